This design comes from an exercise in tuning for small area, a short achievable clock period and few clock cycles per item on the open sky130 flow, not from production work. Where RTL was checked, it was by simulation tests only, not by an equivalence proof against the original. Runs are listed by start time; runs that overlapped did not see each other's results, and the first one shown may already differ from the original design. The series may have gaps, and a smaller design here may also do less where the tests do not look. Function not checked in runs 2 to 5, 8, 10 and 11: the RTL went through the layout flow alone. No activity file was given, so power comes from the tool's default toggle rates.

<file path="flow/run.sh">
#!/bin/bash
# synth_recipe.tcl (not shown) runs the flow's synth.tcl, then flattens the netlist and writes it again
# the make line also repeats each setting of config.mk as NAME=value (left out here)
make -C /OpenROAD-flow-scripts/flow DESIGN_CONFIG=/design/flow/config.mk WORK_HOME=/design/flow/orfs CLKGATE_MAP_FILE= SYNTH_SCRIPT=/design/flow/synth_recipe.tcl finish
</file>
<file path="flow/config.mk">
export PLATFORM = sky130hd
export DESIGN_NAME = piecewise_linear_interpolator
export DESIGN_NICKNAME = piecewise_linear_interpolator
export VERILOG_FILES = /design/flow/design.v
export SDC_FILE = /design/flow/constraint.sdc
export NUM_CORES = 4
export LEC_CHECK = 0
export CAP_MARGIN = 20
export CORE_MARGIN = 2
export CORE_UTILIZATION = 40
export SLEW_MARGIN = 20
</file>
<file path="flow/constraint.sdc">
create_clock -name core_clock -period 8.0 [get_ports {clk_i}]
set_input_delay 1.6000 -clock core_clock [delete_from_list [all_inputs] [get_ports {clk_i}]]
set_output_delay 1.6000 -clock core_clock [all_outputs]
set_load 0.01 [all_outputs]
</file>
<file path="flow/design.v">
`default_nettype none
package plint_pkg;
  localparam int XW        = 16;           
  localparam int SW        = 24;           
  localparam int STW       = 2;            
  localparam int AW        = 3;            
  localparam int DW        = 24;           
  localparam int PW        = XW + SW;      
  localparam int DIV_STEPS = SW;           
  localparam int NUM_STAGES = DIV_STEPS + 4;
  typedef enum logic [STW-1:0] {
    ST_OK    = 2'd0,
    ST_EMPTY = 2'd1,
    ST_NOSEG = 2'd2
  } status_e;
  typedef enum logic [AW-1:0] {
    REG_COUNT = 3'd0,
    REG_X0    = 3'd1,
    REG_X1    = 3'd2,
    REG_X2    = 3'd3,
    REG_S0    = 3'd4,
    REG_S1    = 3'd5,
    REG_S2    = 3'd6
  } reg_e;
  localparam logic [1:0]    RST_COUNT = 2'd3;
  localparam logic [XW-1:0] RST_X0    = 16'd0;
  localparam logic [XW-1:0] RST_X1    = 16'd60;
  localparam logic [XW-1:0] RST_X2    = 16'd500;
  localparam logic [SW-1:0] RST_S0    = 24'd65536;
  localparam logic [SW-1:0] RST_S1    = 24'd65536;
  localparam logic [SW-1:0] RST_S2    = 24'd0;
  typedef struct packed {
    status_e         status;
    logic [SW-1:0]   base;
    logic [XW-1:0]   dx;
    logic [SW:0]     dy;
    logic [XW-1:0]   dvs;
  } sel_t;
  typedef struct packed {
    status_e         status;
    logic [SW-1:0]   base;
    logic [XW-1:0]   dx;
    logic [SW-1:0]   mag;
    logic            neg;
    logic [XW-1:0]   dvs;
  } mag_t;
  typedef struct packed {
    status_e         status;
    logic [SW-1:0]   base;
    logic [PW-1:0]   prod;
    logic            neg;
    logic [XW-1:0]   dvs;
  } mul_t;
  typedef struct packed {
    status_e         status;
    logic [SW-1:0]   base;
    logic            neg;
    logic [XW-1:0]   dvs;
    logic [XW-1:0]   rem;
    logic [SW-1:0]   lo;
  } div_t;
  function automatic div_t div_step(div_t a);
    logic [XW:0] t;
    logic [XW:0] d;
    logic        ge;
    div_t        r;
    t  = {a.rem, a.lo[SW-1]};
    ge = (t >= {1'b0, a.dvs});
    r  = a;
    d  = t - {1'b0, a.dvs};
    r.rem = ge ? d[XW-1:0] : t[XW-1:0];
    r.lo  = {a.lo[SW-2:0], ge};
    div_step = r;
  endfunction
endpackage
`default_nettype wire
`default_nettype none
module piecewise_linear_interpolator (
  input  wire logic                     clk_i,
  input  wire logic                     rst_ni,
  input  wire logic                     cfg_valid_i,
  output logic                          cfg_ready_o,
  input  wire logic [plint_pkg::AW-1:0] cfg_addr_i,
  input  wire logic [plint_pkg::DW-1:0] cfg_data_i,
  input  wire logic                     s_axis_tvalid,
  output logic                          s_axis_tready,
  input  wire logic [15:0]              s_axis_tdata,    
  output logic                          m_axis_tvalid,
  input  wire logic                     m_axis_tready,
  output logic [23:0]                   m_axis_tdata,    
  output logic [1:0]                    m_axis_tuser     
);
  localparam int NS    = plint_pkg::NUM_STAGES;
  localparam int S_SEL = 0;
  localparam int S_MAG = 1;
  localparam int S_MUL = 2;
  localparam int S_DV0 = 3;
  localparam int S_OUT = NS - 1;
  localparam int ND    = plint_pkg::DIV_STEPS;
  localparam int XW    = plint_pkg::XW;
  localparam int SW    = plint_pkg::SW;
  logic [1:0]    cnt_q;
  logic [XW-1:0] x0_q, x1_q, x2_q;
  logic [SW-1:0] s0_q, s1_q, s2_q;
  assign cfg_ready_o = 1'b1;
  always_ff @(posedge clk_i or negedge rst_ni) begin
    if (!rst_ni) begin
      cnt_q <= plint_pkg::RST_COUNT;
      x0_q  <= plint_pkg::RST_X0;
      x1_q  <= plint_pkg::RST_X1;
      x2_q  <= plint_pkg::RST_X2;
      s0_q  <= plint_pkg::RST_S0;
      s1_q  <= plint_pkg::RST_S1;
      s2_q  <= plint_pkg::RST_S2;
    end else if (cfg_valid_i) begin
      unique case (cfg_addr_i)
        plint_pkg::REG_COUNT: cnt_q <= cfg_data_i[1:0];
        plint_pkg::REG_X0:    x0_q  <= cfg_data_i[XW-1:0];
        plint_pkg::REG_X1:    x1_q  <= cfg_data_i[XW-1:0];
        plint_pkg::REG_X2:    x2_q  <= cfg_data_i[XW-1:0];
        plint_pkg::REG_S0:    s0_q  <= cfg_data_i[SW-1:0];
        plint_pkg::REG_S1:    s1_q  <= cfg_data_i[SW-1:0];
        plint_pkg::REG_S2:    s2_q  <= cfg_data_i[SW-1:0];
        default: ;
      endcase
    end
  end
  logic [NS-1:0] vld_q, vld_d, adv;
  always_comb begin
    adv[S_OUT] = !vld_q[S_OUT] || m_axis_tready;
    for (int k = NS - 2; k >= 0; k--) begin
      adv[k] = !vld_q[k] || adv[k+1];
    end
  end
  always_comb begin
    for (int k = 0; k < NS; k++) begin
      if (adv[k]) begin
        vld_d[k] = (k == 0) ? s_axis_tvalid : vld_q[(k == 0) ? 0 : k-1];
      end else begin
        vld_d[k] = vld_q[k];
      end
    end
  end
  always_ff @(posedge clk_i or negedge rst_ni) begin
    if (!rst_ni) begin
      vld_q <= '0;
    end else begin
      vld_q <= vld_d;
    end
  end
  assign s_axis_tready = adv[S_SEL];
  logic [XW-1:0]      x;
  logic [XW-1:0]      xl;
  logic [SW-1:0]      sl;
  logic [XW-1:0]      xa, xb;
  logic [SW-1:0]      sa, sb;
  logic               seg_ok;
  plint_pkg::sel_t    sel_d, sel_q;
  assign x = s_axis_tdata[XW-1:0];
  always_comb begin
    unique case (cnt_q)
      2'd2:    begin xl = x1_q; sl = s1_q; end
      2'd3:    begin xl = x2_q; sl = s2_q; end
      default: begin xl = x0_q; sl = s0_q; end
    endcase
  end
  always_comb begin
    xa = x0_q; xb = x1_q; sa = s0_q; sb = s1_q;
    seg_ok = 1'b0;
    priority if (cnt_q >= 2'd2 && x <= x1_q) begin
      seg_ok = 1'b1;
    end else if (cnt_q == 2'd3 && x > x1_q && x <= x2_q) begin
      xa = x1_q; xb = x2_q; sa = s1_q; sb = s2_q;
      seg_ok = 1'b1;
    end else begin
      seg_ok = 1'b0;
    end
  end
  always_comb begin
    sel_d.status = plint_pkg::ST_OK;
    sel_d.base   = '0;
    sel_d.dx     = '0;
    sel_d.dy     = '0;
    sel_d.dvs    = XW'(1);   
    priority if (cnt_q == 2'd0) begin
      sel_d.status = plint_pkg::ST_EMPTY;
    end else if (x <= x0_q) begin
      sel_d.base = s0_q;
    end else if (x >= xl) begin
      sel_d.base = sl;
    end else if (seg_ok) begin
      sel_d.base = sa;
      sel_d.dx   = x - xa;
      sel_d.dy   = {sb[SW-1], sb} - {sa[SW-1], sa};
      sel_d.dvs  = xb - xa;
    end else begin
      sel_d.status = plint_pkg::ST_NOSEG;
    end
  end
  plint_pkg::mag_t mag_d, mag_q;
  plint_pkg::mul_t mul_d, mul_q;
  logic [SW:0]     dy_abs;
  always_comb begin
    dy_abs       = sel_q.dy[SW] ? -sel_q.dy : sel_q.dy;
    mag_d.status = sel_q.status;
    mag_d.base   = sel_q.base;
    mag_d.dx     = sel_q.dx;
    mag_d.mag    = dy_abs[SW-1:0];
    mag_d.neg    = sel_q.dy[SW];
    mag_d.dvs    = sel_q.dvs;
  end
  always_comb begin
    mul_d.status = mag_q.status;
    mul_d.base   = mag_q.base;
    mul_d.prod   = {{SW{1'b0}}, mag_q.dx} * {{XW{1'b0}}, mag_q.mag};
    mul_d.neg    = mag_q.neg;
    mul_d.dvs    = mag_q.dvs;
  end
  localparam int DTW = plint_pkg::STW + SW + 1 + XW + XW + SW;   
  plint_pkg::div_t      div_in, div_last;
  logic [ND:0][DTW-1:0] div_bus;   
  always_comb begin
    div_in.status = mul_q.status;
    div_in.base   = mul_q.base;
    div_in.neg    = mul_q.neg;
    div_in.dvs    = mul_q.dvs;
    div_in.rem    = mul_q.prod[plint_pkg::PW-1:SW];
    div_in.lo     = mul_q.prod[SW-1:0];
  end
  assign div_bus[0] = div_in;
  for (genvar k = 0; k < ND; k++) begin : g_div
    plint_pkg::div_t cur, nxt;
    logic [DTW-1:0]  q;
    assign cur = div_bus[k];
    assign nxt = plint_pkg::div_step(cur);
    always_ff @(posedge clk_i) begin
      if (adv[S_DV0 + k]) q <= nxt;
    end
    assign div_bus[k+1] = q;
  end
  assign div_last = div_bus[ND];
  logic [SW-1:0] quo_s;
  logic [SW-1:0] score_q;
  logic [1:0]    status_q;
  assign quo_s = div_last.neg ? -div_last.lo : div_last.lo;
  always_ff @(posedge clk_i) begin
    if (adv[S_SEL]) sel_q <= sel_d;
    if (adv[S_MAG]) mag_q <= mag_d;
    if (adv[S_MUL]) mul_q <= mul_d;
    if (adv[S_OUT]) begin
      score_q  <= div_last.base + quo_s;
      status_q <= div_last.status;
    end
  end
  assign m_axis_tvalid = vld_q[S_OUT];
  assign m_axis_tdata  = score_q;
  assign m_axis_tuser  = status_q;
endmodule
`default_nettype wire
</file>
==> summary.txt, run 1 <==
The number of hold buffers added after CTS was 0. After synthesis, flip-flops and latches occupy about three fifths of the total area. In this run the most critical hold path is launched from g_div[3].q[65]$_DFFE_PP_. The number of buffers added by the clock tree synthesis step came out at 245.

The tree built by TritonCTS fans out to around 2,400 sinks. After detailed routing, the average wire length per cell comes to around 20 µm. The number of rows created at floorplan is 196. At the worst endpoint, the arrival time is about 8.2 ns.

The clock transition time at the flip-flop clock pins of the worst setup and hold paths is ~0.06 ns. Setup slack closes at between 0.3 and 0.4 ns. The number of antenna violations at the first check in global routing is 8. The maximum number of buffers from clock root to sink is 4.

Cells fill approximately 45% of the core in the end. Static timing analysis puts the maximum clock frequency at 0.1307 GHz. The number of buffers inserted by port buffering is 75.

The global route total overflow came out at 0. Setup repair after global routing left no endpoint under its margin. The kind of end point of the critical path is a flop. The starting density of the core came out at between 40% and 50%. The number of nets in the layout is 9,799. The largest net degree at the start of global routing came out at 88. The proportion of netlist area held by the largest area contributor came out at 58.35%.

The global placer's final weighted congestion came out at roughly 0.89. The post-synthesis async set-or-reset flop share came out at ~6.3%. The data required time of the critical path came out at around 8.6 ns. The area growth from synthesis to layout is 12.44%. The minimum clock period after layout is 7.649 ns. The worst ir drop on vdd came out at 0.2758 mV. TritonCTS built the clock tree. The relative max-transition margin came out at a little under a third.

For the pin with the worst max-slew slack, the measured transition is approximately 1.0 ns. The classification of the worst-slack hold path is reg -> reg. The mean cell area of the mapped netlist came out at 13.50 µm². The setup path with the least slack is of type reg -> reg. The cell accounting for the most synthesized area is edfxtp_1. Once detailed placement completed, the half-perimeter wirelength came to between 150,000 and 200,000 µm. The detailed-routing iteration count for the pre-antenna-repair pass came out at 8. The share of final-layout standard cells stronger than drive strength 1 came out at under 10%. In the layout the commonest cells are 2,235 x edfxtp_1, 924 x inv_1, 639 x ha_1. The worst setup path is launched from a flop. The via count of the first global-routing pass came out at approximately 68,000. The number of fill cells is around 25,000.

For this block, the initial DRC count from the detailed router was roughly 3,900. Global routing used approximately 17% of the available tracks. Using the TritonRoute via totals, the vias-per-cell ratio works out to between 5 and 6. The final number of hold-violating endpoints is 0.

The die height came out at ~540 µm. The final antenna-violating net count came out at 0. The pre-CTS setup slack came out at -0.05090 ns.

The core footprint is roughly 0.29 mm². The max-slew violation count came out at 0. The count of flip-flops with a built-in enable after synthesis is 2,235. The count of endpoints failing setup in the final report came out at 0. 77 I/O pins were placed. The run finished with no timing, DRC or antenna violations. The first global-routing pass estimated between 300,000 and 400,000 µm of wire. The total vias in the final route is roughly 65,000. Summed over all layers, the routed wires come to between 200,000 and 300,000 µm. The synthesized netlist cell count is 8,522. In this run the clock root is driven by a clkbuf_16.

The design draws about 0.048 W. The static leakage came out at between 50 and 60 nW. The power density over the cells came out at 370.6 mW/mm². The number of instances resized during post-cts repair came out at 0. The setup skew after layout is roughly 0.096 ns.

The post-synthesis cell type count is 76. The clock latency on the worst-skew pair came out at ~0.9 ns. Leaving out fill and tap cells, the most frequent cell in the layout is edfxtp_1.

The post-synthesis register bit count is roughly 2,400. The die boundary width came out at around 540 µm. The die outline area is a little under 0.3 mm². The net count after synthesis came out at about 9,500. The critical path starts at mag_q[47]$_DFFE_PP_. The commonest register cell after synthesis is edfxtp_1. The minimum hold slack came out at 0.3472 ns. The final worst-path cycle share came out at a little over nine tenths. The source of the worst register-to-register timing path is mag_q[47]$_DFFE_PP_. For this run, the number of Yosys warnings is 1. The top fanout value on the critical path came out at 15. For this run, design rule violations remaining after detail routing come to 0. In this run the number of H-tree levels came out at 4. The post-synthesis cell area is ~0.12 mm². By area the synthesized netlist is led by edfxtp_1 58%, ha_1 7.0%, fa_1 5.8%, inv_1 3.0%, dfrtp_1 3.0%.

The setup fix buffers added after clock tree synthesis came out at 0. The tool flagged a number of max-cap violations equal to 0.
logic make-up after synthesis:
| family | share of synthesized area [%] |
|---|---|
| other | 0.003260 |
| and+or+nand+nor | 8.074 |
| muxes | 3.530 |
| buffers and inverters | 3.680 |
| adders and majority gates | 12.75 |
| DFF | 61.63 |
| xor gates and xnor gates | 2.970 |
| AOI/OAI and AO/OA | 7.367 |
metrics by stage:
step / std cells / setup TNS (ns) / instance area (µm²)
after detailed placement: 12290 / -0.05090 / 120900
after CTS: 12730 / 0 / 129200
after floorplan: 8522 / -180.22 / 115100
final: 12750 / 0 / 129300
after global routing: 12740 / 0 / 129300
after global placement: 12290 / 0 / 120800
layer usage:
layer	share of wire, %	global-route usage (%)	wire length, µm
met4	4.2	6.861	10660
met2	51	31.38	129900
met3	3.6	2.231	9062
met1	41	20.90	103000
met5	0.011	0	27
worst paths after layout:
kind	endpoint	slack, ns	depth (start not counted)
setup / recovery	mul_q[53]$_DFFE_PP_	0.35	22
hold / removal	g_div[4].q[65]$_DFFE_PP_	0.35	0
setup reg to reg	mul_q[53]$_DFFE_PP_	0.35	22
hold reg to reg	g_div[4].q[65]$_DFFE_PP_	0.35	0
max in group asynchronous	s2_q[10]$_DFFE_PN0P_	5.63	2
min in group asynchronous	x1_q[7]$_DFFE_PN0P_	0.80	1
where the power goes:
group	total, W	internal (W)	switching [W]
sequential	0.0207	0.0189	0.00181
clock	0.0117	0.00698	0.00474
combinational	0.0155	0.00662	0.00888
flip-flops by register name, summed over array words and instances (netlist names):
register  flops
cnt_q         2
g_div.q    1960
mag_q        83
mul_q        83
s0_q         24
s1_q         24
s2_q         24
score_q      24
sel_q        83
status_q      2
vld_q        28
x0_q         16
x1_q         16
x2_q         16
area by class of cell:
class / count / area (µm²) / share of cell area (%)
diodes: 8 / 20.02 / 0.01548
inverters: 932 / 3511 / 2.715
repair buffers: 185 / 1664 / 1.287
clock buffers: 290 / 6411 / 4.957
multi-input cells: 5030 / 40170 / 31.07
well taps: 3762 / 4707 / 3.640
flip-flops and latches: 2385 / 70890 / 54.82
clock inverters: 156 / 1947 / 1.505
synthesized netlist by cell type, types with 18 or more instances:
library cell  number
and3_1            18
o211ai_1          26
nor4_1            29
nand4_1           62
inv_1            932
and2_1           174
a21oi_1          357
edfxtp_1        2235
ha_1             639
o31ai_1           59
a31o_2            22
xor2_1           143
or3_1             67
nor3_1           180
a21o_1           114
dfrtp_1          136
o22a_1            22
mux2i_1          112
nor2b_1           68
fa_1             333
xnor2_1          247
o21bai_1          48
a31oi_1           23
or2_2             26
nand2b_1          83
and4_1            20
nand3_1          119
a211oi_1          53
mux2_2           261
o21a_1            91
clkbuf_1         142
o21ai_0          363
nand2_1          625
a21boi_0          25
nor2_1           432
buf_2             19
worst max-delay path, stage by stage, from the launching register on:
cell      delay (ns)
edfxtp_1        0.66
buf_12          0.27
and2_1          0.15
fa_1            0.53
inv_1           0.06
fa_1            0.49
fa_1            0.51
inv_1           0.05
fa_1            0.47
fa_1            0.54
inv_1           0.05
fa_1            0.61
inv_1           0.07
ha_1            0.36
a211oi_1        0.27
o21bai_1        0.14
a221oi_1        0.74
a21oi_1         0.24
o221ai_1        0.38
o31ai_1         0.16
buf_4           0.16
o41ai_1         0.31
xnor2_1         0.13
Testbench counts, summed over its fixed seeds: cycles 4,688, items 4,096.
==> inputs of run 2 (changes only) <==
==> flow/design.v (replaced) <==
`default_nettype none
package plint_pkg;
  localparam int XW  = 16;           
  localparam int SW  = 24;           
  localparam int STW = 2;            
  localparam int AW  = 3;            
  localparam int DW  = 24;           
  localparam int GW  = 41;           
  localparam logic [STW-1:0] ST_OK    = 2'd0;
  localparam logic [STW-1:0] ST_EMPTY = 2'd1;
  localparam logic [STW-1:0] ST_NOSEG = 2'd2;
  localparam logic [AW-1:0] REG_COUNT = 3'd0;
  localparam logic [AW-1:0] REG_X0    = 3'd1;
  localparam logic [AW-1:0] REG_X1    = 3'd2;
  localparam logic [AW-1:0] REG_X2    = 3'd3;
  localparam logic [AW-1:0] REG_S0    = 3'd4;
  localparam logic [AW-1:0] REG_S1    = 3'd5;
  localparam logic [AW-1:0] REG_S2    = 3'd6;
  localparam logic [1:0]    RST_COUNT = 2'd3;
  localparam logic [XW-1:0] RST_X0    = 16'd0;
  localparam logic [XW-1:0] RST_X1    = 16'd60;
  localparam logic [XW-1:0] RST_X2    = 16'd500;
  localparam logic [SW-1:0] RST_S0    = 24'd65536;
  localparam logic [SW-1:0] RST_S1    = 24'd65536;
  localparam logic [SW-1:0] RST_S2    = 24'd0;
endpackage
`default_nettype wire
`default_nettype none
module plint_slope (
  input  wire logic        clk_i,
  input  wire logic        rst_ni,
  input  wire logic        start_i,    
  input  wire logic [15:0] xa_i,
  input  wire logic [15:0] xb_i,
  input  wire logic [23:0] sa_i,
  input  wire logic [23:0] sb_i,
  output logic             rdy_o,
  output logic [40:0]      g_o,
  output logic [3:0]       sh_o,
  output logic             neg_o
);
  localparam int K     = 2;             
  localparam int NCYC  = 42 / K;
  typedef enum logic [1:0] {PH_LOAD, PH_NORM, PH_DIV, PH_DONE} ph_e;
  ph_e         ph_q;
  logic [4:0]  cnt_q;
  logic [15:0] v_q;       
  logic [15:0] rem_q;     
  logic [41:0] q_q;       
  logic [3:0]  sh_q;
  logic        neg_q;
  logic [24:0] dy;
  logic [23:0] dmag;
  assign dy   = {sb_i[23], sb_i} - {sa_i[23], sa_i};
  assign dmag = dy[24] ? 24'(-dy) : dy[23:0];
  logic [15:0] vn;
  logic [3:0]  shn;
  always_comb begin
    vn  = v_q;
    shn = '0;
    if (vn[15:8] == '0) begin vn = {vn[7:0], 8'd0};  shn[3] = 1'b1; end
    if (vn[15:12] == '0) begin vn = {vn[11:0], 4'd0}; shn[2] = 1'b1; end
    if (vn[15:14] == '0) begin vn = {vn[13:0], 2'd0}; shn[1] = 1'b1; end
    if (vn[15] == 1'b0) begin vn = {vn[14:0], 1'b0};  shn[0] = 1'b1; end
  end
  logic [15:0] rem_n;
  logic [41:0] q_n;
  always_comb begin
    logic [16:0] t;
    logic [16:0] d;
    rem_n = rem_q;
    q_n   = q_q;
    for (int i = 0; i < K; i++) begin
      t     = {rem_n, q_n[41]};
      d     = t - {1'b0, v_q};
      q_n   = {q_n[40:0], !d[16]};
      rem_n = d[16] ? t[15:0] : d[15:0];
    end
  end
  always_ff @(posedge clk_i or negedge rst_ni) begin
    if (!rst_ni) begin
      ph_q  <= PH_LOAD;
      rdy_o <= 1'b0;
    end else if (start_i) begin
      ph_q  <= PH_LOAD;
      rdy_o <= 1'b0;
    end else begin
      unique case (ph_q)
        PH_LOAD: ph_q <= PH_NORM;
        PH_NORM: ph_q <= PH_DIV;
        PH_DIV:  if (cnt_q == 5'(NCYC - 1)) begin
          ph_q  <= PH_DONE;
          rdy_o <= 1'b1;
        end
        default: ;
      endcase
    end
  end
  always_ff @(posedge clk_i) begin
    unique case (ph_q)
      PH_LOAD: begin
        v_q   <= xb_i - xa_i;
        neg_q <= dy[24];
        rem_q <= {2'b00, dmag[23:10]};
        q_q   <= {dmag[9:0], 32'd0};
      end
      PH_NORM: begin
        v_q        <= vn;
        sh_q       <= shn;
        q_q[15:0]  <= vn;
        cnt_q      <= '0;
      end
      PH_DIV: begin
        rem_q <= rem_n;
        q_q   <= q_n;
        cnt_q <= cnt_q + 5'd1;
      end
      default: ;
    endcase
  end
  assign g_o   = q_q[40:0];
  assign sh_o  = sh_q;
  assign neg_o = neg_q;
endmodule
module piecewise_linear_interpolator (
  input  wire logic                     clk_i,
  input  wire logic                     rst_ni,
  input  wire logic                     cfg_valid_i,
  output logic                          cfg_ready_o,
  input  wire logic [plint_pkg::AW-1:0] cfg_addr_i,
  input  wire logic [plint_pkg::DW-1:0] cfg_data_i,
  input  wire logic                     s_axis_tvalid,
  output logic                          s_axis_tready,
  input  wire logic [15:0]              s_axis_tdata,    
  output logic                          m_axis_tvalid,
  input  wire logic                     m_axis_tready,
  output logic [23:0]                   m_axis_tdata,    
  output logic [1:0]                    m_axis_tuser     
);
  localparam int XW = plint_pkg::XW;
  localparam int SW = plint_pkg::SW;
  localparam int GW = plint_pkg::GW;
  logic [1:0]    cnt_q;
  logic [XW-1:0] x0_q, x1_q, x2_q;
  logic [SW-1:0] s0_q, s1_q, s2_q;
  assign cfg_ready_o = 1'b1;
  always_ff @(posedge clk_i or negedge rst_ni) begin
    if (!rst_ni) begin
      cnt_q <= plint_pkg::RST_COUNT;
      x0_q  <= plint_pkg::RST_X0;
      x1_q  <= plint_pkg::RST_X1;
      x2_q  <= plint_pkg::RST_X2;
      s0_q  <= plint_pkg::RST_S0;
      s1_q  <= plint_pkg::RST_S1;
      s2_q  <= plint_pkg::RST_S2;
    end else if (cfg_valid_i) begin
      unique case (cfg_addr_i)
        plint_pkg::REG_COUNT: cnt_q <= cfg_data_i[1:0];
        plint_pkg::REG_X0:    x0_q  <= cfg_data_i[XW-1:0];
        plint_pkg::REG_X1:    x1_q  <= cfg_data_i[XW-1:0];
        plint_pkg::REG_X2:    x2_q  <= cfg_data_i[XW-1:0];
        plint_pkg::REG_S0:    s0_q  <= cfg_data_i[SW-1:0];
        plint_pkg::REG_S1:    s1_q  <= cfg_data_i[SW-1:0];
        plint_pkg::REG_S2:    s2_q  <= cfg_data_i[SW-1:0];
        default: ;
      endcase
    end
  end
  logic start_q;
  always_ff @(posedge clk_i or negedge rst_ni) begin
    if (!rst_ni) start_q <= 1'b0;
    else         start_q <= cfg_valid_i && cfg_addr_i != plint_pkg::REG_COUNT &&
                            cfg_addr_i != 3'd7;
  end
  logic          rdy0, rdy1, neg0, neg1;
  logic [GW-1:0] g0, g1;
  logic [3:0]    sh0, sh1;
  plint_slope u_seg0 (
    .clk_i, .rst_ni, .start_i(start_q),
    .xa_i(x0_q), .xb_i(x1_q), .sa_i(s0_q), .sb_i(s1_q),
    .rdy_o(rdy0), .g_o(g0), .sh_o(sh0), .neg_o(neg0)
  );
  plint_slope u_seg1 (
    .clk_i, .rst_ni, .start_i(start_q),
    .xa_i(x1_q), .xb_i(x2_q), .sa_i(s1_q), .sb_i(s2_q),
    .rdy_o(rdy1), .g_o(g1), .sh_o(sh1), .neg_o(neg1)
  );
  logic en;           
  logic ov_q, skv_q;  
  logic va_q, vb_q;
  assign en            = !skv_q;
  assign s_axis_tready = en && rdy0 && rdy1 && !start_q;
  logic [XW-1:0] xs_q;
  always_ff @(posedge clk_i or negedge rst_ni) begin
    if (!rst_ni)  va_q <= 1'b0;
    else if (en)  va_q <= s_axis_tvalid && s_axis_tready;
  end
  always_ff @(posedge clk_i) begin
    if (en) xs_q <= s_axis_tdata;
  end
  logic          le0, le1, le2, ge_last;
  logic [XW-1:0] dx, dxs;
  logic [3:0]    sh;
  logic          seg;
  logic [1:0]    bsel, status;    
  assign le0 = xs_q <= x0_q;
  assign le1 = xs_q <= x1_q;
  assign le2 = xs_q <= x2_q;
  always_comb begin
    unique case (cnt_q)
      2'd2:    ge_last = xs_q >= x1_q;
      2'd3:    ge_last = xs_q >= x2_q;
      default: ge_last = xs_q >= x0_q;
    endcase
  end
  always_comb begin
    status = plint_pkg::ST_OK;
    bsel   = 2'd3;
    seg    = 1'b0;
    if (cnt_q == 2'd0) begin
      status = plint_pkg::ST_EMPTY;
    end else if (le0) begin
      bsel = 2'd0;
    end else if (ge_last) begin
      bsel = (cnt_q == 2'd3) ? 2'd2 : (cnt_q == 2'd2) ? 2'd1 : 2'd0;
    end else if (cnt_q[1] && le1) begin
      bsel = 2'd0;
      seg  = 1'b0;
    end else if (cnt_q == 2'd3 && le2) begin
      bsel = 2'd1;
      seg  = 1'b1;
    end else begin
      status = plint_pkg::ST_NOSEG;
    end
  end
  logic interp;
  assign interp = cnt_q != 2'd0 && !le0 && !ge_last &&
                  ((cnt_q[1] && le1) || (cnt_q == 2'd3 && le2));
  assign dx = interp ? (seg ? xs_q - x1_q : xs_q - x0_q) : '0;
  assign sh = seg ? sh1 : sh0;
  always_comb begin
    dxs = dx;
    if (sh[3]) dxs = {dxs[7:0], 8'd0};
    if (sh[2]) dxs = {dxs[11:0], 4'd0};
    if (sh[1]) dxs = {dxs[13:0], 2'd0};
    if (sh[0]) dxs = {dxs[14:0], 1'b0};
  end
  logic [XW-1:0] dxs_q;
  logic          seg_q;
  logic [1:0]    bsel_q, status_q;
  always_ff @(posedge clk_i or negedge rst_ni) begin
    if (!rst_ni)  vb_q <= 1'b0;
    else if (en)  vb_q <= va_q;
  end
  always_ff @(posedge clk_i) begin
    if (en) begin
      dxs_q    <= dxs;
      seg_q    <= seg;
      bsel_q   <= bsel;
      status_q <= status;
    end
  end
  logic [GW-1:0] gm;
  logic          negm;
  logic [SW-1:0] base;
  logic [55:0]   ra, rb;
  assign gm   = seg_q ? g1 : g0;
  assign negm = seg_q ? neg1 : neg0;
  always_comb begin
    unique case (bsel_q)
      2'd0:    base = s0_q;
      2'd1:    base = s1_q;
      2'd2:    base = s2_q;
      default: base = '0;
    endcase
  end
  plint_mac u_mac (.dxs(dxs_q), .g(gm), .negm(negm), .base(base), .ra(ra), .rb(rb));
  logic [55:0] ra_q, rb_q;
  logic [1:0]  stc_q;
  logic        vc_q;
  always_ff @(posedge clk_i or negedge rst_ni) begin
    if (!rst_ni)  vc_q <= 1'b0;
    else if (en)  vc_q <= vb_q;
  end
  always_ff @(posedge clk_i) begin
    if (en) begin
      ra_q  <= ra;
      rb_q  <= rb;
      stc_q <= status_q;
    end
  end
  logic [55:0]   sum;
  logic [SW-1:0] score;
  assign sum   = ra_q + rb_q;
  assign score = sum[32 +: SW];
  logic [SW+1:0] od_q, skd_q;
  always_ff @(posedge clk_i or negedge rst_ni) begin
    if (!rst_ni) begin
      ov_q  <= 1'b0;
      skv_q <= 1'b0;
    end else if (skv_q) begin
      if (m_axis_tready) skv_q <= 1'b0;
    end else if (!ov_q || m_axis_tready) begin
      ov_q <= vc_q;
    end else if (vc_q) begin
      skv_q <= 1'b1;
    end
  end
  always_ff @(posedge clk_i) begin
    if (skv_q) begin
      if (m_axis_tready) od_q <= skd_q;
    end else if (!ov_q || m_axis_tready) begin
      od_q <= {stc_q, score};
    end else begin
      skd_q <= {stc_q, score};
    end
  end
  assign m_axis_tvalid = ov_q;
  assign m_axis_tdata  = od_q[SW-1:0];
  assign m_axis_tuser  = od_q[SW+1:SW];
endmodule
module plint_mac (
  input  wire logic [15:0] dxs,
  input  wire logic [40:0] g,
  input  wire logic        negm,
  input  wire logic [23:0] base,
  output logic [55:0] ra,
  output logic [55:0] rb
);
  wire w0 = dxs[0] ^ 1'b0;
  wire w1 = (dxs[1] & ~dxs[0] & ~1'b0) | (~dxs[1] & dxs[0] & 1'b0);
  wire w2 = dxs[1] ^ negm;
  wire w3 = ((w0 & g[0])) ^ w2;
  wire w4 = ((w0 & g[1]) | (w1 & g[0])) ^ w2;
  wire w5 = ((w0 & g[2]) | (w1 & g[1])) ^ w2;
  wire w6 = ((w0 & g[3]) | (w1 & g[2])) ^ w2;
  wire w7 = ((w0 & g[4]) | (w1 & g[3])) ^ w2;
  wire w8 = ((w0 & g[5]) | (w1 & g[4])) ^ w2;
  wire w9 = ((w0 & g[6]) | (w1 & g[5])) ^ w2;
  wire w10 = ((w0 & g[7]) | (w1 & g[6])) ^ w2;
  wire w11 = ((w0 & g[8]) | (w1 & g[7])) ^ w2;
  wire w12 = ((w0 & g[9]) | (w1 & g[8])) ^ w2;
  wire w13 = ((w0 & g[10]) | (w1 & g[9])) ^ w2;
  wire w14 = ((w0 & g[11]) | (w1 & g[10])) ^ w2;
  wire w15 = ((w0 & g[12]) | (w1 & g[11])) ^ w2;
  wire w16 = ((w0 & g[13]) | (w1 & g[12])) ^ w2;
  wire w17 = ((w0 & g[14]) | (w1 & g[13])) ^ w2;
  wire w18 = ((w0 & g[15]) | (w1 & g[14])) ^ w2;
  wire w19 = ((w0 & g[16]) | (w1 & g[15])) ^ w2;
  wire w20 = ((w0 & g[17]) | (w1 & g[16])) ^ w2;
  wire w21 = ((w0 & g[18]) | (w1 & g[17])) ^ w2;
  wire w22 = ((w0 & g[19]) | (w1 & g[18])) ^ w2;
  wire w23 = ((w0 & g[20]) | (w1 & g[19])) ^ w2;
  wire w24 = ((w0 & g[21]) | (w1 & g[20])) ^ w2;
  wire w25 = ((w0 & g[22]) | (w1 & g[21])) ^ w2;
  wire w26 = ((w0 & g[23]) | (w1 & g[22])) ^ w2;
  wire w27 = ((w0 & g[24]) | (w1 & g[23])) ^ w2;
  wire w28 = ((w0 & g[25]) | (w1 & g[24])) ^ w2;
  wire w29 = ((w0 & g[26]) | (w1 & g[25])) ^ w2;
  wire w30 = ((w0 & g[27]) | (w1 & g[26])) ^ w2;
  wire w31 = ((w0 & g[28]) | (w1 & g[27])) ^ w2;
  wire w32 = ((w0 & g[29]) | (w1 & g[28])) ^ w2;
  wire w33 = ((w0 & g[30]) | (w1 & g[29])) ^ w2;
  wire w34 = ((w0 & g[31]) | (w1 & g[30])) ^ w2;
  wire w35 = ((w0 & g[32]) | (w1 & g[31])) ^ w2;
  wire w36 = ((w0 & g[33]) | (w1 & g[32])) ^ w2;
  wire w37 = ((w0 & g[34]) | (w1 & g[33])) ^ w2;
  wire w38 = ((w0 & g[35]) | (w1 & g[34])) ^ w2;
  wire w39 = ((w0 & g[36]) | (w1 & g[35])) ^ w2;
  wire w40 = ((w0 & g[37]) | (w1 & g[36])) ^ w2;
  wire w41 = ((w0 & g[38]) | (w1 & g[37])) ^ w2;
  wire w42 = ((w0 & g[39]) | (w1 & g[38])) ^ w2;
  wire w43 = ((w0 & g[40]) | (w1 & g[39])) ^ w2;
  wire w44 = ((w1 & g[40])) ^ w2;
  wire w45 = ~w2;
  wire w46 = dxs[2] ^ dxs[1];
  wire w47 = (dxs[3] & ~dxs[2] & ~dxs[1]) | (~dxs[3] & dxs[2] & dxs[1]);
  wire w48 = dxs[3] ^ negm;
  wire w49 = ((w46 & g[0])) ^ w48;
  wire w50 = ((w46 & g[1]) | (w47 & g[0])) ^ w48;
  wire w51 = ((w46 & g[2]) | (w47 & g[1])) ^ w48;
  wire w52 = ((w46 & g[3]) | (w47 & g[2])) ^ w48;
  wire w53 = ((w46 & g[4]) | (w47 & g[3])) ^ w48;
  wire w54 = ((w46 & g[5]) | (w47 & g[4])) ^ w48;
  wire w55 = ((w46 & g[6]) | (w47 & g[5])) ^ w48;
  wire w56 = ((w46 & g[7]) | (w47 & g[6])) ^ w48;
  wire w57 = ((w46 & g[8]) | (w47 & g[7])) ^ w48;
  wire w58 = ((w46 & g[9]) | (w47 & g[8])) ^ w48;
  wire w59 = ((w46 & g[10]) | (w47 & g[9])) ^ w48;
  wire w60 = ((w46 & g[11]) | (w47 & g[10])) ^ w48;
  wire w61 = ((w46 & g[12]) | (w47 & g[11])) ^ w48;
  wire w62 = ((w46 & g[13]) | (w47 & g[12])) ^ w48;
  wire w63 = ((w46 & g[14]) | (w47 & g[13])) ^ w48;
  wire w64 = ((w46 & g[15]) | (w47 & g[14])) ^ w48;
  wire w65 = ((w46 & g[16]) | (w47 & g[15])) ^ w48;
  wire w66 = ((w46 & g[17]) | (w47 & g[16])) ^ w48;
  wire w67 = ((w46 & g[18]) | (w47 & g[17])) ^ w48;
  wire w68 = ((w46 & g[19]) | (w47 & g[18])) ^ w48;
  wire w69 = ((w46 & g[20]) | (w47 & g[19])) ^ w48;
  wire w70 = ((w46 & g[21]) | (w47 & g[20])) ^ w48;
  wire w71 = ((w46 & g[22]) | (w47 & g[21])) ^ w48;
  wire w72 = ((w46 & g[23]) | (w47 & g[22])) ^ w48;
  wire w73 = ((w46 & g[24]) | (w47 & g[23])) ^ w48;
  wire w74 = ((w46 & g[25]) | (w47 & g[24])) ^ w48;
  wire w75 = ((w46 & g[26]) | (w47 & g[25])) ^ w48;
  wire w76 = ((w46 & g[27]) | (w47 & g[26])) ^ w48;
  wire w77 = ((w46 & g[28]) | (w47 & g[27])) ^ w48;
  wire w78 = ((w46 & g[29]) | (w47 & g[28])) ^ w48;
  wire w79 = ((w46 & g[30]) | (w47 & g[29])) ^ w48;
  wire w80 = ((w46 & g[31]) | (w47 & g[30])) ^ w48;
  wire w81 = ((w46 & g[32]) | (w47 & g[31])) ^ w48;
  wire w82 = ((w46 & g[33]) | (w47 & g[32])) ^ w48;
  wire w83 = ((w46 & g[34]) | (w47 & g[33])) ^ w48;
  wire w84 = ((w46 & g[35]) | (w47 & g[34])) ^ w48;
  wire w85 = ((w46 & g[36]) | (w47 & g[35])) ^ w48;
  wire w86 = ((w46 & g[37]) | (w47 & g[36])) ^ w48;
  wire w87 = ((w46 & g[38]) | (w47 & g[37])) ^ w48;
  wire w88 = ((w46 & g[39]) | (w47 & g[38])) ^ w48;
  wire w89 = ((w46 & g[40]) | (w47 & g[39])) ^ w48;
  wire w90 = ((w47 & g[40])) ^ w48;
  wire w91 = ~w48;
  wire w92 = dxs[4] ^ dxs[3];
  wire w93 = (dxs[5] & ~dxs[4] & ~dxs[3]) | (~dxs[5] & dxs[4] & dxs[3]);
  wire w94 = dxs[5] ^ negm;
  wire w95 = ((w92 & g[0])) ^ w94;
  wire w96 = ((w92 & g[1]) | (w93 & g[0])) ^ w94;
  wire w97 = ((w92 & g[2]) | (w93 & g[1])) ^ w94;
  wire w98 = ((w92 & g[3]) | (w93 & g[2])) ^ w94;
  wire w99 = ((w92 & g[4]) | (w93 & g[3])) ^ w94;
  wire w100 = ((w92 & g[5]) | (w93 & g[4])) ^ w94;
  wire w101 = ((w92 & g[6]) | (w93 & g[5])) ^ w94;
  wire w102 = ((w92 & g[7]) | (w93 & g[6])) ^ w94;
  wire w103 = ((w92 & g[8]) | (w93 & g[7])) ^ w94;
  wire w104 = ((w92 & g[9]) | (w93 & g[8])) ^ w94;
  wire w105 = ((w92 & g[10]) | (w93 & g[9])) ^ w94;
  wire w106 = ((w92 & g[11]) | (w93 & g[10])) ^ w94;
  wire w107 = ((w92 & g[12]) | (w93 & g[11])) ^ w94;
  wire w108 = ((w92 & g[13]) | (w93 & g[12])) ^ w94;
  wire w109 = ((w92 & g[14]) | (w93 & g[13])) ^ w94;
  wire w110 = ((w92 & g[15]) | (w93 & g[14])) ^ w94;
  wire w111 = ((w92 & g[16]) | (w93 & g[15])) ^ w94;
  wire w112 = ((w92 & g[17]) | (w93 & g[16])) ^ w94;
  wire w113 = ((w92 & g[18]) | (w93 & g[17])) ^ w94;
  wire w114 = ((w92 & g[19]) | (w93 & g[18])) ^ w94;
  wire w115 = ((w92 & g[20]) | (w93 & g[19])) ^ w94;
  wire w116 = ((w92 & g[21]) | (w93 & g[20])) ^ w94;
  wire w117 = ((w92 & g[22]) | (w93 & g[21])) ^ w94;
  wire w118 = ((w92 & g[23]) | (w93 & g[22])) ^ w94;
  wire w119 = ((w92 & g[24]) | (w93 & g[23])) ^ w94;
  wire w120 = ((w92 & g[25]) | (w93 & g[24])) ^ w94;
  wire w121 = ((w92 & g[26]) | (w93 & g[25])) ^ w94;
  wire w122 = ((w92 & g[27]) | (w93 & g[26])) ^ w94;
  wire w123 = ((w92 & g[28]) | (w93 & g[27])) ^ w94;
  wire w124 = ((w92 & g[29]) | (w93 & g[28])) ^ w94;
  wire w125 = ((w92 & g[30]) | (w93 & g[29])) ^ w94;
  wire w126 = ((w92 & g[31]) | (w93 & g[30])) ^ w94;
  wire w127 = ((w92 & g[32]) | (w93 & g[31])) ^ w94;
  wire w128 = ((w92 & g[33]) | (w93 & g[32])) ^ w94;
  wire w129 = ((w92 & g[34]) | (w93 & g[33])) ^ w94;
  wire w130 = ((w92 & g[35]) | (w93 & g[34])) ^ w94;
  wire w131 = ((w92 & g[36]) | (w93 & g[35])) ^ w94;
  wire w132 = ((w92 & g[37]) | (w93 & g[36])) ^ w94;
  wire w133 = ((w92 & g[38]) | (w93 & g[37])) ^ w94;
  wire w134 = ((w92 & g[39]) | (w93 & g[38])) ^ w94;
  wire w135 = ((w92 & g[40]) | (w93 & g[39])) ^ w94;
  wire w136 = ((w93 & g[40])) ^ w94;
  wire w137 = ~w94;
  wire w138 = dxs[6] ^ dxs[5];
  wire w139 = (dxs[7] & ~dxs[6] & ~dxs[5]) | (~dxs[7] & dxs[6] & dxs[5]);
  wire w140 = dxs[7] ^ negm;
  wire w141 = ((w138 & g[0])) ^ w140;
  wire w142 = ((w138 & g[1]) | (w139 & g[0])) ^ w140;
  wire w143 = ((w138 & g[2]) | (w139 & g[1])) ^ w140;
  wire w144 = ((w138 & g[3]) | (w139 & g[2])) ^ w140;
  wire w145 = ((w138 & g[4]) | (w139 & g[3])) ^ w140;
  wire w146 = ((w138 & g[5]) | (w139 & g[4])) ^ w140;
  wire w147 = ((w138 & g[6]) | (w139 & g[5])) ^ w140;
  wire w148 = ((w138 & g[7]) | (w139 & g[6])) ^ w140;
  wire w149 = ((w138 & g[8]) | (w139 & g[7])) ^ w140;
  wire w150 = ((w138 & g[9]) | (w139 & g[8])) ^ w140;
  wire w151 = ((w138 & g[10]) | (w139 & g[9])) ^ w140;
  wire w152 = ((w138 & g[11]) | (w139 & g[10])) ^ w140;
  wire w153 = ((w138 & g[12]) | (w139 & g[11])) ^ w140;
  wire w154 = ((w138 & g[13]) | (w139 & g[12])) ^ w140;
  wire w155 = ((w138 & g[14]) | (w139 & g[13])) ^ w140;
  wire w156 = ((w138 & g[15]) | (w139 & g[14])) ^ w140;
  wire w157 = ((w138 & g[16]) | (w139 & g[15])) ^ w140;
  wire w158 = ((w138 & g[17]) | (w139 & g[16])) ^ w140;
  wire w159 = ((w138 & g[18]) | (w139 & g[17])) ^ w140;
  wire w160 = ((w138 & g[19]) | (w139 & g[18])) ^ w140;
  wire w161 = ((w138 & g[20]) | (w139 & g[19])) ^ w140;
  wire w162 = ((w138 & g[21]) | (w139 & g[20])) ^ w140;
  wire w163 = ((w138 & g[22]) | (w139 & g[21])) ^ w140;
  wire w164 = ((w138 & g[23]) | (w139 & g[22])) ^ w140;
  wire w165 = ((w138 & g[24]) | (w139 & g[23])) ^ w140;
  wire w166 = ((w138 & g[25]) | (w139 & g[24])) ^ w140;
  wire w167 = ((w138 & g[26]) | (w139 & g[25])) ^ w140;
  wire w168 = ((w138 & g[27]) | (w139 & g[26])) ^ w140;
  wire w169 = ((w138 & g[28]) | (w139 & g[27])) ^ w140;
  wire w170 = ((w138 & g[29]) | (w139 & g[28])) ^ w140;
  wire w171 = ((w138 & g[30]) | (w139 & g[29])) ^ w140;
  wire w172 = ((w138 & g[31]) | (w139 & g[30])) ^ w140;
  wire w173 = ((w138 & g[32]) | (w139 & g[31])) ^ w140;
  wire w174 = ((w138 & g[33]) | (w139 & g[32])) ^ w140;
  wire w175 = ((w138 & g[34]) | (w139 & g[33])) ^ w140;
  wire w176 = ((w138 & g[35]) | (w139 & g[34])) ^ w140;
  wire w177 = ((w138 & g[36]) | (w139 & g[35])) ^ w140;
  wire w178 = ((w138 & g[37]) | (w139 & g[36])) ^ w140;
  wire w179 = ((w138 & g[38]) | (w139 & g[37])) ^ w140;
  wire w180 = ((w138 & g[39]) | (w139 & g[38])) ^ w140;
  wire w181 = ((w138 & g[40]) | (w139 & g[39])) ^ w140;
  wire w182 = ((w139 & g[40])) ^ w140;
  wire w183 = ~w140;
  wire w184 = dxs[8] ^ dxs[7];
  wire w185 = (dxs[9] & ~dxs[8] & ~dxs[7]) | (~dxs[9] & dxs[8] & dxs[7]);
  wire w186 = dxs[9] ^ negm;
  wire w187 = ((w184 & g[0])) ^ w186;
  wire w188 = ((w184 & g[1]) | (w185 & g[0])) ^ w186;
  wire w189 = ((w184 & g[2]) | (w185 & g[1])) ^ w186;
  wire w190 = ((w184 & g[3]) | (w185 & g[2])) ^ w186;
  wire w191 = ((w184 & g[4]) | (w185 & g[3])) ^ w186;
  wire w192 = ((w184 & g[5]) | (w185 & g[4])) ^ w186;
  wire w193 = ((w184 & g[6]) | (w185 & g[5])) ^ w186;
  wire w194 = ((w184 & g[7]) | (w185 & g[6])) ^ w186;
  wire w195 = ((w184 & g[8]) | (w185 & g[7])) ^ w186;
  wire w196 = ((w184 & g[9]) | (w185 & g[8])) ^ w186;
  wire w197 = ((w184 & g[10]) | (w185 & g[9])) ^ w186;
  wire w198 = ((w184 & g[11]) | (w185 & g[10])) ^ w186;
  wire w199 = ((w184 & g[12]) | (w185 & g[11])) ^ w186;
  wire w200 = ((w184 & g[13]) | (w185 & g[12])) ^ w186;
  wire w201 = ((w184 & g[14]) | (w185 & g[13])) ^ w186;
  wire w202 = ((w184 & g[15]) | (w185 & g[14])) ^ w186;
  wire w203 = ((w184 & g[16]) | (w185 & g[15])) ^ w186;
  wire w204 = ((w184 & g[17]) | (w185 & g[16])) ^ w186;
  wire w205 = ((w184 & g[18]) | (w185 & g[17])) ^ w186;
  wire w206 = ((w184 & g[19]) | (w185 & g[18])) ^ w186;
  wire w207 = ((w184 & g[20]) | (w185 & g[19])) ^ w186;
  wire w208 = ((w184 & g[21]) | (w185 & g[20])) ^ w186;
  wire w209 = ((w184 & g[22]) | (w185 & g[21])) ^ w186;
  wire w210 = ((w184 & g[23]) | (w185 & g[22])) ^ w186;
  wire w211 = ((w184 & g[24]) | (w185 & g[23])) ^ w186;
  wire w212 = ((w184 & g[25]) | (w185 & g[24])) ^ w186;
  wire w213 = ((w184 & g[26]) | (w185 & g[25])) ^ w186;
  wire w214 = ((w184 & g[27]) | (w185 & g[26])) ^ w186;
  wire w215 = ((w184 & g[28]) | (w185 & g[27])) ^ w186;
  wire w216 = ((w184 & g[29]) | (w185 & g[28])) ^ w186;
  wire w217 = ((w184 & g[30]) | (w185 & g[29])) ^ w186;
  wire w218 = ((w184 & g[31]) | (w185 & g[30])) ^ w186;
  wire w219 = ((w184 & g[32]) | (w185 & g[31])) ^ w186;
  wire w220 = ((w184 & g[33]) | (w185 & g[32])) ^ w186;
  wire w221 = ((w184 & g[34]) | (w185 & g[33])) ^ w186;
  wire w222 = ((w184 & g[35]) | (w185 & g[34])) ^ w186;
  wire w223 = ((w184 & g[36]) | (w185 & g[35])) ^ w186;
  wire w224 = ((w184 & g[37]) | (w185 & g[36])) ^ w186;
  wire w225 = ((w184 & g[38]) | (w185 & g[37])) ^ w186;
  wire w226 = ((w184 & g[39]) | (w185 & g[38])) ^ w186;
  wire w227 = ((w184 & g[40]) | (w185 & g[39])) ^ w186;
  wire w228 = ((w185 & g[40])) ^ w186;
  wire w229 = ~w186;
  wire w230 = dxs[10] ^ dxs[9];
  wire w231 = (dxs[11] & ~dxs[10] & ~dxs[9]) | (~dxs[11] & dxs[10] & dxs[9]);
  wire w232 = dxs[11] ^ negm;
  wire w233 = ((w230 & g[0])) ^ w232;
  wire w234 = ((w230 & g[1]) | (w231 & g[0])) ^ w232;
  wire w235 = ((w230 & g[2]) | (w231 & g[1])) ^ w232;
  wire w236 = ((w230 & g[3]) | (w231 & g[2])) ^ w232;
  wire w237 = ((w230 & g[4]) | (w231 & g[3])) ^ w232;
  wire w238 = ((w230 & g[5]) | (w231 & g[4])) ^ w232;
  wire w239 = ((w230 & g[6]) | (w231 & g[5])) ^ w232;
  wire w240 = ((w230 & g[7]) | (w231 & g[6])) ^ w232;
  wire w241 = ((w230 & g[8]) | (w231 & g[7])) ^ w232;
  wire w242 = ((w230 & g[9]) | (w231 & g[8])) ^ w232;
  wire w243 = ((w230 & g[10]) | (w231 & g[9])) ^ w232;
  wire w244 = ((w230 & g[11]) | (w231 & g[10])) ^ w232;
  wire w245 = ((w230 & g[12]) | (w231 & g[11])) ^ w232;
  wire w246 = ((w230 & g[13]) | (w231 & g[12])) ^ w232;
  wire w247 = ((w230 & g[14]) | (w231 & g[13])) ^ w232;
  wire w248 = ((w230 & g[15]) | (w231 & g[14])) ^ w232;
  wire w249 = ((w230 & g[16]) | (w231 & g[15])) ^ w232;
  wire w250 = ((w230 & g[17]) | (w231 & g[16])) ^ w232;
  wire w251 = ((w230 & g[18]) | (w231 & g[17])) ^ w232;
  wire w252 = ((w230 & g[19]) | (w231 & g[18])) ^ w232;
  wire w253 = ((w230 & g[20]) | (w231 & g[19])) ^ w232;
  wire w254 = ((w230 & g[21]) | (w231 & g[20])) ^ w232;
  wire w255 = ((w230 & g[22]) | (w231 & g[21])) ^ w232;
  wire w256 = ((w230 & g[23]) | (w231 & g[22])) ^ w232;
  wire w257 = ((w230 & g[24]) | (w231 & g[23])) ^ w232;
  wire w258 = ((w230 & g[25]) | (w231 & g[24])) ^ w232;
  wire w259 = ((w230 & g[26]) | (w231 & g[25])) ^ w232;
  wire w260 = ((w230 & g[27]) | (w231 & g[26])) ^ w232;
  wire w261 = ((w230 & g[28]) | (w231 & g[27])) ^ w232;
  wire w262 = ((w230 & g[29]) | (w231 & g[28])) ^ w232;
  wire w263 = ((w230 & g[30]) | (w231 & g[29])) ^ w232;
  wire w264 = ((w230 & g[31]) | (w231 & g[30])) ^ w232;
  wire w265 = ((w230 & g[32]) | (w231 & g[31])) ^ w232;
  wire w266 = ((w230 & g[33]) | (w231 & g[32])) ^ w232;
  wire w267 = ((w230 & g[34]) | (w231 & g[33])) ^ w232;
  wire w268 = ((w230 & g[35]) | (w231 & g[34])) ^ w232;
  wire w269 = ((w230 & g[36]) | (w231 & g[35])) ^ w232;
  wire w270 = ((w230 & g[37]) | (w231 & g[36])) ^ w232;
  wire w271 = ((w230 & g[38]) | (w231 & g[37])) ^ w232;
  wire w272 = ((w230 & g[39]) | (w231 & g[38])) ^ w232;
  wire w273 = ((w230 & g[40]) | (w231 & g[39])) ^ w232;
  wire w274 = ((w231 & g[40])) ^ w232;
  wire w275 = ~w232;
  wire w276 = dxs[12] ^ dxs[11];
  wire w277 = (dxs[13] & ~dxs[12] & ~dxs[11]) | (~dxs[13] & dxs[12] & dxs[11]);
  wire w278 = dxs[13] ^ negm;
  wire w279 = ((w276 & g[0])) ^ w278;
  wire w280 = ((w276 & g[1]) | (w277 & g[0])) ^ w278;
  wire w281 = ((w276 & g[2]) | (w277 & g[1])) ^ w278;
  wire w282 = ((w276 & g[3]) | (w277 & g[2])) ^ w278;
  wire w283 = ((w276 & g[4]) | (w277 & g[3])) ^ w278;
  wire w284 = ((w276 & g[5]) | (w277 & g[4])) ^ w278;
  wire w285 = ((w276 & g[6]) | (w277 & g[5])) ^ w278;
  wire w286 = ((w276 & g[7]) | (w277 & g[6])) ^ w278;
  wire w287 = ((w276 & g[8]) | (w277 & g[7])) ^ w278;
  wire w288 = ((w276 & g[9]) | (w277 & g[8])) ^ w278;
  wire w289 = ((w276 & g[10]) | (w277 & g[9])) ^ w278;
  wire w290 = ((w276 & g[11]) | (w277 & g[10])) ^ w278;
  wire w291 = ((w276 & g[12]) | (w277 & g[11])) ^ w278;
  wire w292 = ((w276 & g[13]) | (w277 & g[12])) ^ w278;
  wire w293 = ((w276 & g[14]) | (w277 & g[13])) ^ w278;
  wire w294 = ((w276 & g[15]) | (w277 & g[14])) ^ w278;
  wire w295 = ((w276 & g[16]) | (w277 & g[15])) ^ w278;
  wire w296 = ((w276 & g[17]) | (w277 & g[16])) ^ w278;
  wire w297 = ((w276 & g[18]) | (w277 & g[17])) ^ w278;
  wire w298 = ((w276 & g[19]) | (w277 & g[18])) ^ w278;
  wire w299 = ((w276 & g[20]) | (w277 & g[19])) ^ w278;
  wire w300 = ((w276 & g[21]) | (w277 & g[20])) ^ w278;
  wire w301 = ((w276 & g[22]) | (w277 & g[21])) ^ w278;
  wire w302 = ((w276 & g[23]) | (w277 & g[22])) ^ w278;
  wire w303 = ((w276 & g[24]) | (w277 & g[23])) ^ w278;
  wire w304 = ((w276 & g[25]) | (w277 & g[24])) ^ w278;
  wire w305 = ((w276 & g[26]) | (w277 & g[25])) ^ w278;
  wire w306 = ((w276 & g[27]) | (w277 & g[26])) ^ w278;
  wire w307 = ((w276 & g[28]) | (w277 & g[27])) ^ w278;
  wire w308 = ((w276 & g[29]) | (w277 & g[28])) ^ w278;
  wire w309 = ((w276 & g[30]) | (w277 & g[29])) ^ w278;
  wire w310 = ((w276 & g[31]) | (w277 & g[30])) ^ w278;
  wire w311 = ((w276 & g[32]) | (w277 & g[31])) ^ w278;
  wire w312 = ((w276 & g[33]) | (w277 & g[32])) ^ w278;
  wire w313 = ((w276 & g[34]) | (w277 & g[33])) ^ w278;
  wire w314 = ((w276 & g[35]) | (w277 & g[34])) ^ w278;
  wire w315 = ((w276 & g[36]) | (w277 & g[35])) ^ w278;
  wire w316 = ((w276 & g[37]) | (w277 & g[36])) ^ w278;
  wire w317 = ((w276 & g[38]) | (w277 & g[37])) ^ w278;
  wire w318 = ((w276 & g[39]) | (w277 & g[38])) ^ w278;
  wire w319 = ((w276 & g[40]) | (w277 & g[39])) ^ w278;
  wire w320 = ((w277 & g[40])) ^ w278;
  wire w321 = ~w278;
  wire w322 = dxs[14] ^ dxs[13];
  wire w323 = (dxs[15] & ~dxs[14] & ~dxs[13]) | (~dxs[15] & dxs[14] & dxs[13]);
  wire w324 = dxs[15] ^ negm;
  wire w325 = ((w322 & g[0])) ^ w324;
  wire w326 = ((w322 & g[1]) | (w323 & g[0])) ^ w324;
  wire w327 = ((w322 & g[2]) | (w323 & g[1])) ^ w324;
  wire w328 = ((w322 & g[3]) | (w323 & g[2])) ^ w324;
  wire w329 = ((w322 & g[4]) | (w323 & g[3])) ^ w324;
  wire w330 = ((w322 & g[5]) | (w323 & g[4])) ^ w324;
  wire w331 = ((w322 & g[6]) | (w323 & g[5])) ^ w324;
  wire w332 = ((w322 & g[7]) | (w323 & g[6])) ^ w324;
  wire w333 = ((w322 & g[8]) | (w323 & g[7])) ^ w324;
  wire w334 = ((w322 & g[9]) | (w323 & g[8])) ^ w324;
  wire w335 = ((w322 & g[10]) | (w323 & g[9])) ^ w324;
  wire w336 = ((w322 & g[11]) | (w323 & g[10])) ^ w324;
  wire w337 = ((w322 & g[12]) | (w323 & g[11])) ^ w324;
  wire w338 = ((w322 & g[13]) | (w323 & g[12])) ^ w324;
  wire w339 = ((w322 & g[14]) | (w323 & g[13])) ^ w324;
  wire w340 = ((w322 & g[15]) | (w323 & g[14])) ^ w324;
  wire w341 = ((w322 & g[16]) | (w323 & g[15])) ^ w324;
  wire w342 = ((w322 & g[17]) | (w323 & g[16])) ^ w324;
  wire w343 = ((w322 & g[18]) | (w323 & g[17])) ^ w324;
  wire w344 = ((w322 & g[19]) | (w323 & g[18])) ^ w324;
  wire w345 = ((w322 & g[20]) | (w323 & g[19])) ^ w324;
  wire w346 = ((w322 & g[21]) | (w323 & g[20])) ^ w324;
  wire w347 = ((w322 & g[22]) | (w323 & g[21])) ^ w324;
  wire w348 = ((w322 & g[23]) | (w323 & g[22])) ^ w324;
  wire w349 = ((w322 & g[24]) | (w323 & g[23])) ^ w324;
  wire w350 = ((w322 & g[25]) | (w323 & g[24])) ^ w324;
  wire w351 = ((w322 & g[26]) | (w323 & g[25])) ^ w324;
  wire w352 = ((w322 & g[27]) | (w323 & g[26])) ^ w324;
  wire w353 = ((w322 & g[28]) | (w323 & g[27])) ^ w324;
  wire w354 = ((w322 & g[29]) | (w323 & g[28])) ^ w324;
  wire w355 = ((w322 & g[30]) | (w323 & g[29])) ^ w324;
  wire w356 = ((w322 & g[31]) | (w323 & g[30])) ^ w324;
  wire w357 = ((w322 & g[32]) | (w323 & g[31])) ^ w324;
  wire w358 = ((w322 & g[33]) | (w323 & g[32])) ^ w324;
  wire w359 = ((w322 & g[34]) | (w323 & g[33])) ^ w324;
  wire w360 = ((w322 & g[35]) | (w323 & g[34])) ^ w324;
  wire w361 = ((w322 & g[36]) | (w323 & g[35])) ^ w324;
  wire w362 = ((w322 & g[37]) | (w323 & g[36])) ^ w324;
  wire w363 = ((w322 & g[38]) | (w323 & g[37])) ^ w324;
  wire w364 = ((w322 & g[39]) | (w323 & g[38])) ^ w324;
  wire w365 = ((w322 & g[40]) | (w323 & g[39])) ^ w324;
  wire w366 = ((w323 & g[40])) ^ w324;
  wire w367 = 1'b0 ^ dxs[15];
  wire w368 = (1'b0 & ~1'b0 & ~dxs[15]) | (~1'b0 & 1'b0 & dxs[15]);
  wire w369 = 1'b0 ^ negm;
  wire w370 = ((w367 & g[0])) ^ w369;
  wire w371 = ((w367 & g[1]) | (w368 & g[0])) ^ w369;
  wire w372 = ((w367 & g[2]) | (w368 & g[1])) ^ w369;
  wire w373 = ((w367 & g[3]) | (w368 & g[2])) ^ w369;
  wire w374 = ((w367 & g[4]) | (w368 & g[3])) ^ w369;
  wire w375 = ((w367 & g[5]) | (w368 & g[4])) ^ w369;
  wire w376 = ((w367 & g[6]) | (w368 & g[5])) ^ w369;
  wire w377 = ((w367 & g[7]) | (w368 & g[6])) ^ w369;
  wire w378 = ((w367 & g[8]) | (w368 & g[7])) ^ w369;
  wire w379 = ((w367 & g[9]) | (w368 & g[8])) ^ w369;
  wire w380 = ((w367 & g[10]) | (w368 & g[9])) ^ w369;
  wire w381 = ((w367 & g[11]) | (w368 & g[10])) ^ w369;
  wire w382 = ((w367 & g[12]) | (w368 & g[11])) ^ w369;
  wire w383 = ((w367 & g[13]) | (w368 & g[12])) ^ w369;
  wire w384 = ((w367 & g[14]) | (w368 & g[13])) ^ w369;
  wire w385 = ((w367 & g[15]) | (w368 & g[14])) ^ w369;
  wire w386 = ((w367 & g[16]) | (w368 & g[15])) ^ w369;
  wire w387 = ((w367 & g[17]) | (w368 & g[16])) ^ w369;
  wire w388 = ((w367 & g[18]) | (w368 & g[17])) ^ w369;
  wire w389 = ((w367 & g[19]) | (w368 & g[18])) ^ w369;
  wire w390 = ((w367 & g[20]) | (w368 & g[19])) ^ w369;
  wire w391 = ((w367 & g[21]) | (w368 & g[20])) ^ w369;
  wire w392 = ((w367 & g[22]) | (w368 & g[21])) ^ w369;
  wire w393 = ((w367 & g[23]) | (w368 & g[22])) ^ w369;
  wire w394 = ((w367 & g[24]) | (w368 & g[23])) ^ w369;
  wire w395 = ((w367 & g[25]) | (w368 & g[24])) ^ w369;
  wire w396 = ((w367 & g[26]) | (w368 & g[25])) ^ w369;
  wire w397 = ((w367 & g[27]) | (w368 & g[26])) ^ w369;
  wire w398 = ((w367 & g[28]) | (w368 & g[27])) ^ w369;
  wire w399 = ((w367 & g[29]) | (w368 & g[28])) ^ w369;
  wire w400 = ((w367 & g[30]) | (w368 & g[29])) ^ w369;
  wire w401 = ((w367 & g[31]) | (w368 & g[30])) ^ w369;
  wire w402 = ((w367 & g[32]) | (w368 & g[31])) ^ w369;
  wire w403 = ((w367 & g[33]) | (w368 & g[32])) ^ w369;
  wire w404 = ((w367 & g[34]) | (w368 & g[33])) ^ w369;
  wire w405 = ((w367 & g[35]) | (w368 & g[34])) ^ w369;
  wire w406 = ((w367 & g[36]) | (w368 & g[35])) ^ w369;
  wire w407 = ((w367 & g[37]) | (w368 & g[36])) ^ w369;
  wire w408 = ((w367 & g[38]) | (w368 & g[37])) ^ w369;
  wire w409 = ((w367 & g[39]) | (w368 & g[38])) ^ w369;
  wire w410 = w17 ^ w61;
  wire w411 = w17 & w61;
  wire w412 = w18 ^ w62;
  wire w413 = w18 & w62;
  wire w414 = w19 ^ w63 ^ w107;
  wire w415 = (w19 & w63) | (w19 & w107) | (w63 & w107);
  wire w416 = w151 ^ w195;
  wire w417 = w151 & w195;
  wire w418 = w20 ^ w64 ^ w108;
  wire w419 = (w20 & w64) | (w20 & w108) | (w64 & w108);
  wire w420 = w152 ^ w196;
  wire w421 = w152 & w196;
  wire w422 = w21 ^ w65 ^ w109;
  wire w423 = (w21 & w65) | (w21 & w109) | (w65 & w109);
  wire w424 = w153 ^ w197;
  wire w425 = w153 & w197;
  wire w426 = w22 ^ w66 ^ w110;
  wire w427 = (w22 & w66) | (w22 & w110) | (w66 & w110);
  wire w428 = w154 ^ w198;
  wire w429 = w154 & w198;
  wire w430 = w23 ^ w67 ^ w111;
  wire w431 = (w23 & w67) | (w23 & w111) | (w67 & w111);
  wire w432 = w155 ^ w199;
  wire w433 = w155 & w199;
  wire w434 = w24 ^ w68 ^ w112;
  wire w435 = (w24 & w68) | (w24 & w112) | (w68 & w112);
  wire w436 = w156 ^ w200;
  wire w437 = w156 & w200;
  wire w438 = w25 ^ w69 ^ w113;
  wire w439 = (w25 & w69) | (w25 & w113) | (w69 & w113);
  wire w440 = w157 ^ w201;
  wire w441 = w157 & w201;
  wire w442 = w26 ^ w70 ^ w114;
  wire w443 = (w26 & w70) | (w26 & w114) | (w70 & w114);
  wire w444 = w158 ^ w202;
  wire w445 = w158 & w202;
  wire w446 = w27 ^ w71 ^ w115;
  wire w447 = (w27 & w71) | (w27 & w115) | (w71 & w115);
  wire w448 = w159 ^ w203;
  wire w449 = w159 & w203;
  wire w450 = w28 ^ w72 ^ w116;
  wire w451 = (w28 & w72) | (w28 & w116) | (w72 & w116);
  wire w452 = w160 ^ w204;
  wire w453 = w160 & w204;
  wire w454 = w29 ^ w73 ^ w117;
  wire w455 = (w29 & w73) | (w29 & w117) | (w73 & w117);
  wire w456 = w161 ^ w205;
  wire w457 = w161 & w205;
  wire w458 = w30 ^ w74 ^ w118;
  wire w459 = (w30 & w74) | (w30 & w118) | (w74 & w118);
  wire w460 = w162 ^ w206;
  wire w461 = w162 & w206;
  wire w462 = w31 ^ w75 ^ w119;
  wire w463 = (w31 & w75) | (w31 & w119) | (w75 & w119);
  wire w464 = w163 ^ w207;
  wire w465 = w163 & w207;
  wire w466 = w32 ^ w76 ^ w120;
  wire w467 = (w32 & w76) | (w32 & w120) | (w76 & w120);
  wire w468 = w164 ^ w208;
  wire w469 = w164 & w208;
  wire w470 = w33 ^ w77 ^ w121;
  wire w471 = (w33 & w77) | (w33 & w121) | (w77 & w121);
  wire w472 = w165 ^ w209;
  wire w473 = w165 & w209;
  wire w474 = w34 ^ w78 ^ w122;
  wire w475 = (w34 & w78) | (w34 & w122) | (w78 & w122);
  wire w476 = w166 ^ w210;
  wire w477 = w166 & w210;
  wire w478 = w35 ^ w79 ^ w123;
  wire w479 = (w35 & w79) | (w35 & w123) | (w79 & w123);
  wire w480 = w167 ^ w211;
  wire w481 = w167 & w211;
  wire w482 = w36 ^ w80 ^ w124;
  wire w483 = (w36 & w80) | (w36 & w124) | (w80 & w124);
  wire w484 = w168 ^ w212;
  wire w485 = w168 & w212;
  wire w486 = w37 ^ w81 ^ w125;
  wire w487 = (w37 & w81) | (w37 & w125) | (w81 & w125);
  wire w488 = w169 ^ w213;
  wire w489 = w169 & w213;
  wire w490 = w38 ^ w82 ^ w126;
  wire w491 = (w38 & w82) | (w38 & w126) | (w82 & w126);
  wire w492 = w170 ^ w214;
  wire w493 = w170 & w214;
  wire w494 = w39 ^ w83 ^ w127;
  wire w495 = (w39 & w83) | (w39 & w127) | (w83 & w127);
  wire w496 = w171 ^ w215;
  wire w497 = w171 & w215;
  wire w498 = w40 ^ w84 ^ w128;
  wire w499 = (w40 & w84) | (w40 & w128) | (w84 & w128);
  wire w500 = w172 ^ w216;
  wire w501 = w172 & w216;
  wire w502 = w41 ^ w85 ^ w129;
  wire w503 = (w41 & w85) | (w41 & w129) | (w85 & w129);
  wire w504 = w173 ^ w217;
  wire w505 = w173 & w217;
  wire w506 = w42 ^ w86 ^ w130;
  wire w507 = (w42 & w86) | (w42 & w130) | (w86 & w130);
  wire w508 = w174 ^ w218;
  wire w509 = w174 & w218;
  wire w510 = w43 ^ w87 ^ w131;
  wire w511 = (w43 & w87) | (w43 & w131) | (w87 & w131);
  wire w512 = w175 ^ w219;
  wire w513 = w175 & w219;
  wire w514 = w44 ^ w88 ^ w132;
  wire w515 = (w44 & w88) | (w44 & w132) | (w88 & w132);
  wire w516 = w176 ^ w220;
  wire w517 = w176 & w220;
  wire w518 = w45 ^ w89 ^ w133;
  wire w519 = (w45 & w89) | (w45 & w133) | (w89 & w133);
  wire w520 = w177 ^ w221 ^ w265;
  wire w521 = (w177 & w221) | (w177 & w265) | (w221 & w265);
  wire w522 = w90 ^ w134 ^ w178;
  wire w523 = (w90 & w134) | (w90 & w178) | (w134 & w178);
  wire w524 = w222 ^ w266;
  wire w525 = w222 & w266;
  wire w526 = w91 ^ w135 ^ w179;
  wire w527 = (w91 & w135) | (w91 & w179) | (w135 & w179);
  wire w528 = w136 ^ w180;
  wire w529 = w136 & w180;
  wire w530 = w11 ^ w55;
  wire w531 = w11 & w55;
  wire w532 = w12 ^ w56;
  wire w533 = w12 & w56;
  wire w534 = w13 ^ w57 ^ w101;
  wire w535 = (w13 & w57) | (w13 & w101) | (w57 & w101);
  wire w536 = w145 ^ w189;
  wire w537 = w145 & w189;
  wire w538 = w14 ^ w58 ^ w102;
  wire w539 = (w14 & w58) | (w14 & w102) | (w58 & w102);
  wire w540 = w146 ^ w190;
  wire w541 = w146 & w190;
  wire w542 = w15 ^ w59 ^ w103;
  wire w543 = (w15 & w59) | (w15 & w103) | (w59 & w103);
  wire w544 = w147 ^ w191 ^ w235;
  wire w545 = (w147 & w191) | (w147 & w235) | (w191 & w235);
  wire w546 = w279 ^ w278;
  wire w547 = w279 & w278;
  wire w548 = w16 ^ w60 ^ w104;
  wire w549 = (w16 & w60) | (w16 & w104) | (w60 & w104);
  wire w550 = w148 ^ w192 ^ w236;
  wire w551 = (w148 & w192) | (w148 & w236) | (w192 & w236);
  wire w552 = w280 ^ negm;
  wire w553 = w280 & negm;
  wire w554 = w410 ^ w105 ^ w149;
  wire w555 = (w410 & w105) | (w410 & w149) | (w105 & w149);
  wire w556 = w193 ^ w237 ^ w281;
  wire w557 = (w193 & w237) | (w193 & w281) | (w237 & w281);
  wire w558 = w325 ^ w324 ^ negm;
  wire w559 = (w325 & w324) | (w325 & negm) | (w324 & negm);
  wire w560 = w412 ^ w106 ^ w150;
  wire w561 = (w412 & w106) | (w412 & w150) | (w106 & w150);
  wire w562 = w194 ^ w238 ^ w282;
  wire w563 = (w194 & w238) | (w194 & w282) | (w238 & w282);
  wire w564 = w326 ^ negm ^ w411;
  wire w565 = (w326 & negm) | (w326 & w411) | (negm & w411);
  wire w566 = w414 ^ w416 ^ w239;
  wire w567 = (w414 & w416) | (w414 & w239) | (w416 & w239);
  wire w568 = w283 ^ w327 ^ w370;
  wire w569 = (w283 & w327) | (w283 & w370) | (w327 & w370);
  wire w570 = w369 ^ negm ^ w413;
  wire w571 = (w369 & negm) | (w369 & w413) | (negm & w413);
  wire w572 = w418 ^ w420 ^ w240;
  wire w573 = (w418 & w420) | (w418 & w240) | (w420 & w240);
  wire w574 = w284 ^ w328 ^ w371;
  wire w575 = (w284 & w328) | (w284 & w371) | (w328 & w371);
  wire w576 = negm ^ w415 ^ w417;
  wire w577 = (negm & w415) | (negm & w417) | (w415 & w417);
  wire w578 = w422 ^ w424 ^ w241;
  wire w579 = (w422 & w424) | (w422 & w241) | (w424 & w241);
  wire w580 = w285 ^ w329 ^ w372;
  wire w581 = (w285 & w329) | (w285 & w372) | (w329 & w372);
  wire w582 = negm ^ w419 ^ w421;
  wire w583 = (negm & w419) | (negm & w421) | (w419 & w421);
  wire w584 = w426 ^ w428 ^ w242;
  wire w585 = (w426 & w428) | (w426 & w242) | (w428 & w242);
  wire w586 = w286 ^ w330 ^ w373;
  wire w587 = (w286 & w330) | (w286 & w373) | (w330 & w373);
  wire w588 = negm ^ w423 ^ w425;
  wire w589 = (negm & w423) | (negm & w425) | (w423 & w425);
  wire w590 = w430 ^ w432 ^ w243;
  wire w591 = (w430 & w432) | (w430 & w243) | (w432 & w243);
  wire w592 = w287 ^ w331 ^ w374;
  wire w593 = (w287 & w331) | (w287 & w374) | (w331 & w374);
  wire w594 = negm ^ w427 ^ w429;
  wire w595 = (negm & w427) | (negm & w429) | (w427 & w429);
  wire w596 = w434 ^ w436 ^ w244;
  wire w597 = (w434 & w436) | (w434 & w244) | (w436 & w244);
  wire w598 = w288 ^ w332 ^ w375;
  wire w599 = (w288 & w332) | (w288 & w375) | (w332 & w375);
  wire w600 = negm ^ w431 ^ w433;
  wire w601 = (negm & w431) | (negm & w433) | (w431 & w433);
  wire w602 = w438 ^ w440 ^ w245;
  wire w603 = (w438 & w440) | (w438 & w245) | (w440 & w245);
  wire w604 = w289 ^ w333 ^ w376;
  wire w605 = (w289 & w333) | (w289 & w376) | (w333 & w376);
  wire w606 = negm ^ w435 ^ w437;
  wire w607 = (negm & w435) | (negm & w437) | (w435 & w437);
  wire w608 = w442 ^ w444 ^ w246;
  wire w609 = (w442 & w444) | (w442 & w246) | (w444 & w246);
  wire w610 = w290 ^ w334 ^ w377;
  wire w611 = (w290 & w334) | (w290 & w377) | (w334 & w377);
  wire w612 = negm ^ w439 ^ w441;
  wire w613 = (negm & w439) | (negm & w441) | (w439 & w441);
  wire w614 = w446 ^ w448 ^ w247;
  wire w615 = (w446 & w448) | (w446 & w247) | (w448 & w247);
  wire w616 = w291 ^ w335 ^ w378;
  wire w617 = (w291 & w335) | (w291 & w378) | (w335 & w378);
  wire w618 = negm ^ w443 ^ w445;
  wire w619 = (negm & w443) | (negm & w445) | (w443 & w445);
  wire w620 = w450 ^ w452 ^ w248;
  wire w621 = (w450 & w452) | (w450 & w248) | (w452 & w248);
  wire w622 = w292 ^ w336 ^ w379;
  wire w623 = (w292 & w336) | (w292 & w379) | (w336 & w379);
  wire w624 = negm ^ w447 ^ w449;
  wire w625 = (negm & w447) | (negm & w449) | (w447 & w449);
  wire w626 = w454 ^ w456 ^ w249;
  wire w627 = (w454 & w456) | (w454 & w249) | (w456 & w249);
  wire w628 = w293 ^ w337 ^ w380;
  wire w629 = (w293 & w337) | (w293 & w380) | (w337 & w380);
  wire w630 = negm ^ w451 ^ w453;
  wire w631 = (negm & w451) | (negm & w453) | (w451 & w453);
  wire w632 = w458 ^ w460 ^ w250;
  wire w633 = (w458 & w460) | (w458 & w250) | (w460 & w250);
  wire w634 = w294 ^ w338 ^ w381;
  wire w635 = (w294 & w338) | (w294 & w381) | (w338 & w381);
  wire w636 = negm ^ w455 ^ w457;
  wire w637 = (negm & w455) | (negm & w457) | (w455 & w457);
  wire w638 = w462 ^ w464 ^ w251;
  wire w639 = (w462 & w464) | (w462 & w251) | (w464 & w251);
  wire w640 = w295 ^ w339 ^ w382;
  wire w641 = (w295 & w339) | (w295 & w382) | (w339 & w382);
  wire w642 = negm ^ w459 ^ w461;
  wire w643 = (negm & w459) | (negm & w461) | (w459 & w461);
  wire w644 = w466 ^ w468 ^ w252;
  wire w645 = (w466 & w468) | (w466 & w252) | (w468 & w252);
  wire w646 = w296 ^ w340 ^ w383;
  wire w647 = (w296 & w340) | (w296 & w383) | (w340 & w383);
  wire w648 = negm ^ w463 ^ w465;
  wire w649 = (negm & w463) | (negm & w465) | (w463 & w465);
  wire w650 = w470 ^ w472 ^ w253;
  wire w651 = (w470 & w472) | (w470 & w253) | (w472 & w253);
  wire w652 = w297 ^ w341 ^ w384;
  wire w653 = (w297 & w341) | (w297 & w384) | (w341 & w384);
  wire w654 = negm ^ w467 ^ w469;
  wire w655 = (negm & w467) | (negm & w469) | (w467 & w469);
  wire w656 = w474 ^ w476 ^ w254;
  wire w657 = (w474 & w476) | (w474 & w254) | (w476 & w254);
  wire w658 = w298 ^ w342 ^ w385;
  wire w659 = (w298 & w342) | (w298 & w385) | (w342 & w385);
  wire w660 = negm ^ w471 ^ w473;
  wire w661 = (negm & w471) | (negm & w473) | (w471 & w473);
  wire w662 = w478 ^ w480 ^ w255;
  wire w663 = (w478 & w480) | (w478 & w255) | (w480 & w255);
  wire w664 = w299 ^ w343 ^ w386;
  wire w665 = (w299 & w343) | (w299 & w386) | (w343 & w386);
  wire w666 = base[0] ^ w475 ^ w477;
  wire w667 = (base[0] & w475) | (base[0] & w477) | (w475 & w477);
  wire w668 = w482 ^ w484 ^ w256;
  wire w669 = (w482 & w484) | (w482 & w256) | (w484 & w256);
  wire w670 = w300 ^ w344 ^ w387;
  wire w671 = (w300 & w344) | (w300 & w387) | (w344 & w387);
  wire w672 = base[1] ^ w479 ^ w481;
  wire w673 = (base[1] & w479) | (base[1] & w481) | (w479 & w481);
  wire w674 = w486 ^ w488 ^ w257;
  wire w675 = (w486 & w488) | (w486 & w257) | (w488 & w257);
  wire w676 = w301 ^ w345 ^ w388;
  wire w677 = (w301 & w345) | (w301 & w388) | (w345 & w388);
  wire w678 = base[2] ^ w483 ^ w485;
  wire w679 = (base[2] & w483) | (base[2] & w485) | (w483 & w485);
  wire w680 = w490 ^ w492 ^ w258;
  wire w681 = (w490 & w492) | (w490 & w258) | (w492 & w258);
  wire w682 = w302 ^ w346 ^ w389;
  wire w683 = (w302 & w346) | (w302 & w389) | (w346 & w389);
  wire w684 = base[3] ^ w487 ^ w489;
  wire w685 = (base[3] & w487) | (base[3] & w489) | (w487 & w489);
  wire w686 = w494 ^ w496 ^ w259;
  wire w687 = (w494 & w496) | (w494 & w259) | (w496 & w259);
  wire w688 = w303 ^ w347 ^ w390;
  wire w689 = (w303 & w347) | (w303 & w390) | (w347 & w390);
  wire w690 = base[4] ^ w491 ^ w493;
  wire w691 = (base[4] & w491) | (base[4] & w493) | (w491 & w493);
  wire w692 = w498 ^ w500 ^ w260;
  wire w693 = (w498 & w500) | (w498 & w260) | (w500 & w260);
  wire w694 = w304 ^ w348 ^ w391;
  wire w695 = (w304 & w348) | (w304 & w391) | (w348 & w391);
  wire w696 = base[5] ^ w495 ^ w497;
  wire w697 = (base[5] & w495) | (base[5] & w497) | (w495 & w497);
  wire w698 = w502 ^ w504 ^ w261;
  wire w699 = (w502 & w504) | (w502 & w261) | (w504 & w261);
  wire w700 = w305 ^ w349 ^ w392;
  wire w701 = (w305 & w349) | (w305 & w392) | (w349 & w392);
  wire w702 = base[6] ^ w499 ^ w501;
  wire w703 = (base[6] & w499) | (base[6] & w501) | (w499 & w501);
  wire w704 = w506 ^ w508 ^ w262;
  wire w705 = (w506 & w508) | (w506 & w262) | (w508 & w262);
  wire w706 = w306 ^ w350 ^ w393;
  wire w707 = (w306 & w350) | (w306 & w393) | (w350 & w393);
  wire w708 = base[7] ^ w503 ^ w505;
  wire w709 = (base[7] & w503) | (base[7] & w505) | (w503 & w505);
  wire w710 = w510 ^ w512 ^ w263;
  wire w711 = (w510 & w512) | (w510 & w263) | (w512 & w263);
  wire w712 = w307 ^ w351 ^ w394;
  wire w713 = (w307 & w351) | (w307 & w394) | (w351 & w394);
  wire w714 = base[8] ^ w507 ^ w509;
  wire w715 = (base[8] & w507) | (base[8] & w509) | (w507 & w509);
  wire w716 = w514 ^ w516 ^ w264;
  wire w717 = (w514 & w516) | (w514 & w264) | (w516 & w264);
  wire w718 = w308 ^ w352 ^ w395;
  wire w719 = (w308 & w352) | (w308 & w395) | (w352 & w395);
  wire w720 = base[9] ^ w511 ^ w513;
  wire w721 = (base[9] & w511) | (base[9] & w513) | (w511 & w513);
  wire w722 = w518 ^ w520 ^ w309;
  wire w723 = (w518 & w520) | (w518 & w309) | (w520 & w309);
  wire w724 = w353 ^ w396 ^ base[10];
  wire w725 = (w353 & w396) | (w353 & base[10]) | (w396 & base[10]);
  wire w726 = 1'b1 ^ w515 ^ w517;
  wire w727 = (1'b1 & w515) | (1'b1 & w517) | (w515 & w517);
  wire w728 = w522 ^ w524 ^ w310;
  wire w729 = (w522 & w524) | (w522 & w310) | (w524 & w310);
  wire w730 = w354 ^ w397 ^ base[11];
  wire w731 = (w354 & w397) | (w354 & base[11]) | (w397 & base[11]);
  wire w732 = 1'b1 ^ w519 ^ w521;
  wire w733 = (1'b1 & w519) | (1'b1 & w521) | (w519 & w521);
  wire w734 = w526 ^ w223 ^ w267;
  wire w735 = (w526 & w223) | (w526 & w267) | (w223 & w267);
  wire w736 = w311 ^ w355 ^ w398;
  wire w737 = (w311 & w355) | (w311 & w398) | (w355 & w398);
  wire w738 = base[12] ^ w523 ^ w525;
  wire w739 = (base[12] & w523) | (base[12] & w525) | (w523 & w525);
  wire w740 = w528 ^ w224 ^ w268;
  wire w741 = (w528 & w224) | (w528 & w268) | (w224 & w268);
  wire w742 = w312 ^ w356 ^ w399;
  wire w743 = (w312 & w356) | (w312 & w399) | (w356 & w399);
  wire w744 = base[13] ^ 1'b1 ^ w527;
  wire w745 = (base[13] & 1'b1) | (base[13] & w527) | (1'b1 & w527);
  wire w746 = w137 ^ w181 ^ w225;
  wire w747 = (w137 & w181) | (w137 & w225) | (w181 & w225);
  wire w748 = w269 ^ w313 ^ w357;
  wire w749 = (w269 & w313) | (w269 & w357) | (w313 & w357);
  wire w750 = w400 ^ base[14] ^ w529;
  wire w751 = (w400 & base[14]) | (w400 & w529) | (base[14] & w529);
  wire w752 = w182 ^ w226 ^ w270;
  wire w753 = (w182 & w226) | (w182 & w270) | (w226 & w270);
  wire w754 = w314 ^ w358 ^ w401;
  wire w755 = (w314 & w358) | (w314 & w401) | (w358 & w401);
  wire w756 = base[15] ^ 1'b1;
  wire w757 = base[15] & 1'b1;
  wire w758 = w183 ^ w227 ^ w271;
  wire w759 = (w183 & w227) | (w183 & w271) | (w227 & w271);
  wire w760 = w315 ^ w359 ^ w402;
  wire w761 = (w315 & w359) | (w315 & w402) | (w359 & w402);
  wire w762 = w228 ^ w272 ^ w316;
  wire w763 = (w228 & w272) | (w228 & w316) | (w272 & w316);
  wire w764 = w360 ^ w403;
  wire w765 = w360 & w403;
  wire w766 = w229 ^ w273 ^ w317;
  wire w767 = (w229 & w273) | (w229 & w317) | (w273 & w317);
  wire w768 = w274 ^ w318;
  wire w769 = w274 & w318;
  wire w770 = w7 ^ w51;
  wire w771 = w7 & w51;
  wire w772 = w8 ^ w52;
  wire w773 = w8 & w52;
  wire w774 = w9 ^ w53 ^ w97;
  wire w775 = (w9 & w53) | (w9 & w97) | (w53 & w97);
  wire w776 = w141 ^ w140;
  wire w777 = w141 & w140;
  wire w778 = w10 ^ w54 ^ w98;
  wire w779 = (w10 & w54) | (w10 & w98) | (w54 & w98);
  wire w780 = w142 ^ negm;
  wire w781 = w142 & negm;
  wire w782 = w530 ^ w99 ^ w143;
  wire w783 = (w530 & w99) | (w530 & w143) | (w99 & w143);
  wire w784 = w187 ^ w186 ^ negm;
  wire w785 = (w187 & w186) | (w187 & negm) | (w186 & negm);
  wire w786 = w532 ^ w100 ^ w144;
  wire w787 = (w532 & w100) | (w532 & w144) | (w100 & w144);
  wire w788 = w188 ^ negm ^ w531;
  wire w789 = (w188 & negm) | (w188 & w531) | (negm & w531);
  wire w790 = w534 ^ w536 ^ w233;
  wire w791 = (w534 & w536) | (w534 & w233) | (w536 & w233);
  wire w792 = w232 ^ negm ^ w533;
  wire w793 = (w232 & negm) | (w232 & w533) | (negm & w533);
  wire w794 = w538 ^ w540 ^ w234;
  wire w795 = (w538 & w540) | (w538 & w234) | (w540 & w234);
  wire w796 = negm ^ w535 ^ w537;
  wire w797 = (negm & w535) | (negm & w537) | (w535 & w537);
  wire w798 = w542 ^ w544 ^ w546;
  wire w799 = (w542 & w544) | (w542 & w546) | (w544 & w546);
  wire w800 = negm ^ w539 ^ w541;
  wire w801 = (negm & w539) | (negm & w541) | (w539 & w541);
  wire w802 = w548 ^ w550 ^ w552;
  wire w803 = (w548 & w550) | (w548 & w552) | (w550 & w552);
  wire w804 = w543 ^ w545 ^ w547;
  wire w805 = (w543 & w545) | (w543 & w547) | (w545 & w547);
  wire w806 = w554 ^ w556 ^ w558;
  wire w807 = (w554 & w556) | (w554 & w558) | (w556 & w558);
  wire w808 = w549 ^ w551 ^ w553;
  wire w809 = (w549 & w551) | (w549 & w553) | (w551 & w553);
  wire w810 = w560 ^ w562 ^ w564;
  wire w811 = (w560 & w562) | (w560 & w564) | (w562 & w564);
  wire w812 = w555 ^ w557 ^ w559;
  wire w813 = (w555 & w557) | (w555 & w559) | (w557 & w559);
  wire w814 = w566 ^ w568 ^ w570;
  wire w815 = (w566 & w568) | (w566 & w570) | (w568 & w570);
  wire w816 = w561 ^ w563 ^ w565;
  wire w817 = (w561 & w563) | (w561 & w565) | (w563 & w565);
  wire w818 = w572 ^ w574 ^ w576;
  wire w819 = (w572 & w574) | (w572 & w576) | (w574 & w576);
  wire w820 = w567 ^ w569 ^ w571;
  wire w821 = (w567 & w569) | (w567 & w571) | (w569 & w571);
  wire w822 = w578 ^ w580 ^ w582;
  wire w823 = (w578 & w580) | (w578 & w582) | (w580 & w582);
  wire w824 = w573 ^ w575 ^ w577;
  wire w825 = (w573 & w575) | (w573 & w577) | (w575 & w577);
  wire w826 = w584 ^ w586 ^ w588;
  wire w827 = (w584 & w586) | (w584 & w588) | (w586 & w588);
  wire w828 = w579 ^ w581 ^ w583;
  wire w829 = (w579 & w581) | (w579 & w583) | (w581 & w583);
  wire w830 = w590 ^ w592 ^ w594;
  wire w831 = (w590 & w592) | (w590 & w594) | (w592 & w594);
  wire w832 = w585 ^ w587 ^ w589;
  wire w833 = (w585 & w587) | (w585 & w589) | (w587 & w589);
  wire w834 = w596 ^ w598 ^ w600;
  wire w835 = (w596 & w598) | (w596 & w600) | (w598 & w600);
  wire w836 = w591 ^ w593 ^ w595;
  wire w837 = (w591 & w593) | (w591 & w595) | (w593 & w595);
  wire w838 = w602 ^ w604 ^ w606;
  wire w839 = (w602 & w604) | (w602 & w606) | (w604 & w606);
  wire w840 = w597 ^ w599 ^ w601;
  wire w841 = (w597 & w599) | (w597 & w601) | (w599 & w601);
  wire w842 = w608 ^ w610 ^ w612;
  wire w843 = (w608 & w610) | (w608 & w612) | (w610 & w612);
  wire w844 = w603 ^ w605 ^ w607;
  wire w845 = (w603 & w605) | (w603 & w607) | (w605 & w607);
  wire w846 = w614 ^ w616 ^ w618;
  wire w847 = (w614 & w616) | (w614 & w618) | (w616 & w618);
  wire w848 = w609 ^ w611 ^ w613;
  wire w849 = (w609 & w611) | (w609 & w613) | (w611 & w613);
  wire w850 = w620 ^ w622 ^ w624;
  wire w851 = (w620 & w622) | (w620 & w624) | (w622 & w624);
  wire w852 = w615 ^ w617 ^ w619;
  wire w853 = (w615 & w617) | (w615 & w619) | (w617 & w619);
  wire w854 = w626 ^ w628 ^ w630;
  wire w855 = (w626 & w628) | (w626 & w630) | (w628 & w630);
  wire w856 = w621 ^ w623 ^ w625;
  wire w857 = (w621 & w623) | (w621 & w625) | (w623 & w625);
  wire w858 = w632 ^ w634 ^ w636;
  wire w859 = (w632 & w634) | (w632 & w636) | (w634 & w636);
  wire w860 = w627 ^ w629 ^ w631;
  wire w861 = (w627 & w629) | (w627 & w631) | (w629 & w631);
  wire w862 = w638 ^ w640 ^ w642;
  wire w863 = (w638 & w640) | (w638 & w642) | (w640 & w642);
  wire w864 = w633 ^ w635 ^ w637;
  wire w865 = (w633 & w635) | (w633 & w637) | (w635 & w637);
  wire w866 = w644 ^ w646 ^ w648;
  wire w867 = (w644 & w646) | (w644 & w648) | (w646 & w648);
  wire w868 = w639 ^ w641 ^ w643;
  wire w869 = (w639 & w641) | (w639 & w643) | (w641 & w643);
  wire w870 = w650 ^ w652 ^ w654;
  wire w871 = (w650 & w652) | (w650 & w654) | (w652 & w654);
  wire w872 = w645 ^ w647 ^ w649;
  wire w873 = (w645 & w647) | (w645 & w649) | (w647 & w649);
  wire w874 = w656 ^ w658 ^ w660;
  wire w875 = (w656 & w658) | (w656 & w660) | (w658 & w660);
  wire w876 = w651 ^ w653 ^ w655;
  wire w877 = (w651 & w653) | (w651 & w655) | (w653 & w655);
  wire w878 = w662 ^ w664 ^ w666;
  wire w879 = (w662 & w664) | (w662 & w666) | (w664 & w666);
  wire w880 = w657 ^ w659 ^ w661;
  wire w881 = (w657 & w659) | (w657 & w661) | (w659 & w661);
  wire w882 = w668 ^ w670 ^ w672;
  wire w883 = (w668 & w670) | (w668 & w672) | (w670 & w672);
  wire w884 = w663 ^ w665 ^ w667;
  wire w885 = (w663 & w665) | (w663 & w667) | (w665 & w667);
  wire w886 = w674 ^ w676 ^ w678;
  wire w887 = (w674 & w676) | (w674 & w678) | (w676 & w678);
  wire w888 = w669 ^ w671 ^ w673;
  wire w889 = (w669 & w671) | (w669 & w673) | (w671 & w673);
  wire w890 = w680 ^ w682 ^ w684;
  wire w891 = (w680 & w682) | (w680 & w684) | (w682 & w684);
  wire w892 = w675 ^ w677 ^ w679;
  wire w893 = (w675 & w677) | (w675 & w679) | (w677 & w679);
  wire w894 = w686 ^ w688 ^ w690;
  wire w895 = (w686 & w688) | (w686 & w690) | (w688 & w690);
  wire w896 = w681 ^ w683 ^ w685;
  wire w897 = (w681 & w683) | (w681 & w685) | (w683 & w685);
  wire w898 = w692 ^ w694 ^ w696;
  wire w899 = (w692 & w694) | (w692 & w696) | (w694 & w696);
  wire w900 = w687 ^ w689 ^ w691;
  wire w901 = (w687 & w689) | (w687 & w691) | (w689 & w691);
  wire w902 = w698 ^ w700 ^ w702;
  wire w903 = (w698 & w700) | (w698 & w702) | (w700 & w702);
  wire w904 = w693 ^ w695 ^ w697;
  wire w905 = (w693 & w695) | (w693 & w697) | (w695 & w697);
  wire w906 = w704 ^ w706 ^ w708;
  wire w907 = (w704 & w706) | (w704 & w708) | (w706 & w708);
  wire w908 = w699 ^ w701 ^ w703;
  wire w909 = (w699 & w701) | (w699 & w703) | (w701 & w703);
  wire w910 = w710 ^ w712 ^ w714;
  wire w911 = (w710 & w712) | (w710 & w714) | (w712 & w714);
  wire w912 = w705 ^ w707 ^ w709;
  wire w913 = (w705 & w707) | (w705 & w709) | (w707 & w709);
  wire w914 = w716 ^ w718 ^ w720;
  wire w915 = (w716 & w718) | (w716 & w720) | (w718 & w720);
  wire w916 = w711 ^ w713 ^ w715;
  wire w917 = (w711 & w713) | (w711 & w715) | (w713 & w715);
  wire w918 = w722 ^ w724 ^ w726;
  wire w919 = (w722 & w724) | (w722 & w726) | (w724 & w726);
  wire w920 = w717 ^ w719 ^ w721;
  wire w921 = (w717 & w719) | (w717 & w721) | (w719 & w721);
  wire w922 = w728 ^ w730 ^ w732;
  wire w923 = (w728 & w730) | (w728 & w732) | (w730 & w732);
  wire w924 = w723 ^ w725 ^ w727;
  wire w925 = (w723 & w725) | (w723 & w727) | (w725 & w727);
  wire w926 = w734 ^ w736 ^ w738;
  wire w927 = (w734 & w736) | (w734 & w738) | (w736 & w738);
  wire w928 = w729 ^ w731 ^ w733;
  wire w929 = (w729 & w731) | (w729 & w733) | (w731 & w733);
  wire w930 = w740 ^ w742 ^ w744;
  wire w931 = (w740 & w742) | (w740 & w744) | (w742 & w744);
  wire w932 = w735 ^ w737 ^ w739;
  wire w933 = (w735 & w737) | (w735 & w739) | (w737 & w739);
  wire w934 = w746 ^ w748 ^ w750;
  wire w935 = (w746 & w748) | (w746 & w750) | (w748 & w750);
  wire w936 = w741 ^ w743 ^ w745;
  wire w937 = (w741 & w743) | (w741 & w745) | (w743 & w745);
  wire w938 = w752 ^ w754 ^ w756;
  wire w939 = (w752 & w754) | (w752 & w756) | (w754 & w756);
  wire w940 = w747 ^ w749 ^ w751;
  wire w941 = (w747 & w749) | (w747 & w751) | (w749 & w751);
  wire w942 = w758 ^ w760 ^ base[16];
  wire w943 = (w758 & w760) | (w758 & base[16]) | (w760 & base[16]);
  wire w944 = w753 ^ w755 ^ w757;
  wire w945 = (w753 & w755) | (w753 & w757) | (w755 & w757);
  wire w946 = w762 ^ w764 ^ base[17];
  wire w947 = (w762 & w764) | (w762 & base[17]) | (w764 & base[17]);
  wire w948 = 1'b1 ^ w759 ^ w761;
  wire w949 = (1'b1 & w759) | (1'b1 & w761) | (w759 & w761);
  wire w950 = w766 ^ w361 ^ w404;
  wire w951 = (w766 & w361) | (w766 & w404) | (w361 & w404);
  wire w952 = base[18] ^ w763 ^ w765;
  wire w953 = (base[18] & w763) | (base[18] & w765) | (w763 & w765);
  wire w954 = w768 ^ w362 ^ w405;
  wire w955 = (w768 & w362) | (w768 & w405) | (w362 & w405);
  wire w956 = base[19] ^ 1'b1 ^ w767;
  wire w957 = (base[19] & 1'b1) | (base[19] & w767) | (1'b1 & w767);
  wire w958 = w275 ^ w319 ^ w363;
  wire w959 = (w275 & w319) | (w275 & w363) | (w319 & w363);
  wire w960 = w406 ^ base[20] ^ w769;
  wire w961 = (w406 & base[20]) | (w406 & w769) | (base[20] & w769);
  wire w962 = w320 ^ w364 ^ w407;
  wire w963 = (w320 & w364) | (w320 & w407) | (w364 & w407);
  wire w964 = base[21] ^ 1'b1;
  wire w965 = base[21] & 1'b1;
  wire w966 = w321 ^ w365 ^ w408;
  wire w967 = (w321 & w365) | (w321 & w408) | (w365 & w408);
  wire w968 = w366 ^ w409;
  wire w969 = w366 & w409;
  wire w970 = w5 ^ w49;
  wire w971 = w5 & w49;
  wire w972 = w6 ^ w50;
  wire w973 = w6 & w50;
  wire w974 = w770 ^ w95 ^ w94;
  wire w975 = (w770 & w95) | (w770 & w94) | (w95 & w94);
  wire w976 = w772 ^ w96 ^ negm;
  wire w977 = (w772 & w96) | (w772 & negm) | (w96 & negm);
  wire w978 = w774 ^ w776 ^ negm;
  wire w979 = (w774 & w776) | (w774 & negm) | (w776 & negm);
  wire w980 = w778 ^ w780 ^ w775;
  wire w981 = (w778 & w780) | (w778 & w775) | (w780 & w775);
  wire w982 = w782 ^ w784 ^ w779;
  wire w983 = (w782 & w784) | (w782 & w779) | (w784 & w779);
  wire w984 = w786 ^ w788 ^ w783;
  wire w985 = (w786 & w788) | (w786 & w783) | (w788 & w783);
  wire w986 = w790 ^ w792 ^ w787;
  wire w987 = (w790 & w792) | (w790 & w787) | (w792 & w787);
  wire w988 = w794 ^ w796 ^ w791;
  wire w989 = (w794 & w796) | (w794 & w791) | (w796 & w791);
  wire w990 = w798 ^ w800 ^ w795;
  wire w991 = (w798 & w800) | (w798 & w795) | (w800 & w795);
  wire w992 = w802 ^ w804 ^ w799;
  wire w993 = (w802 & w804) | (w802 & w799) | (w804 & w799);
  wire w994 = w806 ^ w808 ^ w803;
  wire w995 = (w806 & w808) | (w806 & w803) | (w808 & w803);
  wire w996 = w810 ^ w812 ^ w807;
  wire w997 = (w810 & w812) | (w810 & w807) | (w812 & w807);
  wire w998 = w814 ^ w816 ^ w811;
  wire w999 = (w814 & w816) | (w814 & w811) | (w816 & w811);
  wire w1000 = w818 ^ w820 ^ w815;
  wire w1001 = (w818 & w820) | (w818 & w815) | (w820 & w815);
  wire w1002 = w822 ^ w824 ^ w819;
  wire w1003 = (w822 & w824) | (w822 & w819) | (w824 & w819);
  wire w1004 = w826 ^ w828 ^ w823;
  wire w1005 = (w826 & w828) | (w826 & w823) | (w828 & w823);
  wire w1006 = w830 ^ w832 ^ w827;
  wire w1007 = (w830 & w832) | (w830 & w827) | (w832 & w827);
  wire w1008 = w834 ^ w836 ^ w831;
  wire w1009 = (w834 & w836) | (w834 & w831) | (w836 & w831);
  wire w1010 = w838 ^ w840 ^ w835;
  wire w1011 = (w838 & w840) | (w838 & w835) | (w840 & w835);
  wire w1012 = w842 ^ w844 ^ w839;
  wire w1013 = (w842 & w844) | (w842 & w839) | (w844 & w839);
  wire w1014 = w846 ^ w848 ^ w843;
  wire w1015 = (w846 & w848) | (w846 & w843) | (w848 & w843);
  wire w1016 = w850 ^ w852 ^ w847;
  wire w1017 = (w850 & w852) | (w850 & w847) | (w852 & w847);
  wire w1018 = w854 ^ w856 ^ w851;
  wire w1019 = (w854 & w856) | (w854 & w851) | (w856 & w851);
  wire w1020 = w858 ^ w860 ^ w855;
  wire w1021 = (w858 & w860) | (w858 & w855) | (w860 & w855);
  wire w1022 = w862 ^ w864 ^ w859;
  wire w1023 = (w862 & w864) | (w862 & w859) | (w864 & w859);
  wire w1024 = w866 ^ w868 ^ w863;
  wire w1025 = (w866 & w868) | (w866 & w863) | (w868 & w863);
  wire w1026 = w870 ^ w872 ^ w867;
  wire w1027 = (w870 & w872) | (w870 & w867) | (w872 & w867);
  wire w1028 = w874 ^ w876 ^ w871;
  wire w1029 = (w874 & w876) | (w874 & w871) | (w876 & w871);
  wire w1030 = w878 ^ w880 ^ w875;
  wire w1031 = (w878 & w880) | (w878 & w875) | (w880 & w875);
  wire w1032 = w882 ^ w884 ^ w879;
  wire w1033 = (w882 & w884) | (w882 & w879) | (w884 & w879);
  wire w1034 = w886 ^ w888 ^ w883;
  wire w1035 = (w886 & w888) | (w886 & w883) | (w888 & w883);
  wire w1036 = w890 ^ w892 ^ w887;
  wire w1037 = (w890 & w892) | (w890 & w887) | (w892 & w887);
  wire w1038 = w894 ^ w896 ^ w891;
  wire w1039 = (w894 & w896) | (w894 & w891) | (w896 & w891);
  wire w1040 = w898 ^ w900 ^ w895;
  wire w1041 = (w898 & w900) | (w898 & w895) | (w900 & w895);
  wire w1042 = w902 ^ w904 ^ w899;
  wire w1043 = (w902 & w904) | (w902 & w899) | (w904 & w899);
  wire w1044 = w906 ^ w908 ^ w903;
  wire w1045 = (w906 & w908) | (w906 & w903) | (w908 & w903);
  wire w1046 = w910 ^ w912 ^ w907;
  wire w1047 = (w910 & w912) | (w910 & w907) | (w912 & w907);
  wire w1048 = w914 ^ w916 ^ w911;
  wire w1049 = (w914 & w916) | (w914 & w911) | (w916 & w911);
  wire w1050 = w918 ^ w920 ^ w915;
  wire w1051 = (w918 & w920) | (w918 & w915) | (w920 & w915);
  wire w1052 = w922 ^ w924 ^ w919;
  wire w1053 = (w922 & w924) | (w922 & w919) | (w924 & w919);
  wire w1054 = w926 ^ w928 ^ w923;
  wire w1055 = (w926 & w928) | (w926 & w923) | (w928 & w923);
  wire w1056 = w930 ^ w932 ^ w927;
  wire w1057 = (w930 & w932) | (w930 & w927) | (w932 & w927);
  wire w1058 = w934 ^ w936 ^ w931;
  wire w1059 = (w934 & w936) | (w934 & w931) | (w936 & w931);
  wire w1060 = w938 ^ w940 ^ w935;
  wire w1061 = (w938 & w940) | (w938 & w935) | (w940 & w935);
  wire w1062 = w942 ^ w944 ^ w939;
  wire w1063 = (w942 & w944) | (w942 & w939) | (w944 & w939);
  wire w1064 = w946 ^ w948 ^ w943;
  wire w1065 = (w946 & w948) | (w946 & w943) | (w948 & w943);
  wire w1066 = w950 ^ w952 ^ w947;
  wire w1067 = (w950 & w952) | (w950 & w947) | (w952 & w947);
  wire w1068 = w954 ^ w956 ^ w951;
  wire w1069 = (w954 & w956) | (w954 & w951) | (w956 & w951);
  wire w1070 = w958 ^ w960 ^ w955;
  wire w1071 = (w958 & w960) | (w958 & w955) | (w960 & w955);
  wire w1072 = w962 ^ w964 ^ w959;
  wire w1073 = (w962 & w964) | (w962 & w959) | (w964 & w959);
  wire w1074 = w966 ^ base[22] ^ w963;
  wire w1075 = (w966 & base[22]) | (w966 & w963) | (base[22] & w963);
  wire w1076 = w968 ^ base[23] ^ 1'b1;
  wire w1077 = (w968 & base[23]) | (w968 & 1'b1) | (base[23] & 1'b1);
  wire w1078 = w3 ^ w2;
  wire w1079 = w3 & w2;
  wire w1080 = w4 ^ negm;
  wire w1081 = w4 & negm;
  wire w1082 = w970 ^ w48 ^ negm;
  wire w1083 = (w970 & w48) | (w970 & negm) | (w48 & negm);
  wire w1084 = w972 ^ negm ^ w971;
  wire w1085 = (w972 & negm) | (w972 & w971) | (negm & w971);
  wire w1086 = w974 ^ negm ^ w973;
  wire w1087 = (w974 & negm) | (w974 & w973) | (negm & w973);
  wire w1088 = w976 ^ w771 ^ w975;
  wire w1089 = (w976 & w771) | (w976 & w975) | (w771 & w975);
  wire w1090 = w978 ^ w773 ^ w977;
  wire w1091 = (w978 & w773) | (w978 & w977) | (w773 & w977);
  wire w1092 = w980 ^ w777 ^ w979;
  wire w1093 = (w980 & w777) | (w980 & w979) | (w777 & w979);
  wire w1094 = w982 ^ w781 ^ w981;
  wire w1095 = (w982 & w781) | (w982 & w981) | (w781 & w981);
  wire w1096 = w984 ^ w785 ^ w983;
  wire w1097 = (w984 & w785) | (w984 & w983) | (w785 & w983);
  wire w1098 = w986 ^ w789 ^ w985;
  wire w1099 = (w986 & w789) | (w986 & w985) | (w789 & w985);
  wire w1100 = w988 ^ w793 ^ w987;
  wire w1101 = (w988 & w793) | (w988 & w987) | (w793 & w987);
  wire w1102 = w990 ^ w797 ^ w989;
  wire w1103 = (w990 & w797) | (w990 & w989) | (w797 & w989);
  wire w1104 = w992 ^ w801 ^ w991;
  wire w1105 = (w992 & w801) | (w992 & w991) | (w801 & w991);
  wire w1106 = w994 ^ w805 ^ w993;
  wire w1107 = (w994 & w805) | (w994 & w993) | (w805 & w993);
  wire w1108 = w996 ^ w809 ^ w995;
  wire w1109 = (w996 & w809) | (w996 & w995) | (w809 & w995);
  wire w1110 = w998 ^ w813 ^ w997;
  wire w1111 = (w998 & w813) | (w998 & w997) | (w813 & w997);
  wire w1112 = w1000 ^ w817 ^ w999;
  wire w1113 = (w1000 & w817) | (w1000 & w999) | (w817 & w999);
  wire w1114 = w1002 ^ w821 ^ w1001;
  wire w1115 = (w1002 & w821) | (w1002 & w1001) | (w821 & w1001);
  wire w1116 = w1004 ^ w825 ^ w1003;
  wire w1117 = (w1004 & w825) | (w1004 & w1003) | (w825 & w1003);
  wire w1118 = w1006 ^ w829 ^ w1005;
  wire w1119 = (w1006 & w829) | (w1006 & w1005) | (w829 & w1005);
  wire w1120 = w1008 ^ w833 ^ w1007;
  wire w1121 = (w1008 & w833) | (w1008 & w1007) | (w833 & w1007);
  wire w1122 = w1010 ^ w837 ^ w1009;
  wire w1123 = (w1010 & w837) | (w1010 & w1009) | (w837 & w1009);
  wire w1124 = w1012 ^ w841 ^ w1011;
  wire w1125 = (w1012 & w841) | (w1012 & w1011) | (w841 & w1011);
  wire w1126 = w1014 ^ w845 ^ w1013;
  wire w1127 = (w1014 & w845) | (w1014 & w1013) | (w845 & w1013);
  wire w1128 = w1016 ^ w849 ^ w1015;
  wire w1129 = (w1016 & w849) | (w1016 & w1015) | (w849 & w1015);
  wire w1130 = w1018 ^ w853 ^ w1017;
  wire w1131 = (w1018 & w853) | (w1018 & w1017) | (w853 & w1017);
  wire w1132 = w1020 ^ w857 ^ w1019;
  wire w1133 = (w1020 & w857) | (w1020 & w1019) | (w857 & w1019);
  wire w1134 = w1022 ^ w861 ^ w1021;
  wire w1135 = (w1022 & w861) | (w1022 & w1021) | (w861 & w1021);
  wire w1136 = w1024 ^ w865 ^ w1023;
  wire w1137 = (w1024 & w865) | (w1024 & w1023) | (w865 & w1023);
  wire w1138 = w1026 ^ w869 ^ w1025;
  wire w1139 = (w1026 & w869) | (w1026 & w1025) | (w869 & w1025);
  wire w1140 = w1028 ^ w873 ^ w1027;
  wire w1141 = (w1028 & w873) | (w1028 & w1027) | (w873 & w1027);
  wire w1142 = w1030 ^ w877 ^ w1029;
  wire w1143 = (w1030 & w877) | (w1030 & w1029) | (w877 & w1029);
  wire w1144 = w1032 ^ w881 ^ w1031;
  wire w1145 = (w1032 & w881) | (w1032 & w1031) | (w881 & w1031);
  wire w1146 = w1034 ^ w885 ^ w1033;
  wire w1147 = (w1034 & w885) | (w1034 & w1033) | (w885 & w1033);
  wire w1148 = w1036 ^ w889 ^ w1035;
  wire w1149 = (w1036 & w889) | (w1036 & w1035) | (w889 & w1035);
  wire w1150 = w1038 ^ w893 ^ w1037;
  wire w1151 = (w1038 & w893) | (w1038 & w1037) | (w893 & w1037);
  wire w1152 = w1040 ^ w897 ^ w1039;
  wire w1153 = (w1040 & w897) | (w1040 & w1039) | (w897 & w1039);
  wire w1154 = w1042 ^ w901 ^ w1041;
  wire w1155 = (w1042 & w901) | (w1042 & w1041) | (w901 & w1041);
  wire w1156 = w1044 ^ w905 ^ w1043;
  wire w1157 = (w1044 & w905) | (w1044 & w1043) | (w905 & w1043);
  wire w1158 = w1046 ^ w909 ^ w1045;
  wire w1159 = (w1046 & w909) | (w1046 & w1045) | (w909 & w1045);
  wire w1160 = w1048 ^ w913 ^ w1047;
  wire w1161 = (w1048 & w913) | (w1048 & w1047) | (w913 & w1047);
  wire w1162 = w1050 ^ w917 ^ w1049;
  wire w1163 = (w1050 & w917) | (w1050 & w1049) | (w917 & w1049);
  wire w1164 = w1052 ^ w921 ^ w1051;
  wire w1165 = (w1052 & w921) | (w1052 & w1051) | (w921 & w1051);
  wire w1166 = w1054 ^ w925 ^ w1053;
  wire w1167 = (w1054 & w925) | (w1054 & w1053) | (w925 & w1053);
  wire w1168 = w1056 ^ w929 ^ w1055;
  wire w1169 = (w1056 & w929) | (w1056 & w1055) | (w929 & w1055);
  wire w1170 = w1058 ^ w933 ^ w1057;
  wire w1171 = (w1058 & w933) | (w1058 & w1057) | (w933 & w1057);
  wire w1172 = w1060 ^ w937 ^ w1059;
  wire w1173 = (w1060 & w937) | (w1060 & w1059) | (w937 & w1059);
  wire w1174 = w1062 ^ w941 ^ w1061;
  wire w1175 = (w1062 & w941) | (w1062 & w1061) | (w941 & w1061);
  wire w1176 = w1064 ^ w945 ^ w1063;
  wire w1177 = (w1064 & w945) | (w1064 & w1063) | (w945 & w1063);
  wire w1178 = w1066 ^ w949 ^ w1065;
  wire w1179 = (w1066 & w949) | (w1066 & w1065) | (w949 & w1065);
  wire w1180 = w1068 ^ w953 ^ w1067;
  wire w1181 = (w1068 & w953) | (w1068 & w1067) | (w953 & w1067);
  wire w1182 = w1070 ^ w957 ^ w1069;
  wire w1183 = (w1070 & w957) | (w1070 & w1069) | (w957 & w1069);
  wire w1184 = w1072 ^ w961 ^ w1071;
  wire w1185 = (w1072 & w961) | (w1072 & w1071) | (w961 & w1071);
  wire w1186 = w1074 ^ w965 ^ w1073;
  wire w1187 = (w1074 & w965) | (w1074 & w1073) | (w965 & w1073);
  wire w1188 = w1076 ^ w967 ^ w1075;
  wire w1189 = (w1076 & w967) | (w1076 & w1075) | (w967 & w1075);
  assign ra[0] = w1078;
  assign rb[0] = negm;
  assign ra[1] = w1080;
  assign rb[1] = w1079;
  assign ra[2] = w1082;
  assign rb[2] = w1081;
  assign ra[3] = w1084;
  assign rb[3] = w1083;
  assign ra[4] = w1086;
  assign rb[4] = w1085;
  assign ra[5] = w1088;
  assign rb[5] = w1087;
  assign ra[6] = w1090;
  assign rb[6] = w1089;
  assign ra[7] = w1092;
  assign rb[7] = w1091;
  assign ra[8] = w1094;
  assign rb[8] = w1093;
  assign ra[9] = w1096;
  assign rb[9] = w1095;
  assign ra[10] = w1098;
  assign rb[10] = w1097;
  assign ra[11] = w1100;
  assign rb[11] = w1099;
  assign ra[12] = w1102;
  assign rb[12] = w1101;
  assign ra[13] = w1104;
  assign rb[13] = w1103;
  assign ra[14] = w1106;
  assign rb[14] = w1105;
  assign ra[15] = w1108;
  assign rb[15] = w1107;
  assign ra[16] = w1110;
  assign rb[16] = w1109;
  assign ra[17] = w1112;
  assign rb[17] = w1111;
  assign ra[18] = w1114;
  assign rb[18] = w1113;
  assign ra[19] = w1116;
  assign rb[19] = w1115;
  assign ra[20] = w1118;
  assign rb[20] = w1117;
  assign ra[21] = w1120;
  assign rb[21] = w1119;
  assign ra[22] = w1122;
  assign rb[22] = w1121;
  assign ra[23] = w1124;
  assign rb[23] = w1123;
  assign ra[24] = w1126;
  assign rb[24] = w1125;
  assign ra[25] = w1128;
  assign rb[25] = w1127;
  assign ra[26] = w1130;
  assign rb[26] = w1129;
  assign ra[27] = w1132;
  assign rb[27] = w1131;
  assign ra[28] = w1134;
  assign rb[28] = w1133;
  assign ra[29] = w1136;
  assign rb[29] = w1135;
  assign ra[30] = w1138;
  assign rb[30] = w1137;
  assign ra[31] = w1140;
  assign rb[31] = w1139;
  assign ra[32] = w1142;
  assign rb[32] = w1141;
  assign ra[33] = w1144;
  assign rb[33] = w1143;
  assign ra[34] = w1146;
  assign rb[34] = w1145;
  assign ra[35] = w1148;
  assign rb[35] = w1147;
  assign ra[36] = w1150;
  assign rb[36] = w1149;
  assign ra[37] = w1152;
  assign rb[37] = w1151;
  assign ra[38] = w1154;
  assign rb[38] = w1153;
  assign ra[39] = w1156;
  assign rb[39] = w1155;
  assign ra[40] = w1158;
  assign rb[40] = w1157;
  assign ra[41] = w1160;
  assign rb[41] = w1159;
  assign ra[42] = w1162;
  assign rb[42] = w1161;
  assign ra[43] = w1164;
  assign rb[43] = w1163;
  assign ra[44] = w1166;
  assign rb[44] = w1165;
  assign ra[45] = w1168;
  assign rb[45] = w1167;
  assign ra[46] = w1170;
  assign rb[46] = w1169;
  assign ra[47] = w1172;
  assign rb[47] = w1171;
  assign ra[48] = w1174;
  assign rb[48] = w1173;
  assign ra[49] = w1176;
  assign rb[49] = w1175;
  assign ra[50] = w1178;
  assign rb[50] = w1177;
  assign ra[51] = w1180;
  assign rb[51] = w1179;
  assign ra[52] = w1182;
  assign rb[52] = w1181;
  assign ra[53] = w1184;
  assign rb[53] = w1183;
  assign ra[54] = w1186;
  assign rb[54] = w1185;
  assign ra[55] = w1188;
  assign rb[55] = w1187;
endmodule
`default_nettype wire
==> run 2 against run 1 <==
Against the previous run: area after synthesis shrank 56%; wire length shrank 42%; clock-buffer cell count shrank 217; critical path type unchanged; critical endpoint is now u_seg1.rem_q[10]$_DFFE_PN_; largest cell class is now multi-input gates.
==> summary.txt, run 2 <==
For the worst setup path, the data arrival time is between 7 and 8 ns. The maximum number of buffers from clock root to sink came out at 3. The kind of end point of the critical path is a flop. The core region is 0.1240 mm². The launching element type of the critical path is a flop. The most critical setup path has its startpoint at u_seg1.v_q[0]$_DFFE_PP_. The minimum clock period after layout came out at 7.101 ns.

TritonCTS created 60 clock buffers. The largest net degree at the start of global routing came out at ~110. The adder-cell share of the synthesized area came out at 21.22%. The count of endpoints failing setup in the final report is 0. 0 antenna diodes ended up in the layout. The portion of netlist area occupied by mux cells is just over 7%. The flow ran to the end and the layout has no timing, DRC or antenna violations.

The transition time at the pin with the least slew margin is about 1.1 ns. The worst register-to-register path ends at u_seg1.rem_q[10]$_DFFE_PN_. The tightest hold path in the finished design has a slack of between 0.4 and 0.5 ns. The number of fill cells is approximately 12,000.

The critical path is of the reg -> reg type. The reg-to-reg setup timing slack came out at around 0.9 ns. After synthesis, the share of flip-flops with an asynchronous set or reset is a little over a quarter. The number of hold-repair buffers added at the cts stage is 0. After synthesis, the mean cell area works out to 9.748 µm².

The via count of the first global-routing pass is ~38,000. Following the worst setup path forward leads to its endpoint at u_seg1.rem_q[10]$_DFFE_PN_. The clock tree synthesis step divided the H-tree into 2 levels. The total vias in the final route came out at 38,230. The average detailed-routed wire length per instance came out at 21.83 µm. The final worst-path cycle share came out at 88.77%. The final number of hold-violating endpoints is 0. During I/O placement, the number of pins put on the boundary was 77.

The die height is 357.9 µm. Input and output buffers added on the ports amount to 75. The first-pass GRT wire length is between 200,000 and 250,000 µm. The starting density of the core came out at approximately two fifths. The total number of yosys warnings came out at 2. The setup skew after layout came out at around 0.033 ns. The synthesized netlist contains approximately 110 unique library cells. The synthesized netlist cell count is a little over 5,000. The final antenna-violating net count is 0. The via-per-instance ratio came out at 5.658. The number of rows created at floorplan is ~130. The count of flip-flops with a built-in enable after synthesis is around 370. The commonest cells after synthesis are 514 x inv_1, 470 x xnor2_1, 371 x edfxtp_1.

Clock-pin slew was measured on the worst setup and hold paths at 0.07 ns. The combined global-route utilization of all metal layers is 22.72%. The net count after synthesis is 5,834.

Max-cap violations in this run came to 0. The setup fix buffers added after clock tree synthesis came out at 0. The max-slew violation count was 0. At the end of routability-driven placement, the weighted congestion stood at roughly 0.91. The sequential cell area fraction in the yosys report came out at 28.97%. The maximum achievable frequency is between 0.1 and 0.15 GHz. Setup repair after global routing left no endpoint under its margin. The largest registers in the layout are ra_q x56, rb_q x56. CTS saw slightly above 500 sinks.

The area added between synthesis and finish is 9.224%. The path depth of the worst reg2reg path came out at 24. The proportion of netlist area held by the largest area contributor came out at around 22%. The library cell used most frequently in the layout, excluding fill and tap cells, is inv_1. The post-synthesis simple-gate area fraction came out at roughly a tenth. By area the synthesized netlist is led by edfxtp_1 22%, fa_1 14%, xnor2_1 8.2%, ha_1 7.7%, dfrtp_1 6.0%. The detailed-routing iteration count for the pre-antenna-repair pass is 5. The commonest register cell after synthesis is edfxtp_1. After synthesis, the largest family of logic cells by area is adder cells.

In this run the worst path has a maximum fanout of 11. At the worst endpoint, the required time is 8.38 ns. The number of instances resized during post-cts repair came out at 0. The tree is rooted in a clkbuf_16.

The number of nets in the layout came out at 5,763. Synthesis inferred just over 500 register bits. The top cell types in the final layout, fill and taps aside, are 514 x inv_1, 462 x xnor2_1, 371 x edfxtp_1. The overall routed net length is ~150,000 µm. The most common cell in the synthesized netlist is inv_1. The share of final-layout standard cells stronger than drive strength 1 is under 10%. The final-layout setup total negative slack is 0 ns. The fraction of the mapped netlist area in compound gates is roughly 17%. Global routing finished with a remaining overflow of 0.

The number of antenna violations at the first check in global routing came to 1. TritonCTS built the clock tree. The HPWL reported at the end of detailed placement came out at 112,600 µm.

The clock latency on the worst-skew pair is just under 0.7 ns. The post-synthesis cell area is 0.05010 mm². The DRC violations left is 0. The relative max-transition margin is 26.93%. The classification of the worst-slack hold path is reg -> reg. The die outline area came out at approximately 0.13 mm². The detailed router's first-iteration violation count came out at 3,567. Of the total synthesized cell area, the portion taken by XOR and XNOR cells is 10.24%. The source of the worst register-to-register timing path is u_seg1.v_q[0]$_DFFE_PP_. The cell accounting for the most synthesized area is edfxtp_1. In this run the horizontal extent of the chip is roughly 360 µm.
[run 2: cell type report]
class                      count  area, µm²  area share, %
tap                         1637       2048          3.743
timing repair buffer         140       1256          2.296
clock inverter                41      504.2         0.9215
clock buffer                  73       1623          2.966
inverter                     526       1988          3.634
multi-input combinational   3835      32790          59.92
sequential                   505      14510          26.52
[run 2: per-stage QoR]
stage / utilization, % / worst slack (ns) / area, µm² / instances
CTS: 44.11 / 0.9187 / 54680 / 6756
floorplan: - / 1.575 / 50100 / 5139
finish: 44.14 / 0.8986 / 54720 / 6757
global route: 44.14 / 0.2928 / 54720 / 6757
global placement: 42.39 / 1.112 / 52550 / 6642
detailed placement: 42.40 / 0.9410 / 52550 / 6642
[run 2: worst min-delay path by stage]
stage / start / endpoint / slack [ns] / cells past startpoint
after CTS: status_q[1]$_SDFFCE_PP0N_ / stc_q[1]$_DFFE_PN_ / 0.43 / 0
final: status_q[1]$_SDFFCE_PP0N_ / stc_q[1]$_DFFE_PN_ / 0.42 / 0
after detailed placement: status_q[1]$_SDFFCE_PP0N_ / stc_q[1]$_DFFE_PN_ / 0.41 / 0
after floorplan: status_q[0]$_SDFFCE_PP1N_ / stc_q[0]$_DFFE_PN_ / 0.40 / 0
after global routing: status_q[1]$_SDFFCE_PP0N_ / stc_q[1]$_DFFE_PN_ / 0.44 / 0
after global placement: status_q[1]$_SDFFCE_PP0N_ / stc_q[1]$_DFFE_PN_ / 0.40 / 0
[run 2: logic make-up after synthesis]
| group | count (synthesis) |
|---|---|
| xor gates and xnor gates | 582 |
| AOI/OAI and AO/OA | 1273 |
| other | 2 |
| muxes | 332 |
| DFF | 505 |
| and+or+nand+nor | 999 |
| buffers and inverters | 799 |
| adders and majority gates | 647 |
[run 2: worst max-delay path, stage by stage, from the launching register on]
cell and delay [ns]:
edfxtp_1 0.52, ha_1 0.23, inv_1 0.06, fa_1 0.41
a21oi_1 0.29, o211ai_1 0.18, a211oi_1 0.36, o31ai_1 0.21
a21oi_1 0.20, o21bai_1 0.11, xor2_2 0.50, mux2_2 0.44
fa_1 0.40, nand2b_1 0.16, a21boi_0 0.24, o21ai_0 0.16
a21oi_1 0.23, nand4_1 0.14, a31oi_1 0.25, a31oi_1 0.17
o21ai_0 0.31, xor2_2 0.57, buf_4 0.33, mux2i_1 0.22
a21oi_1 0.09
[run 2: routing by layer]
layer | up-vias | share of wire, % | track usage (%)
met3 | 188 | 6.4 | 3.588
li1 | 17930 | - | -
met1 | 18930 | 45 | 31.66
met4 | 2 | 3.1 | 6.770
met2 | 1183 | 45 | 36.36
met5 | - | 0.0088 | 0
Power of run 2 is not shown: default switching activity piles up to over one toggle a cycle in this logic, so the estimate is an artifact.
==> inputs of run 3 (changes only) <==
--- a/flow/design.v
+++ b/flow/design.v
@@ -41,3 +41,3 @@
 );
-  localparam int K     = 2;             
+  localparam int K     = 1;             
   localparam int NCYC  = 42 / K;
==> run 3 against run 2 <==
Against the previous run: still clean on timing, DRC and antenna; register-to-register slack better by 1.2 ns; sequential share of layout area is 0.82 points higher; maximum frequency rose by 21%; die area decreased by 2.9%; clock-buffer cell count grew 13; hold slack lost 0.0083 ns; core utilization is essentially flat; synthesized cell count is 3.0% lower; via count fell by 1.7%; critical path depth down 13; area after synthesis is 2.9% lower; non-clock buffer count down 7; largest cell class unchanged.
==> summary.txt, run 3 <==
The setup fix buffers added after clock tree synthesis is 0. Counting the fill cells in the layout gives between 10,000 and 15,000. The utilization of the core after routing came out at between 40% and 50%. The worst hold path was traced through 0 stages. The type of the worst setup path is reg -> reg.

The most common library cell in the layout ignoring fill and taps is inv_1. After global routing the overflow that remains totals 0. The launching element type of the critical path is a flop. The global placer's final weighted congestion came out at approximately 0.92. Setup violations remaining at the end of the flow were counted as 0.

The starting density of the core came out at around 40%. The CTS tree is built. The data required time of the critical path came out at roughly 8.4 ns.

The total number of yosys warnings is 2. In this run the tightest slew margin relative to its limit is 28.04%. The share of final-layout standard cells stronger than drive strength 1 is 8.148%. The setup skew after layout is 0.02691 ns. The via count of the first global-routing pass came out at ~36,000.

The share of synthesized area in the top cell type comes to 22.91%. The post-synthesis register bit count is about 500. In this run, post-CTS hold repair placed 0 buffers.

The largest net degree at the start of global routing came out at between 100 and 150. The maximum number of buffers from clock root to sink is 3. The combined global-route utilization of all metal layers came out at between 20% and 30%. The number of violations of the max-capacitance limit came out at 0.

The path depth of the worst reg2reg path came out at 11. Data arrives at the worst endpoint at 6.30 ns. edfxtp_1 takes more of the synthesized area than any other cell. Sorting the synthesized cells by area gives the leading types as edfxtp_1 23%, fa_1 14%, xnor2_1 8.1%, ha_1 7.1%, dfrtp_1 6.2%. Counting flops with a built-in enable in the synthesized netlist gives roughly 370. In the final layout, the multi-input gates occupy 0.03146 mm². The root buffer cell is clkbuf_16.

The final antenna-violating net count is 0. The die height is around 350 µm. After layout, the minimum clock period comes to 5.881 ns. The DRC violations left came out at 0. The number of buffers added by the clock tree synthesis step came out at 60.

The net count after synthesis is around 5,600. After floorplanning, the core was sized to cover approximately 0.12 mm². The first-pass GRT wire length is 223,100 µm.

The sequential cell area fraction in the yosys report came out at 29.84%. Dividing the detail-routed via count by the number of cells gives approximately 5.7. The number of antenna violations at the first check in global routing came out at 3. The post-synthesis cell type count is between 90 and 100.

The wire-length estimate of the detail-placed layout is around 110,000 µm. Among all flip-flop cells after synthesis, the most frequent one is edfxtp_1. In this run the critical register-to-register path is captured at ra_q[46]$_DFFE_PN_. The reg-to-reg setup timing slack is 2.12 ns.

The total vias in the final route is 37,600. The clock latency on the worst-skew pair came out at roughly 0.68 ns. The maximum achievable frequency came out at approximately 0.17 GHz. The worst hold path begins at status_q[0]$_SDFFCE_PP1N_. The die boundary width is 352.7 µm. The mean cell area of the mapped netlist is 9.753 µm². The final number of hold-violating endpoints is 0. The number of buffers inserted by port buffering came out at 75.

The kind of end point of the critical path is a flop. The final worst-path cycle share is between 70% and 80%. Across the whole layout, storage elements account for around 0.015 mm². The die outline area is 0.1244 mm².

The top fanout value on the critical path came out at 40. Synthesis handed over a netlist of roughly 5,000 instances. In the layout the commonest cells are 488 x inv_1, 443 x xnor2_1, 371 x edfxtp_1.

The final layout contains around 5,600 nets. At the pin with the least slew margin, the transition time is approximately 1.1 ns. In this run the critical register-to-register path is launched from seg_q$_DFFE_PN_. The run finished with no timing, DRC or antenna violations. Counting instances in the post-synthesis netlist gives the leading cell types as 489 x inv_1, 451 x xnor2_1, 371 x edfxtp_1. The H-tree depth reported by CTS came out at 2. Setup repair after global routing left no endpoint under its margin. By instance count, the leading cell after synthesis is inv_1.

The number of rows created at floorplan is about 130. The average detailed-routed wire length per instance came out at roughly 22 µm. The detailed-routing iteration count for the pre-antenna-repair pass is 8. For this design the top-level I/O count stands at 77.

The clock net sink count came out at just over 500. The number of instances resized during post-cts repair is 0. The path with the worst hold slack has its endpoint at stc_q[0]$_DFFE_PN_. The area added between synthesis and finish came out at 9.160%.

The clock transition time at the flip-flop clock pins of the worst setup and hold paths came out at about 0.060 ns. The post-synthesis cell area is roughly 0.049 mm². The overall routed net length is approximately 140,000 µm.

The post-synthesis async set-or-reset flop share came out at 26.53%. The path class of the tightest hold or removal check is reg -> reg. In the final layout, the registers with the most flip-flops are ra_q x56, rb_q x56. For the final routed database, the setup TNS stands at 0 ns. The first routing iteration left approximately 3,400 violations. The max-slew violation count came out at 0.
[run 3: cell families after synthesis]
family                   count (synthesis)  synth area share, %
AO/OA/AOI/OAI                         1238                16.95
multiplexers                           297                6.525
other                                    2              0.01544
adder cells (fa/ha/maj)                613                20.96
flip-flops                             505                29.84
AND/OR/NAND/NOR                       1028                10.15
XOR/XNOR                               531                9.564
buffers and inverters                  772                5.995
[run 3: critical path: stages (launching register included)]
cell	delay, ns
edfxtp_1	0.32
buf_4	0.46
mux2i_4	0.58
buf_4	0.58
xnor2_1	0.23
clkinv_2	0.72
xnor2_1	0.53
fa_1	0.49
fa_1	0.51
inv_1	0.05
fa_1	0.52
fa_1	0.49
[run 3: final cells by class]
cell class | count | share of cell area (%)
multi-input combinational | 3709 | 59.26
sequential | 505 | 27.34
tap | 1612 | 3.800
inverter | 500 | 3.547
clock buffer | 86 | 3.187
timing repair buffer | 133 | 2.312
clock inverter | 25 | 0.5563
antenna | 1 | 0.004714
[run 3: metal layers]
layer	GRT usage (%)	wire [µm]	vias to the layer above
met2	36.82	66620	1268
li1	-	-	17560
met4	6.274	4114	0
met3	2.825	8563	212
met5	0	0	-
met1	32.23	65420	18560
[run 3: how the worst max path moves through the flow]
stage	from	end	depth (start not counted)
5_1_grt	seg_q$_DFFE_PN_	ra_q[46]$_DFFE_PN_	11
3_5_place_dp	seg_q$_DFFE_PN_	ra_q[33]$_DFFE_PN_	11
2_1_floorplan	skv_q$_DFF_PN0_	od_q[17]$_DFFE_PP_	4
4_1_cts	seg_q$_DFFE_PN_	ra_q[18]$_DFFE_PN_	11
6_report	seg_q$_DFFE_PN_	ra_q[46]$_DFFE_PN_	11
3_3_place_gp	seg_q$_DFFE_PN_	ra_q[42]$_DFFE_PN_	12
[run 3: per-stage QoR]
stage               setup slack [ns]  hold WS (ns)  cell area [µm²]  std cells
detailed placement             2.311        0.4056            51060       6458
finish                         2.119        0.4164            53080       6571
global placement               2.404        0.4006            51030       6457
CTS                            2.315        0.4125            53040       6569
global route                   1.826        0.4198            53080       6570
floorplan                      2.203        0.4003            48630       4986
Power of run 3 is left out for the same reason.
==> inputs of run 4 (changes only) <==
--- a/flow/design.v
+++ b/flow/design.v
@@ -45,3 +45,3 @@
   ph_e         ph_q;
-  logic [4:0]  cnt_q;
+  logic [5:0]  cnt_q;
   logic [15:0] v_q;       
@@ -90,3 +90,3 @@
         PH_NORM: ph_q <= PH_DIV;
-        PH_DIV:  if (cnt_q == 5'(NCYC - 1)) begin
+        PH_DIV:  if (cnt_q == 6'(NCYC - 1)) begin
           ph_q  <= PH_DONE;
@@ -115,3 +115,3 @@
         q_q   <= q_n;
-        cnt_q <= cnt_q + 5'd1;
+        cnt_q <= cnt_q + 6'd1;
       end
--- a/flow/config.mk
+++ b/flow/config.mk
@@ -7,2 +7,3 @@
 export LEC_CHECK = 0
+export ABC_CLOCK_PERIOD_IN_PS = 3500
 export CAP_MARGIN = 20
@@ -10,2 +11,3 @@
 export CORE_UTILIZATION = 40
+export SETUP_SLACK_MARGIN = 4.5
 export SLEW_MARGIN = 20
==> run 4 against run 3 <==
Against the previous run: largest cell class unchanged; critical endpoint is now ra_q[35]$_DFFE_PN_; critical path depth grew 4; critical path type unchanged; cell count grew 5.6%; register-to-register slack gained 1.2 ns; first-iteration DRC count grew 13%.
==> summary.txt, run 4 <==
The run finished with no timing, DRC or antenna violations. The DRC violations left is 0. The starting density of the core is approximately 40%.

The combined global-route utilization of all metal layers came out at between 20% and 30%. The post-synthesis register bit count is roughly 500. The worst register-to-register path has a setup slack of 3.29 ns.

STA classifies the critical path startpoint as a flop. The minimum clock period after layout is ~4.7 ns. The detailed-routing iteration count for the pre-antenna-repair pass is 9.

The pre-CTS setup slack is between 2 and 2.5 ns. After detailed routing, the number of vias per cell comes to 5.791. The library cells used most frequently in the layout, excluding fill and tap cells, are 428 x inv_1, 373 x edfxtp_1, 350 x nand2_1.

The largest net degree at the start of global routing is 83. The library cell used most frequently in the layout, excluding fill and tap cells, is inv_1. Summed over its instances, the top area cell type makes up 23.23% of the synthesized netlist area.

The die outline area is about 0.12 mm². The number of buffers inserted by port buffering is 75. By area the synthesized netlist is led by edfxtp_1 23%, fa_1 14%, xnor2_1 8.4%, ha_1 7.2%, dfrtp_1 6.2%. The final number of hold-violating endpoints was 0. Setup repair after global routing could not meet its margin everywhere. Relative to the synthesized area, the layout overhead comes to 29.17%.

Summing all non-filler instances in the final layout gives an area of slightly above 0.06 mm². The number of nets in the layout came out at around 5,900. The average instance in the mapped netlist occupies approximately 10 µm². 0 antenna diodes ended up in the layout. The global placer's final weighted congestion is approximately 0.93. The type of the worst setup path is reg -> reg. The top fanout value on the critical path came out at 6. The average detailed-routed wire length per instance came out at around 24 µm. The final antenna-violating net count is 0. The number of antenna violations at the first check in global routing came out at 2. The relative max-transition margin came out at 24.17%. The clock transition time at the flip-flop clock pins of the worst setup and hold paths came out at 0.06 ns.

The detailed router's first-iteration violation count came out at 3,897. The number of buffers added by the clock tree synthesis step came out at 60. The die is about 350 µm tall.

The largest family of logic cells by synthesized area is adder cells. The maximum achievable frequency came out at around 0.21 GHz. For the worst setup path, the data arrival time is between 5 and 6 ns. The via count of the first global-routing pass is just under 40,000. The most used flip-flop cell after synthesis is edfxtp_1. The core footprint came out at roughly 0.12 mm². The transition time at the pin with the least slew margin came out at 1.126 ns. The share of the synthesized netlist area taken by xor and xnor gates is between 10% and 20%. The clock net sink count is 507. The routed design has ~160,000 µm of wire.

The synthesized netlist devotes between 10% and 20% of its cell area to compound gates. During synthesis, Yosys emitted a total of 2 warnings. Across all hold checks on the routed design, the worst slack comes to 0.4218 ns. The synthesized netlist contains about 110 unique library cells.

The max-slew violation count came out at 0. The number of violations of the max-capacitance limit came out at 0. In this run the most critical hold path is launched from status_q[1]$_SDFFCE_PP0N_. The count of flip-flops with a built-in enable after synthesis is 373. The sequential cell area fraction in the yosys report is slightly above 30%. Summed over all instances, the cell type with the most area after synthesis is edfxtp_1. After legalization and detailed placement, the total HPWL measured about 110,000 µm. The first global-routing pass estimated roughly 240,000 µm of wire. The final-layout setup total negative slack is 0 ns.

The final worst-path cycle share came out at between 50% and 60%. The number of rows created at floorplan came out at 127. The setup skew after layout is between 0.02 and 0.03 ns. The H-tree depth reported by CTS is 2. After global routing the overflow that remains totals 0. The post-synthesis cell area is about 0.048 mm². The I/O pin count is 77. The capturing point of the worst reg2reg path is ra_q[35]$_DFFE_PN_. The clock passes through at most 3 buffers. The post-route worst setup slack came out at about 3.3 ns. The cell count after synthesis came out at just under 5,000. The count of endpoints failing setup in the final report is 0. The clock latency on the worst-skew pair came out at between 0.6 and 0.7 ns. The post-synthesis simple-gate area fraction is ~9.7%. For hold timing, the worst endpoint is stc_q[1]$_DFFE_PN_. The adder-cell share of the synthesized area is roughly a fifth. Counting cells, the worst reg-to-reg path comes to 15. The total vias in the final route came out at about 40,000.

STA classifies the critical path endpoint as a flop. The cell sitting at the root of the clock tree is a clkbuf_16. The floorplan step set the die width to 351.2 µm. The largest registers in the layout are ra_q x56, rb_q x56. The data required time of the critical path came out at approximately 8.4 ns. The most common cell in the synthesized netlist is inv_1. The classification of the worst-slack hold path is reg -> reg. After synthesis, the share of cell area in mux cells is approximately 6.7%. The CTS tree is built. Sorting the synthesized cells by how often they occur yields 473 x inv_1, 464 x xnor2_1, 373 x edfxtp_1. The cell depth of the worst min-delay path came out at 0.

The startpoint identified for the worst register-to-register timing path is seg_q$_DFFE_PN_. The placement-stage cell area is approximately 0.05 mm². The post-synthesis async set-or-reset flop share came out at roughly a quarter. The net count after synthesis came out at between 5,000 and 6,000. The share of final-layout standard cells stronger than drive strength 1 is about 28%.
[run 4: cell count changes after synthesis, sizes merged, moves of 11 or more]
cell / previous run / this run
nor2: 216 / 235
a211oi: 40 / 29
xnor2: 451 / 464
inv: 494 / 482
nor3b: 20 / 8
nor3: 92 / 59
xor2: 80 / 94
o21bai: 10 / 25
[run 4: timing repair]
| item | 4_1_cts | 5_1_grt |
|---|---|---|
| endpoints found under the setup margin | 271 | 231 |
| gates resized for setup | 548 | 403 |
| cloned | 34 | 3 |
| setup buffers | 233 | 175 |
| hold buffers | 0 | 0 |
| pin swaps | 220 | 256 |
[run 4: metrics by stage]
step	util (%)	instances
4_1_cts	49.24	6763
5_1_grt	51.97	6941
6_report	51.97	6941
3_3_place_gp	43.01	6383
3_5_place_dp	43.01	6383
2_1_floorplan	-	4909
[run 4: worst max path at each step]
stage / slack, ns / endpoint / from / depth (start not counted)
after floorplan: 3.51 / ra_q[16]$_DFFE_PN_ / seg_q$_DFFE_PN_ / 12
after CTS: 3.37 / ra_q[44]$_DFFE_PN_ / seg_q$_DFFE_PN_ / 15
after global routing: 3.23 / ra_q[17]$_DFFE_PN_ / seg_q$_DFFE_PN_ / 11
after detailed placement: 2.22 / ra_q[33]$_DFFE_PN_ / seg_q$_DFFE_PN_ / 10
after global placement: 2.34 / ra_q[41]$_DFFE_PN_ / seg_q$_DFFE_PN_ / 10
final: 3.29 / ra_q[35]$_DFFE_PN_ / seg_q$_DFFE_PN_ / 15
[run 4: per-layer routing]
metal	up-vias	share of wire [%]	routed length, µm	GRT usage (%)
met3	459	8.4	13670	4.600
met2	1877	45	73120	40.14
li1	17990	-	-	-
met1	19870	42	68540	35.26
met4	4	5.0	8128	9.777
met5	-	0.014	23	0
[run 4: layout make-up]
class                           count  area, µm²
Fill cell                       10590      57540
Multi-Input combinational cell   3649      35550
Sequential cell                   507      14580
Timing Repair Buffer              570       6058
Tap cell                         1612       2017
Inverter                          485       1929
Clock buffer                       90       1809
Clock inverter                     23      261.5
Timing Repair inverter              5      67.56
[run 4: kinds of logic (layout without fill, tap and decap cells)]
kind of cell               after synthesis  count (layout)
adders and majority gates              613             613
xor gates and xnor gates               558             559
muxes                                  298             301
AOI/OAI and AO/OA                     1181            1183
and+or+nand+nor                        991             991
buffers and inverters                  759            1173
other                                    2               2
DFF                                    507             507
[run 4: critical path, stage by stage, from the launching register on]
cell and delay, ns:
edfxtp_1 0.41, buf_12 0.17, mux2i_4 0.18, buf_12 0.16, buf_8 0.12, xnor2_4 0.15
buf_12 0.15, buf_12 0.12, buf_16 0.15, buf_12 0.14, xnor2_4 0.13, fa_1 0.48
fa_2 0.63, fa_2 0.46, fa_2 0.56, fa_2 0.41
Power of run 4 is left out for the same reason.
==> inputs of run 5 (changes only) <==
--- a/flow/config.mk
+++ b/flow/config.mk
@@ -7,3 +7,3 @@
 export LEC_CHECK = 0
-export ABC_CLOCK_PERIOD_IN_PS = 3500
+export ABC_CLOCK_PERIOD_IN_PS = 3000
 export CAP_MARGIN = 20
@@ -11,3 +11,3 @@
 export CORE_UTILIZATION = 40
-export SETUP_SLACK_MARGIN = 4.5
+export SETUP_SLACK_MARGIN = 5.0
 export SLEW_MARGIN = 20
==> run 5 against run 4 <==
Against the previous run: sequential share of layout area shrank 0.49 points; flip-flop and latch count is the same; via count grew 0.57%; register-to-register slack gained 0.09 ns; first-iteration DRC count grew 0.18%; area after synthesis is the same; maximum frequency grew 1.9%; non-clock buffer count grew 36; cell count grew 0.49%; global-route usage shrank 0.22 points; die area is the same; critical path depth shrank 4; highest routed layer unchanged.
==> summary.txt, run 5 <==
The flow ran to the end and the layout has no timing, DRC or antenna violations. The clock transition time at the flip-flop clock pins of the worst setup and hold paths came out at around 0.060 ns. The startpoint identified for the worst hold timing path is status_q[1]$_SDFFCE_PP0N_. The tree is rooted in a clkbuf_16.

The starting density of the core came out at 40.24%. The die height is roughly 350 µm. The floorplan step defined a die boundary enclosing between 0.1 and 0.15 mm². Summing every instance area after synthesis gives a little under 0.05 mm². The total number of yosys warnings came out at 2. In the final layout, the registers with the most flip-flops are ra_q x56, rb_q x56.

Setup repair after global routing could not meet its margin everywhere. The H-tree depth reported by CTS came out at 2. Of all flip-flops after synthesis, the portion carrying an async set or reset was a little over a quarter. The detailed router's first-iteration violation count came out at between 3,000 and 4,000. The minimum hold slack is 0.4273 ns.

The data arrival time at the worst-slack endpoint is between 5 and 6 ns. The first global-routing pass estimated 240,500 µm of wire. The region available for standard cell placement spans about 0.12 mm². The source of the worst register-to-register timing path is seg_q$_DFFE_PN_. The number of fill cells is a little over 10,000. The average detailed-routed wire length per instance is 23.34 µm. The via count of the first global-routing pass came out at about 40,000. The worst hold path belongs to the class reg -> reg. In this run the cell area measured after placement is between 0.05 and 0.06 mm².

The relative max-transition margin is 23.26%. The launching element type of the critical path is a flop. The top fanout value on the critical path is 11. The I/O pin count came out at 77.

The global placer's final weighted congestion came out at about 0.9. The maximum number of buffers from clock root to sink is 3. The overall routed net length came out at approximately 160,000 µm. The post-synthesis register bit count is roughly 510. The data required time of the critical path came out at about 8.4 ns.

The die boundary width is approximately 350 µm. The HPWL reported at the end of detailed placement came out at around 110,000 µm. The DRC violations left came out at 0. The area occupied by multi-input gates came out at between 0.03 and 0.04 mm². The synthesized netlist cell count came out at between 4,000 and 5,000.

TritonCTS created between 60 and 70 clock buffers. The transition time at the pin with the least slew margin came out at about 1.1 ns. The total vias in the final route came out at 40,430.

Of the post-synthesis cell area, the dominant cell type holds between 20 and 25%. The combined global-route utilization of all metal layers is around a quarter. The number of rows created at floorplan is ~130. By area the synthesized netlist is led by edfxtp_1 23%, fa_1 14%, xnor2_1 8.4%, ha_1 7.2%, dfrtp_1 6.2%. TritonCTS built the clock tree.

In the synthesized netlist, the cells that appear most often are 473 x inv_1, 464 x xnor2_1, 373 x edfxtp_1. By startpoint and endpoint, the worst setup path is classified as reg -> reg. The minimum clock period after layout is roughly 4.6 ns. The number of nets in the layout is between 5,000 and 6,000.

Synthesis produced a netlist with a net count of 5,570. The worst setup path is captured at a flop. The final antenna-violating net count came out at 0.

The max-slew violation count came out at 0. 0 antenna diodes ended up in the layout. The cell accounting for the most synthesized area is edfxtp_1. The sequential cell area fraction in the yosys report came out at between 30 and 40%.

The detailed-routing iteration count for the pre-antenna-repair pass is 6. The mean cell area of the mapped netlist came out at a little under 10 µm². The largest net degree at the start of global routing came out at 97.

In this run the worst setup path begins at seg_q$_DFFE_PN_. Yosys instantiated no cell more often than inv_1. After routing the design area is around 0.064 mm². The area added between synthesis and finish came out at 31.94%. The share of final-layout standard cells stronger than drive strength 1 is approximately a third.

The post-synthesis cell type count is roughly 110. The final worst-path cycle share is between 50 and 60%. The utilization of the core after routing is roughly 53%. The commonest register cell after synthesis is edfxtp_1.

In the final layout, flip-flops and latches occupy roughly 0.015 mm². At the later pin of the worst-skew pair, clock insertion delay measures 0.70 ns. The number of violations of the max-capacitance limit is 0.

The number of antenna violations at the first check in global routing is 1. In the final timing run, aggregate negative setup slack is 0 ns. In the layout the commonest cells are 434 x inv_1, 373 x edfxtp_1, 351 x xnor2_1. The final number of hold-violating endpoints came out at 0. The most common library cell in the layout ignoring fill and taps is inv_1. The maximum achievable frequency is around 0.22 GHz. The via-per-instance ratio is a little under 6.

The global route total overflow came out at 0. The count of buffers added on input and output ports is 75. The synthesized design contains ~370 enable-type register cells.

The clock arrives with between 0.02 and 0.03 ns of skew. The count of endpoints failing setup in the final report is 0. The clock net sink count is 507.
run 5: kinds of logic after synthesis:
family | share of synthesized area, %
flops | 30.23
buf+inv | 6.076
simple gates | 9.684
compound gates | 16.01
other cells | 0.01558
fa+ha+maj | 21.14
mux | 6.712
xor+xnor | 10.14
run 5: critical path, stage by stage (launching register included):
cell       delay [ns]
edfxtp_1         0.38
buf_6            0.24
clkbuf_16        0.25
mux2_4           0.41
o21ai_0          0.28
a22oi_2          0.15
xnor2_1          0.18
fa_1             0.60
fa_2             0.45
fa_1             0.41
fa_2             0.58
fa_2             0.42
run 5: final cells by class:
| class | instances | share of cell area, % |
|---|---|---|
| Tap cell | 1612 | 3.171 |
| Sequential cell | 507 | 22.92 |
| Multi-Input combinational cell | 3648 | 57.51 |
| Timing Repair inverter | 2 | 0.02754 |
| Clock buffer | 91 | 3.000 |
| Clock inverter | 24 | 0.3600 |
| Inverter | 485 | 3.041 |
| Timing Repair Buffer | 606 | 9.969 |
run 5: path summary, 6_finish.rpt:
check	to	slack [ns]	cells after the start
worst max-delay path	ra_q[32]$_DFFE_PN_	3.38	11
worst min-delay path	stc_q[1]$_DFFE_PN_	0.43	0
worst max register to register	ra_q[32]$_DFFE_PN_	3.38	11
worst min register to register	stc_q[1]$_DFFE_PN_	0.43	0
max in group asynchronous	skv_q$_DFF_PN0_	5.61	2
min in group asynchronous	x2_q[14]$_DFFE_PN0P_	0.91	1
run 5: stage by stage:
step	setup WS (ns)	cells
after floorplan	3.680	4909
after global placement	2.352	6388
after detailed placement	2.307	6388
after CTS	3.390	6843
after global routing	3.273	6975
final	3.378	6975
run 5: repair_timing:
item	4_1_cts	5_1_grt
gates resized for setup	715	485
pin swaps	215	272
setup endpoints to repair	335	279
hold buffers	0	0
setup buffers	311	121
cloned	29	10
run 5: per-layer routing:
layer / GRT usage [%] / routed length (µm)
met4: 10.23 / 8052
met2: 40.23 / 74210
met5: 0 / 33
met1: 34.72 / 68790
met3: 4.019 / 11710
Power of run 5 is left out for the same reason.
==> inputs of run 6 (changes only) <==
--- a/flow/design.v
+++ b/flow/design.v
@@ -54,3 +54,3 @@
   assign dy   = {sb_i[23], sb_i} - {sa_i[23], sa_i};
-  assign dmag = dy[24] ? 24'(-dy) : dy[23:0];
+  assign dmag = neg_q ? 24'(-q_q[23:0]) : q_q[23:0];
   logic [15:0] vn;
@@ -101,12 +101,12 @@
       PH_LOAD: begin
-        v_q   <= xb_i - xa_i;
-        neg_q <= dy[24];
-        rem_q <= {2'b00, dmag[23:10]};
-        q_q   <= {dmag[9:0], 32'd0};
+        v_q       <= xb_i - xa_i;
+        neg_q     <= dy[24];
+        q_q[24:0] <= dy;
       end
       PH_NORM: begin
-        v_q        <= vn;
-        sh_q       <= shn;
-        q_q[15:0]  <= vn;
-        cnt_q      <= '0;
+        v_q   <= vn;
+        sh_q  <= shn;
+        rem_q <= {2'b00, dmag[23:10]};
+        q_q   <= {dmag[9:0], 16'd0, vn};
+        cnt_q <= '0;
       end
@@ -192,23 +192,16 @@
   assign s_axis_tready = en && rdy0 && rdy1 && !start_q;
-  logic [XW-1:0] xs_q;
-  always_ff @(posedge clk_i or negedge rst_ni) begin
-    if (!rst_ni)  va_q <= 1'b0;
-    else if (en)  va_q <= s_axis_tvalid && s_axis_tready;
-  end
-  always_ff @(posedge clk_i) begin
-    if (en) xs_q <= s_axis_tdata;
-  end
-  logic          le0, le1, le2, ge_last;
-  logic [XW-1:0] dx, dxs;
-  logic [3:0]    sh;
+  logic [XW-1:0] x;
+  logic          le0, le1, le2, ge_last, interp;
   logic          seg;
   logic [1:0]    bsel, status;    
-  assign le0 = xs_q <= x0_q;
-  assign le1 = xs_q <= x1_q;
-  assign le2 = xs_q <= x2_q;
+  logic [XW-1:0] dx;
+  assign x   = s_axis_tdata;
+  assign le0 = x <= x0_q;
+  assign le1 = x <= x1_q;
+  assign le2 = x <= x2_q;
   always_comb begin
     unique case (cnt_q)
-      2'd2:    ge_last = xs_q >= x1_q;
-      2'd3:    ge_last = xs_q >= x2_q;
-      default: ge_last = xs_q >= x0_q;
+      2'd2:    ge_last = x >= x1_q;
+      2'd3:    ge_last = x >= x2_q;
+      default: ge_last = x >= x0_q;
     endcase
@@ -219,2 +212,3 @@
     seg    = 1'b0;
+    interp = 1'b0;
     if (cnt_q == 2'd0) begin
@@ -226,7 +220,8 @@
     end else if (cnt_q[1] && le1) begin
-      bsel = 2'd0;
-      seg  = 1'b0;
+      bsel   = 2'd0;
+      interp = 1'b1;
     end else if (cnt_q == 2'd3 && le2) begin
-      bsel = 2'd1;
-      seg  = 1'b1;
+      bsel   = 2'd1;
+      seg    = 1'b1;
+      interp = 1'b1;
     end else begin
@@ -235,9 +230,23 @@
   end
-  logic interp;
-  assign interp = cnt_q != 2'd0 && !le0 && !ge_last &&
-                  ((cnt_q[1] && le1) || (cnt_q == 2'd3 && le2));
-  assign dx = interp ? (seg ? xs_q - x1_q : xs_q - x0_q) : '0;
-  assign sh = seg ? sh1 : sh0;
+  assign dx = interp ? (seg ? x - x1_q : x - x0_q) : '0;
+  logic [XW-1:0] dx_q;
+  logic          sega_q;
+  logic [1:0]    bsela_q, sta_q;
+  always_ff @(posedge clk_i or negedge rst_ni) begin
+    if (!rst_ni)  va_q <= 1'b0;
+    else if (en)  va_q <= s_axis_tvalid && s_axis_tready;
+  end
+  always_ff @(posedge clk_i) begin
+    if (en) begin
+      dx_q    <= dx;
+      sega_q  <= seg;
+      bsela_q <= bsel;
+      sta_q   <= status;
+    end
+  end
+  logic [XW-1:0] dxs;
+  logic [3:0]    sh;
+  assign sh = sega_q ? sh1 : sh0;
   always_comb begin
-    dxs = dx;
+    dxs = dx_q;
     if (sh[3]) dxs = {dxs[7:0], 8'd0};
@@ -248,3 +257,4 @@
   logic [XW-1:0] dxs_q;
-  logic          seg_q;
+  logic [GW-1:0] gm_q;
+  logic          negm_q;
   logic [1:0]    bsel_q, status_q;
@@ -257,13 +267,10 @@
       dxs_q    <= dxs;
-      seg_q    <= seg;
-      bsel_q   <= bsel;
-      status_q <= status;
+      gm_q     <= sega_q ? g1 : g0;
+      negm_q   <= sega_q ? neg1 : neg0;
+      bsel_q   <= bsela_q;
+      status_q <= sta_q;
     end
   end
-  logic [GW-1:0] gm;
-  logic          negm;
   logic [SW-1:0] base;
   logic [55:0]   ra, rb;
-  assign gm   = seg_q ? g1 : g0;
-  assign negm = seg_q ? neg1 : neg0;
   always_comb begin
@@ -276,3 +283,3 @@
   end
-  plint_mac u_mac (.dxs(dxs_q), .g(gm), .negm(negm), .base(base), .ra(ra), .rb(rb));
+  plint_mac u_mac (.dxs(dxs_q), .g(gm_q), .negm(negm_q), .base(base), .ra(ra), .rb(rb));
   logic [55:0] ra_q, rb_q;
--- a/flow/config.mk
+++ b/flow/config.mk
@@ -7,3 +7,3 @@
 export LEC_CHECK = 0
-export ABC_CLOCK_PERIOD_IN_PS = 3000
+export ABC_CLOCK_PERIOD_IN_PS = 3500
 export CAP_MARGIN = 20
@@ -11,3 +11,3 @@
 export CORE_UTILIZATION = 40
-export SETUP_SLACK_MARGIN = 5.0
+export SETUP_SLACK_MARGIN = 4.5
 export SLEW_MARGIN = 20
==> run 6 against run 5 <==
Against the previous run: wire length grew 0.82%; die area grew 2.6%; register-to-register slack gained 0.21 ns; area after synthesis grew 2.6%; first-iteration DRC count grew 1.1%; setup slack gained 0.21 ns; sequential share of layout area grew 3.7 points; flip-flop and latch count grew 46; global-route usage shrank 0.50 points; via count shrank 1.9%; critical endpoint is now ra_q[39]$_DFFE_PN_; highest routed layer is now met4.
==> summary.txt, run 6 <==
The run finished with no timing, DRC or antenna violations. Setup repair after global routing could not meet its margin everywhere. Using the TritonRoute via totals, the vias-per-cell ratio works out to a little under 6. The minimum clock period after layout came out at around 4.4 ns. The HPWL reported at the end of detailed placement came out at 110,500 µm. The die boundary width came out at roughly 360 µm. The post-synthesis cell area came out at about 0.049 mm². The I/O pin count is between 70 and 80. The library cells used most frequently in the layout, excluding fill and tap cells, are 430 x nand2_1, 419 x edfxtp_1, 414 x inv_1.

The detailed-routing iteration count for the pre-antenna-repair pass is 7. OpenSTA, run right after detailed placement, puts the worst setup slack at 2.546 ns. The proportion of netlist area held by the largest area contributor came out at approximately 25%. The tightest hold path in the finished design has a slack of 0.4203 ns.

The number of buffers added by the clock tree synthesis step is 67. The number of antenna repair diodes is 0. The largest registers in the layout are ra_q x56, rb_q x56. The region available for standard cell placement spans 0.1232 mm². The number of rows created at floorplan is ~130. The mean cell area of the mapped netlist is 9.803 µm². The area added between synthesis and finish is 21.20%. The classification of the worst-slack hold path is reg -> reg. The max-slew violation count came to 0. The most common cell in the synthesized netlist is inv_1. The count of endpoints failing setup in the final report is 0.

TritonCTS built the clock tree. The transition time at the pin with the least slew margin is about 1.3 ns. The die outline area came out at roughly 0.13 mm².

In the synthesized netlist the dominant register cell turns out to be edfxtp_1. The reg-to-reg setup timing slack is around 3.6 ns. Leaving out fill and tap cells, the most frequent cell in the layout is nand2_1. The worst hold path terminates at stc_q[1]$_DFFE_PN_. The final layout contains 5,850 nets.

The maximum achievable frequency is approximately 0.23 GHz. By startpoint and endpoint, the worst setup path is classified as reg -> reg. During synthesis, Yosys emitted a total of 2 warnings.

In the synthesized netlist, the cells that appear most often are 453 x inv_1, 440 x nand2_1, 420 x xnor2_1. The via count of the first global-routing pass is between 30,000 and 40,000. In this design, the critical path's most frequently occurring cell is fa_2. The global placer's final weighted congestion is 0.9362.

The die height is between 300 and 400 µm. The number of buffers inserted by port buffering is 75. The final number of hold-violating endpoints came to 0. The worst setup path is launched from a flop. The slowest stage of the critical path is the fa_2 cell. Counting cells, the worst reg-to-reg path comes to 13. In this run the critical register-to-register path is launched from dxs_q[3]$_DFFE_PN_.

The setup skew after layout came out at about 0.048 ns. The hold path startpoint is status_q[1]$_DFFE_PN_. The count of flip-flops with a built-in enable after synthesis came out at between 400 and 500. Yosys attributes the largest share of cell area to edfxtp_1 25%, fa_1 14%, xnor2_1 7.4%, ha_1 7.0%, dfrtp_1 6.1%.

The clock latency on the worst-skew pair is 0.67 ns. The placement-stage cell area came out at roughly 0.052 mm². The number of hold-repair buffers added at the cts stage is 0. The detailed router's first-iteration violation count came out at roughly 4,000. The worst register-to-register path ends at ra_q[39]$_DFFE_PN_. The overall routed net length is around 160,000 µm. The top fanout value on the critical path is 5. The first global-routing pass estimated approximately 240,000 µm of wire. The cell count after synthesis came out at between 5,000 and 6,000.

The post-synthesis register bit count came out at 553. The DRC violations left came out at 0. Clock tree synthesis selected as its root buffer the cell clkbuf_16. The cell depth of the worst min-delay path is 0. The cell accounting for the most synthesized area is edfxtp_1. The clock net sink count is approximately 550.

The post-route netlist has approximately a fifth of its cells at a drive strength greater than 1. The largest stage delay on the critical path came out at around 0.56 ns. The net count after synthesis is around 5,700. The tool flagged a number of max-cap violations equal to 0. The data arrival time at the worst-slack endpoint is a little under 5 ns. After synthesis, the share of flip-flops with an asynchronous set or reset is around a quarter. The maximum number of buffers from clock root to sink came out at 3. Across all layers, the routed design uses 39,680 vias.

After layout, the worst path uses between 50% and 60% of the clock period. For the final routed database, the setup TNS stands at 0 ns. The register area is around 0.016 mm². Setup slack on the critical path of the routed design comes to roughly 3.6 ns. STA classifies the critical path endpoint as a flop. The multi-input combinational cells in the finished layout cover a total of about 0.033 mm².

Once layout is done, the placed cells without fillers occupy around 0.06 mm². The post-synthesis cell type count is 93. The final antenna-violating net count came out at 0. Global routing finished with a remaining overflow of 0. The number of antenna violations at the first check in global routing came out at 1. The combined global-route utilization of all metal layers came out at around 25%.

The H-tree depth reported by CTS is 3. The relative max-transition margin came out at ~12%. The average detailed-routed wire length per instance came out at 23.86 µm. The number of fill cells is roughly 11,000. Entering global routing, the biggest net connects ~90 pins. The sequential cell area fraction in the yosys report is between 30% and 40%. The clock transition time at the flip-flop clock pins of the worst setup and hold paths is approximately 0.060 ns.

For the worst setup path, the data required time is between 8 and 9 ns. Walking the worst path, the cells encountered are buf_6 -> nand3b_1 -> o21ai_4 -> buf_12 -> buf_12 -> buf_16 -> a22oi_2 -> xor2_2 -> fa_2 -> fa_2 -> fa_2 -> fa_2 -> fa_2. The starting density of the core came out at 40.18%.
-- run 6: cell type report --
class                   count  share of cell area (%)
inverters                 462                   3.037
well taps                1637                   3.415
multi-input cells        3717                   55.31
repair buffers            388                   7.856
repair inverters            1                 0.01043
clock buffers              86                   3.067
clock inverters            36                  0.6989
flip-flops and latches    553                   26.61
-- run 6: stage by stage --
stage / std cells / util [%]
2_1_floorplan: 5048 / -
3_3_place_gp: 6502 / 42.59
3_5_place_dp: 6502 / 42.59
4_1_cts: 6784 / 47.15
5_1_grt: 6880 / 48.70
6_report: 6880 / 48.70
-- run 6: logic make-up after synthesis --
| logic type | Yosys count | share of synthesized area [%] |
|---|---|---|
| AO/OA/AOI/OAI | 1250 | 16.26 |
| XOR/XNOR | 572 | 10.15 |
| multiplexers | 215 | 4.698 |
| AND/OR/NAND/NOR | 1060 | 10.00 |
| adder cells (fa/ha/maj) | 612 | 20.57 |
| flip-flops | 553 | 32.24 |
| other | 2 | 0.01518 |
| buffers and inverters | 784 | 6.061 |
-- run 6: how the worst max path moves through the flow --
stage,end,slack (ns),from
global placement,dx_q[8]$_SDFFCE_PN0N_,2.59,s_axis_tdata[0]
detailed placement,dx_q[0]$_SDFFCE_PN0N_,2.55,s_axis_tdata[0]
finish,ra_q[39]$_DFFE_PN_,3.59,dxs_q[3]$_DFFE_PN_
global route,ra_q[35]$_DFFE_PN_,3.49,dxs_q[3]$_DFFE_PN_
CTS,ra_q[39]$_DFFE_PN_,3.67,dxs_q[1]$_DFFE_PN_
floorplan,ra_q[36]$_DFFE_PN_,3.10,negm_q$_DFFE_PN_
-- run 6: repair_timing --
item                                    CTS  global route
endpoints found under the setup margin  203           184
cloned                                   25            14
resized for setup                       354           226
pin swaps                               145           209
setup buffers                           135            81
-- run 6: metal layers --
metal / vias to the layer above / GRT usage, % / wire length (µm)
li1: 17880 / - / -
met2: 1755 / 40.07 / 74650
met5: - / 0 / 0
met1: 19530 / 32.58 / 66510
met3: 515 / 4.343 / 13170
met4: 0 / 11.75 / 9801
-- run 6: worst max-delay path, delay by kind of cell, from the launching register on --
kind	cells	cell delay (ns)
simple gates	1	0.19
fa+ha+maj	5	2.47
xor+xnor	1	0.23
buf+inv	4	0.64
compound gates	2	0.17
flops	1	0.46
Testbench counts for the RTL of run 6, summed over its fixed seeds: cycles 5,016, items 4,096.
Power of run 6 is left out for the same reason.
==> inputs of run 7 (changes only) <==
--- a/flow/config.mk
+++ b/flow/config.mk
@@ -7,3 +7,3 @@
 export LEC_CHECK = 0
-export ABC_CLOCK_PERIOD_IN_PS = 3500
+export ABC_CLOCK_PERIOD_IN_PS = 4000
 export CAP_MARGIN = 20
@@ -11,3 +11,3 @@
 export CORE_UTILIZATION = 40
-export SETUP_SLACK_MARGIN = 4.5
+export SETUP_SLACK_MARGIN = 4.0
 export SLEW_MARGIN = 20
==> run 7 against run 6 <==
Against the previous run: via count down 0.86%; register-to-register slack better by 0.08 ns; still clean; hold slack about the same; design area down 3.0%; clock-buffer cell count down 4; area after synthesis unchanged.
==> summary.txt, run 7 <==
The run finished with no timing, DRC or antenna violations. The proportion of netlist area held by the largest area contributor came out at 25.43%. The maximum number of buffers from clock root to sink came out at 3. The final worst-path cycle share came out at between 50% and 60%. The number of buffers inserted by port buffering came out at 75. The mean cell area of the mapped netlist is 9.803 µm². The library cells used most frequently in the layout, excluding fill and tap cells, are 444 x inv_1, 440 x nand2_1, 419 x edfxtp_1. The sequential cell area fraction in the yosys report came out at 32.24%.

TritonCTS built the clock tree. The data arrival time at the worst-slack endpoint is about 4.7 ns. The synthesized design contains roughly 550 register bits.

The tightest min-delay check is of the reg -> reg type. The top fanout value on the critical path is 5. The clock transition time at the flip-flop clock pins of the worst setup and hold paths is ~0.060 ns.

The max-slew violation count is 0. The global placer's final weighted congestion is a little over 0.9. Measured against its own limit, the worst slew margin works out to between 10% and 20%.

The via count of the first global-routing pass came out at around 39,000. The share of final-layout standard cells stronger than drive strength 1 is 15.23%. The post-synthesis async set-or-reset flop share came out at ~24%. For hold timing, the worst endpoint is stc_q[0]$_DFFE_PN_. Leaving out fill and tap cells, the most frequent cell in the layout is inv_1. The total overflow left after global routing is 0. Setup repair after global routing could not meet its margin everywhere. The cell count after placement is around 6,500.

The detailed router's first-iteration violation count is 3,860. The clock arrives with roughly 0.034 ns of skew. The launching element type of the critical path is a flop. By area the synthesized netlist is led by edfxtp_1 25%, fa_1 14%, xnor2_1 7.4%, ha_1 7.0%, dfrtp_1 6.1%.

The largest net degree at the start of global routing is between 80 and 90. Pin placement for this block handled 77 I/O pins. The clock latency on the worst-skew pair is ~0.66 ns. The minimum clock period after layout is approximately 4.3 ns. The number of violations of the max-capacitance limit came out at 0.

The endpoint identified for the worst register-to-register timing path is ra_q[37]$_DFFE_PN_. Counting distinct cell types in the post-synthesis netlist gives 93. The cell depth of the worst min-delay path is 0. The detailed router placed 39,340 vias in this run. In the final layout, the registers with the most flip-flops are ra_q x56, rb_q x56. The commonest register cell after synthesis is edfxtp_1. After detailed routing, the number of vias per cell comes to about 5.8. Counting cells, the worst reg-to-reg path comes to 12.

The number of nets in the layout came out at around 5,800. The cell accounting for the most synthesized area is edfxtp_1. The net count after synthesis is 5,708. For the pin with the worst max-slew slack, the measured transition is roughly 1.3 ns. The die covers between 0.1 and 0.15 mm². In the final timing run, aggregate negative setup slack is 0 ns. The worst register-to-register path begins at dxs_q[3]$_DFFE_PN_. After detailed routing, the average wire length per cell comes to roughly 24 µm. The final antenna-violating net count is 0.

The die height is between 300 and 400 µm. 0 antenna diodes ended up in the layout. The most critical setup path has its startpoint at dxs_q[3]$_DFFE_PN_. The data required time of the critical path is between 8 and 9 ns. The total number of yosys warnings is 2. The number of standard cells in the layout, taps in and fillers out came out at about 6,800. The number of fill cells is 11,380. The H-tree depth reported by CTS came out at 3.

From synthesis to final layout, the design area changed by 17.60%. The reg-to-reg setup timing slack is roughly 3.7 ns. Counting instances in the post-synthesis netlist gives the leading cell types as 453 x inv_1, 440 x nand2_1, 420 x xnor2_1.

The count of endpoints failing setup in the final report came out at 0. The combined global-route utilization of all metal layers is between 20% and 30%. The critical path in this run is classified as reg -> reg. inv_1 is the most common cell in the netlist. The starting density of the core is 40.18%. The DRC violations left came out at 0. In this run the most critical hold path is launched from status_q[0]$_DFFE_PN_. The final number of hold-violating endpoints is 0. The HPWL reported at the end of detailed placement came out at 111,200 µm.

The worst setup path is captured at a flop. The placement-stage cell area is ~0.052 mm². The first global-routing pass estimated between 200,000 and 250,000 µm of wire. The core footprint came out at approximately 0.12 mm².

The overall routed net length is between 150,000 and 200,000 µm. The die boundary width is 355.7 µm. The maximum achievable frequency is between 0.2 and 0.25 GHz. The detailed-routing iteration count for the pre-antenna-repair pass came out at 6. The synthesized netlist cell count came out at 5,048. The clock net sink count is 553. The number of clock buffers added by TritonCTS is between 60 and 70.

The number of rows created at floorplan came out at 129. The count of flip-flops with a built-in enable after synthesis is 419. The root buffer cell chosen for the clock tree is clkbuf_16. With fillers left out, the area of the finished cells amounts to between 0.05 and 0.06 mm². In this run the cell area of the synthesized design comes to between 0.04 and 0.05 mm². The utilization of the core after routing came out at roughly 47%.

The number of antenna violations at the first check in global routing was 2.
run 7: repair_timing:
item,in CTS,in global routing
gates resized for setup,173,80
endpoints found under the setup margin,120,107
pin swaps,85,43
setup buffers,106,66
cloned,23,4
hold buffers,0,0
run 7: cell type report:
class	instances	area (µm²)	area share (%)
inverters	462	1809	3.109
multi-input cells	3713	32050	55.08
repair inverters	1	8.758	0.01505
clock buffers	82	1805	3.103
well taps	1637	2048	3.520
flip-flops and latches	553	15950	27.41
clock inverters	42	503.0	0.8643
repair buffers	341	4013	6.895
run 7: critical path, stage by stage, from the launching register on:
cell and delay, ns:
edfxtp_1 0.44, buf_4 0.20, nand3b_1 0.15, o21ai_4 0.09, buf_12 0.15, buf_16 0.15, a22oi_1 0.24, xnor2_1 0.18
fa_1 0.49, fa_1 0.56, fa_1 0.45, fa_1 0.55, fa_2 0.43
run 7: cell families (layout without fill, tap and decap cells):
family	after synthesis	in the layout	share of synthesized area, %
other cells	2	2	0.01518
simple gates	1060	1060	10.00
flops	553	553	32.24
compound gates	1250	1251	16.26
mux	215	215	4.698
xor+xnor	572	573	10.15
fa+ha+maj	612	612	20.57
buf+inv	784	928	6.061
run 7: through the flow:
step / hold WS (ns) / setup slack (ns)
floorplan: 0.4003 / 3.063
global placement: 0.4012 / 2.531
detailed placement: 0.4045 / 2.518
CTS: 0.4220 / 3.678
global route: 0.4230 / 3.492
finish: 0.4200 / 3.669
run 7: metal layers:
metal / global-route usage, % / share of wire (%) / vias to the layer above
met1: 32.96 / 41 / 19400
met4: 12.37 / 5.8 / 4
li1: - / - / 17790
met5: 0 / 0.023 / -
met2: 39.82 / 45 / 1695
met3: 5.060 / 8.2 / 453
run 7: how the worst max path moves through the flow:
stage                             end
6_report           ra_q[37]$_DFFE_PN_
5_1_grt            ra_q[37]$_DFFE_PN_
4_1_cts            ra_q[40]$_DFFE_PN_
3_5_place_dp   dx_q[15]$_SDFFCE_PN0N_
3_3_place_gp   dx_q[15]$_SDFFCE_PN0N_
2_1_floorplan      ra_q[33]$_DFFE_PN_
Power of run 7 is left out for the same reason.
==> inputs of run 8 (changes only) <==
--- a/flow/design.v
+++ b/flow/design.v
@@ -196,3 +196,2 @@
   logic [1:0]    bsel, status;    
-  logic [XW-1:0] dx;
   assign x   = s_axis_tdata;
@@ -230,5 +229,7 @@
   end
-  assign dx = interp ? (seg ? x - x1_q : x - x0_q) : '0;
-  logic [XW-1:0] dx_q;
-  logic          sega_q;
+  logic [XW-1:0] dx0, dx1;
+  assign dx0 = x - x0_q;
+  assign dx1 = x - x1_q;
+  logic [XW-1:0] dx0_q, dx1_q;
+  logic          sega_q, inta_q;
   logic [1:0]    bsela_q, sta_q;
@@ -240,4 +241,6 @@
     if (en) begin
-      dx_q    <= dx;
+      dx0_q   <= dx0;
+      dx1_q   <= dx1;
       sega_q  <= seg;
+      inta_q  <= interp;
       bsela_q <= bsel;
@@ -246,7 +249,8 @@
   end
-  logic [XW-1:0] dxs;
+  logic [XW-1:0] dx, dxs;
   logic [3:0]    sh;
   assign sh = sega_q ? sh1 : sh0;
+  assign dx = !inta_q ? '0 : sega_q ? dx1_q : dx0_q;
   always_comb begin
-    dxs = dx_q;
+    dxs = dx;
     if (sh[3]) dxs = {dxs[7:0], 8'd0};
@@ -890,194 +894,194 @@
   wire w553 = w280 & negm;
-  wire w554 = w410 ^ w105 ^ w149;
-  wire w555 = (w410 & w105) | (w410 & w149) | (w105 & w149);
-  wire w556 = w193 ^ w237 ^ w281;
-  wire w557 = (w193 & w237) | (w193 & w281) | (w237 & w281);
-  wire w558 = w325 ^ w324 ^ negm;
-  wire w559 = (w325 & w324) | (w325 & negm) | (w324 & negm);
-  wire w560 = w412 ^ w106 ^ w150;
-  wire w561 = (w412 & w106) | (w412 & w150) | (w106 & w150);
-  wire w562 = w194 ^ w238 ^ w282;
-  wire w563 = (w194 & w238) | (w194 & w282) | (w238 & w282);
-  wire w564 = w326 ^ negm ^ w411;
-  wire w565 = (w326 & negm) | (w326 & w411) | (negm & w411);
-  wire w566 = w414 ^ w416 ^ w239;
-  wire w567 = (w414 & w416) | (w414 & w239) | (w416 & w239);
-  wire w568 = w283 ^ w327 ^ w370;
-  wire w569 = (w283 & w327) | (w283 & w370) | (w327 & w370);
-  wire w570 = w369 ^ negm ^ w413;
-  wire w571 = (w369 & negm) | (w369 & w413) | (negm & w413);
-  wire w572 = w418 ^ w420 ^ w240;
-  wire w573 = (w418 & w420) | (w418 & w240) | (w420 & w240);
-  wire w574 = w284 ^ w328 ^ w371;
-  wire w575 = (w284 & w328) | (w284 & w371) | (w328 & w371);
-  wire w576 = negm ^ w415 ^ w417;
-  wire w577 = (negm & w415) | (negm & w417) | (w415 & w417);
-  wire w578 = w422 ^ w424 ^ w241;
-  wire w579 = (w422 & w424) | (w422 & w241) | (w424 & w241);
-  wire w580 = w285 ^ w329 ^ w372;
-  wire w581 = (w285 & w329) | (w285 & w372) | (w329 & w372);
-  wire w582 = negm ^ w419 ^ w421;
-  wire w583 = (negm & w419) | (negm & w421) | (w419 & w421);
-  wire w584 = w426 ^ w428 ^ w242;
-  wire w585 = (w426 & w428) | (w426 & w242) | (w428 & w242);
-  wire w586 = w286 ^ w330 ^ w373;
-  wire w587 = (w286 & w330) | (w286 & w373) | (w330 & w373);
-  wire w588 = negm ^ w423 ^ w425;
-  wire w589 = (negm & w423) | (negm & w425) | (w423 & w425);
-  wire w590 = w430 ^ w432 ^ w243;
-  wire w591 = (w430 & w432) | (w430 & w243) | (w432 & w243);
-  wire w592 = w287 ^ w331 ^ w374;
-  wire w593 = (w287 & w331) | (w287 & w374) | (w331 & w374);
-  wire w594 = negm ^ w427 ^ w429;
-  wire w595 = (negm & w427) | (negm & w429) | (w427 & w429);
-  wire w596 = w434 ^ w436 ^ w244;
-  wire w597 = (w434 & w436) | (w434 & w244) | (w436 & w244);
-  wire w598 = w288 ^ w332 ^ w375;
-  wire w599 = (w288 & w332) | (w288 & w375) | (w332 & w375);
-  wire w600 = negm ^ w431 ^ w433;
-  wire w601 = (negm & w431) | (negm & w433) | (w431 & w433);
-  wire w602 = w438 ^ w440 ^ w245;
-  wire w603 = (w438 & w440) | (w438 & w245) | (w440 & w245);
-  wire w604 = w289 ^ w333 ^ w376;
-  wire w605 = (w289 & w333) | (w289 & w376) | (w333 & w376);
-  wire w606 = negm ^ w435 ^ w437;
-  wire w607 = (negm & w435) | (negm & w437) | (w435 & w437);
-  wire w608 = w442 ^ w444 ^ w246;
-  wire w609 = (w442 & w444) | (w442 & w246) | (w444 & w246);
-  wire w610 = w290 ^ w334 ^ w377;
-  wire w611 = (w290 & w334) | (w290 & w377) | (w334 & w377);
-  wire w612 = negm ^ w439 ^ w441;
-  wire w613 = (negm & w439) | (negm & w441) | (w439 & w441);
-  wire w614 = w446 ^ w448 ^ w247;
-  wire w615 = (w446 & w448) | (w446 & w247) | (w448 & w247);
-  wire w616 = w291 ^ w335 ^ w378;
-  wire w617 = (w291 & w335) | (w291 & w378) | (w335 & w378);
-  wire w618 = negm ^ w443 ^ w445;
-  wire w619 = (negm & w443) | (negm & w445) | (w443 & w445);
-  wire w620 = w450 ^ w452 ^ w248;
-  wire w621 = (w450 & w452) | (w450 & w248) | (w452 & w248);
-  wire w622 = w292 ^ w336 ^ w379;
-  wire w623 = (w292 & w336) | (w292 & w379) | (w336 & w379);
-  wire w624 = negm ^ w447 ^ w449;
-  wire w625 = (negm & w447) | (negm & w449) | (w447 & w449);
-  wire w626 = w454 ^ w456 ^ w249;
-  wire w627 = (w454 & w456) | (w454 & w249) | (w456 & w249);
-  wire w628 = w293 ^ w337 ^ w380;
-  wire w629 = (w293 & w337) | (w293 & w380) | (w337 & w380);
-  wire w630 = negm ^ w451 ^ w453;
-  wire w631 = (negm & w451) | (negm & w453) | (w451 & w453);
-  wire w632 = w458 ^ w460 ^ w250;
-  wire w633 = (w458 & w460) | (w458 & w250) | (w460 & w250);
-  wire w634 = w294 ^ w338 ^ w381;
-  wire w635 = (w294 & w338) | (w294 & w381) | (w338 & w381);
-  wire w636 = negm ^ w455 ^ w457;
-  wire w637 = (negm & w455) | (negm & w457) | (w455 & w457);
-  wire w638 = w462 ^ w464 ^ w251;
-  wire w639 = (w462 & w464) | (w462 & w251) | (w464 & w251);
-  wire w640 = w295 ^ w339 ^ w382;
-  wire w641 = (w295 & w339) | (w295 & w382) | (w339 & w382);
-  wire w642 = negm ^ w459 ^ w461;
-  wire w643 = (negm & w459) | (negm & w461) | (w459 & w461);
-  wire w644 = w466 ^ w468 ^ w252;
-  wire w645 = (w466 & w468) | (w466 & w252) | (w468 & w252);
-  wire w646 = w296 ^ w340 ^ w383;
-  wire w647 = (w296 & w340) | (w296 & w383) | (w340 & w383);
-  wire w648 = negm ^ w463 ^ w465;
-  wire w649 = (negm & w463) | (negm & w465) | (w463 & w465);
-  wire w650 = w470 ^ w472 ^ w253;
-  wire w651 = (w470 & w472) | (w470 & w253) | (w472 & w253);
-  wire w652 = w297 ^ w341 ^ w384;
-  wire w653 = (w297 & w341) | (w297 & w384) | (w341 & w384);
-  wire w654 = negm ^ w467 ^ w469;
-  wire w655 = (negm & w467) | (negm & w469) | (w467 & w469);
-  wire w656 = w474 ^ w476 ^ w254;
-  wire w657 = (w474 & w476) | (w474 & w254) | (w476 & w254);
-  wire w658 = w298 ^ w342 ^ w385;
-  wire w659 = (w298 & w342) | (w298 & w385) | (w342 & w385);
-  wire w660 = negm ^ w471 ^ w473;
-  wire w661 = (negm & w471) | (negm & w473) | (w471 & w473);
-  wire w662 = w478 ^ w480 ^ w255;
-  wire w663 = (w478 & w480) | (w478 & w255) | (w480 & w255);
-  wire w664 = w299 ^ w343 ^ w386;
-  wire w665 = (w299 & w343) | (w299 & w386) | (w343 & w386);
-  wire w666 = base[0] ^ w475 ^ w477;
-  wire w667 = (base[0] & w475) | (base[0] & w477) | (w475 & w477);
-  wire w668 = w482 ^ w484 ^ w256;
-  wire w669 = (w482 & w484) | (w482 & w256) | (w484 & w256);
-  wire w670 = w300 ^ w344 ^ w387;
-  wire w671 = (w300 & w344) | (w300 & w387) | (w344 & w387);
-  wire w672 = base[1] ^ w479 ^ w481;
-  wire w673 = (base[1] & w479) | (base[1] & w481) | (w479 & w481);
-  wire w674 = w486 ^ w488 ^ w257;
-  wire w675 = (w486 & w488) | (w486 & w257) | (w488 & w257);
-  wire w676 = w301 ^ w345 ^ w388;
-  wire w677 = (w301 & w345) | (w301 & w388) | (w345 & w388);
-  wire w678 = base[2] ^ w483 ^ w485;
-  wire w679 = (base[2] & w483) | (base[2] & w485) | (w483 & w485);
-  wire w680 = w490 ^ w492 ^ w258;
-  wire w681 = (w490 & w492) | (w490 & w258) | (w492 & w258);
-  wire w682 = w302 ^ w346 ^ w389;
-  wire w683 = (w302 & w346) | (w302 & w389) | (w346 & w389);
-  wire w684 = base[3] ^ w487 ^ w489;
-  wire w685 = (base[3] & w487) | (base[3] & w489) | (w487 & w489);
-  wire w686 = w494 ^ w496 ^ w259;
-  wire w687 = (w494 & w496) | (w494 & w259) | (w496 & w259);
-  wire w688 = w303 ^ w347 ^ w390;
-  wire w689 = (w303 & w347) | (w303 & w390) | (w347 & w390);
-  wire w690 = base[4] ^ w491 ^ w493;
-  wire w691 = (base[4] & w491) | (base[4] & w493) | (w491 & w493);
-  wire w692 = w498 ^ w500 ^ w260;
-  wire w693 = (w498 & w500) | (w498 & w260) | (w500 & w260);
-  wire w694 = w304 ^ w348 ^ w391;
-  wire w695 = (w304 & w348) | (w304 & w391) | (w348 & w391);
-  wire w696 = base[5] ^ w495 ^ w497;
-  wire w697 = (base[5] & w495) | (base[5] & w497) | (w495 & w497);
-  wire w698 = w502 ^ w504 ^ w261;
-  wire w699 = (w502 & w504) | (w502 & w261) | (w504 & w261);
-  wire w700 = w305 ^ w349 ^ w392;
-  wire w701 = (w305 & w349) | (w305 & w392) | (w349 & w392);
-  wire w702 = base[6] ^ w499 ^ w501;
-  wire w703 = (base[6] & w499) | (base[6] & w501) | (w499 & w501);
-  wire w704 = w506 ^ w508 ^ w262;
-  wire w705 = (w506 & w508) | (w506 & w262) | (w508 & w262);
-  wire w706 = w306 ^ w350 ^ w393;
-  wire w707 = (w306 & w350) | (w306 & w393) | (w350 & w393);
-  wire w708 = base[7] ^ w503 ^ w505;
-  wire w709 = (base[7] & w503) | (base[7] & w505) | (w503 & w505);
-  wire w710 = w510 ^ w512 ^ w263;
-  wire w711 = (w510 & w512) | (w510 & w263) | (w512 & w263);
-  wire w712 = w307 ^ w351 ^ w394;
-  wire w713 = (w307 & w351) | (w307 & w394) | (w351 & w394);
-  wire w714 = base[8] ^ w507 ^ w509;
-  wire w715 = (base[8] & w507) | (base[8] & w509) | (w507 & w509);
-  wire w716 = w514 ^ w516 ^ w264;
-  wire w717 = (w514 & w516) | (w514 & w264) | (w516 & w264);
-  wire w718 = w308 ^ w352 ^ w395;
-  wire w719 = (w308 & w352) | (w308 & w395) | (w352 & w395);
-  wire w720 = base[9] ^ w511 ^ w513;
-  wire w721 = (base[9] & w511) | (base[9] & w513) | (w511 & w513);
-  wire w722 = w518 ^ w520 ^ w309;
-  wire w723 = (w518 & w520) | (w518 & w309) | (w520 & w309);
-  wire w724 = w353 ^ w396 ^ base[10];
-  wire w725 = (w353 & w396) | (w353 & base[10]) | (w396 & base[10]);
-  wire w726 = 1'b1 ^ w515 ^ w517;
-  wire w727 = (1'b1 & w515) | (1'b1 & w517) | (w515 & w517);
-  wire w728 = w522 ^ w524 ^ w310;
-  wire w729 = (w522 & w524) | (w522 & w310) | (w524 & w310);
-  wire w730 = w354 ^ w397 ^ base[11];
-  wire w731 = (w354 & w397) | (w354 & base[11]) | (w397 & base[11]);
-  wire w732 = 1'b1 ^ w519 ^ w521;
-  wire w733 = (1'b1 & w519) | (1'b1 & w521) | (w519 & w521);
-  wire w734 = w526 ^ w223 ^ w267;
-  wire w735 = (w526 & w223) | (w526 & w267) | (w223 & w267);
-  wire w736 = w311 ^ w355 ^ w398;
-  wire w737 = (w311 & w355) | (w311 & w398) | (w355 & w398);
-  wire w738 = base[12] ^ w523 ^ w525;
-  wire w739 = (base[12] & w523) | (base[12] & w525) | (w523 & w525);
-  wire w740 = w528 ^ w224 ^ w268;
-  wire w741 = (w528 & w224) | (w528 & w268) | (w224 & w268);
-  wire w742 = w312 ^ w356 ^ w399;
-  wire w743 = (w312 & w356) | (w312 & w399) | (w356 & w399);
-  wire w744 = base[13] ^ 1'b1 ^ w527;
-  wire w745 = (base[13] & 1'b1) | (base[13] & w527) | (1'b1 & w527);
+  wire w554 = w105 ^ w149 ^ w193;
+  wire w555 = (w105 & w149) | (w105 & w193) | (w149 & w193);
+  wire w556 = w237 ^ w281 ^ w325;
+  wire w557 = (w237 & w281) | (w237 & w325) | (w281 & w325);
+  wire w558 = w324 ^ w410 ^ negm;
+  wire w559 = (w324 & w410) | (w324 & negm) | (w410 & negm);
+  wire w560 = w106 ^ w150 ^ w194;
+  wire w561 = (w106 & w150) | (w106 & w194) | (w150 & w194);
+  wire w562 = w238 ^ w282 ^ w326;
+  wire w563 = (w238 & w282) | (w238 & w326) | (w282 & w326);
+  wire w564 = w411 ^ w412 ^ negm;
+  wire w565 = (w411 & w412) | (w411 & negm) | (w412 & negm);
+  wire w566 = w239 ^ w283 ^ w327;
+  wire w567 = (w239 & w283) | (w239 & w327) | (w283 & w327);
+  wire w568 = w370 ^ w369 ^ w413;
+  wire w569 = (w370 & w369) | (w370 & w413) | (w369 & w413);
+  wire w570 = w416 ^ w414 ^ negm;
+  wire w571 = (w416 & w414) | (w416 & negm) | (w414 & negm);
+  wire w572 = w240 ^ w284 ^ w328;
+  wire w573 = (w240 & w284) | (w240 & w328) | (w284 & w328);
+  wire w574 = w371 ^ w417 ^ w420;
+  wire w575 = (w371 & w417) | (w371 & w420) | (w417 & w420);
+  wire w576 = w415 ^ w418 ^ negm;
+  wire w577 = (w415 & w418) | (w415 & negm) | (w418 & negm);
+  wire w578 = w241 ^ w285 ^ w329;
+  wire w579 = (w241 & w285) | (w241 & w329) | (w285 & w329);
+  wire w580 = w372 ^ w421 ^ w424;
+  wire w581 = (w372 & w421) | (w372 & w424) | (w421 & w424);
+  wire w582 = w419 ^ w422 ^ negm;
+  wire w583 = (w419 & w422) | (w419 & negm) | (w422 & negm);
+  wire w584 = w242 ^ w286 ^ w330;
+  wire w585 = (w242 & w286) | (w242 & w330) | (w286 & w330);
+  wire w586 = w373 ^ w425 ^ w428;
+  wire w587 = (w373 & w425) | (w373 & w428) | (w425 & w428);
+  wire w588 = w423 ^ w426 ^ negm;
+  wire w589 = (w423 & w426) | (w423 & negm) | (w426 & negm);
+  wire w590 = w243 ^ w287 ^ w331;
+  wire w591 = (w243 & w287) | (w243 & w331) | (w287 & w331);
+  wire w592 = w374 ^ w429 ^ w432;
+  wire w593 = (w374 & w429) | (w374 & w432) | (w429 & w432);
+  wire w594 = w427 ^ w430 ^ negm;
+  wire w595 = (w427 & w430) | (w427 & negm) | (w430 & negm);
+  wire w596 = w244 ^ w288 ^ w332;
+  wire w597 = (w244 & w288) | (w244 & w332) | (w288 & w332);
+  wire w598 = w375 ^ w433 ^ w436;
+  wire w599 = (w375 & w433) | (w375 & w436) | (w433 & w436);
+  wire w600 = w431 ^ w434 ^ negm;
+  wire w601 = (w431 & w434) | (w431 & negm) | (w434 & negm);
+  wire w602 = w245 ^ w289 ^ w333;
+  wire w603 = (w245 & w289) | (w245 & w333) | (w289 & w333);
+  wire w604 = w376 ^ w437 ^ w440;
+  wire w605 = (w376 & w437) | (w376 & w440) | (w437 & w440);
+  wire w606 = w435 ^ w438 ^ negm;
+  wire w607 = (w435 & w438) | (w435 & negm) | (w438 & negm);
+  wire w608 = w246 ^ w290 ^ w334;
+  wire w609 = (w246 & w290) | (w246 & w334) | (w290 & w334);
+  wire w610 = w377 ^ w441 ^ w444;
+  wire w611 = (w377 & w441) | (w377 & w444) | (w441 & w444);
+  wire w612 = w439 ^ w442 ^ negm;
+  wire w613 = (w439 & w442) | (w439 & negm) | (w442 & negm);
+  wire w614 = w247 ^ w291 ^ w335;
+  wire w615 = (w247 & w291) | (w247 & w335) | (w291 & w335);
+  wire w616 = w378 ^ w445 ^ w448;
+  wire w617 = (w378 & w445) | (w378 & w448) | (w445 & w448);
+  wire w618 = w443 ^ w446 ^ negm;
+  wire w619 = (w443 & w446) | (w443 & negm) | (w446 & negm);
+  wire w620 = w248 ^ w292 ^ w336;
+  wire w621 = (w248 & w292) | (w248 & w336) | (w292 & w336);
+  wire w622 = w379 ^ w449 ^ w452;
+  wire w623 = (w379 & w449) | (w379 & w452) | (w449 & w452);
+  wire w624 = w447 ^ w450 ^ negm;
+  wire w625 = (w447 & w450) | (w447 & negm) | (w450 & negm);
+  wire w626 = w249 ^ w293 ^ w337;
+  wire w627 = (w249 & w293) | (w249 & w337) | (w293 & w337);
+  wire w628 = w380 ^ w453 ^ w456;
+  wire w629 = (w380 & w453) | (w380 & w456) | (w453 & w456);
+  wire w630 = w451 ^ w454 ^ negm;
+  wire w631 = (w451 & w454) | (w451 & negm) | (w454 & negm);
+  wire w632 = w250 ^ w294 ^ w338;
+  wire w633 = (w250 & w294) | (w250 & w338) | (w294 & w338);
+  wire w634 = w381 ^ w457 ^ w460;
+  wire w635 = (w381 & w457) | (w381 & w460) | (w457 & w460);
+  wire w636 = w455 ^ w458 ^ negm;
+  wire w637 = (w455 & w458) | (w455 & negm) | (w458 & negm);
+  wire w638 = w251 ^ w295 ^ w339;
+  wire w639 = (w251 & w295) | (w251 & w339) | (w295 & w339);
+  wire w640 = w382 ^ w461 ^ w464;
+  wire w641 = (w382 & w461) | (w382 & w464) | (w461 & w464);
+  wire w642 = w459 ^ w462 ^ negm;
+  wire w643 = (w459 & w462) | (w459 & negm) | (w462 & negm);
+  wire w644 = w252 ^ w296 ^ w340;
+  wire w645 = (w252 & w296) | (w252 & w340) | (w296 & w340);
+  wire w646 = w383 ^ w465 ^ w468;
+  wire w647 = (w383 & w465) | (w383 & w468) | (w465 & w468);
+  wire w648 = w463 ^ w466 ^ negm;
+  wire w649 = (w463 & w466) | (w463 & negm) | (w466 & negm);
+  wire w650 = w253 ^ w297 ^ w341;
+  wire w651 = (w253 & w297) | (w253 & w341) | (w297 & w341);
+  wire w652 = w384 ^ w469 ^ w472;
+  wire w653 = (w384 & w469) | (w384 & w472) | (w469 & w472);
+  wire w654 = w467 ^ w470 ^ negm;
+  wire w655 = (w467 & w470) | (w467 & negm) | (w470 & negm);
+  wire w656 = w254 ^ w298 ^ w342;
+  wire w657 = (w254 & w298) | (w254 & w342) | (w298 & w342);
+  wire w658 = w385 ^ w473 ^ w476;
+  wire w659 = (w385 & w473) | (w385 & w476) | (w473 & w476);
+  wire w660 = w471 ^ w474 ^ negm;
+  wire w661 = (w471 & w474) | (w471 & negm) | (w474 & negm);
+  wire w662 = w255 ^ w299 ^ w343;
+  wire w663 = (w255 & w299) | (w255 & w343) | (w299 & w343);
+  wire w664 = w386 ^ w477 ^ w480;
+  wire w665 = (w386 & w477) | (w386 & w480) | (w477 & w480);
+  wire w666 = w475 ^ w478 ^ base[0];
+  wire w667 = (w475 & w478) | (w475 & base[0]) | (w478 & base[0]);
+  wire w668 = w256 ^ w300 ^ w344;
+  wire w669 = (w256 & w300) | (w256 & w344) | (w300 & w344);
+  wire w670 = w387 ^ w481 ^ w484;
+  wire w671 = (w387 & w481) | (w387 & w484) | (w481 & w484);
+  wire w672 = w479 ^ w482 ^ base[1];
+  wire w673 = (w479 & w482) | (w479 & base[1]) | (w482 & base[1]);
+  wire w674 = w257 ^ w301 ^ w345;
+  wire w675 = (w257 & w301) | (w257 & w345) | (w301 & w345);
+  wire w676 = w388 ^ w485 ^ w488;
+  wire w677 = (w388 & w485) | (w388 & w488) | (w485 & w488);
+  wire w678 = w483 ^ w486 ^ base[2];
+  wire w679 = (w483 & w486) | (w483 & base[2]) | (w486 & base[2]);
+  wire w680 = w258 ^ w302 ^ w346;
+  wire w681 = (w258 & w302) | (w258 & w346) | (w302 & w346);
+  wire w682 = w389 ^ w489 ^ w492;
+  wire w683 = (w389 & w489) | (w389 & w492) | (w489 & w492);
+  wire w684 = w487 ^ w490 ^ base[3];
+  wire w685 = (w487 & w490) | (w487 & base[3]) | (w490 & base[3]);
+  wire w686 = w259 ^ w303 ^ w347;
+  wire w687 = (w259 & w303) | (w259 & w347) | (w303 & w347);
+  wire w688 = w390 ^ w493 ^ w496;
+  wire w689 = (w390 & w493) | (w390 & w496) | (w493 & w496);
+  wire w690 = w491 ^ w494 ^ base[4];
+  wire w691 = (w491 & w494) | (w491 & base[4]) | (w494 & base[4]);
+  wire w692 = w260 ^ w304 ^ w348;
+  wire w693 = (w260 & w304) | (w260 & w348) | (w304 & w348);
+  wire w694 = w391 ^ w497 ^ w500;
+  wire w695 = (w391 & w497) | (w391 & w500) | (w497 & w500);
+  wire w696 = w495 ^ w498 ^ base[5];
+  wire w697 = (w495 & w498) | (w495 & base[5]) | (w498 & base[5]);
+  wire w698 = w261 ^ w305 ^ w349;
+  wire w699 = (w261 & w305) | (w261 & w349) | (w305 & w349);
+  wire w700 = w392 ^ w501 ^ w504;
+  wire w701 = (w392 & w501) | (w392 & w504) | (w501 & w504);
+  wire w702 = w499 ^ w502 ^ base[6];
+  wire w703 = (w499 & w502) | (w499 & base[6]) | (w502 & base[6]);
+  wire w704 = w262 ^ w306 ^ w350;
+  wire w705 = (w262 & w306) | (w262 & w350) | (w306 & w350);
+  wire w706 = w393 ^ w505 ^ w508;
+  wire w707 = (w393 & w505) | (w393 & w508) | (w505 & w508);
+  wire w708 = w503 ^ w506 ^ base[7];
+  wire w709 = (w503 & w506) | (w503 & base[7]) | (w506 & base[7]);
+  wire w710 = w263 ^ w307 ^ w351;
+  wire w711 = (w263 & w307) | (w263 & w351) | (w307 & w351);
+  wire w712 = w394 ^ w509 ^ w512;
+  wire w713 = (w394 & w509) | (w394 & w512) | (w509 & w512);
+  wire w714 = w507 ^ w510 ^ base[8];
+  wire w715 = (w507 & w510) | (w507 & base[8]) | (w510 & base[8]);
+  wire w716 = w264 ^ w308 ^ w352;
+  wire w717 = (w264 & w308) | (w264 & w352) | (w308 & w352);
+  wire w718 = w395 ^ w513 ^ w516;
+  wire w719 = (w395 & w513) | (w395 & w516) | (w513 & w516);
+  wire w720 = w511 ^ w514 ^ base[9];
+  wire w721 = (w511 & w514) | (w511 & base[9]) | (w514 & base[9]);
+  wire w722 = w309 ^ w353 ^ w396;
+  wire w723 = (w309 & w353) | (w309 & w396) | (w353 & w396);
+  wire w724 = 1'b1 ^ w517 ^ w515;
+  wire w725 = (1'b1 & w517) | (1'b1 & w515) | (w517 & w515);
+  wire w726 = w518 ^ w520 ^ base[10];
+  wire w727 = (w518 & w520) | (w518 & base[10]) | (w520 & base[10]);
+  wire w728 = w310 ^ w354 ^ w397;
+  wire w729 = (w310 & w354) | (w310 & w397) | (w354 & w397);
+  wire w730 = 1'b1 ^ w524 ^ w519;
+  wire w731 = (1'b1 & w524) | (1'b1 & w519) | (w524 & w519);
+  wire w732 = w521 ^ w522 ^ base[11];
+  wire w733 = (w521 & w522) | (w521 & base[11]) | (w522 & base[11]);
+  wire w734 = w223 ^ w267 ^ w311;
+  wire w735 = (w223 & w267) | (w223 & w311) | (w267 & w311);
+  wire w736 = w355 ^ w398 ^ w525;
+  wire w737 = (w355 & w398) | (w355 & w525) | (w398 & w525);
+  wire w738 = w523 ^ w526 ^ base[12];
+  wire w739 = (w523 & w526) | (w523 & base[12]) | (w526 & base[12]);
+  wire w740 = w224 ^ w268 ^ w312;
+  wire w741 = (w224 & w268) | (w224 & w312) | (w268 & w312);
+  wire w742 = w356 ^ w399 ^ 1'b1;
+  wire w743 = (w356 & w399) | (w356 & 1'b1) | (w399 & 1'b1);
+  wire w744 = w528 ^ w527 ^ base[13];
+  wire w745 = (w528 & w527) | (w528 & base[13]) | (w527 & base[13]);
   wire w746 = w137 ^ w181 ^ w225;
@@ -1086,4 +1090,4 @@
   wire w749 = (w269 & w313) | (w269 & w357) | (w313 & w357);
-  wire w750 = w400 ^ base[14] ^ w529;
-  wire w751 = (w400 & base[14]) | (w400 & w529) | (base[14] & w529);
+  wire w750 = w400 ^ w529 ^ base[14];
+  wire w751 = (w400 & w529) | (w400 & base[14]) | (w529 & base[14]);
   wire w752 = w182 ^ w226 ^ w270;
@@ -1092,4 +1096,4 @@
   wire w755 = (w314 & w358) | (w314 & w401) | (w358 & w401);
-  wire w756 = base[15] ^ 1'b1;
-  wire w757 = base[15] & 1'b1;
+  wire w756 = 1'b1 ^ base[15];
+  wire w757 = 1'b1 & base[15];
   wire w758 = w183 ^ w227 ^ w271;
@@ -1118,186 +1122,186 @@
   wire w781 = w142 & negm;
-  wire w782 = w530 ^ w99 ^ w143;
-  wire w783 = (w530 & w99) | (w530 & w143) | (w99 & w143);
-  wire w784 = w187 ^ w186 ^ negm;
-  wire w785 = (w187 & w186) | (w187 & negm) | (w186 & negm);
-  wire w786 = w532 ^ w100 ^ w144;
-  wire w787 = (w532 & w100) | (w532 & w144) | (w100 & w144);
-  wire w788 = w188 ^ negm ^ w531;
-  wire w789 = (w188 & negm) | (w188 & w531) | (negm & w531);
-  wire w790 = w534 ^ w536 ^ w233;
-  wire w791 = (w534 & w536) | (w534 & w233) | (w536 & w233);
-  wire w792 = w232 ^ negm ^ w533;
-  wire w793 = (w232 & negm) | (w232 & w533) | (negm & w533);
-  wire w794 = w538 ^ w540 ^ w234;
-  wire w795 = (w538 & w540) | (w538 & w234) | (w540 & w234);
-  wire w796 = negm ^ w535 ^ w537;
-  wire w797 = (negm & w535) | (negm & w537) | (w535 & w537);
-  wire w798 = w542 ^ w544 ^ w546;
-  wire w799 = (w542 & w544) | (w542 & w546) | (w544 & w546);
-  wire w800 = negm ^ w539 ^ w541;
-  wire w801 = (negm & w539) | (negm & w541) | (w539 & w541);
-  wire w802 = w548 ^ w550 ^ w552;
-  wire w803 = (w548 & w550) | (w548 & w552) | (w550 & w552);
-  wire w804 = w543 ^ w545 ^ w547;
-  wire w805 = (w543 & w545) | (w543 & w547) | (w545 & w547);
-  wire w806 = w554 ^ w556 ^ w558;
-  wire w807 = (w554 & w556) | (w554 & w558) | (w556 & w558);
-  wire w808 = w549 ^ w551 ^ w553;
-  wire w809 = (w549 & w551) | (w549 & w553) | (w551 & w553);
-  wire w810 = w560 ^ w562 ^ w564;
-  wire w811 = (w560 & w562) | (w560 & w564) | (w562 & w564);
-  wire w812 = w555 ^ w557 ^ w559;
-  wire w813 = (w555 & w557) | (w555 & w559) | (w557 & w559);
-  wire w814 = w566 ^ w568 ^ w570;
-  wire w815 = (w566 & w568) | (w566 & w570) | (w568 & w570);
-  wire w816 = w561 ^ w563 ^ w565;
-  wire w817 = (w561 & w563) | (w561 & w565) | (w563 & w565);
-  wire w818 = w572 ^ w574 ^ w576;
-  wire w819 = (w572 & w574) | (w572 & w576) | (w574 & w576);
-  wire w820 = w567 ^ w569 ^ w571;
-  wire w821 = (w567 & w569) | (w567 & w571) | (w569 & w571);
-  wire w822 = w578 ^ w580 ^ w582;
-  wire w823 = (w578 & w580) | (w578 & w582) | (w580 & w582);
-  wire w824 = w573 ^ w575 ^ w577;
-  wire w825 = (w573 & w575) | (w573 & w577) | (w575 & w577);
-  wire w826 = w584 ^ w586 ^ w588;
-  wire w827 = (w584 & w586) | (w584 & w588) | (w586 & w588);
-  wire w828 = w579 ^ w581 ^ w583;
-  wire w829 = (w579 & w581) | (w579 & w583) | (w581 & w583);
-  wire w830 = w590 ^ w592 ^ w594;
-  wire w831 = (w590 & w592) | (w590 & w594) | (w592 & w594);
-  wire w832 = w585 ^ w587 ^ w589;
-  wire w833 = (w585 & w587) | (w585 & w589) | (w587 & w589);
-  wire w834 = w596 ^ w598 ^ w600;
-  wire w835 = (w596 & w598) | (w596 & w600) | (w598 & w600);
-  wire w836 = w591 ^ w593 ^ w595;
-  wire w837 = (w591 & w593) | (w591 & w595) | (w593 & w595);
-  wire w838 = w602 ^ w604 ^ w606;
-  wire w839 = (w602 & w604) | (w602 & w606) | (w604 & w606);
-  wire w840 = w597 ^ w599 ^ w601;
-  wire w841 = (w597 & w599) | (w597 & w601) | (w599 & w601);
-  wire w842 = w608 ^ w610 ^ w612;
-  wire w843 = (w608 & w610) | (w608 & w612) | (w610 & w612);
-  wire w844 = w603 ^ w605 ^ w607;
-  wire w845 = (w603 & w605) | (w603 & w607) | (w605 & w607);
-  wire w846 = w614 ^ w616 ^ w618;
-  wire w847 = (w614 & w616) | (w614 & w618) | (w616 & w618);
-  wire w848 = w609 ^ w611 ^ w613;
-  wire w849 = (w609 & w611) | (w609 & w613) | (w611 & w613);
-  wire w850 = w620 ^ w622 ^ w624;
-  wire w851 = (w620 & w622) | (w620 & w624) | (w622 & w624);
-  wire w852 = w615 ^ w617 ^ w619;
-  wire w853 = (w615 & w617) | (w615 & w619) | (w617 & w619);
-  wire w854 = w626 ^ w628 ^ w630;
-  wire w855 = (w626 & w628) | (w626 & w630) | (w628 & w630);
-  wire w856 = w621 ^ w623 ^ w625;
-  wire w857 = (w621 & w623) | (w621 & w625) | (w623 & w625);
-  wire w858 = w632 ^ w634 ^ w636;
-  wire w859 = (w632 & w634) | (w632 & w636) | (w634 & w636);
-  wire w860 = w627 ^ w629 ^ w631;
-  wire w861 = (w627 & w629) | (w627 & w631) | (w629 & w631);
-  wire w862 = w638 ^ w640 ^ w642;
-  wire w863 = (w638 & w640) | (w638 & w642) | (w640 & w642);
-  wire w864 = w633 ^ w635 ^ w637;
-  wire w865 = (w633 & w635) | (w633 & w637) | (w635 & w637);
-  wire w866 = w644 ^ w646 ^ w648;
-  wire w867 = (w644 & w646) | (w644 & w648) | (w646 & w648);
-  wire w868 = w639 ^ w641 ^ w643;
-  wire w869 = (w639 & w641) | (w639 & w643) | (w641 & w643);
-  wire w870 = w650 ^ w652 ^ w654;
-  wire w871 = (w650 & w652) | (w650 & w654) | (w652 & w654);
-  wire w872 = w645 ^ w647 ^ w649;
-  wire w873 = (w645 & w647) | (w645 & w649) | (w647 & w649);
-  wire w874 = w656 ^ w658 ^ w660;
-  wire w875 = (w656 & w658) | (w656 & w660) | (w658 & w660);
-  wire w876 = w651 ^ w653 ^ w655;
-  wire w877 = (w651 & w653) | (w651 & w655) | (w653 & w655);
-  wire w878 = w662 ^ w664 ^ w666;
-  wire w879 = (w662 & w664) | (w662 & w666) | (w664 & w666);
-  wire w880 = w657 ^ w659 ^ w661;
-  wire w881 = (w657 & w659) | (w657 & w661) | (w659 & w661);
-  wire w882 = w668 ^ w670 ^ w672;
-  wire w883 = (w668 & w670) | (w668 & w672) | (w670 & w672);
-  wire w884 = w663 ^ w665 ^ w667;
-  wire w885 = (w663 & w665) | (w663 & w667) | (w665 & w667);
-  wire w886 = w674 ^ w676 ^ w678;
-  wire w887 = (w674 & w676) | (w674 & w678) | (w676 & w678);
-  wire w888 = w669 ^ w671 ^ w673;
-  wire w889 = (w669 & w671) | (w669 & w673) | (w671 & w673);
-  wire w890 = w680 ^ w682 ^ w684;
-  wire w891 = (w680 & w682) | (w680 & w684) | (w682 & w684);
-  wire w892 = w675 ^ w677 ^ w679;
-  wire w893 = (w675 & w677) | (w675 & w679) | (w677 & w679);
-  wire w894 = w686 ^ w688 ^ w690;
-  wire w895 = (w686 & w688) | (w686 & w690) | (w688 & w690);
-  wire w896 = w681 ^ w683 ^ w685;
-  wire w897 = (w681 & w683) | (w681 & w685) | (w683 & w685);
-  wire w898 = w692 ^ w694 ^ w696;
-  wire w899 = (w692 & w694) | (w692 & w696) | (w694 & w696);
-  wire w900 = w687 ^ w689 ^ w691;
-  wire w901 = (w687 & w689) | (w687 & w691) | (w689 & w691);
-  wire w902 = w698 ^ w700 ^ w702;
-  wire w903 = (w698 & w700) | (w698 & w702) | (w700 & w702);
-  wire w904 = w693 ^ w695 ^ w697;
-  wire w905 = (w693 & w695) | (w693 & w697) | (w695 & w697);
-  wire w906 = w704 ^ w706 ^ w708;
-  wire w907 = (w704 & w706) | (w704 & w708) | (w706 & w708);
-  wire w908 = w699 ^ w701 ^ w703;
-  wire w909 = (w699 & w701) | (w699 & w703) | (w701 & w703);
-  wire w910 = w710 ^ w712 ^ w714;
-  wire w911 = (w710 & w712) | (w710 & w714) | (w712 & w714);
-  wire w912 = w705 ^ w707 ^ w709;
-  wire w913 = (w705 & w707) | (w705 & w709) | (w707 & w709);
-  wire w914 = w716 ^ w718 ^ w720;
-  wire w915 = (w716 & w718) | (w716 & w720) | (w718 & w720);
-  wire w916 = w711 ^ w713 ^ w715;
-  wire w917 = (w711 & w713) | (w711 & w715) | (w713 & w715);
-  wire w918 = w722 ^ w724 ^ w726;
-  wire w919 = (w722 & w724) | (w722 & w726) | (w724 & w726);
-  wire w920 = w717 ^ w719 ^ w721;
-  wire w921 = (w717 & w719) | (w717 & w721) | (w719 & w721);
-  wire w922 = w728 ^ w730 ^ w732;
-  wire w923 = (w728 & w730) | (w728 & w732) | (w730 & w732);
-  wire w924 = w723 ^ w725 ^ w727;
-  wire w925 = (w723 & w725) | (w723 & w727) | (w725 & w727);
-  wire w926 = w734 ^ w736 ^ w738;
-  wire w927 = (w734 & w736) | (w734 & w738) | (w736 & w738);
-  wire w928 = w729 ^ w731 ^ w733;
-  wire w929 = (w729 & w731) | (w729 & w733) | (w731 & w733);
-  wire w930 = w740 ^ w742 ^ w744;
-  wire w931 = (w740 & w742) | (w740 & w744) | (w742 & w744);
-  wire w932 = w735 ^ w737 ^ w739;
-  wire w933 = (w735 & w737) | (w735 & w739) | (w737 & w739);
-  wire w934 = w746 ^ w748 ^ w750;
-  wire w935 = (w746 & w748) | (w746 & w750) | (w748 & w750);
-  wire w936 = w741 ^ w743 ^ w745;
-  wire w937 = (w741 & w743) | (w741 & w745) | (w743 & w745);
-  wire w938 = w752 ^ w754 ^ w756;
-  wire w939 = (w752 & w754) | (w752 & w756) | (w754 & w756);
-  wire w940 = w747 ^ w749 ^ w751;
-  wire w941 = (w747 & w749) | (w747 & w751) | (w749 & w751);
-  wire w942 = w758 ^ w760 ^ base[16];
-  wire w943 = (w758 & w760) | (w758 & base[16]) | (w760 & base[16]);
-  wire w944 = w753 ^ w755 ^ w757;
-  wire w945 = (w753 & w755) | (w753 & w757) | (w755 & w757);
-  wire w946 = w762 ^ w764 ^ base[17];
-  wire w947 = (w762 & w764) | (w762 & base[17]) | (w764 & base[17]);
-  wire w948 = 1'b1 ^ w759 ^ w761;
-  wire w949 = (1'b1 & w759) | (1'b1 & w761) | (w759 & w761);
-  wire w950 = w766 ^ w361 ^ w404;
-  wire w951 = (w766 & w361) | (w766 & w404) | (w361 & w404);
-  wire w952 = base[18] ^ w763 ^ w765;
-  wire w953 = (base[18] & w763) | (base[18] & w765) | (w763 & w765);
-  wire w954 = w768 ^ w362 ^ w405;
-  wire w955 = (w768 & w362) | (w768 & w405) | (w362 & w405);
-  wire w956 = base[19] ^ 1'b1 ^ w767;
-  wire w957 = (base[19] & 1'b1) | (base[19] & w767) | (1'b1 & w767);
+  wire w782 = w99 ^ w143 ^ w187;
+  wire w783 = (w99 & w143) | (w99 & w187) | (w143 & w187);
+  wire w784 = w186 ^ w530 ^ negm;
+  wire w785 = (w186 & w530) | (w186 & negm) | (w530 & negm);
+  wire w786 = w100 ^ w144 ^ w188;
+  wire w787 = (w100 & w144) | (w100 & w188) | (w144 & w188);
+  wire w788 = w531 ^ w532 ^ negm;
+  wire w789 = (w531 & w532) | (w531 & negm) | (w532 & negm);
+  wire w790 = w233 ^ w232 ^ w533;
+  wire w791 = (w233 & w232) | (w233 & w533) | (w232 & w533);
+  wire w792 = w536 ^ w534 ^ negm;
+  wire w793 = (w536 & w534) | (w536 & negm) | (w534 & negm);
+  wire w794 = w234 ^ w537 ^ w540;
+  wire w795 = (w234 & w537) | (w234 & w540) | (w537 & w540);
+  wire w796 = w535 ^ w538 ^ negm;
+  wire w797 = (w535 & w538) | (w535 & negm) | (w538 & negm);
+  wire w798 = w541 ^ w546 ^ w539;
+  wire w799 = (w541 & w546) | (w541 & w539) | (w546 & w539);
+  wire w800 = w542 ^ w544 ^ negm;
+  wire w801 = (w542 & w544) | (w542 & negm) | (w544 & negm);
+  wire w802 = w547 ^ w543 ^ w545;
+  wire w803 = (w547 & w543) | (w547 & w545) | (w543 & w545);
+  wire w804 = w548 ^ w550 ^ w552;
+  wire w805 = (w548 & w550) | (w548 & w552) | (w550 & w552);
+  wire w806 = w549 ^ w551 ^ w554;
+  wire w807 = (w549 & w551) | (w549 & w554) | (w551 & w554);
+  wire w808 = w556 ^ w553 ^ w558;
+  wire w809 = (w556 & w553) | (w556 & w558) | (w553 & w558);
+  wire w810 = w555 ^ w557 ^ w560;
+  wire w811 = (w555 & w557) | (w555 & w560) | (w557 & w560);
+  wire w812 = w562 ^ w559 ^ w564;
+  wire w813 = (w562 & w559) | (w562 & w564) | (w559 & w564);
+  wire w814 = w561 ^ w563 ^ w566;
+  wire w815 = (w561 & w563) | (w561 & w566) | (w563 & w566);
+  wire w816 = w568 ^ w565 ^ w570;
+  wire w817 = (w568 & w565) | (w568 & w570) | (w565 & w570);
+  wire w818 = w567 ^ w572 ^ w569;
+  wire w819 = (w567 & w572) | (w567 & w569) | (w572 & w569);
+  wire w820 = w574 ^ w571 ^ w576;
+  wire w821 = (w574 & w571) | (w574 & w576) | (w571 & w576);
+  wire w822 = w573 ^ w578 ^ w575;
+  wire w823 = (w573 & w578) | (w573 & w575) | (w578 & w575);
+  wire w824 = w580 ^ w577 ^ w582;
+  wire w825 = (w580 & w577) | (w580 & w582) | (w577 & w582);
+  wire w826 = w579 ^ w584 ^ w581;
+  wire w827 = (w579 & w584) | (w579 & w581) | (w584 & w581);
+  wire w828 = w586 ^ w583 ^ w588;
+  wire w829 = (w586 & w583) | (w586 & w588) | (w583 & w588);
+  wire w830 = w585 ^ w590 ^ w587;
+  wire w831 = (w585 & w590) | (w585 & w587) | (w590 & w587);
+  wire w832 = w592 ^ w589 ^ w594;
+  wire w833 = (w592 & w589) | (w592 & w594) | (w589 & w594);
+  wire w834 = w591 ^ w596 ^ w593;
+  wire w835 = (w591 & w596) | (w591 & w593) | (w596 & w593);
+  wire w836 = w598 ^ w595 ^ w600;
+  wire w837 = (w598 & w595) | (w598 & w600) | (w595 & w600);
+  wire w838 = w597 ^ w602 ^ w599;
+  wire w839 = (w597 & w602) | (w597 & w599) | (w602 & w599);
+  wire w840 = w604 ^ w601 ^ w606;
+  wire w841 = (w604 & w601) | (w604 & w606) | (w601 & w606);
+  wire w842 = w603 ^ w608 ^ w605;
+  wire w843 = (w603 & w608) | (w603 & w605) | (w608 & w605);
+  wire w844 = w610 ^ w607 ^ w612;
+  wire w845 = (w610 & w607) | (w610 & w612) | (w607 & w612);
+  wire w846 = w609 ^ w614 ^ w611;
+  wire w847 = (w609 & w614) | (w609 & w611) | (w614 & w611);
+  wire w848 = w616 ^ w613 ^ w618;
+  wire w849 = (w616 & w613) | (w616 & w618) | (w613 & w618);
+  wire w850 = w615 ^ w620 ^ w617;
+  wire w851 = (w615 & w620) | (w615 & w617) | (w620 & w617);
+  wire w852 = w622 ^ w619 ^ w624;
+  wire w853 = (w622 & w619) | (w622 & w624) | (w619 & w624);
+  wire w854 = w621 ^ w626 ^ w623;
+  wire w855 = (w621 & w626) | (w621 & w623) | (w626 & w623);
+  wire w856 = w628 ^ w625 ^ w630;
+  wire w857 = (w628 & w625) | (w628 & w630) | (w625 & w630);
+  wire w858 = w627 ^ w632 ^ w629;
+  wire w859 = (w627 & w632) | (w627 & w629) | (w632 & w629);
+  wire w860 = w634 ^ w631 ^ w636;
+  wire w861 = (w634 & w631) | (w634 & w636) | (w631 & w636);
+  wire w862 = w633 ^ w638 ^ w635;
+  wire w863 = (w633 & w638) | (w633 & w635) | (w638 & w635);
+  wire w864 = w640 ^ w637 ^ w642;
+  wire w865 = (w640 & w637) | (w640 & w642) | (w637 & w642);
+  wire w866 = w639 ^ w644 ^ w641;
+  wire w867 = (w639 & w644) | (w639 & w641) | (w644 & w641);
+  wire w868 = w646 ^ w643 ^ w648;
+  wire w869 = (w646 & w643) | (w646 & w648) | (w643 & w648);
+  wire w870 = w645 ^ w650 ^ w647;
+  wire w871 = (w645 & w650) | (w645 & w647) | (w650 & w647);
+  wire w872 = w652 ^ w649 ^ w654;
+  wire w873 = (w652 & w649) | (w652 & w654) | (w649 & w654);
+  wire w874 = w651 ^ w656 ^ w653;
+  wire w875 = (w651 & w656) | (w651 & w653) | (w656 & w653);
+  wire w876 = w658 ^ w655 ^ w660;
+  wire w877 = (w658 & w655) | (w658 & w660) | (w655 & w660);
+  wire w878 = w657 ^ w662 ^ w659;
+  wire w879 = (w657 & w662) | (w657 & w659) | (w662 & w659);
+  wire w880 = w664 ^ w661 ^ w666;
+  wire w881 = (w664 & w661) | (w664 & w666) | (w661 & w666);
+  wire w882 = w663 ^ w668 ^ w665;
+  wire w883 = (w663 & w668) | (w663 & w665) | (w668 & w665);
+  wire w884 = w670 ^ w667 ^ w672;
+  wire w885 = (w670 & w667) | (w670 & w672) | (w667 & w672);
+  wire w886 = w669 ^ w674 ^ w671;
+  wire w887 = (w669 & w674) | (w669 & w671) | (w674 & w671);
+  wire w888 = w676 ^ w673 ^ w678;
+  wire w889 = (w676 & w673) | (w676 & w678) | (w673 & w678);
+  wire w890 = w675 ^ w680 ^ w677;
+  wire w891 = (w675 & w680) | (w675 & w677) | (w680 & w677);
+  wire w892 = w682 ^ w679 ^ w684;
+  wire w893 = (w682 & w679) | (w682 & w684) | (w679 & w684);
+  wire w894 = w681 ^ w686 ^ w683;
+  wire w895 = (w681 & w686) | (w681 & w683) | (w686 & w683);
+  wire w896 = w688 ^ w685 ^ w690;
+  wire w897 = (w688 & w685) | (w688 & w690) | (w685 & w690);
+  wire w898 = w687 ^ w692 ^ w689;
+  wire w899 = (w687 & w692) | (w687 & w689) | (w692 & w689);
+  wire w900 = w694 ^ w691 ^ w696;
+  wire w901 = (w694 & w691) | (w694 & w696) | (w691 & w696);
+  wire w902 = w693 ^ w698 ^ w695;
+  wire w903 = (w693 & w698) | (w693 & w695) | (w698 & w695);
+  wire w904 = w700 ^ w697 ^ w702;
+  wire w905 = (w700 & w697) | (w700 & w702) | (w697 & w702);
+  wire w906 = w699 ^ w704 ^ w701;
+  wire w907 = (w699 & w704) | (w699 & w701) | (w704 & w701);
+  wire w908 = w706 ^ w703 ^ w708;
+  wire w909 = (w706 & w703) | (w706 & w708) | (w703 & w708);
+  wire w910 = w705 ^ w710 ^ w707;
+  wire w911 = (w705 & w710) | (w705 & w707) | (w710 & w707);
+  wire w912 = w712 ^ w709 ^ w714;
+  wire w913 = (w712 & w709) | (w712 & w714) | (w709 & w714);
+  wire w914 = w711 ^ w716 ^ w713;
+  wire w915 = (w711 & w716) | (w711 & w713) | (w716 & w713);
+  wire w916 = w718 ^ w715 ^ w720;
+  wire w917 = (w718 & w715) | (w718 & w720) | (w715 & w720);
+  wire w918 = w717 ^ w722 ^ w719;
+  wire w919 = (w717 & w722) | (w717 & w719) | (w722 & w719);
+  wire w920 = w724 ^ w721 ^ w726;
+  wire w921 = (w724 & w721) | (w724 & w726) | (w721 & w726);
+  wire w922 = w723 ^ w728 ^ w725;
+  wire w923 = (w723 & w728) | (w723 & w725) | (w728 & w725);
+  wire w924 = w730 ^ w727 ^ w732;
+  wire w925 = (w730 & w727) | (w730 & w732) | (w727 & w732);
+  wire w926 = w729 ^ w734 ^ w736;
+  wire w927 = (w729 & w734) | (w729 & w736) | (w734 & w736);
+  wire w928 = w731 ^ w733 ^ w738;
+  wire w929 = (w731 & w733) | (w731 & w738) | (w733 & w738);
+  wire w930 = w735 ^ w740 ^ w742;
+  wire w931 = (w735 & w740) | (w735 & w742) | (w740 & w742);
+  wire w932 = w737 ^ w739 ^ w744;
+  wire w933 = (w737 & w739) | (w737 & w744) | (w739 & w744);
+  wire w934 = w741 ^ w743 ^ w746;
+  wire w935 = (w741 & w743) | (w741 & w746) | (w743 & w746);
+  wire w936 = w748 ^ w745 ^ w750;
+  wire w937 = (w748 & w745) | (w748 & w750) | (w745 & w750);
+  wire w938 = w747 ^ w749 ^ w752;
+  wire w939 = (w747 & w749) | (w747 & w752) | (w749 & w752);
+  wire w940 = w754 ^ w756 ^ w751;
+  wire w941 = (w754 & w756) | (w754 & w751) | (w756 & w751);
+  wire w942 = w753 ^ w755 ^ w758;
+  wire w943 = (w753 & w755) | (w753 & w758) | (w755 & w758);
+  wire w944 = w760 ^ base[16] ^ w757;
+  wire w945 = (w760 & base[16]) | (w760 & w757) | (base[16] & w757);
+  wire w946 = 1'b1 ^ w764 ^ w759;
+  wire w947 = (1'b1 & w764) | (1'b1 & w759) | (w764 & w759);
+  wire w948 = w761 ^ w762 ^ base[17];
+  wire w949 = (w761 & w762) | (w761 & base[17]) | (w762 & base[17]);
+  wire w950 = w361 ^ w404 ^ w765;
+  wire w951 = (w361 & w404) | (w361 & w765) | (w404 & w765);
+  wire w952 = w763 ^ w766 ^ base[18];
+  wire w953 = (w763 & w766) | (w763 & base[18]) | (w766 & base[18]);
+  wire w954 = w362 ^ w405 ^ 1'b1;
+  wire w955 = (w362 & w405) | (w362 & 1'b1) | (w405 & 1'b1);
+  wire w956 = w768 ^ w767 ^ base[19];
+  wire w957 = (w768 & w767) | (w768 & base[19]) | (w767 & base[19]);
   wire w958 = w275 ^ w319 ^ w363;
   wire w959 = (w275 & w319) | (w275 & w363) | (w319 & w363);
-  wire w960 = w406 ^ base[20] ^ w769;
-  wire w961 = (w406 & base[20]) | (w406 & w769) | (base[20] & w769);
+  wire w960 = w406 ^ w769 ^ base[20];
+  wire w961 = (w406 & w769) | (w406 & base[20]) | (w769 & base[20]);
   wire w962 = w320 ^ w364 ^ w407;
   wire w963 = (w320 & w364) | (w320 & w407) | (w364 & w407);
-  wire w964 = base[21] ^ 1'b1;
-  wire w965 = base[21] & 1'b1;
+  wire w964 = 1'b1 ^ base[21];
+  wire w965 = 1'b1 & base[21];
   wire w966 = w321 ^ w365 ^ w408;
@@ -1310,106 +1314,106 @@
   wire w973 = w6 & w50;
-  wire w974 = w770 ^ w95 ^ w94;
-  wire w975 = (w770 & w95) | (w770 & w94) | (w95 & w94);
-  wire w976 = w772 ^ w96 ^ negm;
-  wire w977 = (w772 & w96) | (w772 & negm) | (w96 & negm);
-  wire w978 = w774 ^ w776 ^ negm;
-  wire w979 = (w774 & w776) | (w774 & negm) | (w776 & negm);
-  wire w980 = w778 ^ w780 ^ w775;
-  wire w981 = (w778 & w780) | (w778 & w775) | (w780 & w775);
-  wire w982 = w782 ^ w784 ^ w779;
-  wire w983 = (w782 & w784) | (w782 & w779) | (w784 & w779);
-  wire w984 = w786 ^ w788 ^ w783;
-  wire w985 = (w786 & w788) | (w786 & w783) | (w788 & w783);
-  wire w986 = w790 ^ w792 ^ w787;
-  wire w987 = (w790 & w792) | (w790 & w787) | (w792 & w787);
-  wire w988 = w794 ^ w796 ^ w791;
-  wire w989 = (w794 & w796) | (w794 & w791) | (w796 & w791);
-  wire w990 = w798 ^ w800 ^ w795;
-  wire w991 = (w798 & w800) | (w798 & w795) | (w800 & w795);
-  wire w992 = w802 ^ w804 ^ w799;
-  wire w993 = (w802 & w804) | (w802 & w799) | (w804 & w799);
-  wire w994 = w806 ^ w808 ^ w803;
-  wire w995 = (w806 & w808) | (w806 & w803) | (w808 & w803);
-  wire w996 = w810 ^ w812 ^ w807;
-  wire w997 = (w810 & w812) | (w810 & w807) | (w812 & w807);
-  wire w998 = w814 ^ w816 ^ w811;
-  wire w999 = (w814 & w816) | (w814 & w811) | (w816 & w811);
-  wire w1000 = w818 ^ w820 ^ w815;
-  wire w1001 = (w818 & w820) | (w818 & w815) | (w820 & w815);
-  wire w1002 = w822 ^ w824 ^ w819;
-  wire w1003 = (w822 & w824) | (w822 & w819) | (w824 & w819);
-  wire w1004 = w826 ^ w828 ^ w823;
-  wire w1005 = (w826 & w828) | (w826 & w823) | (w828 & w823);
-  wire w1006 = w830 ^ w832 ^ w827;
-  wire w1007 = (w830 & w832) | (w830 & w827) | (w832 & w827);
-  wire w1008 = w834 ^ w836 ^ w831;
-  wire w1009 = (w834 & w836) | (w834 & w831) | (w836 & w831);
-  wire w1010 = w838 ^ w840 ^ w835;
-  wire w1011 = (w838 & w840) | (w838 & w835) | (w840 & w835);
-  wire w1012 = w842 ^ w844 ^ w839;
-  wire w1013 = (w842 & w844) | (w842 & w839) | (w844 & w839);
-  wire w1014 = w846 ^ w848 ^ w843;
-  wire w1015 = (w846 & w848) | (w846 & w843) | (w848 & w843);
-  wire w1016 = w850 ^ w852 ^ w847;
-  wire w1017 = (w850 & w852) | (w850 & w847) | (w852 & w847);
-  wire w1018 = w854 ^ w856 ^ w851;
-  wire w1019 = (w854 & w856) | (w854 & w851) | (w856 & w851);
-  wire w1020 = w858 ^ w860 ^ w855;
-  wire w1021 = (w858 & w860) | (w858 & w855) | (w860 & w855);
-  wire w1022 = w862 ^ w864 ^ w859;
-  wire w1023 = (w862 & w864) | (w862 & w859) | (w864 & w859);
-  wire w1024 = w866 ^ w868 ^ w863;
-  wire w1025 = (w866 & w868) | (w866 & w863) | (w868 & w863);
-  wire w1026 = w870 ^ w872 ^ w867;
-  wire w1027 = (w870 & w872) | (w870 & w867) | (w872 & w867);
-  wire w1028 = w874 ^ w876 ^ w871;
-  wire w1029 = (w874 & w876) | (w874 & w871) | (w876 & w871);
-  wire w1030 = w878 ^ w880 ^ w875;
-  wire w1031 = (w878 & w880) | (w878 & w875) | (w880 & w875);
-  wire w1032 = w882 ^ w884 ^ w879;
-  wire w1033 = (w882 & w884) | (w882 & w879) | (w884 & w879);
-  wire w1034 = w886 ^ w888 ^ w883;
-  wire w1035 = (w886 & w888) | (w886 & w883) | (w888 & w883);
-  wire w1036 = w890 ^ w892 ^ w887;
-  wire w1037 = (w890 & w892) | (w890 & w887) | (w892 & w887);
-  wire w1038 = w894 ^ w896 ^ w891;
-  wire w1039 = (w894 & w896) | (w894 & w891) | (w896 & w891);
-  wire w1040 = w898 ^ w900 ^ w895;
-  wire w1041 = (w898 & w900) | (w898 & w895) | (w900 & w895);
-  wire w1042 = w902 ^ w904 ^ w899;
-  wire w1043 = (w902 & w904) | (w902 & w899) | (w904 & w899);
-  wire w1044 = w906 ^ w908 ^ w903;
-  wire w1045 = (w906 & w908) | (w906 & w903) | (w908 & w903);
-  wire w1046 = w910 ^ w912 ^ w907;
-  wire w1047 = (w910 & w912) | (w910 & w907) | (w912 & w907);
-  wire w1048 = w914 ^ w916 ^ w911;
-  wire w1049 = (w914 & w916) | (w914 & w911) | (w916 & w911);
-  wire w1050 = w918 ^ w920 ^ w915;
-  wire w1051 = (w918 & w920) | (w918 & w915) | (w920 & w915);
-  wire w1052 = w922 ^ w924 ^ w919;
-  wire w1053 = (w922 & w924) | (w922 & w919) | (w924 & w919);
-  wire w1054 = w926 ^ w928 ^ w923;
-  wire w1055 = (w926 & w928) | (w926 & w923) | (w928 & w923);
-  wire w1056 = w930 ^ w932 ^ w927;
-  wire w1057 = (w930 & w932) | (w930 & w927) | (w932 & w927);
-  wire w1058 = w934 ^ w936 ^ w931;
-  wire w1059 = (w934 & w936) | (w934 & w931) | (w936 & w931);
-  wire w1060 = w938 ^ w940 ^ w935;
-  wire w1061 = (w938 & w940) | (w938 & w935) | (w940 & w935);
-  wire w1062 = w942 ^ w944 ^ w939;
-  wire w1063 = (w942 & w944) | (w942 & w939) | (w944 & w939);
-  wire w1064 = w946 ^ w948 ^ w943;
-  wire w1065 = (w946 & w948) | (w946 & w943) | (w948 & w943);
-  wire w1066 = w950 ^ w952 ^ w947;
-  wire w1067 = (w950 & w952) | (w950 & w947) | (w952 & w947);
-  wire w1068 = w954 ^ w956 ^ w951;
-  wire w1069 = (w954 & w956) | (w954 & w951) | (w956 & w951);
-  wire w1070 = w958 ^ w960 ^ w955;
-  wire w1071 = (w958 & w960) | (w958 & w955) | (w960 & w955);
-  wire w1072 = w962 ^ w964 ^ w959;
-  wire w1073 = (w962 & w964) | (w962 & w959) | (w964 & w959);
-  wire w1074 = w966 ^ base[22] ^ w963;
-  wire w1075 = (w966 & base[22]) | (w966 & w963) | (base[22] & w963);
-  wire w1076 = w968 ^ base[23] ^ 1'b1;
-  wire w1077 = (w968 & base[23]) | (w968 & 1'b1) | (base[23] & 1'b1);
+  wire w974 = w95 ^ w94 ^ w770;
+  wire w975 = (w95 & w94) | (w95 & w770) | (w94 & w770);
+  wire w976 = w96 ^ w771 ^ w772;
+  wire w977 = (w96 & w771) | (w96 & w772) | (w771 & w772);
+  wire w978 = w773 ^ w776 ^ w774;
+  wire w979 = (w773 & w776) | (w773 & w774) | (w776 & w774);
+  wire w980 = w777 ^ w775 ^ w778;
+  wire w981 = (w777 & w775) | (w777 & w778) | (w775 & w778);
+  wire w982 = w779 ^ w782 ^ w781;
+  wire w983 = (w779 & w782) | (w779 & w781) | (w782 & w781);
+  wire w984 = w783 ^ w786 ^ w785;
+  wire w985 = (w783 & w786) | (w783 & w785) | (w786 & w785);
+  wire w986 = w787 ^ w790 ^ w789;
+  wire w987 = (w787 & w790) | (w787 & w789) | (w790 & w789);
+  wire w988 = w791 ^ w794 ^ w793;
+  wire w989 = (w791 & w794) | (w791 & w793) | (w794 & w793);
+  wire w990 = w795 ^ w798 ^ w797;
+  wire w991 = (w795 & w798) | (w795 & w797) | (w798 & w797);
+  wire w992 = w799 ^ w802 ^ w801;
+  wire w993 = (w799 & w802) | (w799 & w801) | (w802 & w801);
+  wire w994 = w803 ^ w806 ^ w805;
+  wire w995 = (w803 & w806) | (w803 & w805) | (w806 & w805);
+  wire w996 = w807 ^ w810 ^ w809;
+  wire w997 = (w807 & w810) | (w807 & w809) | (w810 & w809);
+  wire w998 = w811 ^ w814 ^ w813;
+  wire w999 = (w811 & w814) | (w811 & w813) | (w814 & w813);
+  wire w1000 = w815 ^ w818 ^ w817;
+  wire w1001 = (w815 & w818) | (w815 & w817) | (w818 & w817);
+  wire w1002 = w819 ^ w822 ^ w821;
+  wire w1003 = (w819 & w822) | (w819 & w821) | (w822 & w821);
+  wire w1004 = w823 ^ w826 ^ w825;
+  wire w1005 = (w823 & w826) | (w823 & w825) | (w826 & w825);
+  wire w1006 = w827 ^ w830 ^ w829;
+  wire w1007 = (w827 & w830) | (w827 & w829) | (w830 & w829);
+  wire w1008 = w831 ^ w834 ^ w833;
+  wire w1009 = (w831 & w834) | (w831 & w833) | (w834 & w833);
+  wire w1010 = w835 ^ w838 ^ w837;
+  wire w1011 = (w835 & w838) | (w835 & w837) | (w838 & w837);
+  wire w1012 = w839 ^ w842 ^ w841;
+  wire w1013 = (w839 & w842) | (w839 & w841) | (w842 & w841);
+  wire w1014 = w843 ^ w846 ^ w845;
+  wire w1015 = (w843 & w846) | (w843 & w845) | (w846 & w845);
+  wire w1016 = w847 ^ w850 ^ w849;
+  wire w1017 = (w847 & w850) | (w847 & w849) | (w850 & w849);
+  wire w1018 = w851 ^ w854 ^ w853;
+  wire w1019 = (w851 & w854) | (w851 & w853) | (w854 & w853);
+  wire w1020 = w855 ^ w858 ^ w857;
+  wire w1021 = (w855 & w858) | (w855 & w857) | (w858 & w857);
+  wire w1022 = w859 ^ w862 ^ w861;
+  wire w1023 = (w859 & w862) | (w859 & w861) | (w862 & w861);
+  wire w1024 = w863 ^ w866 ^ w865;
+  wire w1025 = (w863 & w866) | (w863 & w865) | (w866 & w865);
+  wire w1026 = w867 ^ w870 ^ w869;
+  wire w1027 = (w867 & w870) | (w867 & w869) | (w870 & w869);
+  wire w1028 = w871 ^ w874 ^ w873;
+  wire w1029 = (w871 & w874) | (w871 & w873) | (w874 & w873);
+  wire w1030 = w875 ^ w878 ^ w877;
+  wire w1031 = (w875 & w878) | (w875 & w877) | (w878 & w877);
+  wire w1032 = w879 ^ w882 ^ w881;
+  wire w1033 = (w879 & w882) | (w879 & w881) | (w882 & w881);
+  wire w1034 = w883 ^ w886 ^ w885;
+  wire w1035 = (w883 & w886) | (w883 & w885) | (w886 & w885);
+  wire w1036 = w887 ^ w890 ^ w889;
+  wire w1037 = (w887 & w890) | (w887 & w889) | (w890 & w889);
+  wire w1038 = w891 ^ w894 ^ w893;
+  wire w1039 = (w891 & w894) | (w891 & w893) | (w894 & w893);
+  wire w1040 = w895 ^ w898 ^ w897;
+  wire w1041 = (w895 & w898) | (w895 & w897) | (w898 & w897);
+  wire w1042 = w899 ^ w902 ^ w901;
+  wire w1043 = (w899 & w902) | (w899 & w901) | (w902 & w901);
+  wire w1044 = w903 ^ w906 ^ w905;
+  wire w1045 = (w903 & w906) | (w903 & w905) | (w906 & w905);
+  wire w1046 = w907 ^ w910 ^ w909;
+  wire w1047 = (w907 & w910) | (w907 & w909) | (w910 & w909);
+  wire w1048 = w911 ^ w914 ^ w913;
+  wire w1049 = (w911 & w914) | (w911 & w913) | (w914 & w913);
+  wire w1050 = w915 ^ w918 ^ w917;
+  wire w1051 = (w915 & w918) | (w915 & w917) | (w918 & w917);
+  wire w1052 = w919 ^ w922 ^ w921;
+  wire w1053 = (w919 & w922) | (w919 & w921) | (w922 & w921);
+  wire w1054 = w926 ^ w923 ^ w925;
+  wire w1055 = (w926 & w923) | (w926 & w925) | (w923 & w925);
+  wire w1056 = w930 ^ w927 ^ w929;
+  wire w1057 = (w930 & w927) | (w930 & w929) | (w927 & w929);
+  wire w1058 = w931 ^ w934 ^ w933;
+  wire w1059 = (w931 & w934) | (w931 & w933) | (w934 & w933);
+  wire w1060 = w935 ^ w938 ^ w940;
+  wire w1061 = (w935 & w938) | (w935 & w940) | (w938 & w940);
+  wire w1062 = w939 ^ w942 ^ w944;
+  wire w1063 = (w939 & w942) | (w939 & w944) | (w942 & w944);
+  wire w1064 = w946 ^ w943 ^ w948;
+  wire w1065 = (w946 & w943) | (w946 & w948) | (w943 & w948);
+  wire w1066 = w950 ^ w947 ^ w949;
+  wire w1067 = (w950 & w947) | (w950 & w949) | (w947 & w949);
+  wire w1068 = w954 ^ w951 ^ w953;
+  wire w1069 = (w954 & w951) | (w954 & w953) | (w951 & w953);
+  wire w1070 = w955 ^ w958 ^ w957;
+  wire w1071 = (w955 & w958) | (w955 & w957) | (w958 & w957);
+  wire w1072 = w959 ^ w962 ^ w964;
+  wire w1073 = (w959 & w962) | (w959 & w964) | (w962 & w964);
+  wire w1074 = w963 ^ w966 ^ base[22];
+  wire w1075 = (w963 & w966) | (w963 & base[22]) | (w966 & base[22]);
+  wire w1076 = 1'b1 ^ w968 ^ w967;
+  wire w1077 = (1'b1 & w968) | (1'b1 & w967) | (w968 & w967);
   wire w1078 = w3 ^ w2;
@@ -1418,110 +1422,110 @@
   wire w1081 = w4 & negm;
-  wire w1082 = w970 ^ w48 ^ negm;
-  wire w1083 = (w970 & w48) | (w970 & negm) | (w48 & negm);
-  wire w1084 = w972 ^ negm ^ w971;
-  wire w1085 = (w972 & negm) | (w972 & w971) | (negm & w971);
-  wire w1086 = w974 ^ negm ^ w973;
-  wire w1087 = (w974 & negm) | (w974 & w973) | (negm & w973);
-  wire w1088 = w976 ^ w771 ^ w975;
-  wire w1089 = (w976 & w771) | (w976 & w975) | (w771 & w975);
-  wire w1090 = w978 ^ w773 ^ w977;
-  wire w1091 = (w978 & w773) | (w978 & w977) | (w773 & w977);
-  wire w1092 = w980 ^ w777 ^ w979;
-  wire w1093 = (w980 & w777) | (w980 & w979) | (w777 & w979);
-  wire w1094 = w982 ^ w781 ^ w981;
-  wire w1095 = (w982 & w781) | (w982 & w981) | (w781 & w981);
-  wire w1096 = w984 ^ w785 ^ w983;
-  wire w1097 = (w984 & w785) | (w984 & w983) | (w785 & w983);
-  wire w1098 = w986 ^ w789 ^ w985;
-  wire w1099 = (w986 & w789) | (w986 & w985) | (w789 & w985);
-  wire w1100 = w988 ^ w793 ^ w987;
-  wire w1101 = (w988 & w793) | (w988 & w987) | (w793 & w987);
-  wire w1102 = w990 ^ w797 ^ w989;
-  wire w1103 = (w990 & w797) | (w990 & w989) | (w797 & w989);
-  wire w1104 = w992 ^ w801 ^ w991;
-  wire w1105 = (w992 & w801) | (w992 & w991) | (w801 & w991);
-  wire w1106 = w994 ^ w805 ^ w993;
-  wire w1107 = (w994 & w805) | (w994 & w993) | (w805 & w993);
-  wire w1108 = w996 ^ w809 ^ w995;
-  wire w1109 = (w996 & w809) | (w996 & w995) | (w809 & w995);
-  wire w1110 = w998 ^ w813 ^ w997;
-  wire w1111 = (w998 & w813) | (w998 & w997) | (w813 & w997);
-  wire w1112 = w1000 ^ w817 ^ w999;
-  wire w1113 = (w1000 & w817) | (w1000 & w999) | (w817 & w999);
-  wire w1114 = w1002 ^ w821 ^ w1001;
-  wire w1115 = (w1002 & w821) | (w1002 & w1001) | (w821 & w1001);
-  wire w1116 = w1004 ^ w825 ^ w1003;
-  wire w1117 = (w1004 & w825) | (w1004 & w1003) | (w825 & w1003);
-  wire w1118 = w1006 ^ w829 ^ w1005;
-  wire w1119 = (w1006 & w829) | (w1006 & w1005) | (w829 & w1005);
-  wire w1120 = w1008 ^ w833 ^ w1007;
-  wire w1121 = (w1008 & w833) | (w1008 & w1007) | (w833 & w1007);
-  wire w1122 = w1010 ^ w837 ^ w1009;
-  wire w1123 = (w1010 & w837) | (w1010 & w1009) | (w837 & w1009);
-  wire w1124 = w1012 ^ w841 ^ w1011;
-  wire w1125 = (w1012 & w841) | (w1012 & w1011) | (w841 & w1011);
-  wire w1126 = w1014 ^ w845 ^ w1013;
-  wire w1127 = (w1014 & w845) | (w1014 & w1013) | (w845 & w1013);
-  wire w1128 = w1016 ^ w849 ^ w1015;
-  wire w1129 = (w1016 & w849) | (w1016 & w1015) | (w849 & w1015);
-  wire w1130 = w1018 ^ w853 ^ w1017;
-  wire w1131 = (w1018 & w853) | (w1018 & w1017) | (w853 & w1017);
-  wire w1132 = w1020 ^ w857 ^ w1019;
-  wire w1133 = (w1020 & w857) | (w1020 & w1019) | (w857 & w1019);
-  wire w1134 = w1022 ^ w861 ^ w1021;
-  wire w1135 = (w1022 & w861) | (w1022 & w1021) | (w861 & w1021);
-  wire w1136 = w1024 ^ w865 ^ w1023;
-  wire w1137 = (w1024 & w865) | (w1024 & w1023) | (w865 & w1023);
-  wire w1138 = w1026 ^ w869 ^ w1025;
-  wire w1139 = (w1026 & w869) | (w1026 & w1025) | (w869 & w1025);
-  wire w1140 = w1028 ^ w873 ^ w1027;
-  wire w1141 = (w1028 & w873) | (w1028 & w1027) | (w873 & w1027);
-  wire w1142 = w1030 ^ w877 ^ w1029;
-  wire w1143 = (w1030 & w877) | (w1030 & w1029) | (w877 & w1029);
-  wire w1144 = w1032 ^ w881 ^ w1031;
-  wire w1145 = (w1032 & w881) | (w1032 & w1031) | (w881 & w1031);
-  wire w1146 = w1034 ^ w885 ^ w1033;
-  wire w1147 = (w1034 & w885) | (w1034 & w1033) | (w885 & w1033);
-  wire w1148 = w1036 ^ w889 ^ w1035;
-  wire w1149 = (w1036 & w889) | (w1036 & w1035) | (w889 & w1035);
-  wire w1150 = w1038 ^ w893 ^ w1037;
-  wire w1151 = (w1038 & w893) | (w1038 & w1037) | (w893 & w1037);
-  wire w1152 = w1040 ^ w897 ^ w1039;
-  wire w1153 = (w1040 & w897) | (w1040 & w1039) | (w897 & w1039);
-  wire w1154 = w1042 ^ w901 ^ w1041;
-  wire w1155 = (w1042 & w901) | (w1042 & w1041) | (w901 & w1041);
-  wire w1156 = w1044 ^ w905 ^ w1043;
-  wire w1157 = (w1044 & w905) | (w1044 & w1043) | (w905 & w1043);
-  wire w1158 = w1046 ^ w909 ^ w1045;
-  wire w1159 = (w1046 & w909) | (w1046 & w1045) | (w909 & w1045);
-  wire w1160 = w1048 ^ w913 ^ w1047;
-  wire w1161 = (w1048 & w913) | (w1048 & w1047) | (w913 & w1047);
-  wire w1162 = w1050 ^ w917 ^ w1049;
-  wire w1163 = (w1050 & w917) | (w1050 & w1049) | (w917 & w1049);
-  wire w1164 = w1052 ^ w921 ^ w1051;
-  wire w1165 = (w1052 & w921) | (w1052 & w1051) | (w921 & w1051);
-  wire w1166 = w1054 ^ w925 ^ w1053;
-  wire w1167 = (w1054 & w925) | (w1054 & w1053) | (w925 & w1053);
-  wire w1168 = w1056 ^ w929 ^ w1055;
-  wire w1169 = (w1056 & w929) | (w1056 & w1055) | (w929 & w1055);
-  wire w1170 = w1058 ^ w933 ^ w1057;
-  wire w1171 = (w1058 & w933) | (w1058 & w1057) | (w933 & w1057);
-  wire w1172 = w1060 ^ w937 ^ w1059;
-  wire w1173 = (w1060 & w937) | (w1060 & w1059) | (w937 & w1059);
-  wire w1174 = w1062 ^ w941 ^ w1061;
-  wire w1175 = (w1062 & w941) | (w1062 & w1061) | (w941 & w1061);
-  wire w1176 = w1064 ^ w945 ^ w1063;
-  wire w1177 = (w1064 & w945) | (w1064 & w1063) | (w945 & w1063);
-  wire w1178 = w1066 ^ w949 ^ w1065;
-  wire w1179 = (w1066 & w949) | (w1066 & w1065) | (w949 & w1065);
-  wire w1180 = w1068 ^ w953 ^ w1067;
-  wire w1181 = (w1068 & w953) | (w1068 & w1067) | (w953 & w1067);
-  wire w1182 = w1070 ^ w957 ^ w1069;
-  wire w1183 = (w1070 & w957) | (w1070 & w1069) | (w957 & w1069);
-  wire w1184 = w1072 ^ w961 ^ w1071;
-  wire w1185 = (w1072 & w961) | (w1072 & w1071) | (w961 & w1071);
-  wire w1186 = w1074 ^ w965 ^ w1073;
-  wire w1187 = (w1074 & w965) | (w1074 & w1073) | (w965 & w1073);
-  wire w1188 = w1076 ^ w967 ^ w1075;
-  wire w1189 = (w1076 & w967) | (w1076 & w1075) | (w967 & w1075);
+  wire w1082 = w48 ^ w970 ^ negm;
+  wire w1083 = (w48 & w970) | (w48 & negm) | (w970 & negm);
+  wire w1084 = w971 ^ w972 ^ negm;
+  wire w1085 = (w971 & w972) | (w971 & negm) | (w972 & negm);
+  wire w1086 = w973 ^ negm ^ w974;
+  wire w1087 = (w973 & negm) | (w973 & w974) | (negm & w974);
+  wire w1088 = negm ^ w975 ^ w976;
+  wire w1089 = (negm & w975) | (negm & w976) | (w975 & w976);
+  wire w1090 = negm ^ w977 ^ w978;
+  wire w1091 = (negm & w977) | (negm & w978) | (w977 & w978);
+  wire w1092 = w780 ^ w979 ^ w980;
+  wire w1093 = (w780 & w979) | (w780 & w980) | (w979 & w980);
+  wire w1094 = w981 ^ w784 ^ w982;
+  wire w1095 = (w981 & w784) | (w981 & w982) | (w784 & w982);
+  wire w1096 = w788 ^ w983 ^ w984;
+  wire w1097 = (w788 & w983) | (w788 & w984) | (w983 & w984);
+  wire w1098 = w792 ^ w985 ^ w986;
+  wire w1099 = (w792 & w985) | (w792 & w986) | (w985 & w986);
+  wire w1100 = w796 ^ w987 ^ w988;
+  wire w1101 = (w796 & w987) | (w796 & w988) | (w987 & w988);
+  wire w1102 = w800 ^ w989 ^ w990;
+  wire w1103 = (w800 & w989) | (w800 & w990) | (w989 & w990);
+  wire w1104 = w804 ^ w991 ^ w992;
+  wire w1105 = (w804 & w991) | (w804 & w992) | (w991 & w992);
+  wire w1106 = w993 ^ w808 ^ w994;
+  wire w1107 = (w993 & w808) | (w993 & w994) | (w808 & w994);
+  wire w1108 = w812 ^ w995 ^ w996;
+  wire w1109 = (w812 & w995) | (w812 & w996) | (w995 & w996);
+  wire w1110 = w816 ^ w997 ^ w998;
+  wire w1111 = (w816 & w997) | (w816 & w998) | (w997 & w998);
+  wire w1112 = w820 ^ w999 ^ w1000;
+  wire w1113 = (w820 & w999) | (w820 & w1000) | (w999 & w1000);
+  wire w1114 = w824 ^ w1001 ^ w1002;
+  wire w1115 = (w824 & w1001) | (w824 & w1002) | (w1001 & w1002);
+  wire w1116 = w828 ^ w1003 ^ w1004;
+  wire w1117 = (w828 & w1003) | (w828 & w1004) | (w1003 & w1004);
+  wire w1118 = w832 ^ w1005 ^ w1006;
+  wire w1119 = (w832 & w1005) | (w832 & w1006) | (w1005 & w1006);
+  wire w1120 = w836 ^ w1007 ^ w1008;
+  wire w1121 = (w836 & w1007) | (w836 & w1008) | (w1007 & w1008);
+  wire w1122 = w840 ^ w1009 ^ w1010;
+  wire w1123 = (w840 & w1009) | (w840 & w1010) | (w1009 & w1010);
+  wire w1124 = w844 ^ w1011 ^ w1012;
+  wire w1125 = (w844 & w1011) | (w844 & w1012) | (w1011 & w1012);
+  wire w1126 = w848 ^ w1013 ^ w1014;
+  wire w1127 = (w848 & w1013) | (w848 & w1014) | (w1013 & w1014);
+  wire w1128 = w852 ^ w1015 ^ w1016;
+  wire w1129 = (w852 & w1015) | (w852 & w1016) | (w1015 & w1016);
+  wire w1130 = w856 ^ w1017 ^ w1018;
+  wire w1131 = (w856 & w1017) | (w856 & w1018) | (w1017 & w1018);
+  wire w1132 = w860 ^ w1019 ^ w1020;
+  wire w1133 = (w860 & w1019) | (w860 & w1020) | (w1019 & w1020);
+  wire w1134 = w864 ^ w1021 ^ w1022;
+  wire w1135 = (w864 & w1021) | (w864 & w1022) | (w1021 & w1022);
+  wire w1136 = w868 ^ w1023 ^ w1024;
+  wire w1137 = (w868 & w1023) | (w868 & w1024) | (w1023 & w1024);
+  wire w1138 = w872 ^ w1025 ^ w1026;
+  wire w1139 = (w872 & w1025) | (w872 & w1026) | (w1025 & w1026);
+  wire w1140 = w876 ^ w1027 ^ w1028;
+  wire w1141 = (w876 & w1027) | (w876 & w1028) | (w1027 & w1028);
+  wire w1142 = w880 ^ w1029 ^ w1030;
+  wire w1143 = (w880 & w1029) | (w880 & w1030) | (w1029 & w1030);
+  wire w1144 = w884 ^ w1031 ^ w1032;
+  wire w1145 = (w884 & w1031) | (w884 & w1032) | (w1031 & w1032);
+  wire w1146 = w888 ^ w1033 ^ w1034;
+  wire w1147 = (w888 & w1033) | (w888 & w1034) | (w1033 & w1034);
+  wire w1148 = w892 ^ w1035 ^ w1036;
+  wire w1149 = (w892 & w1035) | (w892 & w1036) | (w1035 & w1036);
+  wire w1150 = w896 ^ w1037 ^ w1038;
+  wire w1151 = (w896 & w1037) | (w896 & w1038) | (w1037 & w1038);
+  wire w1152 = w900 ^ w1039 ^ w1040;
+  wire w1153 = (w900 & w1039) | (w900 & w1040) | (w1039 & w1040);
+  wire w1154 = w904 ^ w1041 ^ w1042;
+  wire w1155 = (w904 & w1041) | (w904 & w1042) | (w1041 & w1042);
+  wire w1156 = w908 ^ w1043 ^ w1044;
+  wire w1157 = (w908 & w1043) | (w908 & w1044) | (w1043 & w1044);
+  wire w1158 = w912 ^ w1045 ^ w1046;
+  wire w1159 = (w912 & w1045) | (w912 & w1046) | (w1045 & w1046);
+  wire w1160 = w916 ^ w1047 ^ w1048;
+  wire w1161 = (w916 & w1047) | (w916 & w1048) | (w1047 & w1048);
+  wire w1162 = w920 ^ w1049 ^ w1050;
+  wire w1163 = (w920 & w1049) | (w920 & w1050) | (w1049 & w1050);
+  wire w1164 = w924 ^ w1051 ^ w1052;
+  wire w1165 = (w924 & w1051) | (w924 & w1052) | (w1051 & w1052);
+  wire w1166 = w928 ^ w1053 ^ w1054;
+  wire w1167 = (w928 & w1053) | (w928 & w1054) | (w1053 & w1054);
+  wire w1168 = w932 ^ w1055 ^ w1056;
+  wire w1169 = (w932 & w1055) | (w932 & w1056) | (w1055 & w1056);
+  wire w1170 = w936 ^ w1057 ^ w1058;
+  wire w1171 = (w936 & w1057) | (w936 & w1058) | (w1057 & w1058);
+  wire w1172 = w937 ^ w1059 ^ w1060;
+  wire w1173 = (w937 & w1059) | (w937 & w1060) | (w1059 & w1060);
+  wire w1174 = w941 ^ w1062 ^ w1061;
+  wire w1175 = (w941 & w1062) | (w941 & w1061) | (w1062 & w1061);
+  wire w1176 = w945 ^ w1064 ^ w1063;
+  wire w1177 = (w945 & w1064) | (w945 & w1063) | (w1064 & w1063);
+  wire w1178 = w952 ^ w1066 ^ w1065;
+  wire w1179 = (w952 & w1066) | (w952 & w1065) | (w1066 & w1065);
+  wire w1180 = w956 ^ w1067 ^ w1068;
+  wire w1181 = (w956 & w1067) | (w956 & w1068) | (w1067 & w1068);
+  wire w1182 = w960 ^ w1069 ^ w1070;
+  wire w1183 = (w960 & w1069) | (w960 & w1070) | (w1069 & w1070);
+  wire w1184 = w961 ^ w1072 ^ w1071;
+  wire w1185 = (w961 & w1072) | (w961 & w1071) | (w1072 & w1071);
+  wire w1186 = w965 ^ w1074 ^ w1073;
+  wire w1187 = (w965 & w1074) | (w965 & w1073) | (w1074 & w1073);
+  wire w1188 = base[23] ^ w1076 ^ w1075;
+  wire w1189 = (base[23] & w1076) | (base[23] & w1075) | (w1076 & w1075);
   assign ra[0] = w1078;
--- a/flow/config.mk
+++ b/flow/config.mk
@@ -7,3 +7,3 @@
 export LEC_CHECK = 0
-export ABC_CLOCK_PERIOD_IN_PS = 4000
+export ABC_CLOCK_PERIOD_IN_PS = 3600
 export CAP_MARGIN = 20
@@ -11,3 +11,3 @@
 export CORE_UTILIZATION = 40
-export SETUP_SLACK_MARGIN = 4.0
+export SETUP_SLACK_MARGIN = 4.4
 export SLEW_MARGIN = 20
==> run 8 against run 7 <==
Against the previous run: clock skew increased by 0.00056 ns; critical path depth increased by 3; still clean; die area increased by 2.7%; sequential share of layout area increased by 0.25 points.
==> summary.txt, run 8 <==
The run finished with no timing, DRC or antenna violations. The register area came out at 0.01646 mm². STA classifies the critical path startpoint as a flop. Counting instances in the post-synthesis netlist gives the leading cell types as 644 x inv_1, 436 x edfxtp_1, 411 x nand2_1. After detailed routing, the average wire length per cell comes to about 23 µm. For this run, the detailed router's first-pass iteration total came to 9. In this run the most critical hold path is launched from sta_q[1]$_SDFFCE_PP0N_. The post-synthesis cell area came out at a little over 0.05 mm². The worst setup path is captured at a flop. The max-slew violation count came out at 0. The total vias in the final route came out at about 40,000. The clock latency on the worst-skew pair is around 0.67 ns.

The HPWL reported at the end of detailed placement came out at 108,900 µm. The number of antenna violations at the first check in global routing is 0. By area the synthesized netlist is led by edfxtp_1 26%, fa_1 13%, xnor2_1 7.0%, ha_1 6.8%, dfrtp_1 5.9%.

Summing all multi-input logic gate instances after layout gives approximately 0.032 mm². The first-pass GRT wire length is between 200,000 and 250,000 µm. Wires add up to 159,800 µm. By instance count, the leading cell after synthesis is inv_1. The relative max-transition margin is 31.04%. The area added between synthesis and finish is 17.05%. The number of antenna repair diodes came out at 0. The starting density of the core came out at 40.38%. STA puts the critical path data required time at between 8 and 9 ns. After synthesis, the mean cell area works out to 9.709 µm². CTS placed an instance of clkbuf_16 at the clock tree root. TritonCTS built the clock tree.

The core footprint came out at approximately 0.13 mm². The global route total overflow came out at 0. The proportion of netlist area held by the largest area contributor is 25.75%. The via count of the first global-routing pass is around 39,000. The number of rows created at floorplan is 130. The most common library cell in the layout ignoring fill and taps is inv_1.

In the final timing run, aggregate negative setup slack is 0 ns. The synthesized netlist cell count is around 5,200. The final antenna-violating net count came out at 0. The top cell types in the final layout, fill and taps aside, are 555 x inv_1, 436 x edfxtp_1, 410 x nand2_1. The number of buffers inserted by port buffering came out at 75. The combined global-route utilization of all metal layers came out at between 20% and 30%. The cell depth of the worst min-delay path came out at 0.

The number of violations of the max-capacitance limit came out at 0. The die outline area came out at between 0.1 and 0.15 mm². In the final layout, the registers with the most flip-flops are ra_q x56, rb_q x56.

The top fanout value on the critical path is 21. The clock transition time at the flip-flop clock pins of the worst setup and hold paths came out at approximately 0.060 ns. The congestion estimate from routability-driven global placement came to around 0.9. The die height came out at around 360 µm. The post-synthesis register bit count is 570.

The via-per-instance ratio is approximately 5.7. The number of nets in the layout is roughly 5,900. The maximum number of buffers from clock root to sink is 3. The number of buffers added by the clock tree synthesis step came out at 67. Of all flip-flops after synthesis, the portion carrying an async set or reset was approximately a quarter. Among all flip-flop cells after synthesis, the most frequent one is edfxtp_1.

The minimum clock period after layout came out at between 4 and 5 ns. The post-synthesis cell type count is 90. Setup violations remaining at the end of the flow were counted as 0. The share of final-layout standard cells stronger than drive strength 1 is 17.41%. The number of fill cells is ~12,000. Data on the critical path arrives at its endpoint at 4.68 ns. Tracing the worst setup path back leads to its startpoint at dxs_q[3]$_DFFE_PN_. The sequential cell area fraction in the yosys report came out at between 30% and 40%. The final worst-path cycle share came out at between 50% and 60%. The critical path is of the reg -> reg type. The die boundary width is between 300 and 400 µm. In this run the worst hold path is classified as reg -> reg.

The reg-to-reg setup timing slack came out at approximately 3.7 ns. Summed over all instances, the cell type with the most area after synthesis is edfxtp_1. CTS built an H-tree with a depth of 3. The detailed router finished its first iteration with approximately 3,900 violations. The final number of hold-violating endpoints was 0. The startpoint identified for the worst register-to-register timing path is dxs_q[3]$_DFFE_PN_. The setup skew after layout is 0.03493 ns.

Entering global routing, the biggest net connects roughly 130 pins. The maximum achievable frequency came out at about 0.23 GHz. The number of hold-repair buffers added at the cts stage came out at 0. The path depth of the worst reg2reg path came out at 15. The transition time at the pin with the least slew margin is between 1 and 1.5 ns. The Yosys step of the flow raised 2 warnings. Clock tree synthesis found a total of 570 sinks.

77 I/O pins were placed. When the netlist entered floorplanning its net count stood at between 5,000 and 6,000. In the routed design, unresolved DRC markers number 0. Setup repair after global routing could not meet its margin everywhere. The count of flip-flops with a built-in enable after synthesis is 436.
==> run 8: changes by cell type after synthesis, sizes merged, moves of 20 or more <==
cell    before  now
inv        461  650
a21oi      250  211
nand2      441  411
mux2       132  159
clkbuf     265  245
==> run 8: stage by stage <==
stage | util (%) | hold slack, ns | instance area [µm²] | worst slack, ns | std cells
after floorplan | - | 0.4003 | 51570 | 3.875 | 5236
after global placement | 42.58 | 0.4028 | 53610 | 2.780 | 6699
after detailed placement | 42.60 | 0.4045 | 53640 | 2.708 | 6700
after CTS | 46.60 | 0.4194 | 58660 | 3.771 | 6944
after global routing | 47.27 | 0.4334 | 59500 | 3.615 | 6991
final | 47.27 | 0.4188 | 59500 | 3.699 | 6991
==> run 8: cell type report <==
| cell class | count | area share (%) |
|---|---|---|
| Tap cell | 1650 | 3.469 |
| Inverter | 654 | 4.254 |
| Multi-Input combinational cell | 3692 | 54.54 |
| Clock buffer | 82 | 2.982 |
| Sequential cell | 570 | 27.67 |
| Timing Repair inverter | 1 | 0.02734 |
| Clock inverter | 39 | 0.5278 |
| Timing Repair Buffer | 303 | 6.533 |
==> run 8: worst paths after layout <==
kind | to
worst max register to register | ra_q[36]$_DFFE_PN_
worst min register to register | status_q[1]$_DFFE_PN_
worst max-delay path | ra_q[36]$_DFFE_PN_
min in group asynchronous | start_q$_DFF_PN0_
max in group asynchronous | x2_q[0]$_DFFE_PN0P_
worst min-delay path | status_q[1]$_DFFE_PN_
==> run 8: what timing repair did <==
item | CTS | global route
cloned | 30 | 2
setup buffers | 93 | 45
setup endpoints to repair | 164 | 150
resized for setup | 331 | 120
pin swaps | 119 | 124
==> run 8: worst max-delay path: stages, from the launching register on <==
cell      delay (ns)
edfxtp_1        0.43
buf_4           0.17
buf_6           0.11
xor2_4          0.20
buf_12          0.21
a22oi_1         0.15
xnor2_2         0.21
fa_1            0.51
inv_2           0.05
fa_2            0.60
inv_2           0.05
fa_2            0.35
inv_2           0.06
fa_1            0.39
inv_1           0.08
fa_2            0.42
==> run 8: metal layers <==
| layer | part of all wire (%) | track usage (%) | routed length [µm] |
|---|---|---|---|
| met5 | 0 | 0 | 0 |
| met4 | 5.4 | 10.85 | 8610 |
| met3 | 7.7 | 3.803 | 12300 |
| met2 | 45 | 38.06 | 71140 |
| met1 | 42 | 32.79 | 67710 |
==> run 8: logic make-up after synthesis <==
| family | Yosys count | synth area share [%] |
|---|---|---|
| adders and majority gates | 612 | 20.02 |
| and+or+nand+nor | 1070 | 9.901 |
| other | 2 | 0.01477 |
| xor gates and xnor gates | 576 | 9.923 |
| buffers and inverters | 974 | 7.238 |
| muxes | 252 | 5.353 |
| DFF | 570 | 32.38 |
| AOI/OAI and AO/OA | 1180 | 15.16 |
Power of run 8 is left out for the same reason.
## Run 9: large edit since run 8, in outline
flow/design.v: 1644 -> 1634 lines; modules unchanged: 1
  piecewise_linear_interpolator: edited, 208 -> 223 lines
  plint_mac: edited, 1311 -> 1286 lines, shown in part
==> module piecewise_linear_interpolator, changes in run 9 <==
@@ -69,5 +69,3 @@
   logic [XW-1:0] x;
-  logic          le0, le1, le2, ge_last, interp;
-  logic          seg;
-  logic [1:0]    bsel, status;    
+  logic          le0, le1, le2;
   assign x   = s_axis_tdata;
@@ -76,7 +74,30 @@
   assign le2 = x <= x2_q;
+  logic ge0, ge1, ge2;
+  assign ge0 = x >= x0_q;
+  assign ge1 = x >= x1_q;
+  assign ge2 = x >= x2_q;
+  logic [XW-1:0] dx0, dx1;
+  assign dx0 = x - x0_q;
+  assign dx1 = x - x1_q;
+  logic [XW-1:0] dx0_q, dx1_q;
+  logic [5:0]    cmp_q;
+  always_ff @(posedge clk_i or negedge rst_ni) begin
+    if (!rst_ni)  va_q <= 1'b0;
+    else if (en)  va_q <= s_axis_tvalid && s_axis_tready;
+  end
+  always_ff @(posedge clk_i) begin
+    if (en) begin
+      dx0_q   <= dx0;
+      dx1_q   <= dx1;
+      cmp_q   <= {le0, le1, le2, ge0, ge1, ge2};
+    end
+  end
+  logic       ble0, ble1, ble2, ge_last, interp, seg;
+  logic [1:0] bsel, status;    
+  assign {ble0, ble1, ble2} = cmp_q[5:3];
   always_comb begin
     unique case (cnt_q)
-      2'd2:    ge_last = x >= x1_q;
-      2'd3:    ge_last = x >= x2_q;
-      default: ge_last = x >= x0_q;
+      2'd2:    ge_last = cmp_q[1];
+      2'd3:    ge_last = cmp_q[0];
+      default: ge_last = cmp_q[2];
     endcase
@@ -90,3 +111,3 @@
       status = plint_pkg::ST_EMPTY;
-    end else if (le0) begin
+    end else if (ble0) begin
       bsel = 2'd0;
@@ -94,6 +115,6 @@
       bsel = (cnt_q == 2'd3) ? 2'd2 : (cnt_q == 2'd2) ? 2'd1 : 2'd0;
-    end else if (cnt_q[1] && le1) begin
+    end else if (cnt_q[1] && ble1) begin
       bsel   = 2'd0;
       interp = 1'b1;
-    end else if (cnt_q == 2'd3 && le2) begin
+    end else if (cnt_q == 2'd3 && ble2) begin
       bsel   = 2'd1;
@@ -105,26 +126,6 @@
   end
-  logic [XW-1:0] dx0, dx1;
-  assign dx0 = x - x0_q;
-  assign dx1 = x - x1_q;
-  logic [XW-1:0] dx0_q, dx1_q;
-  logic          sega_q, inta_q;
-  logic [1:0]    bsela_q, sta_q;
-  always_ff @(posedge clk_i or negedge rst_ni) begin
-    if (!rst_ni)  va_q <= 1'b0;
-    else if (en)  va_q <= s_axis_tvalid && s_axis_tready;
-  end
-  always_ff @(posedge clk_i) begin
-    if (en) begin
-      dx0_q   <= dx0;
-      dx1_q   <= dx1;
-      sega_q  <= seg;
-      inta_q  <= interp;
-      bsela_q <= bsel;
-      sta_q   <= status;
-    end
-  end
   logic [XW-1:0] dx, dxs;
   logic [3:0]    sh;
-  assign sh = sega_q ? sh1 : sh0;
-  assign dx = !inta_q ? '0 : sega_q ? dx1_q : dx0_q;
+  assign sh = seg ? sh1 : sh0;
+  assign dx = !interp ? '0 : seg ? dx1_q : dx0_q;
   always_comb begin
@@ -136,3 +137,15 @@
   end
-  logic [XW-1:0] dxs_q;
+  logic       negs;
+  logic [8:0] bone, btwo, bneg;
+  logic [18:0] bx;
+  assign negs = seg ? neg1 : neg0;
+  assign bx   = {2'b00, dxs, 1'b0};
+  always_comb begin
+    for (int j = 0; j < 9; j++) begin
+      bone[j] = bx[2*j+1] ^ bx[2*j];
+      btwo[j] = (bx[2*j+2] & !bx[2*j+1] & !bx[2*j]) | (!bx[2*j+2] & bx[2*j+1] & bx[2*j]);
+      bneg[j] = bx[2*j+2] ^ negs;
+    end
+  end
+  logic [8:0]    bone_q, btwo_q, bneg_q;
   logic [GW-1:0] gm_q;
@@ -146,7 +159,9 @@
     if (en) begin
-      dxs_q    <= dxs;
-      gm_q     <= sega_q ? g1 : g0;
-      negm_q   <= sega_q ? neg1 : neg0;
-      bsel_q   <= bsela_q;
-      status_q <= sta_q;
+      bone_q   <= bone;
+      btwo_q   <= btwo;
+      bneg_q   <= bneg;
+      gm_q     <= seg ? g1 : g0;
+      negm_q   <= negs;
+      bsel_q   <= bsel;
+      status_q <= status;
     end
@@ -163,3 +178,3 @@
   end
-  plint_mac u_mac (.dxs(dxs_q), .g(gm_q), .negm(negm_q), .base(base), .ra(ra), .rb(rb));
+  plint_mac u_mac (.bone(bone_q), .btwo(btwo_q), .bneg(bneg_q), .g(gm_q), .negm(negm_q), .base(base), .ra(ra), .rb(rb));
   logic [55:0] ra_q, rb_q;
==> module plint_mac as of run 9, first 34 of 1286 lines <==
module plint_mac (
  input  wire logic [8:0]  bone,    
  input  wire logic [8:0]  btwo,    
  input  wire logic [8:0]  bneg,    
  input  wire logic [40:0] g,
  input  wire logic        negm,
  input  wire logic [23:0] base,
  output logic [55:0] ra,
  output logic [55:0] rb
);
  wire w0 = ((bone[0] & g[0])) ^ bneg[0];
  wire w1 = ((bone[0] & g[1]) | (btwo[0] & g[0])) ^ bneg[0];
  wire w2 = ((bone[0] & g[2]) | (btwo[0] & g[1])) ^ bneg[0];
  wire w3 = ((bone[0] & g[3]) | (btwo[0] & g[2])) ^ bneg[0];
  wire w4 = ((bone[0] & g[4]) | (btwo[0] & g[3])) ^ bneg[0];
  wire w5 = ((bone[0] & g[5]) | (btwo[0] & g[4])) ^ bneg[0];
  wire w6 = ((bone[0] & g[6]) | (btwo[0] & g[5])) ^ bneg[0];
  wire w7 = ((bone[0] & g[7]) | (btwo[0] & g[6])) ^ bneg[0];
  wire w8 = ((bone[0] & g[8]) | (btwo[0] & g[7])) ^ bneg[0];
  wire w9 = ((bone[0] & g[9]) | (btwo[0] & g[8])) ^ bneg[0];
  wire w10 = ((bone[0] & g[10]) | (btwo[0] & g[9])) ^ bneg[0];
  wire w11 = ((bone[0] & g[11]) | (btwo[0] & g[10])) ^ bneg[0];
  wire w12 = ((bone[0] & g[12]) | (btwo[0] & g[11])) ^ bneg[0];
  wire w13 = ((bone[0] & g[13]) | (btwo[0] & g[12])) ^ bneg[0];
  wire w14 = ((bone[0] & g[14]) | (btwo[0] & g[13])) ^ bneg[0];
  wire w15 = ((bone[0] & g[15]) | (btwo[0] & g[14])) ^ bneg[0];
  wire w16 = ((bone[0] & g[16]) | (btwo[0] & g[15])) ^ bneg[0];
  wire w17 = ((bone[0] & g[17]) | (btwo[0] & g[16])) ^ bneg[0];
  wire w18 = ((bone[0] & g[18]) | (btwo[0] & g[17])) ^ bneg[0];
  wire w19 = ((bone[0] & g[19]) | (btwo[0] & g[18])) ^ bneg[0];
  wire w20 = ((bone[0] & g[20]) | (btwo[0] & g[19])) ^ bneg[0];
  wire w21 = ((bone[0] & g[21]) | (btwo[0] & g[20])) ^ bneg[0];
  wire w22 = ((bone[0] & g[22]) | (btwo[0] & g[21])) ^ bneg[0];
  wire w23 = ((bone[0] & g[23]) | (btwo[0] & g[22])) ^ bneg[0];
--- a/flow/config.mk
+++ b/flow/config.mk
@@ -7,3 +7,3 @@
 export LEC_CHECK = 0
-export ABC_CLOCK_PERIOD_IN_PS = 3600
+export ABC_CLOCK_PERIOD_IN_PS = 3300
 export CAP_MARGIN = 20
@@ -11,3 +11,3 @@
 export CORE_UTILIZATION = 40
-export SETUP_SLACK_MARGIN = 4.4
+export SETUP_SLACK_MARGIN = 4.7
 export SLEW_MARGIN = 20
==> run 9 against run 8 <==
Against the previous run: still clean on timing, DRC and antenna; non-clock buffer count increased by 143; first-iteration DRC count increased by 1.6%; synthesized cell count decreased by 1.3%; clock skew increased by 0.0082 ns; hold slack improved by 0.0025 ns; design area increased by 3.2%; die area decreased by 0.50%.
==> summary.txt, run 9 <==
The flow ran to the end and the layout has no timing, DRC or antenna violations. Across all layers, the routed design uses just over 40,000 vias. The H-tree depth reported by CTS came out at 3.

The number of hold-repair buffers added at the cts stage came out at 0. The routing usage on met2 is roughly two fifths. The commonest cells after synthesis are 548 x inv_1, 498 x nand2_1, 446 x xnor2_1.

CTS placed an instance of clkbuf_16 at the clock tree root. After floorplanning, the core was sized to cover between 0.1 and 0.15 mm². The number of rows created at floorplan came out at 130.

The critical path starts at btwo_q[0]$_DFFE_PN_. The first-pass GRT wire length is between 200,000 and 250,000 µm. Input and output buffers added on the ports amount to 75. In the layout the commonest cells are 494 x nand2_1, 468 x inv_1, 445 x edfxtp_1. The data arrival time at the worst-slack endpoint is roughly 4.2 ns. Sorting the synthesized cells by area gives the leading types as edfxtp_1 26%, fa_1 13%, xnor2_1 7.7%, ha_1 6.8%, dfrtp_1 5.9%.

The I/O pin count came out at 77. The number of fill cells came out at approximately 11,000. The starting density of the core came out at 40.28%.

The largest net degree at the start of global routing came out at roughly 130. In this run the worst path has a maximum fanout of 6. The overall routed net length is between 150,000 and 200,000 µm.

The average detailed-routed wire length per instance is about 23 µm. The floorplan step set the die width to between 300 and 400 µm. The met1 demand-to-capacity share in global routing came out at 32.93%. The clock latency on the worst-skew pair is approximately 0.67 ns. Measured in cells, the most critical reg-to-reg path has a length of 12.

The global route total overflow is 0. Setup repair after global routing could not meet its margin everywhere. After detailed routing, the number of remaining DRC violations is 0. The detailed-routing iteration count for the pre-antenna-repair pass came out at 6. The startpoint identified for the worst register-to-register timing path is btwo_q[0]$_DFFE_PN_.

For this run, asynchronously set or reset flops after synthesis account for a little under a quarter. The floorplan step defined a die boundary enclosing ~0.13 mm². The final antenna-violating net count came out at 0. The clock drives roughly 580 sinks.

Synthesis produced a netlist with a net count of a little under 6,000. The kind of end point of the critical path is a flop. The relative max-transition margin came out at between 20 and 30%. The netlist uses 91 different library cells. The type of the worst setup path is reg -> reg. The reg-to-reg setup timing slack came out at ~4.2 ns. The synthesized design contains about 450 enable-type register cells.

The final number of hold-violating endpoints is 0. The critical path ends at ra_q[24]$_DFFE_PN_. The mean cell area of the mapped netlist is 9.792 µm². The max-slew violation count is 0. The via count of the first global-routing pass came out at slightly above 40,000.

Relative to the synthesized area, the layout overhead comes to 21.44%. The proportion of netlist area held by the largest area contributor came out at about a quarter. The detailed router's first-iteration violation count is a little under 4,000.

The number of buffers added by the clock tree synthesis step came out at 72. In the global route stage, overall resource usage came out at between 20% and 30%. For this run, global-route usage on met3 was measured as 3.470%. Registers take between 0.015 and 0.02 mm². The share of the Yosys chip area taken by registers is 33.08%.

The die height is between 300 and 400 µm. In the post-synthesis netlist, the cell with the most instances is inv_1. Max-cap violations in this run came to 0.

The cell count after placement is 6,620. The post-synthesis register bit count came out at between 500 and 600. The post-synthesis cell area came out at ~0.05 mm².

The maximum number of buffers from clock root to sink is 3. The number of antenna violations at the first check in global routing came out at 1. After routing the design area is approximately 0.06 mm².

The busiest layer in global routing is met2. The multi-input combinational cells in the finished layout cover a total of ~0.033 mm². The largest registers in the layout are ra_q x56, rb_q x56.

The placed instances occupy a cell area of ~0.053 mm². The global placer's final weighted congestion came out at a little over 0.9. The setup skew after layout came out at approximately 0.043 ns.

Leaving out fill and tap cells, the most frequent cell in the layout is nand2_1. The finished layout holds 7,073 standard cells, fillers aside. During synthesis, Yosys emitted a total of 2 warnings.

The post-route netlist has about 22% of its cells at a drive strength greater than 1. The classification of the worst-slack hold path is reg -> reg. Summed over all failing endpoints, the final setup total negative slack is 0 ns. The minimum clock period after layout is 3.830 ns. The final worst-path cycle share is a little under half. For the pin with the worst max-slew slack, the measured transition is ~1.1 ns.

The final layout contains ~6,000 nets. The capturing point of the worst reg2reg path is ra_q[24]$_DFFE_PN_. The utilization of the core after routing came out at about 49%. Dividing the detail-routed via count by the number of cells gives 5.791. The synthesized netlist cell count is a little over 5,000.

The wire-length estimate of the detail-placed layout is between 100,000 and 150,000 µm. The synthesized design spends more area on one cell type than any other, namely edfxtp_1. The launching element type of the critical path is a flop.

The data required time of the critical path is approximately 8.4 ns. The count of endpoints failing setup in the final report came out at 0. For this run, the leading register cell type out of synthesis is edfxtp_1.

TritonCTS built the clock tree. The clock transition time at the flip-flop clock pins of the worst setup and hold paths came out at 0.06 ns. The maximum achievable frequency came out at about 0.26 GHz.
==> run 9: changes by cell type after synthesis, sizes merged, moves of 22 or more <==
| cell | previous run | this run |
|---|---|---|
| inv | 650 | 556 |
| clkbuf | 245 | 267 |
| and3 | 5 | 32 |
| nand3 | 113 | 68 |
| mux2i | 93 | 115 |
| xor2 | 170 | 104 |
| o21ai | 317 | 244 |
| nand2b | 73 | 22 |
| nor2 | 218 | 241 |
| a22oi | 293 | 328 |
| nand2 | 411 | 498 |
| mux2 | 159 | 101 |
| xnor2 | 406 | 446 |
==> run 9: final cells by class <==
type	instances	area share (%)
Multi-Input combinational cell	3708	53.96
Sequential cell	579	27.26
Timing Repair Buffer	446	7.980
Inverter	558	3.538
Tap cell	1650	3.361
Clock buffer	90	3.230
Clock inverter	41	0.6721
Antenna cell	1	0.004074
==> run 9: through the flow <==
step	hold slack, ns	setup slack [ns]
floorplan	0.4003	4.310
global placement	0.4041	3.488
detailed placement	0.4089	3.423
CTS	0.4242	4.229
global route	0.4441	4.070
finish	0.4213	4.170
==> run 9: worst min path at each step <==
stage	slack [ns]	cells past startpoint	from	endpoint
final	0.42	0	status_q[0]$_SDFFCE_PP1N_	stc_q[0]$_DFFE_PN_
after global routing	0.44	0	status_q[0]$_SDFFCE_PP1N_	stc_q[0]$_DFFE_PN_
after CTS	0.42	0	status_q[0]$_SDFFCE_PP1N_	stc_q[0]$_DFFE_PN_
after detailed placement	0.41	0	status_q[0]$_SDFFCE_PP1N_	stc_q[0]$_DFFE_PN_
after global placement	0.40	0	status_q[0]$_SDFFCE_PP1N_	stc_q[0]$_DFFE_PN_
after floorplan	0.40	0	status_q[0]$_SDFFCE_PP1N_	stc_q[0]$_DFFE_PN_
==> run 9: cell families after synthesis <==
logic type	count (synthesis)	share of synthesized area, %
other cells	1	0.007413
mux	216	4.539
buf+inv	887	6.669
xor+xnor	550	9.523
simple gates	1144	10.41
flops	579	33.08
fa+ha+maj	615	20.24
compound gates	1174	15.53
==> run 9: timing repair <==
action | 4_1_cts | 5_1_grt
pin swaps | 130 | 128
gates cloned | 16 | 9
setup endpoints to repair | 280 | 236
resized for setup | 427 | 257
setup buffers | 213 | 82
==> run 9: critical path, cell delays in order, from the launching register on <==
cell and delay (ns):
edfxtp_1 0.44, buf_6 0.18, clkbuf_16 0.17, a22oi_2 0.17, xor2_1 0.25, fa_1 0.46, fa_2 0.55, inv_2 0.05
fa_2 0.34, inv_2 0.06, fa_1 0.41, inv_2 0.07, fa_2 0.41
==> run 9: metal layers <==
layer  vias up  part of all wire [%]
met5         -                     0
met4         0                   5.3
met3       413                   7.3
met2      1729                    46
met1     20400                    41
li1      18420                     -
Testbench counts for the RTL of run 9, summed over its fixed seeds: cycles 5,016, items 4,096.
Power of run 9 is left out for the same reason.
==> inputs of run 10 (changes only) <==
--- a/flow/design.v
+++ b/flow/design.v
@@ -41,8 +41,8 @@
 );
-  localparam int K     = 1;             
-  localparam int NCYC  = 42 / K;
-  typedef enum logic [1:0] {PH_LOAD, PH_NORM, PH_DIV, PH_DONE} ph_e;
+  localparam int NCYC = 21;            
+  typedef enum logic [2:0] {PH_LOAD, PH_NORM, PH_TRIP, PH_DIV, PH_DONE} ph_e;
   ph_e         ph_q;
-  logic [5:0]  cnt_q;
+  logic [4:0]  cnt_q;
   logic [15:0] v_q;       
+  logic [17:0] v3_q;      
   logic [15:0] rem_q;     
@@ -65,15 +65,15 @@
   end
+  logic [17:0] t;
+  logic [18:0] d1, d2, d3;
   logic [15:0] rem_n;
-  logic [41:0] q_n;
+  logic [1:0]  qd;
+  assign t  = {rem_q, q_q[41:40]};
+  assign d1 = {1'b0, t} - {3'b000, v_q};
+  assign d2 = {1'b0, t} - {2'b00, v_q, 1'b0};
+  assign d3 = {1'b0, t} - {1'b0, v3_q};
   always_comb begin
-    logic [16:0] t;
-    logic [16:0] d;
-    rem_n = rem_q;
-    q_n   = q_q;
-    for (int i = 0; i < K; i++) begin
-      t     = {rem_n, q_n[41]};
-      d     = t - {1'b0, v_q};
-      q_n   = {q_n[40:0], !d[16]};
-      rem_n = d[16] ? t[15:0] : d[15:0];
-    end
+    if (!d3[18])      begin qd = 2'd3; rem_n = d3[15:0]; end
+    else if (!d2[18]) begin qd = 2'd2; rem_n = d2[15:0]; end
+    else if (!d1[18]) begin qd = 2'd1; rem_n = d1[15:0]; end
+    else              begin qd = 2'd0; rem_n = t[15:0];  end
   end
@@ -89,4 +89,5 @@
         PH_LOAD: ph_q <= PH_NORM;
-        PH_NORM: ph_q <= PH_DIV;
-        PH_DIV:  if (cnt_q == 6'(NCYC - 1)) begin
+        PH_NORM: ph_q <= PH_TRIP;
+        PH_TRIP: ph_q <= PH_DIV;
+        PH_DIV:  if (cnt_q == 5'(NCYC - 1)) begin
           ph_q  <= PH_DONE;
@@ -110,2 +111,5 @@
         q_q   <= {dmag[9:0], 16'd0, vn};
+      end
+      PH_TRIP: begin
+        v3_q  <= {2'b00, v_q} + {1'b0, v_q, 1'b0};
         cnt_q <= '0;
@@ -114,4 +118,4 @@
         rem_q <= rem_n;
-        q_q   <= q_n;
-        cnt_q <= cnt_q + 6'd1;
+        q_q   <= {q_q[39:0], qd};
+        cnt_q <= cnt_q + 5'd1;
       end
--- a/flow/config.mk
+++ b/flow/config.mk
@@ -7,3 +7,3 @@
 export LEC_CHECK = 0
-export ABC_CLOCK_PERIOD_IN_PS = 3300
+export ABC_CLOCK_PERIOD_IN_PS = 3600
 export CAP_MARGIN = 20
@@ -11,3 +11,3 @@
 export CORE_UTILIZATION = 40
-export SETUP_SLACK_MARGIN = 4.7
+export SETUP_SLACK_MARGIN = 4.4
 export SLEW_MARGIN = 20
==> run 10 against run 9 <==
Against the previous run: cell count rose by 10%; flip-flop and latch count up 36; critical endpoint is now ra_q[36]$_DFFE_PN_; die area increased by 10%; synthesized cell count up 11%; still clean on timing, DRC and antenna; first-iteration DRC count grew 9.2%; critical path type unchanged; clock-buffer cell count up 6; via count rose by 7.6%; highest routed layer is now met5.
==> summary.txt, run 10 <==
For this block, the via count after detailed routing is 44,090. The net count after synthesis is approximately 6,500. The post-synthesis async set-or-reset flop share came out at 22.11%. The most common library cell in the layout ignoring fill and taps is inv_1. Summed over its instances, the top area cell type makes up 25.78% of the synthesized netlist area. The classification of the worst-slack hold path is reg -> reg. The commonest cells after synthesis are 611 x inv_1, 499 x nand2_1, 479 x edfxtp_1. The count of endpoints failing setup in the final report is 0. The largest registers in the layout are ra_q x56, rb_q x56. The maximum number of buffers from clock root to sink is 3. The detailed router's first-iteration violation count is about 4,300. The overall routed net length came out at ~170,000 µm. The setup skew after layout is a little over 0.04 ns. The largest net degree at the start of global routing is 105. The first global-routing pass estimated between 200,000 and 300,000 µm of wire. The count of flip-flops with a built-in enable after synthesis is around 480. Static timing analysis puts the maximum clock frequency at between 0.2 and 0.3 GHz. The floorplan step defined a die boundary enclosing approximately 0.14 mm².

The type of the worst setup path is reg -> reg. In this run the clock root is driven by a clkbuf_16. TritonCTS built the clock tree. The global placer's final weighted congestion is ~0.91. The minimum clock period after layout is between 3 and 4 ns. The die height came out at 377.5 µm. The final number of hold-violating endpoints is 0. The core region is roughly 0.14 mm². Summed over all instances, the cell type with the most area after synthesis is edfxtp_1.

STA classifies the critical path startpoint as a flop. The top routing layer in use is met5. Setup repair after global routing could not meet its margin everywhere. The detailed route wirelength on metal2 came out at a little under 80,000 µm. The detailed-routing iteration count for the pre-antenna-repair pass came out at 6. Dividing the detail-routed wire length by the instance count gives 21.97 µm. Clock latency on the worst-skew pair, taken at its later pin, is 0.70 ns. The worst setup path is captured at a flop. The synthesized netlist cell count is 5,740. The clock transition time at the flip-flop clock pins of the worst setup and hold paths came out at around 0.07 ns. In this run, post-CTS hold repair placed 0 buffers. The area added between synthesis and finish is 16.07%. The final-layout setup total negative slack is 0 ns. The post-synthesis register bit count came out at 615. The number of antenna violations at the first check in global routing came to 4. The flow ran to the end and the layout has no timing, DRC or antenna violations. The final layout contains between 6,000 and 7,000 nets. The post-synthesis cell type count is 105. The combined global-route utilization of all metal layers is between 20% and 30%.

The sequential cell area fraction in the yosys report is between 30% and 40%. The most used flip-flop cell after synthesis is edfxtp_1. The I/O pin count came out at 77. A synthesized cell averages slightly below 10 µm². The met3 layer wire length in the routed design is about 13,000 µm. The number of rows created at floorplan is 137. In the layout the commonest cells are 580 x inv_1, 497 x nand2_1, 479 x edfxtp_1. The number of buffers inserted by port buffering came out at 75. The max-slew violation count is 0. The clock net sink count is just over 600. Yosys instantiated no cell more often than inv_1. The data arrival time at the worst-slack endpoint came out at 4.20 ns. The HPWL reported at the end of detailed placement came out at 125,000 µm.

Summed over all layers, the global routing overflow is 0. The number of violations of the max-capacitance limit is 0. The number of fill cells is approximately 13,000. The starting density of the core is 40.13%. The via count of the first global-routing pass is roughly 43,000.

The post-synthesis cell area came out at 0.05579 mm². Sorting the synthesized cells by area gives the leading types as edfxtp_1 26%, fa_1 12%, ha_1 8.5%, xnor2_1 7.5%, dfrtp_1 5.5%. In this run the remaining antenna-violating nets after routing total 0. The top fanout value on the critical path came out at 5. The final worst-path cycle share came out at ~48%. The relative max-transition margin came out at ~29%.

The DRC violations left is 0. In the routed layout, each cell is associated on average with a via count of ~5.7. Counting the buffers created by CTS gives 75. The transition time at the pin with the least slew margin came out at between 1 and 1.5 ns. The H-tree depth reported by CTS is 3. The die boundary width came out at 377.5 µm.

STA puts the critical path data required time at approximately 8.4 ns. The total number of yosys warnings is 2. The share of final-layout standard cells stronger than drive strength 1 came out at 15.75%. The detailed-route wire length on metal 1 came out at 74,460 µm.
run 10: repair_timing:
item | CTS | global route
setup buffers | 154 | 67
endpoints found under the hold margin | 0 | 0
cloned | 4 | 12
endpoints found under the setup margin | 250 | 199
gates resized for setup | 177 | 274
pin swaps | 19 | 114
run 10: final timing paths:
| check | startpoint | to | slack, ns | depth (start not counted) |
|---|---|---|---|---|
| worst max-delay path | bone_q[0]$_DFFE_PN_ | ra_q[36]$_DFFE_PN_ | 4.19 | 13 |
| worst min-delay path | status_q[1]$_SDFFCE_PP0N_ | stc_q[1]$_DFFE_PN_ | 0.42 | 0 |
| worst max register to register | bone_q[0]$_DFFE_PN_ | ra_q[36]$_DFFE_PN_ | 4.19 | 13 |
| worst min register to register | status_q[1]$_SDFFCE_PP0N_ | stc_q[1]$_DFFE_PN_ | 0.42 | 0 |
| max in group asynchronous | rst_ni | u_seg1.rdy_o$_DFFE_PN0P_ | 5.49 | 2 |
| min in group asynchronous | rst_ni | x0_q[15]$_DFFE_PN0P_ | 0.94 | 1 |
run 10: cells by family (layout without fill, tap and decap cells):
logic type | Yosys count | after routing | synth area share (%)
AO/OA/AOI/OAI | 1332 | 1334 | 15.97
XOR/XNOR | 615 | 615 | 9.654
adder cells (fa/ha/maj) | 723 | 723 | 20.86
buffers and inverters | 955 | 1137 | 6.504
flip-flops | 615 | 615 | 31.91
multiplexers | 229 | 229 | 4.454
other | 1 | 3 | 0.006721
AND/OR/NAND/NOR | 1270 | 1270 | 10.64
run 10: final cells by class:
type | instances | area [µm²] | share of cell area, %
Multi-Input combinational cell | 4172 | 35760 | 55.22
Clock inverter | 44 | 467.9 | 0.7226
Timing Repair Buffer | 374 | 3850 | 5.945
Sequential cell | 615 | 17810 | 27.51
Clock buffer | 96 | 2091 | 3.229
Inverter | 623 | 2424 | 3.743
Tap cell | 1876 | 2347 | 3.625
Antenna cell | 2 | 5.005 | 0.007729
run 10: worst max-delay path: stages, from the launching register on:
cell,delay [ns]
edfxtp_1,0.38
buf_6,0.16
clkbuf_16,0.17
a22oi_2,0.17
xnor2_1,0.12
fa_1,0.54
inv_1,0.05
fa_1,0.51
inv_1,0.07
fa_1,0.37
inv_1,0.10
fa_1,0.41
inv_1,0.08
fa_1,0.41
run 10: layer usage:
metal  GRT usage [%]  vias to the layer above
met3           3.747                      269
li1                -                    20280
met2           37.76                     1751
met1           32.84                    21780
met5               0                        -
met4           5.592                        2
run 10: stage by stage:
stage          cells  setup WS, ns  instance area (µm²)  utilization (%)  hold WS (ns)
6_report        7802         4.186                64760            46.58        0.4180
5_1_grt         7800         4.060                64750            46.58        0.4393
4_1_cts         7721         4.220                63020            45.33        0.4183
3_5_place_dp    7423         3.412                58240            41.89        0.4045
3_3_place_gp    7422         3.411                58230            41.89        0.4008
2_1_floorplan   5740         4.293                56010                -        0.4003
Power of run 10 is left out for the same reason.
==> inputs of run 11 (changes only) <==
--- a/flow/config.mk
+++ b/flow/config.mk
@@ -10,3 +10,3 @@
 export CORE_MARGIN = 2
-export CORE_UTILIZATION = 40
+export CORE_UTILIZATION = 60
 export SETUP_SLACK_MARGIN = 4.4
==> run 11 against run 10 <==
Against the previous run: cell count shrank 7.7%; area after synthesis did not move; critical path depth decreased by 1; setup slack got worse by 0.090 ns; wire length rose by 1.5%; first-iteration DRC count is 2.8% higher; largest cell class unchanged; die area shrank 33%; global-route usage up 12 points; design area shrank 0.53%.
==> summary.txt, run 11 <==
The flow ran to the end and the layout has no timing, DRC or antenna violations. The CTS tree is built. The final-layout setup total negative slack is 0 ns. For hold timing, the worst endpoint is stc_q[1]$_DFFE_PN_. Once placement finished, the instance area stood at between 0.05 and 0.06 mm². Clock skew on the completed layout was measured at between 0.03 and 0.04 ns. In the layout the commonest cells are 553 x inv_1, 498 x nand2_1, 479 x edfxtp_1. The portion of netlist area occupied by mux cells is under 10%.

The largest stage delay on the critical path is 0.51 ns. The hold path startpoint is status_q[1]$_SDFFCE_PP0N_. In this run the count of I/O pins placed on the die edge is slightly below 80. The critical path is of the reg -> reg type.

Detailed routing inserted a total of 45,190 vias. The count of endpoints failing setup in the final report came out at 0. The via-per-instance ratio came out at 6.275. Setup repair after global routing could not meet its margin everywhere. Compared with the post-synthesis result, the final layout area differs by 15.46%. The register area came out at ~0.018 mm². Ranked by total cell area, the synthesized netlist is headed by edfxtp_1 26%, fa_1 12%, ha_1 8.5%, xnor2_1 7.5%, dfrtp_1 5.5%. Entering global routing, the biggest net connects between 100 and 150 pins. The signal on the critical path passes through buf_6 -> buf_16 -> a22oi_1 -> xnor2_1 -> fa_1 -> fa_1 -> inv_1 -> fa_1 -> inv_1 -> fa_1 -> inv_1 -> fa_1. The number of antenna violations at the first check in global routing came out at 1. The met3 track demand over resource in global routing is under 10%.

The top fanout value on the critical path is 5. The total number of yosys warnings is 2. Summing the areas of all compound-gate instances in the mapped netlist gives between 15 and 20% of the synthesized area. The cell type of the slowest stage on the worst timing path is fa_1. The final design instance area without fill came out at about 0.064 mm². The proportion of netlist area held by the largest area contributor came out at around a quarter. The mean cell area of the mapped netlist is ~9.7 µm². The transition time at the pin with the least slew margin is around 1.1 ns.

The starting density of the core is between 60% and 70%. The cell depth of the worst min-delay path came out at 0. Based on the critical path, the design can be clocked at up to around 0.26 GHz. The overall routed net length is approximately 170,000 µm. edfxtp_1 takes more of the synthesized area than any other cell.

In the final layout, the registers with the most flip-flops are ra_q x56, rb_q x56. The logic depth of the worst setup path including buffers came out at 12. The clock transition time at the flip-flop clock pins of the worst setup and hold paths came out at approximately 0.06 ns. The first-pass GRT wire length came out at between 200,000 and 300,000 µm.

The post-synthesis async set-or-reset flop share is between 20 and 25%. The max-slew violation count came out at 0. The HPWL reported at the end of detailed placement came out at 120,800 µm. In this design, the critical path's most frequently occurring cell is fa_1. In this run the clock root is driven by a clkbuf_16. Before antenna repair, the detailed router went through 6 iterations. In this run the tightest slew margin relative to its limit is about a quarter.

Among all cell types in the netlist, the one instantiated most often is inv_1. The number of rows created at floorplan came out at approximately 110. In this design, the largest share of critical-path delay is due to adder cells.

The number of buffers inserted by port buffering came out at 75. No sink is reached through more buffers than the 3 on the longest clock path. The net count after synthesis came out at between 6,000 and 7,000. After synthesis, the largest family of logic cells by area is adder cells. The number of violations of the max-capacitance limit is 0. For the worst setup path, the data arrival time is approximately 4.3 ns. CTS saw slightly above 600 sinks.

The number of antenna diodes in the final layout is 0. The cell area that synthesis handed to floorplanning was around 0.056 mm². The core footprint is around 0.092 mm². The DRC violations left came out at 0. For met2 alone, demand over resource in global routing was roughly three fifths. The adder-cell share of the synthesized area came out at about a fifth.

The number of fill cells came out at slightly above 7,000. The die boundary width came out at ~310 µm. The final number of hold-violating endpoints came to 0. The final worst-path cycle share came out at approximately half. The worst setup path is launched from a flop.

The share of final-layout standard cells stronger than drive strength 1 is 17.27%. The share of the synthesized netlist area taken by xor and xnor gates came out at about a tenth. The post-synthesis simple-gate area fraction is 10.64%. For flop-to-flop paths, the worst setup slack is between 4 and 5 ns.

For this run, the post-layout net count is roughly 6,700. The share of the Yosys chip area taken by registers is a little under a third. The combined global-route utilization of all metal layers is 35.61%. The clock tree synthesis step divided the H-tree into 3 levels. At the later pin of the worst-skew pair, clock insertion delay measures about 0.66 ns. The commonest register cell after synthesis is edfxtp_1. The via count of the first global-routing pass is ~44,000. The post-synthesis cell type count is ~110.

Leaving out fill and tap cells, the most frequent cell in the layout is inv_1. The tightest min-delay check is of the reg -> reg type. The minimum clock period after layout is 3.904 ns. The floorplan step defined a die boundary enclosing ~0.095 mm².

Global routing finished with a remaining overflow of 0. In the synthesized netlist, the cells that appear most often are 611 x inv_1, 499 x nand2_1, 479 x edfxtp_1. The number of cells on the worst reg-to-reg path is 12. Synthesis inferred roughly 620 register bits. The count of flip-flops with a built-in enable after synthesis is roughly 480. In this run the critical register-to-register path is captured at ra_q[22]$_DFFE_PN_. The startpoint identified for the worst register-to-register timing path is btwo_q[2]$_DFFE_PN_. The global placer's final weighted congestion is between 0.9 and 1. The average detailed-routed wire length per instance is roughly 24 µm. For the worst setup path, the data required time is 8.38 ns.

The synthesized netlist cell count came out at approximately 5,700. The first routing iteration left between 4,000 and 5,000 violations. Summing all multi-input logic gate instances after layout gives approximately 0.036 mm².

The die height is between 300 and 400 µm. In this run the most used layer during global routing was met2. The number of buffers and inverters on the critical path is 5. The kind of end point of the critical path is a flop. The met1 demand-to-capacity share in global routing is 46.31%.

The number of buffers added by the clock tree synthesis step is 74. In this run the remaining antenna-violating nets after routing total 0.
run 11: cell count changes in the layout (fill, tap and decap cells not counted), sizes merged, moves of 2 or more:
cell and delta:
buf +38, clkinv -8, clkbuf -5, bufbuf +3
inv +3, bufinv -2, clkdlybuf4s50 +2, clkinvlp +2
diode -2, dlygate4sd2 -2, nor2 +2
run 11: cell type report:
type                    instances  area share [%]
multi-input cells            4175           55.86
flip-flops and latches        615           27.65
repair buffers                412           6.703
inverters                     623           3.747
clock buffers                  95           3.125
well taps                    1243           2.414
clock inverters                39          0.5089
run 11: worst max-delay path by stage:
stage                        start            endpoint  slack, ns
3_3_place_gp       s_axis_tdata[0]  cmp_q[5]$_DFFE_PN_       3.46
5_1_grt        btwo_q[2]$_DFFE_PN_  ra_q[22]$_DFFE_PN_       4.03
6_report       btwo_q[2]$_DFFE_PN_  ra_q[22]$_DFFE_PN_       4.10
2_1_floorplan      s_axis_tdata[0]  cmp_q[2]$_DFFE_PN_       4.29
4_1_cts        btwo_q[1]$_DFFE_PN_  ra_q[26]$_DFFE_PN_       4.17
3_5_place_dp       s_axis_tdata[0]  cmp_q[5]$_DFFE_PN_       3.37
run 11: through the flow:
stage / std cells / setup WS, ns / hold slack, ns / util (%)
global route: 7202 / 4.033 / 0.4385 / 70.06
global placement: 6785 / 3.461 / 0.4022 / 62.47
finish: 7202 / 4.096 / 0.4320 / 70.06
CTS: 7122 / 4.174 / 0.4306 / 68.41
detailed placement: 6785 / 3.368 / 0.4169 / 62.47
floorplan: 5740 / 4.293 / 0.4003 / -
run 11: logic make-up after synthesis:
logic type               after synthesis
AO/OA/AOI/OAI                       1332
AND/OR/NAND/NOR                     1270
buffers and inverters                955
adder cells (fa/ha/maj)              723
XOR/XNOR                             615
flip-flops                           615
multiplexers                         229
other                                  1
run 11: repair_timing:
item / CTS / global route
gates cloned: 16 / 6
resized for setup: 274 / 234
hold buffers: 0 / 0
endpoints found under the setup margin: 236 / 202
setup buffers: 187 / 74
pin swaps: 73 / 118
run 11: per-layer routing:
metal	vias to the layer above	part of all wire, %
li1	20360	-
met1	22260	40
met2	2053	47
met3	516	7.5
met4	2	5.7
met5	-	0.0075
Power of run 11 is left out for the same reason.
==> inputs of run 12 (changes only) <==
--- a/flow/design.v
+++ b/flow/design.v
@@ -41,8 +41,8 @@
 );
-  localparam int NCYC = 21;            
-  typedef enum logic [2:0] {PH_LOAD, PH_NORM, PH_TRIP, PH_DIV, PH_DONE} ph_e;
+  localparam int K     = 1;             
+  localparam int NCYC  = 42 / K;
+  typedef enum logic [1:0] {PH_LOAD, PH_NORM, PH_DIV, PH_DONE} ph_e;
   ph_e         ph_q;
-  logic [4:0]  cnt_q;
+  logic [5:0]  cnt_q;
   logic [15:0] v_q;       
-  logic [17:0] v3_q;      
   logic [15:0] rem_q;     
@@ -65,15 +65,15 @@
   end
-  logic [17:0] t;
-  logic [18:0] d1, d2, d3;
   logic [15:0] rem_n;
-  logic [1:0]  qd;
-  assign t  = {rem_q, q_q[41:40]};
-  assign d1 = {1'b0, t} - {3'b000, v_q};
-  assign d2 = {1'b0, t} - {2'b00, v_q, 1'b0};
-  assign d3 = {1'b0, t} - {1'b0, v3_q};
+  logic [41:0] q_n;
   always_comb begin
-    if (!d3[18])      begin qd = 2'd3; rem_n = d3[15:0]; end
-    else if (!d2[18]) begin qd = 2'd2; rem_n = d2[15:0]; end
-    else if (!d1[18]) begin qd = 2'd1; rem_n = d1[15:0]; end
-    else              begin qd = 2'd0; rem_n = t[15:0];  end
+    logic [16:0] t;
+    logic [16:0] d;
+    rem_n = rem_q;
+    q_n   = q_q;
+    for (int i = 0; i < K; i++) begin
+      t     = {rem_n, q_n[41]};
+      d     = t - {1'b0, v_q};
+      q_n   = {q_n[40:0], !d[16]};
+      rem_n = d[16] ? t[15:0] : d[15:0];
+    end
   end
@@ -89,5 +89,4 @@
         PH_LOAD: ph_q <= PH_NORM;
-        PH_NORM: ph_q <= PH_TRIP;
-        PH_TRIP: ph_q <= PH_DIV;
-        PH_DIV:  if (cnt_q == 5'(NCYC - 1)) begin
+        PH_NORM: ph_q <= PH_DIV;
+        PH_DIV:  if (cnt_q == 6'(NCYC - 1)) begin
           ph_q  <= PH_DONE;
@@ -111,5 +110,2 @@
         q_q   <= {dmag[9:0], 16'd0, vn};
-      end
-      PH_TRIP: begin
-        v3_q  <= {2'b00, v_q} + {1'b0, v_q, 1'b0};
         cnt_q <= '0;
@@ -118,4 +114,4 @@
         rem_q <= rem_n;
-        q_q   <= {q_q[39:0], qd};
-        cnt_q <= cnt_q + 5'd1;
+        q_q   <= q_n;
+        cnt_q <= cnt_q + 6'd1;
       end
--- a/flow/config.mk
+++ b/flow/config.mk
@@ -10,3 +10,3 @@
 export CORE_MARGIN = 2
-export CORE_UTILIZATION = 60
+export CORE_UTILIZATION = 40
 export SETUP_SLACK_MARGIN = 4.4
==> run 12 against run 11 <==
Against the previous run: setup slack gained 0.090 ns; die area increased by 35%; wire length fell by 11%; maximum frequency up 2.4%; first-iteration DRC count is 14% lower; clock-buffer cell count did not move; global-route usage is 12 points lower; critical path type unchanged; critical endpoint is now ra_q[26]$_DFFE_PN_.
==> summary.txt, run 12 <==
The run finished with no timing, DRC or antenna violations. The relative max-transition margin is between 30% and 40%. The critical path goes through buf_4 -> clkbuf_16 -> a22oi_2 -> xor2_1 -> fa_2 -> fa_1 -> inv_1 -> fa_1 -> inv_1 -> fa_1 -> inv_1 -> fa_1. The mean cell area of the mapped netlist is between 9 and 10 µm². The largest stage delay on the critical path is around 0.50 ns. The post-synthesis register bit count came out at 579. The logic depth of the worst setup path including buffers came out at 12. The DRC violations left came out at 0. Global routing used 23.32% of the available tracks. The via-per-instance ratio came out at roughly 5.7. The maximum number of buffers from clock root to sink is 3. The overall routed net length is about 150,000 µm. The proportion of netlist area held by the largest area contributor came out at roughly a quarter. The count of flip-flops with a built-in enable after synthesis is about 450.

The transition time at the pin with the least slew margin is ~1 ns. The min-delay analysis places its worst path in the category reg -> reg. The HPWL reported at the end of detailed placement is approximately 110,000 µm. The kind of end point of the critical path is a flop.

The cell type of the slowest stage on the worst timing path is fa_1. The net count after synthesis came out at between 5,000 and 6,000. Yosys attributes the largest share of cell area to edfxtp_1 26%, fa_1 13%, xnor2_1 7.7%, ha_1 6.8%, dfrtp_1 5.9%. During placement, the flow inserted port buffers numbering 75.

The largest registers in the layout are ra_q x56, rb_q x56. The max-slew violation count came out at 0. The sequential cell area fraction in the yosys report is roughly a third. The global placer's final weighted congestion came out at roughly 0.9. The root buffer cell is clkbuf_16. TritonCTS built the clock tree. Counting instances in the post-synthesis netlist gives the leading cell types as 548 x inv_1, 498 x nand2_1, 446 x xnor2_1. The starting density of the core is between 40% and 50%.

The die covers 0.1293 mm². The data required time of the critical path came out at roughly 8.4 ns. In the synthesized netlist, the number of instances is 5,166.

The data arrival time at the worst-slack endpoint is about 4.2 ns. Setup repair after global routing could not meet its margin everywhere. The worst setup path is launched from a flop. The detailed-routing iteration count for the pre-antenna-repair pass came out at 6. The worst path needs around 3.8 ns of the cycle, external delays included.

The most used flip-flop cell after synthesis is edfxtp_1. The floorplan has 130 rows. The library cell used most frequently in the layout, excluding fill and tap cells, is inv_1. Entering global routing, the biggest net connects between 100 and 150 pins. The post-synthesis cell area came out at ~0.05 mm². The final worst-path cycle share came out at 47.67%. The critical path is of the reg -> reg type. The post-synthesis cell type count is 91.

The detailed router's first-iteration violation count came out at between 3,000 and 4,000. The cell depth of the worst min-delay path is 0. For this design, the CTS-stage hold fixing added 0 buffers.

For the worst flop-to-flop path, the logic depth is 12. Among the stages of the critical path, the cell type that occurs most often is fa_1. The maximum achievable frequency came out at 0.2622 GHz.

The die boundary width is 359.6 µm. The family with the most delay on the worst path is adder cells. Dividing the detail-routed wire length by the instance count gives 22.18 µm.

The number of buffers added by the clock tree synthesis step came out at 71. The critical path contains buffers and inverters numbering 5 combined. Setup violations remaining at the end of the flow were counted as 0. The share of final-layout standard cells stronger than drive strength 1 came out at between 10 and 15%. The setup skew after layout came out at around 0.034 ns.

The cell accounting for the most synthesized area is edfxtp_1. The final number of hold-violating endpoints is 0. The floorplan step defined a core boundary enclosing roughly 0.13 mm². The clock net sink count came out at around 580.

The area added between synthesis and finish is 15.69%. The total number of yosys warnings is 2. The top fanout value on the critical path came out at 10. The total vias in the final route is between 30,000 and 40,000. The floorplan step set the die height to around 360 µm.

The via count of the first global-routing pass is just under 40,000. The number of antenna violations at the first check in global routing came out at 1. The number of violations of the max-capacitance limit is 0.

The count of nets left with antenna violations once routing finished came out at 0. The clock latency on the worst-skew pair is around 0.67 ns. The I/O pin count came out at 77. The clock transition time at the flip-flop clock pins of the worst setup and hold paths is 0.06 ns. Global routing finished with a remaining overflow of 0.

The number of nets in the layout is slightly below 6,000. The number of fill cells came out at between 10,000 and 15,000. The first-pass GRT wire length is between 200,000 and 250,000 µm.

Among all cell types in the netlist, the one instantiated most often is inv_1. The final-layout setup total negative slack came out at 0 ns. For this run, asynchronously set or reset flops after synthesis account for 23.14%. The H-tree depth reported by CTS came out at 3. The top cell types in the final layout, fill and taps aside, are 533 x inv_1, 498 x nand2_1, 445 x edfxtp_1.
==> run 12: stage by stage <==
stage | area (µm²) | worst slack, ns | std cells | utilization, % | hold slack [ns]
6_report | 58520 | 4.187 | 6954 | 46.61 | 0.4194
5_1_grt | 58520 | 4.069 | 6953 | 46.60 | 0.4244
4_1_cts | 57180 | 4.252 | 6884 | 45.54 | 0.4185
3_5_place_dp | 52720 | 3.498 | 6621 | 41.98 | 0.4045
3_3_place_gp | 52690 | 3.510 | 6619 | 41.96 | 0.4031
2_1_floorplan | 50780 | 4.310 | 5166 | - | 0.4003
==> run 12: final cells by class <==
class / instances / area, µm² / share of cell area, %
Antenna cell: 1 / 2.502 / 0.004276
Clock inverter: 36 / 415.4 / 0.7098
Multi-Input combinational cell: 3704 / 31690 / 54.15
Inverter: 558 / 2165 / 3.699
Sequential cell: 579 / 16740 / 28.60
Timing Repair Buffer: 330 / 3446 / 5.888
Clock buffer: 95 / 1991 / 3.402
Tap cell: 1650 / 2064 / 3.528
Timing Repair inverter: 1 / 8.758 / 0.01497
==> run 12: path summary, 6_finish.rpt <==
kind | start | to | slack [ns]
worst max register to register | btwo_q[0]$_DFFE_PN_ | ra_q[26]$_DFFE_PN_ | 4.19
worst min register to register | status_q[1]$_SDFFCE_PP0N_ | stc_q[1]$_DFFE_PN_ | 0.42
max in group asynchronous | rst_ni | u_seg0.rdy_o$_DFFE_PN0P_ | 5.62
min in group asynchronous | rst_ni | x2_q[15]$_DFFE_PN0P_ | 0.99
worst min-delay path | status_q[1]$_SDFFCE_PP0N_ | stc_q[1]$_DFFE_PN_ | 0.42
worst max-delay path | btwo_q[0]$_DFFE_PN_ | ra_q[26]$_DFFE_PN_ | 4.19
==> run 12: repair_timing <==
| item | CTS | global route |
|---|---|---|
| pin swaps | 17 | 61 |
| gates cloned | 5 | 6 |
| resized for setup | 173 | 185 |
| setup buffers | 127 | 62 |
| setup endpoints to repair | 238 | 167 |
==> run 12: routing by layer <==
| metal | vias to the layer above | global-route usage, % | share of wire [%] |
|---|---|---|---|
| li1 | 18150 | - | - |
| met1 | 19690 | 31.64 | 42 |
| met2 | 1517 | 37.57 | 46 |
| met3 | 335 | 3.962 | 7.4 |
| met4 | 0 | 8.239 | 4.2 |
| met5 | - | 0 | 0 |
==> run 12: worst reg2reg max path, cell delays in order, from the launching register on <==
cell and delay, ns:
edfxtp_1 0.39, buf_4 0.20, clkbuf_16 0.20, a22oi_2 0.18, xor2_1 0.23, fa_2 0.47
fa_1 0.50, inv_1 0.07, fa_1 0.38, inv_1 0.08, fa_1 0.40, inv_1 0.07
fa_1 0.40
==> run 12: logic make-up after synthesis <==
group | synth area share, %
flip-flops | 33.08
XOR/XNOR | 9.523
AO/OA/AOI/OAI | 15.53
adder cells (fa/ha/maj) | 20.24
other | 0.007413
buffers and inverters | 6.669
multiplexers | 4.539
AND/OR/NAND/NOR | 10.41
Testbench counts for the RTL of run 12, summed over its fixed seeds: cycles 5,016, items 4,096.
Power of run 12 is left out for the same reason.
==> inputs of run 13 (changes only) <==
--- a/flow/config.mk
+++ b/flow/config.mk
@@ -13 +13,2 @@
 export SLEW_MARGIN = 20
+export TNS_END_PERCENT = 10
==> run 13 against run 12 <==
Against the previous run: still clean on timing, DRC and antenna; die area unchanged; hold slack about the same; maximum frequency down 0.16%; non-clock buffer count down 52; area after synthesis unchanged; critical path depth down 2; flip-flop and latch count unchanged; setup slack worse by 0.0060 ns; core utilization down 0.67 points; clock skew down 0.0072 ns; via count about the same.
==> summary.txt, run 13 <==
The die is between 300 and 400 µm tall. The number of hold-repair buffers added at the cts stage came out at 0. The area added between synthesis and finish is 14.04%. The clock transition time at the flip-flop clock pins of the worst setup and hold paths came out at around 0.060 ns. The run finished with no timing, DRC or antenna violations.

The global placer's final weighted congestion came out at between 0.9 and 1. For this run, the number of Yosys warnings is 2. The starting density of the core came out at 40.28%. The mean cell area of the mapped netlist came out at around 9.8 µm². The classification of the worst-slack hold path is reg -> reg. The average detailed-routed wire length per instance came out at roughly 22 µm.

The final antenna-violating net count came out at 0. The core footprint came out at roughly 0.13 mm². Grouping stages by cell kind, the critical path spends the most delay in adder cells. The count of flip-flops with a built-in enable after synthesis came out at roughly 450. The floorplan has 130 rows.

The max-slew violation count is 0. In this run the number of H-tree levels came out at 3. The combined global-route utilization of all metal layers is between 20% and 30%. The commonest register cell after synthesis is edfxtp_1. The number of antenna violations at the first check in global routing was 5.

The DRC violations left is 0. The launching element type of the critical path is a flop. The die outline area is around 0.13 mm².

The number of violations of the max-capacitance limit is 0. The number of buffers added by the clock tree synthesis step came out at 71. The die boundary width came out at between 300 and 400 µm. The cell accounting for the most synthesized area is edfxtp_1. Dividing the final minimum period by the clock period gives roughly 48%. Clock tree synthesis selected as its root buffer the cell clkbuf_16. Setup repair after global routing could not meet its margin everywhere.

The post-synthesis register bit count came out at around 580. The library cell used most frequently in the layout, excluding fill and tap cells, is inv_1. The post-synthesis async set-or-reset flop share came out at 23.14%. The I/O pin count is 77. Summed over all layers, the global routing overflow is 0.

The first detailed-routing pass took 6 iterations. The data arrival time at the worst-slack endpoint came out at between 4 and 5 ns. For this run, the slowest stage of the critical path takes just over 0.5 ns. The HPWL reported at the end of detailed placement came out at between 100,000 and 150,000 µm. The minimum clock period after layout is between 3 and 4 ns. The number of antenna diodes in the final layout is 0. The dominant cell by count in the synthesized netlist is inv_1. The signal on the critical path passes through clkbuf_8 -> inv_2 -> xnor2_1 -> fa_1 -> inv_1 -> fa_1 -> inv_1 -> fa_1 -> inv_1 -> fa_1. By count the netlist is led by 548 x inv_1, 498 x nand2_1, 446 x xnor2_1. The first-pass GRT wire length is 236,800 µm. The number of nets in the layout is 5,857. The detailed router's first-iteration violation count came out at 3,571.

The top fanout value on the critical path came out at 38. When the netlist entered floorplanning its net count stood at 5,829. Entering global routing, the biggest net connects ~140 pins. Yosys attributes the largest share of cell area to edfxtp_1 26%, fa_1 13%, xnor2_1 7.7%, ha_1 6.8%, dfrtp_1 5.9%. TritonCTS built the clock tree. Data on the critical path is required at its endpoint by between 8 and 9 ns. The count of buffers added on input and output ports is 75. No sink is reached through more buffers than the 3 on the longest clock path. The setup skew after layout came out at between 0.02 and 0.03 ns. The post-synthesis cell type count is between 90 and 100. The kind of end point of the critical path is a flop.

The maximum achievable frequency is roughly 0.26 GHz. The final-layout setup total negative slack is 0 ns. The via-per-instance ratio came out at 5.755.

Of the post-synthesis cell area, the dominant cell type holds 26.42%. The share of final-layout standard cells stronger than drive strength 1 came out at between 10% and 20%. The area occupied by multi-input gates is 0.03134 mm². The critical path is of the reg -> reg type. The cell with the most instances on the worst path is fa_1. The total vias in the final route came out at 39,720. The sequential cell area fraction in the yosys report is roughly a third. The transition time at the pin with the least slew margin came out at 1.283 ns. Leaving out fill and tap cells, the most frequent cells in the layout are 536 x inv_1, 498 x nand2_1, 445 x edfxtp_1.

The via count of the first global-routing pass came out at about 39,000. The register area is about 0.017 mm². At the later pin of the worst-skew pair, clock insertion delay measures around 0.67 ns. The overall routed net length is approximately 150,000 µm. The post-synthesis cell area came out at slightly above 0.05 mm². The final number of hold-violating endpoints came out at 0.

The buffering stage count on the worst path with inverters included came out at 5. The clock net sink count came out at 579. The largest individual stage delay along the critical path comes from the cell fa_1. Counting the fill cells in the layout gives about 12,000.

Headroom to the max-slew limit came out at between 10% and 20%. The count of endpoints failing setup in the final report came out at 0. Synthesis handed over a netlist of between 5,000 and 6,000 instances. In the final layout, the registers with the most flip-flops are ra_q x56, rb_q x56.
-- run 13: final cells by class --
type / count / area share [%]
Multi-Input combinational cell: 3705 / 54.33
Timing Repair inverter: 1 / 0.01952
Timing Repair Buffer: 278 / 5.149
Inverter: 558 / 3.700
Sequential cell: 579 / 29.01
Clock inverter: 36 / 0.8069
Clock buffer: 96 / 3.403
Tap cell: 1650 / 3.579
-- run 13: cell families (layout without fill, tap and decap cells) --
group / count (synthesis) / after routing / synth area share, %
AOI/OAI and AO/OA: 1174 / 1175 / 15.53
xor gates and xnor gates: 550 / 550 / 9.523
adders and majority gates: 615 / 615 / 20.24
buffers and inverters: 887 / 969 / 6.669
DFF: 579 / 579 / 33.08
muxes: 216 / 216 / 4.539
other: 1 / 1 / 0.007413
and+or+nand+nor: 1144 / 1148 / 10.41
-- run 13: timing repair --
| item | CTS | global route |
|---|---|---|
| setup buffers | 127 | 16 |
| resized for setup | 142 | 114 |
| pin swaps | 19 | 37 |
| cloned | 3 | 7 |
| setup endpoints to repair | 240 | 219 |
-- run 13: final timing paths --
path | startpoint | to | slack, ns | cells past startpoint
worst min-delay path | status_q[1]$_SDFFCE_PP0N_ | stc_q[1]$_DFFE_PN_ | 0.42 | 0
max in group asynchronous | rst_ni | u_seg0.rdy_o$_DFFE_PN0P_ | 5.61 | 2
worst min register to register | status_q[1]$_SDFFCE_PP0N_ | stc_q[1]$_DFFE_PN_ | 0.42 | 0
worst max-delay path | bneg_q[4]$_DFFE_PN_ | ra_q[48]$_DFFE_PN_ | 4.18 | 10
worst max register to register | bneg_q[4]$_DFFE_PN_ | ra_q[48]$_DFFE_PN_ | 4.18 | 10
min in group asynchronous | rst_ni | x0_q[15]$_DFFE_PN0P_ | 0.96 | 1
-- run 13: metrics by stage --
stage	utilization [%]	instance area (µm²)	hold slack (ns)	instances	setup WS, ns
finish	45.94	57680	0.4191	6903	4.181
global route	45.94	57680	0.4443	6903	4.094
CTS	45.37	56970	0.4193	6880	4.199
detailed placement	41.90	52610	0.4054	6618	3.191
global placement	41.90	52610	0.4060	6618	3.174
floorplan	-	50590	0.4003	5166	4.033
-- run 13: per-layer routing --
metal	up-vias	part of all wire, %	global-route usage [%]
li1	18050	-	-
met1	19700	42	31.74
met4	2	4.1	8.782
met5	-	0.0084	0
met2	1619	46	37.82
met3	350	7.1	3.684
Power of run 13 is left out for the same reason.
==> inputs of run 14 (changes only) <==
--- a/flow/config.mk
+++ b/flow/config.mk
@@ -7,3 +7,3 @@
 export LEC_CHECK = 0
-export ABC_CLOCK_PERIOD_IN_PS = 3600
+export ABC_AREA = 1
 export CAP_MARGIN = 20
==> run 14 against run 13 <==
Against the previous run: still clean; highest routed layer unchanged; area after synthesis grew 1.6%; critical path depth is 2 higher; maximum frequency decreased by 2.1%; non-clock buffer count decreased by 16; synthesized cell count rose by 19%; register-to-register slack worse by 0.08 ns.
==> summary.txt, run 14 <==
The first global-routing pass estimated around 270,000 µm of wire. Data on the critical path is required at its endpoint by approximately 8.4 ns. The overall routed net length came out at 178,700 µm. Counting every sink on the clock net gives between 500 and 600. The number of nets in the layout is a little under 7,000. The tool flagged a number of max-cap violations equal to 0. The total number of yosys warnings came out at 2.

The number of antenna violations at the first check in global routing came out at 1. The minimum clock period after layout is approximately 3.9 ns. Buffers inserted to repair hold after CTS numbered 0. Dividing the detail-routed via count by the number of cells gives approximately 5.6. By count the netlist is led by 1,236 x nand2_1, 973 x inv_1, 445 x edfxtp_1.

Setup repair after global routing could not meet its margin everywhere. The tree is rooted in a clkbuf_16. After detailed routing, the number of remaining DRC violations is 0. The average instance in the mapped netlist occupies ~8.3 µm². The core footprint came out at 0.1275 mm². Counting flops and latches in the post-synthesis netlist gives ~580. The later pin in the worst-skew pair is clocked with a latency of slightly below 0.7 ns. The synthesized design spends more area on one cell type than any other, namely edfxtp_1. No sink is reached through more buffers than the 3 on the longest clock path. The number of antenna diodes in the final layout is 0. The utilization of the core after routing is between 40% and 50%. For this run the aggregate overflow at the end of global routing stands at 0. The final-layout setup total negative slack is 0 ns. The post-synthesis cell area came out at a little over 0.05 mm². The top fanout value on the critical path came out at 20. The global placer's final weighted congestion came out at approximately 0.99. The H-tree depth reported by CTS is 3. The count of endpoints failing setup in the final report is 0.

The share of final-layout standard cells stronger than drive strength 1 came out at 8.147%. The dominant cell by count in the synthesized netlist is nand2_1. The die boundary width is around 360 µm.

Headroom to the max-slew limit came out at about a third. The commonest register cell after synthesis is edfxtp_1. The most common library cell in the layout ignoring fill and taps is nand2_1. The final worst-path cycle share came out at between 40% and 50%. The max-slew violation count is 0. Across all layers, the routed design uses 44,320 vias. The sequential cell area fraction in the yosys report came out at between 30% and 40%. The maximum achievable frequency came out at 0.2564 GHz. The kind of end point of the critical path is a flop.

After floorplanning, the core was divided into around 130 placement rows. The net count after synthesis is roughly 7,000. The number of buffers inserted by port buffering is 75. The proportion of netlist area held by the largest area contributor is 26.01%.

The via count of the first global-routing pass came to 43,500. Pin placement for this block handled 77 I/O pins. The detailed router's first-iteration violation count is 4,423. The area added between synthesis and finish came out at 13.65%. After synthesis, the share of flip-flops with an asynchronous set or reset is 23.14%. The die height came out at 362.4 µm. By area the synthesized netlist is led by edfxtp_1 26%, fa_1 13%, nand2_1 9.0%, xor2_1 7.5%, inv_1 7.1%. The CTS tree is built.

The die covers 0.1313 mm². The average detailed-routed wire length per instance is between 20 and 25 µm. Entering global routing, the biggest net connects between 70 and 80 pins. The post-synthesis cell type count is 60.

The final antenna-violating net count is 0. The worst setup path is launched from a flop. The path class of the tightest hold or removal check is reg -> reg. The synthesized netlist cell count came out at ~6,200. The data arrival time at the worst-slack endpoint came out at between 4 and 5 ns. The pre-antenna-repair detailed-routing pass consisted of 6 iterations. The HPWL reported at the end of detailed placement is between 100,000 and 150,000 µm.

In the final layout, the registers with the most flip-flops are ra_q x56, rb_q x56. The type of the worst setup path is reg -> reg. The count of flip-flops with a built-in enable after synthesis is approximately 450. The clock transition time at the flip-flop clock pins of the worst setup and hold paths is 0.06 ns.

The starting density of the core is roughly two fifths. Across the routed clock network, the largest skew measured is 0.02726 ns. For this run, the total global-route usage over all layers was measured as between 20% and 30%.

The transition time at the pin with the least slew margin came out at approximately 1 ns. The final number of hold-violating endpoints came out at 0. The number of fill cells came out at 12,300. The number of clock buffers added by TritonCTS is 70. The run finished with no timing, DRC or antenna violations. Leaving out fill and tap cells, the most frequent cells in the layout are 1,235 x nand2_1, 913 x inv_1, 445 x edfxtp_1.
run 14: cells by family after synthesis:
logic type	count (synthesis)	synth area share (%)
buffers and inverters	1253	9.287
DFF	579	32.57
AOI/OAI and AO/OA	1276	14.17
xor gates and xnor gates	488	8.318
adders and majority gates	615	19.93
and+or+nand+nor	1950	15.70
other	1	0.007298
muxes	1	0.02191
run 14: area by class of cell:
cell class,instances,area [µm²],area share (%)
clock buffer,90,1972,3.377
timing repair inverter,13,95.09,0.1628
clock inverter,36,382.9,0.6556
timing repair buffer,262,2975,5.095
inverter,998,3979,6.814
sequential,579,16740,28.66
multi-input combinational,4331,30180,51.68
tap,1662,2079,3.561
run 14: what timing repair did:
action                     4_1_cts  5_1_grt
setup buffers                  106       15
gates cloned                    23        5
gates resized for setup        171       57
setup endpoints to repair      114      169
pin swaps                       18        5
run 14: metrics by stage:
stage,std cells,cell area (µm²),worst slack (ns),hold WS [ns]
detailed placement,7695,53580,3.334,0.4147
finish,7971,58400,4.100,0.4267
CTS,7950,57950,4.061,0.4282
floorplan,6163,51390,3.932,0.4003
global route,7971,58400,3.997,0.4547
global placement,7694,53580,3.377,0.4222
run 14: final timing paths:
path	from	to	slack (ns)	cells past startpoint
max	btwo_q[0]$_DFFE_PN_	ra_q[28]$_DFFE_PN_	4.10	12
min	status_q[0]$_SDFFCE_PP1N_	stc_q[0]$_DFFE_PN_	0.43	0
max reg2reg	btwo_q[0]$_DFFE_PN_	ra_q[28]$_DFFE_PN_	4.10	12
min reg2reg	status_q[0]$_SDFFCE_PP1N_	stc_q[0]$_DFFE_PN_	0.43	0
max in group asynchronous	rst_ni	x0_q[11]$_DFFE_PN0P_	5.62	2
min in group asynchronous	rst_ni	s1_q[13]$_DFFE_PN0P_	0.92	1
run 14: metal layers:
metal  share of wire [%]  vias up  global-route usage (%)  wire, µm
li1                    -    20520                       -         -
met1                  41    21170                   34.54     73340
met4                 6.2        2                   14.37     11020
met3                 7.9      507                   5.138     14200
met2                  45     2123                   42.44     80110
met5              0.0073        -                       0        13
run 14: worst max-delay path: stages, from the launching register on:
cell and delay (ns):
edfxtp_1 0.41, inv_2 0.16, bufbuf_16 0.34, o22ai_1 0.11, xor2_1 0.22, fa_2 0.47
fa_1 0.50, inv_1 0.07, fa_1 0.38, inv_1 0.11, fa_1 0.41, inv_1 0.07
fa_1 0.39
Power of run 14 is left out for the same reason.
==> inputs of run 15 (changes only) <==
--- a/flow/config.mk
+++ b/flow/config.mk
@@ -7,3 +7,3 @@
 export LEC_CHECK = 0
-export ABC_AREA = 1
+export ABC_CLOCK_PERIOD_IN_PS = 3300
 export CAP_MARGIN = 20
@@ -11,3 +11,3 @@
 export CORE_UTILIZATION = 40
-export SETUP_SLACK_MARGIN = 4.4
+export SETUP_SLACK_MARGIN = 4.7
 export SLEW_MARGIN = 20
==> run 15 against run 14 <==
Against the previous run: non-clock buffer count up 46; maximum frequency grew 2.7%; register-to-register slack gained 0.10 ns; via count shrank 10%; clock skew shrank 0.0032 ns; setup slack better by 0.10 ns; die area down 1.5%; highest routed layer is now met4.
==> summary.txt, run 15 <==
The CTS tree is built. edfxtp_1 takes more of the synthesized area than any other cell. At the end of routability-driven placement, the weighted congestion stood at 0.9076. The combined global-route utilization of all metal layers is a little under a quarter.

The min-delay analysis places its worst path in the category reg -> reg. The register area is 0.01674 mm². After synthesis the netlist holds a flip-flop and latch count of 579.

Data arrives at the worst endpoint at between 4 and 5 ns. The cell type of the slowest stage on the worst timing path is fa_1. The clock tree synthesis step divided the H-tree into 3 levels. STA classifies the critical path endpoint as a flop. Setup violations remaining at the end of the flow were counted as 0.

The critical path goes through buf_4 -> buf_12 -> a22oi_2 -> xor2_1 -> fa_1 -> fa_1 -> inv_1 -> fa_1 -> inv_1 -> fa_1 -> inv_1 -> fa_1. The number of violations of the max-capacitance limit came out at 0. The post-synthesis cell type count is 91. The largest net degree at the start of global routing came out at 142. After routing, the total negative slack on setup checks comes to 0 ns.

The area occupied by multi-input gates came out at roughly 0.032 mm². The detailed router's first-iteration violation count came out at between 3,000 and 4,000. Clock tree synthesis selected as its root buffer the cell clkbuf_16. The number of buffers inserted by port buffering is 75. The largest registers in the layout are ra_q x56, rb_q x56.

The clock passes through at most 3 buffers. Sorting the synthesized cells by area gives the leading types as edfxtp_1 26%, fa_1 13%, xnor2_1 7.7%, ha_1 6.8%, dfrtp_1 5.9%. The relative max-transition margin came out at approximately 21%. After synthesis, the most frequently instantiated cells are 548 x inv_1, 498 x nand2_1, 446 x xnor2_1.

The die height came out at between 300 and 400 µm. The total number of yosys warnings is 2. The number of hold-repair buffers added at the cts stage came out at 0. The data required time of the critical path is ~8.4 ns.

The detailed-routing iteration count for the pre-antenna-repair pass is 8. The first-pass GRT wire length is between 200,000 and 250,000 µm. The die is between 300 and 400 µm wide. The area added between synthesis and finish came out at 15.36%. The sequential cell area fraction in the yosys report is about a third. The core region is between 0.1 and 0.15 mm². The run finished with no timing, DRC or antenna violations. The final number of hold-violating endpoints came to 0. For this run, the share of the core covered by cells in the final layout is around 46%. The cell that appears most often on the critical path is fa_1. The commonest register cell after synthesis is edfxtp_1. The setup skew after layout is 0.02401 ns.

The post-synthesis cell area is just over 0.05 mm². Leaving out fill and tap cells, the most frequent cell in the layout is inv_1. The net count after synthesis came out at 5,829. The library cells used most frequently in the layout, excluding fill and tap cells, are 536 x inv_1, 497 x nand2_1, 445 x edfxtp_1. The top fanout value on the critical path came out at 21. The number of antenna violations at the first check in global routing is 3. The largest stage delay on the critical path is a little under 0.5 ns.

For this run, design rule violations remaining after detail routing come to 0. Synthesis produced a netlist whose cell count is between 5,000 and 6,000. The post-synthesis async set-or-reset flop share is 23.14%. The HPWL reported at the end of detailed placement came out at 109,800 µm. The buffering stage count on the worst path with inverters included came out at 5. The global route total overflow is 0. Of the cells placed in the final design, the portion with a size suffix greater than 1 is between 10% and 20%. A synthesized cell averages between 9 and 10 µm².

The average detailed-routed wire length per instance came out at 22.64 µm. The max-slew violation count came out at 0. The via count of the first global-routing pass is 39,510. Clock-pin slew was measured on the worst setup and hold paths at approximately 0.060 ns. The die covers around 0.13 mm². The maximum achievable frequency is between 0.2 and 0.3 GHz. The clock net sink count is 579.

The number of fill cells came out at 11,760. The final antenna-violating net count is 0. The dominant cell by count in the synthesized netlist is inv_1. The proportion of netlist area held by the largest area contributor is 26.42%. The transition time at the pin with the least slew margin came out at 1.189 ns. The number of nets in the layout is between 5,000 and 6,000. Final hold analysis gives a worst-case slack of around 0.42 ns. The later pin in the worst-skew pair is clocked with a latency of between 0.6 and 0.7 ns. The count of flip-flops with a built-in enable after synthesis came out at roughly 450. Once the floorplan was initialized, standard cells occupied 40.28% of the core. The total vias in the final route came out at between 30,000 and 40,000. Prior to clock tree synthesis, the placed netlist has a worst setup slack of between 3 and 4 ns.

The via-per-instance ratio is ~5.8. The post-route worst setup slack is 4.201 ns. Setup repair after global routing could not meet its margin everywhere. The critical path is of the reg -> reg type.

The family with the most delay on the worst path is adder cells. The worst setup path is launched from a flop. In this run the core area contains 130 standard-cell rows. The number of buffers added by the clock tree synthesis step came out at between 70 and 80. The final worst-path cycle share is 47.48%. Subtracting the final worst setup slack from the clock period gives about 3.8 ns.

The I/O pin count is 77. The final layout contains routed wiring with a total length of 156,900 µm. The number of antenna repair diodes came out at 0. The setup check on the worst reg-to-reg path leaves a slack of 4.20 ns.
==> run 15: final timing paths <==
check / cells after the start / start / endpoint
max: 12 / bone_q[0]$_DFFE_PN_ / ra_q[22]$_DFFE_PN_
min: 0 / status_q[1]$_SDFFCE_PP0N_ / stc_q[1]$_DFFE_PN_
max reg2reg: 12 / bone_q[0]$_DFFE_PN_ / ra_q[22]$_DFFE_PN_
min reg2reg: 0 / status_q[1]$_SDFFCE_PP0N_ / stc_q[1]$_DFFE_PN_
max in group asynchronous: 2 / rst_ni / u_seg0.rdy_o$_DFFE_PN0P_
min in group asynchronous: 1 / rst_ni / x0_q[15]$_DFFE_PN0P_
==> run 15: layout make-up <==
| class | instances | share of cell area (%) |
|---|---|---|
| repair inverters | 1 | 0.01930 |
| inverters | 558 | 3.667 |
| multi-input cells | 3705 | 54.22 |
| clock inverters | 36 | 0.7976 |
| repair buffers | 308 | 5.714 |
| flip-flops and latches | 579 | 28.68 |
| well taps | 1650 | 3.538 |
| clock buffers | 96 | 3.364 |
==> run 15: repair_timing <==
action                     4_1_cts  5_1_grt
setup buffers                  135       34
pin swaps                       37       51
gates cloned                     6        8
setup endpoints to repair      287      275
resized for setup              173      169
==> run 15: stage by stage <==
stage / cells / cell area (µm²)
detailed placement: 6618 / 52610
CTS: 6891 / 57250
floorplan: 5166 / 50590
finish: 6933 / 58350
global route: 6933 / 58350
global placement: 6618 / 52610
==> run 15: kinds of logic after synthesis <==
kind of cell	synth area share, %
AND/OR/NAND/NOR	10.41
AO/OA/AOI/OAI	15.53
adder cells (fa/ha/maj)	20.24
XOR/XNOR	9.523
other	0.007413
flip-flops	33.08
multiplexers	4.539
buffers and inverters	6.669
==> run 15: routing by layer <==
| layer | vias up | track usage (%) | part of all wire, % |
|---|---|---|---|
| met2 | 1615 | 38.41 | 47 |
| met4 | 0 | 8.799 | 4.0 |
| met1 | 19810 | 32.14 | 42 |
| li1 | 18110 | - | - |
| met3 | 342 | 3.475 | 7.1 |
| met5 | - | 0 | 0 |
Power of run 15 is left out for the same reason.
==> inputs of run 16 (changes only) <==
--- a/flow/design.v
+++ b/flow/design.v
@@ -188,5 +188,5 @@
   logic en;           
-  logic ov_q, skv_q;  
+  logic ov_q;         
   logic va_q, vb_q;
-  assign en            = !skv_q;
+  assign en            = !ov_q || m_axis_tready;
   assign s_axis_tready = en && rdy0 && rdy1 && !start_q;
@@ -321,23 +321,9 @@
   assign score = sum[32 +: SW];
-  logic [SW+1:0] od_q, skd_q;
+  logic [SW+1:0] od_q;
   always_ff @(posedge clk_i or negedge rst_ni) begin
-    if (!rst_ni) begin
-      ov_q  <= 1'b0;
-      skv_q <= 1'b0;
-    end else if (skv_q) begin
-      if (m_axis_tready) skv_q <= 1'b0;
-    end else if (!ov_q || m_axis_tready) begin
-      ov_q <= vc_q;
-    end else if (vc_q) begin
-      skv_q <= 1'b1;
-    end
+    if (!rst_ni)  ov_q <= 1'b0;
+    else if (en)  ov_q <= vc_q;
   end
   always_ff @(posedge clk_i) begin
-    if (skv_q) begin
-      if (m_axis_tready) od_q <= skd_q;
-    end else if (!ov_q || m_axis_tready) begin
-      od_q <= {stc_q, score};
-    end else begin
-      skd_q <= {stc_q, score};
-    end
+    if (en) od_q <= {stc_q, score};
   end
--- a/flow/config.mk
+++ b/flow/config.mk
@@ -7,3 +7,3 @@
 export LEC_CHECK = 0
-export ABC_CLOCK_PERIOD_IN_PS = 3300
+export ABC_CLOCK_PERIOD_IN_PS = 3600
 export CAP_MARGIN = 20
@@ -11,3 +11,3 @@
 export CORE_UTILIZATION = 40
-export SETUP_SLACK_MARGIN = 4.7
+export SETUP_SLACK_MARGIN = 4.4
 export SLEW_MARGIN = 20
==> run 16 against run 15 <==
Against the previous run: wire length fell by 5.6%; synthesized cell count decreased by 3.3%; area after synthesis shrank 3.5%; setup slack better by 0.0042 ns; via count shrank 4.0%; sequential share of layout area is 0.087 points higher; highest routed layer is now met5; non-clock buffer count down 16; still clean on timing, DRC and antenna; die area decreased by 3.5%.
==> summary.txt, run 16 <==
For this run, the number of Yosys warnings is 2. Based on the critical path, the design can be clocked at up to about 0.26 GHz. The signal on the critical path passes through buf_12 -> a22oi_2 -> xnor2_1 -> fa_1 -> inv_1 -> fa_1 -> inv_1 -> fa_1 -> inv_1 -> fa_1 -> inv_1 -> fa_1. The die boundary width came out at approximately 350 µm. The starting density of the core came out at about two fifths.

In the global route stage, met3 resource usage came out at approximately 3.7%. The number of nets in the layout is ~5,700. For the final database, setup skew stands at about 0.045 ns. The minimum clock period after layout is around 3.8 ns. TritonCTS created between 60 and 70 clock buffers. After detailed routing, the number of vias per cell comes to around 5.7. Counting stages on the worst path, the most repeated cell is fa_1. The HPWL reported at the end of detailed placement is approximately 110,000 µm. The setup path with the least slack is of type reg -> reg. The kind of end point of the critical path is a flop. The final-layout setup total negative slack is 0 ns. Yosys attributes the largest share of cell area to edfxtp_1 26%, fa_1 14%, xnor2_1 8.1%, ha_1 7.1%, dfrtp_1 6.1%. The H-tree depth reported by CTS is 3.

The classification of the worst-slack hold path is reg -> reg. The largest registers in the layout are ra_q x56, rb_q x56. The clock transition time at the flip-flop clock pins of the worst setup and hold paths is approximately 0.060 ns.

The max-slew violation count was 0. The relative max-transition margin is 27.60%. The number of antenna violations at the first check in global routing is 2. The number of rows created at floorplan came out at around 130.

The total vias in the final route came out at about 38,000. Leaving out fill and tap cells, the most frequent cells in the layout are 562 x inv_1, 474 x nand2_1, 449 x xnor2_1. The tree is rooted in a clkbuf_16. The global placer's final weighted congestion is approximately 0.93. The global route total overflow came out at 0. In the synthesized netlist the async set-or-reset flop fraction comes to about a quarter. The most common library cell in the layout ignoring fill and taps is inv_1. The routing usage on met2 is ~37%. The share of final-layout standard cells stronger than drive strength 1 is between 10 and 15%.

The I/O pin count is 77. The DRC violations left is 0. The post-synthesis cell type count came out at 96.

TritonCTS built the clock tree. STA classifies the critical path startpoint as a flop. The data required time of the critical path came out at about 8.4 ns.

Along the worst path, the maximum fanout reaches 41. The first-pass GRT wire length came out at roughly 230,000 µm. The number of fill cells came out at around 11,000. The mean cell area of the mapped netlist came out at 9.763 µm². The data arrival time at the worst-slack endpoint came out at about 4.2 ns. The count of endpoints failing setup in the final report came out at 0. The sequential cell area fraction in the yosys report came out at about a third. The clock net sink count is approximately 550. After floorplanning, the core was sized to cover 0.1214 mm². The maximum number of buffers from clock root to sink came out at 3. The proportion of netlist area held by the largest area contributor came out at about 26%. Among all flip-flop cells after synthesis, the most frequent one is edfxtp_1. The busiest layer in global routing is met2. The post-synthesis register bit count is approximately 550. The slowest stage of the critical path is the fa_1 cell. Yosys mapped a number of flops with a built-in enable equal to between 400 and 500. Across the run, the number of max-cap violations was 0. The via count of the first global-routing pass came to 37,560. The die height came out at between 300 and 400 µm. The overall routed net length is around 150,000 µm. Setup repair after global routing could not meet its margin everywhere. The combined global-route utilization of all metal layers is a little under a quarter. edfxtp_1 takes more of the synthesized area than any other cell. Summing every instance area after synthesis gives around 0.05 mm².

The transition time at the pin with the least slew margin came out at around 1.1 ns. The first routing iteration left 3,452 violations. The largest stage delay on the critical path came out at between 0.5 and 0.6 ns. The final antenna-violating net count came out at 0.

The average detailed-routed wire length per instance is roughly 22 µm. The run finished with no timing, DRC or antenna violations. The final number of hold-violating endpoints came out at 0. The clock latency on the worst-skew pair came out at 0.66 ns. The die outline area is roughly 0.12 mm².

The net count after synthesis is roughly 5,700. The synthesized netlist cell count came out at roughly 5,000. The largest net degree at the start of global routing is 79. The first detailed-routing pass ran for 5 iterations.

For this run, global-route usage on met1 was measured as between 30% and 40%. By count the netlist is led by 564 x inv_1, 474 x nand2_1, 450 x xnor2_1. The final worst-path cycle share came out at roughly 47%.

The area added between synthesis and finish is 13.50%. In the post-synthesis netlist, the cell with the most instances is inv_1. The number of buffers inserted by port buffering is 75.
-- run 16: cell types whose count changed after synthesis, sizes merged, moves of 14 or more --
cell | previous run | this run
nor2 | 241 | 214
inv | 556 | 570
mux2i | 115 | 71
mux2 | 101 | 86
edfxtp | 445 | 419
nand2 | 498 | 475
-- run 16: final cells by class --
cell class | instances | area, µm² | area share, %
Timing Repair inverter | 1 | 16.27 | 0.02937
Clock inverter | 27 | 276.5 | 0.4993
Inverter | 572 | 2180 | 3.936
Clock buffer | 92 | 1979 | 3.574
Antenna cell | 1 | 2.502 | 0.004519
Sequential cell | 552 | 15930 | 28.77
Multi-Input combinational cell | 3557 | 30010 | 54.19
Tap cell | 1625 | 2033 | 3.671
Timing Repair Buffer | 292 | 2952 | 5.330
-- run 16: through the flow --
step	cell area [µm²]	cells	utilization (%)	setup WS, ns	hold WS [ns]
2_1_floorplan	48800	4998	-	2.577	0.4003
3_3_place_gp	50790	6433	41.84	2.902	0.4019
3_5_place_dp	50790	6433	41.84	2.889	0.4062
4_1_cts	55090	6709	45.38	4.209	0.4195
5_1_grt	55380	6718	45.62	4.063	0.4236
6_report	55380	6719	45.62	4.206	0.4220
-- run 16: per-layer routing --
layer	routed length (µm)	part of all wire, %
met1	63500	43
met2	67890	46
met3	10490	7.1
met4	6233	4.2
met5	26	0.018
-- run 16: kinds of logic after synthesis --
logic type | share of synthesized area [%]
xor gates and xnor gates | 9.819
AOI/OAI and AO/OA | 16.10
and+or+nand+nor | 10.02
buffers and inverters | 6.972
adders and majority gates | 20.99
other | 0.007686
muxes | 3.449
DFF | 32.64
-- run 16: worst paths after layout --
check / startpoint / end / slack [ns] / depth (start not counted)
worst max register to register: btwo_q[0]$_DFFE_PN_ / ra_q[39]$_DFFE_PN_ / 4.21 / 12
max in group asynchronous: rst_ni / s2_q[23]$_DFFE_PN0P_ / 5.65 / 2
worst max-delay path: btwo_q[0]$_DFFE_PN_ / ra_q[39]$_DFFE_PN_ / 4.21 / 12
worst min register to register: status_q[0]$_SDFFCE_PP1N_ / stc_q[0]$_DFFE_PN_ / 0.42 / 0
worst min-delay path: status_q[0]$_SDFFCE_PP1N_ / stc_q[0]$_DFFE_PN_ / 0.42 / 0
min in group asynchronous: rst_ni / x1_q[15]$_DFFE_PN0P_ / 0.95 / 1
-- run 16: worst max-delay path: cells and delay by family (launching register included) --
kind	cells	cell delay, ns
AO/OA/AOI/OAI	1	0.19
XOR/XNOR	1	0.11
adder cells (fa/ha/maj)	5	2.26
buffers and inverters	5	0.51
flip-flops	1	0.41
-- run 16: repair_timing --
| action | CTS | global route |
|---|---|---|
| setup buffers | 148 | 7 |
| gates resized for setup | 170 | 46 |
| pin swaps | 25 | 16 |
| cloned | 9 | 1 |
| hold buffers | 0 | 0 |
| endpoints found under the hold margin | 0 | 0 |
| endpoints found under the setup margin | 324 | 198 |
Testbench counts for the RTL of run 16, summed over its fixed seeds: cycles 5,016, items 4,096.
Power of run 16 is left out for the same reason.
==> inputs of run 17 (changes only) <==
--- a/flow/config.mk
+++ b/flow/config.mk
@@ -7,3 +7,3 @@
 export LEC_CHECK = 0
-export ABC_CLOCK_PERIOD_IN_PS = 3600
+export ABC_CLOCK_PERIOD_IN_PS = 4000
 export CAP_MARGIN = 20
@@ -11,3 +11,3 @@
 export CORE_UTILIZATION = 40
-export SETUP_SLACK_MARGIN = 4.4
+export SETUP_SLACK_MARGIN = 4.0
 export SLEW_MARGIN = 20
==> run 17 against run 16 <==
Against the previous run: hold slack barely moved; critical path type unchanged; register-to-register slack got worse by 0.36 ns; design area fell by 3.3%; cell count fell by 2.0%; clock-buffer cell count did not move; critical endpoint is now ra_q[35]$_DFFE_PN_; setup slack got worse by 0.36 ns; global-route usage fell by 0.54 points.
==> summary.txt, run 17 <==
Of all nets on the critical path, the largest fanout is 25. In this run the count of I/O pins placed on the die edge is between 70 and 80. The maximum number of buffers from clock root to sink is 3.

The largest registers in the layout are ra_q x56, rb_q x56. edfxtp_1 takes more of the synthesized area than any other cell. The mean cell area of the mapped netlist is 9.763 µm². In the routed design, unresolved DRC markers number 0. The most common library cell in the layout ignoring fill and taps is inv_1.

The detailed router's first-iteration violation count is between 3,000 and 4,000. After legalization and detailed placement, the total HPWL measured between 100,000 and 150,000 µm. The worst register-to-register path begins at bsel_q[1]$_SDFFCE_PP1N_. Setup repair after global routing could not meet its margin everywhere. The worst hold path begins at status_q[0]$_SDFFCE_PP1N_. The end point of the worst hold path is stc_q[0]$_DFFE_PN_. The synthesized netlist cell count is approximately 5,000. The minimum clock period after layout came out at around 4.2 ns. The post-synthesis async set-or-reset flop share is approximately a quarter.

The die covers 0.1248 mm². The transition time at the pin with the least slew margin came out at between 1 and 1.5 ns. The clock net sink count is ~550. Counting cells, the worst reg-to-reg path comes to 11. In the synthesized netlist the dominant register cell turns out to be edfxtp_1. The post-synthesis register bit count is between 500 and 600.

The launching element type of the critical path is a flop. The relative max-transition margin came out at 28.33%. The congestion estimate from routability-driven global placement came to between 0.9 and 1.

In this run the critical register-to-register path is captured at ra_q[35]$_DFFE_PN_. The number of antenna violations at the first check in global routing is 1. The post-synthesis cell area came out at between 0.04 and 0.05 mm². The setup skew after layout is ~0.042 ns.

The die boundary width came out at around 350 µm. The CTS tree is built. The flow ran to the end and the layout has no timing, DRC or antenna violations. In this run the standard cell core region covers between 0.1 and 0.15 mm². The total vias in the final route is ~38,000. In the final layout, the share of cells above drive strength 1 is ~7.6%.

The final number of hold-violating endpoints was 0. The average detailed-routed wire length per instance came out at about 22 µm. The first-pass GRT wire length is between 200,000 and 250,000 µm. The worst setup path is of the reg -> reg kind. The final-layout setup total negative slack is 0 ns. The repair_antennas step left the layout with diodes totalling 0. The total overflow left after global routing is 0. The clock transition time at the flip-flop clock pins of the worst setup and hold paths came out at approximately 0.060 ns. The pre-antenna-repair detailed-routing pass consisted of 6 iterations.

In the layout the commonest cells are 564 x inv_1, 474 x nand2_1, 450 x xnor2_1. The number of hold-repair buffers added at the cts stage is 0. The data arrival time at the worst-slack endpoint came out at roughly 4.5 ns.

Counting every net in the synthesized netlist gives 5,661. The largest net degree at the start of global routing came out at 79. The count of endpoints failing setup in the final report is 0. Timing would allow up to about 0.24 GHz. Input and output buffers added on the ports amount to between 70 and 80.

The post-synthesis cell type count came out at 96. The data required time of the critical path came out at between 8 and 9 ns. Of the available clock period, the critical path in the final layout requires between 50% and 60%. The die height is 353.3 µm. The area added between synthesis and finish came out at 9.719%. The combined global-route utilization of all metal layers came out at between 20% and 30%. The tree is rooted in a clkbuf_16. The initial utilization of the core area, before any placement, comes to 40.19%.

The kind of end point of the critical path is a flop. Ranked by total cell area, the synthesized netlist is headed by edfxtp_1 26%, fa_1 14%, xnor2_1 8.1%, ha_1 7.1%, dfrtp_1 6.1%. After the last flow step, the layout net total stands at 5,575. The reg-to-reg setup timing slack came out at 3.85 ns. The final antenna-violating net count came out at 0. The number of violations of the max-capacitance limit came out at 0. In this run the worst hold path is classified as reg -> reg.

The total number of yosys warnings is 2. The dominant cell by count in the synthesized netlist is inv_1. The H-tree depth reported by CTS came out at 3. The commonest cells after synthesis are 564 x inv_1, 474 x nand2_1, 450 x xnor2_1. The cell depth of the worst min-delay path came out at 0.

The via count of the first global-routing pass came out at approximately 37,000. The sequential cell area fraction in the yosys report is 32.64%. The max-slew violation count came out at 0. The clock latency on the worst-skew pair is 0.65 ns. The proportion of netlist area held by the largest area contributor came out at between 20% and 30%. The count of flip-flops with a built-in enable after synthesis came out at roughly 420. The via-per-instance ratio is 5.730. The number of rows created at floorplan is roughly 130.

For this block, the routed nets add up to roughly 140,000 µm of wire. The number of buffers added by the clock tree synthesis step is between 60 and 70.
==> run 17: logic make-up (layout without fill, tap and decap cells) <==
logic type	after synthesis	after routing	synth area share, %
muxes	157	157	3.449
buffers and inverters	893	855	6.972
and+or+nand+nor	1068	1070	10.02
other	1	1	0.007686
xor gates and xnor gates	547	547	9.819
AOI/OAI and AO/OA	1165	1165	16.10
adders and majority gates	615	615	20.99
DFF	552	552	32.64
==> run 17: per-layer routing <==
metal  global-route usage (%)  part of all wire [%]  up-vias
met1                    31.72                    44    18850
met3                    3.339                   6.8      263
met5                        0                     0        -
met4                    7.949                   3.7        0
met2                    35.90                    46     1443
li1                         -                     -    17190
==> run 17: through the flow <==
| stage | instances | worst slack (ns) | util (%) | instance area (µm²) | hold WS (ns) |
|---|---|---|---|---|---|
| floorplan | 4998 | 2.577 | - | 48800 | 0.4003 |
| global placement | 6433 | 2.902 | 41.84 | 50790 | 0.4019 |
| detailed placement | 6433 | 2.889 | 41.84 | 50790 | 0.4062 |
| CTS | 6569 | 3.779 | 43.88 | 53270 | 0.4195 |
| global route | 6587 | 3.792 | 44.10 | 53540 | 0.4236 |
| finish | 6587 | 3.849 | 44.10 | 53540 | 0.4216 |
==> run 17: how the worst max path moves through the flow <==
stage / slack (ns) / to / start / cells past startpoint
2_1_floorplan: 2.58 / s_axis_tready / m_axis_tready / 3
6_report: 3.85 / ra_q[35]$_DFFE_PN_ / bsel_q[1]$_SDFFCE_PP1N_ / 11
3_3_place_gp: 2.90 / s_axis_tready / m_axis_tready / 5
3_5_place_dp: 2.89 / s_axis_tready / m_axis_tready / 5
5_1_grt: 3.79 / ra_q[36]$_DFFE_PN_ / gm_q[34]$_DFFE_PN_ / 11
4_1_cts: 3.78 / od_q[23]$_DFFE_PN_ / ra_q[26]$_DFFE_PN_ / 11
==> run 17: layout make-up <==
class | instances | area (µm²)
clock buffers | 92 | 1979
clock inverters | 27 | 276.5
fillers | 11650 | 67860
inverters | 572 | 2157
multi-input cells | 3555 | 29650
flip-flops and latches | 552 | 15930
well taps | 1625 | 2033
repair buffers | 164 | 1508
==> run 17: timing repair <==
action,CTS,global route
setup buffers,15,16
cloned,2,1
resized for setup,25,32
pin swaps,2,9
setup endpoints to repair,191,119
==> run 17: critical path: stages (launching register included) <==
cell      delay [ns]
edfxtp_1        0.32
buf_4           0.43
nor2b_4         0.15
buf_4           0.25
a21oi_1         0.81
fa_1            0.55
inv_1           0.09
fa_1            0.20
inv_1           0.07
fa_1            0.47
inv_1           0.05
fa_1            0.42
Power of run 17 is left out for the same reason.
==> inputs of run 18 (changes only) <==
--- a/flow/config.mk
+++ b/flow/config.mk
@@ -7,7 +7,7 @@
 export LEC_CHECK = 0
-export ABC_CLOCK_PERIOD_IN_PS = 4000
+export ABC_CLOCK_PERIOD_IN_PS = 3600
 export CAP_MARGIN = 20
 export CORE_MARGIN = 2
-export CORE_UTILIZATION = 40
-export SETUP_SLACK_MARGIN = 4.0
+export CORE_UTILIZATION = 50
+export SETUP_SLACK_MARGIN = 4.4
 export SLEW_MARGIN = 20
==> run 18 against run 17 <==
Against the previous run: hold slack worse by 0.0039 ns; maximum frequency grew 8.4%; synthesized cell count unchanged; first-iteration DRC count is 0.19% higher; area after synthesis unchanged; die area decreased by 20%; clock-buffer cell count fell by 5; register-to-register slack better by 0.32 ns.
==> summary.txt, run 18 <==
The flow ran to the end and the layout has no timing, DRC or antenna violations. The number of buffers added by the clock tree synthesis step came out at between 60 and 70. The clock latency on the worst-skew pair came out at around 0.66 ns. The launching element type of the critical path is a flop. The I/O pin count came out at 77.

The H-tree was split into 3 levels. The average detailed-routed wire length per instance is approximately 23 µm. The classification of the worst-slack hold path is reg -> reg. The post-synthesis cell area is between 0.04 and 0.05 mm². The startpoint identified for the worst hold timing path is stc_q[1]$_DFFE_PN_. The overall routed net length is 148,700 µm.

Among all cell types in the netlist, the one instantiated most often is inv_1. The number of nets in the layout came out at 5,690. The area added between synthesis and finish is 12.29%. The type of the worst setup path is reg -> reg.

The DRC violations left came out at 0. The number of hold-repair buffers added at the cts stage came out at 0. The critical path ends at ra_q[23]$_DFFE_PN_. The die covers roughly 0.10 mm². The maximum achievable frequency is approximately 0.26 GHz. The net count after synthesis is 5,661. Fill cells in the final layout number ~8,500.

The relative max-transition margin came out at between 20% and 30%. The final antenna-violating net count came out at 0. The mean cell area of the mapped netlist is approximately 10 µm².

After layout, the minimum clock period comes to about 3.8 ns. At the end of routability-driven placement, the weighted congestion stood at approximately 0.92. The die boundary width came out at 316.4 µm. In this run the clock root is driven by a clkbuf_16. In the layout the commonest cells are 558 x inv_1, 474 x nand2_1, 447 x xnor2_1. Buffers placed on the I/O ports in this run total between 70 and 80.

The final number of hold-violating endpoints is 0. In the final layout, the multi-input gates occupy ~0.030 mm². Tracing the worst setup path back leads to its startpoint at bone_q[2]$_DFFE_PN_. The final-layout setup total negative slack came out at 0 ns. The die height is between 300 and 400 µm. The synthesized design spends more area on one cell type than any other, namely edfxtp_1. The global route total overflow is 0.

Leaving out fill and tap cells, the most frequent cell in the layout is inv_1. The synthesized netlist cell count came out at 4,998. The first detailed-routing pass ran for 6 iterations. Yosys mapped a number of flops with a built-in enable equal to ~420. The share of final-layout standard cells stronger than drive strength 1 came out at around 11%.

The sequential cell area fraction in the yosys report is 32.64%. The clock net sink count is about 550. Setup repair after global routing could not meet its margin everywhere. Yosys printed 2 warnings. The number of rows created at floorplan came out at approximately 110. Setup violations remaining at the end of the flow were counted as 0.

The starting density of the core is between 50% and 60%. For the pin with the worst max-slew slack, the measured transition is ~1.1 ns. The register area came out at about 0.016 mm². The clock arrives with 0.03014 ns of skew. Counting along the longest clock path gives a buffer depth of 3. The first-pass GRT wire length is ~230,000 µm.

The largest registers in the layout are ra_q x56, rb_q x56. The most used flip-flop cell after synthesis is edfxtp_1. The post-synthesis register bit count came out at ~550.

TritonCTS built the clock tree. The via count of the first global-routing pass is 36,830. In this run the critical register-to-register path is captured at ra_q[23]$_DFFE_PN_.

Detailed placement finished with a half-perimeter wire length of ~110,000 µm. The top fanout value on the critical path is 10. The via-per-instance ratio came out at between 5 and 6. The source of the worst register-to-register timing path is bone_q[2]$_DFFE_PN_.

The post-synthesis async set-or-reset flop share is roughly a quarter. The data arrival time at the worst-slack endpoint is 4.21 ns. The detailed router's first-iteration violation count is between 3,000 and 4,000. The number of violations of the max-capacitance limit is 0. By area the synthesized netlist is led by edfxtp_1 26%, fa_1 14%, xnor2_1 8.1%, ha_1 7.1%, dfrtp_1 6.1%.

The proportion of netlist area held by the largest area contributor is between 20% and 30%. The path depth of the worst reg2reg path is 12. The core footprint came out at between 0.09 and 0.1 mm².

The clock transition time at the flip-flop clock pins of the worst setup and hold paths came out at approximately 0.06 ns. The combined global-route utilization of all metal layers is between 20 and 30%. The number of antenna repair diodes came out at 0. The final worst-path cycle share is 47.89%. The data required time of the critical path is 8.38 ns. The number of antenna violations at the first check in global routing came out at 2. The reg-to-reg setup timing slack came out at ~4.2 ns.

Sorting the synthesized cells by how often they occur yields 564 x inv_1, 474 x nand2_1, 450 x xnor2_1. The max-slew violation count is 0. The total vias in the final route came out at around 38,000. The kind of end point of the critical path is a flop.

The post-synthesis cell type count came out at 96. The largest net degree at the start of global routing came out at about 140.
[run 18: cell counts after synthesis]
No cell type changed its count.
[run 18: cells by family (layout without fill, tap and decap cells)]
| family | count (synthesis) | in the layout | synth area share (%) |
|---|---|---|---|
| compound gates | 1165 | 1168 | 16.10 |
| simple gates | 1068 | 1073 | 10.02 |
| buf+inv | 893 | 965 | 6.972 |
| fa+ha+maj | 615 | 615 | 20.99 |
| flops | 552 | 552 | 32.64 |
| xor+xnor | 547 | 547 | 9.819 |
| mux | 157 | 157 | 3.449 |
| other cells | 1 | 1 | 0.007686 |
[run 18: through the flow]
stage                     util [%]  instance area, µm²  cells  setup WS (ns)  hold slack, ns
after global placement       52.06               50340   6081          2.937          0.4007
after global routing         56.66               54790   6354          4.078          0.4363
after floorplan                  -               48800   4998          2.577          0.4003
final                        56.66               54790   6354          4.169          0.4177
after CTS                    56.12               54280   6328          4.170          0.4180
after detailed placement     52.06               50340   6081          2.915          0.4098
[run 18: routing by layer]
metal	vias up	GRT usage, %	routed length [µm]
met5	-	0	26
met4	4	9.552	5052
met3	241	4.565	10140
met2	1408	48.36	69830
met1	18790	40.79	63620
li1	17450	-	-
[run 18: worst min-delay path by stage]
stage | end | slack, ns | cells past startpoint
after floorplan | od_q[24]$_DFFE_PN_ | 0.40 | 0
after global placement | od_q[24]$_DFFE_PN_ | 0.40 | 0
after detailed placement | od_q[25]$_DFFE_PN_ | 0.41 | 0
after CTS | od_q[25]$_DFFE_PN_ | 0.42 | 0
after global routing | stc_q[1]$_DFFE_PN_ | 0.44 | 0
final | od_q[25]$_DFFE_PN_ | 0.42 | 0
[run 18: worst max-delay path, stage by stage, from the launching register on]
cell and delay [ns]:
edfxtp_1 0.37, buf_6 0.18, bufbuf_16 0.29, a22oi_1 0.18
xnor2_1 0.16, fa_1 0.48, fa_1 0.50, inv_1 0.06
fa_1 0.39, inv_1 0.08, fa_1 0.40, inv_1 0.07
fa_1 0.40
[run 18: area by class of cell]
type | instances | area share [%]
repair buffers | 274 | 5.058
clock inverters | 32 | 0.6942
well taps | 1276 | 2.914
flip-flops and latches | 552 | 29.08
inverters | 572 | 3.964
clock buffers | 87 | 3.252
multi-input cells | 3561 | 55.04
[run 18: what timing repair did]
action,CTS,global route
setup buffers,118,23
cloned,10,3
pin swaps,26,40
gates resized for setup,142,71
endpoints found under the setup margin,283,196
Power of run 18 is left out for the same reason.
==> inputs of run 19 (changes only) <==
--- a/flow/design.v
+++ b/flow/design.v
@@ -168,8 +168,4 @@
   end
-  logic start_q;
-  always_ff @(posedge clk_i or negedge rst_ni) begin
-    if (!rst_ni) start_q <= 1'b0;
-    else         start_q <= cfg_valid_i && cfg_addr_i != plint_pkg::REG_COUNT &&
-                            cfg_addr_i != 3'd7;
-  end
+  logic start;
+  assign start = cfg_valid_i && cfg_addr_i != plint_pkg::REG_COUNT && cfg_addr_i != 3'd7;
   logic          rdy0, rdy1, neg0, neg1;
@@ -178,3 +174,3 @@
   plint_slope u_seg0 (
-    .clk_i, .rst_ni, .start_i(start_q),
+    .clk_i, .rst_ni, .start_i(start),
     .xa_i(x0_q), .xb_i(x1_q), .sa_i(s0_q), .sb_i(s1_q),
@@ -183,3 +179,3 @@
   plint_slope u_seg1 (
-    .clk_i, .rst_ni, .start_i(start_q),
+    .clk_i, .rst_ni, .start_i(start),
     .xa_i(x1_q), .xb_i(x2_q), .sa_i(s1_q), .sb_i(s2_q),
@@ -191,3 +187,3 @@
   assign en            = !ov_q || m_axis_tready;
-  assign s_axis_tready = en && rdy0 && rdy1 && !start_q;
+  assign s_axis_tready = en && rdy0 && rdy1;
   logic [XW-1:0] x;
@@ -198,6 +194,12 @@
   assign le2 = x <= x2_q;
-  logic ge0, ge1, ge2;
-  assign ge0 = x >= x0_q;
-  assign ge1 = x >= x1_q;
-  assign ge2 = x >= x2_q;
+  logic [XW-1:0] xl;
+  logic          gel;
+  always_comb begin
+    unique case (cnt_q)
+      2'd2:    xl = x1_q;
+      2'd3:    xl = x2_q;
+      default: xl = x0_q;
+    endcase
+  end
+  assign gel = x >= xl;
   logic [XW-1:0] dx0, dx1;
@@ -206,3 +208,3 @@
   logic [XW-1:0] dx0_q, dx1_q;
-  logic [5:0]    cmp_q;
+  logic [3:0]    cmp_q;
   always_ff @(posedge clk_i or negedge rst_ni) begin
@@ -215,3 +217,3 @@
       dx1_q   <= dx1;
-      cmp_q   <= {le0, le1, le2, ge0, ge1, ge2};
+      cmp_q   <= {le0, le1, le2, gel};
     end
@@ -220,10 +222,4 @@
   logic [1:0] bsel, status;    
-  assign {ble0, ble1, ble2} = cmp_q[5:3];
-  always_comb begin
-    unique case (cnt_q)
-      2'd2:    ge_last = cmp_q[1];
-      2'd3:    ge_last = cmp_q[0];
-      default: ge_last = cmp_q[2];
-    endcase
-  end
+  assign {ble0, ble1, ble2} = cmp_q[3:1];
+  assign ge_last = cmp_q[0];
   always_comb begin
--- a/flow/config.mk
+++ b/flow/config.mk
@@ -10,3 +10,3 @@
 export CORE_MARGIN = 2
-export CORE_UTILIZATION = 50
+export CORE_UTILIZATION = 40
 export SETUP_SLACK_MARGIN = 4.4
==> run 19 against run 18 <==
Against the previous run: still clean; non-clock buffer count increased by 13; clock skew increased by 0.022 ns; sequential share of layout area decreased by 0.76 points; clock-buffer cell count decreased by 2; setup slack got worse by 0.073 ns; via count about the same; synthesized cell count decreased by 0.32%; flip-flop and latch count decreased by 3; critical endpoint is now ra_q[42]$_DFFE_PN_.
==> summary.txt, run 19 <==
At the pin with the least slew margin, the transition time is roughly 1.2 ns. After the last flow step, the layout net total stands at roughly 5,700. The sequential cell area fraction in the yosys report is around 32%. The post-synthesis register bit count is around 550. The H-tree depth reported by CTS came out at 3. The minimum clock period after layout is about 4 ns. Measured on the finished design, the core utilization comes to 45.99%.

The path depth of the worst reg2reg path came out at 11. Clock tree synthesis inserted a total of 70 buffers. The top cell types in the final layout, fill and taps aside, are 554 x inv_1, 431 x xnor2_1, 417 x edfxtp_1. In this run, the number of DRC markers left after iteration 0 of detailed routing was between 3,000 and 4,000.

The dominant cell by count in the synthesized netlist is inv_1. The first global-routing pass estimated around 230,000 µm of wire. In this run the count of I/O pins placed on the die edge is between 70 and 80. Synthesis produced a netlist whose cell count is around 5,000. The die height is 354.2 µm. In this run the critical register-to-register path is launched from bsel_q[1]$_SDFFCE_PP1N_. The total vias in the final route came out at about 38,000. The via count of the first global-routing pass is around 38,000. For hold timing, the worst endpoint is stc_q[1]$_DFFE_PN_. The cell that appears most often on the critical path is fa_1. The buffering stage count on the worst path with inverters included came out at 5.

The final-layout setup total negative slack came out at 0 ns. The final antenna-violating net count is 0. The die boundary width is between 300 and 400 µm. The worst setup path is captured at a flop. The pre-CTS setup slack is between 2 and 3 ns. The detailed-routing iteration count for the pre-antenna-repair pass is 6. The post-synthesis cell type count is 96. The number of hold-repair buffers added at the cts stage came out at 0.

The number of antenna violations at the first check in global routing came out at 5. The proportion of netlist area held by the largest area contributor came out at between 20% and 30%. In this run the critical register-to-register path is captured at ra_q[42]$_DFFE_PN_.

The clock latency on the worst-skew pair is 0.67 ns. The share of final-layout standard cells stronger than drive strength 1 is between 10 and 15%. Among all stages on the critical path, the largest delay is contributed by a21oi_1.

The CTS tree is built. The family with the most delay on the worst path is adder cells. The final number of hold-violating endpoints is 0.

The starting density of the core is 40.31%. The overall routed net length is between 150,000 and 200,000 µm. Counting every sink on the clock net gives between 500 and 600. The DRC violations left is 0. The HPWL reported at the end of detailed placement came out at between 100,000 and 150,000 µm. The die outline area is about 0.13 mm². The minimum hold slack is 0.4162 ns.

By area the synthesized netlist is led by edfxtp_1 26%, fa_1 14%, xnor2_1 7.8%, ha_1 7.5%, dfrtp_1 6.0%. The post-synthesis cell area came out at ~0.05 mm². The signal on the critical path passes through buf_4 -> nor2b_1 -> buf_4 -> a21oi_1 -> fa_1 -> inv_1 -> fa_1 -> inv_1 -> fa_1 -> inv_1 -> fa_1. The post-synthesis async set-or-reset flop share came out at 24.04%. The largest registers in the layout are ra_q x56, rb_q x56. After detailed routing, the average wire length per cell comes to roughly 23 µm.

The type of the worst setup path is reg -> reg. The cell accounting for the most synthesized area is edfxtp_1. Entering global routing, the biggest net connects 76 pins. Clock-pin slew was measured on the worst setup and hold paths at 0.06 ns. Setup violations remaining at the end of the flow were counted as 0.

The global placer's final weighted congestion came out at between 0.9 and 1. In this run the deepest clock path goes through 3 buffers. Relative to the synthesized area, the layout overhead comes to 14.09%. The total number of yosys warnings came out at 2.

In this run the clock root is driven by a clkbuf_16. The largest stage delay on the critical path is approximately 0.66 ns. The data arrival time at the worst-slack endpoint is between 4 and 5 ns. The run finished with no timing, DRC or antenna violations. After filler insertion, the fill cell instance count of the layout stands at about 11,000.

Setup repair after global routing could not meet its margin everywhere. The final worst-path cycle share came out at between 40% and 50%. The number of violations of the max-capacitance limit came out at 0. The count of flip-flops with a built-in enable after synthesis is 417. After floorplanning, the core was sized to cover around 0.12 mm². The combined global-route utilization of all metal layers is about a quarter. The cell depth of the worst min-delay path is 0. In this run the worst path has a maximum fanout of 25.

After global routing the overflow that remains totals 0. Among all flip-flop cells after synthesis, the most frequent one is edfxtp_1. The max-slew violation count came to 0.

In this run the core area contains 128 standard-cell rows. The setup skew after layout came out at between 0.05 and 0.06 ns. The net count after synthesis came out at 5,662. STA puts the critical path data required time at about 8.4 ns. The tightest min-delay check is of the reg -> reg type.

The post-route worst setup slack came out at 4.096 ns. The reg-to-reg setup timing slack came out at 4.10 ns. The mean cell area of the mapped netlist is approximately 9.8 µm². The maximum achievable frequency is 0.2561 GHz. By count the netlist is led by 562 x inv_1, 435 x xnor2_1, 417 x edfxtp_1. Using the TritonRoute via totals, the vias-per-cell ratio works out to between 5 and 6. The launching element type of the critical path is a flop. The most common library cell in the layout ignoring fill and taps is inv_1. Input and output buffers added on the ports amount to 75. Headroom to the max-slew limit came out at between 20% and 30%. The startpoint identified for the worst hold timing path is status_q[1]$_SDFFCE_PP0N_.
[run 19: cell types whose count changed after synthesis, sizes merged, moves of 13 or more]
cell / change
a21o: +26
o211ai: +14
clkbuf: +21
xor2: +17
mux2: +35
ha: +17
o21ai: +35
nand2: -119
xnor2: -15
nor2: +13
buf: -18
[run 19: kinds of logic (layout without fill, tap and decap cells)]
group                    after synthesis  after routing  synth area share (%)
buffers and inverters                892            981                 6.870
multiplexers                         204            204                 4.471
AO/OA/AOI/OAI                       1201           1202                 16.19
other                                  1              2              0.007644
adder cells (fa/ha/maj)              632            632                 21.31
flip-flops                           549            549                 32.29
AND/OR/NAND/NOR                      954            956                 9.049
XOR/XNOR                             549            549                 9.816
[run 19: area by class of cell]
type / instances / area [µm²] / area share [%]
clock buffers: 85 / 1858 / 3.319
flip-flops and latches: 549 / 15850 / 28.32
inverters: 568 / 2152 / 3.845
repair buffers: 287 / 3015 / 5.387
clock inverters: 41 / 509.2 / 0.9098
diodes: 1 / 2.502 / 0.004471
well taps: 1625 / 2033 / 3.632
multi-input cells: 3544 / 30550 / 54.58
[run 19: how the worst max path moves through the flow]
stage / from / endpoint / slack [ns] / cells after the start
after floorplan: m_axis_tready / s_axis_tready / 2.62 / 2
after global routing: bneg_q[0]$_DFFE_PN_ / ra_q[37]$_DFFE_PN_ / 4.01 / 11
final: bsel_q[1]$_SDFFCE_PP1N_ / ra_q[42]$_DFFE_PN_ / 4.10 / 11
after global placement: m_axis_tready / s_axis_tready / 2.81 / 4
after detailed placement: m_axis_tready / s_axis_tready / 2.78 / 4
after CTS: btwo_q[0]$_DFFE_PN_ / ra_q[41]$_DFFE_PN_ / 4.17 / 13
[run 19: metrics by stage]
stage,instances,area [µm²]
final,6700,55970
after global placement,6423,51130
after floorplan,4982,49070
after global routing,6699,55970
after CTS,6664,55210
after detailed placement,6425,51150
[run 19: per-layer routing]
metal	vias up	GRT usage, %	part of all wire (%)
li1	17400	-	-
met1	18740	31.59	42
met2	1420	38.69	46
met3	328	3.897	6.6
met4	6	10.05	4.8
met5	-	0	0.027
[run 19: repair_timing]
action	CTS	global route
setup buffers	107	30
pin swaps	38	45
resized for setup	123	108
setup endpoints to repair	310	280
cloned	6	4
Testbench counts for the RTL of run 19, summed over its fixed seeds: cycles 5,000, items 4,096.
Power of run 19 is left out for the same reason.
==> inputs of run 20 (changes only) <==
--- a/flow/config.mk
+++ b/flow/config.mk
@@ -7,3 +7,3 @@
 export LEC_CHECK = 0
-export ABC_CLOCK_PERIOD_IN_PS = 3600
+export ABC_CLOCK_PERIOD_IN_PS = 3000
 export CAP_MARGIN = 20
==> run 20 against run 19 <==
Against the previous run: first-iteration DRC count stayed put; synthesized cell count unchanged; cell count did not move; highest routed layer unchanged.
==> summary.txt, run 20 <==
The detailed-routing iteration count for the pre-antenna-repair pass is 6. The largest registers in the layout are ra_q x56, rb_q x56. The global route total overflow came out at 0.

The relative max-transition margin came out at about a fifth. For this block, the via count after detailed routing is around 38,000. The critical path starts at bsel_q[1]$_SDFFCE_PP1N_.

The cell depth of the worst min-delay path is 0. For this run, the post-layout net count is 5,700. The commonest cells after synthesis are 562 x inv_1, 435 x xnor2_1, 417 x edfxtp_1. Leaving out fill and tap cells, the most frequent cells in the layout are 554 x inv_1, 431 x xnor2_1, 417 x edfxtp_1.

The post-synthesis async set-or-reset flop share came out at between 20 and 25%. Along the worst path, the maximum fanout reaches 25. The final worst-path cycle share came out at between 40% and 50%.

The tightest hold path in the finished design has a slack of between 0.4 and 0.5 ns. After clock tree synthesis, the clock-pin slew on the worst setup and hold paths is around 0.06 ns. The data arrival time at the worst-slack endpoint came out at ~4.3 ns. The DRC violations left is 0. The post-synthesis cell type count came out at 96.

The max-slew violation count came out at 0. Setup violations remaining at the end of the flow were counted as 0. In this run the deepest clock path goes through 3 buffers.

The first global-routing pass estimated 230,900 µm of wire. Setup repair after global routing could not meet its margin everywhere. The largest net degree at the start of global routing is 76.

The clock latency on the worst-skew pair is around 0.67 ns. Summed over all nets, the half-perimeter wirelength after detailed placement is approximately 110,000 µm. The transition time at the pin with the least slew margin is 1.178 ns. The worst setup path is launched from a flop. The startpoint identified for the worst register-to-register timing path is bsel_q[1]$_SDFFCE_PP1N_. The post-synthesis register bit count is ~550.

A synthesized cell averages just under 10 µm². The final-layout setup total negative slack came out at 0 ns. The count of flip-flops with a built-in enable after synthesis is around 420. The die boundary width is 354.2 µm. The via-per-instance ratio is around 5.7. The minimum clock period after layout is slightly below 4 ns.

Across the run, the number of max-cap violations was 0. From bottom edge to top edge, the die measures around 350 µm. The final number of hold-violating endpoints was 0. The type of the worst setup path is reg -> reg. The via count of the first global-routing pass came out at roughly 38,000. The number of cells on the worst reg-to-reg path is 11.

In this run the most critical hold path is launched from status_q[1]$_SDFFCE_PP0N_. The final antenna-violating net count came out at 0. The die outline area came out at approximately 0.13 mm². The routed design has 152,600 µm of wire. When the netlist entered floorplanning its net count stood at around 5,700. The average detailed-routed wire length per instance is between 20 and 25 µm. STA classifies the critical path endpoint as a flop.

The I/O pin count came out at a little under 80. inv_1 is the most common cell in the netlist. The post-synthesis cell area is slightly below 0.05 mm². Summing all placed instances gives a cell area of just over 0.05 mm². edfxtp_1 takes more of the synthesized area than any other cell. The congestion estimate from routability-driven global placement came to roughly 0.9. The run finished with no timing, DRC or antenna violations. The commonest register cell after synthesis is edfxtp_1. The worst hold path belongs to the class reg -> reg.

Cells with a size suffix above 1 make up between 10 and 15% of the layout. The final design instance area without fill came out at around 0.056 mm². The combined global-route utilization of all metal layers is a little under a quarter. The starting density of the core is 40.31%.

The data required time of the critical path came out at between 8 and 9 ns. The number of buffers inserted by port buffering is 75. The setup skew after layout is 0.05175 ns. Counting every sink on the clock net gives between 500 and 600. The share of synthesized area in the top cell type comes to about 26%.

Buffers inserted during clock tree synthesis total 70. For this run, the number of Yosys warnings is 2. Clock tree synthesis selected as its root buffer the cell clkbuf_16. The number of rows created at floorplan came out at about 130.

The synthesized netlist cell count came out at between 4,000 and 5,000. The H-tree depth reported by CTS is 3. The detailed router's first-iteration violation count is between 3,000 and 4,000. The number of antenna violations at the first check in global routing came to 5. The core region is roughly 0.12 mm².

In this run, post-CTS hold repair placed 0 buffers. The maximum achievable frequency came out at approximately 0.26 GHz. The CTS tree is built.

The area added between synthesis and finish is 14.09%. The sequential cell area fraction in the yosys report came out at about a third. After synthesis, the cell types taking the most area are edfxtp_1 26%, fa_1 14%, xnor2_1 7.8%, ha_1 7.5%, dfrtp_1 6.0%. Leaving out fill and tap cells, the most frequent cell in the layout is inv_1.
[run 20: cell counts after synthesis]
No cell type changed its count.
[run 20: final cells by class]
| class | instances | area [µm²] |
|---|---|---|
| well taps | 1625 | 2033 |
| flip-flops and latches | 549 | 15850 |
| clock buffers | 85 | 1858 |
| diodes | 1 | 2.502 |
| multi-input cells | 3544 | 30550 |
| repair buffers | 287 | 3015 |
| fillers | 11440 | 65740 |
| clock inverters | 41 | 509.2 |
| inverters | 568 | 2152 |
[run 20: timing repair]
item / in CTS / in global routing
resized for setup: 123 / 108
cloned: 6 / 4
setup buffers: 107 / 30
pin swaps: 38 / 45
setup endpoints to repair: 310 / 280
[run 20: logic make-up (layout without fill, tap and decap cells)]
kind of cell             count (synthesis)  in the layout  share of synthesized area [%]
adder cells (fa/ha/maj)                632            632                          21.31
buffers and inverters                  892            981                          6.870
AND/OR/NAND/NOR                        954            956                          9.049
XOR/XNOR                               549            549                          9.816
AO/OA/AOI/OAI                         1201           1202                          16.19
other                                    1              2                       0.007644
multiplexers                           204            204                          4.471
flip-flops                             549            549                          32.29
[run 20: worst paths after layout]
check / endpoint / slack (ns)
setup / recovery: ra_q[42]$_DFFE_PN_ / 4.10
hold / removal: stc_q[1]$_DFFE_PN_ / 0.42
setup reg to reg: ra_q[42]$_DFFE_PN_ / 4.10
hold reg to reg: stc_q[1]$_DFFE_PN_ / 0.42
max in group asynchronous: u_seg0.ph_q[1]$_DFFE_PN0P_ / 5.72
min in group asynchronous: s1_q[17]$_DFFE_PN0P_ / 0.98
[run 20: stage by stage]
| stage | instances | util (%) | setup WS (ns) |
|---|---|---|---|
| 6_report | 6700 | 45.99 | 4.096 |
| 3_3_place_gp | 6423 | 42.01 | 2.808 |
| 5_1_grt | 6699 | 45.98 | 4.009 |
| 3_5_place_dp | 6425 | 42.02 | 2.779 |
| 2_1_floorplan | 4982 | - | 2.624 |
| 4_1_cts | 6664 | 45.36 | 4.167 |
[run 20: critical path, cell delays in order, from the launching register on]
cell and delay, ns:
edfxtp_1 0.32, buf_4 0.43, nor2b_1 0.09, buf_4 0.27
a21oi_1 0.66, fa_1 0.54, inv_1 0.08, fa_1 0.16
inv_1 0.05, fa_1 0.47, inv_1 0.05, fa_1 0.44
[run 20: routing by layer]
metal / vias to the layer above / GRT usage (%) / wire length [µm]
met5: - / 0 / 41
met2: 1420 / 38.69 / 70620
li1: 17400 / - / -
met4: 6 / 10.05 / 7278
met1: 18740 / 31.59 / 64710
met3: 328 / 3.897 / 9998
Power of run 20 is left out for the same reason.
==> inputs of run 21 (changes only) <==
--- a/flow/config.mk
+++ b/flow/config.mk
@@ -7,3 +7,3 @@
 export LEC_CHECK = 0
-export ABC_CLOCK_PERIOD_IN_PS = 3000
+export ABC_CLOCK_PERIOD_IN_PS = 4500
 export CAP_MARGIN = 20
==> run 21 against run 20 <==
Against the previous run: still clean on timing, DRC and antenna; cell count unchanged; maximum frequency stayed put; design area is the same; critical path type unchanged; wire length is the same.
==> summary.txt, run 21 <==
The run finished with no timing, DRC or antenna violations. The relative max-transition margin came out at a little over a fifth. In this run the clock root is driven by a clkbuf_16. The critical path goes through buf_4 -> nor2b_1 -> buf_4 -> a21oi_1 -> fa_1 -> inv_1 -> fa_1 -> inv_1 -> fa_1 -> inv_1 -> fa_1. After legalization and detailed placement, the total HPWL measured ~110,000 µm. In the post-synthesis netlist, the biggest area contributors are edfxtp_1 26%, fa_1 14%, xnor2_1 7.8%, ha_1 7.5%, dfrtp_1 6.0%. The area added between synthesis and finish came out at 14.09%. The average detailed-routed wire length per instance came out at 22.78 µm. The global placer's final weighted congestion is 0.9152. The reg-to-reg setup timing slack came out at approximately 4.1 ns. edfxtp_1 takes more of the synthesized area than any other cell.

The max-slew violation count is 0. In the synthesized netlist the dominant register cell turns out to be edfxtp_1. The final-layout setup total negative slack is 0 ns. In this run the cell area of the synthesized design comes to 0.04906 mm². Clock latency on the worst-skew pair, taken at its later pin, is 0.67 ns.

After clock tree synthesis, the clock-pin slew on the worst setup and hold paths is 0.06 ns. Entering global routing, the biggest net connects 76 pins. Setup repair after global routing could not meet its margin everywhere. Setup violations remaining at the end of the flow were counted as 0. Of the synthesized area, sequential elements account for 32.29%.

The dominant cell by count in the synthesized netlist is inv_1. The net count after synthesis is around 5,700. The cell count after placement is around 6,400. The initial utilization of the core area, before any placement, comes to 40.31%. During I/O placement, the number of pins put on the boundary was 77. In this design, the stage delay of the slowest critical-path cell is 0.66 ns.

The number of rows created at floorplan came out at around 130. By count the netlist is led by 562 x inv_1, 435 x xnor2_1, 417 x edfxtp_1. The final number of hold-violating endpoints is 0. The maximum achievable frequency is ~0.26 GHz. The die covers between 0.1 and 0.15 mm². The utilization of the core after routing came out at 45.99%. The worst register-to-register path ends at ra_q[42]$_DFFE_PN_. The total overflow left after global routing is 0. The number of standard cells in the layout, taps in and fillers out is roughly 6,700.

The via-per-instance ratio came out at 5.655. Clock skew on the completed layout was measured at between 0.05 and 0.06 ns. Leaving out fill and tap cells, the most frequent cell in the layout is inv_1.

The worst setup path is captured at a flop. STA classifies the critical path startpoint as a flop. The post-synthesis cell type count came out at between 90 and 100.

The maximum number of buffers from clock root to sink is 3. In the global route stage, overall resource usage came out at 23.84%. At the worst endpoint, the arrival time is 4.30 ns.

The critical path starts at bsel_q[1]$_SDFFCE_PP1N_. The cell type of the slowest stage on the worst timing path is a21oi_1. The post-synthesis register bit count came out at 549. The number of antenna violations at the first check in global routing came out at 5.

The critical path ends at ra_q[42]$_DFFE_PN_. The die height came out at between 300 and 400 µm. The via count of the first global-routing pass is about 38,000.

By instance count, the cell type seen most on the critical path is fa_1. The overall routed net length came out at 152,600 µm. The top fanout value on the critical path is 25. The transition time at the pin with the least slew margin is roughly 1.2 ns. The library cells used most frequently in the layout, excluding fill and tap cells, are 554 x inv_1, 431 x xnor2_1, 417 x edfxtp_1.

Yosys printed 2 warnings. After detailed routing, the number of remaining DRC violations is 0. The first-pass GRT wire length is 230,900 µm. The die boundary width came out at 354.2 µm.

The share of final-layout standard cells stronger than drive strength 1 came out at about an eighth. TritonCTS built the clock tree. The post-synthesis async set-or-reset flop share came out at 24.04%. Once detail routing completed, the nets flagged for antenna violations numbered 0. The H-tree depth reported by CTS came out at 3. The final worst-path cycle share came out at approximately 49%. The number of hold-repair buffers added at the cts stage is 0. Counting every instance in the synthesized netlist gives around 5,000. By startpoint and endpoint, the worst setup path is classified as reg -> reg. The startpoint identified for the worst register-to-register timing path is bsel_q[1]$_SDFFCE_PP1N_. The pre-antenna-repair detailed-routing pass consisted of 6 iterations. The first routing iteration left between 3,000 and 4,000 violations. The core footprint is 0.1217 mm². The tree built by TritonCTS fans out to 549 sinks. Across the run, the number of max-cap violations was 0. The minimum clock period after layout is 3.904 ns. The worst hold path belongs to the class reg -> reg. The proportion of netlist area held by the largest area contributor came out at 25.52%. For the worst flop-to-flop path, the logic depth is 11. The final layout contains around 5,700 nets. Counting flops with a built-in enable in the synthesized netlist gives 417. Clock tree synthesis inserted a total of 70 buffers. The total vias in the final route is about 38,000. The largest registers in the layout are ra_q x56, rb_q x56. The number of buffers inserted by port buffering is 75. The data required time of the critical path came out at between 8 and 9 ns. The mean cell area of the mapped netlist is 9.848 µm².
[run 21: how the worst min path moves through the flow]
stage,from,end,slack [ns],cells past startpoint
after global routing,status_q[1]$_SDFFCE_PP0N_,stc_q[1]$_DFFE_PN_,0.41,0
after global placement,status_q[1]$_SDFFCE_PP0N_,stc_q[1]$_DFFE_PN_,0.40,0
after floorplan,stc_q[0]$_DFFE_PN_,od_q[24]$_DFFE_PN_,0.40,0
after detailed placement,stc_q[0]$_DFFE_PN_,od_q[24]$_DFFE_PN_,0.40,0
final,status_q[1]$_SDFFCE_PP0N_,stc_q[1]$_DFFE_PN_,0.42,0
after CTS,status_q[1]$_SDFFCE_PP0N_,stc_q[1]$_DFFE_PN_,0.41,0
[run 21: layer usage]
metal / wire length [µm] / track usage [%]
met4: 7278 / 10.05
met5: 41 / 0
met1: 64710 / 31.59
met3: 9998 / 3.897
met2: 70620 / 38.69
[run 21: cells by family after synthesis]
kind of cell             after synthesis  share of synthesized area [%]
AO/OA/AOI/OAI                       1201                          16.19
XOR/XNOR                             549                          9.816
adder cells (fa/ha/maj)              632                          21.31
buffers and inverters                892                          6.870
flip-flops                           549                          32.29
multiplexers                         204                          4.471
other                                  1                       0.007644
AND/OR/NAND/NOR                      954                          9.049
[run 21: critical path: cells and delay by family (launching register included)]
kind            cells  cell delay (ns)
flops               1             0.32
simple gates        1             0.09
buf+inv             5             0.88
compound gates      1             0.66
fa+ha+maj           4             1.61
[run 21: area by class of cell]
type	instances	area (µm²)
clock buffer	85	1858
inverter	568	2152
timing repair buffer	287	3015
antenna	1	2.502
tap	1625	2033
sequential	549	15850
clock inverter	41	509.2
multi-input combinational	3544	30550
fill	11440	65740
[run 21: timing repair]
action / CTS / global route
pin swaps: 38 / 45
gates cloned: 6 / 4
setup endpoints to repair: 310 / 280
gates resized for setup: 123 / 108
setup buffers: 107 / 30
[run 21: stage by stage]
stage	hold WS, ns	setup WS (ns)	area, µm²
floorplan	0.4003	2.624	49070
finish	0.4162	4.096	55970
CTS	0.4112	4.167	55210
global placement	0.4028	2.808	51130
global route	0.4135	4.009	55970
detailed placement	0.4045	2.779	51150
Power of run 21 is left out for the same reason.
==> inputs of run 22 (changes only) <==
--- a/flow/design.v
+++ b/flow/design.v
@@ -168,4 +168,8 @@
   end
-  logic start;
-  assign start = cfg_valid_i && cfg_addr_i != plint_pkg::REG_COUNT && cfg_addr_i != 3'd7;
+  logic start_q;
+  always_ff @(posedge clk_i or negedge rst_ni) begin
+    if (!rst_ni) start_q <= 1'b0;
+    else         start_q <= cfg_valid_i && cfg_addr_i != plint_pkg::REG_COUNT &&
+                            cfg_addr_i != 3'd7;
+  end
   logic          rdy0, rdy1, neg0, neg1;
@@ -174,3 +178,3 @@
   plint_slope u_seg0 (
-    .clk_i, .rst_ni, .start_i(start),
+    .clk_i, .rst_ni, .start_i(start_q),
     .xa_i(x0_q), .xb_i(x1_q), .sa_i(s0_q), .sb_i(s1_q),
@@ -179,3 +183,3 @@
   plint_slope u_seg1 (
-    .clk_i, .rst_ni, .start_i(start),
+    .clk_i, .rst_ni, .start_i(start_q),
     .xa_i(x1_q), .xb_i(x2_q), .sa_i(s1_q), .sb_i(s2_q),
@@ -187,3 +191,3 @@
   assign en            = !ov_q || m_axis_tready;
-  assign s_axis_tready = en && rdy0 && rdy1;
+  assign s_axis_tready = en && rdy0 && rdy1 && !start_q;
   logic [XW-1:0] x;
@@ -194,12 +198,6 @@
   assign le2 = x <= x2_q;
-  logic [XW-1:0] xl;
-  logic          gel;
-  always_comb begin
-    unique case (cnt_q)
-      2'd2:    xl = x1_q;
-      2'd3:    xl = x2_q;
-      default: xl = x0_q;
-    endcase
-  end
-  assign gel = x >= xl;
+  logic ge0, ge1, ge2;
+  assign ge0 = x >= x0_q;
+  assign ge1 = x >= x1_q;
+  assign ge2 = x >= x2_q;
   logic [XW-1:0] dx0, dx1;
@@ -208,3 +206,3 @@
   logic [XW-1:0] dx0_q, dx1_q;
-  logic [3:0]    cmp_q;
+  logic [5:0]    cmp_q;
   always_ff @(posedge clk_i or negedge rst_ni) begin
@@ -217,3 +215,3 @@
       dx1_q   <= dx1;
-      cmp_q   <= {le0, le1, le2, gel};
+      cmp_q   <= {le0, le1, le2, ge0, ge1, ge2};
     end
@@ -222,4 +220,10 @@
   logic [1:0] bsel, status;    
-  assign {ble0, ble1, ble2} = cmp_q[3:1];
-  assign ge_last = cmp_q[0];
+  assign {ble0, ble1, ble2} = cmp_q[5:3];
+  always_comb begin
+    unique case (cnt_q)
+      2'd2:    ge_last = cmp_q[1];
+      2'd3:    ge_last = cmp_q[0];
+      default: ge_last = cmp_q[2];
+    endcase
+  end
   always_comb begin
--- a/flow/config.mk
+++ b/flow/config.mk
@@ -7,3 +7,3 @@
 export LEC_CHECK = 0
-export ABC_CLOCK_PERIOD_IN_PS = 4500
+export ABC_CLOCK_PERIOD_IN_PS = 3600
 export CAP_MARGIN = 20
@@ -11,2 +11,3 @@
 export CORE_UTILIZATION = 40
+export PLACE_DENSITY = 0.6
 export SETUP_SLACK_MARGIN = 4.4
==> run 22 against run 21 <==
Against the previous run: clock skew decreased by 0.0063 ns; cell count grew 0.28%; sequential share of layout area is 0.45 points higher; clock-buffer cell count grew 7; area after synthesis is 0.55% lower; wire length shrank 3.0%; first-iteration DRC count increased by 1.2%; die area shrank 0.54%; global-route usage shrank 0.61 points; design area fell by 1.1%; critical path type unchanged; still clean; core utilization shrank 0.37 points; highest routed layer unchanged.
==> summary.txt, run 22 <==
The run finished with no timing, DRC or antenna violations. After clock tree synthesis, the flow added hold-fix buffers numbering 0. The number of antenna violations at the first check in global routing is 2. Leaving out fill and tap cells, the most frequent cells in the layout are 562 x inv_1, 474 x nand2_1, 449 x xnor2_1. The most common library cell in the layout ignoring fill and taps is inv_1. The number of buffers added by the clock tree synthesis step is 67.

The count of flip-flops with a built-in enable after synthesis came out at ~420. The data arrival time at the worst-slack endpoint came out at ~4.2 ns. The via-per-instance ratio came out at about 5.7. The final antenna-violating net count came out at 0.

The maximum achievable frequency came out at 0.2635 GHz. The area added between synthesis and finish is 13.50%. The number of nets in the layout is roughly 5,700. The via count of the first global-routing pass came to about 38,000.

The final number of hold-violating endpoints came out at 0. Max-cap violations in this run came to 0. The synthesized netlist contains 96 unique library cells.

The die boundary width came out at 353.3 µm. The commonest register cell after synthesis is edfxtp_1. The reg-to-reg setup timing slack came out at about 4.2 ns. The combined global-route utilization of all metal layers is roughly 23%. The top fanout value on the critical path came out at a little over 40. For this block, the initial DRC count from the detailed router was between 3,000 and 4,000. The overall routed net length came out at 148,100 µm. The H-tree depth reported by CTS came out at 3.

The total number of yosys warnings came out at 2. Yosys attributes the largest share of cell area to edfxtp_1 26%, fa_1 14%, xnor2_1 8.1%, ha_1 7.1%, dfrtp_1 6.1%. The clock net sink count came out at roughly 550.

The worst hold path belongs to the class reg -> reg. The count of cells in the finished layout, fillers not included, comes to about 6,700. In the routed design, unresolved DRC markers number 0. For this design the top-level I/O count stands at 77. The number of cells on the worst reg-to-reg path is 12.

The minimum clock period after layout is around 3.8 ns. The die outline area came out at between 0.1 and 0.15 mm². The hold path startpoint is status_q[0]$_SDFFCE_PP1N_. Clock-pin slew was measured on the worst setup and hold paths at around 0.060 ns.

The cell accounting for the most synthesized area is edfxtp_1. The max-slew violation count was 0. The sequential cell area fraction in the yosys report is approximately 33%. The HPWL reported at the end of detailed placement is roughly 110,000 µm. The critical path is of the reg -> reg type. The core footprint came out at ~0.12 mm². For the worst-skew pair, the clock arrives at the later sink with an insertion delay of between 0.6 and 0.7 ns. The post-synthesis async set-or-reset flop share came out at approximately 24%. Along the worst hold path, the cell count comes to 0. At the pin with the least slew margin, the transition time is 1.085 ns.

The count of endpoints failing setup in the final report came out at 0. The final-layout setup total negative slack came out at 0 ns. The first detailed-routing pass ran for 5 iterations. Entering global routing, the biggest net connects slightly below 80 pins. The number of rows created at floorplan came out at 128. In this run the critical register-to-register path is captured at ra_q[39]$_DFFE_PN_. The maximum number of buffers from clock root to sink is 3. The number of buffers inserted by port buffering is between 70 and 80. The final worst-path cycle share came out at 47.43%.

The global placer's final weighted congestion is a little over 0.9. The post-synthesis cell area is around 0.049 mm². The share of final-layout standard cells stronger than drive strength 1 came out at 11.29%. The minimum hold slack is around 0.42 ns. Summed over all layers, the global routing overflow is 0. The largest registers in the layout are ra_q x56, rb_q x56. The data required time of the critical path is ~8.4 ns. The setup skew after layout is 0.04541 ns. The net count after synthesis is 5,661. Clock tree synthesis selected as its root buffer the cell clkbuf_16. STA classifies the critical path endpoint as a flop. The routed layout has ~38,000 vias. The path with the worst hold slack has its endpoint at stc_q[0]$_DFFE_PN_. In this run, synthesis produced a sequential element count of roughly 550. Setup repair after global routing could not meet its margin everywhere. Once the floorplan was initialized, standard cells occupied around two fifths of the core. The commonest cells after synthesis are 564 x inv_1, 474 x nand2_1, 450 x xnor2_1. The first global-routing pass estimated approximately 230,000 µm of wire.

In this run the critical register-to-register path is launched from btwo_q[0]$_DFFE_PN_. The proportion of netlist area held by the largest area contributor is approximately a quarter. TritonCTS built the clock tree. In this run the vertical extent of the chip is approximately 350 µm. The mean cell area of the mapped netlist is roughly 9.8 µm². Yosys instantiated no cell more often than inv_1. The relative max-transition margin came out at approximately 28%. After detailed routing, the average wire length per cell comes to between 20 and 25 µm. The worst setup path is launched from a flop. Synthesis produced approximately 5,000 cells.

The cell count after placement is 6,433.
==> run 22: cell count changes after synthesis, moves of 17 or more <==
cell	delta
o21ai_0	-40
clkbuf_1	-22
nand2_1	+119
ha_1	-17
mux2_2	-35
a21o_1	-25
==> run 22: logic make-up after synthesis <==
family / Yosys count / share of synthesized area (%)
AO/OA/AOI/OAI: 1165 / 16.10
AND/OR/NAND/NOR: 1068 / 10.02
buffers and inverters: 893 / 6.972
adder cells (fa/ha/maj): 615 / 20.99
flip-flops: 552 / 32.64
XOR/XNOR: 547 / 9.819
multiplexers: 157 / 3.449
other: 1 / 0.007686
==> run 22: final cells by class <==
class | count | area (µm²)
antenna | 1 | 2.502
timing repair buffer | 292 | 2952
clock inverter | 27 | 276.5
tap | 1625 | 2033
timing repair inverter | 1 | 16.27
sequential | 552 | 15930
multi-input combinational | 3557 | 30010
inverter | 572 | 2180
fill | 11480 | 66020
clock buffer | 92 | 1979
==> run 22: worst max path at each step <==
stage / startpoint / to / slack (ns)
after detailed placement: m_axis_tready / s_axis_tready / 2.89
final: btwo_q[0]$_DFFE_PN_ / ra_q[39]$_DFFE_PN_ / 4.21
after floorplan: m_axis_tready / s_axis_tready / 2.58
after CTS: m_axis_tready / s_axis_tready / 4.21
after global routing: btwo_q[0]$_DFFE_PN_ / ra_q[37]$_DFFE_PN_ / 4.06
after global placement: m_axis_tready / s_axis_tready / 2.90
==> run 22: stage by stage <==
step                      area [µm²]  setup slack, ns  utilization, %
after floorplan                48800            2.577               -
after global placement         50790            2.902           41.84
after detailed placement       50790            2.889           41.84
after CTS                      55090            4.209           45.38
after global routing           55380            4.063           45.62
final                          55380            4.206           45.62
==> run 22: worst max-delay path, cell delays in order (launching register included) <==
cell	delay, ns
edfxtp_1	0.41
buf_12	0.20
a22oi_2	0.19
xnor2_1	0.11
fa_1	0.54
inv_1	0.05
fa_1	0.49
inv_1	0.05
fa_1	0.38
inv_1	0.13
fa_1	0.42
inv_1	0.08
fa_1	0.43
==> run 22: metal layers <==
| layer | up-vias | global-route usage [%] | part of all wire (%) |
|---|---|---|---|
| met1 | 19010 | 31.77 | 43 |
| met2 | 1472 | 36.98 | 46 |
| met5 | - | 0 | 0.018 |
| li1 | 17480 | - | - |
| met3 | 309 | 3.690 | 7.1 |
| met4 | 2 | 9.030 | 4.2 |
==> run 22: timing repair <==
item                       4_1_cts  5_1_grt
gates resized for setup        170       46
setup buffers                  148        7
pin swaps                       25       16
setup endpoints to repair      324      198
gates cloned                     9        1
Testbench counts for the RTL of run 22, summed over its fixed seeds: cycles 5,016, items 4,096.
Power of run 22 is left out for the same reason.
==> inputs of run 23 (changes only) <==
--- a/flow/config.mk
+++ b/flow/config.mk
@@ -11,3 +11,3 @@
 export CORE_UTILIZATION = 40
-export PLACE_DENSITY = 0.6
+export GPL_ROUTABILITY_DRIVEN = 0
 export SETUP_SLACK_MARGIN = 4.4
==> run 23 against run 22 <==
Against the previous run: clock skew down 0.0076 ns; wire length up 0.70%; critical path depth up 1; register-to-register slack worse by 0.04 ns; core utilization up 0.24 points; design area up 0.52%; hold slack worse by 0.0021 ns; die area unchanged; global-route usage up 0.25 points; first-iteration DRC count up 8.7%; flip-flop and latch count unchanged; setup slack worse by 0.040 ns; critical path type unchanged.
==> summary.txt, run 23 <==
The share of the synthesized netlist area taken by xor and xnor gates came out at 9.819%. The final number of hold-violating endpoints came out at 0. The post-synthesis cell type count is 96. The cell family contributing the most delay on the critical path is adder cells. The cell accounting for the most synthesized area is edfxtp_1.

Among all stages on the critical path, the largest delay is contributed by fa_1. The run finished with no timing, DRC or antenna violations. The clock transition time at the flip-flop clock pins of the worst setup and hold paths came out at roughly 0.060 ns. The largest registers in the layout are ra_q x56, rb_q x56.

The tightest min-delay check is of the reg -> reg type. Leaving out fill and tap cells, the most frequent cells in the layout are 550 x inv_1, 474 x nand2_1, 447 x xnor2_1. The most common library cell in the layout ignoring fill and taps is inv_1. In this run the critical register-to-register path is captured at ra_q[19]$_DFFE_PN_. Yosys attributes the largest share of cell area to edfxtp_1 26%, fa_1 14%, xnor2_1 8.1%, ha_1 7.1%, dfrtp_1 6.1%. Detailed routing inserted a total of around 38,000 vias. Setup repair after global routing could not meet its margin everywhere. The cell count after placement is about 6,400.

The setup skew after layout came out at 0.03778 ns. The H-tree generated during clock tree synthesis spans 3 levels. Entering global routing, the biggest net connects slightly above 80 pins. By area, the combinational part of the netlist is dominated by adder cells. The worst hold path begins at status_q[0]$_SDFFCE_PP1N_.

The number of rows created at floorplan came out at about 130. The global route total overflow is 0. The max-slew violation count was 0. Walking the worst path, the cells encountered are buf_6 -> buf_12 -> buf_16 -> a22oi_2 -> xor2_1 -> fa_1 -> fa_1 -> inv_1 -> fa_1 -> inv_1 -> fa_1 -> inv_1 -> fa_1. The combined global-route utilization of all metal layers is about a quarter. The synthesized netlist devotes about 16% of its cell area to compound gates. The detailed router's first-iteration violation count is roughly 3,800.

The cell that appears most often on the critical path is fa_1. The number of nets in the layout came out at ~5,700. The worst hold path passes through 0 cells. The count of endpoints failing setup in the final report came out at 0. A synthesized cell averages just under 10 µm².

The sequential cell area fraction in the yosys report is between 30% and 40%. The area added between synthesis and finish came out at 14.09%. The worst register-to-register path begins at btwo_q[0]$_DFFE_PN_.

The die height came out at around 350 µm. The count of nets left with antenna violations once routing finished came out at 0. The dominant cell by count in the synthesized netlist is inv_1. The core footprint is approximately 0.12 mm². The minimum clock period after layout is approximately 3.8 ns. The reg-to-reg setup timing slack is around 4.2 ns.

Buffers placed on the I/O ports in this run total 75. Yosys mapped a number of flops with a built-in enable equal to approximately 420. After detailed routing, the number of remaining DRC violations is 0. The critical path is of the reg -> reg type.

The number of standard cells in the layout, taps in and fillers out is just under 7,000. The pre-antenna-repair detailed-routing pass consisted of 8 iterations. Once the floorplan was initialized, standard cells occupied around two fifths of the core. The relative max-transition margin came out at 20.40%. The share of final-layout standard cells stronger than drive strength 1 came out at roughly an eighth. Data arrives at the worst endpoint at between 4 and 5 ns.

The HPWL after detailed placement is around 110,000 µm. The synthesized netlist cell count came out at 4,998. At the later pin of the worst-skew pair, clock insertion delay measures around 0.66 ns. The root buffer cell is clkbuf_16.

The data required time of the critical path is 8.39 ns. The via count of the first global-routing pass was 37,950. The number of hold-repair buffers added at the cts stage came out at 0. The pre-CTS setup slack is ~2.9 ns. The overall routed net length came out at 149,200 µm. The clock net sink count is around 550.

The die boundary width came out at 353.3 µm. The post-route worst setup slack is 4.165 ns. The maximum achievable frequency came out at around 0.26 GHz. The final-layout setup total negative slack came out at 0 ns.

The die outline area came out at roughly 0.12 mm². The post-synthesis async set-or-reset flop share came out at between 20% and 30%. The transition time at the pin with the least slew margin came out at 1.182 ns. Yosys printed 2 warnings.

The number of violations of the max-capacitance limit came out at 0. The utilization of the core after routing is around 46%. After detailed routing, the average wire length per cell comes to around 22 µm. The number of buffers added by the clock tree synthesis step came out at 67. The largest stage delay on the critical path is 0.49 ns. Summing the areas of all and, or, nand and nor instances in the mapped netlist gives 10.02% of the synthesized area. The post-synthesis cell area is 0.04879 mm². The maximum number of buffers from clock root to sink came out at 3. The path depth of the worst reg2reg path came out at 13. The path with the worst hold slack has its endpoint at stc_q[0]$_DFFE_PN_.

The first-pass GRT wire length is about 230,000 µm. In the routed layout, each cell is associated on average with a via count of ~5.7. The commonest register cell after synthesis is edfxtp_1.

After synthesis, the most frequently instantiated cells are 564 x inv_1, 474 x nand2_1, 450 x xnor2_1. The top fanout value on the critical path came out at 7. Pin placement for this block handled 77 I/O pins. The adder-cell share of the synthesized area is roughly a fifth. The number of antenna violations at the first check in global routing came out at 4. The final worst-path cycle share came out at 47.93%. The kind of end point of the critical path is a flop. In this run the biggest area consumer among cell types represents roughly 26% of the synthesized area.

Together, buffers and inverters on the worst path number 6. The portion of netlist area occupied by mux cells came out at 3.449%. The net count after synthesis is roughly 5,700. The worst setup path is launched from a flop. The post-synthesis register bit count came out at roughly 550.

Fill cells in the final layout number between 10,000 and 15,000. TritonCTS built the clock tree.
-- run 23: logic make-up after synthesis --
kind of cell	Yosys count
AOI/OAI and AO/OA	1165
xor gates and xnor gates	547
adders and majority gates	615
buffers and inverters	893
DFF	552
muxes	157
other	1
and+or+nand+nor	1068
-- run 23: layout make-up --
| type | count | area (µm²) | share of cell area [%] |
|---|---|---|---|
| clock inverters | 27 | 295.3 | 0.5304 |
| inverters | 572 | 2172 | 3.902 |
| well taps | 1625 | 2033 | 3.652 |
| diodes | 1 | 2.502 | 0.004495 |
| clock buffers | 94 | 1901 | 3.414 |
| repair buffers | 299 | 3191 | 5.731 |
| flip-flops and latches | 552 | 15930 | 28.62 |
| multi-input cells | 3558 | 30140 | 54.15 |
-- run 23: routing by layer --
layer,vias to the layer above,global-route usage [%],wire length (µm)
met5,-,0,22
met1,19200,32.31,64390
met4,4,8.153,5649
met3,307,3.773,10370
met2,1486,37.55,68750
li1,17470,-,-
-- run 23: through the flow --
step                      hold WS, ns  instance area, µm²
after CTS                      0.4178               55380
after global routing           0.4396               55670
after floorplan                0.4003               48800
after global placement         0.4006               50780
final                          0.4198               55670
after detailed placement       0.4055               50780
-- run 23: how the worst max path moves through the flow --
stage,startpoint,endpoint,slack [ns],depth (start not counted)
after floorplan,m_axis_tready,s_axis_tready,2.58,3
after global routing,btwo_q[0]$_DFFE_PN_,ra_q[41]$_DFFE_PN_,4.06,13
after CTS,btwo_q[0]$_DFFE_PN_,ra_q[34]$_DFFE_PN_,4.25,13
after detailed placement,m_axis_tready,s_axis_tready,2.88,5
final,btwo_q[0]$_DFFE_PN_,ra_q[19]$_DFFE_PN_,4.17,13
after global placement,m_axis_tready,s_axis_tready,2.89,5
-- run 23: timing repair --
action	4_1_cts	5_1_grt
pin swaps	44	26
endpoints found under the setup margin	340	200
setup buffers	153	6
endpoints found under the hold margin	0	0
gates resized for setup	196	50
gates cloned	11	3
Power of run 23 is left out for the same reason.

-- afterwards: timing with drivers on the ports --
How much do the figures lean on ideal ports? The routed layouts below were timed once more, with nothing changed but the port constraints.
Step 1 (the two cells are an assumption about what drives the block):
set clk [get_ports {clk_i}]
set_driving_cell -lib_cell sky130_fd_sc_hd__clkbuf_16 $clk
set_driving_cell -lib_cell sky130_fd_sc_hd__buf_2 [delete_from_list [all_inputs] $clk]
Step 2 adds t to the input delays and takes it off the output delays; t is the mean of the earliest and latest rising clock arrival at the registers after step 1. Input paths then give back, and output paths get back, about the clock's delay inside the block.
Three values: no drivers, after step 1, after step 2; two values: the first two.
run | t (ns) | setup WS [ns] | hold WS [ns] | pins driven straight from the clock port
run 1 | 0.960 | 0.351 / 0.351 / 0.021 | 0.347 / 0.347 / 0.347 | 1
run 2 | 0.740 | 0.899 / 0.899 / 0.899 | 0.425 / 0.425 / 0.425 | 1
run 3 | 0.740 | 2.119 / 2.119 / 2.119 | 0.416 / 0.416 / 0.416 | 1
run 4 | 0.756 | 3.290 / 3.290 / 3.290 | 0.422 / 0.422 / 0.422 | 1
run 5 | 0.764 | 3.378 / 3.378 / 3.378 | 0.427 / 0.427 / 0.427 | 1
run 6 | 0.723 | 3.591 / 3.591 / 3.591 | 0.420 / 0.420 / 0.420 | 1
run 7 | 0.715 | 3.669 / 3.669 / 3.352 | 0.420 / 0.420 / 0.420 | 1
run 8 | 0.723 | 3.699 / 3.699 / 3.605 | 0.419 / 0.419 / 0.419 | 1
run 9 | 0.724 | 4.170 / 4.170 / 4.040 | 0.421 / 0.421 / 0.421 | 1
run 10 | 0.749 | 4.186 / 4.186 / 3.820 | 0.418 / 0.418 / 0.418 | 1
run 11 | 0.713 | 4.096 / 4.096 / 3.773 | 0.432 / 0.432 / 0.432 | 1
run 12 | 0.722 | 4.187 / 4.187 / 3.805 | 0.419 / 0.419 / 0.419 | 1
run 13 | 0.728 | 4.181 / 4.181 / 3.702 | 0.419 / 0.419 / 0.419 | 1
run 14 | 0.740 | 4.100 / 4.062 / 3.652 | 0.427 / 0.427 / 0.427 | 1
run 15 | 0.727 | 4.201 / 4.201 / 3.897 | 0.419 / 0.419 / 0.419 | 1
run 16 | 0.706 | 4.206 / 4.156 / 3.672 | 0.422 / 0.422 / 0.422 | 1
run 17 | 0.705 | 3.849 / 3.845 / 3.357 | 0.422 / 0.422 / 0.422 | 1
run 18 | 0.718 | 4.169 / 4.153 / 3.662 | 0.418 / 0.418 / 0.418 | 1
run 19 | 0.712 | 4.096 / 4.096 / 3.517 | 0.416 / 0.416 / 0.416 | 1
run 20 | 0.712 | 4.096 / 4.096 / 3.517 | 0.416 / 0.416 / 0.416 | 1
run 21 | 0.712 | 4.096 / 4.096 / 3.517 | 0.416 / 0.416 / 0.416 | 1
run 22 | 0.706 | 4.206 / 4.156 / 3.672 | 0.422 / 0.422 / 0.422 | 1
run 23 | 0.716 | 4.165 / 4.165 / 3.808 | 0.420 / 0.420 / 0.420 | 1
After both steps setup and hold are still met in every run listed.
